Background: an optimization exercise with open tools, aiming at small area, a short achievable clock period and few clock cycles. Do not read the settings as production practice.
Where RTL was checked, it was by simulation tests only, not by an equivalence proof against the original.
Order is by start time. A run may have started before the one above it ended, and the first run may already hold edits.
Some runs may be left out. An edit can pass the tests and still lose a function that they never use.
Function not checked in runs 1 to 8, 13 and 24: the RTL went through the layout flow alone.
Power figures rest on the tool's default switching activity, not on a simulated workload.

<file path="design/flow/design.v">
package drcm_pkg;
    localparam int LUT_ENTRIES = 256;
    localparam int LUT_SPAN    = LUT_ENTRIES - 1;
    localparam int IDX_W       = $clog2(LUT_ENTRIES);
    localparam int STOP_COUNT  = 6;
    localparam int CHAN_W      = 8;
    localparam int DIST_W      = 16;
    localparam int NUM_W       = DIST_W + IDX_W + 1;
    localparam int PIPE_DEPTH  = 2 + IDX_W + 1;
    localparam int CFG_IDX_W   = 1;
    localparam logic [CFG_IDX_W-1:0] CFG_NEAR_MM = 1'b0;
    localparam logic [CFG_IDX_W-1:0] CFG_FAR_MM  = 1'b1;
    localparam logic [DIST_W-1:0] NEAR_MM_RST = 16'd0;
    localparam logic [DIST_W-1:0] FAR_MM_RST  = 16'd10000;
    typedef struct packed {
        logic [CHAN_W-1:0] blue;
        logic [CHAN_W-1:0] green;
        logic [CHAN_W-1:0] red;
    } t_bgr;
    typedef struct packed {
        logic              black;
        logic [NUM_W-1:0]  rem;
        logic [DIST_W-1:0] den;
    } t_div_beat;
    typedef struct packed {
        logic             black;
        logic [IDX_W-1:0] index;
    } t_idx_beat;
endpackage
module drcm_div_step #(
    parameter int K = 7
) (
    input  logic [15:0] i_den,
    input  logic [24:0] i_rem,
    input  logic [7:0]  i_quo,
    output logic [24:0] o_rem,
    output logic [7:0]  o_quo
);
    logic [16:0] top;
    logic [17:0] trial;
    assign top   = i_rem[K+17:K+1];
    assign trial = {1'b0, top} - {2'b0, i_den};
    always_comb begin
        o_rem = i_rem;
        o_quo = i_quo;
        o_quo[K] = !trial[17];
        if (!trial[17]) o_rem[K+17:K+1] = trial[16:0];
    end
endmodule
module drcm_lut
(
    input  logic       i_black,
    input  logic [7:0] i_index,
    output logic [7:0] o_blue,
    output logic [7:0] o_green,
    output logic [7:0] o_red
);
    logic [23:0] pix;
    always_comb begin
        case (i_index)
            8'd0: pix = {8'd255, 8'd0, 8'd0};
            8'd1: pix = {8'd255, 8'd5, 8'd0};
            8'd2: pix = {8'd255, 8'd10, 8'd0};
            8'd3: pix = {8'd255, 8'd15, 8'd0};
            8'd4: pix = {8'd255, 8'd20, 8'd0};
            8'd5: pix = {8'd255, 8'd25, 8'd0};
            8'd6: pix = {8'd255, 8'd30, 8'd0};
            8'd7: pix = {8'd255, 8'd35, 8'd0};
            8'd8: pix = {8'd255, 8'd40, 8'd0};
            8'd9: pix = {8'd255, 8'd45, 8'd0};
            8'd10: pix = {8'd255, 8'd50, 8'd0};
            8'd11: pix = {8'd255, 8'd55, 8'd0};
            8'd12: pix = {8'd255, 8'd60, 8'd0};
            8'd13: pix = {8'd255, 8'd65, 8'd0};
            8'd14: pix = {8'd255, 8'd70, 8'd0};
            8'd15: pix = {8'd255, 8'd75, 8'd0};
            8'd16: pix = {8'd255, 8'd80, 8'd0};
            8'd17: pix = {8'd255, 8'd85, 8'd0};
            8'd18: pix = {8'd255, 8'd90, 8'd0};
            8'd19: pix = {8'd255, 8'd95, 8'd0};
            8'd20: pix = {8'd255, 8'd100, 8'd0};
            8'd21: pix = {8'd255, 8'd105, 8'd0};
            8'd22: pix = {8'd255, 8'd110, 8'd0};
            8'd23: pix = {8'd255, 8'd115, 8'd0};
            8'd24: pix = {8'd255, 8'd120, 8'd0};
            8'd25: pix = {8'd255, 8'd125, 8'd0};
            8'd26: pix = {8'd255, 8'd130, 8'd0};
            8'd27: pix = {8'd255, 8'd135, 8'd0};
            8'd28: pix = {8'd255, 8'd140, 8'd0};
            8'd29: pix = {8'd255, 8'd145, 8'd0};
            8'd30: pix = {8'd255, 8'd150, 8'd0};
            8'd31: pix = {8'd255, 8'd155, 8'd0};
            8'd32: pix = {8'd255, 8'd160, 8'd0};
            8'd33: pix = {8'd255, 8'd165, 8'd0};
            8'd34: pix = {8'd255, 8'd170, 8'd0};
            8'd35: pix = {8'd255, 8'd175, 8'd0};
            8'd36: pix = {8'd255, 8'd180, 8'd0};
            8'd37: pix = {8'd255, 8'd185, 8'd0};
            8'd38: pix = {8'd255, 8'd190, 8'd0};
            8'd39: pix = {8'd255, 8'd195, 8'd0};
            8'd40: pix = {8'd255, 8'd200, 8'd0};
            8'd41: pix = {8'd255, 8'd205, 8'd0};
            8'd42: pix = {8'd255, 8'd210, 8'd0};
            8'd43: pix = {8'd255, 8'd215, 8'd0};
            8'd44: pix = {8'd255, 8'd220, 8'd0};
            8'd45: pix = {8'd255, 8'd225, 8'd0};
            8'd46: pix = {8'd255, 8'd230, 8'd0};
            8'd47: pix = {8'd255, 8'd235, 8'd0};
            8'd48: pix = {8'd255, 8'd240, 8'd0};
            8'd49: pix = {8'd255, 8'd245, 8'd0};
            8'd50: pix = {8'd255, 8'd250, 8'd0};
            8'd51: pix = {8'd255, 8'd255, 8'd0};
            8'd52: pix = {8'd250, 8'd255, 8'd5};
            8'd53: pix = {8'd245, 8'd255, 8'd10};
            8'd54: pix = {8'd240, 8'd255, 8'd15};
            8'd55: pix = {8'd235, 8'd255, 8'd20};
            8'd56: pix = {8'd230, 8'd255, 8'd25};
            8'd57: pix = {8'd225, 8'd255, 8'd30};
            8'd58: pix = {8'd220, 8'd255, 8'd35};
            8'd59: pix = {8'd215, 8'd255, 8'd40};
            8'd60: pix = {8'd210, 8'd255, 8'd45};
            8'd61: pix = {8'd205, 8'd255, 8'd50};
            8'd62: pix = {8'd200, 8'd255, 8'd55};
            8'd63: pix = {8'd195, 8'd255, 8'd60};
            8'd64: pix = {8'd190, 8'd255, 8'd65};
            8'd65: pix = {8'd185, 8'd255, 8'd70};
            8'd66: pix = {8'd180, 8'd255, 8'd75};
            8'd67: pix = {8'd175, 8'd255, 8'd80};
            8'd68: pix = {8'd170, 8'd255, 8'd85};
            8'd69: pix = {8'd165, 8'd255, 8'd90};
            8'd70: pix = {8'd160, 8'd255, 8'd95};
            8'd71: pix = {8'd155, 8'd255, 8'd100};
            8'd72: pix = {8'd150, 8'd255, 8'd105};
            8'd73: pix = {8'd145, 8'd255, 8'd110};
            8'd74: pix = {8'd140, 8'd255, 8'd115};
            8'd75: pix = {8'd135, 8'd255, 8'd120};
            8'd76: pix = {8'd130, 8'd255, 8'd125};
            8'd77: pix = {8'd125, 8'd255, 8'd130};
            8'd78: pix = {8'd120, 8'd255, 8'd135};
            8'd79: pix = {8'd115, 8'd255, 8'd140};
            8'd80: pix = {8'd110, 8'd255, 8'd145};
            8'd81: pix = {8'd105, 8'd255, 8'd150};
            8'd82: pix = {8'd100, 8'd255, 8'd155};
            8'd83: pix = {8'd95, 8'd255, 8'd160};
            8'd84: pix = {8'd90, 8'd255, 8'd165};
            8'd85: pix = {8'd85, 8'd255, 8'd170};
            8'd86: pix = {8'd80, 8'd255, 8'd175};
            8'd87: pix = {8'd75, 8'd255, 8'd180};
            8'd88: pix = {8'd70, 8'd255, 8'd185};
            8'd89: pix = {8'd65, 8'd255, 8'd190};
            8'd90: pix = {8'd60, 8'd255, 8'd195};
            8'd91: pix = {8'd55, 8'd255, 8'd200};
            8'd92: pix = {8'd50, 8'd255, 8'd205};
            8'd93: pix = {8'd45, 8'd255, 8'd210};
            8'd94: pix = {8'd40, 8'd255, 8'd215};
            8'd95: pix = {8'd35, 8'd255, 8'd220};
            8'd96: pix = {8'd30, 8'd255, 8'd225};
            8'd97: pix = {8'd25, 8'd255, 8'd230};
            8'd98: pix = {8'd20, 8'd255, 8'd235};
            8'd99: pix = {8'd15, 8'd255, 8'd240};
            8'd100: pix = {8'd10, 8'd255, 8'd245};
            8'd101: pix = {8'd5, 8'd255, 8'd250};
            8'd102: pix = {8'd0, 8'd255, 8'd255};
            8'd103: pix = {8'd0, 8'd253, 8'd255};
            8'd104: pix = {8'd0, 8'd251, 8'd255};
            8'd105: pix = {8'd0, 8'd249, 8'd255};
            8'd106: pix = {8'd0, 8'd247, 8'd255};
            8'd107: pix = {8'd0, 8'd246, 8'd255};
            8'd108: pix = {8'd0, 8'd244, 8'd255};
            8'd109: pix = {8'd0, 8'd242, 8'd255};
            8'd110: pix = {8'd0, 8'd240, 8'd255};
            8'd111: pix = {8'd0, 8'd239, 8'd255};
            8'd112: pix = {8'd0, 8'd237, 8'd255};
            8'd113: pix = {8'd0, 8'd235, 8'd255};
            8'd114: pix = {8'd0, 8'd233, 8'd255};
            8'd115: pix = {8'd0, 8'd232, 8'd255};
            8'd116: pix = {8'd0, 8'd230, 8'd255};
            8'd117: pix = {8'd0, 8'd228, 8'd255};
            8'd118: pix = {8'd0, 8'd226, 8'd255};
            8'd119: pix = {8'd0, 8'd225, 8'd255};
            8'd120: pix = {8'd0, 8'd223, 8'd255};
            8'd121: pix = {8'd0, 8'd221, 8'd255};
            8'd122: pix = {8'd0, 8'd219, 8'd255};
            8'd123: pix = {8'd0, 8'd217, 8'd255};
            8'd124: pix = {8'd0, 8'd216, 8'd255};
            8'd125: pix = {8'd0, 8'd214, 8'd255};
            8'd126: pix = {8'd0, 8'd212, 8'd255};
            8'd127: pix = {8'd0, 8'd210, 8'd255};
            8'd128: pix = {8'd0, 8'd209, 8'd255};
            8'd129: pix = {8'd0, 8'd207, 8'd255};
            8'd130: pix = {8'd0, 8'd205, 8'd255};
            8'd131: pix = {8'd0, 8'd203, 8'd255};
            8'd132: pix = {8'd0, 8'd202, 8'd255};
            8'd133: pix = {8'd0, 8'd200, 8'd255};
            8'd134: pix = {8'd0, 8'd198, 8'd255};
            8'd135: pix = {8'd0, 8'd196, 8'd255};
            8'd136: pix = {8'd0, 8'd195, 8'd255};
            8'd137: pix = {8'd0, 8'd193, 8'd255};
            8'd138: pix = {8'd0, 8'd191, 8'd255};
            8'd139: pix = {8'd0, 8'd189, 8'd255};
            8'd140: pix = {8'd0, 8'd187, 8'd255};
            8'd141: pix = {8'd0, 8'd186, 8'd255};
            8'd142: pix = {8'd0, 8'd184, 8'd255};
            8'd143: pix = {8'd0, 8'd182, 8'd255};
            8'd144: pix = {8'd0, 8'd180, 8'd255};
            8'd145: pix = {8'd0, 8'd179, 8'd255};
            8'd146: pix = {8'd0, 8'd177, 8'd255};
            8'd147: pix = {8'd0, 8'd175, 8'd255};
            8'd148: pix = {8'd0, 8'd173, 8'd255};
            8'd149: pix = {8'd0, 8'd172, 8'd255};
            8'd150: pix = {8'd0, 8'd170, 8'd255};
            8'd151: pix = {8'd0, 8'd168, 8'd255};
            8'd152: pix = {8'd0, 8'd166, 8'd255};
            8'd153: pix = {8'd0, 8'd165, 8'd255};
            8'd154: pix = {8'd0, 8'd161, 8'd255};
            8'd155: pix = {8'd0, 8'd158, 8'd255};
            8'd156: pix = {8'd0, 8'd155, 8'd255};
            8'd157: pix = {8'd0, 8'd152, 8'd255};
            8'd158: pix = {8'd0, 8'd148, 8'd255};
            8'd159: pix = {8'd0, 8'd145, 8'd255};
            8'd160: pix = {8'd0, 8'd142, 8'd255};
            8'd161: pix = {8'd0, 8'd139, 8'd255};
            8'd162: pix = {8'd0, 8'd135, 8'd255};
            8'd163: pix = {8'd0, 8'd132, 8'd255};
            8'd164: pix = {8'd0, 8'd129, 8'd255};
            8'd165: pix = {8'd0, 8'd126, 8'd255};
            8'd166: pix = {8'd0, 8'd122, 8'd255};
            8'd167: pix = {8'd0, 8'd119, 8'd255};
            8'd168: pix = {8'd0, 8'd116, 8'd255};
            8'd169: pix = {8'd0, 8'd113, 8'd255};
            8'd170: pix = {8'd0, 8'd110, 8'd255};
            8'd171: pix = {8'd0, 8'd106, 8'd255};
            8'd172: pix = {8'd0, 8'd103, 8'd255};
            8'd173: pix = {8'd0, 8'd100, 8'd255};
            8'd174: pix = {8'd0, 8'd97, 8'd255};
            8'd175: pix = {8'd0, 8'd93, 8'd255};
            8'd176: pix = {8'd0, 8'd90, 8'd255};
            8'd177: pix = {8'd0, 8'd87, 8'd255};
            8'd178: pix = {8'd0, 8'd84, 8'd255};
            8'd179: pix = {8'd0, 8'd80, 8'd255};
            8'd180: pix = {8'd0, 8'd77, 8'd255};
            8'd181: pix = {8'd0, 8'd74, 8'd255};
            8'd182: pix = {8'd0, 8'd71, 8'd255};
            8'd183: pix = {8'd0, 8'd67, 8'd255};
            8'd184: pix = {8'd0, 8'd64, 8'd255};
            8'd185: pix = {8'd0, 8'd61, 8'd255};
            8'd186: pix = {8'd0, 8'd58, 8'd255};
            8'd187: pix = {8'd0, 8'd55, 8'd255};
            8'd188: pix = {8'd0, 8'd51, 8'd255};
            8'd189: pix = {8'd0, 8'd48, 8'd255};
            8'd190: pix = {8'd0, 8'd45, 8'd255};
            8'd191: pix = {8'd0, 8'd42, 8'd255};
            8'd192: pix = {8'd0, 8'd38, 8'd255};
            8'd193: pix = {8'd0, 8'd35, 8'd255};
            8'd194: pix = {8'd0, 8'd32, 8'd255};
            8'd195: pix = {8'd0, 8'd29, 8'd255};
            8'd196: pix = {8'd0, 8'd25, 8'd255};
            8'd197: pix = {8'd0, 8'd22, 8'd255};
            8'd198: pix = {8'd0, 8'd19, 8'd255};
            8'd199: pix = {8'd0, 8'd16, 8'd255};
            8'd200: pix = {8'd0, 8'd12, 8'd255};
            8'd201: pix = {8'd0, 8'd9, 8'd255};
            8'd202: pix = {8'd0, 8'd6, 8'd255};
            8'd203: pix = {8'd0, 8'd3, 8'd255};
            8'd204: pix = {8'd0, 8'd0, 8'd255};
            8'd205: pix = {8'd1, 8'd1, 8'd252};
            8'd206: pix = {8'd2, 8'd2, 8'd250};
            8'd207: pix = {8'd3, 8'd3, 8'd247};
            8'd208: pix = {8'd5, 8'd5, 8'd245};
            8'd209: pix = {8'd6, 8'd6, 8'd242};
            8'd210: pix = {8'd7, 8'd7, 8'd240};
            8'd211: pix = {8'd8, 8'd8, 8'd237};
            8'd212: pix = {8'd10, 8'd10, 8'd235};
            8'd213: pix = {8'd11, 8'd11, 8'd232};
            8'd214: pix = {8'd12, 8'd12, 8'd230};
            8'd215: pix = {8'd13, 8'd13, 8'd227};
            8'd216: pix = {8'd15, 8'd15, 8'd225};
            8'd217: pix = {8'd16, 8'd16, 8'd222};
            8'd218: pix = {8'd17, 8'd17, 8'd220};
            8'd219: pix = {8'd18, 8'd18, 8'd217};
            8'd220: pix = {8'd20, 8'd20, 8'd215};
            8'd221: pix = {8'd21, 8'd21, 8'd212};
            8'd222: pix = {8'd22, 8'd22, 8'd210};
            8'd223: pix = {8'd23, 8'd23, 8'd207};
            8'd224: pix = {8'd25, 8'd25, 8'd205};
            8'd225: pix = {8'd26, 8'd26, 8'd202};
            8'd226: pix = {8'd27, 8'd27, 8'd200};
            8'd227: pix = {8'd28, 8'd28, 8'd197};
            8'd228: pix = {8'd30, 8'd30, 8'd195};
            8'd229: pix = {8'd31, 8'd31, 8'd192};
            8'd230: pix = {8'd32, 8'd32, 8'd190};
            8'd231: pix = {8'd33, 8'd33, 8'd187};
            8'd232: pix = {8'd35, 8'd35, 8'd185};
            8'd233: pix = {8'd36, 8'd36, 8'd182};
            8'd234: pix = {8'd37, 8'd37, 8'd180};
            8'd235: pix = {8'd38, 8'd38, 8'd177};
            8'd236: pix = {8'd40, 8'd40, 8'd175};
            8'd237: pix = {8'd41, 8'd41, 8'd172};
            8'd238: pix = {8'd42, 8'd42, 8'd170};
            8'd239: pix = {8'd43, 8'd43, 8'd167};
            8'd240: pix = {8'd45, 8'd45, 8'd165};
            8'd241: pix = {8'd46, 8'd46, 8'd162};
            8'd242: pix = {8'd47, 8'd47, 8'd160};
            8'd243: pix = {8'd48, 8'd48, 8'd157};
            8'd244: pix = {8'd50, 8'd50, 8'd155};
            8'd245: pix = {8'd51, 8'd51, 8'd152};
            8'd246: pix = {8'd52, 8'd52, 8'd150};
            8'd247: pix = {8'd53, 8'd53, 8'd147};
            8'd248: pix = {8'd55, 8'd55, 8'd145};
            8'd249: pix = {8'd56, 8'd56, 8'd142};
            8'd250: pix = {8'd57, 8'd57, 8'd140};
            8'd251: pix = {8'd58, 8'd58, 8'd137};
            8'd252: pix = {8'd60, 8'd60, 8'd135};
            8'd253: pix = {8'd61, 8'd61, 8'd132};
            8'd254: pix = {8'd62, 8'd62, 8'd130};
            8'd255: pix = {8'd64, 8'd64, 8'd128};
            default: pix = 24'd0;
        endcase
    end
    assign {o_blue, o_green, o_red} = i_black ? 24'd0 : pix;
endmodule
module depth_rainbow_colormap_unit
#(
    parameter int DEPTH_BITS = 24
) (
    input  logic                 i_clk,
    input  logic                 i_rst_n,
    input  logic                 i_depth_valid,
    output logic                 o_depth_ready,
    input  logic [DEPTH_BITS-1:0] i_depth,
    output logic                 o_pixel_valid,
    input  logic                 i_pixel_ready,
    output logic [7:0]           o_blue,
    output logic [7:0]           o_green,
    output logic [7:0]           o_red,
    input  logic                 i_cfg_we,
    input  logic [drcm_pkg::CFG_IDX_W-1:0] i_cfg_idx,
    input  logic [drcm_pkg::DIST_W-1:0]    i_cfg_data
);
    localparam logic [8:1] CUTS = 8'b1010_1010;
    localparam int NSTEP = 9;
    localparam logic [1:0] C_DIV = 2'd0, C_ZERO = 2'd1, C_FULL = 2'd2, C_BLACK = 2'd3;
    logic [15:0] r_near;
    logic [15:0] r_far;
    logic [15:0] r_den;
    logic        r_ok;
    logic [16:0] den_full;
    always_ff @(posedge i_clk) begin
        if (!i_rst_n) begin
            r_near <= 16'd0;
            r_far  <= 16'd10000;
        end else if (i_cfg_we) begin
            if (i_cfg_idx[0]) r_far  <= i_cfg_data;
            else              r_near <= i_cfg_data;
        end
    end
    assign den_full = {1'b0, r_far} - {1'b0, r_near};
    always_ff @(posedge i_clk) begin
        r_den <= den_full[15:0];
        r_ok  <= !den_full[16] && (den_full[15:0] != 16'd0);
    end
    logic en;
    logic r_vout;
    assign en            = !r_vout || i_pixel_ready;
    assign o_depth_ready = en;
    logic        in_black;
    logic        in_high;
    logic [16:0] in_diff;
    logic        r1_v;
    logic        r1_black;
    logic        r1_high;
    logic        r1_below;
    logic [15:0] r1_diff;
    assign in_black = i_depth[DEPTH_BITS-1] || (i_depth == '0);
    assign in_high  = |i_depth[DEPTH_BITS-2:16];
    assign in_diff  = {1'b0, i_depth[15:0]} - {1'b0, r_near};
    always_ff @(posedge i_clk) begin
        if (!i_rst_n)  r1_v <= 1'b0;
        else if (en)   r1_v <= i_depth_valid;
    end
    always_ff @(posedge i_clk) begin
        if (en) begin
            r1_black <= in_black;
            r1_high  <= in_high;
            r1_below <= in_diff[16] && !in_high;
            r1_diff  <= in_diff[15:0];
        end
    end
    logic [NSTEP:0]       s_v;
    logic [2*NSTEP+1:0]   s_c;
    logic [25*NSTEP+24:0] s_r;
    logic [8*NSTEP+7:0]   s_q;
    logic [1:0]  c1;
    logic [24:0] n1;
    always_comb begin
        if (r1_black)                            c1 = C_BLACK;
        else if (r1_below || !r_ok)              c1 = C_ZERO;
        else if (r1_high || (r1_diff >= r_den))  c1 = C_FULL;
        else                                     c1 = C_DIV;
    end
    assign n1 = {r1_diff, 9'd0} - {8'd0, r1_diff, 1'b0} + {9'd0, r_den};
    logic [24:0] t_r [1:NSTEP];
    logic [7:0]  t_q [1:NSTEP];
    assign t_r[1] = n1;
    assign t_q[1] = 8'd0;
    for (genvar j = 2; j <= NSTEP; j++) begin : g_step
        drcm_div_step #(.K(NSTEP - j)) u_step (
            .i_den (r_den),
            .i_rem (s_r[25*(j-1) +: 25]),
            .i_quo (s_q[8*(j-1) +: 8]),
            .o_rem (t_r[j]),
            .o_quo (t_q[j])
        );
    end
    assign s_v[0]   = r1_v;
    assign s_r[24:0] = 25'd0;
    assign s_q[7:0]  = 8'd0;
    assign s_c[1:0] = c1;
    for (genvar j = 1; j <= NSTEP; j++) begin : g_link
        logic       v_in;
        logic [1:0] c_in;
        if (j == 1) begin : g_first
            assign v_in = r1_v;
            assign c_in = c1;
        end else begin : g_next
            assign v_in = s_v[j-1];
            assign c_in = s_c[2*(j-1) +: 2];
        end
        if (j < NSTEP && CUTS[j]) begin : g_reg
            logic       rv;
            logic [1:0] rc;
            logic [24:0] rr;
            logic [7:0] rq;
            always_ff @(posedge i_clk) begin
                if (!i_rst_n) rv <= 1'b0;
                else if (en)  rv <= v_in;
            end
            always_ff @(posedge i_clk) begin
                if (en) begin
                    rc <= c_in;
                    rr <= t_r[j];
                    rq <= t_q[j];
                end
            end
            assign s_v[j]            = rv;
            assign s_c[2*j +: 2]     = rc;
            assign s_r[25*j +: 25]   = rr;
            assign s_q[8*j +: 8]     = rq;
        end else begin : g_wire
            assign s_v[j]            = v_in;
            assign s_c[2*j +: 2]     = c_in;
            assign s_r[25*j +: 25]   = t_r[j];
            assign s_q[8*j +: 8]     = t_q[j];
        end
    end
    logic [1:0] cf;
    logic [7:0] qf;
    logic       r_black;
    logic [7:0] r_idx;
    assign cf = s_c[2*NSTEP +: 2];
    always_comb begin
        case (cf)
            C_ZERO:  qf = 8'd0;
            C_FULL:  qf = 8'd255;
            C_BLACK: qf = 8'd0;
            default: qf = t_q[NSTEP];
        endcase
    end
    always_ff @(posedge i_clk) begin
        if (!i_rst_n) r_vout <= 1'b0;
        else if (en)  r_vout <= s_v[NSTEP];
    end
    always_ff @(posedge i_clk) begin
        if (en) begin
            r_black <= (cf == C_BLACK);
            r_idx   <= qf;
        end
    end
    drcm_lut u_lut (
        .i_black (r_black),
        .i_index (r_idx),
        .o_blue  (o_blue),
        .o_green (o_green),
        .o_red   (o_red)
    );
    assign o_pixel_valid = r_vout;
endmodule
</file>
<file path="design/flow/config.mk">
export PLATFORM = sky130hd
export DESIGN_NAME = depth_rainbow_colormap_unit
export DESIGN_NICKNAME = depth_rainbow_colormap_unit
export VERILOG_FILES = /design/flow/design.v
export SDC_FILE = /design/flow/constraint.sdc
export NUM_CORES = 4
export LEC_CHECK = 0
export CAP_MARGIN = 20
export CORE_MARGIN = 2
export CORE_UTILIZATION = 40
export SLEW_MARGIN = 20
export SYNTH_MEMORY_MAX_BITS = 16384
</file>
<file path="design/flow/constraint.sdc">
create_clock -name core_clock -period 6.0 [get_ports {i_clk}]
set_input_delay 1.2000 -clock core_clock [delete_from_list [all_inputs] [get_ports {i_clk}]]
set_output_delay 1.2000 -clock core_clock [all_outputs]
set_load 0.01 [all_outputs]
</file>
<file path="design/flow/run.sh">
#!/bin/bash
# synth_recipe.tcl (not shown) runs the flow's synth.tcl, then flattens the netlist and writes it again
# the make line also repeats each setting of config.mk as NAME=value (left out here)
make -C /OpenROAD-flow-scripts/flow DESIGN_CONFIG=/design/flow/config.mk WORK_HOME=/design/flow/orfs CLKGATE_MAP_FILE= SYNTH_SCRIPT=/design/flow/synth_recipe.tcl finish
</file>
==> results of run 1 <==
==> sequential cells by signal, indices dropped and copies added, names as in the netlist <==
register         count
g_link.g_reg.rr     80
u_lut.pix           24
g_link.g_reg.rq     16
r1_diff             16
r_den               16
r_far               16
r_near              16
g_link.g_reg.rc      8
r_idx                8
g_link.g_reg.rv      4
r1_below             1
r1_black             1
r1_high              1
r1_v                 1
r_black              1
r_ok                 1
r_vout               1
==> cell usage in the layout, fill, tap and decap left out, types with 13 or more instances in the layout <==
master and n:
sky130_fd_sc_hd__ha_1 218, sky130_fd_sc_hd__nand2_1 216, sky130_fd_sc_hd__a21oi_1 182, sky130_fd_sc_hd__nor2_1 153, sky130_fd_sc_hd__o21ai_0 146, sky130_fd_sc_hd__edfxtp_1 132
sky130_fd_sc_hd__inv_1 123, sky130_fd_sc_hd__xnor2_1 92, sky130_fd_sc_hd__mux2_2 79, sky130_fd_sc_hd__dfxtp_1 79, sky130_fd_sc_hd__clkdlybuf4s50_1 70, sky130_fd_sc_hd__buf_4 57
sky130_fd_sc_hd__nor2b_1 45, sky130_fd_sc_hd__a21o_1 44, sky130_fd_sc_hd__nor3_1 43, sky130_fd_sc_hd__a21boi_0 42, sky130_fd_sc_hd__o21a_1 38, sky130_fd_sc_hd__nand3_1 33
sky130_fd_sc_hd__clkbuf_16 28, sky130_fd_sc_hd__xor2_1 27, sky130_fd_sc_hd__a211oi_1 24, sky130_fd_sc_hd__a31oi_1 23, sky130_fd_sc_hd__o211ai_1 22, sky130_fd_sc_hd__nand2b_1 19
sky130_fd_sc_hd__o21bai_1 18, sky130_fd_sc_hd__fa_1 17, sky130_fd_sc_hd__a211o_1 13
==> logic make-up after synthesis <==
group / Yosys count
buffers and inverters: 204
adder cells (fa/ha/maj): 235
AO/OA/AOI/OAI: 687
AND/OR/NAND/NOR: 577
flip-flops: 211
multiplexers: 93
XOR/XNOR: 119
==> worst max-delay path: stages (launching register included) <==
cell and delay (ps):
sky130_fd_sc_hd__dfxtp_1 380, sky130_fd_sc_hd__clkinvlp_4 260, sky130_fd_sc_hd__ha_1 440, sky130_fd_sc_hd__and2_1 170
sky130_fd_sc_hd__nor4_1 50, sky130_fd_sc_hd__and3_1 210, sky130_fd_sc_hd__o31ai_2 360, sky130_fd_sc_hd__o41ai_2 140
sky130_fd_sc_hd__o21ai_2 350, sky130_fd_sc_hd__buf_4 260, sky130_fd_sc_hd__mux2_2 370, sky130_fd_sc_hd__ha_1 340
sky130_fd_sc_hd__a21o_1 190, sky130_fd_sc_hd__a21oi_1 290, sky130_fd_sc_hd__o21a_1 200, sky130_fd_sc_hd__a311o_1 150
sky130_fd_sc_hd__o21ai_1 110, sky130_fd_sc_hd__o311a_1 340, sky130_fd_sc_hd__nor3_4 160, sky130_fd_sc_hd__buf_4 270
sky130_fd_sc_hd__mux2_2 370
==> cell type report <==
| class | instances | share of cell area, % |
|---|---|---|
| Clock buffer | 36 | 3.69 |
| Clock inverter | 11 | 0.514 |
| Inverter | 129 | 2.33 |
| Multi-Input combinational cell | 1711 | 58.3 |
| Sequential cell | 211 | 26.2 |
| Tap cell | 607 | 3.59 |
| Timing Repair Buffer | 129 | 5.45 |
==> timing repair <==
action / in CTS / in global routing
setup buffers: 0 / 7
endpoints found under the setup margin: 0 / 18
gates resized for setup: 0 / 5
==> final timing paths <==
kind | start | to | slack [ps] | cells after the start
setup / recovery | r_den[8] | g_link[4].g_reg.rr[8] | 320 | 20
hold / removal | g_link[6].g_reg.rq[4] | g_link[8].g_reg.rq[4] | 420 | 0
setup reg to reg | r_den[8] | g_link[4].g_reg.rr[8] | 320 | 20
hold reg to reg | g_link[6].g_reg.rq[4] | g_link[8].g_reg.rq[4] | 420 | 0
==> stage by stage <==
stage                     hold WS [ps]  area (um^2)  std cells  worst slack, ps
after floorplan                    400        18600       2126              559
after global placement             402        20200       2780              308
after detailed placement           405        20200       2780              194
after CTS                          418        21100       2827              109
after global routing               426        21200       2834             16.7
final                              417        21200       2834              322
==> routing by layer <==
metal / wire, um / vias to the layer above / share of wire [%] / global-route usage, %
li1: - / 7999 / - / -
met1: 23200 / 7646 / 45 / 27.6
met2: 24400 / 464 / 47 / 36.8
met3: 3240 / 59 / 6.2 / 4.24
met4: 1000 / 0 / 1.9 / 4.56
met5: 0 / - / 0 / 0
==> results.ini, run 1 <==
[setup_path]
required_ps=6300
end_kind=flop
crit_fanout=17
cp.arrival_ps=5980
timing_worst_setup_path_type=flop to flop
critical_path.startpoint_type=flop

[outcome]
run_status=timing/DRC/antenna clean

[synthesis]
simple_gate_fraction_of_synth_area_pct=14.2
async_reset_ff_share_pct=0
ys_types=83
combinational_family_with_the_most_area_after_synthesis=compound AO/OA/AOI/OAI gates
avgSynthCellArea_um2=8.75
sequential_area_share_after_synthesis_pct=29.8
yosys_warnings=14
muxShareOfSynthArea_pct=5.55
leading_post_synthesis_cells_by_instance_count=218 x sky130_fd_sc_hd__ha_1, 216 x sky130_fd_sc_hd__nand2_1, 182 x sky130_fd_sc_hd__a21oi_1
syn_inst_count=2126
post_synth_xor_area_fraction_pct=5.60
synth_flop_cell=sky130_fd_sc_hd__edfxtp_1
yosys-top-cells-area=sky130_fd_sc_hd__edfxtp_1 21%, sky130_fd_sc_hd__ha_1 15%, sky130_fd_sc_hd__dfxtp_1 8.5%
netlist.top_cell.by_area=sky130_fd_sc_hd__edfxtp_1
synth-compound-area-share_pct=24.2
most_repeated_cell_in_the_gate_level_netlist_after_synthesis=sky130_fd_sc_hd__ha_1
synth-adder-area-share_pct=16.5
synth_edf_count=132
synth_largest_type_area_fraction_pct=21.3
synthesis.nets=2407
synth.ff_latch_count=211
synth.cell_area_um2=18600

[final_layout]
layout.filler_cells=4485
post_route_cells_drive_above_1_share_pct=10.1
final_net_count=2490
insertedDiodeCount=0
finish.utilization_pct=45.8
register_area_um2=5550
areaGrowthSynthToFinish_pct=13.8
multiInputGateArea_um2=12300

[floorplanning]
dieHeight_um=220
die_w_um=220
dieArea_um2=48300
fp.coreArea_um2=46300
row_count=79
io_pins=72
initial_utilization_pct=40.2

[clock_tree]
cts_max_path_buffers=3
cts_max_level=1
clk_pin_slew_worst_paths_ps=60
cts_sinks=211
cts_buffers=27
tritoncts=built
insertion_delay_ps=560
cts_hold_repair.buffers=0
buffer_cell_driving_the_clock_tree_root=sky130_fd_sc_hd__clkbuf_16

[routing]
routed_wire_length_um=51800
detail_route.wl_per_cell_um=18.3
drc=0
vias_after_detailed_routing=16200
routed_vias_inst=5.71
first_iter_violations=1095
drt_first_pass_iters=5
detail-route-antenna-nets=0

[grt]
grt_first_pass_wirelength_um=82800
grt_remaining_overflow=0
grt_max_degree=84
grt_pass1_vias=15900
antenna_found_initial=1
globalRouteTotalUtil_pct=21.3

[worst_hold_path]
hold_path.class=flop to flop

[timing]
final.setup_skew_ps=11.7
timing.max_slew.rel_slack_pct=29.2
fin_setup_tns_ps=0
max_freq_mhz=176
period_share_pct=94.6
worst-slew-pin-transition_ps=1060
timing.final.setup_violations=0
timing_hold_violations_final=0
slew_violations=0
grt_setup_unrepaired=false
finalWorstPathRequiredPeriod_ps=5680

[place]
place.gp.congestion=0.937
hpwl_um=40000
placement.io_buffers=71

[job]
max_cap_viol_count=0

Power of run 1 is not shown: the default activity estimate is doubtful for this run.
==> run 2, diff against run 1 <==
--- a/design/flow/design.v
+++ b/design/flow/design.v
@@ -337,8 +337,8 @@
     input  logic [drcm_pkg::CFG_IDX_W-1:0] i_cfg_idx,
     input  logic [drcm_pkg::DIST_W-1:0]    i_cfg_data
 );
-    localparam logic [8:1] CUTS = 8'b1010_1010;
-    localparam int NSTEP = 9;
+    localparam logic [10:1] CUTS = 10'b1111111111;
+    localparam int NSTEP = 10;
     localparam logic [1:0] C_DIV = 2'd0, C_ZERO = 2'd1, C_FULL = 2'd2, C_BLACK = 2'd3;
     logic [15:0] r_near;
     logic [15:0] r_far;
@@ -360,8 +360,7 @@
         r_ok  <= !den_full[16] && (den_full[15:0] != 16'd0);
     end
     logic en;
-    logic r_vout;
-    assign en            = !r_vout || i_pixel_ready;
+    assign en            = !o_pixel_valid || i_pixel_ready;
     assign o_depth_ready = en;
     logic        in_black;
     logic        in_high;
@@ -386,102 +385,96 @@
             r1_diff  <= in_diff[15:0];
         end
     end
-    logic [NSTEP:0]       s_v;
-    logic [2*NSTEP+1:0]   s_c;
-    logic [25*NSTEP+24:0] s_r;
-    logic [8*NSTEP+7:0]   s_q;
-    logic [1:0]  c1;
-    logic [24:0] n1;
+    logic [NSTEP:0] s_v;
+    logic [1:0]     s_c [0:NSTEP];
+    logic [24:0]    s_r [0:NSTEP];
+    logic [7:0]     s_q [0:NSTEP];
+    logic [23:0]    s_p;
+    logic [1:0]     t_c [1:NSTEP];
+    logic [24:0]    t_r [1:NSTEP];
+    logic [7:0]     t_q [1:NSTEP];
+    logic [23:0]    t_p;
+    assign s_v[0] = r1_v;
+    assign s_c[0] = C_DIV;
+    assign s_r[0] = 25'd0;
+    assign s_q[0] = 8'd0;
     always_comb begin
-        if (r1_black)                            c1 = C_BLACK;
-        else if (r1_below || !r_ok)              c1 = C_ZERO;
-        else if (r1_high || (r1_diff >= r_den))  c1 = C_FULL;
-        else                                     c1 = C_DIV;
-    end
-    assign n1 = {r1_diff, 9'd0} - {8'd0, r1_diff, 1'b0} + {9'd0, r_den};
-    logic [24:0] t_r [1:NSTEP];
-    logic [7:0]  t_q [1:NSTEP];
-    assign t_r[1] = n1;
+        if (r1_black)                            t_c[1] = C_BLACK;
+        else if (r1_below || !r_ok)              t_c[1] = C_ZERO;
+        else if (r1_high || (r1_diff >= r_den))  t_c[1] = C_FULL;
+        else                                     t_c[1] = C_DIV;
+    end
+    assign t_r[1] = {r1_diff, 9'd0} - {8'd0, r1_diff, 1'b0} + {9'd0, r_den};
     assign t_q[1] = 8'd0;
-    for (genvar j = 2; j <= NSTEP; j++) begin : g_step
-        drcm_div_step #(.K(NSTEP - j)) u_step (
+    for (genvar j = 2; j <= 9; j++) begin : g_step
+        drcm_div_step #(.K(9 - j)) u_step (
             .i_den (r_den),
-            .i_rem (s_r[25*(j-1) +: 25]),
-            .i_quo (s_q[8*(j-1) +: 8]),
+            .i_rem (s_r[j-1]),
+            .i_quo (s_q[j-1]),
             .o_rem (t_r[j]),
             .o_quo (t_q[j])
         );
+        assign t_c[j] = s_c[j-1];
     end
-    assign s_v[0]   = r1_v;
-    assign s_r[24:0] = 25'd0;
-    assign s_q[7:0]  = 8'd0;
-    assign s_c[1:0] = c1;
-    for (genvar j = 1; j <= NSTEP; j++) begin : g_link
-        logic       v_in;
-        logic [1:0] c_in;
-        if (j == 1) begin : g_first
-            assign v_in = r1_v;
-            assign c_in = c1;
-        end else begin : g_next
-            assign v_in = s_v[j-1];
-            assign c_in = s_c[2*(j-1) +: 2];
-        end
-        if (j < NSTEP && CUTS[j]) begin : g_reg
-            logic       rv;
-            logic [1:0] rc;
-            logic [24:0] rr;
-            logic [7:0] rq;
-            always_ff @(posedge i_clk) begin
-                if (!i_rst_n) rv <= 1'b0;
-                else if (en)  rv <= v_in;
-            end
-            always_ff @(posedge i_clk) begin
-                if (en) begin
-                    rc <= c_in;
-                    rr <= t_r[j];
-                    rq <= t_q[j];
-                end
-            end
-            assign s_v[j]            = rv;
-            assign s_c[2*j +: 2]     = rc;
-            assign s_r[25*j +: 25]   = rr;
-            assign s_q[8*j +: 8]     = rq;
-        end else begin : g_wire
-            assign s_v[j]            = v_in;
-            assign s_c[2*j +: 2]     = c_in;
-            assign s_r[25*j +: 25]   = t_r[j];
-            assign s_q[8*j +: 8]     = t_q[j];
-        end
-    end
-    logic [1:0] cf;
     logic [7:0] qf;
-    logic       r_black;
-    logic [7:0] r_idx;
-    assign cf = s_c[2*NSTEP +: 2];
     always_comb begin
-        case (cf)
+        case (s_c[9])
             C_ZERO:  qf = 8'd0;
             C_FULL:  qf = 8'd255;
             C_BLACK: qf = 8'd0;
-            default: qf = t_q[NSTEP];
+            default: qf = s_q[9];
         endcase
     end
-    always_ff @(posedge i_clk) begin
-        if (!i_rst_n) r_vout <= 1'b0;
-        else if (en)  r_vout <= s_v[NSTEP];
-    end
-    always_ff @(posedge i_clk) begin
-        if (en) begin
-            r_black <= (cf == C_BLACK);
-            r_idx   <= qf;
-        end
-    end
     drcm_lut u_lut (
-        .i_black (r_black),
-        .i_index (r_idx),
-        .o_blue  (o_blue),
-        .o_green (o_green),
-        .o_red   (o_red)
+        .i_black (s_c[9] == C_BLACK),
+        .i_index (qf),
+        .o_blue  (t_p[23:16]),
+        .o_green (t_p[15:8]),
+        .o_red   (t_p[7:0])
     );
-    assign o_pixel_valid = r_vout;
+    assign t_c[10] = 2'd0;
+    assign t_r[10] = 25'd0;
+    assign t_q[10] = 8'd0;
+    for (genvar j = 1; j <= NSTEP; j++) begin : g_link
+        if (CUTS[j]) begin : g_reg
+            logic rv;
+            always_ff @(posedge i_clk) begin
+                if (!i_rst_n) rv <= 1'b0;
+                else if (en)  rv <= s_v[j-1];
+            end
+            assign s_v[j] = rv;
+            if (j < NSTEP) begin : g_data
+                logic [1:0]  rc;
+                logic [24:0] rr;
+                logic [7:0]  rq;
+                always_ff @(posedge i_clk) begin
+                    if (en) begin
+                        rc <= t_c[j];
+                        rr <= t_r[j];
+                        rq <= t_q[j];
+                    end
+                end
+                assign s_c[j] = rc;
+                assign s_r[j] = rr;
+                assign s_q[j] = rq;
+            end else begin : g_pix
+                logic [23:0] rp;
+                always_ff @(posedge i_clk) begin
+                    if (en) rp <= t_p;
+                end
+                assign s_p = rp;
+            end
+        end else begin : g_wire
+            assign s_v[j] = s_v[j-1];
+            if (j < NSTEP) begin : g_data
+                assign s_c[j] = t_c[j];
+                assign s_r[j] = t_r[j];
+                assign s_q[j] = t_q[j];
+            end else begin : g_pix
+                assign s_p = t_p;
+            end
+        end
+    end
+    assign o_pixel_valid = s_v[NSTEP];
+    assign {o_blue, o_green, o_red} = s_p;
 endmodule
==> run 2 against run 1 <==
  * Critical endpoint is now g_link[2].g_reg.g_data.rr[12]
  * Wire length increased by 7.6%
  * Via count increased by 8.0%
  * Largest cell class unchanged
  * Sequential cell count increased by 110
  * Critical path depth decreased by 9
  * Sequential share of layout area increased by 10 points
  * Final cell count increased by 9.5%
  * Non-clock buffer count decreased by 33
  * Clock-buffer cell count increased by 19
  * Utilization decreased by 0.27 points
  * Worst setup slack improved by 1400 ps
==> results.ini, run 2 <==
[routing]
routed_wire_length_um=55800
first_iter_violations=1316
routed_vias_inst=5.63
drc=0
detail-route-antenna-nets=0
drt_first_pass_iters=6
detail_route.wl_per_cell_um=18.0
vias_after_detailed_routing=17500

[clock_tree]
insertion_delay_ps=570
tritoncts=built
cts_buffers=40
cts_sinks=321
cts_hold_repair.buffers=0
cts_repair_resize_count=0
postCtsSetupBuffers=0
cts_max_level=2
buffer_cell_driving_the_clock_tree_root=sky130_fd_sc_hd__clkbuf_16
clk_pin_slew_worst_paths_ps=60
cts_max_path_buffers=3

[floorplanning]
die_w_um=239
row_count=86
fp.coreArea_um2=54800
initial_utilization_pct=40.2
dieArea_um2=56900
dieHeight_um=239
io_pins=72

[synthesis]
synth.ff_latch_count=321
synthesis.nets=2582
ys_types=86
yosys-top-cells-area=sky130_fd_sc_hd__edfxtp_1 36%, sky130_fd_sc_hd__ha_1 12%, sky130_fd_sc_hd__dfxtp_1 5.5%
sequential_area_share_after_synthesis_pct=41.0
yosys_warnings=40
most_repeated_cell_in_the_gate_level_netlist_after_synthesis=sky130_fd_sc_hd__edfxtp_1
synth_largest_type_area_fraction_pct=35.6
leading_post_synthesis_cells_by_instance_count=261 x sky130_fd_sc_hd__edfxtp_1, 244 x sky130_fd_sc_hd__nand2_1, 216 x sky130_fd_sc_hd__ha_1
synth_flop_cell=sky130_fd_sc_hd__edfxtp_1
async_reset_ff_share_pct=0
netlist.top_cell.by_area=sky130_fd_sc_hd__edfxtp_1
avgSynthCellArea_um2=9.56
synth_edf_count=261
syn_inst_count=2303
synth.cell_area_um2=22000

[setup_path]
cp.arrival_ps=4560
crit_path_top_delay_cell=sky130_fd_sc_hd__a2111oi_4
required_ps=6300
crit_path_cell_trace=inv_1 > ha_1 > nor2b_1 > o21ai_2 > a21boi_1 > o31a_1 > a41o_1 > a221o_1 > a2111oi_4 > buf_4 > o31ai_1
end_kind=flop
critical_path.max_stage_delay_ps=730
critical_path.startpoint_type=flop
crit_fanout=12
timing_worst_setup_path_type=flop to flop

[pwr]
share_seq_of_total_power_pct=29.8
part_of_the_power_in_combinational_logic_pct=51.6
clock_network_fraction_of_design_power_pct=18.6
power.share.switching_pct=39.3
power.ir.vdd_worst_mv=0.224
total_leakage_power_nw=10.0
internal-power_mw=8.55
power_per_cell_area_nw_per_um2=565
p_sw_mw=5.54

[grt]
grt_remaining_overflow=0
grt_pass1_vias=17200
grt_first_pass_wirelength_um=89200
antenna_found_initial=1
grt_max_degree=165
globalRouteTotalUtil_pct=19.5

[timing]
timing_hold_violations_final=0
fin_setup_tns_ps=0
timing.final.setup_violations=0
slew_violations=0
worst-slew-pin-transition_ps=1120
final.setup_skew_ps=14.9
timing.max_slew.rel_slack_pct=24.8
max_freq_mhz=235
layout_setup_ws_ps=1740
grt_setup_unrepaired=false
period_share_pct=71.0
finalWorstPathRequiredPeriod_ps=4260

[place]
place.gp.congestion=0.919
place_worst_setup_slack_ps=1480
dpl_cell_area_um2=23500
placement.io_buffers=71
hpwl_um=40600
numPlacedInstances=3029

[worst_hold_path]
hold_path.class=flop to flop

[final_layout]
post_route_cells_drive_above_1_share_pct=6.54
insertedDiodeCount=0
design_area_um2=24900
final_net_count=2647
largest_reg_flops=164
top_register=g_link.g_reg.g_data.rr
layout.cells.most_common=sky130_fd_sc_hd__edfxtp_1
areaGrowthSynthToFinish_pct=13.2
finished_layout_cells=3104
most-common-layout-cells=261 x sky130_fd_sc_hd__edfxtp_1, 244 x sky130_fd_sc_hd__nand2_1, 216 x sky130_fd_sc_hd__ha_1

[job]
max_cap_viol_count=0

[outcome]
run_status=timing/DRC/antenna clean

-- run 2: power groups by stage --
stage | Combinational, mW | Clock (mW) | Sequential (mW)
3_3_place_gp | 6.95 | 0 | 4.23
3_5_place_dp | 7.15 | 0 | 4.25
5_1_grt | 8.17 | 2.78 | 4.29
2_1_floorplan | 5.74 | 0 | 4.07
4_1_cts | 7.20 | 2.69 | 4.21
6_report | 7.26 | 2.62 | 4.20
-- run 2: final timing paths --
path | start | endpoint | slack (ps) | cells after the start
worst min register to register | g_link[8].g_reg.g_data.rc[1] | g_link[9].g_reg.g_data.rc[1] | 410 | 0
worst min-delay path | g_link[8].g_reg.g_data.rc[1] | g_link[9].g_reg.g_data.rc[1] | 410 | 0
worst max-delay path | r_den[1] | g_link[2].g_reg.g_data.rr[12] | 1740 | 11
worst max register to register | r_den[1] | g_link[2].g_reg.g_data.rr[12] | 1740 | 11
-- run 2: metal layers --
| layer | vias to the layer above | global-route usage [%] | part of all wire (%) |
|---|---|---|---|
| met5 | - | 0 | 0.022 |
| met3 | 109 | 3.88 | 5.8 |
| met4 | 2 | 6.36 | 2.7 |
| met2 | 502 | 34.2 | 48 |
| li1 | 8603 | - | - |
| met1 | 8250 | 24.0 | 43 |
-- run 2: worst max-delay path, delay by kind of cell (launching register included) --
family / cells / cell delay (ps)
AOI/OAI and AO/OA: 7 / 2040
DFF: 1 / 710
buffers and inverters: 2 / 710
adders and majority gates: 1 / 380
and+or+nand+nor: 1 / 140
-- run 2: cell type report --
cell class                 instances  area, um^2
timing repair buffer              96         910
clock buffer                      55        1140
fill                            5082       29800
sequential                       321        9040
clock inverter                    19         299
inverter                         149         567
multi-input combinational       1760       12100
tap                              704         881
-- run 2: logic make-up (layout without fill, tap and decap cells) --
family | after synthesis | count (layout) | synth area share (%)
XOR/XNOR | 122 | 122 | 4.85
AND/OR/NAND/NOR | 669 | 669 | 13.7
flip-flops | 321 | 321 | 41.0
multiplexers | 30 | 30 | 1.50
adder cells (fa/ha/maj) | 233 | 233 | 13.8
buffers and inverters | 222 | 319 | 4.08
AO/OA/AOI/OAI | 706 | 706 | 21.0
-- run 2: per-stage QoR --
stage,util [%],hold slack (ps),power [mW]
after floorplan,-,400,9.81
after CTS,45.5,408,14.1
after global placement,42.9,401,11.2
final,45.5,410,14.1
after detailed placement,42.9,405,11.4
after global routing,45.5,419,15.2
==> run 3, diff against run 2 <==
--- a/design/flow/design.v
+++ b/design/flow/design.v
@@ -337,7 +337,7 @@
     input  logic [drcm_pkg::CFG_IDX_W-1:0] i_cfg_idx,
     input  logic [drcm_pkg::DIST_W-1:0]    i_cfg_data
 );
-    localparam logic [10:1] CUTS = 10'b1111111111;
+    localparam logic [10:1] CUTS = 10'b0111111111;
     localparam int NSTEP = 10;
     localparam logic [1:0] C_DIV = 2'd0, C_ZERO = 2'd1, C_FULL = 2'd2, C_BLACK = 2'd3;
     logic [15:0] r_near;
==> run 3 against run 2 <==
  * Still clean
  * Non-clock buffer count up 26
  * Total power up 0.27%
  * Clock skew up 20 ps
  * Sequential cell count down 25
  * Global-route usage up 0.55 points
  * Hold slack worse by 1.6 ps
  * Design area down 2.1%
  * Combinational power up 7.4%
  * Clock power down 7.6%
  * Critical path depth up 1
  * Critical path type is now flop to primary output
==> results.ini, run 3 <==
[outcome]
run_status=timing/DRC/antenna clean

[worst_hold_path]
timing.hold.worst_endpoint=g_link[8].g_reg.g_data.rq[3]
holdPathStages=0
hold_path.class=flop to flop
startpoint_of_the_tightest_hold_check_path=g_link[7].g_reg.g_data.rq[3]

[setup_path]
end_kind=primary output
cp.arrival_ps=4120
crit_path_cell_trace=nor2_1 > or2_2 > inv_1 > ha_1 > buf_4 > nor2_1 > o21ai_0 > o22ai_1 > a211oi_1 > a31oi_1 > a21oi_1 > clkdlybuf4s50_1
crit_top_cell=sky130_fd_sc_hd__nor2_1
crit_path_top_delay_cell=sky130_fd_sc_hd__edfxtp_1
crit_fanout=12
r2r-end=g_link[2].g_reg.g_data.rr[18]
timing_worst_setup_path_type=flop to primary output
timing.reg2reg.setup_slack_ps=1480
depth_of_the_worst_register_to_register_path=11
crit-reg2reg-launch=r_den[1]
critical_path.max_stage_delay_ps=580
critical_path.startpoint_type=flop
required_ps=4800

[clock_tree]
clk_pin_slew_worst_paths_ps=60
cts_buffers=37
postCtsSetupBuffers=0
insertion_delay_ps=550
cts_sinks=296
cts_max_path_buffers=3
cts_max_level=2
cts_repair_resize_count=0
buffer_cell_driving_the_clock_tree_root=sky130_fd_sc_hd__clkbuf_16
tritoncts=built
cts_hold_repair.buffers=0

[synthesis]
leading_post_synthesis_cells_by_instance_count=237 x sky130_fd_sc_hd__edfxtp_1, 218 x sky130_fd_sc_hd__nand2_1, 215 x sky130_fd_sc_hd__ha_1
synth-adder-area-share_pct=14.1
synth.cell_area_um2=21500
ys_types=92
sequential_area_share_after_synthesis_pct=38.7
post_synth_xor_area_fraction_pct=4.82
synth.ff_latch_count=296
synth_flop_cell=sky130_fd_sc_hd__edfxtp_1
combinational_family_with_the_most_area_after_synthesis=compound AO/OA/AOI/OAI gates
synth-compound-area-share_pct=20.3
avgSynthCellArea_um2=9.49
synthesis.nets=2540
synth_largest_type_area_fraction_pct=33.2
async_reset_ff_share_pct=0
synth_edf_count=237
most_repeated_cell_in_the_gate_level_netlist_after_synthesis=sky130_fd_sc_hd__edfxtp_1
syn_inst_count=2262
muxShareOfSynthArea_pct=3.42
yosys-top-cells-area=sky130_fd_sc_hd__edfxtp_1 33%, sky130_fd_sc_hd__ha_1 13%, sky130_fd_sc_hd__dfxtp_1 5.5%
yosys_warnings=40
netlist.top_cell.by_area=sky130_fd_sc_hd__edfxtp_1
simple_gate_fraction_of_synth_area_pct=14.7

[grt]
antenna_found_initial=0
grt_first_pass_wirelength_um=90000
globalRouteTotalUtil_pct=20.1
grt_max_degree=109
grt_pass1_vias=17200
grt_remaining_overflow=0

[timing]
finalWorstPathRequiredPeriod_ps=5320
period_share_pct=88.6
timing.final.setup_violations=0
slew_violations=0
timing_hold_violations_final=0
timing.max_slew.rel_slack_pct=30.5
fin_setup_tns_ps=0
final.setup_skew_ps=35.4
max_freq_mhz=188
worst-slew-pin-transition_ps=1040
grt_setup_unrepaired=false

[routing]
detail_route.wl_per_cell_um=18.4
routed_vias_inst=5.68
drc=0
first_iter_violations=930
routed_wire_length_um=56300
vias_after_detailed_routing=17400
drt_first_pass_iters=5
detail-route-antenna-nets=0

[pwr]
power_per_cell_area_nw_per_um2=579
power.ir.vdd_worst_mv=0.228
totalPowerFinal_mw=14.1
total_leakage_power_nw=9.80

[floorplanning]
dieHeight_um=236
io_pins=72
dieArea_um2=55500
fp.coreArea_um2=52800
initial_utilization_pct=40.7
row_count=84
die_w_um=236

[final_layout]
layout.cells.most_common=sky130_fd_sc_hd__edfxtp_1
final_net_count=2619
design_area_um2=24400
finish.utilization_pct=46.3
insertedDiodeCount=0
largest_reg_flops=164
post_route_cells_drive_above_1_share_pct=8.73
most-common-layout-cells=237 x sky130_fd_sc_hd__edfxtp_1, 218 x sky130_fd_sc_hd__nand2_1, 215 x sky130_fd_sc_hd__ha_1
top_register=g_link.g_reg.g_data.rr
areaGrowthSynthToFinish_pct=13.8
layout.filler_cells=5015

[job]
max_cap_viol_count=0

[place]
dpl_cell_area_um2=23100
hpwl_um=42200
placement.io_buffers=71
place.gp.congestion=0.900

-- run 3: cell families (layout without fill, tap and decap cells) --
group                      Yosys count  count (layout)
buffers and inverters              218             326
adders and majority gates          232             232
AOI/OAI and AO/OA                  651             651
xor gates and xnor gates           118             118
muxes                               65              65
and+or+nand+nor                    682             682
DFF                                296             296
-- run 3: layout make-up --
| type | count | area [um^2] | area share, % |
|---|---|---|---|
| inverter | 136 | 523 | 2.14 |
| clock inverter | 25 | 365 | 1.50 |
| clock buffer | 43 | 970 | 3.97 |
| timing repair buffer | 122 | 1090 | 4.46 |
| multi-input combinational | 1748 | 12300 | 50.4 |
| sequential | 296 | 8300 | 34.0 |
| tap | 688 | 861 | 3.53 |
-- run 3: routing by layer --
layer  share of wire (%)  vias up  track usage [%]
met1                  43     8305             24.4
li1                    -     8498                -
met5                   0        -                0
met4                 2.7        0             6.06
met3                 4.7      100             3.12
met2                  49      457             36.4
-- run 3: worst max-delay path, delay by kind of cell, from the launching register on --
| kind | cells | cell delay (ps) |
|---|---|---|
| compound gates | 5 | 1060 |
| buf+inv | 3 | 1030 |
| flops | 1 | 580 |
| simple gates | 3 | 520 |
| fa+ha+maj | 1 | 410 |
-- run 3: metrics by stage --
stage | instances | setup WS [ps] | hold WS (ps)
after floorplan | 2262 | 1220 | 400
after global placement | 2990 | 1320 | 401
after detailed placement | 2990 | 1360 | 405
after CTS | 3058 | 784 | 412
after global routing | 3058 | 511 | 416
final | 3058 | 682 | 408
-- run 3: worst max path at each step --
stage,start,endpoint
final,g_link[9].g_reg.g_data.rc[1],o_green[2]
after global routing,g_link[9].g_reg.g_data.rc[1],o_green[2]
after CTS,g_link[9].g_reg.g_data.rc[1],o_green[2]
after detailed placement,g_link[9].g_reg.g_data.rc[1],o_green[2]
after global placement,g_link[9].g_reg.g_data.rc[1],o_green[2]
after floorplan,i_pixel_ready,o_depth_ready
-- run 3: power breakdown --
part / internal, mW / switching, mW
combinational: 3.55 / 4.25
clock: 1.52 / 0.905
sequential: 3.50 / 0.411
total: 8.56 / 5.57
==> run 4, diff against run 3 <==
--- a/design/flow/design.v
+++ b/design/flow/design.v
@@ -337,7 +337,7 @@
     input  logic [drcm_pkg::CFG_IDX_W-1:0] i_cfg_idx,
     input  logic [drcm_pkg::DIST_W-1:0]    i_cfg_data
 );
-    localparam logic [10:1] CUTS = 10'b0111111111;
+    localparam logic [10:1] CUTS = 10'b1111111111;
     localparam int NSTEP = 10;
     localparam logic [1:0] C_DIV = 2'd0, C_ZERO = 2'd1, C_FULL = 2'd2, C_BLACK = 2'd3;
     logic [15:0] r_near;
--- a/design/flow/config.mk
+++ b/design/flow/config.mk
@@ -8,5 +8,6 @@
 export CAP_MARGIN = 20
 export CORE_MARGIN = 2
 export CORE_UTILIZATION = 40
+export SETUP_SLACK_MARGIN = 2.0
 export SLEW_MARGIN = 20
 export SYNTH_MEMORY_MAX_BITS = 16384
==> run 4 against run 3 <==
  * Total power is 0.34% lower
  * Combinational power down 6.2%
  * Worst setup slack better by 1400 ps
  * Utilization shrank 0.48 points
  * Still clean
  * Via count rose by 0.74%
  * Sequential power is 6.6% higher
  * Clock power rose by 7%
  * Non-clock buffer count shrank 13
  * Critical path depth is 8 lower
  * Hold slack improved by 5.2 ps
  * Clock skew shrank 19 ps
  * Wire length is 0.38% lower
==> results.ini, run 4 <==
[setup_path]
critPathTopFamily=buffers and inverters
crit_path_top_delay_cell=sky130_fd_sc_hd__clkdlybuf4s50_1
end_kind=primary output
crit_path_cell_trace=clkdlybuf4s50_1 > nor2b_4 > inv_8 > clkdlybuf4s50_1
crit_top_cell=sky130_fd_sc_hd__clkdlybuf4s50_1
critical_path.startpoint_type=primary input
critical_path.max_stage_delay_ps=620
required_ps=4800
timing_worst_setup_path_type=primary input to primary output
cp.buffers_inverters=3
cp.arrival_ps=2710
crit_fanout=46

[synthesis]
yosys-top-cells-area=sky130_fd_sc_hd__edfxtp_1 36%, sky130_fd_sc_hd__ha_1 12%, sky130_fd_sc_hd__dfxtp_1 5.5%
synth_edf_count=261
leading_post_synthesis_cells_by_instance_count=261 x sky130_fd_sc_hd__edfxtp_1, 244 x sky130_fd_sc_hd__nand2_1, 216 x sky130_fd_sc_hd__ha_1
sequential_area_share_after_synthesis_pct=41.0
synth-adder-area-share_pct=13.8
synthesis.nets=2582
post_synth_xor_area_fraction_pct=4.85
synth.cell_area_um2=22000
avgSynthCellArea_um2=9.56
synth-compound-area-share_pct=21.0
synth.ff_latch_count=321
syn_inst_count=2303
simple_gate_fraction_of_synth_area_pct=13.7
yosys_warnings=40
async_reset_ff_share_pct=0
ys_types=86
muxShareOfSynthArea_pct=1.50
most_repeated_cell_in_the_gate_level_netlist_after_synthesis=sky130_fd_sc_hd__edfxtp_1
netlist.top_cell.by_area=sky130_fd_sc_hd__edfxtp_1
synth_flop_cell=sky130_fd_sc_hd__edfxtp_1
combinational_family_with_the_most_area_after_synthesis=compound AO/OA/AOI/OAI gates
synth_largest_type_area_fraction_pct=35.6

[pwr]
power.share.switching_pct=39.5
part_of_the_power_in_combinational_logic_pct=52.0
p_sw_mw=5.57
share_seq_of_total_power_pct=29.6
internal-power_mw=8.51
power.ir.vdd_worst_mv=0.246
power_per_cell_area_nw_per_um2=561
clock_network_fraction_of_design_power_pct=18.4
total_leakage_power_nw=10.1

[floorplanning]
die_w_um=239
row_count=86
initial_utilization_pct=40.2
fp.coreArea_um2=54800
dieArea_um2=56900
io_pins=72
dieHeight_um=239

[final_layout]
areaGrowthSynthToFinish_pct=13.9
most-common-layout-cells=261 x sky130_fd_sc_hd__edfxtp_1, 244 x sky130_fd_sc_hd__nand2_1, 215 x sky130_fd_sc_hd__ha_1
finish.utilization_pct=45.8
top_register=g_link.g_reg.g_data.rr
final_net_count=2662
insertedDiodeCount=0
largest_reg_flops=164
post_route_cells_drive_above_1_share_pct=7.71
layout.cells.most_common=sky130_fd_sc_hd__edfxtp_1

[timing]
fin_setup_tns_ps=0
period_share_pct=65.2
timing.final.setup_violations=0
worst-slew-pin-transition_ps=1030
finalWorstPathRequiredPeriod_ps=3910
max_freq_mhz=256
slew_violations=0
timing_hold_violations_final=0
timing.max_slew.rel_slack_pct=30.8
final.setup_skew_ps=16.5
grt_setup_unrepaired=false

[routing]
routed_vias_inst=5.61
drt_first_pass_iters=5
first_iter_violations=1244
detail_route.wl_per_cell_um=18.0
drc=0
vias_after_detailed_routing=17500
routed_wire_length_um=56100
detail-route-antenna-nets=0

[grt]
antenna_found_initial=0
grt_max_degree=150
globalRouteTotalUtil_pct=19.6
grt_pass1_vias=17500
grt_first_pass_wirelength_um=89400
grt_remaining_overflow=0

[clock_tree]
cts_buffers=40
buffer_cell_driving_the_clock_tree_root=sky130_fd_sc_hd__clkbuf_16
clk_pin_slew_worst_paths_ps=60
cts_max_path_buffers=3
cts_sinks=321
cts_max_level=2
tritoncts=built
insertion_delay_ps=580

[place]
hpwl_um=40100
placement.io_buffers=71
place.gp.congestion=0.938

[job]
max_cap_viol_count=0

[outcome]
run_status=timing/DRC/antenna clean

[worst_hold_path]
hold_path.class=flop to flop

run 4: changes by cell type after synthesis, moves of 13 or more:
cell	delta
sky130_fd_sc_hd__o21ai_0	+31
sky130_fd_sc_hd__nand2_1	+26
sky130_fd_sc_hd__edfxtp_1	+24
sky130_fd_sc_hd__mux2_2	-23
sky130_fd_sc_hd__a21oi_1	+16
sky130_fd_sc_hd__o21a_1	-16
sky130_fd_sc_hd__inv_1	+14
sky130_fd_sc_hd__nor2_1	-13
run 4: layout make-up:
type	count	area [um^2]
clock buffer	48	1060
clock inverter	25	357
fill	5105	29700
inverter	149	571
multi-input combinational	1762	12200
sequential	321	9040
tap	704	881
timing repair buffer	109	1020
run 4: path summary, 6_finish.rpt:
| check | startpoint | end | slack, ps | cells past startpoint |
|---|---|---|---|---|
| worst max-delay path | i_pixel_ready | o_depth_ready | 2090 | 4 |
| worst min-delay path | g_link[1].g_reg.g_data.rc[1] | g_link[2].g_reg.g_data.rc[1] | 410 | 0 |
| worst max register to register | g_link[9].g_reg.g_data.rc[1] | g_link[10].g_reg.g_pix.rp[10] | 2210 | 11 |
| worst min register to register | g_link[1].g_reg.g_data.rc[1] | g_link[2].g_reg.g_data.rc[1] | 410 | 0 |
run 4: worst register-to-register path: stages, from the launching register on:
cell,delay (ps)
sky130_fd_sc_hd__edfxtp_1,660
sky130_fd_sc_hd__nor2_1,200
sky130_fd_sc_hd__nor2_2,320
sky130_fd_sc_hd__inv_1,210
sky130_fd_sc_hd__ha_1,500
sky130_fd_sc_hd__nor3_1,280
sky130_fd_sc_hd__a21oi_1,50
sky130_fd_sc_hd__o21ai_0,290
sky130_fd_sc_hd__a21oi_1,120
sky130_fd_sc_hd__a311oi_1,620
sky130_fd_sc_hd__o22ai_1,130
sky130_fd_sc_hd__o21ai_0,240
run 4: repair_timing:
item	in CTS	in global routing
cloned	0	2
setup endpoints to repair	71	43
hold buffers	0	0
setup buffers	3	6
pin swaps	1	3
gates resized for setup	3	9
run 4: power by group through the flow:
stage	registers, mW	logic, mW	clock network [mW]
5_1_grt	4.27	8.22	2.74
3_5_place_dp	4.22	7.11	0
6_report	4.17	7.32	2.59
3_3_place_gp	4.20	6.90	0
2_1_floorplan	4.07	5.74	0
4_1_cts	4.18	7.19	2.66
run 4: stage by stage:
| step | hold WS (ps) | total power, mW | instance area (um^2) | setup slack (ps) | cells |
|---|---|---|---|---|---|
| after floorplan | 400 | 9.81 | 22000 | 2310 | 2303 |
| after global placement | 402 | 11.1 | 23500 | 1470 | 3034 |
| after detailed placement | 405 | 11.3 | 23500 | 1420 | 3034 |
| after CTS | 414 | 14.0 | 25000 | 1800 | 3110 |
| after global routing | 422 | 15.2 | 25100 | 2010 | 3118 |
| final | 413 | 14.1 | 25100 | 2090 | 3118 |
run 4: kinds of logic after synthesis:
| kind of cell | Yosys count |
|---|---|
| flops | 321 |
| compound gates | 706 |
| mux | 30 |
| buf+inv | 222 |
| xor+xnor | 122 |
| simple gates | 669 |
| fa+ha+maj | 233 |
run 4: layer usage:
layer | track usage (%) | share of wire [%] | wire length, um
met1 | 24.5 | 43 | 24200
met2 | 34.0 | 48 | 26900
met3 | 3.57 | 6.0 | 3350
met4 | 6.52 | 3.0 | 1680
met5 | 0 | 0 | 0
==> run 5, diff against run 4 <==
--- a/design/flow/config.mk
+++ b/design/flow/config.mk
@@ -5,9 +5,10 @@
 export SDC_FILE = /design/flow/constraint.sdc
 export NUM_CORES = 4
 export LEC_CHECK = 0
+export ABC_CLOCK_PERIOD_IN_PS = 3000
 export CAP_MARGIN = 20
 export CORE_MARGIN = 2
 export CORE_UTILIZATION = 40
-export SETUP_SLACK_MARGIN = 2.0
+export SETUP_SLACK_MARGIN = 2.8
 export SLEW_MARGIN = 20
 export SYNTH_MEMORY_MAX_BITS = 16384
==> run 5 against run 4 <==
  * Still clean on timing, DRC and antenna
  * Register-to-register slack improved by 530 ps
  * Sequential share of layout area is 2.4 points lower
  * Total power is 11% higher
  * Sequential cell count unchanged
  * Via count is 5.1% higher
  * Die area stayed put
  * Critical path depth rose by 9
  * Critical endpoint is now g_link[8].g_reg.g_data.rr[8]
  * Highest routed layer unchanged
==> results.ini, run 5 <==
[grt]
globalRouteTotalUtil_pct=21.6
grt_first_pass_wirelength_um=97800
antenna_found_initial=0
grt_pass1_vias=18500
grt_max_degree=158
grt_remaining_overflow=0

[timing]
timing_hold_violations_final=0
worst-slew-pin-transition_ps=1210
timing.final.setup_violations=0
fin_setup_tns_ps=0
period_share_pct=54.3
timing.max_slew.rel_slack_pct=18.6
finalWorstPathRequiredPeriod_ps=3260
max_freq_mhz=307
fin_worst_hold_slack_ps=414
grt_setup_unrepaired=true
slew_violations=0
final.setup_skew_ps=21.3

[pwr]
total_leakage_power_nw=10.7
power.ir.vdd_worst_mv=0.236
clock_network_fraction_of_design_power_pct=16.0
part_of_the_power_in_combinational_logic_pct=56.9
p_sw_mw=6.28
power.share.switching_pct=40.3
share_seq_of_total_power_pct=27.2
power_per_cell_area_nw_per_um2=579
internal-power_mw=9.31
totalPowerFinal_mw=15.6

[worst_hold_path]
holdPathStages=0
timing.hold.worst_endpoint=g_link[4].g_reg.g_data.rr[3]
hold_path.class=flop to flop
startpoint_of_the_tightest_hold_check_path=g_link[3].g_reg.g_data.rr[3]

[setup_path]
depth_of_the_worst_register_to_register_path=13
cp.arrival_ps=3580
crit-reg2reg-launch=r_den[6]
timing.reg2reg.setup_slack_ps=2740
timing_worst_setup_path_type=flop to flop
crit_fanout=8
r2r-end=g_link[8].g_reg.g_data.rr[8]
end_kind=flop
worstSetupStartpoint=r_den[6]
critical_path.startpoint_type=flop
required_ps=6320

[synthesis]
avgSynthCellArea_um2=9.56
synth_largest_type_area_fraction_pct=35.6
yosys_warnings=40
async_reset_ff_share_pct=0
synth_flop_cell=sky130_fd_sc_hd__edfxtp_1
synthesis.nets=2582
syn_inst_count=2303
yosys-top-cells-area=sky130_fd_sc_hd__edfxtp_1 36%, sky130_fd_sc_hd__ha_1 12%, sky130_fd_sc_hd__dfxtp_1 5.5%
synth.cell_area_um2=22000
sequential_area_share_after_synthesis_pct=41.0
netlist.top_cell.by_area=sky130_fd_sc_hd__edfxtp_1
synth.ff_latch_count=321
leading_post_synthesis_cells_by_instance_count=261 x sky130_fd_sc_hd__edfxtp_1, 244 x sky130_fd_sc_hd__nand2_1, 216 x sky130_fd_sc_hd__ha_1
most_repeated_cell_in_the_gate_level_netlist_after_synthesis=sky130_fd_sc_hd__edfxtp_1
synth_edf_count=261
ys_types=86

[clock_tree]
insertion_delay_ps=580
cts_max_path_buffers=3
cts_sinks=321
buffer_cell_driving_the_clock_tree_root=sky130_fd_sc_hd__clkbuf_16
tritoncts=built
cts_max_level=2
cts_buffers=41
clk_pin_slew_worst_paths_ps=50
cts_hold_repair.buffers=0

[floorplanning]
io_pins=72
dieArea_um2=56900
die_w_um=239
dieHeight_um=239
fp.coreArea_um2=54800
initial_utilization_pct=40.2
row_count=86

[place]
hpwl_um=40900
placement.io_buffers=71
place.gp.congestion=0.922

[final_layout]
largest_reg_flops=164
layout.cells.most_common=sky130_fd_sc_hd__edfxtp_1
insertedDiodeCount=0
post_route_cells_drive_above_1_share_pct=16.9
final_net_count=2769
most-common-layout-cells=261 x sky130_fd_sc_hd__edfxtp_1, 243 x sky130_fd_sc_hd__nand2_1, 189 x sky130_fd_sc_hd__a21oi_1
areaGrowthSynthToFinish_pct=22.2
top_register=g_link.g_reg.g_data.rr

[routing]
drt_first_pass_iters=5
detail_route.wl_per_cell_um=19.3
routed_vias_inst=5.70
first_iter_violations=1237
routed_wire_length_um=62300
detail-route-antenna-nets=0
vias_after_detailed_routing=18400
drc=0

[job]
max_cap_viol_count=0

[outcome]
run_status=timing/DRC/antenna clean

==> run 5: cell types whose count changed in the layout (fill, tap and decap cells not counted), moves of 9 or more <==
cell,before,now
sky130_fd_sc_hd__buf_12,2,12
sky130_fd_sc_hd__inv_1,146,126
sky130_fd_sc_hd__nor2_1,186,177
sky130_fd_sc_hd__o21ai_0,159,144
sky130_fd_sc_hd__ha_2,1,12
sky130_fd_sc_hd__buf_6,0,14
sky130_fd_sc_hd__clkinvlp_4,5,16
sky130_fd_sc_hd__ha_1,215,182
sky130_fd_sc_hd__buf_4,36,110
sky130_fd_sc_hd__ha_4,0,22
==> run 5: cell type report <==
type / instances / area [um^2]
inverters: 149 / 633
fillers: 4914 / 27900
well taps: 704 / 881
clock buffers: 49 / 1090
repair buffers: 209 / 1950
clock inverters: 26 / 273
repair inverters: 2 / 17.5
multi-input cells: 1766 / 13000
flip-flops and latches: 321 / 9060
==> run 5: worst max-delay path by stage <==
stage | cells past startpoint | slack [ps] | to
after global routing | 13 | 2650 | g_link[8].g_reg.g_data.rr[8]
after floorplan | 12 | 2760 | r1_diff[14]
after detailed placement | 4 | 1790 | o_depth_ready
after global placement | 13 | 1780 | r1_diff[14]
final | 13 | 2740 | g_link[8].g_reg.g_data.rr[8]
after CTS | 13 | 2660 | g_link[1].g_reg.g_data.rr[23]
==> run 5: cell families (layout without fill, tap and decap cells) <==
| logic type | count (synthesis) | after routing | synth area share (%) |
|---|---|---|---|
| AO/OA/AOI/OAI | 706 | 711 | 21.0 |
| buffers and inverters | 222 | 435 | 4.08 |
| flip-flops | 321 | 321 | 41.0 |
| adder cells (fa/ha/maj) | 233 | 233 | 13.8 |
| AND/OR/NAND/NOR | 669 | 670 | 13.7 |
| multiplexers | 30 | 30 | 1.50 |
| XOR/XNOR | 122 | 122 | 4.85 |
==> run 5: what timing repair did <==
item	in CTS	in global routing
pin swaps	43	53
setup endpoints to repair	146	129
resized for setup	122	106
setup buffers	79	32
gates cloned	9	1
==> run 5: power by group through the flow <==
stage	registers, mW	logic [mW]	clock network, mW
after floorplan	4.07	5.74	0
after global placement	4.21	6.94	0
after detailed placement	4.23	7.15	0
after CTS	4.22	8.17	2.55
after global routing	4.34	9.75	2.64
final	4.24	8.87	2.49
==> run 5: metrics by stage <==
step | utilization (%) | instances | area, um^2 | setup WS (ps)
2_1_floorplan | - | 2303 | 22100 | 2760
3_5_place_dp | 43.0 | 3030 | 23500 | 1790
4_1_cts | 47.9 | 3193 | 26200 | 2660
6_report | 49.1 | 3226 | 26900 | 2740
5_1_grt | 49.1 | 3226 | 26900 | 2650
3_3_place_gp | 43.0 | 3030 | 23500 | 1780
==> run 5: critical path, stage by stage (launching register included) <==
cell                         delay (ps)
sky130_fd_sc_hd__dfxtp_2            350
sky130_fd_sc_hd__clkinvlp_4         150
sky130_fd_sc_hd__buf_12             170
sky130_fd_sc_hd__buf_12             120
sky130_fd_sc_hd__ha_4               250
sky130_fd_sc_hd__a21o_1             220
sky130_fd_sc_hd__a21o_1             160
sky130_fd_sc_hd__a21o_1             200
sky130_fd_sc_hd__a2111oi_4          410
sky130_fd_sc_hd__a211oi_2           150
sky130_fd_sc_hd__o31ai_4            210
sky130_fd_sc_hd__buf_6              150
sky130_fd_sc_hd__a21oi_4            100
sky130_fd_sc_hd__mux2_4             360
==> run 5: per-layer routing <==
layer,GRT usage [%],vias to the layer above,share of wire (%)
met3,3.04,140,5.9
met1,26.4,8777,41
met2,38.8,623,50
met4,7.80,0,3.2
li1,-,8848,-
met5,0,-,0
==> run 6, diff against run 5 <==
--- a/design/flow/design.v
+++ b/design/flow/design.v
@@ -37,14 +37,38 @@
     output logic [7:0]  o_quo
 );
     logic [16:0] top;
-    logic [17:0] trial;
-    assign top   = i_rem[K+17:K+1];
-    assign trial = {1'b0, top} - {2'b0, i_den};
+    logic [16:0] dd;
+    logic [16:0] dif;
+    logic [16:0] g;
+    logic [16:0] p;
+    logic [16:0] bg;
+    logic [16:0] bp;
+    assign top = i_rem[K+17:K+1];
+    assign dd  = {1'b0, i_den};
     always_comb begin
+        g = ~top & dd;
+        p = ~(top ^ dd);
+        bg = g;
+        bp = p;
+        for (int l = 0; l < 5; l++) begin
+            logic [16:0] ng;
+            logic [16:0] np;
+            ng = bg;
+            np = bp;
+            for (int i = 0; i < 17; i++) begin
+                if ((i >> l) & 1) begin
+                    ng[i] = bg[i] | (bp[i] & bg[((i >> l) << l) - 1]);
+                    np[i] = bp[i] & bp[((i >> l) << l) - 1];
+                end
+            end
+            bg = ng;
+            bp = np;
+        end
+        dif = top ^ dd ^ {bg[15:0], 1'b0};
         o_rem = i_rem;
         o_quo = i_quo;
-        o_quo[K] = !trial[17];
-        if (!trial[17]) o_rem[K+17:K+1] = trial[16:0];
+        o_quo[K] = !bg[16];
+        if (!bg[16]) o_rem[K+17:K+1] = dif;
     end
 endmodule
 module drcm_lut
==> run 6 against run 5 <==
  * Area after synthesis is 1.8% lower
  * Worst setup slack better by 81 ps
  * Design area is 6.0% lower
  * Critical path depth is 2 lower
  * Global-route usage is 2.1 points lower
  * Utilization is 1.9 points lower
  * Sequential share of layout area is 2.2 points higher
  * Non-clock buffer count is 55 lower
  * Total power is 16% lower
  * Combinational power is 25% lower
  * Clock skew is 1.2 ps lower
  * Synthesized cell count is 7.3% lower
  * Critical endpoint is now g_link[10].g_reg.g_pix.rp[13]
  * Highest routed layer is now met5
==> results.ini, run 6 <==
[outcome]
run_status=timing/DRC/antenna clean

[routing]
routed_wire_length_um=55500
drc=0
vias_after_detailed_routing=16400
detail-route-antenna-nets=0
routed_vias_inst=5.48
first_iter_violations=1071
drt_first_pass_iters=6
detail_route.wl_per_cell_um=18.6

[timing]
final.setup_skew_ps=20.0
layout_setup_ws_ps=2820
slew_violations=0
fin_setup_tns_ps=0
max_freq_mhz=315
finalWorstPathRequiredPeriod_ps=3180
grt_setup_unrepaired=true
timing_hold_violations_final=0
timing.max_slew.rel_slack_pct=20.9
period_share_pct=53.0
timing.final.setup_violations=0
worst-slew-pin-transition_ps=1190

[synthesis]
synth.cell_area_um2=21600
synth_largest_type_area_fraction_pct=36.2
leading_post_synthesis_cells_by_instance_count=261 x sky130_fd_sc_hd__edfxtp_1, 219 x sky130_fd_sc_hd__inv_1, 209 x sky130_fd_sc_hd__ha_1
synth_edf_count=261
async_reset_ff_share_pct=0
synth.ff_latch_count=321
syn_inst_count=2136
netlist.top_cell.by_area=sky130_fd_sc_hd__edfxtp_1
sequential_area_share_after_synthesis_pct=41.8
ys_types=79
synth_flop_cell=sky130_fd_sc_hd__edfxtp_1
most_repeated_cell_in_the_gate_level_netlist_after_synthesis=sky130_fd_sc_hd__edfxtp_1
yosys_warnings=40
synthesis.nets=2429
avgSynthCellArea_um2=10.1
yosys-top-cells-area=sky130_fd_sc_hd__edfxtp_1 36%, sky130_fd_sc_hd__ha_1 12%, sky130_fd_sc_hd__dfxtp_1 5.6%

[floorplanning]
dieHeight_um=237
die_w_um=237
initial_utilization_pct=40.3
row_count=85
io_pins=72
dieArea_um2=55900
fp.coreArea_um2=53600

[setup_path]
depth_of_the_worst_register_to_register_path=11
timing_worst_setup_path_type=flop to flop
required_ps=6330
critPathTopFamily=simple AND/OR/NAND/NOR gates
end_kind=flop
crit-reg2reg-launch=g_link[9].g_reg.g_data.rc[1]
crit_fanout=9
timing.reg2reg.setup_slack_ps=2820
cp.buffers_inverters=3
critical_path.max_stage_delay_ps=700
crit_path_cell_trace=buf_4 > nor2_1 > nor2_1 > buf_4 > nor2_1 > buf_4 > a21oi_1 > o32ai_1 > a21oi_1 > o22a_1 > o21ai_0
cp.arrival_ps=3510
r2r-end=g_link[10].g_reg.g_pix.rp[13]
critical_path.startpoint_type=flop
crit_path_top_delay_cell=sky130_fd_sc_hd__nor2_1

[worst_hold_path]
holdPathStages=0
hold_path.class=flop to flop
startpoint_of_the_tightest_hold_check_path=g_link[7].g_reg.g_data.rq[2]
timing.hold.worst_endpoint=g_link[8].g_reg.g_data.rq[2]

[clock_tree]
tritoncts=built
cts_sinks=321
cts_max_level=2
cts_buffers=40
buffer_cell_driving_the_clock_tree_root=sky130_fd_sc_hd__clkbuf_16
cts_max_path_buffers=3
insertion_delay_ps=570
clk_pin_slew_worst_paths_ps=60

[pwr]
clock_network_fraction_of_design_power_pct=18.8
share_seq_of_total_power_pct=30.8
internal-power_mw=8.21
part_of_the_power_in_combinational_logic_pct=50.4
power.ir.vdd_worst_mv=0.247
total_leakage_power_nw=11.0
p_sw_mw=4.94
power.share.switching_pct=37.6
power_per_cell_area_nw_per_um2=519

[place]
place.gp.congestion=0.912
placement.io_buffers=71
dpl_cell_area_um2=23100
place_worst_setup_slack_ps=2020
hpwl_um=40100

[final_layout]
post_route_cells_drive_above_1_share_pct=11.2
design_area_um2=25300
areaGrowthSynthToFinish_pct=17.0
register_area_um2=9080
insertedDiodeCount=0
multiInputGateArea_um2=11700
finish.utilization_pct=47.2
final_net_count=2556
layout.cells.most_common=sky130_fd_sc_hd__edfxtp_1
largest_reg_flops=164
most-common-layout-cells=261 x sky130_fd_sc_hd__edfxtp_1, 215 x sky130_fd_sc_hd__inv_1, 200 x sky130_fd_sc_hd__ha_1
layout.filler_cells=4966
top_register=g_link.g_reg.g_data.rr

[grt]
globalRouteTotalUtil_pct=19.5
grt_first_pass_wirelength_um=87000
grt_pass1_vias=16500
grt_max_degree=178
antenna_found_initial=1
grt_remaining_overflow=0

[job]
max_cap_viol_count=0

run 6: changes by cell type after synthesis, sizes merged, moves of 12 or more:
cell / previous run / this run
a31oi: 22 / 10
mux2: 24 / 1
a211oi: 33 / 16
o21ai: 176 / 109
a21oi: 199 / 141
mux2i: 6 / 96
nand2: 244 / 175
inv: 149 / 219
a21o: 44 / 58
or4: 1 / 17
fa: 17 / 38
nor2: 188 / 153
and3: 17 / 2
run 6: what timing repair did:
| action | in CTS | in global routing |
|---|---|---|
| hold buffers | 0 | 0 |
| cloned | 1 | 3 |
| gates resized for setup | 43 | 49 |
| pin swaps | 13 | 16 |
| setup buffers | 19 | 38 |
| setup endpoints to repair | 140 | 69 |
run 6: layout make-up:
type | instances | share of cell area, %
timing repair inverter | 2 | 0.0692
clock buffer | 50 | 4.31
timing repair buffer | 154 | 5.74
clock inverter | 24 | 1.09
tap | 696 | 3.44
inverter | 219 | 3.33
multi-input combinational | 1525 | 46.2
sequential | 321 | 35.9
run 6: metal layers:
metal,vias up,GRT usage [%],part of all wire (%)
met3,115,3.33,5.3
met1,7825,25.2,44
met5,-,0,0.016
met2,475,33.5,49
li1,7970,-,-
met4,2,6.04,2.5
run 6: power by group through the flow:
stage	Clock, mW	Combinational (mW)	Sequential, mW
4_1_cts	2.54	6.39	4.09
3_5_place_dp	0	6.21	4.13
2_1_floorplan	0	4.93	3.97
3_3_place_gp	0	5.94	4.11
5_1_grt	2.63	7.47	4.14
6_report	2.47	6.63	4.05
run 6: worst max path at each step:
stage / startpoint / end / slack (ps) / cells after the start
finish: g_link[9].g_reg.g_data.rc[1] / g_link[10].g_reg.g_pix.rp[13] / 2820 / 11
global placement: i_pixel_ready / o_depth_ready / 2030 / 4
global route: r_den[5] / g_link[1].g_reg.g_data.rr[22] / 2760 / 9
CTS: i_pixel_ready / o_depth_ready / 2470 / 4
detailed placement: i_pixel_ready / o_depth_ready / 2020 / 4
floorplan: i_pixel_ready / o_depth_ready / 2770 / 3
run 6: cells by family (layout without fill, tap and decap cells):
logic type / Yosys count / in the layout / share of synthesized area, %
AOI/OAI and AO/OA: 534 / 534 / 16.6
and+or+nand+nor: 530 / 530 / 11.3
DFF: 321 / 321 / 41.8
buffers and inverters: 290 / 449 / 5.32
adders and majority gates: 247 / 247 / 15.6
xor gates and xnor gates: 116 / 116 / 4.70
muxes: 98 / 98 / 4.60
run 6: worst register-to-register path, delay by kind of cell (launching register included):
kind / cells / cell delay, ps
AO/OA/AOI/OAI: 5 / 720
buffers and inverters: 3 / 700
flip-flops: 1 / 460
AND/OR/NAND/NOR: 3 / 1070
run 6: through the flow:
stage / power [mW] / std cells / hold slack (ps)
after floorplan: 8.90 / 2136 / 400
after global placement: 10.1 / 2855 / 402
after detailed placement: 10.3 / 2856 / 405
after CTS: 13.0 / 2950 / 414
after global routing: 14.2 / 2991 / 421
final: 13.1 / 2991 / 414
==> run 7, diff against run 6 <==
--- a/design/flow/design.v
+++ b/design/flow/design.v
@@ -37,38 +37,14 @@
     output logic [7:0]  o_quo
 );
     logic [16:0] top;
-    logic [16:0] dd;
-    logic [16:0] dif;
-    logic [16:0] g;
-    logic [16:0] p;
-    logic [16:0] bg;
-    logic [16:0] bp;
-    assign top = i_rem[K+17:K+1];
-    assign dd  = {1'b0, i_den};
+    logic [17:0] trial;
+    assign top   = i_rem[K+17:K+1];
+    assign trial = {1'b0, top} - {2'b0, i_den};
     always_comb begin
-        g = ~top & dd;
-        p = ~(top ^ dd);
-        bg = g;
-        bp = p;
-        for (int l = 0; l < 5; l++) begin
-            logic [16:0] ng;
-            logic [16:0] np;
-            ng = bg;
-            np = bp;
-            for (int i = 0; i < 17; i++) begin
-                if ((i >> l) & 1) begin
-                    ng[i] = bg[i] | (bp[i] & bg[((i >> l) << l) - 1]);
-                    np[i] = bp[i] & bp[((i >> l) << l) - 1];
-                end
-            end
-            bg = ng;
-            bp = np;
-        end
-        dif = top ^ dd ^ {bg[15:0], 1'b0};
         o_rem = i_rem;
         o_quo = i_quo;
-        o_quo[K] = !bg[16];
-        if (!bg[16]) o_rem[K+17:K+1] = dif;
+        o_quo[K] = !trial[17];
+        if (!trial[17]) o_rem[K+17:K+1] = trial[16:0];
     end
 endmodule
 module drcm_lut
--- a/design/flow/config.mk
+++ b/design/flow/config.mk
@@ -5,10 +5,10 @@
 export SDC_FILE = /design/flow/constraint.sdc
 export NUM_CORES = 4
 export LEC_CHECK = 0
-export ABC_CLOCK_PERIOD_IN_PS = 3000
+export ABC_CLOCK_PERIOD_IN_PS = 2500
 export CAP_MARGIN = 20
 export CORE_MARGIN = 2
 export CORE_UTILIZATION = 40
-export SETUP_SLACK_MARGIN = 2.8
+export SETUP_SLACK_MARGIN = 3.3
 export SLEW_MARGIN = 20
 export SYNTH_MEMORY_MAX_BITS = 16384
==> run 7 against run 6 <==
  * Still clean
  * Wire length up 25%
  * Combinational power is 78% higher
  * First-iteration DRC count increased by 30%
  * Clock power rose by 4%
==> results.ini, run 7 <==
[synthesis]
synth.ff_latch_count=321
sequential_area_share_after_synthesis_pct=41.0
yosys-top-cells-area=sky130_fd_sc_hd__edfxtp_1 36%, sky130_fd_sc_hd__ha_1 12%, sky130_fd_sc_hd__dfxtp_1 5.5%
ys_types=86
netlist.top_cell.by_area=sky130_fd_sc_hd__edfxtp_1
yosys_warnings=40
synth_edf_count=261
async_reset_ff_share_pct=0
avgSynthCellArea_um2=9.56
leading_post_synthesis_cells_by_instance_count=261 x sky130_fd_sc_hd__edfxtp_1, 244 x sky130_fd_sc_hd__nand2_1, 216 x sky130_fd_sc_hd__ha_1
most_repeated_cell_in_the_gate_level_netlist_after_synthesis=sky130_fd_sc_hd__edfxtp_1
synthesis.nets=2582
syn_inst_count=2303
synth_flop_cell=sky130_fd_sc_hd__edfxtp_1
synth_largest_type_area_fraction_pct=35.6
synth.cell_area_um2=22000

[pwr]
power.ir.vdd_worst_mv=0.285
power_per_cell_area_nw_per_um2=611
total_leakage_power_nw=12.1
totalPowerFinal_mw=18.7

[grt]
globalRouteTotalUtil_pct=23.7
antenna_found_initial=1
grt_remaining_overflow=0
grt_max_degree=158
grt_pass1_vias=19700
grt_util_met3_pct=4.27
grt_use_met2_pct=41.5
grt_most_used_layer=met2
grt_first_pass_wirelength_um=107000
global_route.usage.met1_pct=28.6

[place]
placement.io_buffers=71
dpl_cell_area_um2=23900
place_worst_setup_slack_ps=1770
place.gp.congestion=0.902
hpwl_um=41800
numPlacedInstances=3032

[clock_tree]
cts_max_path_buffers=3
clk_pin_slew_worst_paths_ps=60
tritoncts=built
insertion_delay_ps=580
buffer_cell_driving_the_clock_tree_root=sky130_fd_sc_hd__clkbuf_16
cts_max_level=2
cts_sinks=321
cts_buffers=41

[final_layout]
layout.cells.most_common=sky130_fd_sc_hd__edfxtp_1
final_net_count=2928
insertedDiodeCount=0
finished_layout_cells=3383
most-common-layout-cells=261 x sky130_fd_sc_hd__edfxtp_1, 200 x sky130_fd_sc_hd__nand2_1, 197 x sky130_fd_sc_hd__buf_4
design_area_um2=30600
largest_reg_flops=164
areaGrowthSynthToFinish_pct=39.2
finish.utilization_pct=56.0
top_register=g_link.g_reg.g_data.rr
post_route_cells_drive_above_1_share_pct=32.1

[setup_path]
required_ps=6320
critical_path.startpoint_type=flop
cp.arrival_ps=3550
crit_fanout=5
timing_worst_setup_path_type=flop to flop
end_kind=flop

[outcome]
run_status=timing/DRC/antenna clean

[floorplanning]
fp.coreArea_um2=54800
row_count=86
dieArea_um2=56900
initial_utilization_pct=40.2
io_pins=72
die_w_um=239
dieHeight_um=239

[timing]
finalWorstPathRequiredPeriod_ps=3230
period_share_pct=53.9
max_freq_mhz=309
timing_hold_violations_final=0
grt_setup_unrepaired=true
final.setup_skew_ps=21.9
layout_setup_ws_ps=2770
fin_setup_tns_ps=0
fin_worst_hold_slack_ps=403
timing.max_slew.rel_slack_pct=23.4
worst-slew-pin-transition_ps=1140
slew_violations=0
timing.final.setup_violations=0

[routing]
vias_after_detailed_routing=19400
routed_wire_length_um=69600
detail-route-antenna-nets=0
drt_first_pass_iters=6
routed_vias_inst=5.74
first_iter_violations=1390
drc=0
detail_route.wl_per_cell_um=20.6

[job]
max_cap_viol_count=0

[worst_hold_path]
hold_path.class=flop to flop

-- run 7: cell types whose count changed in the layout (fill, tap and decap cells not counted), moves of 24 or more --
cell	change
sky130_fd_sc_hd__ha_1	-63
sky130_fd_sc_hd__buf_4	+127
sky130_fd_sc_hd__nand2_2	+24
sky130_fd_sc_hd__o21ai_2	+31
sky130_fd_sc_hd__nand2_1	+25
sky130_fd_sc_hd__inv_1	-104
sky130_fd_sc_hd__a21oi_2	+33
sky130_fd_sc_hd__buf_12	+25
sky130_fd_sc_hd__o21ai_1	+31
sky130_fd_sc_hd__ha_4	+62
sky130_fd_sc_hd__mux2i_1	-90
sky130_fd_sc_hd__buf_6	+50
-- run 7: cell type report --
cell class,count,area [um^2]
Clock buffer,46,1070
Clock inverter,27,333
Fill cell,4432,24100
Inverter,149,659
Multi-Input combinational cell,1768,14900
Sequential cell,321,9070
Tap cell,704,881
Timing Repair Buffer,366,3740
Timing Repair inverter,2,17.5
-- run 7: metal layers --
layer / part of all wire (%) / up-vias / wire length, um
met5: 0.017 / - / 12
met3: 6.3 / 190 / 4390
met4: 4.0 / 2 / 2750
li1: - / 9174 / -
met1: 41 / 9347 / 28300
met2: 49 / 696 / 34100
-- run 7: worst paths after layout --
path,slack [ps],endpoint,cells past startpoint,start
worst max-delay path,2770,g_link[8].g_reg.g_data.rr[10],14,r_den[7]
worst min-delay path,400,g_link[9].g_reg.g_data.rq[5],0,g_link[8].g_reg.g_data.rq[5]
worst max register to register,2770,g_link[8].g_reg.g_data.rr[10],14,r_den[7]
worst min register to register,400,g_link[9].g_reg.g_data.rq[5],0,g_link[8].g_reg.g_data.rq[5]
-- run 7: kinds of logic (layout without fill, tap and decap cells) --
logic type | Yosys count | after routing | synth area share, %
DFF | 321 | 321 | 41.0
and+or+nand+nor | 669 | 670 | 13.7
xor gates and xnor gates | 122 | 122 | 4.85
AOI/OAI and AO/OA | 706 | 713 | 21.0
buffers and inverters | 222 | 590 | 4.08
muxes | 30 | 30 | 1.50
adders and majority gates | 233 | 233 | 13.8
-- run 7: critical path: stages, from the launching register on --
cell	delay [ps]
sky130_fd_sc_hd__dfxtp_2	350
sky130_fd_sc_hd__clkinvlp_4	140
sky130_fd_sc_hd__buf_12	170
sky130_fd_sc_hd__ha_4	290
sky130_fd_sc_hd__and3_4	190
sky130_fd_sc_hd__nand4_1	160
sky130_fd_sc_hd__a211oi_4	330
sky130_fd_sc_hd__a2111oi_4	90
sky130_fd_sc_hd__a211oi_2	240
sky130_fd_sc_hd__buf_4	160
sky130_fd_sc_hd__o31ai_4	60
sky130_fd_sc_hd__buf_6	140
sky130_fd_sc_hd__a21oi_4	180
sky130_fd_sc_hd__buf_12	160
sky130_fd_sc_hd__mux2_4	290
-- run 7: what timing repair did --
action / CTS / global route
hold buffers: 0 / 0
pin swaps: 141 / 100
setup buffers: 191 / 65
endpoints found under the setup margin: 355 / 157
resized for setup: 432 / 253
gates cloned: 20 / 2
endpoints found under the hold margin: 0 / 0
-- run 7: power breakdown --
| group | switching (mW) | total (mW) | internal, mW |
|---|---|---|---|
| clock | 1.00 | 2.58 | 1.58 |
| combinational | 5.94 | 11.8 | 5.87 |
| sequential | 0.591 | 4.34 | 3.75 |
==> run 8, diff against run 7 <==
--- a/design/flow/design.v
+++ b/design/flow/design.v
@@ -31,20 +31,44 @@
     parameter int K = 7
 ) (
     input  logic [15:0] i_den,
-    input  logic [24:0] i_rem,
+    input  logic [23:0] i_rem,
     input  logic [7:0]  i_quo,
-    output logic [24:0] o_rem,
+    output logic [23:0] o_rem,
     output logic [7:0]  o_quo
 );
     logic [16:0] top;
-    logic [17:0] trial;
-    assign top   = i_rem[K+17:K+1];
-    assign trial = {1'b0, top} - {2'b0, i_den};
+    logic [16:0] dd;
+    logic [16:0] dif;
+    logic [16:0] g;
+    logic [16:0] p;
+    logic [16:0] bg;
+    logic [16:0] bp;
+    assign top = i_rem[K+16:K];
+    assign dd  = {1'b0, i_den};
     always_comb begin
+        g = ~top & dd;
+        p = ~(top ^ dd);
+        bg = g;
+        bp = p;
+        for (int l = 0; l < 5; l++) begin
+            logic [16:0] ng;
+            logic [16:0] np;
+            ng = bg;
+            np = bp;
+            for (int i = 0; i < 17; i++) begin
+                if ((i >> l) & 1) begin
+                    ng[i] = bg[i] | (bp[i] & bg[((i >> l) << l) - 1]);
+                    np[i] = bp[i] & bp[((i >> l) << l) - 1];
+                end
+            end
+            bg = ng;
+            bp = np;
+        end
+        dif = top ^ dd ^ {bg[15:0], 1'b0};
         o_rem = i_rem;
         o_quo = i_quo;
-        o_quo[K] = !trial[17];
-        if (!trial[17]) o_rem[K+17:K+1] = trial[16:0];
+        o_quo[K] = !bg[16];
+        if (!bg[16]) o_rem[K+16:K] = dif;
     end
 endmodule
 module drcm_lut
@@ -387,16 +411,16 @@
     end
     logic [NSTEP:0] s_v;
     logic [1:0]     s_c [0:NSTEP];
-    logic [24:0]    s_r [0:NSTEP];
+    logic [23:0]    s_r [0:NSTEP];
     logic [7:0]     s_q [0:NSTEP];
     logic [23:0]    s_p;
     logic [1:0]     t_c [1:NSTEP];
-    logic [24:0]    t_r [1:NSTEP];
+    logic [23:0]    t_r [1:NSTEP];
     logic [7:0]     t_q [1:NSTEP];
     logic [23:0]    t_p;
     assign s_v[0] = r1_v;
     assign s_c[0] = C_DIV;
-    assign s_r[0] = 25'd0;
+    assign s_r[0] = 24'd0;
     assign s_q[0] = 8'd0;
     always_comb begin
         if (r1_black)                            t_c[1] = C_BLACK;
@@ -404,7 +428,7 @@
         else if (r1_high || (r1_diff >= r_den))  t_c[1] = C_FULL;
         else                                     t_c[1] = C_DIV;
     end
-    assign t_r[1] = {r1_diff, 9'd0} - {8'd0, r1_diff, 1'b0} + {9'd0, r_den};
+    assign t_r[1] = {r1_diff, 8'd0} - {8'd0, r1_diff} + {9'd0, r_den[15:1]};
     assign t_q[1] = 8'd0;
     for (genvar j = 2; j <= 9; j++) begin : g_step
         drcm_div_step #(.K(9 - j)) u_step (
@@ -433,7 +457,7 @@
         .o_red   (t_p[7:0])
     );
     assign t_c[10] = 2'd0;
-    assign t_r[10] = 25'd0;
+    assign t_r[10] = 24'd0;
     assign t_q[10] = 8'd0;
     for (genvar j = 1; j <= NSTEP; j++) begin : g_link
         if (CUTS[j]) begin : g_reg
@@ -445,7 +469,7 @@
             assign s_v[j] = rv;
             if (j < NSTEP) begin : g_data
                 logic [1:0]  rc;
-                logic [24:0] rr;
+                logic [23:0] rr;
                 logic [7:0]  rq;
                 always_ff @(posedge i_clk) begin
                     if (en) begin
--- a/design/flow/config.mk
+++ b/design/flow/config.mk
@@ -5,10 +5,10 @@
 export SDC_FILE = /design/flow/constraint.sdc
 export NUM_CORES = 4
 export LEC_CHECK = 0
-export ABC_CLOCK_PERIOD_IN_PS = 2500
+export ABC_CLOCK_PERIOD_IN_PS = 3000
 export CAP_MARGIN = 20
 export CORE_MARGIN = 2
 export CORE_UTILIZATION = 40
-export SETUP_SLACK_MARGIN = 3.3
+export SETUP_SLACK_MARGIN = 2.8
 export SLEW_MARGIN = 20
 export SYNTH_MEMORY_MAX_BITS = 16384
==> run 8 against run 7 <==
  * Still clean on timing, DRC and antenna
  * Synthesized cell count shrank 4.6%
  * Hold slack gained 13 ps
  * Combinational power shrank 34%
  * Critical path type unchanged
  * Highest routed layer is now met4
==> results.ini, run 8 <==
[outcome]
run_status=timing/DRC/antenna clean

[place]
placement.io_buffers=71
place.gp.congestion=0.954
numPlacedInstances=2898
hpwl_um=39600

[grt]
grt_pass1_vias=17200
globalRouteTotalUtil_pct=20.8
grt_first_pass_wirelength_um=91800
grt_remaining_overflow=0
antenna_found_initial=1
grt_max_degree=179

[timing]
finalWorstPathRequiredPeriod_ps=3280
grt_setup_unrepaired=true
slew_violations=0
timing.max_slew.rel_slack_pct=25.4
period_share_pct=54.6
timing_hold_violations_final=0
timing.final.setup_violations=0
worst-slew-pin-transition_ps=1120
final.setup_skew_ps=23.8
max_freq_mhz=305
fin_setup_tns_ps=0

[clock_tree]
cts_max_level=2
insertion_delay_ps=560
cts_hold_repair.buffers=0
cts_max_path_buffers=3
tritoncts=built
buffer_cell_driving_the_clock_tree_root=sky130_fd_sc_hd__clkbuf_16
cts_sinks=321
cts_buffers=39
clk_pin_slew_worst_paths_ps=60

[pwr]
share_seq_of_total_power_pct=28.9
total_leakage_power_nw=10.8
power_per_cell_area_nw_per_um2=545
p_sw_mw=5.54
internal-power_mw=8.69
power.share.switching_pct=38.9
clock_network_fraction_of_design_power_pct=16.5
power.ir.vdd_worst_mv=0.221
part_of_the_power_in_combinational_logic_pct=54.6

[final_layout]
finished_layout_cells=3090
most-common-layout-cells=261 x sky130_fd_sc_hd__edfxtp_1, 213 x sky130_fd_sc_hd__inv_1, 196 x sky130_fd_sc_hd__nand2_1
register_area_um2=9100
post_route_cells_drive_above_1_share_pct=15.7
layout.filler_cells=4788
top_register=g_link.g_reg.g_data.rr
final_net_count=2665
areaGrowthSynthToFinish_pct=22.0
finish.utilization_pct=49.5
multiInputGateArea_um2=12100
layout.cells.most_common=sky130_fd_sc_hd__edfxtp_1
largest_reg_flops=164
insertedDiodeCount=0

[routing]
routed_wire_length_um=59000
vias_after_detailed_routing=17000
routed_vias_inst=5.52
detail_route.wl_per_cell_um=19.1
drc=0
detail-route-antenna-nets=0
drt_first_pass_iters=8
first_iter_violations=1200

[synthesis]
synth.ff_latch_count=321
leading_post_synthesis_cells_by_instance_count=261 x sky130_fd_sc_hd__edfxtp_1, 222 x sky130_fd_sc_hd__inv_1, 209 x sky130_fd_sc_hd__ha_1
yosys_warnings=40
synthesis.nets=2490
synth_flop_cell=sky130_fd_sc_hd__edfxtp_1
synth_edf_count=261
synth.cell_area_um2=21400
yosys-top-cells-area=sky130_fd_sc_hd__edfxtp_1 37%, sky130_fd_sc_hd__ha_1 12%, sky130_fd_sc_hd__dfxtp_1 5.6%
sequential_area_share_after_synthesis_pct=42.3
netlist.top_cell.by_area=sky130_fd_sc_hd__edfxtp_1
synth_largest_type_area_fraction_pct=36.6
async_reset_ff_share_pct=0
avgSynthCellArea_um2=9.74
most_repeated_cell_in_the_gate_level_netlist_after_synthesis=sky130_fd_sc_hd__edfxtp_1
ys_types=82
syn_inst_count=2197

[floorplanning]
dieHeight_um=235
dieArea_um2=55300
initial_utilization_pct=40.5
fp.coreArea_um2=52800
die_w_um=235
row_count=84
io_pins=72

[setup_path]
end_kind=flop
critical_path.startpoint_type=flop
cp.arrival_ps=3570
timing.reg2reg.setup_slack_ps=2720
timing_worst_setup_path_type=flop to flop
required_ps=6290
crit_fanout=8

[job]
max_cap_viol_count=0

[worst_hold_path]
hold_path.class=flop to flop

==> run 8: final timing paths <==
| kind | start | to | depth (start not counted) |
|---|---|---|---|
| setup / recovery | r_den[0] | g_link[8].g_reg.g_data.rr[7] | 14 |
| hold / removal | g_link[2].g_reg.g_data.rr[3] | g_link[3].g_reg.g_data.rr[3] | 0 |
| setup reg to reg | r_den[0] | g_link[8].g_reg.g_data.rr[7] | 14 |
| hold reg to reg | g_link[2].g_reg.g_data.rr[3] | g_link[3].g_reg.g_data.rr[3] | 0 |
==> run 8: logic make-up after synthesis <==
group | share of synthesized area, %
mux | 0.842
buf+inv | 5.47
xor+xnor | 4.05
fa+ha+maj | 15.8
compound gates | 19.1
simple gates | 12.5
flops | 42.3
==> run 8: through the flow <==
stage | power (mW) | instance area, um^2 | setup WS [ps] | hold slack (ps)
6_report | 14.2 | 26100 | 2720 | 416
5_1_grt | 15.3 | 26100 | 2630 | 421
4_1_cts | 13.6 | 25400 | 2710 | 417
3_5_place_dp | 10.2 | 22900 | 1920 | 405
3_3_place_gp | 9.99 | 22900 | 1960 | 401
2_1_floorplan | 8.84 | 21400 | 2770 | 400
==> run 8: metal layers <==
layer	share of wire (%)	GRT usage, %	vias to the layer above
met5	0	0	-
met4	2.3	7.32	0
met3	5.2	3.66	101
met2	49	35.5	437
met1	44	26.4	8235
li1	-	-	8269
==> run 8: cell type report <==
class | instances | area share (%)
Clock buffer | 58 | 4.41
Clock inverter | 13 | 0.431
Inverter | 228 | 3.37
Multi-Input combinational cell | 1574 | 46.2
Sequential cell | 321 | 34.9
Tap cell | 688 | 3.30
Timing Repair Buffer | 206 | 7.32
Timing Repair inverter | 2 | 0.0671
==> run 8: critical path, stage by stage, from the launching register on <==
cell                       delay [ps]
sky130_fd_sc_hd__dfxtp_4          390
sky130_fd_sc_hd__buf_8            150
sky130_fd_sc_hd__ha_4             150
sky130_fd_sc_hd__fa_2             370
sky130_fd_sc_hd__a21o_1           170
sky130_fd_sc_hd__a21o_1           190
sky130_fd_sc_hd__a211oi_4         260
sky130_fd_sc_hd__o21ai_2          100
sky130_fd_sc_hd__a311oi_2         380
sky130_fd_sc_hd__nor3b_4           90
sky130_fd_sc_hd__buf_4            150
sky130_fd_sc_hd__o31ai_4          230
sky130_fd_sc_hd__buf_4            160
sky130_fd_sc_hd__buf_12           130
sky130_fd_sc_hd__a31oi_4           80
==> run 8: power by group through the flow <==
stage / registers [mW] / logic, mW / clock network [mW]
2_1_floorplan: 4.00 / 4.84 / 0
3_3_place_gp: 4.19 / 5.80 / 0
3_5_place_dp: 4.21 / 6.03 / 0
4_1_cts: 4.13 / 7.08 / 2.41
5_1_grt: 4.21 / 8.61 / 2.49
6_report: 4.12 / 7.77 / 2.35
==> run 8: timing repair <==
item / in CTS / in global routing
pin swaps: 73 / 54
setup endpoints to repair: 157 / 130
cloned: 9 / 3
gates resized for setup: 128 / 103
setup buffers: 76 / 33
==> run 9, diff against run 8 <==
--- a/design/flow/design.v
+++ b/design/flow/design.v
@@ -430,28 +430,33 @@
     end
     assign t_r[1] = {r1_diff, 8'd0} - {8'd0, r1_diff} + {9'd0, r_den[15:1]};
     assign t_q[1] = 8'd0;
+    logic [7:0] q_raw [2:9];
     for (genvar j = 2; j <= 9; j++) begin : g_step
         drcm_div_step #(.K(9 - j)) u_step (
             .i_den (r_den),
             .i_rem (s_r[j-1]),
             .i_quo (s_q[j-1]),
             .o_rem (t_r[j]),
-            .o_quo (t_q[j])
+            .o_quo (q_raw[j])
         );
-        assign t_c[j] = s_c[j-1];
-    end
-    logic [7:0] qf;
-    always_comb begin
-        case (s_c[9])
-            C_ZERO:  qf = 8'd0;
-            C_FULL:  qf = 8'd255;
-            C_BLACK: qf = 8'd0;
-            default: qf = s_q[9];
-        endcase
+        if (j < 9) begin : g_mid
+            assign t_q[j] = q_raw[j];
+            assign t_c[j] = s_c[j-1];
+        end else begin : g_last
+            always_comb begin
+                case (s_c[j-1])
+                    C_ZERO:  t_q[j] = 8'd0;
+                    C_FULL:  t_q[j] = 8'd255;
+                    C_BLACK: t_q[j] = 8'd0;
+                    default: t_q[j] = q_raw[j];
+                endcase
+            end
+            assign t_c[j] = (s_c[j-1] == C_BLACK) ? C_BLACK : C_DIV;
+        end
     end
     drcm_lut u_lut (
         .i_black (s_c[9] == C_BLACK),
-        .i_index (qf),
+        .i_index (s_q[9]),
         .o_blue  (t_p[23:16]),
         .o_green (t_p[15:8]),
         .o_red   (t_p[7:0])
==> run 9 against run 8 <==
  * Sequential share of layout area is 0.56 points higher
  * Total power is 1.7% lower
  * Clock skew is 0.80 ps higher
  * Critical path depth is 3 lower
  * Critical endpoint is now r_ok
==> results.ini, run 9 <==
[outcome]
run_status=timing/DRC/antenna clean

[pwr]
power_per_cell_area_nw_per_um2=547
totalPowerFinal_mw=14.0
total_leakage_power_nw=10.8
power.ir.vdd_worst_mv=0.224

[floorplanning]
initial_utilization_pct=40.3
row_count=84
fp.coreArea_um2=52400
dieArea_um2=54700
io_pins=72
dieHeight_um=234
die_w_um=234

[routing]
met2_wirelength_um=25600
drt_first_pass_iters=5
wirelength_met1_um=22100
detail_route.wl_per_cell_um=17.1
routed_vias_inst=5.40
drc=0
first_iter_violations=1025
highest_layer=met4
wl_met3_um=2170
routed_wire_length_um=51600
detail-route-antenna-nets=0
vias_after_detailed_routing=16300

[timing]
slew_violations=0
worst-slew-pin-transition_ps=1160
layout_setup_ws_ps=2660
timing.final.setup_violations=0
fin_worst_hold_slack_ps=415
fin_setup_tns_ps=0
timing_hold_violations_final=0
grt_setup_unrepaired=true
period_share_pct=55.7
max_freq_mhz=299
finalWorstPathRequiredPeriod_ps=3340
final.setup_skew_ps=24.6
timing.max_slew.rel_slack_pct=23.0

[final_layout]
multiInputGateArea_um2=11900
largest_reg_flops=164
finished_layout_cells=3020
design_area_um2=25600
insertedDiodeCount=0
finish.utilization_pct=48.7
register_area_um2=9050
post_route_cells_drive_above_1_share_pct=13.9
most-common-layout-cells=260 x sky130_fd_sc_hd__edfxtp_1, 214 x sky130_fd_sc_hd__inv_1, 201 x sky130_fd_sc_hd__nand2_1
final_net_count=2600
areaGrowthSynthToFinish_pct=21.0
layout.filler_cells=4711
layout.cells.most_common=sky130_fd_sc_hd__edfxtp_1
top_register=g_link.g_reg.g_data.rr

[grt]
grt_first_pass_wirelength_um=82400
globalRouteTotalUtil_pct=18.8
grt_pass1_vias=16300
antenna_found_initial=0
grt_max_degree=185
grt_remaining_overflow=0

[synthesis]
most_repeated_cell_in_the_gate_level_netlist_after_synthesis=sky130_fd_sc_hd__edfxtp_1
netlist.top_cell.by_area=sky130_fd_sc_hd__edfxtp_1
ys_types=70
post_synth_xor_area_fraction_pct=4.02
avgSynthCellArea_um2=9.74
yosys_warnings=43
leading_post_synthesis_cells_by_instance_count=260 x sky130_fd_sc_hd__edfxtp_1, 223 x sky130_fd_sc_hd__inv_1, 213 x sky130_fd_sc_hd__ha_1
synth.ff_latch_count=320
synth-compound-area-share_pct=17.2
syn_inst_count=2169
synth_largest_type_area_fraction_pct=36.9
yosys-top-cells-area=sky130_fd_sc_hd__edfxtp_1 37%, sky130_fd_sc_hd__ha_1 13%, sky130_fd_sc_hd__dfxtp_1 5.7%
muxShareOfSynthArea_pct=1.60
synth.cell_area_um2=21100
async_reset_ff_share_pct=0
synth-adder-area-share_pct=16.3
synthesis.nets=2467
simple_gate_fraction_of_synth_area_pct=12.8
synth_edf_count=260
combinational_family_with_the_most_area_after_synthesis=compound AO/OA/AOI/OAI gates
sequential_area_share_after_synthesis_pct=42.6
synth_flop_cell=sky130_fd_sc_hd__edfxtp_1

[clock_tree]
cts_buffers=39
cts_max_path_buffers=3
cts_sinks=320
tritoncts=built
buffer_cell_driving_the_clock_tree_root=sky130_fd_sc_hd__clkbuf_16
cts_hold_repair.buffers=0
clk_pin_slew_worst_paths_ps=60
cts_max_level=2
insertion_delay_ps=560

[place]
numPlacedInstances=2862
hpwl_um=33600
placement.io_buffers=71
dpl_cell_area_um2=22600
place.gp.congestion=0.890
place_worst_setup_slack_ps=1800

[setup_path]
crit_fanout=3
critical_path.startpoint_type=flop
end_kind=flop
timing_worst_setup_path_type=flop to flop
required_ps=6450
cp.arrival_ps=3790

[worst_hold_path]
hold_path.class=flop to flop

[job]
max_cap_viol_count=0

[run 9: layout make-up]
cell class	instances	share of cell area [%]
Sequential cell	320	35.4
Tap cell	688	3.37
Clock inverter	21	0.857
Timing Repair Buffer	156	5.84
Clock buffer	50	4.31
Inverter	230	3.48
Timing Repair inverter	3	0.0881
Multi-Input combinational cell	1552	46.6
[run 9: where the power goes]
group	internal, mW	leakage (nW)	switching, mW
Sequential	3.65	3.22	0.404
Clock	1.47	0.640	0.953
Combinational	3.43	6.97	4.09
Total	8.55	10.8	5.44
[run 9: path summary, 6_finish.rpt]
path	startpoint	to	slack (ps)	depth (start not counted)
setup reg to reg	r_near[1]	r_ok	2660	11
hold / removal	g_link[7].g_reg.g_data.rq[3]	g_link[8].g_reg.g_data.rq[3]	410	0
hold reg to reg	g_link[7].g_reg.g_data.rq[3]	g_link[8].g_reg.g_data.rq[3]	410	0
setup / recovery	r_near[1]	r_ok	2660	11
[run 9: cells by family (layout without fill, tap and decap cells)]
group	Yosys count	in the layout
adders and majority gates	252	252
xor gates and xnor gates	97	97
DFF	320	320
AOI/OAI and AO/OA	565	575
buffers and inverters	307	460
muxes	32	32
and+or+nand+nor	596	596
[run 9: routing by layer]
metal / GRT usage [%] / vias up
met4: 7.12 / 0
met3: 2.77 / 114
met1: 23.1 / 7748
met2: 33.2 / 371
met5: 0 / -
li1: - / 8060
[run 9: worst max-delay path, cell delays in order (launching register included)]
cell and delay, ps:
sky130_fd_sc_hd__dfxtp_4 360, sky130_fd_sc_hd__inv_1 70, sky130_fd_sc_hd__ha_1 300, sky130_fd_sc_hd__nand2b_2 90, sky130_fd_sc_hd__a21oi_2 90, sky130_fd_sc_hd__o41ai_4 430, sky130_fd_sc_hd__o22ai_2 170, sky130_fd_sc_hd__o41a_1 360
sky130_fd_sc_hd__xor2_1 180, sky130_fd_sc_hd__or4b_4 540, sky130_fd_sc_hd__or4_1 410, sky130_fd_sc_hd__o31a_1 240
[run 9: repair_timing]
action                     4_1_cts  5_1_grt
gates resized for setup        120       98
pin swaps                       50       78
setup endpoints to repair      329      120
cloned                          13        2
setup buffers                   44       28
Testbench counts for the RTL of run 9, summed over its fixed seeds: cycles 16,088.
==> run 10, diff against run 9 <==
--- a/design/flow/config.mk
+++ b/design/flow/config.mk
@@ -8,7 +8,7 @@
 export ABC_CLOCK_PERIOD_IN_PS = 3000
 export CAP_MARGIN = 20
 export CORE_MARGIN = 2
-export CORE_UTILIZATION = 40
+export CORE_UTILIZATION = 60
 export SETUP_SLACK_MARGIN = 2.8
 export SLEW_MARGIN = 20
 export SYNTH_MEMORY_MAX_BITS = 16384
==> run 10 against run 9 <==
  * Clock skew decreased by 6.4 ps
  * First-iteration DRC count increased by 29%
  * Sequential power increased by 1%
  * Final cell count decreased by 8.4%
  * Die area decreased by 33%
  * Sequential cell count unchanged
  * Combinational power decreased by 4.9%
  * Area after synthesis unchanged
  * Hold slack got worse by 7.5 ps
  * Wire length increased by 1.7%
  * Total power decreased by 2.9%
  * Via count increased by 2.3%
==> results.ini, run 10 <==
[worst_hold_path]
timing.hold.worst_endpoint=g_link[6].g_reg.g_data.rq[5]
startpoint_of_the_tightest_hold_check_path=g_link[5].g_reg.g_data.rq[5]
holdPathStages=0
hold_path.class=flop to flop

[setup_path]
timing_worst_setup_path_type=flop to flop
cp.arrival_ps=3740
required_ps=6430
worstSetupStartpoint=r_far[0]
critical_path.startpoint_type=flop
end_kind=flop
depth_of_the_worst_register_to_register_path=9
crit_fanout=2
crit-reg2reg-launch=r_far[0]
r2r-end=r_ok
timing.reg2reg.setup_slack_ps=2690

[place]
dpl_cell_area_um2=22300
hpwl_um=34400
placement.io_buffers=71
place.gp.congestion=0.921

[pwr]
totalPowerFinal_mw=13.6
power.ir.vdd_worst_mv=0.311
total_leakage_power_nw=10.6
power_per_cell_area_nw_per_um2=548

[clock_tree]
cts_buffers=37
cts_max_path_buffers=3
tritoncts=built
insertion_delay_ps=550
clk_pin_slew_worst_paths_ps=60
buffer_cell_driving_the_clock_tree_root=sky130_fd_sc_hd__clkbuf_16
cts_sinks=320
cts_hold_repair.buffers=0
cts_max_level=2

[final_layout]
areaGrowthSynthToFinish_pct=17.2
top_register=g_link.g_reg.g_data.rr
final_net_count=2581
most-common-layout-cells=260 x sky130_fd_sc_hd__edfxtp_1, 216 x sky130_fd_sc_hd__inv_1, 206 x sky130_fd_sc_hd__nand2_1
register_area_um2=9060
post_route_cells_drive_above_1_share_pct=12.2
insertedDiodeCount=0
largest_reg_flops=164
multiInputGateArea_um2=11700
design_area_um2=24800
layout.filler_cells=2534
layout.cells.most_common=sky130_fd_sc_hd__edfxtp_1

[synthesis]
async_reset_ff_share_pct=0
yosys_warnings=43
synth.cell_area_um2=21100
leading_post_synthesis_cells_by_instance_count=260 x sky130_fd_sc_hd__edfxtp_1, 223 x sky130_fd_sc_hd__inv_1, 213 x sky130_fd_sc_hd__ha_1
synth_edf_count=260
synth_flop_cell=sky130_fd_sc_hd__edfxtp_1
ys_types=70
synthesis.nets=2467
syn_inst_count=2169
sequential_area_share_after_synthesis_pct=42.6
synth_largest_type_area_fraction_pct=36.9
avgSynthCellArea_um2=9.74
netlist.top_cell.by_area=sky130_fd_sc_hd__edfxtp_1
synth.ff_latch_count=320
yosys-top-cells-area=sky130_fd_sc_hd__edfxtp_1 37%, sky130_fd_sc_hd__ha_1 13%, sky130_fd_sc_hd__dfxtp_1 5.7%
most_repeated_cell_in_the_gate_level_netlist_after_synthesis=sky130_fd_sc_hd__edfxtp_1

[routing]
drc=0
detail_route.wl_per_cell_um=19.0
detail-route-antenna-nets=0
drt_first_pass_iters=5
vias_after_detailed_routing=16700
routed_vias_inst=6.03
routed_wire_length_um=52500
first_iter_violations=1322

[timing]
timing.final.setup_violations=0
grt_setup_unrepaired=true
timing_hold_violations_final=0
max_freq_mhz=302
final.setup_skew_ps=18.2
fin_setup_tns_ps=0
period_share_pct=55.2
worst-slew-pin-transition_ps=1030
slew_violations=0
timing.max_slew.rel_slack_pct=31.6
fin_worst_hold_slack_ps=407
finalWorstPathRequiredPeriod_ps=3310

[floorplanning]
dieHeight_um=192
dieArea_um2=36700
initial_utilization_pct=61.0
fp.coreArea_um2=34600
die_w_um=192
row_count=68
io_pins=72

[outcome]
run_status=timing/DRC/antenna clean

[grt]
grt_pass1_vias=16300
globalRouteTotalUtil_pct=28.0
grt_remaining_overflow=0
grt_first_pass_wirelength_um=81700
antenna_found_initial=0
grt_max_degree=90

[job]
max_cap_viol_count=0

-- run 10: cell count changes in the layout (fill, tap and decap cells not counted), moves of 4 or more --
cell,delta
sky130_fd_sc_hd__buf_4,-8
sky130_fd_sc_hd__a21oi_1,+5
sky130_fd_sc_hd__a21oi_2,-6
sky130_fd_sc_hd__o21ai_2,-4
sky130_fd_sc_hd__nand2_1,+5
sky130_fd_sc_hd__clkbuf_1,-4
sky130_fd_sc_hd__clkinv_1,-5
sky130_fd_sc_hd__buf_12,-5
sky130_fd_sc_hd__nand2_4,-4
sky130_fd_sc_hd__nor2_1,+6
sky130_fd_sc_hd__clkinv_2,+4
-- run 10: metal layers --
layer / vias to the layer above / part of all wire, % / GRT usage, %
met5: - / 0 / 0
met4: 0 / 3.7 / 11.0
met3: 134 / 5.0 / 4.18
met2: 542 / 50 / 48.6
met1: 7970 / 42 / 35.4
li1: 8015 / - / -
-- run 10: worst max path at each step --
stage / slack [ps] / end / cells after the start
finish: 2690 / r_ok / 9
global route: 2640 / r1_below / 11
CTS: 2660 / o_depth_ready / 4
detailed placement: 1870 / g_link[1].g_reg.g_data.rr[1] / 5
global placement: 1890 / o_depth_ready / 4
floorplan: 2760 / o_depth_ready / 3
-- run 10: power by group --
group          switching (mW)  internal (mW)  total [mW]
logic                    4.00           3.14        7.14
registers               0.454           3.65        4.11
clock network           0.936           1.41        2.34
total                    5.39           8.19        13.6
-- run 10: logic make-up after synthesis --
logic type | count (synthesis) | synth area share, %
and+or+nand+nor | 596 | 12.8
AOI/OAI and AO/OA | 565 | 17.2
DFF | 320 | 42.6
adders and majority gates | 252 | 16.3
muxes | 32 | 1.60
buffers and inverters | 307 | 5.46
xor gates and xnor gates | 97 | 4.02
-- run 10: layout make-up --
cell class                      instances  share of cell area, %
Sequential cell                       320                   36.6
Tap cell                              455                   2.30
Clock buffer                           42                   3.98
Inverter                              230                   3.55
Multi-Input combinational cell       1553                   47.3
Clock inverter                         24                   1.10
Timing Repair inverter                  2                 0.0455
Timing Repair Buffer                  139                   5.13
-- run 10: worst max-delay path: stages, from the launching register on --
cell,delay [ps]
sky130_fd_sc_hd__dfxtp_2,320
sky130_fd_sc_hd__inv_1,40
sky130_fd_sc_hd__ha_2,180
sky130_fd_sc_hd__fa_2,530
sky130_fd_sc_hd__inv_2,40
sky130_fd_sc_hd__or4_4,520
sky130_fd_sc_hd__or4_4,430
sky130_fd_sc_hd__or4b_1,480
sky130_fd_sc_hd__or4_1,400
sky130_fd_sc_hd__o31a_1,250
-- run 10: what timing repair did --
action	CTS	global route
gates resized for setup	98	66
pin swaps	38	41
setup buffers	24	32
endpoints found under the hold margin	0	0
endpoints found under the setup margin	221	210
cloned	11	3
-- run 10: through the flow --
step                      std cells  worst slack [ps]  util (%)
final                          2765              2690      71.5
after global routing           2765              2640      71.5
after CTS                      2730              2660      69.9
after detailed placement       2629              1870      64.3
after global placement         2629              1890      64.3
after floorplan                2169              2760         -
==> run 11, diff against run 10 <==
--- a/design/flow/config.mk
+++ b/design/flow/config.mk
@@ -5,10 +5,10 @@
 export SDC_FILE = /design/flow/constraint.sdc
 export NUM_CORES = 4
 export LEC_CHECK = 0
-export ABC_CLOCK_PERIOD_IN_PS = 3000
+export ABC_AREA = 1
 export CAP_MARGIN = 20
 export CORE_MARGIN = 2
-export CORE_UTILIZATION = 60
+export CORE_UTILIZATION = 40
 export SETUP_SLACK_MARGIN = 2.8
 export SLEW_MARGIN = 20
 export SYNTH_MEMORY_MAX_BITS = 16384
==> run 11 against run 10 <==
  * Still clean on timing, DRC and antenna
  * Final cell count rose by 33%
  * Hold slack improved by 3.8 ps
  * First-iteration DRC count fell by 6.8%
  * Clock-buffer cell count rose by 8
  * Critical path type is now primary input to primary output
  * Largest cell class unchanged
  * Largest power group unchanged
==> results.ini, run 11 <==
[outcome]
run_status=timing/DRC/antenna clean

[final_layout]
insertedDiodeCount=0
finished_layout_cells=3690
design_area_um2=25800
top_register=g_link.g_reg.g_data.rr
final_net_count=3202
post_route_cells_drive_above_1_share_pct=6.17
most-common-layout-cells=693 x sky130_fd_sc_hd__nand2_1, 488 x sky130_fd_sc_hd__inv_1, 260 x sky130_fd_sc_hd__edfxtp_1
finish.utilization_pct=45.7
largest_reg_flops=164
areaGrowthSynthToFinish_pct=12.5
layout.cells.most_common=sky130_fd_sc_hd__nand2_1

[synthesis]
synth_largest_type_area_fraction_pct=34.0
avgSynthCellArea_um2=8.11
leading_post_synthesis_cells_by_instance_count=696 x sky130_fd_sc_hd__nand2_1, 489 x sky130_fd_sc_hd__inv_1, 260 x sky130_fd_sc_hd__edfxtp_1
netlist.top_cell.by_area=sky130_fd_sc_hd__edfxtp_1
most_repeated_cell_in_the_gate_level_netlist_after_synthesis=sky130_fd_sc_hd__nand2_1
syn_inst_count=2828
yosys-top-cells-area=sky130_fd_sc_hd__edfxtp_1 34%, sky130_fd_sc_hd__ha_1 12%, sky130_fd_sc_hd__nand2_1 11%
yosys_warnings=43
synthesis.nets=3126
synth_edf_count=260
synth_flop_cell=sky130_fd_sc_hd__edfxtp_1
synth.ff_latch_count=320
synth.cell_area_um2=22900
async_reset_ff_share_pct=0
sequential_area_share_after_synthesis_pct=39.3
ys_types=51

[pwr]
power.ir.vdd_worst_mv=0.223
total_leakage_power_nw=12.6
power_per_cell_area_nw_per_um2=560

[grt]
globalRouteTotalUtil_pct=19.3
antenna_found_initial=0
grt_first_pass_wirelength_um=92700
grt_remaining_overflow=0
grt_max_degree=170
grt_pass1_vias=18400

[routing]
drt_first_pass_iters=5
routed_vias_inst=5.06
detail_route.wl_per_cell_um=15.5
detail-route-antenna-nets=0
first_iter_violations=1232
vias_after_detailed_routing=18700
routed_wire_length_um=57100
drc=0

[job]
max_cap_viol_count=0

[place]
hpwl_um=42500
place.gp.congestion=0.933
placement.io_buffers=71
dpl_cell_area_um2=24400
numPlacedInstances=3611

[setup_path]
critical_path.max_stage_delay_ps=260
critical_path.startpoint_type=primary input
critPathTopFamily=buffers and inverters
timing_worst_setup_path_type=primary input to primary output
crit_fanout=2
cp.arrival_ps=1980
cp.buffers_inverters=3
end_kind=primary output
crit_path_cell_trace=dlygate4sd2_1 > nor2_4 > inv_16 > clkdlybuf4s15_1
cp_num_cells=4
depth_of_the_worst_register_to_register_path=10
crit_path_top_delay_cell=sky130_fd_sc_hd__dlygate4sd2_1
required_ps=4800

[floorplanning]
io_pins=72
fp.coreArea_um2=56500
die_w_um=243
initial_utilization_pct=40.6
dieHeight_um=243
row_count=87
dieArea_um2=59300

[timing]
timing_hold_violations_final=0
max_freq_mhz=314
final.setup_skew_ps=27.5
grt_setup_unrepaired=true
timing.max_slew.rel_slack_pct=39.7
period_share_pct=53.0
timing.final.setup_violations=0
worst-slew-pin-transition_ps=905
finalWorstPathRequiredPeriod_ps=3180
slew_violations=0
fin_setup_tns_ps=0

[clock_tree]
cts_sinks=320
insertion_delay_ps=570
clk_pin_slew_worst_paths_ps=50
cts_buffers=39
tritoncts=built
cts_max_path_buffers=3
buffer_cell_driving_the_clock_tree_root=sky130_fd_sc_hd__clkbuf_16
cts_max_level=2

[worst_hold_path]
holdPathStages=0
hold_path.class=flop to flop

==> run 11: cell count changes after synthesis, sizes merged, moves of 39 or more <==
cell,previous run,this run
nand2,206,700
nand3,32,197
a21o,70,27
clkbuf,66,25
nor2b,43,0
nor2,179,218
o21ai,105,195
inv,228,490
==> run 11: cells by family after synthesis <==
group                      Yosys count  synth area share, %
and+or+nand+nor                   1171                 21.1
buffers and inverters              555                 9.69
AOI/OAI and AO/OA                  467                 12.5
DFF                                320                 39.3
adders and majority gates          252                 15.0
xor gates and xnor gates            63                 2.41
==> run 11: metal layers <==
| metal | vias to the layer above | GRT usage [%] | wire length (um) |
|---|---|---|---|
| met5 | - | 0 | 0 |
| met4 | 0 | 7.27 | 1860 |
| met3 | 106 | 2.73 | 2510 |
| met2 | 461 | 34.7 | 28100 |
| met1 | 8612 | 23.4 | 24600 |
| li1 | 9479 | - | - |
==> run 11: worst register-to-register path, cell delays in order, from the launching register on <==
cell and delay, ps:
sky130_fd_sc_hd__dfxtp_1 710, sky130_fd_sc_hd__inv_1 190, sky130_fd_sc_hd__fa_1 520, sky130_fd_sc_hd__inv_1 40, sky130_fd_sc_hd__ha_1 360, sky130_fd_sc_hd__nand2_1 80
sky130_fd_sc_hd__nand2_1 70, sky130_fd_sc_hd__a31oi_1 300, sky130_fd_sc_hd__o21bai_1 130, sky130_fd_sc_hd__a21oi_1 280, sky130_fd_sc_hd__xnor2_1 160
==> run 11: stage by stage <==
| step | total power, mW | setup slack [ps] | hold WS (ps) |
|---|---|---|---|
| 2_1_floorplan | 10.3 | 2780 | 400 |
| 3_3_place_gp | 11.7 | 1780 | 402 |
| 3_5_place_dp | 12.0 | 1760 | 405 |
| 4_1_cts | 14.5 | 2740 | 408 |
| 5_1_grt | 15.9 | 2780 | 420 |
| 6_report | 14.4 | 2820 | 411 |
==> run 11: area by class of cell <==
class | count | area (um^2)
sequential | 320 | 9020
clock inverter | 21 | 240
timing repair inverter | 3 | 26.3
multi-input combinational | 1953 | 11700
timing repair buffer | 90 | 860
tap | 756 | 946
inverter | 497 | 1890
fill | 5421 | 30700
clock buffer | 50 | 1090
==> run 11: power breakdown <==
group          internal, mW  switching [mW]  leakage [nW]  total, mW
registers              3.70           0.390          3.23       4.09
clock network          1.47           0.959         0.662       2.43
logic                  2.99            4.93          8.71       7.92
total                  8.16            6.28          12.6       14.4
==> run 11: final timing paths <==
check | slack [ps] | start | to
hold / removal | 410 | g_link[1].g_reg.g_data.rr[3] | g_link[2].g_reg.g_data.rr[3]
hold reg to reg | 410 | g_link[1].g_reg.g_data.rr[3] | g_link[2].g_reg.g_data.rr[3]
setup / recovery | 2820 | i_pixel_ready | o_depth_ready
setup reg to reg | 2870 | r_den[11] | g_link[1].g_reg.g_data.rr[15]
==> run 11: what timing repair did <==
item                                    CTS  global route
endpoints found under the setup margin   17            22
pin swaps                                 1             1
gates cloned                              3             0
hold endpoints to repair                  0             0
hold buffers                              0             0
resized for setup                         9             9
setup buffers                             5             0
==> run 12, diff against run 11 <==
--- a/design/flow/config.mk
+++ b/design/flow/config.mk
@@ -8,7 +8,7 @@
 export ABC_AREA = 1
 export CAP_MARGIN = 20
 export CORE_MARGIN = 2
-export CORE_UTILIZATION = 40
-export SETUP_SLACK_MARGIN = 2.8
+export CORE_UTILIZATION = 60
+export SETUP_SLACK_MARGIN = 2.9
 export SLEW_MARGIN = 20
 export SYNTH_MEMORY_MAX_BITS = 16384
==> run 12 against run 11 <==
  * Largest cell class unchanged
  * Final cell count fell by 7.0%
  * Critical path depth rose by 6
  * Sequential power barely moved
  * Sequential share of layout area rose by 0.80 points
  * Still clean on timing, DRC and antenna
  * Via count rose by 2.3%
  * Synthesized cell count did not move
  * Total power fell by 1.6%
  * Hold slack got worse by 3.6 ps
  * First-iteration DRC count rose by 7.3%
  * Critical path type is now flop to flop
==> results.ini, run 12 <==
[synthesis]
yosys-top-cells-area=sky130_fd_sc_hd__edfxtp_1 34%, sky130_fd_sc_hd__ha_1 12%, sky130_fd_sc_hd__nand2_1 11%
ys_types=51
synth.cell_area_um2=22900
syn_inst_count=2828
async_reset_ff_share_pct=0
most_repeated_cell_in_the_gate_level_netlist_after_synthesis=sky130_fd_sc_hd__nand2_1
leading_post_synthesis_cells_by_instance_count=696 x sky130_fd_sc_hd__nand2_1, 489 x sky130_fd_sc_hd__inv_1, 260 x sky130_fd_sc_hd__edfxtp_1
yosys_warnings=43
synth_largest_type_area_fraction_pct=34.0
synthesis.nets=3126
avgSynthCellArea_um2=8.11
netlist.top_cell.by_area=sky130_fd_sc_hd__edfxtp_1
sequential_area_share_after_synthesis_pct=39.3
synth.ff_latch_count=320
synth_flop_cell=sky130_fd_sc_hd__edfxtp_1
synth_edf_count=260

[setup_path]
required_ps=6300
cp.arrival_ps=3360
timing_worst_setup_path_type=flop to flop
crit_fanout=11
end_kind=flop
critical_path.startpoint_type=flop

[clock_tree]
buffer_cell_driving_the_clock_tree_root=sky130_fd_sc_hd__clkbuf_16
cts_hold_repair.buffers=0
cts_max_level=2
cts_buffers=36
tritoncts=built
insertion_delay_ps=540
clk_pin_slew_worst_paths_ps=60
cts_sinks=320
cts_max_path_buffers=3

[floorplanning]
initial_utilization_pct=60.9
dieHeight_um=200
die_w_um=200
fp.coreArea_um2=37700
row_count=71
io_pins=72
dieArea_um2=39800

[final_layout]
layout.filler_cells=3096
post_route_cells_drive_above_1_share_pct=5.61
largest_reg_flops=164
layout.cells.most_common=sky130_fd_sc_hd__nand2_1
finished_layout_cells=3433
multiInputGateArea_um2=11800
insertedDiodeCount=0
register_area_um2=9020
top_register=g_link.g_reg.g_data.rr
areaGrowthSynthToFinish_pct=9.99
most-common-layout-cells=693 x sky130_fd_sc_hd__nand2_1, 488 x sky130_fd_sc_hd__inv_1, 260 x sky130_fd_sc_hd__edfxtp_1
finish.utilization_pct=67.0
final_net_count=3196

[place]
place.gp.congestion=0.951
hpwl_um=42500
numPlacedInstances=3364
place_worst_setup_slack_ps=1720
placement.io_buffers=71

[timing]
max_freq_mhz=327
timing.final.setup_violations=0
timing.max_slew.rel_slack_pct=43.6
worst-slew-pin-transition_ps=846
grt_setup_unrepaired=true
timing_hold_violations_final=0
slew_violations=0
period_share_pct=51.0
final.setup_skew_ps=16.5
finalWorstPathRequiredPeriod_ps=3060
fin_setup_tns_ps=0
layout_setup_ws_ps=2940

[grt]
grt_first_pass_wirelength_um=91500
grt_pass1_vias=18500
globalRouteTotalUtil_pct=29.2
grt_max_degree=156
antenna_found_initial=0
grt_remaining_overflow=0

[job]
max_cap_viol_count=0

[pwr]
power_per_cell_area_nw_per_um2=563
power.ir.vdd_worst_mv=0.260
total_leakage_power_nw=12.4

[routing]
vias_after_detailed_routing=19100
routed_vias_inst=5.56
detail-route-antenna-nets=0
first_iter_violations=1322
routed_wire_length_um=57100
drt_first_pass_iters=6
detail_route.wl_per_cell_um=16.6
drc=0

[outcome]
run_status=timing/DRC/antenna clean

[worst_hold_path]
hold_path.class=flop to flop

## run 12: cell types whose count changed in the layout (fill, tap and decap cells not counted), moves of 3 or more
cell / delta
sky130_fd_sc_hd__clkbuf_1: +9
sky130_fd_sc_hd__clkinv_2: -5
sky130_fd_sc_hd__bufinv_16: -4
sky130_fd_sc_hd__buf_4: -3
sky130_fd_sc_hd__clkbuf_16: -3
sky130_fd_sc_hd__dfxtp_1: -3
sky130_fd_sc_hd__dfxtp_2: +3
## run 12: cell families (layout without fill, tap and decap cells)
kind of cell    count (synthesis)  after routing  share of synthesized area [%]
xor+xnor                       63             63                           2.41
fa+ha+maj                     252            252                           15.0
flops                         320            320                           39.3
buf+inv                       555            649                           9.69
compound gates                467            467                           12.5
simple gates                 1171           1171                           21.1
## run 12: cell type report
| class | count | area share (%) |
|---|---|---|
| Multi-Input combinational cell | 1953 | 46.6 |
| Sequential cell | 320 | 35.8 |
| Inverter | 497 | 7.46 |
| Clock buffer | 52 | 4.02 |
| Timing Repair Buffer | 87 | 3.34 |
| Tap cell | 511 | 2.53 |
| Clock inverter | 10 | 0.208 |
| Timing Repair inverter | 3 | 0.104 |
## run 12: what timing repair did
| item | 4_1_cts | 5_1_grt |
|---|---|---|
| setup buffers | 4 | 0 |
| pin swaps | 1 | 1 |
| cloned | 3 | 0 |
| endpoints found under the setup margin | 50 | 72 |
| resized for setup | 11 | 13 |
## run 12: report_power, final
part / switching, mW / total (mW) / leakage (nW) / internal [mW]
sequential: 0.417 / 4.12 / 3.23 / 3.71
combinational: 5.03 / 8.05 / 8.70 / 3.02
clock: 0.865 / 2.04 / 0.516 / 1.17
total: 6.31 / 14.2 / 12.4 / 7.90
## run 12: stage by stage
step | power, mW | hold slack [ps] | cell area [um^2]
3_5_place_dp | 12.0 | 405 | 24000
2_1_floorplan | 10.3 | 400 | 23000
5_1_grt | 15.5 | 407 | 25200
4_1_cts | 14.1 | 398 | 25200
3_3_place_gp | 11.6 | 400 | 24000
6_report | 14.2 | 407 | 25200
## run 12: path summary, 6_finish.rpt
| path | start | endpoint | slack (ps) | cells past startpoint |
|---|---|---|---|---|
| setup reg to reg | g_link[9].g_reg.g_data.rq[0] | g_link[10].g_reg.g_pix.rp[1] | 2940 | 10 |
| setup / recovery | g_link[9].g_reg.g_data.rq[0] | g_link[10].g_reg.g_pix.rp[1] | 2940 | 10 |
| hold reg to reg | g_link[5].g_reg.g_data.rq[4] | g_link[6].g_reg.g_data.rq[4] | 410 | 0 |
| hold / removal | g_link[5].g_reg.g_data.rq[4] | g_link[6].g_reg.g_data.rq[4] | 410 | 0 |
## run 12: worst max-delay path, cell delays in order, from the launching register on
cell and delay, ps:
sky130_fd_sc_hd__edfxtp_1 560, sky130_fd_sc_hd__inv_1 410, sky130_fd_sc_hd__ha_1 360, sky130_fd_sc_hd__inv_1 90, sky130_fd_sc_hd__nand2_1 170, sky130_fd_sc_hd__inv_1 110
sky130_fd_sc_hd__o21ai_1 480, sky130_fd_sc_hd__nand3_1 130, sky130_fd_sc_hd__nand2_1 90, sky130_fd_sc_hd__nand3_1 150, sky130_fd_sc_hd__and3_1 260
## run 12: per-layer routing
metal | track usage (%) | wire length, um
met5 | 0 | 0
met4 | 9.55 | 1630
met3 | 4.49 | 3350
met2 | 51.4 | 28300
met1 | 36.7 | 23900
==> run 13, diff against run 12 <==
--- a/design/flow/design.v
+++ b/design/flow/design.v
@@ -27,6 +27,43 @@
         logic [IDX_W-1:0] index;
     } t_idx_beat;
 endpackage
+module drcm_add #(
+    parameter int W = 16
+) (
+    input  logic [W-1:0] i_a,
+    input  logic [W-1:0] i_b,
+    input  logic         i_ci,
+    output logic [W-1:0] o_s,
+    output logic         o_co
+);
+    logic [W-1:0] p;
+    logic [W-1:0] g;
+    logic [W-1:0] cg;
+    logic [W-1:0] cp;
+    always_comb begin
+        p = i_a ^ i_b;
+        g = i_a & i_b;
+        cg = g;
+        cp = p;
+        cg[0] = g[0] | (p[0] & i_ci);
+        for (int l = 0; (1 << l) < W; l++) begin
+            logic [W-1:0] ng;
+            logic [W-1:0] np;
+            ng = cg;
+            np = cp;
+            for (int i = 0; i < W; i++) begin
+                if ((i >> l) & 1) begin
+                    ng[i] = cg[i] | (cp[i] & cg[((i >> l) << l) - 1]);
+                    np[i] = cp[i] & cp[((i >> l) << l) - 1];
+                end
+            end
+            cg = ng;
+            cp = np;
+        end
+        o_s  = p ^ {cg[W-2:0], i_ci};
+        o_co = cg[W-1];
+    end
+endmodule
 module drcm_div_step #(
     parameter int K = 7
 ) (
@@ -378,7 +415,12 @@
             else              r_near <= i_cfg_data;
         end
     end
-    assign den_full = {1'b0, r_far} - {1'b0, r_near};
+    logic den_co;
+    drcm_add #(.W(16)) u_den (
+        .i_a (r_far), .i_b (~r_near), .i_ci (1'b1),
+        .o_s (den_full[15:0]), .o_co (den_co)
+    );
+    assign den_full[16] = !den_co;
     always_ff @(posedge i_clk) begin
         r_den <= den_full[15:0];
         r_ok  <= !den_full[16] && (den_full[15:0] != 16'd0);
@@ -396,7 +438,12 @@
     logic [15:0] r1_diff;
     assign in_black = i_depth[DEPTH_BITS-1] || (i_depth == '0);
     assign in_high  = |i_depth[DEPTH_BITS-2:16];
-    assign in_diff  = {1'b0, i_depth[15:0]} - {1'b0, r_near};
+    logic in_co;
+    drcm_add #(.W(16)) u_diff (
+        .i_a (i_depth[15:0]), .i_b (~r_near), .i_ci (1'b1),
+        .o_s (in_diff[15:0]), .o_co (in_co)
+    );
+    assign in_diff[16] = !in_co;
     always_ff @(posedge i_clk) begin
         if (!i_rst_n)  r1_v <= 1'b0;
         else if (en)   r1_v <= i_depth_valid;
@@ -422,13 +469,35 @@
     assign s_c[0] = C_DIV;
     assign s_r[0] = 24'd0;
     assign s_q[0] = 8'd0;
+    logic [15:0] ge_s;
+    logic        ge_den;
+    logic [23:0] n_s;
+    logic [23:0] n_c;
+    logic        n_co;
+    drcm_add #(.W(16)) u_ge (
+        .i_a (r1_diff), .i_b (~r_den), .i_ci (1'b1),
+        .o_s (ge_s), .o_co (ge_den)
+    );
+    always_comb begin
+        if (r1_black)                      t_c[1] = C_BLACK;
+        else if (r1_below || !r_ok)        t_c[1] = C_ZERO;
+        else if (r1_high || ge_den)        t_c[1] = C_FULL;
+        else                               t_c[1] = C_DIV;
+    end
     always_comb begin
-        if (r1_black)                            t_c[1] = C_BLACK;
-        else if (r1_below || !r_ok)              t_c[1] = C_ZERO;
-        else if (r1_high || (r1_diff >= r_den))  t_c[1] = C_FULL;
-        else                                     t_c[1] = C_DIV;
+        logic [23:0] x;
+        logic [23:0] y;
+        logic [23:0] z;
+        x = {r1_diff, 8'd0};
+        y = {8'hFF, ~r1_diff};
+        z = {9'd0, r_den[15:1]};
+        n_s = x ^ y ^ z;
+        n_c = {((x & y) | (x & z) | (y & z)), 1'b0} ;
     end
-    assign t_r[1] = {r1_diff, 8'd0} - {8'd0, r1_diff} + {9'd0, r_den[15:1]};
+    drcm_add #(.W(24)) u_num (
+        .i_a (n_s), .i_b (n_c), .i_ci (1'b1),
+        .o_s (t_r[1]), .o_co (n_co)
+    );
     assign t_q[1] = 8'd0;
     logic [7:0] q_raw [2:9];
     for (genvar j = 2; j <= 9; j++) begin : g_step
==> run 13 against run 12 <==
  * Still clean on timing, DRC and antenna
  * Synthesized cell count decreased by 7.4%
  * Wire length decreased by 9.6%
  * Register-to-register slack improved by 60 ps
  * Non-clock buffer count increased by 2
  * Clock-buffer cell count decreased by 1
  * Hold slack improved by 4.9 ps
  * Via count decreased by 6.9%
  * Final cell count decreased by 6.8%
  * Area after synthesis decreased by 1.9%
  * Utilization increased by 1.1 points
  * First-iteration DRC count decreased by 20%
  * Design area decreased by 0.80%
  * Critical path type is now primary input to primary output
  * Largest cell class unchanged
==> results.ini, run 13 <==
[routing]
vias_after_detailed_routing=17800
detail-route-antenna-nets=0
detail_route.wl_per_cell_um=16.2
routed_vias_inst=5.55
drc=0
routed_wire_length_um=51700
drt_first_pass_iters=7
first_iter_violations=1058

[synthesis]
synth-adder-area-share_pct=15.8
post_synth_xor_area_fraction_pct=1.98
synth.cell_area_um2=22500
simple_gate_fraction_of_synth_area_pct=21.1
synth-compound-area-share_pct=11.9
synthesis.nets=2922
synth_flop_cell=sky130_fd_sc_hd__edfxtp_1
synth_largest_type_area_fraction_pct=34.7
async_reset_ff_share_pct=0
yosys-top-cells-area=sky130_fd_sc_hd__edfxtp_1 35%, sky130_fd_sc_hd__ha_1 12%, sky130_fd_sc_hd__nand2_1 9.4%
sequential_area_share_after_synthesis_pct=40.0
synth_edf_count=260
netlist.top_cell.by_area=sky130_fd_sc_hd__edfxtp_1
syn_inst_count=2620
avgSynthCellArea_um2=8.59
synth.ff_latch_count=320
ys_types=51
yosys_warnings=45
leading_post_synthesis_cells_by_instance_count=565 x sky130_fd_sc_hd__nand2_1, 462 x sky130_fd_sc_hd__inv_1, 260 x sky130_fd_sc_hd__edfxtp_1
most_repeated_cell_in_the_gate_level_netlist_after_synthesis=sky130_fd_sc_hd__nand2_1
muxShareOfSynthArea_pct=0
combinational_family_with_the_most_area_after_synthesis=simple AND/OR/NAND/NOR gates

[floorplanning]
initial_utilization_pct=61.2
die_w_um=198
dieHeight_um=198
fp.coreArea_um2=36800
io_pins=72
dieArea_um2=39100
row_count=70

[grt]
grt_remaining_overflow=0
grt_max_degree=161
globalRouteTotalUtil_pct=27.5
grt_first_pass_wirelength_um=85800
antenna_found_initial=0
grt_pass1_vias=17900

[clock_tree]
buffer_cell_driving_the_clock_tree_root=sky130_fd_sc_hd__clkbuf_16
cts_max_level=2
clk_pin_slew_worst_paths_ps=50
cts_max_path_buffers=3
tritoncts=built
insertion_delay_ps=560
cts_sinks=320
cts_buffers=39

[setup_path]
timing.reg2reg.setup_slack_ps=3000
depth_of_the_worst_register_to_register_path=13
r2r-end=g_link[1].g_reg.g_data.rr[17]
end_kind=primary output
required_ps=4800
crit-reg2reg-launch=r1_diff[5]
cp-endpoint=o_depth_ready
critical_path.startpoint_type=primary input
crit_fanout=2
worstSetupStartpoint=i_pixel_ready
timing_worst_setup_path_type=primary input to primary output
cp.arrival_ps=1870

[place]
hpwl_um=37900
place.gp.congestion=0.954
placement.io_buffers=71

[outcome]
run_status=timing/DRC/antenna clean

[final_layout]
layout.cells.most_common=sky130_fd_sc_hd__nand2_1
most-common-layout-cells=559 x sky130_fd_sc_hd__nand2_1, 461 x sky130_fd_sc_hd__inv_1, 260 x sky130_fd_sc_hd__edfxtp_1
largest_reg_flops=164
post_route_cells_drive_above_1_share_pct=10.3
areaGrowthSynthToFinish_pct=11.2
final_net_count=3004
top_register=g_link.g_reg.g_data.rr
insertedDiodeCount=0

[worst_hold_path]
hold_path.class=flop to flop

[timing]
worst-slew-pin-transition_ps=861
timing.final.setup_violations=0
slew_violations=0
timing.max_slew.rel_slack_pct=42.6
fin_setup_tns_ps=0
finalWorstPathRequiredPeriod_ps=3070
fin_worst_hold_slack_ps=412
timing_hold_violations_final=0
max_freq_mhz=326
period_share_pct=51.2
grt_setup_unrepaired=true
final.setup_skew_ps=16.3

[job]
max_cap_viol_count=0

==> run 13: worst min path at each step <==
stage	slack, ps	endpoint	cells after the start	start
3_5_place_dp	400	g_link[3].g_reg.g_data.rr[4]	0	g_link[2].g_reg.g_data.rr[4]
2_1_floorplan	400	g_link[2].g_reg.g_data.rc[0]	0	g_link[1].g_reg.g_data.rc[0]
3_3_place_gp	400	g_link[8].g_reg.g_data.rc[1]	0	g_link[7].g_reg.g_data.rc[1]
5_1_grt	420	g_link[7].g_reg.g_data.rq[5]	0	g_link[6].g_reg.g_data.rq[5]
6_report	410	g_link[7].g_reg.g_data.rq[5]	0	g_link[6].g_reg.g_data.rq[5]
4_1_cts	420	g_link[5].g_reg.g_data.rr[1]	0	g_link[4].g_reg.g_data.rr[1]
==> run 13: logic make-up (layout without fill, tap and decap cells) <==
| family | Yosys count | count (layout) |
|---|---|---|
| AOI/OAI and AO/OA | 409 | 409 |
| and+or+nand+nor | 1064 | 1064 |
| DFF | 320 | 320 |
| adders and majority gates | 256 | 256 |
| buffers and inverters | 520 | 630 |
| xor gates and xnor gates | 51 | 51 |
==> run 13: repair_timing <==
action | 4_1_cts | 5_1_grt
cloned | 2 | 0
setup endpoints to repair | 13 | 11
resized for setup | 26 | 12
pin swaps | 2 | 3
setup buffers | 9 | 2
hold buffers | 0 | 0
==> run 13: critical path, stage by stage <==
cell	delay (ps)
sky130_fd_sc_hd__dlygate4sd2_1	260
sky130_fd_sc_hd__nor2_4	220
sky130_fd_sc_hd__inv_12	60
sky130_fd_sc_hd__buf_2	140
==> run 13: area by class of cell <==
class                   instances  area, um^2
clock buffers                  51        1060
clock inverters                18         216
fillers                      2949       11800
inverters                     470        1780
multi-input cells            1780       11500
flip-flops and latches        320        9040
well taps                     468         586
repair buffers                 89         846
repair inverters                2        17.5
==> run 13: stage by stage <==
stage               utilization [%]  area [um^2]  cells  setup WS, ps
floorplan                         -        22500   2620          2780
global placement               64.1        23600   3116          2080
detailed placement             64.1        23600   3116          2070
CTS                            67.9        25000   3196          2910
global route                   68.0        25000   3198          2850
finish                         68.0        25000   3198          2930
==> run 13: metal layers <==
metal / track usage, % / up-vias / part of all wire, % / wire length, um
met5: 0 / - / 0 / 0
met4: 12.0 / 0 / 4.0 / 2050
met3: 3.64 / 133 / 4.7 / 2450
met2: 50.3 / 470 / 51 / 26200
met1: 32.3 / 8335 / 41 / 21000
li1: - / 8821 / - / -
Power of run 13 is not shown: the default activity estimate is doubtful for this run.
==> run 14, diff against run 13 <==
--- a/design/flow/design.v
+++ b/design/flow/design.v
@@ -36,16 +36,16 @@
     output logic [W-1:0] o_s,
     output logic         o_co
 );
-    logic [W-1:0] p;
+    logic [W-1:0] t;
     logic [W-1:0] g;
     logic [W-1:0] cg;
     logic [W-1:0] cp;
     always_comb begin
-        p = i_a ^ i_b;
+        t = i_a | i_b;
         g = i_a & i_b;
         cg = g;
-        cp = p;
-        cg[0] = g[0] | (p[0] & i_ci);
+        cp = t;
+        cg[0] = g[0] | (t[0] & i_ci);
         for (int l = 0; (1 << l) < W; l++) begin
             logic [W-1:0] ng;
             logic [W-1:0] np;
@@ -60,7 +60,7 @@
             cg = ng;
             cp = np;
         end
-        o_s  = p ^ {cg[W-2:0], i_ci};
+        o_s  = i_a ^ (i_b ^ {cg[W-2:0], i_ci});
         o_co = cg[W-1];
     end
 endmodule
@@ -76,32 +76,28 @@
     logic [16:0] top;
     logic [16:0] dd;
     logic [16:0] dif;
-    logic [16:0] g;
-    logic [16:0] p;
     logic [16:0] bg;
-    logic [16:0] bp;
+    logic [16:0] bt;
     assign top = i_rem[K+16:K];
     assign dd  = {1'b0, i_den};
     always_comb begin
-        g = ~top & dd;
-        p = ~(top ^ dd);
-        bg = g;
-        bp = p;
+        bg = ~top & dd;
+        bt = ~top | dd;
         for (int l = 0; l < 5; l++) begin
             logic [16:0] ng;
-            logic [16:0] np;
+            logic [16:0] nt;
             ng = bg;
-            np = bp;
+            nt = bt;
             for (int i = 0; i < 17; i++) begin
                 if ((i >> l) & 1) begin
-                    ng[i] = bg[i] | (bp[i] & bg[((i >> l) << l) - 1]);
-                    np[i] = bp[i] & bp[((i >> l) << l) - 1];
+                    ng[i] = bg[i] | (bt[i] & bg[((i >> l) << l) - 1]);
+                    nt[i] = bt[i] & bt[((i >> l) << l) - 1];
                 end
             end
             bg = ng;
-            bp = np;
+            bt = nt;
         end
-        dif = top ^ dd ^ {bg[15:0], 1'b0};
+        dif = top ^ (dd ^ {bg[15:0], 1'b0});
         o_rem = i_rem;
         o_quo = i_quo;
         o_quo[K] = !bg[16];
--- a/design/flow/config.mk
+++ b/design/flow/config.mk
@@ -5,10 +5,9 @@
 export SDC_FILE = /design/flow/constraint.sdc
 export NUM_CORES = 4
 export LEC_CHECK = 0
-export ABC_AREA = 1
 export CAP_MARGIN = 20
 export CORE_MARGIN = 2
-export CORE_UTILIZATION = 60
+export CORE_UTILIZATION = 70
 export SETUP_SLACK_MARGIN = 2.9
 export SLEW_MARGIN = 20
 export SYNTH_MEMORY_MAX_BITS = 16384
==> run 14 against run 13 <==
  * The run now fails in global routing
  * Synthesized cell count fell by 21%
  * Area after synthesis fell by 11%
==> results.ini, run 14 <==
[clock_tree]
cts_max_level=2
cts_buffers=36
cts_sinks=320
cts_max_path_buffers=3
buffer_cell_driving_the_clock_tree_root=sky130_fd_sc_hd__clkbuf_16

[synthesis]
ys_types=71
synthesis.nets=2201
post_synth_xor_area_fraction_pct=9.03
most_repeated_cell_in_the_gate_level_netlist_after_synthesis=sky130_fd_sc_hd__edfxtp_1
leading_post_synthesis_cells_by_instance_count=260 x sky130_fd_sc_hd__edfxtp_1, 241 x sky130_fd_sc_hd__nand2_1, 183 x sky130_fd_sc_hd__nor2_1
synth-compound-area-share_pct=15.2
yosys-top-cells-area=sky130_fd_sc_hd__edfxtp_1 39%, sky130_fd_sc_hd__xnor2_1 7.2%, sky130_fd_sc_hd__dfxtp_1 6.0%
yosys_warnings=45
netlist.top_cell.by_area=sky130_fd_sc_hd__edfxtp_1
combinational_family_with_the_most_area_after_synthesis=compound AO/OA/AOI/OAI gates
synth_flop_cell=sky130_fd_sc_hd__edfxtp_1
synth-adder-area-share_pct=10.5
sequential_area_share_after_synthesis_pct=44.9
muxShareOfSynthArea_pct=0.910
async_reset_ff_share_pct=0
syn_inst_count=2076
simple_gate_fraction_of_synth_area_pct=14.6
synth.cell_area_um2=20100
avgSynthCellArea_um2=9.67
synth.ff_latch_count=320
synth_largest_type_area_fraction_pct=38.9
synth_edf_count=260

[floorplanning]
io_pins=72
row_count=62
dieHeight_um=173
die_w_um=173
initial_utilization_pct=70.5

[outcome]
last_flow_stage_reached=global routing
run_status=stopped before the end
first-error=[ERROR GRT-0232] Routing congestion too high. Check the congestion heatmap in the GUI.

[grt]
grt_remaining_overflow=441
grt_max_degree=207
globalRouteTotalUtil_pct=82.4

[timing]
worst_endpoint=g_link[1].g_reg.g_data.rr[17]$_DFFE_PP_/D
worst_endpoint_kind=register data pin

[place]
place_worst_setup_slack_ps=599
place.gp.congestion=0.960
placement.io_buffers=71
dpl_cell_area_um2=21600
hpwl_um=33000

-- run 14: changes by cell type after synthesis, sizes merged, moves of 52 or more --
cell,previous run,this run
maj3,0,75
inv,463,162
ha,208,32
nand2b,0,55
xnor2,37,166
nand3,221,29
nand2,599,241
clkbuf,23,75
-- run 14: logic make-up after synthesis --
group / Yosys count
buffers and inverters: 265
multiplexers: 17
flip-flops: 320
XOR/XNOR: 207
adder cells (fa/ha/maj): 154
AND/OR/NAND/NOR: 642
AO/OA/AOI/OAI: 471
-- run 14: how the worst max path moves through the flow --
stage,from,endpoint,cells past startpoint
after CTS,i_depth[0],r1_diff[15],15
after detailed placement,i_depth[0],r1_diff[15],14
after global placement,i_depth[0],r1_diff[15],14
after floorplan,i_depth[0],r1_diff[15],13
-- run 14: metrics by stage --
step           cells  hold WS [ps]
2_1_floorplan   2076           400
3_3_place_gp    2453           402
3_5_place_dp    2453           405
4_1_cts         2666           414
-- run 14: layer usage --
| layer | global-route usage [%] | GRT overflow |
|---|---|---|
| met1 | 81.3 | 13 |
| met2 | 98.7 | 255 |
| met3 | 66.5 | 6 |
| met4 | 86.3 | 166 |
| met5 | 38.0 | 1 |
-- run 14: timing repair --
action / CTS
resized for setup: 302
hold buffers: 0
setup endpoints to repair: 361
gates cloned: 15
setup buffers: 136
pin swaps: 148
Testbench counts for the RTL of run 14, summed over its fixed seeds: cycles 16,088.
==> run 15, diff against run 14 <==
--- a/design/flow/config.mk
+++ b/design/flow/config.mk
@@ -5,9 +5,10 @@
 export SDC_FILE = /design/flow/constraint.sdc
 export NUM_CORES = 4
 export LEC_CHECK = 0
+export ABC_AREA = 1
 export CAP_MARGIN = 20
 export CORE_MARGIN = 2
-export CORE_UTILIZATION = 70
+export CORE_UTILIZATION = 60
 export SETUP_SLACK_MARGIN = 2.9
 export SLEW_MARGIN = 20
 export SYNTH_MEMORY_MAX_BITS = 16384
==> run 15 against run 14 <==
  * Now clean on timing, DRC and antenna
  * Synthesized cell count up 31%
  * Area after synthesis up 4.3%
==> results.ini, run 15 <==
[outcome]
run_status=timing/DRC/antenna clean

[grt]
globalRouteTotalUtil_pct=29.6
grt_first_pass_wirelength_um=85200
grt_remaining_overflow=0
grt_pass1_vias=17900
grt_max_degree=86
antenna_found_initial=0

[pwr]
internal-power_mw=7.28
share_seq_of_total_power_pct=33.1
power.share.switching_pct=41.3
part_of_the_power_in_combinational_logic_pct=46.5
total_leakage_power_nw=11.0
power.ir.vdd_worst_mv=0.342
p_sw_mw=5.12
clock_network_fraction_of_design_power_pct=20.4
power_per_cell_area_nw_per_um2=527
totalPowerFinal_mw=12.4

[setup_path]
critical_path.startpoint_type=primary input
critical_path.max_stage_delay_ps=270
depth_of_the_worst_register_to_register_path=6
critPathTopFamily=buffers and inverters
worstSetupStartpoint=i_pixel_ready
crit_fanout=2
cp-endpoint=o_depth_ready
required_ps=4800
timing.reg2reg.setup_slack_ps=3030
timing_worst_setup_path_type=primary input to primary output
crit_path_top_delay_cell=sky130_fd_sc_hd__dlygate4sd2_1
cp.arrival_ps=1880
end_kind=primary output
crit-reg2reg-launch=g_link[9].g_reg.g_data.rq[4]
cp_num_cells=4
crit_path_cell_trace=dlygate4sd2_1 > nor2_4 > inv_16 > buf_6
r2r-end=g_link[10].g_reg.g_pix.rp[16]
cp.buffers_inverters=3

[final_layout]
largest_reg_flops=164
layout.cells.most_common=sky130_fd_sc_hd__nand2_1
areaGrowthSynthToFinish_pct=12.2
final_net_count=2911
design_area_um2=23500
insertedDiodeCount=0
top_register=g_link.g_reg.g_data.rr
finish.utilization_pct=68.2
post_route_cells_drive_above_1_share_pct=5.19
most-common-layout-cells=645 x sky130_fd_sc_hd__nand2_1, 413 x sky130_fd_sc_hd__inv_1, 324 x sky130_fd_sc_hd__nor2_1
finished_layout_cells=3269

[synthesis]
synth-compound-area-share_pct=13.9
leading_post_synthesis_cells_by_instance_count=647 x sky130_fd_sc_hd__nand2_1, 415 x sky130_fd_sc_hd__inv_1, 325 x sky130_fd_sc_hd__nor2_1
sequential_area_share_after_synthesis_pct=43.0
post_synth_xor_area_fraction_pct=2.51
yosys_warnings=45
simple_gate_fraction_of_synth_area_pct=24.7
async_reset_ff_share_pct=0
syn_inst_count=2717
synth.cell_area_um2=21000
synth_flop_cell=sky130_fd_sc_hd__edfxtp_1
ys_types=53
synth.ff_latch_count=320
avgSynthCellArea_um2=7.71
synthesis.nets=2842
muxShareOfSynthArea_pct=0
most_repeated_cell_in_the_gate_level_netlist_after_synthesis=sky130_fd_sc_hd__nand2_1
combinational_family_with_the_most_area_after_synthesis=simple AND/OR/NAND/NOR gates
netlist.top_cell.by_area=sky130_fd_sc_hd__edfxtp_1
synth_largest_type_area_fraction_pct=37.3
yosys-top-cells-area=sky130_fd_sc_hd__edfxtp_1 37%, sky130_fd_sc_hd__nand2_1 12%, sky130_fd_sc_hd__inv_1 7.4%
synth-adder-area-share_pct=6.40
synth_edf_count=260

[floorplanning]
dieHeight_um=191
row_count=68
initial_utilization_pct=60.8
die_w_um=191
fp.coreArea_um2=34500
dieArea_um2=36400
io_pins=72

[timing]
timing.max_slew.rel_slack_pct=29.7
worst-slew-pin-transition_ps=1050
finalWorstPathRequiredPeriod_ps=3080
final.setup_skew_ps=17.7
slew_violations=0
fin_worst_hold_slack_ps=411
fin_setup_tns_ps=0
grt_setup_unrepaired=false
layout_setup_ws_ps=2920
max_freq_mhz=325
timing_hold_violations_final=0
period_share_pct=51.3
timing.final.setup_violations=0

[clock_tree]
tritoncts=built
cts_max_path_buffers=3
cts_hold_repair.buffers=0
cts_sinks=320
cts_buffers=36
cts_max_level=2
insertion_delay_ps=560
clk_pin_slew_worst_paths_ps=60
buffer_cell_driving_the_clock_tree_root=sky130_fd_sc_hd__clkbuf_16

[routing]
detail-route-antenna-nets=0
drt_first_pass_iters=6
detail_route.wl_per_cell_um=16.2
routed_vias_inst=5.65
routed_wire_length_um=53100
vias_after_detailed_routing=18500
first_iter_violations=1536
drc=0

[place]
numPlacedInstances=3190
place_worst_setup_slack_ps=1950
placement.io_buffers=71
dpl_cell_area_um2=22000
hpwl_um=38300
place.gp.congestion=0.933

[worst_hold_path]
hold_path.class=flop to flop

[job]
max_cap_viol_count=0

==> run 15: cell type report <==
class,count,area (um^2)
Clock buffer,39,955
Multi-Input combinational cell,1903,10000
Tap cell,455,569
Timing Repair inverter,2,17.5
Timing Repair Buffer,94,878
Inverter,429,1640
Clock inverter,27,409
Fill cell,2689,11000
Sequential cell,320,9020
==> run 15: timing repair <==
item / 4_1_cts / 5_1_grt
setup endpoints to repair: 28 / 80
setup buffers: 7 / 3
gates resized for setup: 15 / 15
cloned: 3 / 0
pin swaps: 2 / 3
==> run 15: routing by layer <==
metal | track usage, % | vias up | routed length, um | share of wire [%]
met1 | 36.7 | 8570 | 22000 | 41
met3 | 4.58 | 138 | 3580 | 6.7
met4 | 12.6 | 0 | 1760 | 3.3
met2 | 51.2 | 647 | 25800 | 49
met5 | 0 | - | 0 | 0
li1 | - | 9115 | - | -
==> run 15: power groups by stage <==
stage	Sequential, mW	Combinational [mW]	Clock, mW
after floorplan	3.98	4.48	0
after global placement	4.09	5.26	0
after detailed placement	4.13	5.57	0
after CTS	4.09	5.64	2.57
after global routing	4.20	6.56	2.65
final	4.10	5.76	2.53
==> run 15: worst min path at each step <==
stage,cells past startpoint,slack (ps),to,startpoint
after floorplan,0,400,g_link[2].g_reg.g_data.rc[0],g_link[1].g_reg.g_data.rc[0]
after global placement,0,400,g_link[5].g_reg.g_data.rr[2],g_link[4].g_reg.g_data.rr[2]
after detailed placement,0,400,g_link[3].g_reg.g_data.rr[4],g_link[2].g_reg.g_data.rr[4]
after CTS,0,420,g_link[2].g_reg.g_data.rr[6],g_link[1].g_reg.g_data.rr[6]
after global routing,0,420,g_link[3].g_reg.g_data.rr[3],g_link[2].g_reg.g_data.rr[3]
final,0,410,g_link[3].g_reg.g_data.rq[7],g_link[2].g_reg.g_data.rq[7]
==> run 15: cell families (layout without fill, tap and decap cells) <==
| group | after synthesis | after routing |
|---|---|---|
| AND/OR/NAND/NOR | 1247 | 1247 |
| XOR/XNOR | 60 | 60 |
| buffers and inverters | 495 | 591 |
| flip-flops | 320 | 320 |
| adder cells (fa/ha/maj) | 79 | 79 |
| AO/OA/AOI/OAI | 516 | 517 |
==> run 16, diff against run 15 <==
==> design/flow/flow/run.sh (new file) <==
#!/bin/bash
set -euo pipefail
echo 'export BUFFER_PORTS_ARGS = -buffer_cell sky130_fd_sc_hd__buf_2' >> config.mk
bash standard.sh > standard.log 2>&1
==> design/flow/standard.sh (new file) <==
#!/bin/bash
# synth_recipe.tcl (not shown) runs the flow's synth.tcl, then flattens the netlist and writes it again
# the make line also repeats each setting of config.mk as NAME=value (left out here)
make -C /OpenROAD-flow-scripts/flow DESIGN_CONFIG=/design/flow/config.mk WORK_HOME=/design/flow/orfs CLKGATE_MAP_FILE= SYNTH_SCRIPT=/design/flow/synth_recipe.tcl "${@:-finish}"
--- a/design/flow/config.mk
+++ b/design/flow/config.mk
@@ -12,3 +12,4 @@
 export SETUP_SLACK_MARGIN = 2.9
 export SLEW_MARGIN = 20
 export SYNTH_MEMORY_MAX_BITS = 16384
+export BUFFER_PORTS_ARGS = -buffer_cell sky130_fd_sc_hd__buf_2
removed: design/flow/run.sh
==> run 16 against run 15 <==
  * Still clean on timing, DRC and antenna
  * Sequential share of layout area rose by 0.95 points
  * Wire length rose by 1.1%
  * Via count barely moved
  * Critical path type unchanged
  * Largest power group unchanged
==> results.ini, run 16 <==
[synthesis]
muxShareOfSynthArea_pct=0
combinational_family_with_the_most_area_after_synthesis=simple AND/OR/NAND/NOR gates
most_repeated_cell_in_the_gate_level_netlist_after_synthesis=sky130_fd_sc_hd__nand2_1
leading_post_synthesis_cells_by_instance_count=647 x sky130_fd_sc_hd__nand2_1, 415 x sky130_fd_sc_hd__inv_1, 325 x sky130_fd_sc_hd__nor2_1
synth_largest_type_area_fraction_pct=37.3
yosys_warnings=45
netlist.top_cell.by_area=sky130_fd_sc_hd__edfxtp_1
synth-adder-area-share_pct=6.40
synth.cell_area_um2=21000
async_reset_ff_share_pct=0
synthesis.nets=2842
synth-compound-area-share_pct=13.9
simple_gate_fraction_of_synth_area_pct=24.7
yosys-top-cells-area=sky130_fd_sc_hd__edfxtp_1 37%, sky130_fd_sc_hd__nand2_1 12%, sky130_fd_sc_hd__inv_1 7.4%
syn_inst_count=2717
avgSynthCellArea_um2=7.71
synth_flop_cell=sky130_fd_sc_hd__edfxtp_1
post_synth_xor_area_fraction_pct=2.51
synth_edf_count=260
synth.ff_latch_count=320
sequential_area_share_after_synthesis_pct=43.0
ys_types=53

[place]
place.gp.congestion=0.929
place_worst_setup_slack_ps=2580
numPlacedInstances=3185
dpl_cell_area_um2=21600
placement.io_buffers=71
hpwl_um=38300

[routing]
first_iter_violations=1731
vias_after_detailed_routing=18500
detail_route.wl_per_cell_um=16.4
drc=0
detail-route-antenna-nets=0
drt_first_pass_iters=6
routed_wire_length_um=53700
routed_vias_inst=5.66

[timing]
finalWorstPathRequiredPeriod_ps=3070
final.setup_skew_ps=17.1
worst-slew-pin-transition_ps=962
timing.max_slew.rel_slack_pct=35.9
fin_setup_tns_ps=0
slew_violations=0
layout_setup_ws_ps=2930
grt_setup_unrepaired=false
timing.final.setup_violations=0
timing_hold_violations_final=0
max_freq_mhz=325
period_share_pct=51.2

[setup_path]
cp.arrival_ps=1870
required_ps=4800
timing_worst_setup_path_type=primary input to primary output
crit_fanout=12
critical_path.startpoint_type=primary input
end_kind=primary output

[grt]
grt_first_pass_wirelength_um=85400
antenna_found_initial=0
grt_util_met3_pct=4.55
grt_max_degree=149
global_route.usage.met1_pct=37.2
grt_remaining_overflow=0
globalRouteTotalUtil_pct=29.3
grt_most_used_layer=met2
grt_pass1_vias=17700
grt_use_met2_pct=50.9

[pwr]
power_per_cell_area_nw_per_um2=525
power.ir.vdd_worst_mv=0.295
total_leakage_power_nw=10.9

[final_layout]
layout.cells.most_common=sky130_fd_sc_hd__nand2_1
design_area_um2=22900
finished_layout_cells=3266
post_route_cells_drive_above_1_share_pct=7.15
final_net_count=2910
areaGrowthSynthToFinish_pct=9.46
layout.filler_cells=2784
multiInputGateArea_um2=9990
register_area_um2=9020
insertedDiodeCount=0
most-common-layout-cells=646 x sky130_fd_sc_hd__nand2_1, 412 x sky130_fd_sc_hd__inv_1, 324 x sky130_fd_sc_hd__nor2_1
top_register=g_link.g_reg.g_data.rr
largest_reg_flops=164

[floorplanning]
die_w_um=191
dieArea_um2=36400
io_pins=72
dieHeight_um=191
fp.coreArea_um2=34500
initial_utilization_pct=60.8
row_count=68

[clock_tree]
clk_pin_slew_worst_paths_ps=60
cts_sinks=320
cts_buffers=37
insertion_delay_ps=540
tritoncts=built
cts_max_path_buffers=3
buffer_cell_driving_the_clock_tree_root=sky130_fd_sc_hd__clkbuf_16
cts_max_level=2

[outcome]
run_status=timing/DRC/antenna clean

[job]
max_cap_viol_count=0

[worst_hold_path]
hold_path.class=flop to flop

-- run 16: kinds of logic (layout without fill, tap and decap cells) --
logic type      after synthesis  in the layout
simple gates               1247           1247
flops                       320            320
compound gates              516            517
xor+xnor                     60             60
buf+inv                     495            588
fa+ha+maj                    79             79
-- run 16: final cells by class --
| cell class | instances | area share, % |
|---|---|---|
| clock buffer | 49 | 4.51 |
| clock inverter | 16 | 0.507 |
| inverter | 429 | 7.13 |
| multi-input combinational | 1903 | 43.6 |
| sequential | 320 | 39.3 |
| tap | 455 | 2.48 |
| timing repair buffer | 92 | 2.41 |
| timing repair inverter | 2 | 0.0764 |
-- run 16: timing repair --
item / CTS / global route
setup endpoints to repair: 16 / 92
hold endpoints to repair: 0 / 0
gates resized for setup: 1 / 17
hold buffers: 0 / 0
cloned: 1 / 2
pin swaps: 2 / 3
setup buffers: 1 / 12
-- run 16: final timing paths --
| check | end | slack [ps] | start | cells past startpoint |
|---|---|---|---|---|
| max reg2reg | g_link[1].g_reg.g_data.rr[17] | 3080 | r_den[12] | 9 |
| min | g_link[4].g_reg.g_data.rc[0] | 420 | g_link[3].g_reg.g_data.rc[0] | 0 |
| min reg2reg | g_link[4].g_reg.g_data.rc[0] | 420 | g_link[3].g_reg.g_data.rc[0] | 0 |
| max | o_depth_ready | 2930 | i_pixel_ready | 4 |
-- run 16: worst max-delay path: stages --
cell	delay, ps
sky130_fd_sc_hd__buf_2	110
sky130_fd_sc_hd__nor2_4	190
sky130_fd_sc_hd__clkinv_8	170
sky130_fd_sc_hd__buf_2	180
-- run 16: metal layers --
layer	vias to the layer above	routed length [um]
met3	142	4130
met5	-	0
met4	0	1610
met1	8542	22000
met2	716	25900
li1	9077	-
-- run 16: per-stage QoR --
stage	total power, mW	hold WS (ps)	util (%)
3_5_place_dp	9.67	405	62.6
4_1_cts	11.9	416	66.0
2_1_floorplan	8.45	400	-
3_3_place_gp	9.34	401	62.6
5_1_grt	13.1	419	66.6
6_report	12.0	417	66.6
-- run 16: power by group --
group | leakage, nW | total [mW] | internal (mW) | switching [mW]
registers | 3.23 | 4.12 | 3.63 | 0.488
logic | 7.15 | 5.76 | 2.03 | 3.73
clock network | 0.558 | 2.16 | 1.26 | 0.905
total | 10.9 | 12.0 | 6.92 | 5.12
==> run 17, diff against run 16 <==
--- a/design/flow/config.mk
+++ b/design/flow/config.mk
@@ -9,6 +9,7 @@
 export CAP_MARGIN = 20
 export CORE_MARGIN = 2
 export CORE_UTILIZATION = 60
+export CTS_BUF_LIST = sky130_fd_sc_hd__clkbuf_4
 export SETUP_SLACK_MARGIN = 2.9
 export SLEW_MARGIN = 20
 export SYNTH_MEMORY_MAX_BITS = 16384
==> run 17 against run 16 <==
  * Utilization about the same
  * Hold slack got worse by 18 ps
  * Global-route usage increased by 0.20 points
  * First-iteration DRC count increased by 7.7%
  * Via count increased by 1.6%
  * Final cell count increased by 2.7%
  * Clock skew increased by 38 ps
  * Wire length increased by 0.20%
  * Design area about the same
  * Clock power decreased by 7%
  * Critical path depth unchanged
  * Non-clock buffer count increased by 4
  * Critical path type unchanged
  * Critical endpoint unchanged
  * Largest cell class unchanged
  * Largest power group unchanged
  * Highest routed layer unchanged
==> results.ini, run 17 <==
[timing]
max_freq_mhz=326
worst-slew-pin-transition_ps=952
fin_setup_tns_ps=0
grt_setup_unrepaired=false
period_share_pct=51.1
finalWorstPathRequiredPeriod_ps=3070
final.setup_skew_ps=55.6
layout_setup_ws_ps=2930
slew_violations=0
timing.max_slew.rel_slack_pct=36.6
timing.final.setup_violations=0
timing_hold_violations_final=0

[grt]
grt_first_pass_wirelength_um=85600
grt_pass1_vias=18100
grt_remaining_overflow=0
antenna_found_initial=1
globalRouteTotalUtil_pct=29.5
grt_max_degree=149

[final_layout]
layout.cells.most_common=sky130_fd_sc_hd__nand2_1
finished_layout_cells=3355
areaGrowthSynthToFinish_pct=9.47
most-common-layout-cells=646 x sky130_fd_sc_hd__nand2_1, 412 x sky130_fd_sc_hd__inv_1, 324 x sky130_fd_sc_hd__nor2_1
largest_reg_flops=164
post_route_cells_drive_above_1_share_pct=9.97
final_net_count=2962
top_register=g_link.g_reg.g_data.rr
layout.filler_cells=2848

[setup_path]
critical_path.startpoint_type=primary input
timing_worst_setup_path_type=primary input to primary output
crit-reg2reg-launch=r_den[12]
crit_fanout=12
worstSetupStartpoint=i_pixel_ready
required_ps=4800
cp.arrival_ps=1870
end_kind=primary output

[synthesis]
synth-compound-area-share_pct=13.9
yosys-top-cells-area=sky130_fd_sc_hd__edfxtp_1 37%, sky130_fd_sc_hd__nand2_1 12%, sky130_fd_sc_hd__inv_1 7.4%
synthesis.nets=2842
most_repeated_cell_in_the_gate_level_netlist_after_synthesis=sky130_fd_sc_hd__nand2_1
synth_flop_cell=sky130_fd_sc_hd__edfxtp_1
synth_edf_count=260
simple_gate_fraction_of_synth_area_pct=24.7
synth.cell_area_um2=21000
muxShareOfSynthArea_pct=0
synth.ff_latch_count=320
combinational_family_with_the_most_area_after_synthesis=simple AND/OR/NAND/NOR gates
post_synth_xor_area_fraction_pct=2.51
synth_largest_type_area_fraction_pct=37.3
leading_post_synthesis_cells_by_instance_count=647 x sky130_fd_sc_hd__nand2_1, 415 x sky130_fd_sc_hd__inv_1, 325 x sky130_fd_sc_hd__nor2_1
netlist.top_cell.by_area=sky130_fd_sc_hd__edfxtp_1
avgSynthCellArea_um2=7.71
syn_inst_count=2717
ys_types=53
synth-adder-area-share_pct=6.40
yosys_warnings=45
async_reset_ff_share_pct=0
sequential_area_share_after_synthesis_pct=43.0

[clock_tree]
cts_buffers=85
cts_max_level=3
clk_pin_slew_worst_paths_ps=70
cts_max_path_buffers=3
cts_hold_repair.buffers=0
cts_sinks=320
buffer_cell_driving_the_clock_tree_root=sky130_fd_sc_hd__clkbuf_4
tritoncts=built
insertion_delay_ps=800

[floorplanning]
dieHeight_um=191
dieArea_um2=36400
initial_utilization_pct=60.8
fp.coreArea_um2=34500
die_w_um=191
row_count=68
io_pins=72

[routing]
detail_route.wl_per_cell_um=16.0
drt_first_pass_iters=8
first_iter_violations=1865
detail-route-antenna-nets=0
drc=0
vias_after_detailed_routing=18800
routed_wire_length_um=53800
routed_vias_inst=5.59

[place]
place.gp.congestion=0.929
hpwl_um=38300
numPlacedInstances=3185
place_worst_setup_slack_ps=2580
placement.io_buffers=71

[pwr]
power_per_cell_area_nw_per_um2=518
power.ir.vdd_worst_mv=0.250
totalPowerFinal_mw=11.9
total_leakage_power_nw=11.1

[worst_hold_path]
startpoint_of_the_tightest_hold_check_path=g_link[7].g_reg.g_data.rq[3]
hold_path.class=flop to flop

[outcome]
run_status=timing/DRC/antenna clean

[job]
max_cap_viol_count=0

-- run 17: cell counts after synthesis --
No cell type changed its count.
-- run 17: area by class of cell --
class	count	area [um^2]	area share [%]
clock inverter	17	129	0.562
inverter	429	1630	7.12
clock buffer	132	991	4.32
timing repair buffer	96	584	2.55
tap	455	569	2.48
timing repair inverter	2	17.5	0.0764
sequential	320	9010	39.3
antenna	1	2.50	0.0109
multi-input combinational	1903	9990	43.6
-- run 17: metal layers --
metal | wire length (um) | GRT usage [%] | up-vias
met3 | 4350 | 5.80 | 140
met5 | 0 | 0 | -
li1 | - | - | 9240
met2 | 25900 | 50.4 | 756
met4 | 1580 | 12.6 | 0
met1 | 22000 | 36.3 | 8630
-- run 17: critical path, cell delays in order --
cell and delay (ps):
sky130_fd_sc_hd__buf_2 110, sky130_fd_sc_hd__nor2_4 190, sky130_fd_sc_hd__clkinv_8 160, sky130_fd_sc_hd__buf_2 180
-- run 17: path summary, 6_finish.rpt --
path | endpoint | slack, ps | cells after the start
hold / removal | g_link[8].g_reg.g_data.rq[3] | 400 | 0
setup reg to reg | g_link[1].g_reg.g_data.rr[17] | 3090 | 9
hold reg to reg | g_link[8].g_reg.g_data.rq[3] | 400 | 0
setup / recovery | o_depth_ready | 2930 | 4
-- run 17: cells by family (layout without fill, tap and decap cells) --
family,count (synthesis),count (layout)
AOI/OAI and AO/OA,516,517
other,0,1
xor gates and xnor gates,60,60
adders and majority gates,79,79
and+or+nand+nor,1247,1247
DFF,320,320
buffers and inverters,495,676
-- run 17: per-stage QoR --
step                instance area, um^2  utilization, %  hold WS [ps]
floorplan                         21000               -           400
global placement                  21600            62.6           401
detailed placement                21600            62.6           405
CTS                               22700            65.9           408
global route                      22900            66.6           411
finish                            22900            66.6           399
-- run 17: power by group --
group	internal (mW)	switching (mW)
combinational	2.05	3.71
sequential	3.63	0.485
clock	1.08	0.928
-- run 17: timing repair --
item	4_1_cts	5_1_grt
setup endpoints to repair	15	92
gates cloned	1	2
pin swaps	2	4
gates resized for setup	1	16
setup buffers	1	16
==> run 18, diff against run 17 <==
--- a/design/flow/config.mk
+++ b/design/flow/config.mk
@@ -5,7 +5,6 @@
 export SDC_FILE = /design/flow/constraint.sdc
 export NUM_CORES = 4
 export LEC_CHECK = 0
-export ABC_AREA = 1
 export CAP_MARGIN = 20
 export CORE_MARGIN = 2
 export CORE_UTILIZATION = 60
==> run 18 against run 17 <==
  * Still clean
  * Area after synthesis shrank 4.2%
  * Maximum frequency shrank 20%
  * Synthesized cell count shrank 24%
  * Combinational power grew about 30%
  * Clock skew grew 5.4 ps
  * First-iteration DRC count shrank 17%
  * Non-clock buffer count grew 165
  * Clock-buffer cell count grew 5
==> results.ini, run 18 <==
[pwr]
power_per_cell_area_nw_per_um2=533
power.ir.vdd_worst_mv=0.281
total_leakage_power_nw=10.0

[clock_tree]
cts_buffers=86
cts_max_path_buffers=3
cts_sinks=320
clk_pin_slew_worst_paths_ps=80
tritoncts=built
cts_max_level=3
cts_hold_repair.buffers=0
insertion_delay_ps=800
buffer_cell_driving_the_clock_tree_root=sky130_fd_sc_hd__clkbuf_4

[synthesis]
sequential_area_share_after_synthesis_pct=44.9
syn_inst_count=2076
async_reset_ff_share_pct=0
synthesis.nets=2201
yosys_warnings=45
most_repeated_cell_in_the_gate_level_netlist_after_synthesis=sky130_fd_sc_hd__edfxtp_1
netlist.top_cell.by_area=sky130_fd_sc_hd__edfxtp_1
synth_edf_count=260
synth_largest_type_area_fraction_pct=38.9
ys_types=71
yosys-top-cells-area=sky130_fd_sc_hd__edfxtp_1 39%, sky130_fd_sc_hd__xnor2_1 7.2%, sky130_fd_sc_hd__dfxtp_1 6.0%
avgSynthCellArea_um2=9.67
synth.cell_area_um2=20100
synth.ff_latch_count=320
leading_post_synthesis_cells_by_instance_count=260 x sky130_fd_sc_hd__edfxtp_1, 241 x sky130_fd_sc_hd__nand2_1, 183 x sky130_fd_sc_hd__nor2_1
synth_flop_cell=sky130_fd_sc_hd__edfxtp_1

[place]
place.gp.congestion=0.913
placement.io_buffers=71
hpwl_um=32700
place_worst_setup_slack_ps=1080

[routing]
first_iter_violations=1539
routed_vias_inst=6.08
detail_route.wl_per_cell_um=21.3
vias_after_detailed_routing=17300
drc=0
routed_wire_length_um=60500
detail-route-antenna-nets=0
drt_first_pass_iters=6

[floorplanning]
dieArea_um2=34900
initial_utilization_pct=61.2
io_pins=72
dieHeight_um=187
fp.coreArea_um2=32800
die_w_um=187
row_count=66

[worst_hold_path]
startpoint_of_the_tightest_hold_check_path=g_link[6].g_reg.g_data.rr[0]
holdPathStages=0
hold_path.class=flop to flop
timing.hold.worst_endpoint=g_link[7].g_reg.g_data.rr[0]

[timing]
grt_setup_unrepaired=true
timing.max_slew.rel_slack_pct=18.7
slew_violations=0
fin_setup_tns_ps=0
layout_setup_ws_ps=2170
timing_hold_violations_final=0
period_share_pct=63.9
timing.final.setup_violations=0
finalWorstPathRequiredPeriod_ps=3830
worst-slew-pin-transition_ps=1220
final.setup_skew_ps=60.9
max_freq_mhz=261

[grt]
grt_first_pass_wirelength_um=84600
globalRouteTotalUtil_pct=30.4
grt_use_met2_pct=52.0
grt_max_degree=193
antenna_found_initial=2
grt_most_used_layer=met2
grt_remaining_overflow=0
grt_util_met3_pct=6.44
grt_pass1_vias=16800
global_route.usage.met1_pct=37.4

[setup_path]
end_kind=flop
crit_fanout=1
required_ps=6520
timing_worst_setup_path_type=flop to flop
crit-reg2reg-launch=g_link[8].g_reg.g_data.rr[0]
depth_of_the_worst_register_to_register_path=11
r2r-end=g_link[9].g_reg.g_data.rq[0]
timing.reg2reg.setup_slack_ps=2170
critical_path.startpoint_type=flop
cp.arrival_ps=4350

[outcome]
run_status=timing/DRC/antenna clean

[final_layout]
top_register=g_link.g_reg.g_data.rr
largest_reg_flops=164
layout.filler_cells=2018
post_route_cells_drive_above_1_share_pct=31.4
most-common-layout-cells=260 x sky130_fd_sc_hd__edfxtp_1, 217 x sky130_fd_sc_hd__nand2_1, 142 x sky130_fd_sc_hd__xnor2_1
areaGrowthSynthToFinish_pct=28.1
final_net_count=2456
layout.cells.most_common=sky130_fd_sc_hd__edfxtp_1

[job]
max_cap_viol_count=0

## run 18: cell count changes after synthesis, sizes merged, moves of 55 or more
cell | before | now
inv | 425 | 162
nand3 | 189 | 29
maj3 | 0 | 75
nand2 | 658 | 241
nand2b | 0 | 55
xnor2 | 25 | 166
o21ai | 267 | 130
nor2 | 326 | 183
## run 18: worst max path at each step
stage	startpoint	end	slack (ps)	cells after the start
6_report	g_link[8].g_reg.g_data.rr[0]	g_link[9].g_reg.g_data.rq[0]	2170	11
5_1_grt	i_depth[0]	r1_diff[15]	2090	15
4_1_cts	i_depth[0]	r1_diff[15]	2220	15
3_5_place_dp	i_depth[0]	r1_diff[15]	1080	14
3_3_place_gp	i_depth[0]	r1_diff[15]	1140	14
2_1_floorplan	i_depth[0]	r1_diff[15]	1530	13
## run 18: cell families after synthesis
| group | Yosys count | synth area share [%] |
|---|---|---|
| fa+ha+maj | 154 | 10.5 |
| simple gates | 642 | 14.6 |
| flops | 320 | 44.9 |
| xor+xnor | 207 | 9.03 |
| buf+inv | 265 | 5.01 |
| compound gates | 471 | 15.2 |
| mux | 17 | 0.910 |
## run 18: worst max-delay path, stage by stage (launching register included)
cell and delay, ps:
sky130_fd_sc_hd__edfxtp_1 430, sky130_fd_sc_hd__nand2b_4 160, sky130_fd_sc_hd__maj3_2 300, sky130_fd_sc_hd__maj3_2 300, sky130_fd_sc_hd__maj3_2 310, sky130_fd_sc_hd__maj3_2 300, sky130_fd_sc_hd__maj3_2 300, sky130_fd_sc_hd__maj3_2 300
sky130_fd_sc_hd__maj3_2 310, sky130_fd_sc_hd__maj3_2 300, sky130_fd_sc_hd__maj3_2 320, sky130_fd_sc_hd__o21a_1 210
## run 18: report_power, final
part           switching, mW  internal [mW]
Clock                  0.936           1.11
Combinational           3.83           3.67
Sequential             0.608           3.55
Total                   5.38           8.33
## run 18: stage by stage
stage,util [%],area [um^2],hold slack [ps],total power [mW],std cells
after floorplan,-,20700,400,7.87,2076
after global placement,65.1,21300,401,8.49,2513
after detailed placement,65.1,21300,405,8.74,2513
after CTS,74.3,24400,366,12.2,2789
after global routing,78.5,25700,396,14.4,2844
final,78.5,25700,381,13.7,2844
## run 18: what timing repair did
action / in CTS / in global routing
pin swaps: 104 / 109
setup endpoints to repair: 160 / 153
setup buffers: 110 / 46
hold endpoints to repair: 0 / 0
cloned: 11 / 5
resized for setup: 209 / 201
## run 18: layer usage
metal  up-vias  share of wire, %
met4         0               4.2
met1      8411                38
met3       202               8.0
li1       7847                 -
met2       838                50
met5         -                 0
## run 18: cell type report
type	instances	area, um^2	area share (%)
multi-input cells	1493	11900	46.2
flip-flops and latches	320	9050	35.2
repair buffers	261	2350	9.15
clock buffers	137	1030	4.00
inverters	166	688	2.68
well taps	442	553	2.15
clock inverters	18	121	0.472
repair inverters	3	25.0	0.0973
diodes	4	10.0	0.0389
==> run 19, diff against run 18 <==
--- a/design/flow/config.mk
+++ b/design/flow/config.mk
@@ -5,10 +5,12 @@
 export SDC_FILE = /design/flow/constraint.sdc
 export NUM_CORES = 4
 export LEC_CHECK = 0
+export ABC_AREA = 1
 export CAP_MARGIN = 20
 export CORE_MARGIN = 2
 export CORE_UTILIZATION = 60
-export CTS_BUF_LIST = sky130_fd_sc_hd__clkbuf_4
+export CTS_CLUSTER_DIAMETER = 120
+export CTS_CLUSTER_SIZE = 30
 export SETUP_SLACK_MARGIN = 2.9
 export SLEW_MARGIN = 20
 export SYNTH_MEMORY_MAX_BITS = 16384
==> run 19 against run 18 <==
  * Wire length down 13%
  * Worst setup slack better by 760 ps
  * Final cell count up 14%
  * Clock-buffer cell count down 116
  * Global-route usage down 1.9 points
  * Maximum frequency up 25%
  * Clock power down about 40%
  * Sequential cell count unchanged
  * Synthesized cell count up 31%
  * Die area up 4.2%
  * First-iteration DRC count up 12%
==> results.ini, run 19 <==
[timing]
period_share_pct=51.2
fin_setup_tns_ps=0
timing.max_slew.rel_slack_pct=36.2
finalWorstPathRequiredPeriod_ps=3070
slew_violations=0
timing_hold_violations_final=0
timing.final.setup_violations=0
worst-slew-pin-transition_ps=957
grt_setup_unrepaired=false
final.setup_skew_ps=47.2
max_freq_mhz=326
fin_worst_hold_slack_ps=423

[synthesis]
yosys_warnings=45
ys_types=53
sequential_area_share_after_synthesis_pct=43.0
leading_post_synthesis_cells_by_instance_count=647 x sky130_fd_sc_hd__nand2_1, 415 x sky130_fd_sc_hd__inv_1, 325 x sky130_fd_sc_hd__nor2_1
synth.cell_area_um2=21000
synthesis.nets=2842
synth.ff_latch_count=320
async_reset_ff_share_pct=0
synth_edf_count=260
synth_flop_cell=sky130_fd_sc_hd__edfxtp_1
synth_largest_type_area_fraction_pct=37.3
syn_inst_count=2717
avgSynthCellArea_um2=7.71
most_repeated_cell_in_the_gate_level_netlist_after_synthesis=sky130_fd_sc_hd__nand2_1
netlist.top_cell.by_area=sky130_fd_sc_hd__edfxtp_1
yosys-top-cells-area=sky130_fd_sc_hd__edfxtp_1 37%, sky130_fd_sc_hd__nand2_1 12%, sky130_fd_sc_hd__inv_1 7.4%

[routing]
routed_wire_length_um=52400
first_iter_violations=1716
detail_route.wl_per_cell_um=16.2
detail-route-antenna-nets=0
routed_vias_inst=5.64
drc=0
drt_first_pass_iters=6
vias_after_detailed_routing=18200

[clock_tree]
cts_sinks=320
tritoncts=built
cts_max_level=1
cts_max_path_buffers=3
insertion_delay_ps=540
cts_buffers=15
buffer_cell_driving_the_clock_tree_root=sky130_fd_sc_hd__clkbuf_16
clk_pin_slew_worst_paths_ps=110

[final_layout]
post_route_cells_drive_above_1_share_pct=6.16
areaGrowthSynthToFinish_pct=6.21
final_net_count=2891
insertedDiodeCount=0
register_area_um2=9010
top_register=g_link.g_reg.g_data.rr
finished_layout_cells=3230
design_area_um2=22300
most-common-layout-cells=646 x sky130_fd_sc_hd__nand2_1, 412 x sky130_fd_sc_hd__inv_1, 324 x sky130_fd_sc_hd__nor2_1
layout.cells.most_common=sky130_fd_sc_hd__nand2_1
largest_reg_flops=164
layout.filler_cells=2924
multiInputGateArea_um2=9990

[job]
max_cap_viol_count=0

[floorplanning]
io_pins=72
row_count=68
dieArea_um2=36400
fp.coreArea_um2=34500
die_w_um=191
initial_utilization_pct=60.8
dieHeight_um=191

[place]
hpwl_um=38300
numPlacedInstances=3185
placement.io_buffers=71
dpl_cell_area_um2=21600
place.gp.congestion=0.929

[setup_path]
r2r-end=g_link[1].g_reg.g_data.rr[17]
required_ps=4800
crit-reg2reg-launch=r_den[12]
critical_path.startpoint_type=primary input
cp.arrival_ps=1870
timing_worst_setup_path_type=primary input to primary output
end_kind=primary output
depth_of_the_worst_register_to_register_path=9
timing.reg2reg.setup_slack_ps=3070
worstSetupStartpoint=i_pixel_ready
crit_fanout=12

[grt]
grt_pass1_vias=17500
grt_remaining_overflow=0
globalRouteTotalUtil_pct=28.5
antenna_found_initial=0
grt_first_pass_wirelength_um=83700
grt_max_degree=149

[worst_hold_path]
hold_path.class=flop to flop
startpoint_of_the_tightest_hold_check_path=g_link[7].g_reg.g_data.rc[0]
timing.hold.worst_endpoint=g_link[8].g_reg.g_data.rc[0]
holdPathStages=0

[outcome]
run_status=timing/DRC/antenna clean

[pwr]
total_leakage_power_nw=10.6
power_per_cell_area_nw_per_um2=497
power.ir.vdd_worst_mv=0.291

## run 19: cell types whose count changed in the layout (fill, tap and decap cells not counted), moves of 89 or more
cell	previous run	this run
sky130_fd_sc_hd__nand2_1	217	646
sky130_fd_sc_hd__inv_1	137	412
sky130_fd_sc_hd__nor2_1	133	324
sky130_fd_sc_hd__nand3_1	29	186
sky130_fd_sc_hd__o21ai_0	90	240
sky130_fd_sc_hd__clkbuf_4	137	0
sky130_fd_sc_hd__xnor2_1	142	25
sky130_fd_sc_hd__buf_4	109	20
## run 19: timing repair
action,in CTS,in global routing
setup endpoints to repair,17,93
hold buffers,0,0
gates resized for setup,1,16
setup buffers,1,15
cloned,1,2
pin swaps,2,3
## run 19: cell families after synthesis
kind of cell	count (synthesis)	share of synthesized area [%]
AO/OA/AOI/OAI	516	13.9
XOR/XNOR	60	2.51
adder cells (fa/ha/maj)	79	6.40
buffers and inverters	495	9.53
flip-flops	320	43.0
AND/OR/NAND/NOR	1247	24.7
## run 19: where the power goes
group | internal [mW] | switching (mW) | leakage [nW]
Sequential | 3.62 | 0.485 | 3.23
Combinational | 2.03 | 3.70 | 7.17
Clock | 0.492 | 0.731 | 0.220
Total | 6.14 | 4.92 | 10.6
## run 19: final cells by class
class,instances,share of cell area (%)
clock buffer,21,1.79
clock inverter,5,0.276
inverter,429,7.34
multi-input combinational,1903,44.9
sequential,320,40.5
tap,455,2.56
timing repair buffer,95,2.54
timing repair inverter,2,0.0787
## run 19: through the flow
| step | setup slack [ps] | power, mW | util [%] |
|---|---|---|---|
| after global routing | 2910 | 12.1 | 64.6 |
| after floorplan | 2780 | 8.45 | - |
| after CTS | 2880 | 10.9 | 64.0 |
| after global placement | 2620 | 9.34 | 62.6 |
| after detailed placement | 2580 | 9.67 | 62.6 |
| final | 2930 | 11.1 | 64.6 |
## run 19: critical path, stage by stage
cell,delay (ps)
sky130_fd_sc_hd__buf_2,110
sky130_fd_sc_hd__nor2_4,200
sky130_fd_sc_hd__clkinv_8,170
sky130_fd_sc_hd__buf_2,180
## run 19: how the worst max path moves through the flow
stage               slack (ps)                       endpoint  cells after the start
global route              2910                           r_ok                     18
global placement          2620                     r1_diff[9]                     11
detailed placement        2580                     r1_diff[9]                     11
floorplan                 2780                  o_depth_ready                      3
finish                    2930                  o_depth_ready                      4
CTS                       2880  g_link[1].g_reg.g_data.rr[17]                      9
## run 19: per-layer routing
layer | track usage, % | part of all wire, %
met1 | 36.8 | 42
met2 | 50.7 | 49
met3 | 3.29 | 6.4
met4 | 7.22 | 2.1
met5 | 0 | 0
==> run 20, diff against run 19 <==
--- a/design/flow/config.mk
+++ b/design/flow/config.mk
@@ -9,9 +9,7 @@
 export CAP_MARGIN = 20
 export CORE_MARGIN = 2
 export CORE_UTILIZATION = 60
-export CTS_CLUSTER_DIAMETER = 120
-export CTS_CLUSTER_SIZE = 30
-export SETUP_SLACK_MARGIN = 2.9
+export SETUP_SLACK_MARGIN = 3.1
 export SLEW_MARGIN = 20
 export SYNTH_MEMORY_MAX_BITS = 16384
 export BUFFER_PORTS_ARGS = -buffer_cell sky130_fd_sc_hd__buf_2
==> run 20 against run 19 <==
  * Still clean on timing, DRC and antenna
  * Non-clock buffer count rose by 30
  * Worst setup slack better by 190 ps
  * Sequential power about the same
  * Clock skew fell by 23 ps
  * Clock-buffer cell count is 26 higher
  * Register-to-register slack better by 90 ps
  * Utilization grew 3.3 points
  * Synthesized cell count stayed put
  * Maximum frequency is 6.4% higher
  * Critical endpoint unchanged
  * Highest routed layer unchanged
==> results.ini, run 20 <==
[clock_tree]
cts_hold_repair.buffers=0
cts_max_level=2
tritoncts=built
cts_sinks=320
insertion_delay_ps=570
buffer_cell_driving_the_clock_tree_root=sky130_fd_sc_hd__clkbuf_16
cts_max_path_buffers=3
cts_buffers=38
clk_pin_slew_worst_paths_ps=60

[synthesis]
synthesis.nets=2842
synth_flop_cell=sky130_fd_sc_hd__edfxtp_1
async_reset_ff_share_pct=0
synth_largest_type_area_fraction_pct=37.3
syn_inst_count=2717
yosys-top-cells-area=sky130_fd_sc_hd__edfxtp_1 37%, sky130_fd_sc_hd__nand2_1 12%, sky130_fd_sc_hd__inv_1 7.4%
yosys_warnings=45
most_repeated_cell_in_the_gate_level_netlist_after_synthesis=sky130_fd_sc_hd__nand2_1
sequential_area_share_after_synthesis_pct=43.0
synth_edf_count=260
avgSynthCellArea_um2=7.71
leading_post_synthesis_cells_by_instance_count=647 x sky130_fd_sc_hd__nand2_1, 415 x sky130_fd_sc_hd__inv_1, 325 x sky130_fd_sc_hd__nor2_1
synth.ff_latch_count=320
netlist.top_cell.by_area=sky130_fd_sc_hd__edfxtp_1
synth.cell_area_um2=21000
ys_types=53

[grt]
grt_pass1_vias=18000
grt_max_degree=78
globalRouteTotalUtil_pct=29.7
grt_remaining_overflow=0
grt_first_pass_wirelength_um=85800
antenna_found_initial=0

[setup_path]
crit_path_cell_trace=buf_6 > nor2_4 > inv_16 > buf_6
crit_fanout=2
end_kind=primary output
required_ps=4800
crit_top_cell=sky130_fd_sc_hd__buf_6
worstSetupStartpoint=i_pixel_ready
cp.arrival_ps=1690
critical_path.startpoint_type=primary input
crit-reg2reg-launch=g_link[9].g_reg.g_data.rq[5]
crit_path_top_delay_cell=sky130_fd_sc_hd__nor2_4
critical_path.max_stage_delay_ps=220
timing_worst_setup_path_type=primary input to primary output

[place]
hpwl_um=38300
place.gp.congestion=0.923
placement.io_buffers=71

[final_layout]
areaGrowthSynthToFinish_pct=11.6
insertedDiodeCount=0
multiInputGateArea_um2=10100
final_net_count=2945
most-common-layout-cells=643 x sky130_fd_sc_hd__nand2_1, 404 x sky130_fd_sc_hd__inv_1, 324 x sky130_fd_sc_hd__nor2_1
top_register=g_link.g_reg.g_data.rr
layout.filler_cells=2730
register_area_um2=9030
finish.utilization_pct=67.9
layout.cells.most_common=sky130_fd_sc_hd__nand2_1
largest_reg_flops=164
post_route_cells_drive_above_1_share_pct=9.41

[timing]
worst-slew-pin-transition_ps=964
slew_violations=0
timing.final.setup_violations=0
timing_hold_violations_final=0
fin_setup_tns_ps=0
final.setup_skew_ps=24.5
finalWorstPathRequiredPeriod_ps=2890
period_share_pct=48.1
timing.max_slew.rel_slack_pct=35.7
grt_setup_unrepaired=true
max_freq_mhz=346

[routing]
drc=0
routed_wire_length_um=53800
routed_vias_inst=5.61
drt_first_pass_iters=5
detail-route-antenna-nets=0
first_iter_violations=1565
wl_met3_um=3580
detail_route.wl_per_cell_um=16.3
highest_layer=met4
vias_after_detailed_routing=18500
met2_wirelength_um=26300
wirelength_met1_um=22300

[pwr]
power.ir.vdd_worst_mv=0.340
total_leakage_power_nw=11.2
power_per_cell_area_nw_per_um2=528

[outcome]
run_status=timing/DRC/antenna clean

[floorplanning]
initial_utilization_pct=60.8
io_pins=72
die_w_um=191
dieArea_um2=36400
row_count=68
fp.coreArea_um2=34500
dieHeight_um=191

[worst_hold_path]
hold_path.class=flop to flop
startpoint_of_the_tightest_hold_check_path=g_link[4].g_reg.g_data.rr[3]

[job]
max_cap_viol_count=0

## run 20: final timing paths
check	endpoint	slack (ps)	depth (start not counted)
max	o_depth_ready	3110	4
min reg2reg	g_link[5].g_reg.g_data.rr[3]	410	0
max reg2reg	g_link[10].g_reg.g_pix.rp[16]	3160	6
min	g_link[5].g_reg.g_data.rr[3]	410	0
## run 20: what timing repair did
| action | 4_1_cts | 5_1_grt |
|---|---|---|
| endpoints found under the setup margin | 77 | 100 |
| setup buffers | 11 | 33 |
| pin swaps | 3 | 20 |
| cloned | 4 | 0 |
| resized for setup | 17 | 45 |
## run 20: critical path: cells and delay by family
kind	cells	cell delay, ps
AND/OR/NAND/NOR	1	220
buffers and inverters	3	270
## run 20: metrics by stage
step / total power [mW] / setup WS, ps / instances / hold WS (ps) / instance area (um^2)
after global placement: 9.33 / 2630 / 3187 / 400 / 21600
after detailed placement: 9.67 / 2620 / 3187 / 405 / 21600
final: 12.4 / 3110 / 3303 / 413 / 23400
after global routing: 13.4 / 3020 / 3303 / 424 / 23400
after floorplan: 8.45 / 2780 / 2717 / 400 / 21000
after CTS: 12.1 / 3050 / 3270 / 414 / 23000
## run 20: power by group
group | internal [mW] | leakage [nW] | switching (mW)
Combinational | 2.16 | 7.31 | 3.77
Sequential | 3.63 | 3.23 | 0.480
Clock | 1.36 | 0.607 | 0.960
Total | 7.14 | 11.2 | 5.21
## run 20: area by class of cell
cell class / instances / share of cell area [%]
multi-input combinational: 1903 / 43.1
sequential: 320 / 38.6
inverter: 429 / 7.09
clock buffer: 47 / 4.39
timing repair buffer: 125 / 3.35
tap: 455 / 2.43
clock inverter: 21 / 0.904
timing repair inverter: 3 / 0.112
## run 20: per-layer routing
layer  up-vias  GRT usage, %
met2       621          52.4
met1      8598          36.1
met3       143          5.15
met4         0          11.4
met5         -             0
li1       9167             -
## run 20: cell families (layout without fill, tap and decap cells)
kind of cell	Yosys count	after routing	synth area share, %
simple gates	1247	1247	24.7
compound gates	516	517	13.9
buf+inv	495	625	9.53
flops	320	320	43.0
fa+ha+maj	79	79	6.40
xor+xnor	60	60	2.51
==> run 21, diff against run 20 <==
--- a/design/flow/config.mk
+++ b/design/flow/config.mk
@@ -9,7 +9,9 @@
 export CAP_MARGIN = 20
 export CORE_MARGIN = 2
 export CORE_UTILIZATION = 60
-export SETUP_SLACK_MARGIN = 3.1
+export CTS_CLUSTER_DIAMETER = 100
+export CTS_CLUSTER_SIZE = 20
+export SETUP_SLACK_MARGIN = 3.3
 export SLEW_MARGIN = 20
 export SYNTH_MEMORY_MAX_BITS = 16384
 export BUFFER_PORTS_ARGS = -buffer_cell sky130_fd_sc_hd__buf_2
==> run 21 against run 20 <==
  * Largest cell class unchanged
  * Design area is 1.1% lower
  * Sequential cell count is the same
  * Wire length is 0.65% lower
  * Sequential power is essentially flat
  * Global-route usage decreased by 0.76 points
  * Hold slack got worse by 12 ps
  * Total power shrank 5.4%
  * Die area unchanged
  * Clock-buffer cell count shrank 13
  * Still clean on timing, DRC and antenna
==> results.ini, run 21 <==
[grt]
grt_remaining_overflow=0
grt_max_degree=176
grt_first_pass_wirelength_um=84200
globalRouteTotalUtil_pct=28.9
antenna_found_initial=0
grt_use_met2_pct=51.2
grt_pass1_vias=17400
grt_most_used_layer=met2
grt_util_met3_pct=3.07
global_route.usage.met1_pct=36.7

[synthesis]
synth.cell_area_um2=21000
ys_types=53
synth_flop_cell=sky130_fd_sc_hd__edfxtp_1
leading_post_synthesis_cells_by_instance_count=647 x sky130_fd_sc_hd__nand2_1, 415 x sky130_fd_sc_hd__inv_1, 325 x sky130_fd_sc_hd__nor2_1
synthesis.nets=2842
synth_largest_type_area_fraction_pct=37.3
synth.ff_latch_count=320
yosys-top-cells-area=sky130_fd_sc_hd__edfxtp_1 37%, sky130_fd_sc_hd__nand2_1 12%, sky130_fd_sc_hd__inv_1 7.4%
async_reset_ff_share_pct=0
netlist.top_cell.by_area=sky130_fd_sc_hd__edfxtp_1
synth_edf_count=260
sequential_area_share_after_synthesis_pct=43.0
yosys_warnings=45
avgSynthCellArea_um2=7.71
syn_inst_count=2717
most_repeated_cell_in_the_gate_level_netlist_after_synthesis=sky130_fd_sc_hd__nand2_1

[floorplanning]
die_w_um=191
row_count=68
io_pins=72
fp.coreArea_um2=34500
dieArea_um2=36400
dieHeight_um=191
initial_utilization_pct=60.8

[place]
hpwl_um=37400
place.gp.congestion=0.944
placement.io_buffers=71
place_worst_setup_slack_ps=2610

[outcome]
run_status=timing/DRC/antenna clean

[pwr]
power_per_cell_area_nw_per_um2=505
power.ir.vdd_worst_mv=0.258
total_leakage_power_nw=11.0

[clock_tree]
tritoncts=built
cts_max_level=1
cts_sinks=320
clk_pin_slew_worst_paths_ps=90
cts_hold_repair.buffers=0
cts_max_path_buffers=3
insertion_delay_ps=540
cts_buffers=20
buffer_cell_driving_the_clock_tree_root=sky130_fd_sc_hd__clkbuf_16

[setup_path]
crit-reg2reg-launch=r_far[0]
crit_fanout=2
critPathTopFamily=buffers and inverters
critical_path.startpoint_type=primary input
critical_path.max_stage_delay_ps=220
worstSetupStartpoint=i_pixel_ready
cp_num_cells=4
crit_top_cell=sky130_fd_sc_hd__buf_6
depth_of_the_worst_register_to_register_path=18
required_ps=4800
cp.buffers_inverters=3
cp.arrival_ps=1690
end_kind=primary output
crit_path_cell_trace=buf_6 > nor2_4 > inv_16 > buf_6
crit_path_top_delay_cell=sky130_fd_sc_hd__nor2_4
timing_worst_setup_path_type=primary input to primary output

[routing]
drc=0
detail_route.wl_per_cell_um=16.2
drt_first_pass_iters=6
first_iter_violations=1625
routed_vias_inst=5.65
routed_wire_length_um=53400
detail-route-antenna-nets=0
vias_after_detailed_routing=18600

[worst_hold_path]
hold_path.class=flop to flop
holdPathStages=0
startpoint_of_the_tightest_hold_check_path=g_link[5].g_reg.g_data.rq[4]

[final_layout]
final_net_count=2950
top_register=g_link.g_reg.g_data.rr
post_route_cells_drive_above_1_share_pct=10.1
layout.cells.most_common=sky130_fd_sc_hd__nand2_1
most-common-layout-cells=643 x sky130_fd_sc_hd__nand2_1, 400 x sky130_fd_sc_hd__inv_1, 321 x sky130_fd_sc_hd__nor2_1
layout.filler_cells=2794
areaGrowthSynthToFinish_pct=10.3
largest_reg_flops=164

[timing]
period_share_pct=48.2
layout_setup_ws_ps=3110
finalWorstPathRequiredPeriod_ps=2890
fin_setup_tns_ps=0
slew_violations=0
worst-slew-pin-transition_ps=937
timing_hold_violations_final=0
grt_setup_unrepaired=true
timing.final.setup_violations=0
max_freq_mhz=346
final.setup_skew_ps=22.3
timing.max_slew.rel_slack_pct=37.6

[job]
max_cap_viol_count=0

run 21: routing by layer:
metal  vias to the layer above  share of wire (%)
met5                         -                  0
met4                         0                3.3
met3                       121                6.2
met2                       696                 49
met1                      8640                 42
li1                       9148                  -
run 21: what timing repair did:
item / in CTS / in global routing
gates cloned: 4 / 0
pin swaps: 10 / 25
endpoints found under the setup margin: 143 / 120
setup buffers: 28 / 40
resized for setup: 36 / 73
run 21: kinds of logic after synthesis:
family	after synthesis	share of synthesized area, %
DFF	320	43.0
xor gates and xnor gates	60	2.51
and+or+nand+nor	1247	24.7
buffers and inverters	495	9.53
adders and majority gates	79	6.40
AOI/OAI and AO/OA	516	13.9
run 21: worst paths after layout:
check	endpoint	slack, ps
setup reg to reg	r_ok	3300
hold / removal	g_link[6].g_reg.g_data.rq[4]	400
setup / recovery	o_depth_ready	3110
hold reg to reg	g_link[6].g_reg.g_data.rq[4]	400
run 21: stage by stage:
step | cells | util, % | hold WS [ps] | instance area [um^2] | total power, mW
detailed placement | 3186 | 62.8 | 405 | 21600 | 9.65
CTS | 3254 | 65.6 | 406 | 22600 | 11.3
floorplan | 2717 | - | 400 | 21000 | 8.45
finish | 3295 | 67.1 | 401 | 23100 | 11.7
global placement | 3186 | 62.8 | 400 | 21600 | 9.34
global route | 3294 | 67.1 | 418 | 23100 | 12.7
run 21: report_power, final:
group / internal, mW / switching, mW
combinational: 2.30 / 3.87
clock: 0.666 / 0.754
sequential: 3.62 / 0.476
total: 6.59 / 5.10
run 21: cell type report:
class / instances / area (um^2) / area share, %
Antenna cell: 1 / 2.50 / 0.0108
Clock buffer: 34 / 574 / 2.48
Clock inverter: 2 / 25.0 / 0.108
Inverter: 429 / 1670 / 7.21
Multi-Input combinational cell: 1903 / 10200 / 44.1
Sequential cell: 320 / 9040 / 39.1
Tap cell: 455 / 569 / 2.46
Timing Repair Buffer: 148 / 1010 / 4.38
Timing Repair inverter: 3 / 26.3 / 0.114
==> run 22, diff against run 21 <==
==> design/flow/flow/run.sh (replaced) <==
#!/bin/bash
set -euo pipefail
echo 'export BUFFER_PORTS_ARGS = -buffer_cell sky130_fd_sc_hd__buf_1' >> config.mk
bash standard.sh > standard.log 2>&1
--- a/design/flow/config.mk
+++ b/design/flow/config.mk
@@ -14,4 +14,4 @@
 export SETUP_SLACK_MARGIN = 3.3
 export SLEW_MARGIN = 20
 export SYNTH_MEMORY_MAX_BITS = 16384
-export BUFFER_PORTS_ARGS = -buffer_cell sky130_fd_sc_hd__buf_2
+export BUFFER_PORTS_ARGS = -buffer_cell sky130_fd_sc_hd__buf_1
==> run 22 against run 21 <==
  * Still clean
  * Sequential share of layout area up 0.36 points
  * Wire length decreased by 1.1%
  * Via count shrank 0.79%
  * Final cell count shrank 0.36%
  * Die area unchanged
  * First-iteration DRC count is 7.3% lower
  * Largest cell class unchanged
  * Highest routed layer unchanged
==> results.ini, run 22 <==
[timing]
grt_setup_unrepaired=true
slew_violations=0
max_freq_mhz=345
period_share_pct=48.3
worst-slew-pin-transition_ps=1050
timing_hold_violations_final=0
fin_setup_tns_ps=0
finalWorstPathRequiredPeriod_ps=2900
final.setup_skew_ps=34.4
timing.final.setup_violations=0
timing.max_slew.rel_slack_pct=30.1

[routing]
drt_first_pass_iters=5
routed_vias_inst=5.62
detail-route-antenna-nets=0
vias_after_detailed_routing=18500
drc=0
routed_wire_length_um=52800
detail_route.wl_per_cell_um=16.1
first_iter_violations=1506

[job]
max_cap_viol_count=0

[synthesis]
yosys_warnings=45
syn_inst_count=2717
most_repeated_cell_in_the_gate_level_netlist_after_synthesis=sky130_fd_sc_hd__nand2_1
netlist.top_cell.by_area=sky130_fd_sc_hd__edfxtp_1
synth.cell_area_um2=21000
async_reset_ff_share_pct=0
synth.ff_latch_count=320
sequential_area_share_after_synthesis_pct=43.0
ys_types=53
synth_flop_cell=sky130_fd_sc_hd__edfxtp_1
avgSynthCellArea_um2=7.71
synthesis.nets=2842
yosys-top-cells-area=sky130_fd_sc_hd__edfxtp_1 37%, sky130_fd_sc_hd__nand2_1 12%, sky130_fd_sc_hd__inv_1 7.4%
synth_largest_type_area_fraction_pct=37.3
leading_post_synthesis_cells_by_instance_count=647 x sky130_fd_sc_hd__nand2_1, 415 x sky130_fd_sc_hd__inv_1, 325 x sky130_fd_sc_hd__nor2_1
synth_edf_count=260

[floorplanning]
dieArea_um2=36400
row_count=68
die_w_um=191
io_pins=72
fp.coreArea_um2=34500
dieHeight_um=191
initial_utilization_pct=60.8

[setup_path]
critical_path.startpoint_type=primary input
crit_fanout=2
end_kind=primary output
cp.arrival_ps=1700
required_ps=4800
depth_of_the_worst_register_to_register_path=18
timing_worst_setup_path_type=primary input to primary output

[clock_tree]
insertion_delay_ps=550
cts_buffers=20
cts_max_level=1
cts_max_path_buffers=3
tritoncts=built
buffer_cell_driving_the_clock_tree_root=sky130_fd_sc_hd__clkbuf_16
cts_sinks=320
clk_pin_slew_worst_paths_ps=80

[final_layout]
register_area_um2=9040
finish.utilization_pct=66.5
post_route_cells_drive_above_1_share_pct=7.46
insertedDiodeCount=0
layout.cells.most_common=sky130_fd_sc_hd__nand2_1
final_net_count=2939
top_register=g_link.g_reg.g_data.rr
layout.filler_cells=2838
largest_reg_flops=164
multiInputGateArea_um2=10200
most-common-layout-cells=642 x sky130_fd_sc_hd__nand2_1, 399 x sky130_fd_sc_hd__inv_1, 321 x sky130_fd_sc_hd__nor2_1
areaGrowthSynthToFinish_pct=9.30

[grt]
grt_max_degree=85
globalRouteTotalUtil_pct=28.8
grt_pass1_vias=17400
antenna_found_initial=0
grt_remaining_overflow=0
grt_first_pass_wirelength_um=83800

[place]
place.gp.congestion=0.939
hpwl_um=37600
placement.io_buffers=71

[pwr]
total_leakage_power_nw=10.7
totalPowerFinal_mw=11.5
power.ir.vdd_worst_mv=0.301
power_per_cell_area_nw_per_um2=504

[outcome]
run_status=timing/DRC/antenna clean

[worst_hold_path]
hold_path.class=flop to flop
holdPathStages=0

-- run 22: cell counts after synthesis --
No cell type changed its count.
-- run 22: what timing repair did --
item,in CTS,in global routing
hold endpoints to repair,0,0
setup endpoints to repair,133,114
setup buffers,24,31
resized for setup,38,64
hold buffers,0,0
pin swaps,8,21
cloned,4,0
-- run 22: worst paths after layout --
kind | end | slack [ps] | from
worst max-delay path | o_depth_ready | 3100 | i_pixel_ready
worst max register to register | r_ok | 3330 | r_near[0]
worst min register to register | g_link[8].g_reg.g_data.rq[7] | 420 | g_link[7].g_reg.g_data.rq[7]
worst min-delay path | g_link[8].g_reg.g_data.rq[7] | 420 | g_link[7].g_reg.g_data.rq[7]
-- run 22: critical path, stage by stage --
cell,delay (ps)
sky130_fd_sc_hd__buf_6,100
sky130_fd_sc_hd__nor2_4,220
sky130_fd_sc_hd__inv_16,50
sky130_fd_sc_hd__buf_6,120
-- run 22: cells by family after synthesis --
| kind of cell | Yosys count | share of synthesized area, % |
|---|---|---|
| AND/OR/NAND/NOR | 1247 | 24.7 |
| AO/OA/AOI/OAI | 516 | 13.9 |
| buffers and inverters | 495 | 9.53 |
| flip-flops | 320 | 43.0 |
| adder cells (fa/ha/maj) | 79 | 6.40 |
| XOR/XNOR | 60 | 2.51 |
-- run 22: report_power, final --
group / switching [mW] / internal [mW] / total [mW]
registers: 0.473 / 3.62 / 4.10
logic: 3.80 / 2.23 / 6.02
clock network: 0.759 / 0.663 / 1.42
-- run 22: metal layers --
layer | global-route usage (%) | vias up | part of all wire [%]
li1 | - | 9135 | -
met1 | 36.6 | 8661 | 42
met2 | 51.4 | 571 | 50
met3 | 3.18 | 91 | 5.6
met4 | 8.65 | 0 | 2.2
met5 | 0 | - | 0
-- run 22: through the flow --
step,setup slack [ps],cell area [um^2],std cells,hold WS [ps]
6_report,3100,22900,3283,420
5_1_grt,3090,22900,3283,428
4_1_cts,3080,22500,3252,425
3_5_place_dp,2480,21500,3188,405
3_3_place_gp,2500,21500,3188,400
2_1_floorplan,2780,21000,2717,400
-- run 22: layout make-up --
cell class	instances	area share, %
clock buffers	33	2.49
clock inverters	3	0.115
inverters	429	7.28
multi-input cells	1903	44.5
flip-flops and latches	320	39.5
well taps	455	2.49
repair buffers	137	3.57
repair inverters	3	0.115
==> run 23, diff against run 22 <==
==> design/flow/flow/run.sh (replaced) <==
#!/bin/bash
set -euo pipefail
echo 'export BUFFER_PORTS_ARGS = -buffer_cell sky130_fd_sc_hd__buf_2' >> config.mk
bash standard.sh > standard.log 2>&1
--- a/design/flow/config.mk
+++ b/design/flow/config.mk
@@ -11,7 +11,7 @@
 export CORE_UTILIZATION = 60
 export CTS_CLUSTER_DIAMETER = 100
 export CTS_CLUSTER_SIZE = 20
-export SETUP_SLACK_MARGIN = 3.3
+export SETUP_SLACK_MARGIN = 3.2
 export SLEW_MARGIN = 20
 export SYNTH_MEMORY_MAX_BITS = 16384
-export BUFFER_PORTS_ARGS = -buffer_cell sky130_fd_sc_hd__buf_1
+export BUFFER_PORTS_ARGS = -buffer_cell sky130_fd_sc_hd__buf_2
==> run 23 against run 22 <==
  * Clock power is essentially flat
  * Die area did not move
  * Worst setup slack better by 12 ps
  * Total power grew 0.17%
  * Clock skew down 10 ps
  * Utilization hardly changed
  * Final cell count hardly changed
  * Clock-buffer cell count unchanged
  * First-iteration DRC count up 1.9%
  * Register-to-register slack got worse by 70 ps
  * Sequential power hardly changed
  * Largest power group unchanged
  * Sequential cell count stayed put
  * Highest routed layer unchanged
==> results.ini, run 23 <==
[setup_path]
critical_path.startpoint_type=primary input
timing.reg2reg.setup_slack_ps=3260
end_kind=primary output
crit_fanout=2
timing_worst_setup_path_type=primary input to primary output
cp.arrival_ps=1680
required_ps=4800
crit-reg2reg-launch=r_far[0]
depth_of_the_worst_register_to_register_path=19
r2r-end=r_ok

[pwr]
total_leakage_power_nw=10.9
share_seq_of_total_power_pct=35.4
internal-power_mw=6.51
part_of_the_power_in_combinational_logic_pct=52.2
totalPowerFinal_mw=11.6
p_sw_mw=5.05
power.share.switching_pct=43.7
power.ir.vdd_worst_mv=0.331
power_per_cell_area_nw_per_um2=505
clock_network_fraction_of_design_power_pct=12.4

[worst_hold_path]
hold_path.class=flop to flop
startpoint_of_the_tightest_hold_check_path=g_link[3].g_reg.g_data.rr[4]
holdPathStages=0
timing.hold.worst_endpoint=g_link[4].g_reg.g_data.rr[4]

[clock_tree]
cts_sinks=320
buffer_cell_driving_the_clock_tree_root=sky130_fd_sc_hd__clkbuf_16
cts_max_path_buffers=3
tritoncts=built
cts_max_level=1
insertion_delay_ps=540
cts_hold_repair.buffers=0
clk_pin_slew_worst_paths_ps=90
cts_buffers=20

[floorplanning]
die_w_um=191
dieHeight_um=191
io_pins=72
row_count=68
initial_utilization_pct=60.8
dieArea_um2=36400
fp.coreArea_um2=34500

[synthesis]
synth.ff_latch_count=320
async_reset_ff_share_pct=0
muxShareOfSynthArea_pct=0
synth-adder-area-share_pct=6.40
synth_flop_cell=sky130_fd_sc_hd__edfxtp_1
syn_inst_count=2717
avgSynthCellArea_um2=7.71
yosys-top-cells-area=sky130_fd_sc_hd__edfxtp_1 37%, sky130_fd_sc_hd__nand2_1 12%, sky130_fd_sc_hd__inv_1 7.4%
post_synth_xor_area_fraction_pct=2.51
synthesis.nets=2842
netlist.top_cell.by_area=sky130_fd_sc_hd__edfxtp_1
synth_largest_type_area_fraction_pct=37.3
yosys_warnings=45
sequential_area_share_after_synthesis_pct=43.0
synth.cell_area_um2=21000
combinational_family_with_the_most_area_after_synthesis=simple AND/OR/NAND/NOR gates
most_repeated_cell_in_the_gate_level_netlist_after_synthesis=sky130_fd_sc_hd__nand2_1
synth_edf_count=260
simple_gate_fraction_of_synth_area_pct=24.7
synth-compound-area-share_pct=13.9
ys_types=53
leading_post_synthesis_cells_by_instance_count=647 x sky130_fd_sc_hd__nand2_1, 415 x sky130_fd_sc_hd__inv_1, 325 x sky130_fd_sc_hd__nor2_1

[timing]
timing_hold_violations_final=0
timing.max_slew.rel_slack_pct=36.3
finalWorstPathRequiredPeriod_ps=2880
slew_violations=0
period_share_pct=48.1
final.setup_skew_ps=24.1
timing.final.setup_violations=0
worst-slew-pin-transition_ps=956
max_freq_mhz=347
grt_setup_unrepaired=true
layout_setup_ws_ps=3120
fin_setup_tns_ps=0

[grt]
grt_first_pass_wirelength_um=85600
globalRouteTotalUtil_pct=29.3
grt_pass1_vias=17800
grt_remaining_overflow=0
grt_max_degree=78
antenna_found_initial=0

[final_layout]
insertedDiodeCount=0
largest_reg_flops=164
finished_layout_cells=3282
top_register=g_link.g_reg.g_data.rr
layout.cells.most_common=sky130_fd_sc_hd__nand2_1
post_route_cells_drive_above_1_share_pct=8.91
layout.filler_cells=2805
finish.utilization_pct=66.4
final_net_count=2938
most-common-layout-cells=643 x sky130_fd_sc_hd__nand2_1, 404 x sky130_fd_sc_hd__inv_1, 324 x sky130_fd_sc_hd__nor2_1
areaGrowthSynthToFinish_pct=9.25

[place]
placement.io_buffers=71
numPlacedInstances=3187
place.gp.congestion=0.923
hpwl_um=38300
place_worst_setup_slack_ps=2620

[routing]
routed_wire_length_um=53400
first_iter_violations=1535
detail_route.wl_per_cell_um=16.3
drc=0
detail-route-antenna-nets=0
drt_first_pass_iters=5
routed_vias_inst=5.64
vias_after_detailed_routing=18500

[outcome]
run_status=timing/DRC/antenna clean

[job]
max_cap_viol_count=0

run 23: cell counts after synthesis:
Identical to the previous run, type by type.
run 23: metal layers:
| metal | vias up | wire [um] | GRT usage (%) |
|---|---|---|---|
| met2 | 690 | 26500 | 52.9 |
| met4 | 0 | 1380 | 8.56 |
| met5 | - | 0 | 0 |
| met1 | 8567 | 22300 | 36.8 |
| li1 | 9132 | - | - |
| met3 | 116 | 3200 | 3.53 |
run 23: how the worst max path moves through the flow:
| stage | start | to | slack [ps] |
|---|---|---|---|
| finish | i_pixel_ready | o_depth_ready | 3120 |
| floorplan | i_pixel_ready | o_depth_ready | 2780 |
| global route | r_far[0] | r_ok | 3040 |
| CTS | i_pixel_ready | o_depth_ready | 3070 |
| global placement | i_depth[0] | r1_diff[8] | 2630 |
| detailed placement | i_depth[0] | r1_diff[8] | 2620 |
run 23: cell type report:
| cell class | count | area (um^2) | share of cell area, % |
|---|---|---|---|
| clock buffer | 33 | 571 | 2.49 |
| clock inverter | 3 | 27.5 | 0.120 |
| inverter | 429 | 1670 | 7.29 |
| multi-input combinational | 1903 | 10100 | 44.2 |
| sequential | 320 | 9030 | 39.5 |
| tap | 455 | 569 | 2.49 |
| timing repair buffer | 136 | 883 | 3.86 |
| timing repair inverter | 3 | 26.3 | 0.115 |
run 23: timing repair:
action,CTS,global route
resized for setup,26,49
endpoints found under the hold margin,0,0
setup endpoints to repair,109,121
gates cloned,4,0
setup buffers,17,38
pin swaps,5,21
run 23: critical path, stage by stage:
cell and delay, ps:
sky130_fd_sc_hd__buf_6 90, sky130_fd_sc_hd__nor2_4 210, sky130_fd_sc_hd__inv_16 50, sky130_fd_sc_hd__buf_6 120
run 23: metrics by stage:
step	area (um^2)	hold slack (ps)
floorplan	21000	400
global placement	21600	400
detailed placement	21600	405
CTS	22500	418
global route	22900	425
finish	22900	411
run 23: cell families after synthesis:
logic type | after synthesis
simple gates | 1247
compound gates | 516
buf+inv | 495
flops | 320
fa+ha+maj | 79
xor+xnor | 60
run 23: power groups by stage:
| stage | clock network [mW] | registers, mW | logic, mW |
|---|---|---|---|
| 6_report | 1.43 | 4.10 | 6.03 |
| 5_1_grt | 1.53 | 4.19 | 6.87 |
| 4_1_cts | 1.46 | 4.09 | 5.65 |
| 3_5_place_dp | 0 | 4.14 | 5.53 |
| 3_3_place_gp | 0 | 4.11 | 5.22 |
| 2_1_floorplan | 0 | 3.98 | 4.48 |
==> run 24, diff against run 23 <==
==> design/flow/design.v (replaced) <==
package drcm_pkg;
    localparam int LUT_ENTRIES = 256;
    localparam int LUT_SPAN    = LUT_ENTRIES - 1;
    localparam int IDX_W       = $clog2(LUT_ENTRIES);
    localparam int STOP_COUNT  = 6;
    localparam int CHAN_W      = 8;
    localparam int DIST_W      = 16;
    localparam int NUM_W       = DIST_W + IDX_W + 1;
    localparam int PIPE_DEPTH  = 2 + IDX_W + 1;
    localparam int CFG_IDX_W   = 1;
    localparam logic [CFG_IDX_W-1:0] CFG_NEAR_MM = 1'b0;
    localparam logic [CFG_IDX_W-1:0] CFG_FAR_MM  = 1'b1;
    localparam logic [DIST_W-1:0] NEAR_MM_RST = 16'd0;
    localparam logic [DIST_W-1:0] FAR_MM_RST  = 16'd10000;
    typedef struct packed {
        logic [CHAN_W-1:0] blue;
        logic [CHAN_W-1:0] green;
        logic [CHAN_W-1:0] red;
    } t_bgr;
    typedef struct packed {
        logic              black;
        logic [NUM_W-1:0]  rem;
        logic [DIST_W-1:0] den;
    } t_div_beat;
    typedef struct packed {
        logic             black;
        logic [IDX_W-1:0] index;
    } t_idx_beat;
endpackage
module drcm_add #(
    parameter int W = 16
) (
    input  logic [W-1:0] i_a,
    input  logic [W-1:0] i_b,
    input  logic         i_ci,
    output logic [W-1:0] o_s,
    output logic         o_co
);
    logic [W-1:0] t;
    logic [W-1:0] g;
    logic [W-1:0] cg;
    logic [W-1:0] cp;
    always_comb begin
        t = i_a | i_b;
        g = i_a & i_b;
        cg = g;
        cp = t;
        cg[0] = g[0] | (t[0] & i_ci);
        for (int l = 0; (1 << l) < W; l++) begin
            logic [W-1:0] ng;
            logic [W-1:0] np;
            ng = cg;
            np = cp;
            for (int i = 0; i < W; i++) begin
                if ((i >> l) & 1) begin
                    ng[i] = cg[i] | (cp[i] & cg[((i >> l) << l) - 1]);
                    np[i] = cp[i] & cp[((i >> l) << l) - 1];
                end
            end
            cg = ng;
            cp = np;
        end
        o_s  = i_a ^ (i_b ^ {cg[W-2:0], i_ci});
        o_co = cg[W-1];
    end
endmodule
module drcm_div_step #(
    parameter int K = 7
) (
    input  logic [15:0] i_den,
    input  logic [23:0] i_rem,
    input  logic [7:0]  i_quo,
    output logic [23:0] o_rem,
    output logic [7:0]  o_quo
);
    logic [16:0] top;
    logic [16:0] dd;
    logic [16:0] dif;
    logic [16:0] bg;
    logic [16:0] bt;
    assign top = i_rem[K+16:K];
    assign dd  = {1'b0, i_den};
    always_comb begin
        bg = ~top & dd;
        bt = ~top | dd;
        for (int l = 0; l < 5; l++) begin
            logic [16:0] ng;
            logic [16:0] nt;
            ng = bg;
            nt = bt;
            for (int i = 0; i < 17; i++) begin
                if ((i >> l) & 1) begin
                    ng[i] = bg[i] | (bt[i] & bg[((i >> l) << l) - 1]);
                    nt[i] = bt[i] & bt[((i >> l) << l) - 1];
                end
            end
            bg = ng;
            bt = nt;
        end
        dif = top ^ (dd ^ {bg[15:0], 1'b0});
        o_rem = i_rem;
        o_quo = i_quo;
        o_quo[K] = !bg[16];
        if (!bg[16]) o_rem[K+16:K] = dif;
    end
endmodule
module drcm_lut (input logic i_black, input logic [7:0] i_index,
  output logic [7:0] o_blue, output logic [7:0] o_green, output logic [7:0] o_red);
  logic [2:0] seg; logic [5:0] j; logic [7:0] f5, fa, fb, fc, fd; logic [7:0] b,g,r;
  always_comb begin
    if (i_index >= 8'd255) begin seg = 5; j = 6'(i_index - 8'd255); end
    else if (i_index >= 8'd204) begin seg = 4; j = 6'(i_index - 8'd204); end
    else if (i_index >= 8'd153) begin seg = 3; j = 6'(i_index - 8'd153); end
    else if (i_index >= 8'd102) begin seg = 2; j = 6'(i_index - 8'd102); end
    else if (i_index >= 8'd51) begin seg = 1; j = 6'(i_index - 8'd51); end
    else begin seg = 0; j = i_index[5:0]; end
    case (j)
      6'd0: begin f5 = 8'd0; fa = 8'd0; fb = 8'd0; fc = 8'd0; fd = 8'd0; end
      6'd1: begin f5 = 8'd5; fa = 8'd2; fb = 8'd4; fc = 8'd1; fd = 8'd3; end
      6'd2: begin f5 = 8'd10; fa = 8'd4; fb = 8'd7; fc = 8'd2; fd = 8'd5; end
      6'd3: begin f5 = 8'd15; fa = 8'd6; fb = 8'd10; fc = 8'd3; fd = 8'd8; end
      6'd4: begin f5 = 8'd20; fa = 8'd8; fb = 8'd13; fc = 8'd5; fd = 8'd10; end
      6'd5: begin f5 = 8'd25; fa = 8'd9; fb = 8'd17; fc = 8'd6; fd = 8'd13; end
      6'd6: begin f5 = 8'd30; fa = 8'd11; fb = 8'd20; fc = 8'd7; fd = 8'd15; end
      6'd7: begin f5 = 8'd35; fa = 8'd13; fb = 8'd23; fc = 8'd8; fd = 8'd18; end
      6'd8: begin f5 = 8'd40; fa = 8'd15; fb = 8'd26; fc = 8'd10; fd = 8'd20; end
      6'd9: begin f5 = 8'd45; fa = 8'd16; fb = 8'd30; fc = 8'd11; fd = 8'd23; end
      6'd10: begin f5 = 8'd50; fa = 8'd18; fb = 8'd33; fc = 8'd12; fd = 8'd25; end
      6'd11: begin f5 = 8'd55; fa = 8'd20; fb = 8'd36; fc = 8'd13; fd = 8'd28; end
      6'd12: begin f5 = 8'd60; fa = 8'd22; fb = 8'd39; fc = 8'd15; fd = 8'd30; end
      6'd13: begin f5 = 8'd65; fa = 8'd23; fb = 8'd43; fc = 8'd16; fd = 8'd33; end
      6'd14: begin f5 = 8'd70; fa = 8'd25; fb = 8'd46; fc = 8'd17; fd = 8'd35; end
      6'd15: begin f5 = 8'd75; fa = 8'd27; fb = 8'd49; fc = 8'd18; fd = 8'd38; end
      6'd16: begin f5 = 8'd80; fa = 8'd29; fb = 8'd52; fc = 8'd20; fd = 8'd40; end
      6'd17: begin f5 = 8'd85; fa = 8'd30; fb = 8'd55; fc = 8'd21; fd = 8'd43; end
      6'd18: begin f5 = 8'd90; fa = 8'd32; fb = 8'd59; fc = 8'd22; fd = 8'd45; end
      6'd19: begin f5 = 8'd95; fa = 8'd34; fb = 8'd62; fc = 8'd23; fd = 8'd48; end
      6'd20: begin f5 = 8'd100; fa = 8'd36; fb = 8'd65; fc = 8'd25; fd = 8'd50; end
      6'd21: begin f5 = 8'd105; fa = 8'd38; fb = 8'd68; fc = 8'd26; fd = 8'd53; end
      6'd22: begin f5 = 8'd110; fa = 8'd39; fb = 8'd72; fc = 8'd27; fd = 8'd55; end
      6'd23: begin f5 = 8'd115; fa = 8'd41; fb = 8'd75; fc = 8'd28; fd = 8'd58; end
      6'd24: begin f5 = 8'd120; fa = 8'd43; fb = 8'd78; fc = 8'd30; fd = 8'd60; end
      6'd25: begin f5 = 8'd125; fa = 8'd45; fb = 8'd81; fc = 8'd31; fd = 8'd63; end
      6'd26: begin f5 = 8'd130; fa = 8'd46; fb = 8'd85; fc = 8'd32; fd = 8'd65; end
      6'd27: begin f5 = 8'd135; fa = 8'd48; fb = 8'd88; fc = 8'd33; fd = 8'd68; end
      6'd28: begin f5 = 8'd140; fa = 8'd50; fb = 8'd91; fc = 8'd35; fd = 8'd70; end
      6'd29: begin f5 = 8'd145; fa = 8'd52; fb = 8'd94; fc = 8'd36; fd = 8'd73; end
      6'd30: begin f5 = 8'd150; fa = 8'd53; fb = 8'd98; fc = 8'd37; fd = 8'd75; end
      6'd31: begin f5 = 8'd155; fa = 8'd55; fb = 8'd101; fc = 8'd38; fd = 8'd78; end
      6'd32: begin f5 = 8'd160; fa = 8'd57; fb = 8'd104; fc = 8'd40; fd = 8'd80; end
      6'd33: begin f5 = 8'd165; fa = 8'd59; fb = 8'd107; fc = 8'd41; fd = 8'd83; end
      6'd34: begin f5 = 8'd170; fa = 8'd60; fb = 8'd110; fc = 8'd42; fd = 8'd85; end
      6'd35: begin f5 = 8'd175; fa = 8'd62; fb = 8'd114; fc = 8'd43; fd = 8'd88; end
      6'd36: begin f5 = 8'd180; fa = 8'd64; fb = 8'd117; fc = 8'd45; fd = 8'd90; end
      6'd37: begin f5 = 8'd185; fa = 8'd66; fb = 8'd120; fc = 8'd46; fd = 8'd93; end
      6'd38: begin f5 = 8'd190; fa = 8'd68; fb = 8'd123; fc = 8'd47; fd = 8'd95; end
      6'd39: begin f5 = 8'd195; fa = 8'd69; fb = 8'd127; fc = 8'd48; fd = 8'd98; end
      6'd40: begin f5 = 8'd200; fa = 8'd71; fb = 8'd130; fc = 8'd50; fd = 8'd100; end
      6'd41: begin f5 = 8'd205; fa = 8'd73; fb = 8'd133; fc = 8'd51; fd = 8'd103; end
      6'd42: begin f5 = 8'd210; fa = 8'd75; fb = 8'd136; fc = 8'd52; fd = 8'd105; end
      6'd43: begin f5 = 8'd215; fa = 8'd76; fb = 8'd140; fc = 8'd53; fd = 8'd108; end
      6'd44: begin f5 = 8'd220; fa = 8'd78; fb = 8'd143; fc = 8'd55; fd = 8'd110; end
      6'd45: begin f5 = 8'd225; fa = 8'd80; fb = 8'd146; fc = 8'd56; fd = 8'd113; end
      6'd46: begin f5 = 8'd230; fa = 8'd82; fb = 8'd149; fc = 8'd57; fd = 8'd115; end
      6'd47: begin f5 = 8'd235; fa = 8'd83; fb = 8'd153; fc = 8'd58; fd = 8'd118; end
      6'd48: begin f5 = 8'd240; fa = 8'd85; fb = 8'd156; fc = 8'd60; fd = 8'd120; end
      6'd49: begin f5 = 8'd245; fa = 8'd87; fb = 8'd159; fc = 8'd61; fd = 8'd123; end
      6'd50: begin f5 = 8'd250; fa = 8'd89; fb = 8'd162; fc = 8'd62; fd = 8'd125; end
      default: begin f5 = 8'd0; fa = 8'd0; fb = 8'd0; fc = 8'd0; fd = 8'd0; end
    endcase
    case (seg)
      3'd0: {b,g,r} = {8'd255, f5, 8'd0};
      3'd1: {b,g,r} = {8'd255 - f5, 8'd255, f5};
      3'd2: {b,g,r} = {8'd0, 8'd255 - fa, 8'd255};
      3'd3: {b,g,r} = {8'd0, 8'd165 - fb, 8'd255};
      3'd4: {b,g,r} = {fc, fc, 8'd255 - fd};
      default: {b,g,r} = {8'd64, 8'd64, 8'd128};
    endcase
    {o_blue,o_green,o_red} = i_black ? 24'd0 : {b,g,r};
  end
endmodule
module depth_rainbow_colormap_unit
#(
    parameter int DEPTH_BITS = 24
) (
    input  logic                 i_clk,
    input  logic                 i_rst_n,
    input  logic                 i_depth_valid,
    output logic                 o_depth_ready,
    input  logic [DEPTH_BITS-1:0] i_depth,
    output logic                 o_pixel_valid,
    input  logic                 i_pixel_ready,
    output logic [7:0]           o_blue,
    output logic [7:0]           o_green,
    output logic [7:0]           o_red,
    input  logic                 i_cfg_we,
    input  logic [drcm_pkg::CFG_IDX_W-1:0] i_cfg_idx,
    input  logic [drcm_pkg::DIST_W-1:0]    i_cfg_data
);
    localparam logic [10:1] CUTS = 10'b1111111111;
    localparam int NSTEP = 10;
    localparam logic [1:0] C_DIV = 2'd0, C_ZERO = 2'd1, C_FULL = 2'd2, C_BLACK = 2'd3;
    logic [15:0] r_near;
    logic [15:0] r_far;
    logic [15:0] r_den;
    logic        r_ok;
    logic [16:0] den_full;
    always_ff @(posedge i_clk) begin
        if (!i_rst_n) begin
            r_near <= 16'd0;
            r_far  <= 16'd10000;
        end else if (i_cfg_we) begin
            if (i_cfg_idx[0]) r_far  <= i_cfg_data;
            else              r_near <= i_cfg_data;
        end
    end
    logic den_co;
    drcm_add #(.W(16)) u_den (
        .i_a (r_far), .i_b (~r_near), .i_ci (1'b1),
        .o_s (den_full[15:0]), .o_co (den_co)
    );
    assign den_full[16] = !den_co;
    always_ff @(posedge i_clk) begin
        r_den <= den_full[15:0];
        r_ok  <= !den_full[16] && (den_full[15:0] != 16'd0);
    end
    logic en;
    assign en            = !o_pixel_valid || i_pixel_ready;
    assign o_depth_ready = en;
    logic        in_black;
    logic        in_high;
    logic [16:0] in_diff;
    logic        r1_v;
    logic        r1_black;
    logic        r1_high;
    logic        r1_below;
    logic [15:0] r1_diff;
    assign in_black = i_depth[DEPTH_BITS-1] || (i_depth == '0);
    assign in_high  = |i_depth[DEPTH_BITS-2:16];
    logic in_co;
    drcm_add #(.W(16)) u_diff (
        .i_a (i_depth[15:0]), .i_b (~r_near), .i_ci (1'b1),
        .o_s (in_diff[15:0]), .o_co (in_co)
    );
    assign in_diff[16] = !in_co;
    always_ff @(posedge i_clk) begin
        if (!i_rst_n)  r1_v <= 1'b0;
        else if (en)   r1_v <= i_depth_valid;
    end
    always_ff @(posedge i_clk) begin
        if (en) begin
            r1_black <= in_black;
            r1_high  <= in_high;
            r1_below <= in_diff[16] && !in_high;
            r1_diff  <= in_diff[15:0];
        end
    end
    logic [NSTEP:0] s_v;
    logic [1:0]     s_c [0:NSTEP];
    logic [23:0]    s_r [0:NSTEP];
    logic [7:0]     s_q [0:NSTEP];
    logic [23:0]    s_p;
    logic [1:0]     t_c [1:NSTEP];
    logic [23:0]    t_r [1:NSTEP];
    logic [7:0]     t_q [1:NSTEP];
    logic [23:0]    t_p;
    assign s_v[0] = r1_v;
    assign s_c[0] = C_DIV;
    assign s_r[0] = 24'd0;
    assign s_q[0] = 8'd0;
    logic [15:0] ge_s;
    logic        ge_den;
    logic [23:0] n_s;
    logic [23:0] n_c;
    logic        n_co;
    drcm_add #(.W(16)) u_ge (
        .i_a (r1_diff), .i_b (~r_den), .i_ci (1'b1),
        .o_s (ge_s), .o_co (ge_den)
    );
    always_comb begin
        if (r1_black)                      t_c[1] = C_BLACK;
        else if (r1_below || !r_ok)        t_c[1] = C_ZERO;
        else if (r1_high || ge_den)        t_c[1] = C_FULL;
        else                               t_c[1] = C_DIV;
    end
    always_comb begin
        logic [23:0] x;
        logic [23:0] y;
        logic [23:0] z;
        x = {r1_diff, 8'd0};
        y = {8'hFF, ~r1_diff};
        z = {9'd0, r_den[15:1]};
        n_s = x ^ y ^ z;
        n_c = {((x & y) | (x & z) | (y & z)), 1'b0} ;
    end
    drcm_add #(.W(24)) u_num (
        .i_a (n_s), .i_b (n_c), .i_ci (1'b1),
        .o_s (t_r[1]), .o_co (n_co)
    );
    assign t_q[1] = 8'd0;
    logic [7:0] q_raw [2:9];
    for (genvar j = 2; j <= 9; j++) begin : g_step
        drcm_div_step #(.K(9 - j)) u_step (
            .i_den (r_den),
            .i_rem (s_r[j-1]),
            .i_quo (s_q[j-1]),
            .o_rem (t_r[j]),
            .o_quo (q_raw[j])
        );
        if (j < 9) begin : g_mid
            assign t_q[j] = q_raw[j];
            assign t_c[j] = s_c[j-1];
        end else begin : g_last
            always_comb begin
                case (s_c[j-1])
                    C_ZERO:  t_q[j] = 8'd0;
                    C_FULL:  t_q[j] = 8'd255;
                    C_BLACK: t_q[j] = 8'd0;
                    default: t_q[j] = q_raw[j];
                endcase
            end
            assign t_c[j] = (s_c[j-1] == C_BLACK) ? C_BLACK : C_DIV;
        end
    end
    drcm_lut u_lut (
        .i_black (s_c[9] == C_BLACK),
        .i_index (s_q[9]),
        .o_blue  (t_p[23:16]),
        .o_green (t_p[15:8]),
        .o_red   (t_p[7:0])
    );
    assign t_c[10] = 2'd0;
    assign t_r[10] = 24'd0;
    assign t_q[10] = 8'd0;
    for (genvar j = 1; j <= NSTEP; j++) begin : g_link
        if (CUTS[j]) begin : g_reg
            logic rv;
            always_ff @(posedge i_clk) begin
                if (!i_rst_n) rv <= 1'b0;
                else if (en)  rv <= s_v[j-1];
            end
            assign s_v[j] = rv;
            if (j < NSTEP) begin : g_data
                logic [1:0]  rc;
                logic [23:0] rr;
                logic [7:0]  rq;
                always_ff @(posedge i_clk) begin
                    if (en) begin
                        rc <= t_c[j];
                        rr <= t_r[j];
                        rq <= t_q[j];
                    end
                end
                assign s_c[j] = rc;
                assign s_r[j] = rr;
                assign s_q[j] = rq;
            end else begin : g_pix
                logic [23:0] rp;
                always_ff @(posedge i_clk) begin
                    if (en) rp <= t_p;
                end
                assign s_p = rp;
            end
        end else begin : g_wire
            assign s_v[j] = s_v[j-1];
            if (j < NSTEP) begin : g_data
                assign s_c[j] = t_c[j];
                assign s_r[j] = t_r[j];
                assign s_q[j] = t_q[j];
            end else begin : g_pix
                assign s_p = t_p;
            end
        end
    end
    assign o_pixel_valid = s_v[NSTEP];
    assign {o_blue, o_green, o_red} = s_p;
endmodule
==> run 24 against run 23 <==
  * Register-to-register slack worse by 910 ps
  * Non-clock buffer count up 263
  * Global-route usage up 4.0 points
  * Die area down 2.0%
  * Sequential cell count unchanged
  * Critical path depth up 22
  * Clock skew up 11 ps
  * First-iteration DRC count up 42%
  * Via count up 8.7%
  * Sequential share of layout area down 6.9 points
  * Hold slack better by 12 ps
  * Utilization up 16 points
  * Critical path type is now flop to flop
  * Critical endpoint is now g_link[10].g_reg.g_pix.rp[15]
==> results.ini, run 24 <==
[clock_tree]
clk_pin_slew_worst_paths_ps=90
cts_max_level=1
buffer_cell_driving_the_clock_tree_root=sky130_fd_sc_hd__clkbuf_16
tritoncts=built
insertion_delay_ps=550
cts_buffers=20
cts_hold_repair.buffers=0
cts_sinks=320
cts_max_path_buffers=3

[timing]
slew_violations=0
grt_setup_unrepaired=true
worst-slew-pin-transition_ps=862
timing.max_slew.rel_slack_pct=42.3
finalWorstPathRequiredPeriod_ps=3650
max_freq_mhz=274
timing.final.setup_violations=0
final.setup_skew_ps=35.0
timing_hold_violations_final=0
fin_setup_tns_ps=0
period_share_pct=60.8

[floorplanning]
row_count=67
initial_utilization_pct=61.1
dieHeight_um=189
die_w_um=189
io_pins=72
dieArea_um2=35700
fp.coreArea_um2=33600

[synthesis]
yosys-top-cells-area=sky130_fd_sc_hd__edfxtp_1 38%, sky130_fd_sc_hd__nand2_1 9.2%, sky130_fd_sc_hd__inv_1 7.0%
synth_largest_type_area_fraction_pct=38.0
synth_flop_cell=sky130_fd_sc_hd__edfxtp_1
netlist.top_cell.by_area=sky130_fd_sc_hd__edfxtp_1
yosys_warnings=45
avgSynthCellArea_um2=8.01
syn_inst_count=2563
ys_types=55
synth.ff_latch_count=320
async_reset_ff_share_pct=0
synth_edf_count=260
sequential_area_share_after_synthesis_pct=43.9
synthesis.nets=2700
most_repeated_cell_in_the_gate_level_netlist_after_synthesis=sky130_fd_sc_hd__nand2_1
synth.cell_area_um2=20500
leading_post_synthesis_cells_by_instance_count=506 x sky130_fd_sc_hd__nand2_1, 384 x sky130_fd_sc_hd__inv_1, 379 x sky130_fd_sc_hd__nor2_1

[outcome]
run_status=timing/DRC/antenna clean

[setup_path]
required_ps=6250
timing.reg2reg.setup_slack_ps=2350
cp.arrival_ps=3900
crit_fanout=7
crit_path_top_delay_cell=sky130_fd_sc_hd__edfxtp_1
timing_worst_setup_path_type=flop to flop
critical_path.max_stage_delay_ps=530
critical_path.startpoint_type=flop
crit_top_cell=sky130_fd_sc_hd__nand2_2
end_kind=flop

[routing]
routed_vias_inst=5.89
detail_route.wl_per_cell_um=19.0
drc=0
drt_first_pass_iters=8
vias_after_detailed_routing=20100
first_iter_violations=2185
routed_wire_length_um=65000
detail-route-antenna-nets=0

[final_layout]
layout.cells.most_common=sky130_fd_sc_hd__nand2_1
most-common-layout-cells=382 x sky130_fd_sc_hd__nand2_1, 342 x sky130_fd_sc_hd__nor2_1, 339 x sky130_fd_sc_hd__inv_1
largest_reg_flops=164
insertedDiodeCount=0
final_net_count=3091
post_route_cells_drive_above_1_share_pct=33.1
top_register=g_link.g_reg.g_data.rr
areaGrowthSynthToFinish_pct=35.4

[grt]
grt_remaining_overflow=0
grt_max_degree=93
grt_pass1_vias=18900
globalRouteTotalUtil_pct=33.3
grt_first_pass_wirelength_um=95100
antenna_found_initial=0

[place]
place.gp.congestion=0.934
hpwl_um=34800
placement.io_buffers=71

[worst_hold_path]
hold_path.class=flop to flop

[job]
max_cap_viol_count=0

-- run 24: worst paths after layout --
path | start | endpoint | cells past startpoint
worst max-delay path | g_link[9].g_reg.g_data.rq[0] | g_link[10].g_reg.g_pix.rp[15] | 26
worst max register to register | g_link[9].g_reg.g_data.rq[0] | g_link[10].g_reg.g_pix.rp[15] | 26
worst min-delay path | g_link[1].g_reg.g_data.rc[0] | g_link[2].g_reg.g_data.rc[0] | 0
worst min register to register | g_link[1].g_reg.g_data.rc[0] | g_link[2].g_reg.g_data.rc[0] | 0
-- run 24: logic make-up after synthesis --
group           Yosys count  synth area share (%)
compound gates          486                  13.3
xor+xnor                111                  4.73
fa+ha+maj                91                  7.26
buf+inv                 482                  9.27
flops                   320                  43.9
mux                       6                 0.311
simple gates           1067                  21.3
-- run 24: layout make-up --
type	count	area (um^2)
Multi-Input combinational cell	1785	12300
Sequential cell	320	9050
Fill cell	1904	5810
Timing Repair Buffer	399	3440
Inverter	417	1770
Clock buffer	34	574
Tap cell	448	561
Timing Repair inverter	11	106
Clock inverter	2	25.0
-- run 24: worst max-delay path: cells and delay by family (launching register included) --
kind	cells	cell delay, ps
buffers and inverters	5	590
AOI/OAI and AO/OA	2	260
adders and majority gates	3	590
DFF	1	530
and+or+nand+nor	16	1380
-- run 24: stage by stage --
step	setup slack (ps)	util, %	cells	area, um^2	hold slack, ps
after global routing	2240	82.7	3416	27800	428
after CTS	2610	76.7	3328	25800	421
final	2350	82.7	3416	27800	423
after global placement	2050	64.0	3021	21500	401
after detailed placement	1970	64.0	3021	21500	405
after floorplan	2500	-	2563	21000	400
-- run 24: what timing repair did --
action                                  in CTS  in global routing
endpoints found under the setup margin     318                169
pin swaps                                  161                217
cloned                                      33                  2
gates resized for setup                    436                359
setup buffers                              238                 86
-- run 24: layer usage --
layer / track usage, % / wire length (um) / vias up / part of all wire (%)
met5: 0 / 0 / - / 0
met4: 12.8 / 3430 / 0 / 5.3
met3: 5.38 / 6050 / 342 / 9.3
met2: 58.1 / 31700 / 1227 / 49
met1: 41.4 / 23900 / 9374 / 37
li1: - / - / 9173 / -
Power of run 24 is not shown: the default activity estimate is doubtful for this run.
==> run 25, diff against run 24 <==
==> design/flow/design.v: back to that of run 14 <==
--- a/design/flow/config.mk
+++ b/design/flow/config.mk
@@ -8,7 +8,7 @@
 export ABC_AREA = 1
 export CAP_MARGIN = 20
 export CORE_MARGIN = 2
-export CORE_UTILIZATION = 60
+export CORE_UTILIZATION = 65
 export CTS_CLUSTER_DIAMETER = 100
 export CTS_CLUSTER_SIZE = 20
 export SETUP_SLACK_MARGIN = 3.2
==> run 25 against run 24 <==
  * Die area is 5.7% lower
  * Clock skew fell by 11 ps
  * Non-clock buffer count fell by 263
  * Area after synthesis rose by 2.0%
  * Still clean on timing, DRC and antenna
  * Final cell count fell by 5.5%
  * Sequential cell count did not move
  * Critical path depth shrank 22
  * Wire length fell by 18%
  * Via count is 6.9% lower
  * Global-route usage is 1.9 points lower
==> results.ini, run 25 <==
[timing]
timing_hold_violations_final=0
period_share_pct=48.0
finalWorstPathRequiredPeriod_ps=2880
grt_setup_unrepaired=true
slew_violations=0
max_freq_mhz=347
final.setup_skew_ps=23.5
timing.max_slew.rel_slack_pct=40.8
fin_setup_tns_ps=0
timing.final.setup_violations=0
worst-slew-pin-transition_ps=888

[routing]
vias_after_detailed_routing=18700
drc=0
routed_vias_inst=5.80
detail_route.wl_per_cell_um=16.6
detail-route-antenna-nets=0
routed_wire_length_um=53500
first_iter_violations=1611
drt_first_pass_iters=8

[setup_path]
crit_fanout=2
cp.arrival_ps=1680
timing.reg2reg.setup_slack_ps=3250
depth_of_the_worst_register_to_register_path=18
required_ps=4800
critical_path.max_stage_delay_ps=210
crit_top_cell=sky130_fd_sc_hd__buf_6
critPathTopFamily=buffers and inverters
end_kind=primary output
cp_num_cells=4
cp.buffers_inverters=3
crit_path_top_delay_cell=sky130_fd_sc_hd__nor2_4
timing_worst_setup_path_type=primary input to primary output
critical_path.startpoint_type=primary input
crit_path_cell_trace=buf_6 > nor2_4 > inv_16 > buf_6

[clock_tree]
cts_max_path_buffers=3
clk_pin_slew_worst_paths_ps=80
cts_hold_repair.buffers=0
cts_buffers=20
tritoncts=built
insertion_delay_ps=550
cts_sinks=320
buffer_cell_driving_the_clock_tree_root=sky130_fd_sc_hd__clkbuf_16
cts_max_level=1

[floorplanning]
die_w_um=184
dieHeight_um=184
fp.coreArea_um2=31600
io_pins=72
initial_utilization_pct=66.2
row_count=65
dieArea_um2=33700

[place]
placement.io_buffers=71
numPlacedInstances=3131
hpwl_um=38100
place.gp.congestion=0.944

[synthesis]
ys_types=53
yosys-top-cells-area=sky130_fd_sc_hd__edfxtp_1 37%, sky130_fd_sc_hd__nand2_1 12%, sky130_fd_sc_hd__inv_1 7.4%
sequential_area_share_after_synthesis_pct=43.0
avgSynthCellArea_um2=7.71
synth_edf_count=260
most_repeated_cell_in_the_gate_level_netlist_after_synthesis=sky130_fd_sc_hd__nand2_1
leading_post_synthesis_cells_by_instance_count=647 x sky130_fd_sc_hd__nand2_1, 415 x sky130_fd_sc_hd__inv_1, 325 x sky130_fd_sc_hd__nor2_1
synth_flop_cell=sky130_fd_sc_hd__edfxtp_1
synth.cell_area_um2=21000
yosys_warnings=45
syn_inst_count=2717
synthesis.nets=2842
synth.ff_latch_count=320
synth_largest_type_area_fraction_pct=37.3
async_reset_ff_share_pct=0
netlist.top_cell.by_area=sky130_fd_sc_hd__edfxtp_1

[final_layout]
multiInputGateArea_um2=10100
register_area_um2=9030
most-common-layout-cells=643 x sky130_fd_sc_hd__nand2_1, 401 x sky130_fd_sc_hd__inv_1, 322 x sky130_fd_sc_hd__nor2_1
post_route_cells_drive_above_1_share_pct=9.16
final_net_count=2938
insertedDiodeCount=0
top_register=g_link.g_reg.g_data.rr
areaGrowthSynthToFinish_pct=8.93
layout.filler_cells=2387
largest_reg_flops=164
layout.cells.most_common=sky130_fd_sc_hd__nand2_1
finished_layout_cells=3229

[grt]
globalRouteTotalUtil_pct=31.3
grt_remaining_overflow=0
grt_max_degree=156
grt_first_pass_wirelength_um=85200
grt_pass1_vias=18000
antenna_found_initial=0

[job]
max_cap_viol_count=0

[worst_hold_path]
hold_path.class=flop to flop
holdPathStages=0

[pwr]
power_per_cell_area_nw_per_um2=505
power.ir.vdd_worst_mv=0.276
total_leakage_power_nw=10.9

[outcome]
run_status=timing/DRC/antenna clean

==> run 25: cell count changes in the layout (fill, tap and decap cells not counted), sizes merged, moves of 12 or more <==
cell and change:
nand3 +82, nand4 +20, nor2 -59, xor2 -33, xnor2 -18, a21oi +21, nand2 +120, buf -265
o21ai +15, inv +15, a31oi -16, ha -12
==> run 25: report_power, final <==
part	total, mW	leakage (nW)	internal, mW	switching, mW
Combinational	6.01	7.36	2.19	3.82
Sequential	4.12	3.23	3.62	0.499
Clock	1.40	0.284	0.640	0.758
Total	11.5	10.9	6.46	5.08
==> run 25: path summary, 6_finish.rpt <==
kind / from / to
worst max-delay path: i_pixel_ready / o_depth_ready
worst min-delay path: g_link[3].g_reg.g_data.rr[4] / g_link[4].g_reg.g_data.rr[4]
worst max register to register: r_far[0] / r_ok
worst min register to register: g_link[3].g_reg.g_data.rr[4] / g_link[4].g_reg.g_data.rr[4]
==> run 25: stage by stage <==
step	total power, mW	hold slack, ps	cell area (um^2)	utilization (%)	worst slack (ps)
floorplan	8.45	400	21000	-	2780
global placement	9.29	400	21500	68.1	2620
detailed placement	9.67	405	21500	68.1	2570
CTS	11.1	419	22300	70.5	3050
global route	12.5	420	22800	72.1	3060
finish	11.5	414	22800	72.1	3120
==> run 25: layout make-up <==
class                      count  share of cell area, %
multi-input combinational   1903                   44.3
clock inverter                 4                  0.197
inverter                     429                   7.35
clock buffer                  32                   2.39
tap                          402                   2.20
timing repair inverter         3                  0.115
timing repair buffer         136                   3.84
sequential                   320                   39.6
==> run 25: what timing repair did <==
action | CTS | global route
setup buffers | 10 | 48
pin swaps | 4 | 21
setup endpoints to repair | 115 | 107
resized for setup | 27 | 51
gates cloned | 4 | 0
==> run 25: cells by family after synthesis <==
kind of cell | after synthesis | share of synthesized area (%)
AND/OR/NAND/NOR | 1247 | 24.7
AO/OA/AOI/OAI | 516 | 13.9
buffers and inverters | 495 | 9.53
flip-flops | 320 | 43.0
adder cells (fa/ha/maj) | 79 | 6.40
XOR/XNOR | 60 | 2.51
==> run 25: metal layers <==
metal	track usage, %	vias up	routed length, um
li1	-	9123	-
met1	39.3	8669	21900
met2	56.9	808	26400
met3	2.99	127	3620
met4	10.3	0	1520
met5	0	-	0
==> run 25: worst reg2reg max path, delay by kind of cell (launching register included) <==
kind,cells,cell delay (ps)
simple gates,12,1270
buf+inv,3,150
flops,1,320
fa+ha+maj,3,920
Testbench counts for the RTL of run 25, summed over its fixed seeds: cycles 16,088.
==> run 26, diff against run 25 <==
--- a/design/flow/config.mk
+++ b/design/flow/config.mk
@@ -8,9 +8,10 @@
 export ABC_AREA = 1
 export CAP_MARGIN = 20
 export CORE_MARGIN = 2
-export CORE_UTILIZATION = 65
+export CORE_UTILIZATION = 60
 export CTS_CLUSTER_DIAMETER = 100
 export CTS_CLUSTER_SIZE = 20
+export PLACE_DENSITY = 0.8
 export SETUP_SLACK_MARGIN = 3.2
 export SLEW_MARGIN = 20
 export SYNTH_MEMORY_MAX_BITS = 16384
==> run 26 against run 25 <==
  * Sequential cell count unchanged
  * Global-route usage down 2.0 points
  * Maximum frequency down 1.1%
  * Synthesized cell count unchanged
  * Combinational power up 1%
  * Sequential share of layout area about the same
  * Utilization down 5.8 points
  * Hold slack better by 3.8 ps
  * Total power up 0.59%
  * Highest routed layer unchanged
  * Final cell count up 1.4%
  * Non-clock buffer count down 7
  * Critical path depth unchanged
==> results.ini, run 26 <==
[setup_path]
required_ps=4800
critPathTopFamily=buffers and inverters
critical_path.max_stage_delay_ps=210
crit_top_cell=sky130_fd_sc_hd__buf_6
timing_worst_setup_path_type=primary input to primary output
critical_path.startpoint_type=primary input
end_kind=primary output
crit_path_top_delay_cell=sky130_fd_sc_hd__nor2_4
cp.arrival_ps=1710
crit_path_cell_trace=buf_6 > nor2_4 > inv_16 > buf_6
crit_fanout=2
cp.buffers_inverters=3

[synthesis]
synth.cell_area_um2=21000
avgSynthCellArea_um2=7.71
most_repeated_cell_in_the_gate_level_netlist_after_synthesis=sky130_fd_sc_hd__nand2_1
ys_types=53
synth_flop_cell=sky130_fd_sc_hd__edfxtp_1
synth_edf_count=260
synth_largest_type_area_fraction_pct=37.3
sequential_area_share_after_synthesis_pct=43.0
synth.ff_latch_count=320
netlist.top_cell.by_area=sky130_fd_sc_hd__edfxtp_1
async_reset_ff_share_pct=0
syn_inst_count=2717
yosys-top-cells-area=sky130_fd_sc_hd__edfxtp_1 37%, sky130_fd_sc_hd__nand2_1 12%, sky130_fd_sc_hd__inv_1 7.4%
yosys_warnings=45
leading_post_synthesis_cells_by_instance_count=647 x sky130_fd_sc_hd__nand2_1, 415 x sky130_fd_sc_hd__inv_1, 325 x sky130_fd_sc_hd__nor2_1
synthesis.nets=2842

[grt]
globalRouteTotalUtil_pct=29.3
grt_pass1_vias=18000
antenna_found_initial=0
grt_remaining_overflow=0
grt_max_degree=148
grt_first_pass_wirelength_um=85700

[routing]
vias_after_detailed_routing=18600
detail-route-antenna-nets=0
detail_route.wl_per_cell_um=16.4
routed_vias_inst=5.69
wl_met3_um=3870
wirelength_met1_um=21400
highest_layer=met4
met2_wirelength_um=26400
first_iter_violations=1831
drc=0
routed_wire_length_um=53600
drt_first_pass_iters=6

[clock_tree]
tritoncts=built
cts_max_level=1
cts_max_path_buffers=3
cts_hold_repair.buffers=0
insertion_delay_ps=540
buffer_cell_driving_the_clock_tree_root=sky130_fd_sc_hd__clkbuf_16
cts_sinks=320
clk_pin_slew_worst_paths_ps=80
cts_buffers=20

[timing]
final.setup_skew_ps=16.1
timing.final.setup_violations=0
period_share_pct=48.5
fin_setup_tns_ps=0
timing.max_slew.rel_slack_pct=38.0
max_freq_mhz=343
finalWorstPathRequiredPeriod_ps=2910
timing_hold_violations_final=0
grt_setup_unrepaired=true
fin_worst_hold_slack_ps=418
slew_violations=0
worst-slew-pin-transition_ps=922

[place]
hpwl_um=38500
place.gp.congestion=0.901
placement.io_buffers=71
numPlacedInstances=3187
dpl_cell_area_um2=21600

[pwr]
power_per_cell_area_nw_per_um2=508
power.ir.vdd_worst_mv=0.251
total_leakage_power_nw=10.9
totalPowerFinal_mw=11.6

[final_layout]
top_register=g_link.g_reg.g_data.rr
final_net_count=2930
register_area_um2=9030
most-common-layout-cells=642 x sky130_fd_sc_hd__nand2_1, 404 x sky130_fd_sc_hd__inv_1, 323 x sky130_fd_sc_hd__nor2_1
layout.cells.most_common=sky130_fd_sc_hd__nand2_1
multiInputGateArea_um2=10100
post_route_cells_drive_above_1_share_pct=8.76
design_area_um2=22900
finished_layout_cells=3274
largest_reg_flops=164
layout.filler_cells=2763
areaGrowthSynthToFinish_pct=9.08
insertedDiodeCount=0

[floorplanning]
dieArea_um2=36400
initial_utilization_pct=60.8
dieHeight_um=191
io_pins=72
die_w_um=191
row_count=68
fp.coreArea_um2=34500

[worst_hold_path]
hold_path.class=flop to flop

[job]
max_cap_viol_count=0

[outcome]
run_status=timing/DRC/antenna clean

[run 26: final cells by class]
class / instances / area share (%)
multi-input combinational: 1903 / 44.4
sequential: 320 / 39.5
inverter: 429 / 7.24
timing repair buffer: 129 / 3.64
clock buffer: 34 / 2.61
tap: 455 / 2.49
clock inverter: 2 / 0.0766
timing repair inverter: 2 / 0.0766
[run 26: layer usage]
layer / global-route usage [%] / up-vias
li1: - / 9108
met1: 35.9 / 8672
met2: 52.6 / 727
met3: 3.68 / 123
met4: 11.2 / 0
met5: 0 / -
[run 26: timing repair]
action | CTS | global route
pin swaps | 7 | 20
endpoints found under the hold margin | 0 | 0
gates cloned | 3 | 0
resized for setup | 24 | 46
setup endpoints to repair | 96 | 112
setup buffers | 12 | 36
[run 26: logic make-up after synthesis]
group / after synthesis / synth area share (%)
XOR/XNOR: 60 / 2.51
AO/OA/AOI/OAI: 516 / 13.9
flip-flops: 320 / 43.0
buffers and inverters: 495 / 9.53
AND/OR/NAND/NOR: 1247 / 24.7
adder cells (fa/ha/maj): 79 / 6.40
[run 26: final timing paths]
path / from / to / slack (ps) / depth (start not counted)
worst min register to register: g_link[6].g_reg.g_data.rq[5] / g_link[7].g_reg.g_data.rq[5] / 420 / 0
worst max register to register: r_far[0] / r_ok / 3260 / 19
worst min-delay path: g_link[6].g_reg.g_data.rq[5] / g_link[7].g_reg.g_data.rq[5] / 420 / 0
worst max-delay path: i_pixel_ready / o_depth_ready / 3090 / 4
[run 26: worst reg2reg max path, delay by kind of cell, from the launching register on]
kind          cells  cell delay (ps)
buf+inv           3              140
fa+ha+maj         3              920
simple gates     13             1240
flops             1              330
[run 26: stage by stage]
step           setup slack [ps]  utilization, %
3_5_place_dp               2630            62.8
3_3_place_gp               2640            62.8
6_report                   3090            66.3
2_1_floorplan              2780               -
4_1_cts                    3060            65.1
5_1_grt                    3070            66.3
[run 26: power by group]
group | switching, mW | internal [mW] | total, mW
Sequential | 0.468 | 3.62 | 4.09
Combinational | 3.86 | 2.22 | 6.07
Clock | 0.753 | 0.687 | 1.44
Total | 5.08 | 6.52 | 11.6
==> run 27, diff against run 26 <==
--- a/design/flow/config.mk
+++ b/design/flow/config.mk
@@ -11,8 +11,8 @@
 export CORE_UTILIZATION = 60
 export CTS_CLUSTER_DIAMETER = 100
 export CTS_CLUSTER_SIZE = 20
-export PLACE_DENSITY = 0.8
 export SETUP_SLACK_MARGIN = 3.2
 export SLEW_MARGIN = 20
 export SYNTH_MEMORY_MAX_BITS = 16384
+export TNS_END_PERCENT = 20
 export BUFFER_PORTS_ARGS = -buffer_cell sky130_fd_sc_hd__buf_2
==> run 27 against run 26 <==
  * Clock-buffer cell count shrank 1
  * Final cell count shrank 0.18%
  * Hold slack gained 2.1 ps
  * Still clean on timing, DRC and antenna
  * Sequential power is essentially flat
==> results.ini, run 27 <==
[final_layout]
post_route_cells_drive_above_1_share_pct=8.28
most-common-layout-cells=643 x sky130_fd_sc_hd__nand2_1, 404 x sky130_fd_sc_hd__inv_1, 323 x sky130_fd_sc_hd__nor2_1
finish.utilization_pct=66.0
final_net_count=2924
finished_layout_cells=3268
layout.filler_cells=2876
areaGrowthSynthToFinish_pct=8.59
largest_reg_flops=164
top_register=g_link.g_reg.g_data.rr
design_area_um2=22800
layout.cells.most_common=sky130_fd_sc_hd__nand2_1
insertedDiodeCount=0

[setup_path]
crit_fanout=2
end_kind=primary output
critical_path.startpoint_type=primary input
required_ps=4800
cp.arrival_ps=1680
timing_worst_setup_path_type=primary input to primary output

[grt]
grt_remaining_overflow=0
globalRouteTotalUtil_pct=29.2
grt_first_pass_wirelength_um=85500
grt_max_degree=149
grt_pass1_vias=17600
antenna_found_initial=0

[routing]
routed_vias_inst=5.64
first_iter_violations=1690
detail_route.wl_per_cell_um=16.4
drc=0
detail-route-antenna-nets=0
drt_first_pass_iters=7
vias_after_detailed_routing=18400
routed_wire_length_um=53700

[floorplanning]
dieHeight_um=191
dieArea_um2=36400
die_w_um=191
fp.coreArea_um2=34500
initial_utilization_pct=60.8
io_pins=72
row_count=68

[synthesis]
synth_edf_count=260
synth_largest_type_area_fraction_pct=37.3
synth_flop_cell=sky130_fd_sc_hd__edfxtp_1
yosys-top-cells-area=sky130_fd_sc_hd__edfxtp_1 37%, sky130_fd_sc_hd__nand2_1 12%, sky130_fd_sc_hd__inv_1 7.4%
yosys_warnings=45
sequential_area_share_after_synthesis_pct=43.0
synthesis.nets=2842
avgSynthCellArea_um2=7.71
ys_types=53
syn_inst_count=2717
synth.cell_area_um2=21000
most_repeated_cell_in_the_gate_level_netlist_after_synthesis=sky130_fd_sc_hd__nand2_1
leading_post_synthesis_cells_by_instance_count=647 x sky130_fd_sc_hd__nand2_1, 415 x sky130_fd_sc_hd__inv_1, 325 x sky130_fd_sc_hd__nor2_1
netlist.top_cell.by_area=sky130_fd_sc_hd__edfxtp_1
synth.ff_latch_count=320
async_reset_ff_share_pct=0

[pwr]
power_per_cell_area_nw_per_um2=502
total_leakage_power_nw=10.8
power.ir.vdd_worst_mv=0.340

[timing]
finalWorstPathRequiredPeriod_ps=2880
slew_violations=0
timing.max_slew.rel_slack_pct=36.3
timing.final.setup_violations=0
grt_setup_unrepaired=true
timing_hold_violations_final=0
final.setup_skew_ps=18.1
period_share_pct=47.9
fin_worst_hold_slack_ps=420
fin_setup_tns_ps=0
max_freq_mhz=348
worst-slew-pin-transition_ps=956

[clock_tree]
clk_pin_slew_worst_paths_ps=80
buffer_cell_driving_the_clock_tree_root=sky130_fd_sc_hd__clkbuf_16
cts_buffers=20
cts_hold_repair.buffers=0
cts_sinks=320
cts_max_level=1
cts_max_path_buffers=3
insertion_delay_ps=530
tritoncts=built

[place]
numPlacedInstances=3185
hpwl_um=38300
placement.io_buffers=71
dpl_cell_area_um2=21600
place.gp.congestion=0.929

[worst_hold_path]
hold_path.class=flop to flop

[job]
max_cap_viol_count=0

[outcome]
run_status=timing/DRC/antenna clean

## run 27: cell type report
cell class | count | area (um^2) | share of cell area (%)
Clock buffer | 33 | 571 | 2.51
Clock inverter | 3 | 23.8 | 0.104
Inverter | 429 | 1660 | 7.29
Tap cell | 455 | 569 | 2.50
Sequential cell | 320 | 9030 | 39.7
Timing Repair Buffer | 123 | 803 | 3.53
Multi-Input combinational cell | 1903 | 10100 | 44.3
Timing Repair inverter | 2 | 17.5 | 0.0770
## run 27: worst paths after layout
path	from	endpoint	slack, ps	cells past startpoint
max	i_pixel_ready	o_depth_ready	3120	4
min	g_link[7].g_reg.g_data.rc[0]	g_link[8].g_reg.g_data.rc[0]	420	0
max reg2reg	r_den[0]	g_link[3].g_reg.g_data.rr[8]	3280	12
min reg2reg	g_link[7].g_reg.g_data.rc[0]	g_link[8].g_reg.g_data.rc[0]	420	0
## run 27: metal layers
metal	up-vias	global-route usage, %	part of all wire [%]
met5	-	0	0
met4	0	8.80	2.0
met3	103	3.86	7.3
met2	709	51.5	49
met1	8544	37.5	42
li1	9089	-	-
## run 27: worst max-delay path, cell delays in order
cell                     delay, ps
sky130_fd_sc_hd__buf_6         100
sky130_fd_sc_hd__nor2_4        200
sky130_fd_sc_hd__inv_12         50
sky130_fd_sc_hd__buf_6         120
## run 27: cell families after synthesis
kind of cell / after synthesis / share of synthesized area, %
AO/OA/AOI/OAI: 516 / 13.9
buffers and inverters: 495 / 9.53
XOR/XNOR: 60 / 2.51
flip-flops: 320 / 43.0
AND/OR/NAND/NOR: 1247 / 24.7
adder cells (fa/ha/maj): 79 / 6.40
## run 27: where the power goes
| part | internal (mW) | switching [mW] | leakage [nW] |
|---|---|---|---|
| clock network | 0.662 | 0.747 | 0.289 |
| registers | 3.62 | 0.476 | 3.23 |
| logic | 2.14 | 3.79 | 7.31 |
## run 27: timing repair
item	CTS	global route
hold endpoints to repair	0	0
pin swaps	2	16
setup buffers	11	33
resized for setup	17	51
setup endpoints to repair	109	140
cloned	3	0
## run 27: through the flow
stage | worst slack [ps] | power (mW)
floorplan | 2780 | 8.45
finish | 3120 | 11.4
global placement | 2620 | 9.34
global route | 3090 | 12.4
detailed placement | 2580 | 9.67
CTS | 3030 | 11.2
==> run 28, diff against run 27 <==
--- a/design/flow/config.mk
+++ b/design/flow/config.mk
@@ -9,10 +9,9 @@
 export CAP_MARGIN = 20
 export CORE_MARGIN = 2
 export CORE_UTILIZATION = 60
-export CTS_CLUSTER_DIAMETER = 100
-export CTS_CLUSTER_SIZE = 20
+export CTS_CLUSTER_DIAMETER = 90
+export CTS_CLUSTER_SIZE = 25
 export SETUP_SLACK_MARGIN = 3.2
 export SLEW_MARGIN = 20
 export SYNTH_MEMORY_MAX_BITS = 16384
-export TNS_END_PERCENT = 20
 export BUFFER_PORTS_ARGS = -buffer_cell sky130_fd_sc_hd__buf_2
==> run 28 against run 27 <==
  * Global-route usage down 0.12 points
  * Sequential power about the same
  * Design area up 0.81%
  * Area after synthesis unchanged
  * Sequential cell count is the same
  * Utilization up 0.54 points
==> results.ini, run 28 <==
[outcome]
run_status=timing/DRC/antenna clean

[final_layout]
layout.cells.most_common=sky130_fd_sc_hd__nand2_1
areaGrowthSynthToFinish_pct=9.48
largest_reg_flops=164
post_route_cells_drive_above_1_share_pct=9.36
insertedDiodeCount=0
finish.utilization_pct=66.6
most-common-layout-cells=643 x sky130_fd_sc_hd__nand2_1, 402 x sky130_fd_sc_hd__inv_1, 323 x sky130_fd_sc_hd__nor2_1
top_register=g_link.g_reg.g_data.rr
final_net_count=2945
design_area_um2=22900

[pwr]
power_per_cell_area_nw_per_um2=503
p_sw_mw=5.06
part_of_the_power_in_combinational_logic_pct=52.6
internal-power_mw=6.48
power.share.switching_pct=43.8
total_leakage_power_nw=10.9
power.ir.vdd_worst_mv=0.309
clock_network_fraction_of_design_power_pct=12.0
share_seq_of_total_power_pct=35.4

[timing]
timing.final.setup_violations=0
worst-slew-pin-transition_ps=976
period_share_pct=48.0
timing.max_slew.rel_slack_pct=35.0
fin_setup_tns_ps=0
max_freq_mhz=347
finalWorstPathRequiredPeriod_ps=2880
slew_violations=0
grt_setup_unrepaired=true
timing_hold_violations_final=0
final.setup_skew_ps=20.9

[clock_tree]
cts_sinks=320
cts_hold_repair.buffers=0
cts_max_path_buffers=3
clk_pin_slew_worst_paths_ps=100
insertion_delay_ps=540
cts_max_level=1
tritoncts=built
cts_buffers=18
buffer_cell_driving_the_clock_tree_root=sky130_fd_sc_hd__clkbuf_16

[worst_hold_path]
hold_path.class=flop to flop

[routing]
routed_wire_length_um=52900
detail_route.wl_per_cell_um=16.1
vias_after_detailed_routing=18400
first_iter_violations=1448
drt_first_pass_iters=6
drc=0
detail-route-antenna-nets=0
routed_vias_inst=5.61

[grt]
grt_pass1_vias=17800
grt_max_degree=78
globalRouteTotalUtil_pct=29.1
grt_first_pass_wirelength_um=85000
grt_remaining_overflow=0
antenna_found_initial=0

[place]
dpl_cell_area_um2=21600
placement.io_buffers=71
place.gp.congestion=0.923
hpwl_um=38300

[synthesis]
synth.cell_area_um2=21000
yosys_warnings=45
leading_post_synthesis_cells_by_instance_count=647 x sky130_fd_sc_hd__nand2_1, 415 x sky130_fd_sc_hd__inv_1, 325 x sky130_fd_sc_hd__nor2_1
syn_inst_count=2717
avgSynthCellArea_um2=7.71
synth_largest_type_area_fraction_pct=37.3
most_repeated_cell_in_the_gate_level_netlist_after_synthesis=sky130_fd_sc_hd__nand2_1
synthesis.nets=2842
netlist.top_cell.by_area=sky130_fd_sc_hd__edfxtp_1
synth_flop_cell=sky130_fd_sc_hd__edfxtp_1
synth_edf_count=260
yosys-top-cells-area=sky130_fd_sc_hd__edfxtp_1 37%, sky130_fd_sc_hd__nand2_1 12%, sky130_fd_sc_hd__inv_1 7.4%
synth.ff_latch_count=320
async_reset_ff_share_pct=0
sequential_area_share_after_synthesis_pct=43.0
ys_types=53

[setup_path]
end_kind=primary output
timing_worst_setup_path_type=primary input to primary output
required_ps=4800
cp.arrival_ps=1680
critical_path.startpoint_type=primary input
crit_fanout=2

[floorplanning]
io_pins=72
die_w_um=191
dieArea_um2=36400
row_count=68
initial_utilization_pct=60.8
fp.coreArea_um2=34500
dieHeight_um=191

[job]
max_cap_viol_count=0

==> run 28: cell counts after synthesis <==
Identical to the previous run, type by type.
==> run 28: power groups by stage <==
stage | Sequential (mW) | Clock [mW] | Combinational (mW)
4_1_cts | 4.09 | 1.42 | 5.65
3_5_place_dp | 4.14 | 0 | 5.53
5_1_grt | 4.18 | 1.48 | 6.91
2_1_floorplan | 3.98 | 0 | 4.48
6_report | 4.09 | 1.39 | 6.07
3_3_place_gp | 4.11 | 0 | 5.22
==> run 28: stage by stage <==
| stage | hold slack (ps) | instances | total power [mW] | setup slack (ps) |
|---|---|---|---|---|
| floorplan | 400 | 2717 | 8.45 | 2780 |
| global placement | 400 | 3187 | 9.33 | 2630 |
| detailed placement | 405 | 3187 | 9.67 | 2620 |
| CTS | 423 | 3239 | 11.2 | 3090 |
| global route | 425 | 3287 | 12.6 | 3090 |
| finish | 422 | 3287 | 11.5 | 3120 |
==> run 28: area by class of cell <==
| class | instances | area [um^2] |
|---|---|---|
| Sequential cell | 320 | 9040 |
| Timing Repair inverter | 3 | 26.3 |
| Fill cell | 2776 | 11500 |
| Multi-Input combinational cell | 1903 | 10100 |
| Clock inverter | 5 | 62.6 |
| Inverter | 429 | 1670 |
| Clock buffer | 27 | 505 |
| Tap cell | 455 | 569 |
| Timing Repair Buffer | 145 | 951 |
==> run 28: final timing paths <==
check,startpoint,end,slack [ps],depth (start not counted)
worst max-delay path,i_pixel_ready,o_depth_ready,3120,4
worst min register to register,g_link[5].g_reg.g_data.rq[4],g_link[6].g_reg.g_data.rq[4],420,0
worst max register to register,r1_diff[14],g_link[1].g_reg.g_data.rr[17],3320,10
worst min-delay path,g_link[5].g_reg.g_data.rq[4],g_link[6].g_reg.g_data.rq[4],420,0
==> run 28: cell families after synthesis <==
family	after synthesis	share of synthesized area, %
buffers and inverters	495	9.53
and+or+nand+nor	1247	24.7
AOI/OAI and AO/OA	516	13.9
adders and majority gates	79	6.40
xor gates and xnor gates	60	2.51
DFF	320	43.0
==> run 28: what timing repair did <==
item | 4_1_cts | 5_1_grt
gates cloned | 4 | 0
gates resized for setup | 27 | 53
setup buffers | 16 | 48
pin swaps | 4 | 22
setup endpoints to repair | 106 | 120
==> run 28: routing by layer <==
layer	up-vias	share of wire, %	global-route usage [%]
li1	9144	-	-
met3	135	6.7	3.92
met5	-	0	0
met1	8536	41	36.2
met2	627	49	52.1
met4	0	2.9	9.69
==> run 28: critical path: stages <==
cell and delay, ps:
sky130_fd_sc_hd__buf_6 90, sky130_fd_sc_hd__nor2_4 210, sky130_fd_sc_hd__inv_16 50, sky130_fd_sc_hd__buf_6 120
==> run 29, diff against run 28 <==
--- a/design/flow/config.mk
+++ b/design/flow/config.mk
@@ -6,12 +6,13 @@
 export NUM_CORES = 4
 export LEC_CHECK = 0
 export ABC_AREA = 1
-export CAP_MARGIN = 20
+export CAP_MARGIN = 10
 export CORE_MARGIN = 2
 export CORE_UTILIZATION = 60
-export CTS_CLUSTER_DIAMETER = 90
-export CTS_CLUSTER_SIZE = 25
+export CTS_CLUSTER_DIAMETER = 100
+export CTS_CLUSTER_SIZE = 20
 export SETUP_SLACK_MARGIN = 3.2
-export SLEW_MARGIN = 20
+export SLEW_MARGIN = 10
 export SYNTH_MEMORY_MAX_BITS = 16384
+export TNS_END_PERCENT = 20
 export BUFFER_PORTS_ARGS = -buffer_cell sky130_fd_sc_hd__buf_2
==> run 29 against run 28 <==
  * Clock power barely moved
  * Global-route usage is 0.12 points higher
  * Hold slack lost 2.0 ps
  * Utilization decreased by 0.54 points
  * Via count is essentially flat
  * Still clean on timing, DRC and antenna
==> results.ini, run 29 <==
[synthesis]
most_repeated_cell_in_the_gate_level_netlist_after_synthesis=sky130_fd_sc_hd__nand2_1
netlist.top_cell.by_area=sky130_fd_sc_hd__edfxtp_1
synth.cell_area_um2=21000
yosys-top-cells-area=sky130_fd_sc_hd__edfxtp_1 37%, sky130_fd_sc_hd__nand2_1 12%, sky130_fd_sc_hd__inv_1 7.4%
avgSynthCellArea_um2=7.71
sequential_area_share_after_synthesis_pct=43.0
synthesis.nets=2842
synth.ff_latch_count=320
synth_largest_type_area_fraction_pct=37.3
synth_flop_cell=sky130_fd_sc_hd__edfxtp_1
async_reset_ff_share_pct=0
yosys_warnings=45
syn_inst_count=2717
synth_edf_count=260
ys_types=53
leading_post_synthesis_cells_by_instance_count=647 x sky130_fd_sc_hd__nand2_1, 415 x sky130_fd_sc_hd__inv_1, 325 x sky130_fd_sc_hd__nor2_1

[clock_tree]
cts_max_path_buffers=3
cts_hold_repair.buffers=0
tritoncts=built
insertion_delay_ps=530
cts_max_level=1
cts_buffers=20
buffer_cell_driving_the_clock_tree_root=sky130_fd_sc_hd__clkbuf_16
clk_pin_slew_worst_paths_ps=80
cts_sinks=320

[setup_path]
crit_path_cell_trace=buf_6 > nor2_4 > inv_12 > buf_6
crit_top_cell=sky130_fd_sc_hd__buf_6
timing.reg2reg.setup_slack_ps=3280
cp.arrival_ps=1680
critical_path.max_stage_delay_ps=200
critical_path.startpoint_type=primary input
crit_fanout=2
required_ps=4800
timing_worst_setup_path_type=primary input to primary output
end_kind=primary output
crit_path_top_delay_cell=sky130_fd_sc_hd__nor2_4

[routing]
routed_vias_inst=5.64
drt_first_pass_iters=7
drc=0
first_iter_violations=1690
detail-route-antenna-nets=0
routed_wire_length_um=53700
detail_route.wl_per_cell_um=16.4
vias_after_detailed_routing=18400

[floorplanning]
io_pins=72
fp.coreArea_um2=34500
die_w_um=191
dieArea_um2=36400
initial_utilization_pct=60.8
row_count=68
dieHeight_um=191

[timing]
timing.final.setup_violations=0
grt_setup_unrepaired=true
timing.max_slew.rel_slack_pct=36.3
worst-slew-pin-transition_ps=956
slew_violations=0
timing_hold_violations_final=0
finalWorstPathRequiredPeriod_ps=2880
fin_setup_tns_ps=0
fin_worst_hold_slack_ps=420
layout_setup_ws_ps=3120
max_freq_mhz=348
final.setup_skew_ps=18.1
period_share_pct=47.9

[place]
place_worst_setup_slack_ps=2580
numPlacedInstances=3185
place.gp.congestion=0.929
placement.io_buffers=71
hpwl_um=38300
dpl_cell_area_um2=21600

[final_layout]
post_route_cells_drive_above_1_share_pct=8.28
final_net_count=2924
areaGrowthSynthToFinish_pct=8.59
finish.utilization_pct=66.0
design_area_um2=22800
layout.cells.most_common=sky130_fd_sc_hd__nand2_1
top_register=g_link.g_reg.g_data.rr
finished_layout_cells=3268
insertedDiodeCount=0
most-common-layout-cells=643 x sky130_fd_sc_hd__nand2_1, 404 x sky130_fd_sc_hd__inv_1, 323 x sky130_fd_sc_hd__nor2_1
largest_reg_flops=164

[grt]
grt_pass1_vias=17600
globalRouteTotalUtil_pct=29.2
grt_first_pass_wirelength_um=85500
antenna_found_initial=0
grt_remaining_overflow=0
grt_max_degree=149

[job]
max_cap_viol_count=0

[pwr]
share_seq_of_total_power_pct=35.8
clock_network_fraction_of_design_power_pct=12.3
power.ir.vdd_worst_mv=0.340
power.share.switching_pct=43.8
total_leakage_power_nw=10.8
internal-power_mw=6.42
p_sw_mw=5.01
power_per_cell_area_nw_per_um2=502
part_of_the_power_in_combinational_logic_pct=51.8
totalPowerFinal_mw=11.4

[outcome]
run_status=timing/DRC/antenna clean

[worst_hold_path]
hold_path.class=flop to flop

## run 29: cell counts after synthesis
No cell type changed its count.
## run 29: final timing paths
| check | from | endpoint | cells after the start |
|---|---|---|---|
| min | g_link[7].g_reg.g_data.rc[0] | g_link[8].g_reg.g_data.rc[0] | 0 |
| max reg2reg | r_den[0] | g_link[3].g_reg.g_data.rr[8] | 12 |
| min reg2reg | g_link[7].g_reg.g_data.rc[0] | g_link[8].g_reg.g_data.rc[0] | 0 |
| max | i_pixel_ready | o_depth_ready | 4 |
## run 29: cells by family (layout without fill, tap and decap cells)
| family | Yosys count | after routing | share of synthesized area [%] |
|---|---|---|---|
| AND/OR/NAND/NOR | 1247 | 1247 | 24.7 |
| AO/OA/AOI/OAI | 516 | 517 | 13.9 |
| buffers and inverters | 495 | 590 | 9.53 |
| flip-flops | 320 | 320 | 43.0 |
| adder cells (fa/ha/maj) | 79 | 79 | 6.40 |
| XOR/XNOR | 60 | 60 | 2.51 |
## run 29: cell type report
type / instances / area [um^2]
inverter: 429 / 1660
fill: 2876 / 11700
sequential: 320 / 9030
multi-input combinational: 1903 / 10100
timing repair buffer: 123 / 803
timing repair inverter: 2 / 17.5
clock inverter: 3 / 23.8
clock buffer: 33 / 571
tap: 455 / 569
## run 29: power by group through the flow
stage,combinational (mW),sequential [mW],clock (mW)
CTS,5.62,4.10,1.44
floorplan,4.48,3.98,0
finish,5.92,4.10,1.41
detailed placement,5.52,4.15,0
global placement,5.23,4.11,0
global route,6.74,4.19,1.52
## run 29: critical path: cells and delay by family
| kind | cells | cell delay [ps] |
|---|---|---|
| buffers and inverters | 3 | 270 |
| AND/OR/NAND/NOR | 1 | 200 |
## run 29: timing repair
action                     in CTS  in global routing
pin swaps                       2                 16
setup buffers                  11                 33
setup endpoints to repair     109                140
gates cloned                    3                  0
gates resized for setup        17                 51
## run 29: routing by layer
layer / routed length [um] / track usage [%] / up-vias / share of wire, %
met4: 1070 / 8.80 / 0 / 2.0
met1: 22300 / 37.5 / 8544 / 42
met3: 3930 / 3.86 / 103 / 7.3
met2: 26400 / 51.5 / 709 / 49
met5: 0 / 0 / - / 0
li1: - / - / 9089 / -
==> run 30, diff against run 29 <==
--- a/design/flow/config.mk
+++ b/design/flow/config.mk
@@ -6,13 +6,13 @@
 export NUM_CORES = 4
 export LEC_CHECK = 0
 export ABC_AREA = 1
-export CAP_MARGIN = 10
+export CAP_MARGIN = 20
 export CORE_MARGIN = 2
 export CORE_UTILIZATION = 60
 export CTS_CLUSTER_DIAMETER = 100
 export CTS_CLUSTER_SIZE = 20
-export SETUP_SLACK_MARGIN = 3.2
-export SLEW_MARGIN = 10
+export SETUP_SLACK_MARGIN = 3.3
+export SLEW_MARGIN = 20
 export SYNTH_MEMORY_MAX_BITS = 16384
-export TNS_END_PERCENT = 20
+export TNS_END_PERCENT = 5
 export BUFFER_PORTS_ARGS = -buffer_cell sky130_fd_sc_hd__buf_2
==> run 30 against run 29 <==
  * Still clean on timing, DRC and antenna
  * Via count up 0.74%
  * Register-to-register slack about the same
  * Sequential power barely moved
  * Non-clock buffer count up 11
  * Wire length rose by 0.19%
  * Critical endpoint unchanged
==> results.ini, run 30 <==
[synthesis]
synth_largest_type_area_fraction_pct=37.3
syn_inst_count=2717
muxShareOfSynthArea_pct=0
synth_edf_count=260
ys_types=53
most_repeated_cell_in_the_gate_level_netlist_after_synthesis=sky130_fd_sc_hd__nand2_1
yosys-top-cells-area=sky130_fd_sc_hd__edfxtp_1 37%, sky130_fd_sc_hd__nand2_1 12%, sky130_fd_sc_hd__inv_1 7.4%
sequential_area_share_after_synthesis_pct=43.0
leading_post_synthesis_cells_by_instance_count=647 x sky130_fd_sc_hd__nand2_1, 415 x sky130_fd_sc_hd__inv_1, 325 x sky130_fd_sc_hd__nor2_1
avgSynthCellArea_um2=7.71
async_reset_ff_share_pct=0
synth-adder-area-share_pct=6.40
synth_flop_cell=sky130_fd_sc_hd__edfxtp_1
synth.ff_latch_count=320
post_synth_xor_area_fraction_pct=2.51
yosys_warnings=45
netlist.top_cell.by_area=sky130_fd_sc_hd__edfxtp_1
synth-compound-area-share_pct=13.9
combinational_family_with_the_most_area_after_synthesis=simple AND/OR/NAND/NOR gates
synth.cell_area_um2=21000
simple_gate_fraction_of_synth_area_pct=24.7
synthesis.nets=2842

[pwr]
p_sw_mw=5.02
power_per_cell_area_nw_per_um2=503
total_leakage_power_nw=10.9
internal-power_mw=6.47
power.share.switching_pct=43.7
power.ir.vdd_worst_mv=0.337
clock_network_fraction_of_design_power_pct=12.3
share_seq_of_total_power_pct=35.6
part_of_the_power_in_combinational_logic_pct=52.1

[grt]
globalRouteTotalUtil_pct=29.4
antenna_found_initial=0
grt_pass1_vias=17600
grt_first_pass_wirelength_um=85700
grt_remaining_overflow=0
grt_max_degree=149

[setup_path]
timing.reg2reg.setup_slack_ps=3280
crit-reg2reg-launch=r_den[0]
crit_fanout=2
required_ps=4800
end_kind=primary output
cp.arrival_ps=1660
critical_path.startpoint_type=primary input
timing_worst_setup_path_type=primary input to primary output
depth_of_the_worst_register_to_register_path=12
r2r-end=g_link[7].g_reg.g_data.rr[2]

[floorplanning]
fp.coreArea_um2=34500
dieArea_um2=36400
initial_utilization_pct=60.8
die_w_um=191
io_pins=72
row_count=68
dieHeight_um=191

[timing]
max_freq_mhz=349
worst-slew-pin-transition_ps=967
timing.max_slew.rel_slack_pct=35.5
finalWorstPathRequiredPeriod_ps=2860
timing.final.setup_violations=0
slew_violations=0
timing_hold_violations_final=0
fin_setup_tns_ps=0
grt_setup_unrepaired=true
final.setup_skew_ps=17.2
period_share_pct=47.7

[outcome]
run_status=timing/DRC/antenna clean

[worst_hold_path]
hold_path.class=flop to flop
holdPathStages=0
startpoint_of_the_tightest_hold_check_path=g_link[7].g_reg.g_data.rc[0]
timing.hold.worst_endpoint=g_link[8].g_reg.g_data.rc[0]

[final_layout]
areaGrowthSynthToFinish_pct=9.00
layout.filler_cells=2859
layout.cells.most_common=sky130_fd_sc_hd__nand2_1
post_route_cells_drive_above_1_share_pct=8.60
insertedDiodeCount=0
design_area_um2=22800
top_register=g_link.g_reg.g_data.rr
largest_reg_flops=164
final_net_count=2936
most-common-layout-cells=643 x sky130_fd_sc_hd__nand2_1, 406 x sky130_fd_sc_hd__inv_1, 323 x sky130_fd_sc_hd__nor2_1

[clock_tree]
cts_sinks=320
cts_max_level=1
cts_hold_repair.buffers=0
clk_pin_slew_worst_paths_ps=80
tritoncts=built
buffer_cell_driving_the_clock_tree_root=sky130_fd_sc_hd__clkbuf_16
insertion_delay_ps=530
cts_max_path_buffers=3
cts_buffers=20

[routing]
first_iter_violations=1871
routed_vias_inst=5.66
drt_first_pass_iters=6
vias_after_detailed_routing=18600
detail_route.wl_per_cell_um=16.4
drc=0
detail-route-antenna-nets=0
routed_wire_length_um=53800

[place]
dpl_cell_area_um2=21600
placement.io_buffers=71
place.gp.congestion=0.929
hpwl_um=38300

[job]
max_cap_viol_count=0

-- run 30: cell counts after synthesis --
Identical to the previous run, type by type.
-- run 30: final cells by class --
type	instances	area, um^2	share of cell area, %
clock buffers	33	571	2.50
clock inverters	3	23.8	0.104
inverters	429	1660	7.28
multi-input cells	1903	10100	44.2
flip-flops and latches	320	9030	39.5
well taps	455	569	2.49
repair buffers	134	873	3.82
repair inverters	3	22.5	0.0986
-- run 30: cells by family after synthesis --
logic type / count (synthesis)
AND/OR/NAND/NOR: 1247
XOR/XNOR: 60
adder cells (fa/ha/maj): 79
AO/OA/AOI/OAI: 516
buffers and inverters: 495
flip-flops: 320
-- run 30: metal layers --
| metal | track usage, % | up-vias | share of wire, % |
|---|---|---|---|
| li1 | - | 9110 | - |
| met1 | 37.8 | 8646 | 41 |
| met2 | 51.7 | 693 | 49 |
| met3 | 3.66 | 132 | 7.1 |
| met4 | 8.80 | 0 | 2.5 |
| met5 | 0 | - | 0 |
-- run 30: worst max-delay path, stage by stage --
cell,delay (ps)
sky130_fd_sc_hd__buf_6,100
sky130_fd_sc_hd__nor2_4,190
sky130_fd_sc_hd__inv_12,50
sky130_fd_sc_hd__buf_6,120
-- run 30: how the worst max path moves through the flow --
stage	from	cells after the start	endpoint	slack (ps)
after CTS	g_link[9].g_reg.g_data.rq[3]	9	g_link[10].g_reg.g_pix.rp[11]	3060
final	i_pixel_ready	4	o_depth_ready	3140
after global placement	i_depth[0]	11	r1_diff[9]	2620
after detailed placement	i_depth[0]	11	r1_diff[9]	2580
after global routing	r_far[0]	18	r_ok	3110
after floorplan	i_pixel_ready	3	o_depth_ready	2780
-- run 30: power by group through the flow --
stage                     sequential, mW  clock (mW)  combinational, mW
after global placement              4.11           0               5.23
final                               4.09        1.41               5.99
after floorplan                     3.98           0               4.48
after CTS                           4.10        1.44               5.63
after detailed placement            4.15           0               5.52
after global routing                4.18        1.52               6.81
-- run 30: per-stage QoR --
stage                     std cells  utilization (%)  power (mW)  hold WS [ps]  worst slack [ps]
after floorplan                2717                -        8.45           400              2780
after global placement         3185             62.6        9.34           401              2620
after detailed placement       3185             62.6        9.67           405              2580
after CTS                      3239             64.9        11.2           420              3060
after global routing           3280             66.3        12.5           423              3110
final                          3280             66.3        11.5           419              3140
-- run 30: timing repair --
item	4_1_cts	5_1_grt
pin swaps	3	17
resized for setup	15	52
cloned	3	1
setup buffers	15	40
endpoints found under the setup margin	145	155
==> run 31, diff against run 30 <==
--- a/design/flow/config.mk
+++ b/design/flow/config.mk
@@ -6,6 +6,7 @@
 export NUM_CORES = 4
 export LEC_CHECK = 0
 export ABC_AREA = 1
+export ABC_CLOCK_PERIOD_IN_PS = 2900
 export CAP_MARGIN = 20
 export CORE_MARGIN = 2
 export CORE_UTILIZATION = 60
==> run 31 against run 30 <==
  * Critical path depth did not move
  * Sequential power barely moved
  * Maximum frequency did not move
  * Total power did not move
  * Utilization did not move
  * Clock power barely moved
  * Sequential share of layout area did not move
  * Area after synthesis did not move
  * Synthesized cell count did not move
  * First-iteration DRC count did not move
  * Critical path type unchanged
==> results.ini, run 31 <==
[setup_path]
depth_of_the_worst_register_to_register_path=12
required_ps=4800
crit_fanout=2
end_kind=primary output
crit-reg2reg-launch=r_den[0]
worstSetupStartpoint=i_pixel_ready
timing_worst_setup_path_type=primary input to primary output
crit_top_cell=sky130_fd_sc_hd__buf_6
cp-endpoint=o_depth_ready
timing.reg2reg.setup_slack_ps=3280
crit_path_cell_trace=buf_6 > nor2_4 > inv_12 > buf_6
cp.arrival_ps=1660
critical_path.max_stage_delay_ps=190
crit_path_top_delay_cell=sky130_fd_sc_hd__nor2_4
critical_path.startpoint_type=primary input
r2r-end=g_link[7].g_reg.g_data.rr[2]

[place]
placement.io_buffers=71
dpl_cell_area_um2=21600
hpwl_um=38300
numPlacedInstances=3185
place.gp.congestion=0.929

[routing]
routed_vias_inst=5.66
first_iter_violations=1871
drc=0
routed_wire_length_um=53800
vias_after_detailed_routing=18600
drt_first_pass_iters=6
detail-route-antenna-nets=0
detail_route.wl_per_cell_um=16.4

[synthesis]
synth.ff_latch_count=320
combinational_family_with_the_most_area_after_synthesis=simple AND/OR/NAND/NOR gates
syn_inst_count=2717
yosys-top-cells-area=sky130_fd_sc_hd__edfxtp_1 37%, sky130_fd_sc_hd__nand2_1 12%, sky130_fd_sc_hd__inv_1 7.4%
avgSynthCellArea_um2=7.71
leading_post_synthesis_cells_by_instance_count=647 x sky130_fd_sc_hd__nand2_1, 415 x sky130_fd_sc_hd__inv_1, 325 x sky130_fd_sc_hd__nor2_1
synth_largest_type_area_fraction_pct=37.3
synth-compound-area-share_pct=13.9
synth_flop_cell=sky130_fd_sc_hd__edfxtp_1
post_synth_xor_area_fraction_pct=2.51
simple_gate_fraction_of_synth_area_pct=24.7
synth.cell_area_um2=21000
synthesis.nets=2842
sequential_area_share_after_synthesis_pct=43.0
netlist.top_cell.by_area=sky130_fd_sc_hd__edfxtp_1
yosys_warnings=45
muxShareOfSynthArea_pct=0
synth-adder-area-share_pct=6.40
synth_edf_count=260
ys_types=53
async_reset_ff_share_pct=0
most_repeated_cell_in_the_gate_level_netlist_after_synthesis=sky130_fd_sc_hd__nand2_1

[final_layout]
final_net_count=2936
layout.cells.most_common=sky130_fd_sc_hd__nand2_1
design_area_um2=22800
areaGrowthSynthToFinish_pct=9.00
insertedDiodeCount=0
most-common-layout-cells=643 x sky130_fd_sc_hd__nand2_1, 406 x sky130_fd_sc_hd__inv_1, 323 x sky130_fd_sc_hd__nor2_1
layout.filler_cells=2859
multiInputGateArea_um2=10100
finished_layout_cells=3280
register_area_um2=9030
top_register=g_link.g_reg.g_data.rr
post_route_cells_drive_above_1_share_pct=8.60
largest_reg_flops=164

[floorplanning]
die_w_um=191
io_pins=72
row_count=68
initial_utilization_pct=60.8
dieHeight_um=191
fp.coreArea_um2=34500
dieArea_um2=36400

[pwr]
p_sw_mw=5.02
total_leakage_power_nw=10.9
clock_network_fraction_of_design_power_pct=12.3
internal-power_mw=6.47
power.ir.vdd_worst_mv=0.337
share_seq_of_total_power_pct=35.6
power_per_cell_area_nw_per_um2=503
totalPowerFinal_mw=11.5
power.share.switching_pct=43.7
part_of_the_power_in_combinational_logic_pct=52.1

[timing]
finalWorstPathRequiredPeriod_ps=2860
worst-slew-pin-transition_ps=967
timing_hold_violations_final=0
max_freq_mhz=349
slew_violations=0
period_share_pct=47.7
final.setup_skew_ps=17.2
fin_setup_tns_ps=0
fin_worst_hold_slack_ps=419
grt_setup_unrepaired=true
timing.final.setup_violations=0
timing.max_slew.rel_slack_pct=35.5

[grt]
grt_max_degree=149
grt_first_pass_wirelength_um=85700
antenna_found_initial=0
grt_remaining_overflow=0
globalRouteTotalUtil_pct=29.4
grt_pass1_vias=17600

[job]
max_cap_viol_count=0

[clock_tree]
clk_pin_slew_worst_paths_ps=80
buffer_cell_driving_the_clock_tree_root=sky130_fd_sc_hd__clkbuf_16
cts_buffers=20
cts_sinks=320
cts_hold_repair.buffers=0
cts_max_level=1
tritoncts=built
cts_max_path_buffers=3
insertion_delay_ps=530

[worst_hold_path]
hold_path.class=flop to flop

[outcome]
run_status=timing/DRC/antenna clean

==> run 31: cell counts in the layout (fill, tap and decap cells not counted) <==
No cell type changed its count.
==> run 31: power by group through the flow <==
| stage | logic (mW) | registers [mW] | clock network (mW) |
|---|---|---|---|
| 6_report | 5.99 | 4.09 | 1.41 |
| 5_1_grt | 6.81 | 4.18 | 1.52 |
| 4_1_cts | 5.63 | 4.10 | 1.44 |
| 3_5_place_dp | 5.52 | 4.15 | 0 |
| 3_3_place_gp | 5.23 | 4.11 | 0 |
| 2_1_floorplan | 4.48 | 3.98 | 0 |
==> run 31: timing repair <==
| action | in CTS | in global routing |
|---|---|---|
| resized for setup | 15 | 52 |
| setup buffers | 15 | 40 |
| setup endpoints to repair | 145 | 155 |
| cloned | 3 | 1 |
| pin swaps | 3 | 17 |
==> run 31: cells by family (layout without fill, tap and decap cells) <==
family	count (synthesis)	in the layout
flip-flops	320	320
XOR/XNOR	60	60
AO/OA/AOI/OAI	516	517
AND/OR/NAND/NOR	1247	1247
buffers and inverters	495	602
adder cells (fa/ha/maj)	79	79
==> run 31: stage by stage <==
step | utilization (%) | setup slack, ps
after floorplan | - | 2780
after global placement | 62.6 | 2620
after detailed placement | 62.6 | 2580
after CTS | 64.9 | 3060
after global routing | 66.3 | 3110
final | 66.3 | 3140
==> run 31: layout make-up <==
type	count	share of cell area (%)
clock inverter	3	0.104
clock buffer	33	2.50
timing repair inverter	3	0.0986
sequential	320	39.5
multi-input combinational	1903	44.2
tap	455	2.49
inverter	429	7.28
timing repair buffer	134	3.82
==> run 31: routing by layer <==
layer	up-vias	part of all wire (%)	track usage, %
li1	9110	-	-
met1	8646	41	37.8
met2	693	49	51.7
met3	132	7.1	3.66
met4	0	2.5	8.80
met5	-	0	0
==> run 31: worst min path at each step <==
stage,startpoint,endpoint,depth (start not counted)
final,g_link[7].g_reg.g_data.rc[0],g_link[8].g_reg.g_data.rc[0],0
after global routing,g_link[7].g_reg.g_data.rc[0],g_link[8].g_reg.g_data.rc[0],0
after CTS,g_link[4].g_reg.g_data.rr[2],g_link[5].g_reg.g_data.rr[2],0
after detailed placement,g_link[1].g_reg.g_data.rr[6],g_link[2].g_reg.g_data.rr[6],0
after global placement,g_link[7].g_reg.g_data.rr[0],g_link[8].g_reg.g_data.rr[0],0
after floorplan,g_link[1].g_reg.g_data.rc[0],g_link[2].g_reg.g_data.rc[0],0
==> run 31: critical path: cells and delay by family <==
kind	cells	cell delay [ps]
AND/OR/NAND/NOR	1	190
buffers and inverters	3	270
==> run 32, diff against run 31 <==
--- a/design/flow/config.mk
+++ b/design/flow/config.mk
@@ -6,12 +6,12 @@
 export NUM_CORES = 4
 export LEC_CHECK = 0
 export ABC_AREA = 1
-export ABC_CLOCK_PERIOD_IN_PS = 2900
 export CAP_MARGIN = 20
 export CORE_MARGIN = 2
 export CORE_UTILIZATION = 60
-export CTS_CLUSTER_DIAMETER = 100
-export CTS_CLUSTER_SIZE = 20
+export CTS_BUF_LIST = sky130_fd_sc_hd__clkbuf_8 sky130_fd_sc_hd__clkbuf_16
+export CTS_CLUSTER_DIAMETER = 80
+export CTS_CLUSTER_SIZE = 16
 export SETUP_SLACK_MARGIN = 3.3
 export SLEW_MARGIN = 20
 export SYNTH_MEMORY_MAX_BITS = 16384
==> run 32 against run 31 <==
  * Still clean
  * Wire length up 0.61%
  * Sequential cell count unchanged
  * Via count about the same
  * Sequential share of layout area down 0.31 points
  * Maximum frequency down 0.40%
==> results.ini, run 32 <==
[setup_path]
end_kind=primary output
critical_path.startpoint_type=primary input
crit_fanout=2
timing_worst_setup_path_type=primary input to primary output
cp.arrival_ps=1670
required_ps=4800

[routing]
drc=0
detail_route.wl_per_cell_um=16.5
detail-route-antenna-nets=0
drt_first_pass_iters=6
routed_wire_length_um=54100
first_iter_violations=1576
routed_vias_inst=5.65
vias_after_detailed_routing=18600

[grt]
globalRouteTotalUtil_pct=29.6
grt_pass1_vias=17600
grt_max_degree=149
grt_remaining_overflow=0
grt_first_pass_wirelength_um=86000
antenna_found_initial=1

[timing]
max_freq_mhz=348
timing.max_slew.rel_slack_pct=36.1
slew_violations=0
fin_worst_hold_slack_ps=409
timing_hold_violations_final=0
worst-slew-pin-transition_ps=958
grt_setup_unrepaired=true
timing.final.setup_violations=0
finalWorstPathRequiredPeriod_ps=2870
period_share_pct=47.9
final.setup_skew_ps=18.6
fin_setup_tns_ps=0

[pwr]
part_of_the_power_in_combinational_logic_pct=50.7
internal-power_mw=6.62
power_per_cell_area_nw_per_um2=509
p_sw_mw=5.08
totalPowerFinal_mw=11.7
share_seq_of_total_power_pct=34.9
power.share.switching_pct=43.4
clock_network_fraction_of_design_power_pct=14.3
power.ir.vdd_worst_mv=0.296
total_leakage_power_nw=11.0

[floorplanning]
dieArea_um2=36400
initial_utilization_pct=60.8
io_pins=72
dieHeight_um=191
row_count=68
fp.coreArea_um2=34500
die_w_um=191

[clock_tree]
cts_max_path_buffers=3
tritoncts=built
cts_max_level=1
cts_hold_repair.buffers=0
buffer_cell_driving_the_clock_tree_root=sky130_fd_sc_hd__clkbuf_16
insertion_delay_ps=570
clk_pin_slew_worst_paths_ps=70
cts_buffers=26
cts_sinks=320

[synthesis]
ys_types=53
synth.ff_latch_count=320
leading_post_synthesis_cells_by_instance_count=647 x sky130_fd_sc_hd__nand2_1, 415 x sky130_fd_sc_hd__inv_1, 325 x sky130_fd_sc_hd__nor2_1
most_repeated_cell_in_the_gate_level_netlist_after_synthesis=sky130_fd_sc_hd__nand2_1
synth_largest_type_area_fraction_pct=37.3
synth_flop_cell=sky130_fd_sc_hd__edfxtp_1
async_reset_ff_share_pct=0
yosys-top-cells-area=sky130_fd_sc_hd__edfxtp_1 37%, sky130_fd_sc_hd__nand2_1 12%, sky130_fd_sc_hd__inv_1 7.4%
synth_edf_count=260
yosys_warnings=45
syn_inst_count=2717
netlist.top_cell.by_area=sky130_fd_sc_hd__edfxtp_1
synth.cell_area_um2=21000
sequential_area_share_after_synthesis_pct=43.0
synthesis.nets=2842
avgSynthCellArea_um2=7.71

[final_layout]
largest_reg_flops=164
insertedDiodeCount=0
most-common-layout-cells=643 x sky130_fd_sc_hd__nand2_1, 418 x sky130_fd_sc_hd__inv_1, 324 x sky130_fd_sc_hd__nor2_1
areaGrowthSynthToFinish_pct=9.85
post_route_cells_drive_above_1_share_pct=8.82
layout.cells.most_common=sky130_fd_sc_hd__nand2_1
top_register=g_link.g_reg.g_data.rr
final_net_count=2938

[outcome]
run_status=timing/DRC/antenna clean

[place]
placement.io_buffers=71
place.gp.congestion=0.929
hpwl_um=38300

[job]
max_cap_viol_count=0

[worst_hold_path]
hold_path.class=flop to flop

[run 32: metal layers]
layer	GRT usage [%]	wire [um]
met1	38.1	22600
met2	52.1	26500
met3	3.61	3650
met4	9.00	1260
met5	0	12
[run 32: kinds of logic after synthesis]
group / after synthesis / share of synthesized area, %
and+or+nand+nor: 1247 / 24.7
AOI/OAI and AO/OA: 516 / 13.9
buffers and inverters: 495 / 9.53
DFF: 320 / 43.0
adders and majority gates: 79 / 6.40
xor gates and xnor gates: 60 / 2.51
[run 32: layout make-up]
class                           count  area (um^2)
Clock inverter                     19          113
Sequential cell                   320         9030
Multi-Input combinational cell   1903        10100
Fill cell                        2836        11400
Timing Repair inverter              3         22.5
Inverter                          429         1650
Tap cell                          455          569
Clock buffer                       29          703
Timing Repair Buffer              130          856
[run 32: power by group through the flow]
stage                     sequential, mW  clock (mW)  combinational, mW
after global routing                4.18        1.78               6.74
after CTS                           4.10        1.71               5.63
final                               4.09        1.68               5.94
after floorplan                     3.98           0               4.48
after detailed placement            4.15           0               5.52
after global placement              4.11           0               5.23
[run 32: worst paths after layout]
check	from	endpoint	slack, ps	cells after the start
setup / recovery	i_pixel_ready	o_depth_ready	3130	4
hold / removal	g_link[7].g_reg.g_data.rq[2]	g_link[8].g_reg.g_data.rq[2]	410	0
setup reg to reg	r_den[0]	g_link[3].g_reg.g_data.rr[8]	3280	12
hold reg to reg	g_link[7].g_reg.g_data.rq[2]	g_link[8].g_reg.g_data.rq[2]	410	0
[run 32: timing repair]
action / in CTS / in global routing
cloned: 3 / 1
resized for setup: 16 / 42
endpoints found under the setup margin: 144 / 155
setup buffers: 13 / 38
pin swaps: 3 / 18
[run 32: metrics by stage]
stage,utilization (%),cells,instance area [um^2],setup WS [ps]
floorplan,-,2717,21000,2780
global placement,62.6,3185,21600,2620
global route,66.8,3288,23000,3090
finish,66.8,3288,23000,3130
detailed placement,62.6,3185,21600,2580
CTS,65.5,3249,22600,3060
[run 32: worst max-delay path, cell delays in order]
cell	delay, ps
sky130_fd_sc_hd__buf_6	100
sky130_fd_sc_hd__nor2_4	200
sky130_fd_sc_hd__inv_12	50
sky130_fd_sc_hd__buf_6	120
==> run 33, diff against run 32 <==
--- a/design/flow/config.mk
+++ b/design/flow/config.mk
@@ -9,9 +9,9 @@
 export CAP_MARGIN = 20
 export CORE_MARGIN = 2
 export CORE_UTILIZATION = 60
-export CTS_BUF_LIST = sky130_fd_sc_hd__clkbuf_8 sky130_fd_sc_hd__clkbuf_16
-export CTS_CLUSTER_DIAMETER = 80
-export CTS_CLUSTER_SIZE = 16
+export CTS_BUF_LIST = sky130_fd_sc_hd__clkbuf_8
+export CTS_CLUSTER_DIAMETER = 60
+export CTS_CLUSTER_SIZE = 12
 export SETUP_SLACK_MARGIN = 3.3
 export SLEW_MARGIN = 20
 export SYNTH_MEMORY_MAX_BITS = 16384
==> run 33 against run 32 <==
  * Largest cell class unchanged
  * Design area fell by 0.39%
  * Hold slack better by 6.6 ps
  * Critical endpoint unchanged
  * Still clean
  * Clock skew increased by 4.3 ps
==> results.ini, run 33 <==
[synthesis]
most_repeated_cell_in_the_gate_level_netlist_after_synthesis=sky130_fd_sc_hd__nand2_1
synthesis.nets=2842
sequential_area_share_after_synthesis_pct=43.0
synth.ff_latch_count=320
async_reset_ff_share_pct=0
synth-compound-area-share_pct=13.9
synth_largest_type_area_fraction_pct=37.3
muxShareOfSynthArea_pct=0
syn_inst_count=2717
yosys_warnings=45
simple_gate_fraction_of_synth_area_pct=24.7
synth_edf_count=260
post_synth_xor_area_fraction_pct=2.51
synth-adder-area-share_pct=6.40
synth.cell_area_um2=21000
leading_post_synthesis_cells_by_instance_count=647 x sky130_fd_sc_hd__nand2_1, 415 x sky130_fd_sc_hd__inv_1, 325 x sky130_fd_sc_hd__nor2_1
avgSynthCellArea_um2=7.71
combinational_family_with_the_most_area_after_synthesis=simple AND/OR/NAND/NOR gates
ys_types=53
synth_flop_cell=sky130_fd_sc_hd__edfxtp_1
yosys-top-cells-area=sky130_fd_sc_hd__edfxtp_1 37%, sky130_fd_sc_hd__nand2_1 12%, sky130_fd_sc_hd__inv_1 7.4%
netlist.top_cell.by_area=sky130_fd_sc_hd__edfxtp_1

[timing]
max_freq_mhz=350
fin_setup_tns_ps=0
period_share_pct=47.7
fin_worst_hold_slack_ps=416
worst-slew-pin-transition_ps=954
timing.max_slew.rel_slack_pct=36.4
grt_setup_unrepaired=true
timing_hold_violations_final=0
timing.final.setup_violations=0
final.setup_skew_ps=22.8
slew_violations=0
finalWorstPathRequiredPeriod_ps=2860

[grt]
global_route.usage.met1_pct=37.8
grt_util_met3_pct=5.17
grt_most_used_layer=met2
grt_max_degree=149
grt_remaining_overflow=0
grt_use_met2_pct=51.2
antenna_found_initial=0
grt_pass1_vias=17700
grt_first_pass_wirelength_um=86300
globalRouteTotalUtil_pct=29.9

[routing]
detail_route.wl_per_cell_um=16.5
routed_wire_length_um=54400
detail-route-antenna-nets=0
first_iter_violations=1833
drc=0
drt_first_pass_iters=8
routed_vias_inst=5.65
vias_after_detailed_routing=18700

[worst_hold_path]
holdPathStages=0
startpoint_of_the_tightest_hold_check_path=g_link[4].g_reg.g_data.rr[3]
timing.hold.worst_endpoint=g_link[5].g_reg.g_data.rr[3]
hold_path.class=flop to flop

[floorplanning]
row_count=68
fp.coreArea_um2=34500
dieArea_um2=36400
io_pins=72
initial_utilization_pct=60.8
die_w_um=191
dieHeight_um=191

[final_layout]
final_net_count=2953
most-common-layout-cells=644 x sky130_fd_sc_hd__nand2_1, 416 x sky130_fd_sc_hd__inv_1, 324 x sky130_fd_sc_hd__nor2_1
post_route_cells_drive_above_1_share_pct=9.37
layout.cells.most_common=sky130_fd_sc_hd__nand2_1
top_register=g_link.g_reg.g_data.rr
insertedDiodeCount=0
layout.filler_cells=2854
largest_reg_flops=164
areaGrowthSynthToFinish_pct=9.42

[place]
hpwl_um=38300
placement.io_buffers=71
place.gp.congestion=0.929

[setup_path]
r2r-end=g_link[7].g_reg.g_data.rr[2]
cp_num_cells=4
critPathTopFamily=buffers and inverters
timing.reg2reg.setup_slack_ps=3280
cp.buffers_inverters=3
depth_of_the_worst_register_to_register_path=12
crit_path_top_delay_cell=sky130_fd_sc_hd__nor2_4
critical_path.startpoint_type=primary input
crit-reg2reg-launch=r_den[0]
crit_top_cell=sky130_fd_sc_hd__buf_6
end_kind=primary output
crit_fanout=2
timing_worst_setup_path_type=primary input to primary output
critical_path.max_stage_delay_ps=190
crit_path_cell_trace=buf_6 > nor2_4 > inv_12 > buf_6
cp.arrival_ps=1660
required_ps=4800

[pwr]
power.ir.vdd_worst_mv=0.288
total_leakage_power_nw=11.0
power_per_cell_area_nw_per_um2=507

[clock_tree]
cts_buffers=37
cts_sinks=320
clk_pin_slew_worst_paths_ps=80
tritoncts=built
cts_hold_repair.buffers=0
buffer_cell_driving_the_clock_tree_root=sky130_fd_sc_hd__clkbuf_8
cts_max_path_buffers=3
insertion_delay_ps=630
cts_max_level=2

[outcome]
run_status=timing/DRC/antenna clean

[job]
max_cap_viol_count=0

-- run 33: cell count changes in the layout (fill, tap and decap cells not counted), moves of 3 or more --
cell | previous run | this run
sky130_fd_sc_hd__clkbuf_8 | 2 | 39
sky130_fd_sc_hd__clkbuf_16 | 27 | 0
sky130_fd_sc_hd__clkinvlp_4 | 6 | 9
sky130_fd_sc_hd__buf_4 | 54 | 57
-- run 33: per-layer routing --
metal | vias up | share of wire (%)
li1 | 9140 | -
met1 | 8652 | 41
met2 | 755 | 48
met3 | 129 | 7.9
met4 | 0 | 2.9
met5 | - | 0
-- run 33: metrics by stage --
stage               setup slack [ps]  cells  cell area [um^2]  power [mW]  utilization, %
floorplan                       2780   2717             21000        8.45               -
global placement                2620   3185             21600        9.34            62.6
detailed placement              2580   3185             21600        9.67            62.6
CTS                             3050   3261             22400        11.3            65.1
global route                    3120   3306             22900        12.6            66.5
finish                          3140   3306             22900        11.6            66.5
-- run 33: logic make-up (layout without fill, tap and decap cells) --
family | count (synthesis) | in the layout
and+or+nand+nor | 1247 | 1247
AOI/OAI and AO/OA | 516 | 517
buffers and inverters | 495 | 628
DFF | 320 | 320
adders and majority gates | 79 | 79
xor gates and xnor gates | 60 | 60
-- run 33: worst max path at each step --
| stage | from | to | slack, ps |
|---|---|---|---|
| floorplan | i_pixel_ready | o_depth_ready | 2780 |
| global placement | i_depth[0] | r1_diff[9] | 2620 |
| detailed placement | i_depth[0] | r1_diff[9] | 2580 |
| CTS | g_link[9].g_reg.g_data.rq[3] | g_link[10].g_reg.g_pix.rp[11] | 3050 |
| global route | r1_diff[12] | g_link[1].g_reg.g_data.rr[17] | 3120 |
| finish | i_pixel_ready | o_depth_ready | 3140 |
-- run 33: timing repair --
action	CTS	global route
setup buffers	11	44
gates cloned	3	1
pin swaps	2	9
resized for setup	17	39
endpoints found under the setup margin	143	151
-- run 33: report_power, final --
part | internal, mW | switching (mW) | total, mW | leakage [nW]
sequential | 3.62 | 0.476 | 4.10 | 3.23
clock | 0.663 | 0.849 | 1.51 | 0.391
combinational | 2.21 | 3.81 | 6.02 | 7.36
total | 6.49 | 5.13 | 11.6 | 11.0
-- run 33: worst register-to-register path, cell delays in order (launching register included) --
cell                      delay [ps]
sky130_fd_sc_hd__dfxtp_4         410
sky130_fd_sc_hd__ha_1            230
sky130_fd_sc_hd__fa_1            460
sky130_fd_sc_hd__o21ai_0         200
sky130_fd_sc_hd__o21ai_1         150
sky130_fd_sc_hd__nand3_1         130
sky130_fd_sc_hd__nand2_2         150
sky130_fd_sc_hd__nand3_1         110
sky130_fd_sc_hd__nand2_1          80
sky130_fd_sc_hd__nand2_4         190
sky130_fd_sc_hd__inv_2           170
sky130_fd_sc_hd__nand2_1          90
sky130_fd_sc_hd__o21ai_0          80
-- run 33: area by class of cell --
class	count	area [um^2]	area share, %
Inverter	429	1660	7.23
Tap cell	455	569	2.48
Timing Repair inverter	3	22.5	0.0982
Timing Repair Buffer	134	898	3.92
Clock buffer	39	537	2.34
Sequential cell	320	9020	39.4
Clock inverter	23	158	0.688
Multi-Input combinational cell	1903	10100	43.9
==> run 34, diff against run 33 <==
--- a/design/flow/config.mk
+++ b/design/flow/config.mk
@@ -9,9 +9,9 @@
 export CAP_MARGIN = 20
 export CORE_MARGIN = 2
 export CORE_UTILIZATION = 60
-export CTS_BUF_LIST = sky130_fd_sc_hd__clkbuf_8
-export CTS_CLUSTER_DIAMETER = 60
-export CTS_CLUSTER_SIZE = 12
+export CTS_CLUSTER_DIAMETER = 100
+export CTS_CLUSTER_SIZE = 20
+export GPL_TIMING_DRIVEN = 0
 export SETUP_SLACK_MARGIN = 3.3
 export SLEW_MARGIN = 20
 export SYNTH_MEMORY_MAX_BITS = 16384
==> run 34 against run 33 <==
  * Largest cell class unchanged
  * Register-to-register slack worse by 110 ps
  * Clock skew is 1.4 ps higher
  * Critical path depth is 2 higher
  * Global-route usage is 2.1 points higher
  * Total power hardly changed
  * Worst setup slack worse by 180 ps
  * Non-clock buffer count is 33 higher
  * Wire length is 6.8% higher
  * Clock-buffer cell count is 6 lower
  * Area after synthesis stayed put
==> results.ini, run 34 <==
[outcome]
run_status=timing/DRC/antenna clean

[worst_hold_path]
holdPathStages=0
hold_path.class=flop to flop
timing.hold.worst_endpoint=g_link[7].g_reg.g_data.rr[0]
startpoint_of_the_tightest_hold_check_path=g_link[6].g_reg.g_data.rr[0]

[setup_path]
critical_path.startpoint_type=primary input
end_kind=primary output
timing.reg2reg.setup_slack_ps=3170
crit-reg2reg-launch=r_far[0]
timing_worst_setup_path_type=primary input to primary output
r2r-end=r_ok
depth_of_the_worst_register_to_register_path=19
required_ps=4800
crit_fanout=2
cp.arrival_ps=1840

[routing]
detail-route-antenna-nets=0
vias_after_detailed_routing=19000
drc=0
first_iter_violations=2040
routed_vias_inst=5.75
routed_wire_length_um=58100
drt_first_pass_iters=6
detail_route.wl_per_cell_um=17.6

[synthesis]
avgSynthCellArea_um2=7.71
most_repeated_cell_in_the_gate_level_netlist_after_synthesis=sky130_fd_sc_hd__nand2_1
netlist.top_cell.by_area=sky130_fd_sc_hd__edfxtp_1
syn_inst_count=2717
sequential_area_share_after_synthesis_pct=43.0
yosys_warnings=45
synth_flop_cell=sky130_fd_sc_hd__edfxtp_1
synth.ff_latch_count=320
synth.cell_area_um2=21000
synth_largest_type_area_fraction_pct=37.3
synth_edf_count=260
yosys-top-cells-area=sky130_fd_sc_hd__edfxtp_1 37%, sky130_fd_sc_hd__nand2_1 12%, sky130_fd_sc_hd__inv_1 7.4%
async_reset_ff_share_pct=0
leading_post_synthesis_cells_by_instance_count=647 x sky130_fd_sc_hd__nand2_1, 415 x sky130_fd_sc_hd__inv_1, 325 x sky130_fd_sc_hd__nor2_1
synthesis.nets=2842
ys_types=53

[floorplanning]
io_pins=72
dieHeight_um=191
die_w_um=191
dieArea_um2=36400
initial_utilization_pct=60.8
fp.coreArea_um2=34500
row_count=68

[grt]
globalRouteTotalUtil_pct=32.0
grt_pass1_vias=18400
grt_max_degree=80
grt_remaining_overflow=0
grt_first_pass_wirelength_um=91600
antenna_found_initial=0

[clock_tree]
cts_buffers=20
tritoncts=built
clk_pin_slew_worst_paths_ps=80
cts_sinks=320
cts_max_path_buffers=3
cts_hold_repair.buffers=0
cts_max_level=1
buffer_cell_driving_the_clock_tree_root=sky130_fd_sc_hd__clkbuf_16
insertion_delay_ps=540

[timing]
fin_setup_tns_ps=0
final.setup_skew_ps=24.3
timing.max_slew.rel_slack_pct=44.2
grt_setup_unrepaired=true
fin_worst_hold_slack_ps=420
max_freq_mhz=329
timing.final.setup_violations=0
timing_hold_violations_final=0
slew_violations=0
worst-slew-pin-transition_ps=834
period_share_pct=50.6
finalWorstPathRequiredPeriod_ps=3040

[pwr]
totalPowerFinal_mw=11.6
power_per_cell_area_nw_per_um2=505
total_leakage_power_nw=11.0
power.ir.vdd_worst_mv=0.305

[final_layout]
areaGrowthSynthToFinish_pct=9.88
most-common-layout-cells=643 x sky130_fd_sc_hd__nand2_1, 408 x sky130_fd_sc_hd__inv_1, 322 x sky130_fd_sc_hd__nor2_1
layout.filler_cells=2797
finished_layout_cells=3309
insertedDiodeCount=0
top_register=g_link.g_reg.g_data.rr
finish.utilization_pct=66.8
final_net_count=2965
post_route_cells_drive_above_1_share_pct=8.27
largest_reg_flops=164
layout.cells.most_common=sky130_fd_sc_hd__nand2_1

[place]
numPlacedInstances=3244
placement.io_buffers=71
place.gp.congestion=0.951
hpwl_um=43000

[job]
max_cap_viol_count=0

## run 34: cell count changes in the layout (fill, tap and decap cells not counted), sizes merged
cell | previous run | this run
clkinv | 6 | 4
bufbuf | 0 | 4
clkbuf | 39 | 68
a21oi | 146 | 145
inv | 438 | 425
clkinvlp | 10 | 2
buf | 134 | 128
## run 34: critical path: stages
cell and delay, ps:
sky130_fd_sc_hd__buf_6 90, sky130_fd_sc_hd__nor2_4 110, sky130_fd_sc_hd__inv_4 50, sky130_fd_sc_hd__clkbuf_16 140, sky130_fd_sc_hd__buf_16 130, sky130_fd_sc_hd__buf_6 110
## run 34: how the worst max path moves through the flow
stage / from / to / cells after the start
after floorplan: i_pixel_ready / o_depth_ready / 3
after global placement: i_pixel_ready / o_depth_ready / 5
after detailed placement: i_pixel_ready / o_depth_ready / 6
after CTS: i_pixel_ready / o_depth_ready / 6
after global routing: i_pixel_ready / o_depth_ready / 6
final: i_pixel_ready / o_depth_ready / 6
## run 34: layout make-up
cell class	instances	area, um^2	share of cell area [%]
Multi-Input combinational cell	1902	10000	43.6
Clock inverter	3	42.5	0.185
Tap cell	455	569	2.47
Buffer	66	413	1.79
Timing Repair Buffer	101	732	3.18
Sequential cell	320	9020	39.2
Clock buffer	33	571	2.48
Inverter	429	1630	7.07
## run 34: per-layer routing
metal / global-route usage [%] / vias to the layer above / share of wire (%)
met5: 0 / - / 0
met4: 10.9 / 0 / 3.0
met3: 4.82 / 119 / 8.1
met2: 55.9 / 822 / 48
met1: 40.4 / 8899 / 40
li1: - / 9173 / -
## run 34: where the power goes
| group | internal [mW] | switching (mW) | total (mW) |
|---|---|---|---|
| logic | 2.16 | 3.94 | 6.10 |
| registers | 3.62 | 0.457 | 4.08 |
| clock network | 0.684 | 0.754 | 1.44 |
| total | 6.47 | 5.15 | 11.6 |
## run 34: repair_timing
action	4_1_cts	5_1_grt
setup buffers	9	13
pin swaps	4	5
gates cloned	7	0
endpoints found under the hold margin	0	0
endpoints found under the setup margin	132	151
gates resized for setup	29	27
## run 34: cell families after synthesis
logic type | after synthesis | share of synthesized area (%)
flops | 320 | 43.0
compound gates | 516 | 13.9
fa+ha+maj | 79 | 6.40
xor+xnor | 60 | 2.51
simple gates | 1247 | 24.7
buf+inv | 495 | 9.53
## run 34: stage by stage
step / setup slack (ps) / instance area, um^2
after floorplan: 2780 / 21000
after global placement: 2120 / 21900
after detailed placement: 1990 / 21900
after CTS: 2940 / 22900
after global routing: 2940 / 23000
final: 2960 / 23000

[afterwards: timing with drivers on the ports]
How much do the figures lean on ideal ports? The routed layouts below were timed once more, with nothing changed but the port constraints. Step 1 sets driving cells, clkbuf_16 on the clock port and buf_2 on the other inputs (assumed; they add their load-dependent delay and slew). Step 2 times the ports against the registers' clock, not the clock port: input delays grow and output delays shrink by t, the midpoint of the rising clock arrivals with the driver on. Three values: ideal, step 1, step 2; two values: the first two.
run	shift t [ns]	setup slack, ns	hold slack, ns	clock arrival spread, ns
run 1	0.612	0.322 / 0.322 / 0.322	0.417 / 0.417 / 0.417	0.011 / 0.012
run 2	0.619	1.742 / 1.742 / 1.616	0.410 / 0.410 / 0.410	0.015 / 0.015
run 3	0.594	0.682 / 0.627 / 1.221	0.408 / 0.408 / 0.408	0.041 / 0.040
run 4	0.619	2.087 / 2.054 / 1.660	0.413 / 0.413 / 0.413	0.017 / 0.017
run 5	0.625	2.741 / 2.741 / 2.213	0.414 / 0.414 / 0.414	0.022 / 0.021
run 6	0.620	2.822 / 2.822 / 2.281	0.414 / 0.414 / 0.414	0.022 / 0.022
run 7	0.623	2.768 / 2.768 / 2.529	0.403 / 0.403 / 0.403	0.023 / 0.023
run 8	0.605	2.722 / 2.722 / 2.414	0.416 / 0.416 / 0.416	0.024 / 0.025
run 9	0.603	2.655 / 2.655 / 2.258	0.415 / 0.415 / 0.415	0.025 / 0.025
run 10	0.599	2.689 / 2.689 / 2.204	0.407 / 0.407 / 0.407	0.018 / 0.019
run 11	0.616	2.820 / 2.802 / 2.480	0.411 / 0.411 / 0.411	0.028 / 0.028
run 12	0.595	2.940 / 2.940 / 2.466	0.407 / 0.407 / 0.407	0.017 / 0.017
run 13	0.601	2.928 / 2.910 / 2.425	0.412 / 0.412 / 0.412	0.017 / 0.017
run 15	0.603	2.921 / 2.905 / 2.455	0.411 / 0.411 / 0.411	0.021 / 0.022
run 16	0.581	2.927 / 2.909 / 2.618	0.417 / 0.417 / 0.417	0.018 / 0.018
run 17	0.821	2.932 / 2.914 / 2.595	0.399 / 0.399 / 0.399	0.063 / 0.064
run 18	0.825	2.167 / 2.162 / 1.337	0.381 / 0.381 / 0.381	0.062 / 0.061
run 19	0.566	2.928 / 2.910 / 2.619	0.423 / 0.423 / 0.423	0.049 / 0.049
run 20	0.612	3.114 / 3.083 / 2.622	0.413 / 0.413 / 0.413	0.025 / 0.024
run 21	0.582	3.107 / 3.075 / 2.782	0.401 / 0.401 / 0.401	0.024 / 0.024
run 22	0.584	3.105 / 3.074 / 2.833	0.420 / 0.420 / 0.420	0.034 / 0.034
run 23	0.582	3.117 / 3.084 / 2.724	0.411 / 0.411 / 0.411	0.026 / 0.026
run 24	0.583	2.353 / 2.353 / 2.287	0.423 / 0.423 / 0.423	0.037 / 0.037
run 25	0.587	3.120 / 3.089 / 2.725	0.414 / 0.414 / 0.414	0.027 / 0.027
run 26	0.586	3.088 / 3.057 / 2.704	0.418 / 0.418 / 0.418	0.016 / 0.016
run 27	0.577	3.124 / 3.093 / 2.657	0.420 / 0.420 / 0.420	0.023 / 0.024
run 28	0.585	3.118 / 3.085 / 2.676	0.422 / 0.422 / 0.422	0.024 / 0.025
run 29	0.577	3.124 / 3.093 / 2.657	0.420 / 0.420 / 0.420	0.023 / 0.024
run 30	0.579	3.137 / 3.106 / 2.659	0.419 / 0.419 / 0.419	0.022 / 0.022
run 31	0.579	3.137 / 3.106 / 2.659	0.419 / 0.419 / 0.419	0.022 / 0.022
run 32	0.615	3.126 / 3.095 / 2.666	0.409 / 0.409 / 0.409	0.019 / 0.019
run 33	0.665	3.140 / 3.110 / 2.590	0.416 / 0.416 / 0.416	0.023 / 0.023
run 34	0.580	2.962 / 2.929 / 2.577	0.420 / 0.420 / 0.420	0.033 / 0.034
After both steps every run listed still meets setup and hold. The setup slack of run 18, which loses most, moves by -0.005 ns with the drivers and by -0.830 ns with both steps.
